This is an optimization exercise on Yosys and OpenROAD, whose aim is small area, a short achievable clock period and few clock cycles per item, not a production implementation. At most, simulation tests tie the RTL to the original design; equivalence was not proved. The runs stand in the order in which they began. Some may have run side by side, so a run need not build on the results above it, and the first need not be the original design. Not every run is shown, and edits may drop behaviour that the tests do not exercise. Function not checked in runs 14 to 19, 21 and 26 to 29: the RTL went through the layout flow alone. The clock port is modelled as an ideal driver; clocking choices that lean on that would not hold on a real chip. No activity file was given, so power comes from the tool's default toggle rates.

==> design/flow/design.v <==
module qpsk_mimo_modulator #(
    parameter int R_W = 16,
    parameter int Y_W = 20
) (
    input  logic              i_clk,
    input  logic              i_reset_n,
    input  logic              i_r_load,
    input  logic [20*R_W-1:0] i_r,
    input  logic              i_bit_vld,
    input  logic              i_bit,
    output logic              o_bit_rdy,
    output logic              o_vld,
    input  logic              i_rdy,
    output logic [8*Y_W-1:0]  o_y_hat,
    output logic              o_busy
);
    typedef enum logic [1:0] {COLLECT, CALC, OUT} state_t;
    state_t              state, state_nxt;
    logic [2:0]          bit_cnt;
    logic [7:0]          bits;
    logic [20*R_W-1:0]   r_reg;
    logic [1:0]          row;
    logic                vld;
    logic                accept;
    logic                take;
    logic signed [Y_W-1:0] row_re, row_im;
    logic signed [Y_W-1:0] y_re, y_im;
    logic signed [R_W-1:0] ra, rb;
    logic signed [Y_W-1:0] a, b;
    int unsigned           k;
    assign accept    = (state == COLLECT) && i_bit_vld;
    assign take      = (state == OUT) && vld && i_rdy;
    assign o_vld     = vld;
    always_comb begin
        state_nxt = state;
        o_bit_rdy = 1'b0;
        o_busy    = 1'b1;
        case (state)
            COLLECT: begin
                o_bit_rdy = 1'b1;
                o_busy    = 1'b0;
                if (accept && bit_cnt == 3'd7) state_nxt = CALC;
            end
            CALC:    if (row == 2'd3) state_nxt = OUT;
            OUT:     if (take) state_nxt = COLLECT;
            default: state_nxt = COLLECT;
        endcase
    end
    always_comb begin
        row_re = '0;
        row_im = '0;
        ra     = '0;
        rb     = '0;
        a      = '0;
        b      = '0;
        k      = 0;
        for (int unsigned j = 0; j < 4; j++) begin
            if (j >= 32'(row)) begin
                k      = (j * (j + 1)) / 2 + 32'(row);
                ra     = r_reg[k*2*R_W +: R_W];
                rb     = r_reg[k*2*R_W + R_W +: R_W];
                a      = Y_W'(ra);
                b      = Y_W'(rb);
                row_re = row_re + (bits[2*j] ? -a : a) - (bits[2*j+1] ? -b : b);
                row_im = row_im + (bits[2*j+1] ? -a : a) + (bits[2*j] ? -b : b);
            end
        end
    end
    assign y_re = row_re;
    assign y_im = row_im;
    always_ff @(posedge i_clk or negedge i_reset_n) begin
        if (!i_reset_n) begin
            state   <= COLLECT;
            bit_cnt <= '0;
            bits    <= '0;
            r_reg   <= '0;
            row     <= '0;
            vld     <= 1'b0;
            o_y_hat <= '0;
        end else begin
            state <= state_nxt;
            if (i_r_load && state != CALC) r_reg <= i_r;
            if (accept) begin
                bits[bit_cnt] <= i_bit;
                bit_cnt       <= bit_cnt + 3'd1;
            end
            if (state == CALC) begin
                o_y_hat[32'(row)*2*Y_W +: 2*Y_W] <= {y_im, y_re};
                row <= row + 2'd1;
            end
            if (take) begin
                vld <= 1'b0;
            end else if (state == OUT) begin
                vld <= 1'b1;
            end
        end
    end
endmodule
==> design/flow/run.sh <==
#!/bin/bash
# synth_recipe.tcl (not shown) runs the flow's synth.tcl, then flattens the netlist and writes it again
# the make line also repeats each setting of config.mk as NAME=value (left out here)
make -C /OpenROAD-flow-scripts/flow DESIGN_CONFIG=/design/flow/config.mk WORK_HOME=/design/flow/orfs CLKGATE_MAP_FILE= SYNTH_SCRIPT=/design/flow/synth_recipe.tcl finish
==> design/flow/config.mk <==
export PLATFORM = sky130hd
export DESIGN_NAME = qpsk_mimo_modulator
export DESIGN_NICKNAME = qpsk_mimo_modulator
export VERILOG_FILES = /design/flow/design.v
export SDC_FILE = /design/flow/constraint.sdc
export NUM_CORES = 4
export LEC_CHECK = 0
export CAP_MARGIN = 20
export CORE_MARGIN = 2
export CORE_UTILIZATION = 40
export SLEW_MARGIN = 20
==> design/flow/constraint.sdc <==
create_clock -name core_clock -period 12.0 [get_ports {i_clk}]
set_input_delay 2.4000 -clock core_clock [delete_from_list [all_inputs] [get_ports {i_clk}]]
set_output_delay 2.4000 -clock core_clock [all_outputs]
set_load 0.01 [all_outputs]
==> results.tsv, run 1 <==
stage	metric	value	unit
status	outcome	no timing/DRC/antenna violations	
sta	timing.fmax	0.0879	GHz
worst_setup_path	crit_slowest_cell	xnor2_1	
worst_hold_path	hp-start	o_y_hat[126]	
logic_synthesis	syn_area_per_cell	10.1	um^2
sta	max_slew_margin	17.3	%
floorplan	rows	114	
worst_setup_path	cpMostUsedCell	a21oi_1	
logic_synthesis	yosys.area.top_type	dfrtp_1	
sta	period_needed	11380	ps
worst_setup_path	end_kind	flop	
sta	tightest_slew	1240	ps
routing	dr.pass1.iters	7	
worst_setup_path	worstSetupPathType	reg2reg	
finish	regArea	0.0124	mm^2
placed_design	hpwlAfterDp	117	mm
worst_setup_path	cp.arrival	11980	ps
finish	largest_register_ffs	320	
worst_setup_path	cpPeakStageDelay	710	ps
global_route	grt_pass1_wl	213	mm
logic_synthesis	synthesis.area	0.0389	mm^2
logic_synthesis	synth_cell_types	96	
cts	clk_pin_slew	60	ps
finish	utilization	48.9	%
global_route	antenna_found_initial	30	
cts	clockRootBuffer	clkbuf_16	
sta	finalHoldViolations	0	
finish	fillers	8950	
routing	drt.antenna.violating_nets	0	
worst_setup_path	worstSetupStartpoint	row[1]	
global_route	overflow	0	
global_route	grt_pass1_vias	31600	
floorplan	core_area	0.0966	mm^2
cts	clock-sinks	496	
logic_synthesis	syn-num-nets	4470	
logic_synthesis	ys_ff_latch	496	
sta	rsz0062_at_grt	no	
routing	wl	145	mm
finish	nets	4922	
finish	mostFrequentLayoutCell	dfrtp_1	
floorplan	initial_core_util	40.3	%
routing	routedWlPerCell	25.8	um
cts	tritoncts	done	
floorplan	ioPinCount	489	
cts	numCtsBuffers	56	
floorplan	die_h	316	um
routing	vias	32400	
routing	drc	0	
finish	mostFrequentLayoutCells	494 x dfrtp_1, 487 x clkdlybuf4s50_1, 470 x nand2_1	
cts	clock_latency	670	ps
worst_setup_path	r2r_start	row[1]	
placed_design	portBuffers	488	
floorplan	die_w	316	um
logic_synthesis	synth_top_area_share	31.9	%
routing	vias_per_cell	5.76	
worst_setup_path	worstPathRequired	12600	ps
logic_synthesis	synth_edf_count	0	
sta	final.setup.tns	0	ps
cts	htree_levels	2	
global_route	grtUsageTotal	28.9	%
worst_hold_path	min_path_type	reg2reg	
floorplan	die_area	0.0997	mm^2
job	cap_violations	0	
sta	setup_viol	0	
worst_setup_path	cp_max_fo	38	
cts	cts_buffer_depth	3	
finish	multi_input_area	0.0248	mm^2
logic_synthesis	synthFlopType	dfrtp_1	
global_route	grt_max_degree	161	
finish	drive_gt1_share	16.1	%
logic_synthesis	synth_area_leaders	dfrtp_1 32%, mux2_2 10%, mux4_2 6.4%, fa_1 6.1%, ha_1 5.6%	
logic_synthesis	yosysSeqAreaShare	31.9	%
worst_setup_path	worst_setup_path_start_kind	flop	
sta	clock_skew	56.0	ps
logic_synthesis	synthArstFlopShare	100	%
logic_synthesis	syn_inst	3850	
placed_design	gp_congestion	0.970	
logic_synthesis	yosys_warnings	1	
sta	slew_violations	0	
finish	area.growth.synth_to_final	21.5	%
sta	post-route-period-util	94.8	%
routing	drt_iter0_drc	3154	
layout make-up:
cell class                      count  share of cell area [%]
Antenna cell                        8                  0.0424
Clock buffer                       87                    3.56
Clock inverter                     15                   0.482
Inverter                          240                    1.91
Multi-Input combinational cell   2936                    52.5
Sequential cell                   496                    26.3
Tap cell                         1276                    3.38
Timing Repair Buffer              572                    11.8
synthesized netlist by cell type, types with 13 or more instances:
| cell type | instances |
|---|---|
| dfrtp_1 | 496 |
| nand2_1 | 471 |
| mux2_2 | 348 |
| inv_1 | 237 |
| nor2_1 | 230 |
| xnor2_1 | 195 |
| o21ai_0 | 182 |
| ha_1 | 175 |
| xor2_1 | 159 |
| a21oi_1 | 146 |
| fa_1 | 119 |
| clkbuf_1 | 118 |
| mux4_2 | 110 |
| a21o_1 | 60 |
| or3_1 | 51 |
| nor3_1 | 47 |
| a22oi_1 | 46 |
| nand2b_1 | 45 |
| nand3_1 | 44 |
| mux2i_1 | 40 |
| nor2b_1 | 33 |
| o21bai_1 | 30 |
| o21a_1 | 27 |
| o221ai_1 | 27 |
| o31ai_1 | 27 |
| a22o_1 | 26 |
| a31oi_1 | 25 |
| a221o_1 | 20 |
| a222oi_1 | 20 |
| buf_1 | 18 |
| buf_2 | 16 |
| nor4_1 | 16 |
| or2_2 | 16 |
| and2_1 | 14 |
| mux4_1 | 13 |
| nand4_1 | 13 |
| o211ai_1 | 13 |
metrics by stage:
step                area (um^2)  cells  setup slack [ps]  hold slack, ps
floorplan                 38900   3850              1160             456
global placement          45200   5514               247             455
detailed placement        45200   5514               278             461
CTS                       47100   5616               206             474
global route              47200   5624              17.5             502
finish                    47200   5630               624             466
worst max-delay path: cells and delay by family (launching register included):
family                   cells  cell delay [ps]
AO/OA/AOI/OAI               17             3880
adder cells (fa/ha/maj)      7             2830
AND/OR/NAND/NOR             10             1390
XOR/XNOR                     5             1330
buffers and inverters        5              720
multiplexers                 1              610
flip-flops                   1              550
final timing paths:
kind | to | slack [ps] | depth (start not counted)
worst max-delay path | o_y_hat[110] | 620 | 45
worst min-delay path | o_y_hat[126] | 470 | 2
worst max register to register | o_y_hat[110] | 620 | 45
worst min register to register | o_y_hat[126] | 470 | 2
max in group asynchronous | r_reg[265] | 8050 | 3
min in group asynchronous | o_y_hat[62] | 1790 | 1
timing repair:
action,in CTS,in global routing
endpoints found under the setup margin,0,82
gates resized for setup,0,16
hold buffers,0,0
setup buffers,0,5
routing by layer:
metal  GRT usage [%]  part of all wire, %  up-vias
met5               0                 0.20        -
met4            8.79                  3.3       44
met3            7.33                  8.8      251
li1                -                    -    14600
met1            39.8                   43    16100
met2            44.8                   45     1348
cells by family (layout without fill, tap and decap cells):
kind of cell / Yosys count / in the layout / share of synthesized area [%]
fa+ha+maj: 294 / 294 / 11.8
flops: 496 / 496 / 31.9
simple gates: 1025 / 1025 / 12.0
compound gates: 740 / 740 / 12.7
mux: 514 / 514 / 18.6
xor+xnor: 363 / 363 / 8.48
other cells: 0 / 8 / 0
buf+inv: 418 / 914 / 4.53
Testbench counts, summed over its fixed seeds: cycles 7,200, items 512.
Power of run 1 is not shown: default switching activity piles up to over one toggle a cycle in this logic, so the estimate is an artifact.
==> inputs of run 2 (changes only) <==
==> design/flow/design.v (replaced) <==
module qpsk_mimo_modulator #(
    parameter int R_W = 16,
    parameter int Y_W = 20
) (
    input  logic              i_clk,
    input  logic              i_reset_n,
    input  logic              i_r_load,
    input  logic [20*R_W-1:0] i_r,
    input  logic              i_bit_vld,
    input  logic              i_bit,
    output logic              o_bit_rdy,
    output logic              o_vld,
    input  logic              i_rdy,
    output logic [8*Y_W-1:0]  o_y_hat,
    output logic              o_busy
);
    logic [9:0][15:0] ra, rb;
    logic [2:0]       p;           
    logic [2:0]       cnt;         
    logic [6:0]       col;         
    logic [7:0]       x;           
    logic             xpend;       
    logic             win;         
    logic             vld;
    logic             rdy;
    logic             busy;
    logic p0, p7, start, win_c, xfree, acc, acc8, take;
    logic xpend_n, win_n, vld_n;
    assign p0    = (p == 3'd0);
    assign p7    = (p == 3'd7);
    assign take  = vld & i_rdy;
    assign start = xpend & p0 & (~vld | i_rdy);
    assign win_c = win | start;
    assign xfree = ~xpend & (~win | p7);
    assign acc   = i_bit_vld & rdy;
    assign acc8  = acc & (cnt == 3'd7);
    assign xpend_n = (xpend & ~start) | acc8;
    assign win_n   = win_c & ~p7;
    assign vld_n   = (vld & ~take) | (win_c & p7);
    assign o_bit_rdy = rdy;
    assign o_vld     = vld;
    assign o_busy    = busy;
    always_ff @(posedge i_clk or negedge i_reset_n) begin
        if (!i_reset_n) begin
            p     <= '0;
            cnt   <= '0;
            xpend <= 1'b0;
            win   <= 1'b0;
            vld   <= 1'b0;
            rdy   <= 1'b1;
            busy  <= 1'b0;
        end else begin
            p     <= i_r_load ? 3'd0 : p + 3'd1;
            if (acc) cnt <= cnt + 3'd1;
            xpend <= xpend_n;
            win   <= win_n;
            vld   <= vld_n;
            busy  <= xpend_n | win_n | vld_n;
            rdy   <= ((acc ? cnt + 3'd1 : cnt) != 3'd7) |
                     (~xpend_n & (~win_n | (p == 3'd6)));
        end
    end
    always_ff @(posedge i_clk) begin
        if (i_r_load) begin
            for (int k = 0; k < 10; k++) begin
                ra[k] <= i_r[32*k +: 16];
                rb[k] <= i_r[32*k+16 +: 16];
            end
        end else begin
            for (int k = 0; k < 10; k++) begin
                ra[k] <= {ra[k][1:0], ra[k][15:2]};
                rb[k] <= {rb[k][1:0], rb[k][15:2]};
            end
        end
        if (acc) col <= {i_bit, col[6:1]};
        if (acc8) x <= {i_bit, col};
    end
    for (genvar o = 0; o < 8; o++) begin : g_out
        localparam int I  = o / 2;
        localparam bit IM = (o % 2) == 1;
        localparam int N  = 2 * (4 - I);                          
        localparam int SW = (N == 8) ? 6 : (N == 2) ? 4 : 5;      
        localparam int CW = (N == 8) ? 4 : (N == 2) ? 2 : 3;      
        logic [CW-1:0] c;
        logic [SW-1:0] s, nneg;
        logic [19:0]   y;
        always_comb begin
            logic n0, n1;
            logic [1:0] t0, t1;
            nneg = '0;
            s    = '0;
            for (int j = I; j < 4; j++) begin
                if (!IM) begin
                    n0 = x[2*j];     t0 = ra[j*(j+1)/2 + I][1:0];
                    n1 = ~x[2*j+1];  t1 = rb[j*(j+1)/2 + I][1:0];
                end else begin
                    n0 = x[2*j];     t0 = rb[j*(j+1)/2 + I][1:0];
                    n1 = x[2*j+1];   t1 = ra[j*(j+1)/2 + I][1:0];
                end
                nneg = nneg + SW'(n0) + SW'(n1);
                s = s + SW'({t0[1] ^ n0 ^ p7, t0[0] ^ n0})
                      + SW'({t1[1] ^ n1 ^ p7, t1[0] ^ n1});
            end
            s = s + (p0 ? nneg : SW'(c));
        end
        always_ff @(posedge i_clk) begin
            c <= CW'(s >> 2);
            if (win_c) begin
                y[15:0] <= {s[1:0], y[15:2]};
                if (p7) y[19:16] <= 4'(s >> 2) - 4'(N / 2);
            end
        end
        assign o_y_hat[20*o +: 20] = y;
    end
endmodule
==> results.tsv, run 2 <==
stage	metric	value	unit
worst_setup_path	worstSetupPathType	reg2reg	
power	p_sw_share	32.7	%
power	power_frac_comb	42.8	%
finish	area.growth.synth_to_final	35.5	%
sta	clock_skew	14.2	ps
sta	final.setup.tns	0	ps
logic_synthesis	synthFlopType	dfxtp_1	
sta	post-route-period-util	54.7	%
cts	numCtsBuffers	56	
finish	regArea	0.0123	mm^2
global_route	grt_max_degree	161	
logic_synthesis	netlist_top_cells_count	344 x dfxtp_1, 323 x mux2_2, 171 x edfxtp_1	
global_route	antenna_found_initial	4	
logic_synthesis	synth.most_common_cell	dfxtp_1	
cts	clk_pin_slew	60	ps
sta	slew_violations	0	
floorplan	initial_core_util	40.4	%
routing	drt_iter0_drc	482	
finish	multi_input_area	0.00773	mm^2
finish	n_antenna_cell	0	
logic_synthesis	syn_area_per_cell	15.1	um^2
routing	vias_per_cell	4.54	
finish	fillers	4317	
cts	clockRootBuffer	clkbuf_16	
worst_setup_path	r2r_setup_slack	5430	ps
logic_synthesis	synthArstFlopShare	2.09	%
cts	post_cts_resized	0	
floorplan	die_w	231	um
logic_synthesis	yosysSeqAreaShare	59.4	%
sta	period_needed	6570	ps
sta	tightest_slew	1050	ps
placed_design	hpwlAfterDp	36.8	mm
logic_synthesis	ys_ff_latch	526	
logic_synthesis	synth_cell_types	42	
power	power_switching	2600	uW
floorplan	die_h	231	um
worst_setup_path	worst_setup_path_start_kind	flop	
sta	hold_ws	428	ps
floorplan	core_area	0.0512	mm^2
routing	drt.antenna.violating_nets	0	
logic_synthesis	yosys_warnings	1	
floorplan	die_area	0.0536	mm^2
global_route	grt_pass1_vias	12600	
cts	postCtsSetupBuffers	0	
logic_synthesis	synthesis.area	0.0207	mm^2
power	peakVddDrop	0.000228	V
sta	rsz0062_at_grt	no	
worst_setup_path	end_kind	flop	
sta	setup_viol	0	
logic_synthesis	synth_edf_count	171	
worst_setup_path	cp_max_fo	10	
status	outcome	no timing/DRC/antenna violations	
routing	drc	0	
worst_hold_path	min_path_type	reg2reg	
floorplan	ioPinCount	489	
cts	clock_latency	600	ps
routing	routedWlPerCell	18.7	um
cts	cts_buffer_depth	3	
finish	drive_gt1_share	22.6	%
job	cap_violations	0	
worst_setup_path	worstPathRequired	12350	ps
cts	clock-sinks	526	
sta	max_slew_margin	30.3	%
cts	htree_levels	2	
finish	nets	2334	
finish	mostFrequentLayoutCells	487 x clkdlybuf4s50_1, 344 x dfxtp_1, 323 x mux2_2	
power	pwr-share-clk	21.9	%
logic_synthesis	synth_top_area_share	33.3	%
placed_design	gp_congestion	0.797	
cts	tritoncts	done	
routing	wl	48.5	mm
power	power.density	283	mW/mm^2
power	leakagePower	0.0111	uW
sta	timing.fmax	0.152	GHz
logic_synthesis	syn-num-nets	1834	
cts	cts-hold-fix-buffers	0	
finish	mostFrequentLayoutCell	clkdlybuf4s50_1	
global_route	overflow	0	
power	pwr-share-seq	35.3	%
routing	vias	11800	
floorplan	rows	83	
worst_setup_path	cp.arrival	6910	ps
routing	dr.pass1.iters	4	
logic_synthesis	synth_area_leaders	dfxtp_1 33%, edfxtp_1 25%, mux2_2 18%, fa_1 7.4%, ha_1 3.9%	
global_route	grtUsageTotal	18.0	%
global_route	grt_pass1_wl	72.7	mm
placed_design	portBuffers	488	
sta	finalHoldViolations	0	
logic_synthesis	yosys.area.top_type	dfxtp_1	
power	internal-power	5340	uW
logic_synthesis	syn_inst	1368	
## run 2: cell count changes after synthesis, moves of 136 or more
cell | previous run | this run
dfrtp_1 | 496 | 10
dfxtp_1 | 0 | 344
edfxtp_1 | 0 | 171
inv_1 | 237 | 87
nand2_1 | 471 | 49
nor2_1 | 230 | 9
o21ai_0 | 182 | 11
xnor2_1 | 195 | 59
## run 2: logic make-up (layout without fill, tap and decap cells)
| logic type | after synthesis | count (layout) | share of synthesized area [%] |
|---|---|---|---|
| adders and majority gates | 140 | 140 | 11.2 |
| xor gates and xnor gates | 113 | 113 | 5.23 |
| DFF | 526 | 526 | 59.4 |
| buffers and inverters | 140 | 687 | 3.31 |
| AOI/OAI and AO/OA | 45 | 45 | 1.37 |
| muxes | 328 | 328 | 17.8 |
| and+or+nand+nor | 76 | 76 | 1.65 |
## run 2: cell type report
cell class                      instances  share of cell area, %
Multi-Input combinational cell        702                   27.5
Clock buffer                           88                   6.01
Inverter                               87                   1.18
Timing Repair Buffer                  495                   17.7
Sequential cell                       526                   43.8
Clock inverter                         17                  0.727
Tap cell                              680                   3.03
## run 2: metal layers
| layer | track usage [%] | vias up | share of wire (%) |
|---|---|---|---|
| met2 | 31.1 | 359 | 49 |
| met1 | 20.8 | 5661 | 39 |
| met4 | 5.60 | 4 | 2.3 |
| li1 | - | 5683 | - |
| met5 | 0 | - | 0.056 |
| met3 | 6.31 | 70 | 9.0 |
## run 2: path summary, 6_finish.rpt
path / startpoint / to / cells after the start
min in group asynchronous: i_reset_n / p[2] / 1
worst max-delay path: x[2] / g_out[0].y[19] / 18
worst max register to register: x[2] / g_out[0].y[19] / 18
worst min register to register: col[0] / x[0] / 0
worst min-delay path: col[0] / x[0] / 0
max in group asynchronous: i_reset_n / rdy / 1
## run 2: metrics by stage
| step | std cells | setup slack (ps) | power (uW) | cell area [um^2] | util (%) |
|---|---|---|---|---|---|
| after floorplan | 1368 | 5910 | 5040 | 20700 | - |
| after global placement | 2490 | 5570 | 6160 | 26200 | 51.1 |
| after detailed placement | 2490 | 5420 | 6280 | 26200 | 51.1 |
| after CTS | 2595 | 5420 | 8070 | 28100 | 54.8 |
| after global routing | 2595 | 5160 | 8570 | 28100 | 54.8 |
| final | 2595 | 5430 | 7940 | 28100 | 54.8 |
## run 2: power by group through the flow
stage	Clock, uW	Sequential, uW	Combinational [uW]
floorplan	0	2910	2130
global placement	0	2840	3330
detailed placement	0	2850	3430
CTS	1800	2820	3450
global route	1870	2860	3850
finish	1740	2800	3400
## run 2: critical path, stage by stage, from the launching register on
cell and delay, ps:
edfxtp_1 730, fa_1 550, fa_1 490, fa_1 520, ha_1 160, inv_1 50, fa_1 440, o21ai_2 250
xor2_1 170, ha_1 250, ha_1 320, xnor2_1 240, fa_1 450, fa_1 440, fa_1 440, nand2b_1 200
a21oi_2 230, xnor2_1 110, a221o_1 300
Testbench counts for the RTL of run 2, summed over its fixed seeds: cycles 4,416, items 512.
==> inputs of run 3 (changes only) <==
==> design/flow/design.v (replaced) <==
module qpsk_mimo_modulator #(
    parameter int R_W = 16,
    parameter int Y_W = 20
) (
    input  logic              i_clk,
    input  logic              i_reset_n,
    input  logic              i_r_load,
    input  logic [20*R_W-1:0] i_r,
    input  logic              i_bit_vld,
    input  logic              i_bit,
    output logic              o_bit_rdy,
    output logic              o_vld,
    input  logic              i_rdy,
    output logic [8*Y_W-1:0]  o_y_hat,
    output logic              o_busy
);
    logic [9:0][15:0] ra, rb;
    logic [2:0]       p;           
    logic [2:0]       cnt;         
    logic [6:0]       col;         
    logic [7:0]       x;           
    logic             xv;          
    logic             win;         
    logic             fin;         
    logic             vld;
    logic             rdy;
    logic             busy;
    logic       p0, p7, act, acc, acc8, wr_lo;
    logic [7:3] wr_d;
    logic       xv_n, win_n, vld_n;
    logic [2:0] p_n, cnt_n;
    assign p0    = (p == 3'd0);
    assign p7    = (p == 3'd7);
    assign act   = (p0 & xv) | win;
    assign acc   = i_bit_vld & rdy;
    assign acc8  = acc & (cnt == 3'd7);
    assign wr_lo = win & (p == 3'd2) & ~vld;
    always_comb
        for (int d = 3; d < 8; d++) wr_d[d] = win & (p == 3'(d));
    assign p_n   = i_r_load ? 3'd0 : p + 3'd1;
    assign cnt_n = acc ? cnt + 3'd1 : cnt;
    assign xv_n  = acc8 | (xv & ~(win & p7));
    assign win_n = act & ~p7 & ~((p == 3'd2) & vld);
    assign vld_n = fin | (vld & ~i_rdy);
    assign o_bit_rdy = rdy;
    assign o_vld     = vld;
    assign o_busy    = busy;
    always_ff @(posedge i_clk or negedge i_reset_n) begin
        if (!i_reset_n) begin
            p    <= '0;
            cnt  <= '0;
            xv   <= 1'b0;
            win  <= 1'b0;
            fin  <= 1'b0;
            vld  <= 1'b0;
            rdy  <= 1'b1;
            busy <= 1'b0;
        end else begin
            p    <= p_n;
            cnt  <= cnt_n;
            xv   <= xv_n;
            win  <= win_n;
            fin  <= win & p7;
            vld  <= vld_n;
            busy <= xv_n | (win & p7) | vld_n;
            rdy  <= (cnt_n != 3'd7) | ~xv_n | (win_n & (p_n == 3'd7));
        end
    end
    always_ff @(posedge i_clk) begin
        if (i_r_load) begin
            for (int k = 0; k < 10; k++) begin
                ra[k] <= i_r[32*k +: 16];
                rb[k] <= i_r[32*k+16 +: 16];
            end
        end else begin
            for (int k = 0; k < 10; k++) begin
                ra[k] <= {ra[k][1:0], ra[k][15:2]};
                rb[k] <= {rb[k][1:0], rb[k][15:2]};
            end
        end
        if (acc) col <= {i_bit, col[6:1]};
        if (acc8) x <= {i_bit, col};
    end
    logic [7:0] g0_u0, g0_u1, g0_ng, g0_si, g0_st, g0_co;
    logic [1:0] g0_dig, g0_dq1, g0_dq2;
    logic [3:0] g0_top;
    logic [19:0] g0_y;
    logic g0_t1, g0_t2, g0_t3, g0_t4, g0_t5, g0_t6, g0_t7, g0_t8, g0_t9, g0_t10, g0_t11, g0_t12, g0_t13, g0_t14, g0_t15, g0_t16, g0_t17, g0_t18, g0_t19, g0_t20, g0_t21, g0_t22, g0_t23, g0_t24, g0_t25, g0_t26, g0_t27, g0_t28, g0_t29, g0_t30, g0_t31, g0_t32;
    logic g0_p1, g0_p2, g0_p3, g0_p4, g0_p5, g0_p6, g0_p7, g0_p8, g0_p9, g0_p10, g0_p11, g0_p12, g0_p13, g0_p14, g0_p15, g0_p16;
    assign g0_u0[0] = ra[0][0] ^ x[0];
    assign g0_u1[0] = ra[0][1] ^ x[0] ^ p7;
    assign g0_ng[0] = x[0];
    assign g0_u0[1] = rb[0][0] ^ ~x[1];
    assign g0_u1[1] = rb[0][1] ^ ~x[1] ^ p7;
    assign g0_ng[1] = ~x[1];
    assign g0_u0[2] = ra[1][0] ^ x[2];
    assign g0_u1[2] = ra[1][1] ^ x[2] ^ p7;
    assign g0_ng[2] = x[2];
    assign g0_u0[3] = rb[1][0] ^ ~x[3];
    assign g0_u1[3] = rb[1][1] ^ ~x[3] ^ p7;
    assign g0_ng[3] = ~x[3];
    assign g0_u0[4] = ra[3][0] ^ x[4];
    assign g0_u1[4] = ra[3][1] ^ x[4] ^ p7;
    assign g0_ng[4] = x[4];
    assign g0_u0[5] = rb[3][0] ^ ~x[5];
    assign g0_u1[5] = rb[3][1] ^ ~x[5] ^ p7;
    assign g0_ng[5] = ~x[5];
    assign g0_u0[6] = ra[6][0] ^ x[6];
    assign g0_u1[6] = ra[6][1] ^ x[6] ^ p7;
    assign g0_ng[6] = x[6];
    assign g0_u0[7] = rb[6][0] ^ ~x[7];
    assign g0_u1[7] = rb[6][1] ^ ~x[7] ^ p7;
    assign g0_ng[7] = ~x[7];
    assign g0_si = p0 ? g0_ng : g0_st;
    assign g0_dig = {g0_t31, g0_t15};
    assign g0_co = {g0_t32, g0_t30, g0_t28, g0_t26, g0_t24, g0_t22, g0_t20, g0_t18};
    assign g0_top = {g0_p15, g0_p13, g0_p11, g0_p7};
    assign {g0_t2, g0_t1} = {1'b0, g0_u0[0]} + {1'b0, g0_u0[1]} + {1'b0, g0_u0[2]};
    assign {g0_t4, g0_t3} = {1'b0, g0_u0[3]} + {1'b0, g0_u0[4]} + {1'b0, g0_u0[5]};
    assign {g0_t6, g0_t5} = {1'b0, g0_u0[6]} + {1'b0, g0_u0[7]} + {1'b0, g0_si[0]};
    assign {g0_t8, g0_t7} = {1'b0, g0_si[1]} + {1'b0, g0_si[2]} + {1'b0, g0_si[3]};
    assign {g0_t10, g0_t9} = {1'b0, g0_si[4]} + {1'b0, g0_si[5]} + {1'b0, g0_si[6]};
    assign {g0_t12, g0_t11} = {1'b0, g0_si[7]} + {1'b0, g0_t1} + {1'b0, g0_t3};
    assign {g0_t14, g0_t13} = {1'b0, g0_t5} + {1'b0, g0_t7} + {1'b0, g0_t9};
    assign {g0_t16, g0_t15} = {1'b0, g0_t11} + {1'b0, g0_t13};
    assign {g0_t18, g0_t17} = {1'b0, g0_u1[0]} + {1'b0, g0_u1[1]} + {1'b0, g0_u1[2]};
    assign {g0_t20, g0_t19} = {1'b0, g0_u1[3]} + {1'b0, g0_u1[4]} + {1'b0, g0_u1[5]};
    assign {g0_t22, g0_t21} = {1'b0, g0_u1[6]} + {1'b0, g0_u1[7]} + {1'b0, g0_t2};
    assign {g0_t24, g0_t23} = {1'b0, g0_t4} + {1'b0, g0_t6} + {1'b0, g0_t8};
    assign {g0_t26, g0_t25} = {1'b0, g0_t10} + {1'b0, g0_t17} + {1'b0, g0_t19};
    assign {g0_t28, g0_t27} = {1'b0, g0_t12} + {1'b0, g0_t14} + {1'b0, g0_t21};
    assign {g0_t30, g0_t29} = {1'b0, g0_t23} + {1'b0, g0_t25} + {1'b0, g0_t16};
    assign {g0_t32, g0_t31} = {1'b0, g0_t27} + {1'b0, g0_t29};
    assign {g0_p2, g0_p1} = {1'b0, g0_st[0]} + {1'b0, g0_st[1]} + {1'b0, g0_st[2]};
    assign {g0_p4, g0_p3} = {1'b0, g0_st[3]} + {1'b0, g0_st[4]} + {1'b0, g0_st[5]};
    assign {g0_p6, g0_p5} = {1'b0, g0_st[6]} + {1'b0, g0_st[7]} + {1'b0, g0_p1};
    assign {g0_p8, g0_p7} = {1'b0, g0_p3} + {1'b0, g0_p5};
    assign {g0_p10, g0_p9} = {1'b0, g0_p2} + {1'b0, g0_p4} + {1'b0, g0_p6};
    assign {g0_p12, g0_p11} = {1'b0, g0_p8} + {1'b0, g0_p9};
    assign {g0_p14, g0_p13} = {1'b0, 1'b1} + {1'b0, g0_p10} + {1'b0, g0_p12};
    assign {g0_p16, g0_p15} = {1'b0, 1'b1} + {1'b0, g0_p14};
    always_ff @(posedge i_clk) begin
        g0_st  <= g0_co;
        g0_dq1 <= g0_dig;
        g0_dq2 <= g0_dq1;
        if (wr_lo) g0_y[5:0] <= {g0_dig, g0_dq1, g0_dq2};
        if (wr_d[3]) g0_y[7:6]   <= g0_dig;
        if (wr_d[4]) g0_y[9:8]   <= g0_dig;
        if (wr_d[5]) g0_y[11:10] <= g0_dig;
        if (wr_d[6]) g0_y[13:12] <= g0_dig;
        if (wr_d[7]) g0_y[15:14] <= g0_dig;
        if (fin) g0_y[19:16] <= g0_top;
    end
    assign o_y_hat[0 +: 20] = g0_y;
    logic [7:0] g1_u0, g1_u1, g1_ng, g1_si, g1_st, g1_co;
    logic [1:0] g1_dig, g1_dq1, g1_dq2;
    logic [3:0] g1_top;
    logic [19:0] g1_y;
    logic g1_t1, g1_t2, g1_t3, g1_t4, g1_t5, g1_t6, g1_t7, g1_t8, g1_t9, g1_t10, g1_t11, g1_t12, g1_t13, g1_t14, g1_t15, g1_t16, g1_t17, g1_t18, g1_t19, g1_t20, g1_t21, g1_t22, g1_t23, g1_t24, g1_t25, g1_t26, g1_t27, g1_t28, g1_t29, g1_t30, g1_t31, g1_t32;
    logic g1_p1, g1_p2, g1_p3, g1_p4, g1_p5, g1_p6, g1_p7, g1_p8, g1_p9, g1_p10, g1_p11, g1_p12, g1_p13, g1_p14, g1_p15, g1_p16;
    assign g1_u0[0] = rb[0][0] ^ x[0];
    assign g1_u1[0] = rb[0][1] ^ x[0] ^ p7;
    assign g1_ng[0] = x[0];
    assign g1_u0[1] = ra[0][0] ^ x[1];
    assign g1_u1[1] = ra[0][1] ^ x[1] ^ p7;
    assign g1_ng[1] = x[1];
    assign g1_u0[2] = rb[1][0] ^ x[2];
    assign g1_u1[2] = rb[1][1] ^ x[2] ^ p7;
    assign g1_ng[2] = x[2];
    assign g1_u0[3] = ra[1][0] ^ x[3];
    assign g1_u1[3] = ra[1][1] ^ x[3] ^ p7;
    assign g1_ng[3] = x[3];
    assign g1_u0[4] = rb[3][0] ^ x[4];
    assign g1_u1[4] = rb[3][1] ^ x[4] ^ p7;
    assign g1_ng[4] = x[4];
    assign g1_u0[5] = ra[3][0] ^ x[5];
    assign g1_u1[5] = ra[3][1] ^ x[5] ^ p7;
    assign g1_ng[5] = x[5];
    assign g1_u0[6] = rb[6][0] ^ x[6];
    assign g1_u1[6] = rb[6][1] ^ x[6] ^ p7;
    assign g1_ng[6] = x[6];
    assign g1_u0[7] = ra[6][0] ^ x[7];
    assign g1_u1[7] = ra[6][1] ^ x[7] ^ p7;
    assign g1_ng[7] = x[7];
    assign g1_si = p0 ? g1_ng : g1_st;
    assign g1_dig = {g1_t31, g1_t15};
    assign g1_co = {g1_t32, g1_t30, g1_t28, g1_t26, g1_t24, g1_t22, g1_t20, g1_t18};
    assign g1_top = {g1_p15, g1_p13, g1_p11, g1_p7};
    assign {g1_t2, g1_t1} = {1'b0, g1_u0[0]} + {1'b0, g1_u0[1]} + {1'b0, g1_u0[2]};
    assign {g1_t4, g1_t3} = {1'b0, g1_u0[3]} + {1'b0, g1_u0[4]} + {1'b0, g1_u0[5]};
    assign {g1_t6, g1_t5} = {1'b0, g1_u0[6]} + {1'b0, g1_u0[7]} + {1'b0, g1_si[0]};
    assign {g1_t8, g1_t7} = {1'b0, g1_si[1]} + {1'b0, g1_si[2]} + {1'b0, g1_si[3]};
    assign {g1_t10, g1_t9} = {1'b0, g1_si[4]} + {1'b0, g1_si[5]} + {1'b0, g1_si[6]};
    assign {g1_t12, g1_t11} = {1'b0, g1_si[7]} + {1'b0, g1_t1} + {1'b0, g1_t3};
    assign {g1_t14, g1_t13} = {1'b0, g1_t5} + {1'b0, g1_t7} + {1'b0, g1_t9};
    assign {g1_t16, g1_t15} = {1'b0, g1_t11} + {1'b0, g1_t13};
    assign {g1_t18, g1_t17} = {1'b0, g1_u1[0]} + {1'b0, g1_u1[1]} + {1'b0, g1_u1[2]};
    assign {g1_t20, g1_t19} = {1'b0, g1_u1[3]} + {1'b0, g1_u1[4]} + {1'b0, g1_u1[5]};
    assign {g1_t22, g1_t21} = {1'b0, g1_u1[6]} + {1'b0, g1_u1[7]} + {1'b0, g1_t2};
    assign {g1_t24, g1_t23} = {1'b0, g1_t4} + {1'b0, g1_t6} + {1'b0, g1_t8};
    assign {g1_t26, g1_t25} = {1'b0, g1_t10} + {1'b0, g1_t17} + {1'b0, g1_t19};
    assign {g1_t28, g1_t27} = {1'b0, g1_t12} + {1'b0, g1_t14} + {1'b0, g1_t21};
    assign {g1_t30, g1_t29} = {1'b0, g1_t23} + {1'b0, g1_t25} + {1'b0, g1_t16};
    assign {g1_t32, g1_t31} = {1'b0, g1_t27} + {1'b0, g1_t29};
    assign {g1_p2, g1_p1} = {1'b0, g1_st[0]} + {1'b0, g1_st[1]} + {1'b0, g1_st[2]};
    assign {g1_p4, g1_p3} = {1'b0, g1_st[3]} + {1'b0, g1_st[4]} + {1'b0, g1_st[5]};
    assign {g1_p6, g1_p5} = {1'b0, g1_st[6]} + {1'b0, g1_st[7]} + {1'b0, g1_p1};
    assign {g1_p8, g1_p7} = {1'b0, g1_p3} + {1'b0, g1_p5};
    assign {g1_p10, g1_p9} = {1'b0, g1_p2} + {1'b0, g1_p4} + {1'b0, g1_p6};
    assign {g1_p12, g1_p11} = {1'b0, g1_p8} + {1'b0, g1_p9};
    assign {g1_p14, g1_p13} = {1'b0, 1'b1} + {1'b0, g1_p10} + {1'b0, g1_p12};
    assign {g1_p16, g1_p15} = {1'b0, 1'b1} + {1'b0, g1_p14};
    always_ff @(posedge i_clk) begin
        g1_st  <= g1_co;
        g1_dq1 <= g1_dig;
        g1_dq2 <= g1_dq1;
        if (wr_lo) g1_y[5:0] <= {g1_dig, g1_dq1, g1_dq2};
        if (wr_d[3]) g1_y[7:6]   <= g1_dig;
        if (wr_d[4]) g1_y[9:8]   <= g1_dig;
        if (wr_d[5]) g1_y[11:10] <= g1_dig;
        if (wr_d[6]) g1_y[13:12] <= g1_dig;
        if (wr_d[7]) g1_y[15:14] <= g1_dig;
        if (fin) g1_y[19:16] <= g1_top;
    end
    assign o_y_hat[20 +: 20] = g1_y;
    logic [5:0] g2_u0, g2_u1, g2_ng, g2_si, g2_st, g2_co;
    logic [1:0] g2_dig, g2_dq1, g2_dq2;
    logic [3:0] g2_top;
    logic [19:0] g2_y;
    logic g2_t1, g2_t2, g2_t3, g2_t4, g2_t5, g2_t6, g2_t7, g2_t8, g2_t9, g2_t10, g2_t11, g2_t12, g2_t13, g2_t14, g2_t15, g2_t16, g2_t17, g2_t18, g2_t19, g2_t20, g2_t21, g2_t22, g2_t23, g2_t24;
    logic g2_p1, g2_p2, g2_p3, g2_p4, g2_p5, g2_p6, g2_p7, g2_p8, g2_p9, g2_p10, g2_p11, g2_p12;
    assign g2_u0[0] = ra[2][0] ^ x[2];
    assign g2_u1[0] = ra[2][1] ^ x[2] ^ p7;
    assign g2_ng[0] = x[2];
    assign g2_u0[1] = rb[2][0] ^ ~x[3];
    assign g2_u1[1] = rb[2][1] ^ ~x[3] ^ p7;
    assign g2_ng[1] = ~x[3];
    assign g2_u0[2] = ra[4][0] ^ x[4];
    assign g2_u1[2] = ra[4][1] ^ x[4] ^ p7;
    assign g2_ng[2] = x[4];
    assign g2_u0[3] = rb[4][0] ^ ~x[5];
    assign g2_u1[3] = rb[4][1] ^ ~x[5] ^ p7;
    assign g2_ng[3] = ~x[5];
    assign g2_u0[4] = ra[7][0] ^ x[6];
    assign g2_u1[4] = ra[7][1] ^ x[6] ^ p7;
    assign g2_ng[4] = x[6];
    assign g2_u0[5] = rb[7][0] ^ ~x[7];
    assign g2_u1[5] = rb[7][1] ^ ~x[7] ^ p7;
    assign g2_ng[5] = ~x[7];
    assign g2_si = p0 ? g2_ng : g2_st;
    assign g2_dig = {g2_t23, g2_t11};
    assign g2_co = {g2_t24, g2_t22, g2_t20, g2_t18, g2_t16, g2_t14};
    assign g2_top = {g2_p11, g2_p9, g2_p7, g2_p5};
    assign {g2_t2, g2_t1} = {1'b0, g2_u0[0]} + {1'b0, g2_u0[1]} + {1'b0, g2_u0[2]};
    assign {g2_t4, g2_t3} = {1'b0, g2_u0[3]} + {1'b0, g2_u0[4]} + {1'b0, g2_u0[5]};
    assign {g2_t6, g2_t5} = {1'b0, g2_si[0]} + {1'b0, g2_si[1]} + {1'b0, g2_si[2]};
    assign {g2_t8, g2_t7} = {1'b0, g2_si[3]} + {1'b0, g2_si[4]} + {1'b0, g2_si[5]};
    assign {g2_t10, g2_t9} = {1'b0, g2_t1} + {1'b0, g2_t3} + {1'b0, g2_t5};
    assign {g2_t12, g2_t11} = {1'b0, g2_t7} + {1'b0, g2_t9};
    assign {g2_t14, g2_t13} = {1'b0, g2_u1[0]} + {1'b0, g2_u1[1]} + {1'b0, g2_u1[2]};
    assign {g2_t16, g2_t15} = {1'b0, g2_u1[3]} + {1'b0, g2_u1[4]} + {1'b0, g2_u1[5]};
    assign {g2_t18, g2_t17} = {1'b0, g2_t2} + {1'b0, g2_t4} + {1'b0, g2_t6};
    assign {g2_t20, g2_t19} = {1'b0, g2_t8} + {1'b0, g2_t13} + {1'b0, g2_t15};
    assign {g2_t22, g2_t21} = {1'b0, g2_t10} + {1'b0, g2_t17} + {1'b0, g2_t19};
    assign {g2_t24, g2_t23} = {1'b0, g2_t12} + {1'b0, g2_t21};
    assign {g2_p2, g2_p1} = {1'b0, g2_st[0]} + {1'b0, g2_st[1]} + {1'b0, g2_st[2]};
    assign {g2_p4, g2_p3} = {1'b0, g2_st[3]} + {1'b0, g2_st[4]} + {1'b0, g2_st[5]};
    assign {g2_p6, g2_p5} = {1'b0, 1'b1} + {1'b0, g2_p1} + {1'b0, g2_p3};
    assign {g2_p8, g2_p7} = {1'b0, g2_p2} + {1'b0, g2_p4} + {1'b0, g2_p6};
    assign {g2_p10, g2_p9} = {1'b0, 1'b1} + {1'b0, g2_p8};
    assign {g2_p12, g2_p11} = {1'b0, 1'b1} + {1'b0, g2_p10};
    always_ff @(posedge i_clk) begin
        g2_st  <= g2_co;
        g2_dq1 <= g2_dig;
        g2_dq2 <= g2_dq1;
        if (wr_lo) g2_y[5:0] <= {g2_dig, g2_dq1, g2_dq2};
        if (wr_d[3]) g2_y[7:6]   <= g2_dig;
        if (wr_d[4]) g2_y[9:8]   <= g2_dig;
        if (wr_d[5]) g2_y[11:10] <= g2_dig;
        if (wr_d[6]) g2_y[13:12] <= g2_dig;
        if (wr_d[7]) g2_y[15:14] <= g2_dig;
        if (fin) g2_y[19:16] <= g2_top;
    end
    assign o_y_hat[40 +: 20] = g2_y;
    logic [5:0] g3_u0, g3_u1, g3_ng, g3_si, g3_st, g3_co;
    logic [1:0] g3_dig, g3_dq1, g3_dq2;
    logic [3:0] g3_top;
    logic [19:0] g3_y;
    logic g3_t1, g3_t2, g3_t3, g3_t4, g3_t5, g3_t6, g3_t7, g3_t8, g3_t9, g3_t10, g3_t11, g3_t12, g3_t13, g3_t14, g3_t15, g3_t16, g3_t17, g3_t18, g3_t19, g3_t20, g3_t21, g3_t22, g3_t23, g3_t24;
    logic g3_p1, g3_p2, g3_p3, g3_p4, g3_p5, g3_p6, g3_p7, g3_p8, g3_p9, g3_p10, g3_p11, g3_p12;
    assign g3_u0[0] = rb[2][0] ^ x[2];
    assign g3_u1[0] = rb[2][1] ^ x[2] ^ p7;
    assign g3_ng[0] = x[2];
    assign g3_u0[1] = ra[2][0] ^ x[3];
    assign g3_u1[1] = ra[2][1] ^ x[3] ^ p7;
    assign g3_ng[1] = x[3];
    assign g3_u0[2] = rb[4][0] ^ x[4];
    assign g3_u1[2] = rb[4][1] ^ x[4] ^ p7;
    assign g3_ng[2] = x[4];
    assign g3_u0[3] = ra[4][0] ^ x[5];
    assign g3_u1[3] = ra[4][1] ^ x[5] ^ p7;
    assign g3_ng[3] = x[5];
    assign g3_u0[4] = rb[7][0] ^ x[6];
    assign g3_u1[4] = rb[7][1] ^ x[6] ^ p7;
    assign g3_ng[4] = x[6];
    assign g3_u0[5] = ra[7][0] ^ x[7];
    assign g3_u1[5] = ra[7][1] ^ x[7] ^ p7;
    assign g3_ng[5] = x[7];
    assign g3_si = p0 ? g3_ng : g3_st;
    assign g3_dig = {g3_t23, g3_t11};
    assign g3_co = {g3_t24, g3_t22, g3_t20, g3_t18, g3_t16, g3_t14};
    assign g3_top = {g3_p11, g3_p9, g3_p7, g3_p5};
    assign {g3_t2, g3_t1} = {1'b0, g3_u0[0]} + {1'b0, g3_u0[1]} + {1'b0, g3_u0[2]};
    assign {g3_t4, g3_t3} = {1'b0, g3_u0[3]} + {1'b0, g3_u0[4]} + {1'b0, g3_u0[5]};
    assign {g3_t6, g3_t5} = {1'b0, g3_si[0]} + {1'b0, g3_si[1]} + {1'b0, g3_si[2]};
    assign {g3_t8, g3_t7} = {1'b0, g3_si[3]} + {1'b0, g3_si[4]} + {1'b0, g3_si[5]};
    assign {g3_t10, g3_t9} = {1'b0, g3_t1} + {1'b0, g3_t3} + {1'b0, g3_t5};
    assign {g3_t12, g3_t11} = {1'b0, g3_t7} + {1'b0, g3_t9};
    assign {g3_t14, g3_t13} = {1'b0, g3_u1[0]} + {1'b0, g3_u1[1]} + {1'b0, g3_u1[2]};
    assign {g3_t16, g3_t15} = {1'b0, g3_u1[3]} + {1'b0, g3_u1[4]} + {1'b0, g3_u1[5]};
    assign {g3_t18, g3_t17} = {1'b0, g3_t2} + {1'b0, g3_t4} + {1'b0, g3_t6};
    assign {g3_t20, g3_t19} = {1'b0, g3_t8} + {1'b0, g3_t13} + {1'b0, g3_t15};
    assign {g3_t22, g3_t21} = {1'b0, g3_t10} + {1'b0, g3_t17} + {1'b0, g3_t19};
    assign {g3_t24, g3_t23} = {1'b0, g3_t12} + {1'b0, g3_t21};
    assign {g3_p2, g3_p1} = {1'b0, g3_st[0]} + {1'b0, g3_st[1]} + {1'b0, g3_st[2]};
    assign {g3_p4, g3_p3} = {1'b0, g3_st[3]} + {1'b0, g3_st[4]} + {1'b0, g3_st[5]};
    assign {g3_p6, g3_p5} = {1'b0, 1'b1} + {1'b0, g3_p1} + {1'b0, g3_p3};
    assign {g3_p8, g3_p7} = {1'b0, g3_p2} + {1'b0, g3_p4} + {1'b0, g3_p6};
    assign {g3_p10, g3_p9} = {1'b0, 1'b1} + {1'b0, g3_p8};
    assign {g3_p12, g3_p11} = {1'b0, 1'b1} + {1'b0, g3_p10};
    always_ff @(posedge i_clk) begin
        g3_st  <= g3_co;
        g3_dq1 <= g3_dig;
        g3_dq2 <= g3_dq1;
        if (wr_lo) g3_y[5:0] <= {g3_dig, g3_dq1, g3_dq2};
        if (wr_d[3]) g3_y[7:6]   <= g3_dig;
        if (wr_d[4]) g3_y[9:8]   <= g3_dig;
        if (wr_d[5]) g3_y[11:10] <= g3_dig;
        if (wr_d[6]) g3_y[13:12] <= g3_dig;
        if (wr_d[7]) g3_y[15:14] <= g3_dig;
        if (fin) g3_y[19:16] <= g3_top;
    end
    assign o_y_hat[60 +: 20] = g3_y;
    logic [3:0] g4_u0, g4_u1, g4_ng, g4_si, g4_st, g4_co;
    logic [1:0] g4_dig, g4_dq1, g4_dq2;
    logic [3:0] g4_top;
    logic [19:0] g4_y;
    logic g4_t1, g4_t2, g4_t3, g4_t4, g4_t5, g4_t6, g4_t7, g4_t8, g4_t9, g4_t10, g4_t11, g4_t12, g4_t13, g4_t14, g4_t15, g4_t16;
    logic g4_p1, g4_p2, g4_p3, g4_p4, g4_p5, g4_p6, g4_p7, g4_p8, g4_p9, g4_p10;
    assign g4_u0[0] = ra[5][0] ^ x[4];
    assign g4_u1[0] = ra[5][1] ^ x[4] ^ p7;
    assign g4_ng[0] = x[4];
    assign g4_u0[1] = rb[5][0] ^ ~x[5];
    assign g4_u1[1] = rb[5][1] ^ ~x[5] ^ p7;
    assign g4_ng[1] = ~x[5];
    assign g4_u0[2] = ra[8][0] ^ x[6];
    assign g4_u1[2] = ra[8][1] ^ x[6] ^ p7;
    assign g4_ng[2] = x[6];
    assign g4_u0[3] = rb[8][0] ^ ~x[7];
    assign g4_u1[3] = rb[8][1] ^ ~x[7] ^ p7;
    assign g4_ng[3] = ~x[7];
    assign g4_si = p0 ? g4_ng : g4_st;
    assign g4_dig = {g4_t15, g4_t7};
    assign g4_co = {g4_t16, g4_t14, g4_t12, g4_t10};
    assign g4_top = {g4_p9, g4_p7, g4_p5, g4_p3};
    assign {g4_t2, g4_t1} = {1'b0, g4_u0[0]} + {1'b0, g4_u0[1]} + {1'b0, g4_u0[2]};
    assign {g4_t4, g4_t3} = {1'b0, g4_u0[3]} + {1'b0, g4_si[0]} + {1'b0, g4_si[1]};
    assign {g4_t6, g4_t5} = {1'b0, g4_si[2]} + {1'b0, g4_si[3]} + {1'b0, g4_t1};
    assign {g4_t8, g4_t7} = {1'b0, g4_t3} + {1'b0, g4_t5};
    assign {g4_t10, g4_t9} = {1'b0, g4_u1[0]} + {1'b0, g4_u1[1]} + {1'b0, g4_u1[2]};
    assign {g4_t12, g4_t11} = {1'b0, g4_u1[3]} + {1'b0, g4_t2} + {1'b0, g4_t4};
    assign {g4_t14, g4_t13} = {1'b0, g4_t9} + {1'b0, g4_t6} + {1'b0, g4_t11};
    assign {g4_t16, g4_t15} = {1'b0, g4_t8} + {1'b0, g4_t13};
    assign {g4_p2, g4_p1} = {1'b0, g4_st[0]} + {1'b0, g4_st[1]} + {1'b0, g4_st[2]};
    assign {g4_p4, g4_p3} = {1'b0, g4_st[3]} + {1'b0, g4_p1};
    assign {g4_p6, g4_p5} = {1'b0, 1'b1} + {1'b0, g4_p2} + {1'b0, g4_p4};
    assign {g4_p8, g4_p7} = {1'b0, 1'b1} + {1'b0, g4_p6};
    assign {g4_p10, g4_p9} = {1'b0, 1'b1} + {1'b0, g4_p8};
    always_ff @(posedge i_clk) begin
        g4_st  <= g4_co;
        g4_dq1 <= g4_dig;
        g4_dq2 <= g4_dq1;
        if (wr_lo) g4_y[5:0] <= {g4_dig, g4_dq1, g4_dq2};
        if (wr_d[3]) g4_y[7:6]   <= g4_dig;
        if (wr_d[4]) g4_y[9:8]   <= g4_dig;
        if (wr_d[5]) g4_y[11:10] <= g4_dig;
        if (wr_d[6]) g4_y[13:12] <= g4_dig;
        if (wr_d[7]) g4_y[15:14] <= g4_dig;
        if (fin) g4_y[19:16] <= g4_top;
    end
    assign o_y_hat[80 +: 20] = g4_y;
    logic [3:0] g5_u0, g5_u1, g5_ng, g5_si, g5_st, g5_co;
    logic [1:0] g5_dig, g5_dq1, g5_dq2;
    logic [3:0] g5_top;
    logic [19:0] g5_y;
    logic g5_t1, g5_t2, g5_t3, g5_t4, g5_t5, g5_t6, g5_t7, g5_t8, g5_t9, g5_t10, g5_t11, g5_t12, g5_t13, g5_t14, g5_t15, g5_t16;
    logic g5_p1, g5_p2, g5_p3, g5_p4, g5_p5, g5_p6, g5_p7, g5_p8, g5_p9, g5_p10;
    assign g5_u0[0] = rb[5][0] ^ x[4];
    assign g5_u1[0] = rb[5][1] ^ x[4] ^ p7;
    assign g5_ng[0] = x[4];
    assign g5_u0[1] = ra[5][0] ^ x[5];
    assign g5_u1[1] = ra[5][1] ^ x[5] ^ p7;
    assign g5_ng[1] = x[5];
    assign g5_u0[2] = rb[8][0] ^ x[6];
    assign g5_u1[2] = rb[8][1] ^ x[6] ^ p7;
    assign g5_ng[2] = x[6];
    assign g5_u0[3] = ra[8][0] ^ x[7];
    assign g5_u1[3] = ra[8][1] ^ x[7] ^ p7;
    assign g5_ng[3] = x[7];
    assign g5_si = p0 ? g5_ng : g5_st;
    assign g5_dig = {g5_t15, g5_t7};
    assign g5_co = {g5_t16, g5_t14, g5_t12, g5_t10};
    assign g5_top = {g5_p9, g5_p7, g5_p5, g5_p3};
    assign {g5_t2, g5_t1} = {1'b0, g5_u0[0]} + {1'b0, g5_u0[1]} + {1'b0, g5_u0[2]};
    assign {g5_t4, g5_t3} = {1'b0, g5_u0[3]} + {1'b0, g5_si[0]} + {1'b0, g5_si[1]};
    assign {g5_t6, g5_t5} = {1'b0, g5_si[2]} + {1'b0, g5_si[3]} + {1'b0, g5_t1};
    assign {g5_t8, g5_t7} = {1'b0, g5_t3} + {1'b0, g5_t5};
    assign {g5_t10, g5_t9} = {1'b0, g5_u1[0]} + {1'b0, g5_u1[1]} + {1'b0, g5_u1[2]};
    assign {g5_t12, g5_t11} = {1'b0, g5_u1[3]} + {1'b0, g5_t2} + {1'b0, g5_t4};
    assign {g5_t14, g5_t13} = {1'b0, g5_t9} + {1'b0, g5_t6} + {1'b0, g5_t11};
    assign {g5_t16, g5_t15} = {1'b0, g5_t8} + {1'b0, g5_t13};
    assign {g5_p2, g5_p1} = {1'b0, g5_st[0]} + {1'b0, g5_st[1]} + {1'b0, g5_st[2]};
    assign {g5_p4, g5_p3} = {1'b0, g5_st[3]} + {1'b0, g5_p1};
    assign {g5_p6, g5_p5} = {1'b0, 1'b1} + {1'b0, g5_p2} + {1'b0, g5_p4};
    assign {g5_p8, g5_p7} = {1'b0, 1'b1} + {1'b0, g5_p6};
    assign {g5_p10, g5_p9} = {1'b0, 1'b1} + {1'b0, g5_p8};
    always_ff @(posedge i_clk) begin
        g5_st  <= g5_co;
        g5_dq1 <= g5_dig;
        g5_dq2 <= g5_dq1;
        if (wr_lo) g5_y[5:0] <= {g5_dig, g5_dq1, g5_dq2};
        if (wr_d[3]) g5_y[7:6]   <= g5_dig;
        if (wr_d[4]) g5_y[9:8]   <= g5_dig;
        if (wr_d[5]) g5_y[11:10] <= g5_dig;
        if (wr_d[6]) g5_y[13:12] <= g5_dig;
        if (wr_d[7]) g5_y[15:14] <= g5_dig;
        if (fin) g5_y[19:16] <= g5_top;
    end
    assign o_y_hat[100 +: 20] = g5_y;
    logic [1:0] g6_u0, g6_u1, g6_ng, g6_si, g6_st, g6_co;
    logic [1:0] g6_dig, g6_dq1, g6_dq2;
    logic [3:0] g6_top;
    logic [19:0] g6_y;
    logic g6_t1, g6_t2, g6_t3, g6_t4, g6_t5, g6_t6, g6_t7, g6_t8;
    logic g6_p1, g6_p2, g6_p3, g6_p4, g6_p5, g6_p6, g6_p7, g6_p8;
    assign g6_u0[0] = ra[9][0] ^ x[6];
    assign g6_u1[0] = ra[9][1] ^ x[6] ^ p7;
    assign g6_ng[0] = x[6];
    assign g6_u0[1] = rb[9][0] ^ ~x[7];
    assign g6_u1[1] = rb[9][1] ^ ~x[7] ^ p7;
    assign g6_ng[1] = ~x[7];
    assign g6_si = p0 ? g6_ng : g6_st;
    assign g6_dig = {g6_t7, g6_t3};
    assign g6_co = {g6_t8, g6_t6};
    assign g6_top = {g6_p7, g6_p5, g6_p3, g6_p1};
    assign {g6_t2, g6_t1} = {1'b0, g6_u0[0]} + {1'b0, g6_u0[1]} + {1'b0, g6_si[0]};
    assign {g6_t4, g6_t3} = {1'b0, g6_si[1]} + {1'b0, g6_t1};
    assign {g6_t6, g6_t5} = {1'b0, g6_u1[0]} + {1'b0, g6_u1[1]} + {1'b0, g6_t2};
    assign {g6_t8, g6_t7} = {1'b0, g6_t4} + {1'b0, g6_t5};
    assign {g6_p2, g6_p1} = {1'b0, g6_st[0]} + {1'b0, g6_st[1]} + {1'b0, 1'b1};
    assign {g6_p4, g6_p3} = {1'b0, 1'b1} + {1'b0, g6_p2};
    assign {g6_p6, g6_p5} = {1'b0, 1'b1} + {1'b0, g6_p4};
    assign {g6_p8, g6_p7} = {1'b0, 1'b1} + {1'b0, g6_p6};
    always_ff @(posedge i_clk) begin
        g6_st  <= g6_co;
        g6_dq1 <= g6_dig;
        g6_dq2 <= g6_dq1;
        if (wr_lo) g6_y[5:0] <= {g6_dig, g6_dq1, g6_dq2};
        if (wr_d[3]) g6_y[7:6]   <= g6_dig;
        if (wr_d[4]) g6_y[9:8]   <= g6_dig;
        if (wr_d[5]) g6_y[11:10] <= g6_dig;
        if (wr_d[6]) g6_y[13:12] <= g6_dig;
        if (wr_d[7]) g6_y[15:14] <= g6_dig;
        if (fin) g6_y[19:16] <= g6_top;
    end
    assign o_y_hat[120 +: 20] = g6_y;
    logic [1:0] g7_u0, g7_u1, g7_ng, g7_si, g7_st, g7_co;
    logic [1:0] g7_dig, g7_dq1, g7_dq2;
    logic [3:0] g7_top;
    logic [19:0] g7_y;
    logic g7_t1, g7_t2, g7_t3, g7_t4, g7_t5, g7_t6, g7_t7, g7_t8;
    logic g7_p1, g7_p2, g7_p3, g7_p4, g7_p5, g7_p6, g7_p7, g7_p8;
    assign g7_u0[0] = rb[9][0] ^ x[6];
    assign g7_u1[0] = rb[9][1] ^ x[6] ^ p7;
    assign g7_ng[0] = x[6];
    assign g7_u0[1] = ra[9][0] ^ x[7];
    assign g7_u1[1] = ra[9][1] ^ x[7] ^ p7;
    assign g7_ng[1] = x[7];
    assign g7_si = p0 ? g7_ng : g7_st;
    assign g7_dig = {g7_t7, g7_t3};
    assign g7_co = {g7_t8, g7_t6};
    assign g7_top = {g7_p7, g7_p5, g7_p3, g7_p1};
    assign {g7_t2, g7_t1} = {1'b0, g7_u0[0]} + {1'b0, g7_u0[1]} + {1'b0, g7_si[0]};
    assign {g7_t4, g7_t3} = {1'b0, g7_si[1]} + {1'b0, g7_t1};
    assign {g7_t6, g7_t5} = {1'b0, g7_u1[0]} + {1'b0, g7_u1[1]} + {1'b0, g7_t2};
    assign {g7_t8, g7_t7} = {1'b0, g7_t4} + {1'b0, g7_t5};
    assign {g7_p2, g7_p1} = {1'b0, g7_st[0]} + {1'b0, g7_st[1]} + {1'b0, 1'b1};
    assign {g7_p4, g7_p3} = {1'b0, 1'b1} + {1'b0, g7_p2};
    assign {g7_p6, g7_p5} = {1'b0, 1'b1} + {1'b0, g7_p4};
    assign {g7_p8, g7_p7} = {1'b0, 1'b1} + {1'b0, g7_p6};
    always_ff @(posedge i_clk) begin
        g7_st  <= g7_co;
        g7_dq1 <= g7_dig;
        g7_dq2 <= g7_dq1;
        if (wr_lo) g7_y[5:0] <= {g7_dig, g7_dq1, g7_dq2};
        if (wr_d[3]) g7_y[7:6]   <= g7_dig;
        if (wr_d[4]) g7_y[9:8]   <= g7_dig;
        if (wr_d[5]) g7_y[11:10] <= g7_dig;
        if (wr_d[6]) g7_y[13:12] <= g7_dig;
        if (wr_d[7]) g7_y[15:14] <= g7_dig;
        if (fin) g7_y[19:16] <= g7_top;
    end
    assign o_y_hat[140 +: 20] = g7_y;
endmodule
==> results.tsv, run 3 <==
stage	metric	value	unit
status	outcome	no timing/DRC/antenna violations	
cts	clockRootBuffer	clkbuf_16	
logic_synthesis	synth.most_common_cell	dfxtp_1	
sta	timing.final.ws_setup	7510	ps
logic_synthesis	synthesis.area	0.0211	mm^2
global_route	grt_pass1_vias	12300	
logic_synthesis	yosysSeqAreaShare	62.5	%
finish	mostFrequentLayoutCells	487 x clkdlybuf4s50_1, 392 x dfxtp_1, 321 x mux2_2	
cts	cts_buffer_depth	3	
routing	routedWlPerCell	19.3	um
routing	drc	0	
floorplan	die_area	0.0545	mm^2
global_route	grtUsageTotal	18.3	%
floorplan	ioPinCount	489	
logic_synthesis	synthArstFlopShare	2.10	%
worst_setup_path	cp_max_fo	13	
placed_design	portBuffers	488	
logic_synthesis	yosys.area.top_type	dfxtp_1	
routing	vias	11700	
routing	vias_per_cell	4.48	
logic_synthesis	yosys_warnings	1	
finish	drive_gt1_share	22.0	%
power	pwr-share-seq	44.9	%
cts	clock-sinks	571	
finish	nets	2307	
logic_synthesis	syn-num-nets	1816	
power	leakagePower	0.0111	uW
power	internal-power	4560	uW
routing	drt.antenna.violating_nets	0	
cts	tritoncts	done	
power	pwr-share-clk	26.8	%
cts	htree_levels	2	
power	power.density	229	mW/mm^2
floorplan	die_w	233	um
cts	clk_pin_slew	60	ps
routing	drt_iter0_drc	561	
cts	postCtsSetupBuffers	0	
placed_design	pre_cts_ws	7420	ps
logic_synthesis	synth_area_leaders	dfxtp_1 37%, edfxtp_1 24%, mux2_2 17%, fa_1 7.6%, xnor2_1 2.9%	
floorplan	core_area	0.0523	mm^2
power	peakVddDrop	0.000210	V
logic_synthesis	syn_inst	1372	
sta	tightest_slew	1130	ps
power	power_switching	1920	uW
worst_hold_path	hold_path_depth	0	
sta	setup_viol	0	
logic_synthesis	syn_area_per_cell	15.3	um^2
worst_setup_path	worst_setup_path_start_kind	flop	
logic_synthesis	netlist_top_cells_count	392 x dfxtp_1, 321 x mux2_2, 167 x edfxtp_1	
sta	timing.fmax	0.223	GHz
sta	rsz0062_at_grt	no	
worst_setup_path	end_kind	flop	
power	total_power	6480	uW
sta	post-route-period-util	37.4	%
cts	cts-hold-fix-buffers	0	
floorplan	initial_core_util	40.2	%
finish	area.growth.synth_to_final	34.5	%
sta	period_needed	4490	ps
worst_setup_path	r2r.worst_path.cells	10	
power	power_frac_comb	28.3	%
logic_synthesis	synth_cell_types	35	
sta	clock_skew	27.6	ps
cts	post_cts_resized	0	
sta	final.setup.tns	0	ps
worst_setup_path	worstSetupPathType	reg2reg	
global_route	antenna_found_initial	22	
routing	wl	50.3	mm
sta	finalHoldViolations	0	
placed_design	hpwlAfterDp	38.6	mm
floorplan	die_h	233	um
global_route	grt_pass1_wl	73.6	mm
routing	dr.pass1.iters	4	
placed_design	gp_congestion	0.787	
cts	numCtsBuffers	58	
logic_synthesis	synth_top_area_share	37.3	%
worst_setup_path	worstPathRequired	12300	ps
global_route	grt_max_degree	197	
logic_synthesis	ys_ff_latch	571	
finish	mostFrequentLayoutCell	clkdlybuf4s50_1	
worst_setup_path	cp.arrival	4790	ps
logic_synthesis	synth_edf_count	167	
logic_synthesis	synthFlopType	dfxtp_1	
sta	max_slew_margin	24.7	%
global_route	overflow	0	
cts	clock_latency	620	ps
power	p_sw_share	29.6	%
job	cap_violations	0	
sta	slew_violations	0	
floorplan	rows	84	
worst_hold_path	min_path_type	reg2reg	
## run 3: layout make-up
type	count	area (um^2)
fill	4435	24000
antenna	11	27.5
timing repair buffer	491	4920
multi-input combinational	613	7020
clock buffer	85	1660
inverter	128	480
tap	688	861
clock inverter	20	184
sequential	571	13200
## run 3: critical path, stage by stage (launching register included)
cell	delay, ps
dfrtp_1	420
ha_1	200
ha_1	890
xnor2_2	350
xnor2_1	360
fa_1	470
inv_1	90
fa_1	440
fa_1	540
inv_1	50
ha_1	380
## run 3: kinds of logic (layout without fill, tap and decap cells)
kind of cell,after synthesis,count (layout),share of synthesized area [%]
flip-flops,571,571,62.5
multiplexers,323,323,17.3
buffers and inverters,188,724,4.15
adder cells (fa/ha/maj),118,118,9.87
XOR/XNOR,92,92,4.10
AND/OR/NAND/NOR,41,41,1.01
AO/OA/AOI/OAI,39,39,1.08
other,0,11,0
## run 3: final timing paths
path,from,end,slack [ps]
worst max-delay path,p[0],g2_y[5],7510
worst min-delay path,g4_dq1[0],g4_dq2[0],350
worst max register to register,p[0],g2_y[5],7510
worst min register to register,g4_dq1[0],g4_dq2[0],350
max in group asynchronous,i_reset_n,fin,9430
min in group asynchronous,i_reset_n,busy,2170
## run 3: layer usage
layer / share of wire [%] / wire, um / global-route usage, % / vias up
met5: 0.25 / 126 / 0 / -
met4: 2.5 / 1260 / 5.48 / 22
met3: 9.7 / 4860 / 8.11 / 101
met2: 47 / 23800 / 30.2 / 372
met1: 40 / 20200 / 21.6 / 5583
li1: - / - / - / 5594
## run 3: power groups by stage
stage / Sequential [uW] / Clock (uW) / Combinational, uW
after floorplan: 2910 / 0 / 1090
after global placement: 2950 / 0 / 1810
after detailed placement: 2950 / 0 / 1860
after CTS: 2910 / 1790 / 1880
after global routing: 2940 / 1870 / 2140
final: 2910 / 1740 / 1830
## run 3: metrics by stage
step                      utilization (%)  std cells  cell area [um^2]  hold slack, ps
after floorplan                         -       1372             21100             327
after global placement               50.5       2491             26400             327
after detailed placement             50.5       2491             26400             334
after CTS                            54.1       2596             28300             349
after global routing                 54.1       2599             28300             353
final                                54.1       2607             28300             347
Testbench counts for the RTL of run 3, summed over its fixed seeds: cycles 4,448, items 512.
==> inputs of run 4 (changes only) <==
--- a/design/flow/design.v
+++ b/design/flow/design.v
@@ -27,3 +27,4 @@
     logic             busy;
-    logic       p0, p7, act, acc, acc8, wr_lo;
+    logic             p0;          
+    logic       p7, act, acc, acc8, wr_lo;
     logic [7:3] wr_d;
@@ -31,3 +32,2 @@
     logic [2:0] p_n, cnt_n;
-    assign p0    = (p == 3'd0);
     assign p7    = (p == 3'd7);
@@ -50,2 +50,3 @@
             p    <= '0;
+            p0   <= 1'b1;
             cnt  <= '0;
@@ -59,2 +60,3 @@
             p    <= p_n;
+            p0   <= (p_n == 3'd0);
             cnt  <= cnt_n;
@@ -71,4 +73,4 @@
             for (int k = 0; k < 10; k++) begin
-                ra[k] <= i_r[32*k +: 16];
-                rb[k] <= i_r[32*k+16 +: 16];
+                ra[k] <= i_r[32*k +: 16] ^ 16'h8000;
+                rb[k] <= i_r[32*k+16 +: 16] ^ 16'h8000;
             end
@@ -90,24 +92,24 @@
     assign g0_u0[0] = ra[0][0] ^ x[0];
-    assign g0_u1[0] = ra[0][1] ^ x[0] ^ p7;
+    assign g0_u1[0] = ra[0][1] ^ x[0];
     assign g0_ng[0] = x[0];
     assign g0_u0[1] = rb[0][0] ^ ~x[1];
-    assign g0_u1[1] = rb[0][1] ^ ~x[1] ^ p7;
+    assign g0_u1[1] = rb[0][1] ^ ~x[1];
     assign g0_ng[1] = ~x[1];
     assign g0_u0[2] = ra[1][0] ^ x[2];
-    assign g0_u1[2] = ra[1][1] ^ x[2] ^ p7;
+    assign g0_u1[2] = ra[1][1] ^ x[2];
     assign g0_ng[2] = x[2];
     assign g0_u0[3] = rb[1][0] ^ ~x[3];
-    assign g0_u1[3] = rb[1][1] ^ ~x[3] ^ p7;
+    assign g0_u1[3] = rb[1][1] ^ ~x[3];
     assign g0_ng[3] = ~x[3];
     assign g0_u0[4] = ra[3][0] ^ x[4];
-    assign g0_u1[4] = ra[3][1] ^ x[4] ^ p7;
+    assign g0_u1[4] = ra[3][1] ^ x[4];
     assign g0_ng[4] = x[4];
     assign g0_u0[5] = rb[3][0] ^ ~x[5];
-    assign g0_u1[5] = rb[3][1] ^ ~x[5] ^ p7;
+    assign g0_u1[5] = rb[3][1] ^ ~x[5];
     assign g0_ng[5] = ~x[5];
     assign g0_u0[6] = ra[6][0] ^ x[6];
-    assign g0_u1[6] = ra[6][1] ^ x[6] ^ p7;
+    assign g0_u1[6] = ra[6][1] ^ x[6];
     assign g0_ng[6] = x[6];
     assign g0_u0[7] = rb[6][0] ^ ~x[7];
-    assign g0_u1[7] = rb[6][1] ^ ~x[7] ^ p7;
+    assign g0_u1[7] = rb[6][1] ^ ~x[7];
     assign g0_ng[7] = ~x[7];
@@ -161,24 +163,24 @@
     assign g1_u0[0] = rb[0][0] ^ x[0];
-    assign g1_u1[0] = rb[0][1] ^ x[0] ^ p7;
+    assign g1_u1[0] = rb[0][1] ^ x[0];
     assign g1_ng[0] = x[0];
     assign g1_u0[1] = ra[0][0] ^ x[1];
-    assign g1_u1[1] = ra[0][1] ^ x[1] ^ p7;
+    assign g1_u1[1] = ra[0][1] ^ x[1];
     assign g1_ng[1] = x[1];
     assign g1_u0[2] = rb[1][0] ^ x[2];
-    assign g1_u1[2] = rb[1][1] ^ x[2] ^ p7;
+    assign g1_u1[2] = rb[1][1] ^ x[2];
     assign g1_ng[2] = x[2];
     assign g1_u0[3] = ra[1][0] ^ x[3];
-    assign g1_u1[3] = ra[1][1] ^ x[3] ^ p7;
+    assign g1_u1[3] = ra[1][1] ^ x[3];
     assign g1_ng[3] = x[3];
     assign g1_u0[4] = rb[3][0] ^ x[4];
-    assign g1_u1[4] = rb[3][1] ^ x[4] ^ p7;
+    assign g1_u1[4] = rb[3][1] ^ x[4];
     assign g1_ng[4] = x[4];
     assign g1_u0[5] = ra[3][0] ^ x[5];
-    assign g1_u1[5] = ra[3][1] ^ x[5] ^ p7;
+    assign g1_u1[5] = ra[3][1] ^ x[5];
     assign g1_ng[5] = x[5];
     assign g1_u0[6] = rb[6][0] ^ x[6];
-    assign g1_u1[6] = rb[6][1] ^ x[6] ^ p7;
+    assign g1_u1[6] = rb[6][1] ^ x[6];
     assign g1_ng[6] = x[6];
     assign g1_u0[7] = ra[6][0] ^ x[7];
-    assign g1_u1[7] = ra[6][1] ^ x[7] ^ p7;
+    assign g1_u1[7] = ra[6][1] ^ x[7];
     assign g1_ng[7] = x[7];
@@ -232,18 +234,18 @@
     assign g2_u0[0] = ra[2][0] ^ x[2];
-    assign g2_u1[0] = ra[2][1] ^ x[2] ^ p7;
+    assign g2_u1[0] = ra[2][1] ^ x[2];
     assign g2_ng[0] = x[2];
     assign g2_u0[1] = rb[2][0] ^ ~x[3];
-    assign g2_u1[1] = rb[2][1] ^ ~x[3] ^ p7;
+    assign g2_u1[1] = rb[2][1] ^ ~x[3];
     assign g2_ng[1] = ~x[3];
     assign g2_u0[2] = ra[4][0] ^ x[4];
-    assign g2_u1[2] = ra[4][1] ^ x[4] ^ p7;
+    assign g2_u1[2] = ra[4][1] ^ x[4];
     assign g2_ng[2] = x[4];
     assign g2_u0[3] = rb[4][0] ^ ~x[5];
-    assign g2_u1[3] = rb[4][1] ^ ~x[5] ^ p7;
+    assign g2_u1[3] = rb[4][1] ^ ~x[5];
     assign g2_ng[3] = ~x[5];
     assign g2_u0[4] = ra[7][0] ^ x[6];
-    assign g2_u1[4] = ra[7][1] ^ x[6] ^ p7;
+    assign g2_u1[4] = ra[7][1] ^ x[6];
     assign g2_ng[4] = x[6];
     assign g2_u0[5] = rb[7][0] ^ ~x[7];
-    assign g2_u1[5] = rb[7][1] ^ ~x[7] ^ p7;
+    assign g2_u1[5] = rb[7][1] ^ ~x[7];
     assign g2_ng[5] = ~x[7];
@@ -291,18 +293,18 @@
     assign g3_u0[0] = rb[2][0] ^ x[2];
-    assign g3_u1[0] = rb[2][1] ^ x[2] ^ p7;
+    assign g3_u1[0] = rb[2][1] ^ x[2];
     assign g3_ng[0] = x[2];
     assign g3_u0[1] = ra[2][0] ^ x[3];
-    assign g3_u1[1] = ra[2][1] ^ x[3] ^ p7;
+    assign g3_u1[1] = ra[2][1] ^ x[3];
     assign g3_ng[1] = x[3];
     assign g3_u0[2] = rb[4][0] ^ x[4];
-    assign g3_u1[2] = rb[4][1] ^ x[4] ^ p7;
+    assign g3_u1[2] = rb[4][1] ^ x[4];
     assign g3_ng[2] = x[4];
     assign g3_u0[3] = ra[4][0] ^ x[5];
-    assign g3_u1[3] = ra[4][1] ^ x[5] ^ p7;
+    assign g3_u1[3] = ra[4][1] ^ x[5];
     assign g3_ng[3] = x[5];
     assign g3_u0[4] = rb[7][0] ^ x[6];
-    assign g3_u1[4] = rb[7][1] ^ x[6] ^ p7;
+    assign g3_u1[4] = rb[7][1] ^ x[6];
     assign g3_ng[4] = x[6];
     assign g3_u0[5] = ra[7][0] ^ x[7];
-    assign g3_u1[5] = ra[7][1] ^ x[7] ^ p7;
+    assign g3_u1[5] = ra[7][1] ^ x[7];
     assign g3_ng[5] = x[7];
@@ -350,12 +352,12 @@
     assign g4_u0[0] = ra[5][0] ^ x[4];
-    assign g4_u1[0] = ra[5][1] ^ x[4] ^ p7;
+    assign g4_u1[0] = ra[5][1] ^ x[4];
     assign g4_ng[0] = x[4];
     assign g4_u0[1] = rb[5][0] ^ ~x[5];
-    assign g4_u1[1] = rb[5][1] ^ ~x[5] ^ p7;
+    assign g4_u1[1] = rb[5][1] ^ ~x[5];
     assign g4_ng[1] = ~x[5];
     assign g4_u0[2] = ra[8][0] ^ x[6];
-    assign g4_u1[2] = ra[8][1] ^ x[6] ^ p7;
+    assign g4_u1[2] = ra[8][1] ^ x[6];
     assign g4_ng[2] = x[6];
     assign g4_u0[3] = rb[8][0] ^ ~x[7];
-    assign g4_u1[3] = rb[8][1] ^ ~x[7] ^ p7;
+    assign g4_u1[3] = rb[8][1] ^ ~x[7];
     assign g4_ng[3] = ~x[7];
@@ -398,12 +400,12 @@
     assign g5_u0[0] = rb[5][0] ^ x[4];
-    assign g5_u1[0] = rb[5][1] ^ x[4] ^ p7;
+    assign g5_u1[0] = rb[5][1] ^ x[4];
     assign g5_ng[0] = x[4];
     assign g5_u0[1] = ra[5][0] ^ x[5];
-    assign g5_u1[1] = ra[5][1] ^ x[5] ^ p7;
+    assign g5_u1[1] = ra[5][1] ^ x[5];
     assign g5_ng[1] = x[5];
     assign g5_u0[2] = rb[8][0] ^ x[6];
-    assign g5_u1[2] = rb[8][1] ^ x[6] ^ p7;
+    assign g5_u1[2] = rb[8][1] ^ x[6];
     assign g5_ng[2] = x[6];
     assign g5_u0[3] = ra[8][0] ^ x[7];
-    assign g5_u1[3] = ra[8][1] ^ x[7] ^ p7;
+    assign g5_u1[3] = ra[8][1] ^ x[7];
     assign g5_ng[3] = x[7];
@@ -446,6 +448,6 @@
     assign g6_u0[0] = ra[9][0] ^ x[6];
-    assign g6_u1[0] = ra[9][1] ^ x[6] ^ p7;
+    assign g6_u1[0] = ra[9][1] ^ x[6];
     assign g6_ng[0] = x[6];
     assign g6_u0[1] = rb[9][0] ^ ~x[7];
-    assign g6_u1[1] = rb[9][1] ^ ~x[7] ^ p7;
+    assign g6_u1[1] = rb[9][1] ^ ~x[7];
     assign g6_ng[1] = ~x[7];
@@ -483,6 +485,6 @@
     assign g7_u0[0] = rb[9][0] ^ x[6];
-    assign g7_u1[0] = rb[9][1] ^ x[6] ^ p7;
+    assign g7_u1[0] = rb[9][1] ^ x[6];
     assign g7_ng[0] = x[6];
     assign g7_u0[1] = ra[9][0] ^ x[7];
-    assign g7_u1[1] = ra[9][1] ^ x[7] ^ p7;
+    assign g7_u1[1] = ra[9][1] ^ x[7];
     assign g7_ng[1] = x[7];
==> results.tsv, run 4 <==
stage	metric	value	unit
sta	tightest_slew	966	ps
placed_design	gp_congestion	0.776	
logic_synthesis	synth_cell_types	33	
sta	clock_skew	15.5	ps
power	leakagePower	0.0112	uW
worst_hold_path	min_path_type	reg2reg	
global_route	grt_pass1_vias	12400	
sta	setup_viol	0	
job	cap_violations	0	
power	peakVddDrop	0.000216	V
cts	htree_levels	2	
cts	numCtsBuffers	59	
logic_synthesis	yosys_warnings	1	
worst_setup_path	cp.arrival	4890	ps
power	power_frac_comb	28.0	%
floorplan	rows	84	
logic_synthesis	yosysSeqAreaShare	62.7	%
finish	mostFrequentLayoutCell	clkdlybuf4s50_1	
placed_design	pre_cts_ws	6760	ps
finish	area.growth.synth_to_final	34.7	%
finish	nets	2312	
worst_setup_path	worstPathRequired	12490	ps
logic_synthesis	syn_inst	1377	
logic_synthesis	synth_top_area_share	37.3	%
sta	timing.fmax	0.227	GHz
cts	tritoncts	done	
status	outcome	no timing/DRC/antenna violations	
routing	drc	0	
logic_synthesis	yosys.area.top_type	dfxtp_1	
logic_synthesis	netlist_top_cells_count	392 x dfxtp_1, 301 x mux2_2, 167 x edfxtp_1	
power	p_sw_share	29.5	%
floorplan	die_h	233	um
routing	drt.antenna.violating_nets	0	
logic_synthesis	syn_area_per_cell	15.3	um^2
logic_synthesis	synthArstFlopShare	2.27	%
routing	vias_per_cell	4.50	
logic_synthesis	ys_ff_latch	572	
finish	mostFrequentLayoutCells	487 x clkdlybuf4s50_1, 392 x dfxtp_1, 301 x mux2_2	
cts	cts-hold-fix-buffers	0	
routing	wl	47.8	mm
logic_synthesis	synthFlopType	dfxtp_1	
global_route	grt_max_degree	177	
sta	max_slew_margin	35.6	%
floorplan	die_area	0.0544	mm^2
logic_synthesis	synth_edf_count	167	
logic_synthesis	synth_area_leaders	dfxtp_1 37%, edfxtp_1 24%, mux2_2 16%, fa_1 7.6%, inv_1 2.4%	
cts	clk_pin_slew	60	ps
routing	routedWlPerCell	18.4	um
global_route	overflow	0	
power	pwr-share-clk	28.0	%
floorplan	die_w	233	um
sta	slew_violations	0	
finish	fillers	4423	
sta	final.setup.tns	0	ps
logic_synthesis	synthesis.area	0.0210	mm^2
sta	rsz0062_at_grt	no	
power	internal-power	4660	uW
floorplan	core_area	0.0522	mm^2
logic_synthesis	syn-num-nets	1821	
placed_design	portBuffers	488	
power	power_switching	1940	uW
finish	drive_gt1_share	21.2	%
power	power.density	233	mW/mm^2
power	pwr-share-seq	44.0	%
routing	vias	11700	
worst_setup_path	end_kind	flop	
worst_setup_path	worst_setup_path_start_kind	input pin	
cts	clock-sinks	572	
worst_setup_path	worstSetupPathType	in2reg	
cts	clock_latency	600	ps
sta	post-route-period-util	36.7	%
cts	post_cts_resized	0	
logic_synthesis	synth.most_common_cell	dfxtp_1	
worst_setup_path	cp_max_fo	176	
sta	period_needed	4400	ps
sta	finalHoldViolations	0	
global_route	antenna_found_initial	9	
cts	postCtsSetupBuffers	0	
floorplan	ioPinCount	489	
routing	drt_iter0_drc	466	
sta	timing.final.ws_setup	7600	ps
routing	dr.pass1.iters	4	
global_route	grtUsageTotal	17.6	%
global_route	grt_pass1_wl	71.7	mm
floorplan	initial_core_util	40.2	%
cts	cts_buffer_depth	3	
cts	clockRootBuffer	clkbuf_16	
placed_design	hpwlAfterDp	36.4	mm
## run 4: metrics by stage
stage	utilization (%)	hold WS, ps	power, uW	std cells	area, um^2
floorplan	-	327	4000	1377	21000
global placement	50.4	330	4760	2495	26300
detailed placement	50.4	335	4820	2495	26300
CTS	54.2	348	6700	2602	28300
global route	54.2	352	7080	2602	28300
finish	54.2	347	6600	2603	28300
## run 4: critical path, cell delays in order
cell,delay [ps]
buf_8,390
buf_12,650
buf_6,680
mux2_2,420
## run 4: layout make-up
type	instances	area (um^2)	area share, %
well taps	688	861	3.04
multi-input cells	610	6830	24.1
clock buffers	81	1720	6.08
inverters	132	495	1.75
repair buffers	493	4940	17.5
diodes	1	2.50	0.00884
clock inverters	26	272	0.959
flip-flops and latches	572	13200	46.6
## run 4: power groups by stage
stage / clock network (uW) / registers (uW) / logic (uW)
3_3_place_gp: 0 / 2950 / 1810
6_report: 1850 / 2900 / 1850
3_5_place_dp: 0 / 2950 / 1870
4_1_cts: 1900 / 2910 / 1880
2_1_floorplan: 0 / 2910 / 1090
5_1_grt: 1980 / 2940 / 2160
## run 4: final timing paths
path / start / endpoint / slack, ps / cells past startpoint
worst max-delay path: i_r_load / rb[131] / 7600 / 4
worst min-delay path: g4_dq1[1] / g4_dq2[1] / 350 / 0
worst max register to register: p0 / g0_y[9] / 7730 / 11
worst min register to register: g4_dq1[1] / g4_dq2[1] / 350 / 0
max in group asynchronous: i_reset_n / fin / 9400 / 1
min in group asynchronous: i_reset_n / win / 2180 / 1
## run 4: cell families (layout without fill, tap and decap cells)
logic type / after synthesis / count (layout) / share of synthesized area (%)
flip-flops: 572 / 572 / 62.7
multiplexers: 311 / 311 / 16.6
buffers and inverters: 195 / 732 / 4.83
adder cells (fa/ha/maj): 118 / 118 / 9.88
XOR/XNOR: 81 / 81 / 3.37
AO/OA/AOI/OAI: 57 / 57 / 1.62
AND/OR/NAND/NOR: 43 / 43 / 0.964
other: 0 / 1 / 0
## run 4: routing by layer
| layer | vias up | part of all wire [%] | global-route usage, % |
|---|---|---|---|
| met4 | 14 | 1.9 | 4.28 |
| li1 | 5596 | - | - |
| met2 | 381 | 48 | 29.7 |
| met3 | 78 | 9.3 | 6.71 |
| met1 | 5635 | 40 | 21.1 |
| met5 | - | 0.17 | 0 |
Testbench counts for the RTL of run 4, summed over its fixed seeds: cycles 4,448, items 512.
==> inputs of run 5 (changes only) <==
--- a/design/flow/config.mk
+++ b/design/flow/config.mk
@@ -7,5 +7,6 @@
 export LEC_CHECK = 0
-export CAP_MARGIN = 20
+export CAP_MARGIN = 50
 export CORE_MARGIN = 2
 export CORE_UTILIZATION = 40
-export SLEW_MARGIN = 20
+export CTS_BUF_LIST = sky130_fd_sc_hd__clkbuf_8 sky130_fd_sc_hd__clkbuf_4
+export SLEW_MARGIN = 60
==> results.tsv, run 5 <==
stage	metric	value	unit
status	outcome	no timing/DRC/antenna violations	
worst_setup_path	cp_max_fo	4	
sta	period_needed	4220	ps
routing	drc	0	
worst_setup_path	crit_family	buffers and inverters	
cts	clk_pin_slew	60	ps
sta	slew_violations	0	
power	internal-power	4620	uW
routing	vias	12000	
sta	final.setup.tns	0	ps
cts	clockRootBuffer	clkbuf_8	
sta	max_slew_margin	67.7	%
global_route	overflow	0	
logic_synthesis	ys_ff_latch	572	
logic_synthesis	synthMuxAreaShare	16.6	%
logic_synthesis	syn-num-nets	1821	
cts	cts-hold-fix-buffers	0	
logic_synthesis	yosys.area.top_type	dfxtp_1	
cts	post_cts_resized	0	
floorplan	die_area	0.0544	mm^2
sta	tightest_slew	484	ps
worst_setup_path	crit_slowest_cell	clkdlybuf4s50_1	
routing	drt.antenna.violating_nets	0	
logic_synthesis	yosys_warnings	1	
power	p_sw_share	30.0	%
logic_synthesis	synth_area_leaders	dfxtp_1 37%, edfxtp_1 24%, mux2_2 16%, fa_1 7.6%, inv_1 2.4%	
floorplan	die_w	233	um
cts	tritoncts	done	
sta	setup_viol	0	
sta	post-route-period-util	35.2	%
placed_design	dp_cells	2504	
power	power_switching	1980	uW
power	pwr-share-clk	27.9	%
placed_design	portBuffers	488	
worst_setup_path	worstPathRequired	9600	ps
floorplan	core_area	0.0522	mm^2
finish	mostFrequentLayoutCell	clkdlybuf4s50_1	
routing	wl	48.7	mm
sta	timing.fmax	0.237	GHz
logic_synthesis	synth_xor_area_share	3.37	%
finish	postLayoutCellArea	0.0286	mm^2
sta	clock_skew	25.9	ps
power	leakagePower	0.0114	uW
power	peakVddDrop	0.000229	V
logic_synthesis	synth_comb_area_leader	multiplexers	
global_route	grtUsageTotal	17.9	%
logic_synthesis	synth.most_common_cell	dfxtp_1	
logic_synthesis	yosys.area_share.simple	0.964	%
routing	routedWlPerCell	18.1	um
floorplan	ioPinCount	489	
logic_synthesis	synth_compound_area_share	1.62	%
logic_synthesis	syn_area_per_cell	15.3	um^2
finish	mostFrequentLayoutCells	486 x clkdlybuf4s50_1, 392 x dfxtp_1, 301 x mux2_2	
sta	hold_ws	342	ps
job	cap_violations	0	
worst_setup_path	end_kind	output pin	
sta	timing.final.ws_setup	7780	ps
worst_setup_path	cp.arrival	1820	ps
logic_synthesis	synthAdderAreaFrac	9.88	%
routing	drt_iter0_drc	324	
placed_design	pre_cts_ws	7210	ps
logic_synthesis	synth_cell_types	33	
routing	vias_per_cell	4.45	
global_route	antenna_found_initial	12	
finish	fin_cells	2684	
floorplan	initial_core_util	40.2	%
power	power_frac_comb	28.2	%
logic_synthesis	yosysSeqAreaShare	62.7	%
routing	dr.pass1.iters	4	
finish	drive_gt1_share	25.0	%
cts	cts_buffer_depth	3	
placed_design	post_dp_cell_area	0.0265	mm^2
cts	numCtsBuffers	96	
floorplan	rows	84	
worst_hold_path	min_path_type	reg2reg	
cts	htree_levels	3	
cts	clock_latency	680	ps
finish	nets	2359	
floorplan	die_h	233	um
logic_synthesis	synth_top_area_share	37.3	%
worst_setup_path	cpPeakStageDelay	590	ps
logic_synthesis	netlist_top_cells_count	392 x dfxtp_1, 301 x mux2_2, 167 x edfxtp_1	
global_route	grt_max_degree	78	
worst_setup_path	worst-path-buf-inv	1	
worst_setup_path	worst_setup_path_start_kind	flop	
global_route	grt_pass1_vias	12700	
sta	rsz0062_at_grt	no	
power	power.density	231	mW/mm^2
placed_design	hpwlAfterDp	36.8	mm
sta	finalHoldViolations	0	
global_route	grt_pass1_wl	72.4	mm
power	pwr-share-seq	43.9	%
cts	postCtsSetupBuffers	0	
logic_synthesis	synthFlopType	dfxtp_1	
placed_design	gp_congestion	0.776	
logic_synthesis	synth_edf_count	167	
worst_setup_path	cp_cell_sequence	clkdlybuf4s50_1	
cts	clock-sinks	572	
logic_synthesis	syn_inst	1377	
logic_synthesis	synthArstFlopShare	2.27	%
worst_setup_path	worstSetupPathType	reg2out	
logic_synthesis	synthesis.area	0.0210	mm^2
finish	area.growth.synth_to_final	36.0	%
## run 5: worst paths after layout
kind	from	slack, ps	to	cells past startpoint
setup / recovery	rdy	7780	o_bit_rdy	1
hold / removal	g0_dq1[1]	340	g0_dq2[1]	0
setup reg to reg	p0	8090	g1_y[9]	11
hold reg to reg	g0_dq1[1]	340	g0_dq2[1]	0
max in group asynchronous	i_reset_n	10120	rdy	1
min in group asynchronous	i_reset_n	1600	p[2]	1
## run 5: kinds of logic (layout without fill, tap and decap cells)
family,after synthesis,count (layout)
buffers and inverters,195,812
multiplexers,311,311
flip-flops,572,572
adder cells (fa/ha/maj),118,118
other,0,2
XOR/XNOR,81,81
AND/OR/NAND/NOR,43,43
AO/OA/AOI/OAI,57,57
## run 5: stage by stage
stage	utilization (%)	power [uW]
after floorplan	-	4000
after global placement	50.4	4760
after detailed placement	50.7	4830
after CTS	54.7	6720
after global routing	54.7	7120
final	54.7	6600
## run 5: layout make-up
| type | instances | area, um^2 |
|---|---|---|
| fillers | 4382 | 23600 |
| flip-flops and latches | 572 | 13200 |
| multi-input cells | 610 | 6840 |
| repair buffers | 503 | 5100 |
| clock buffers | 142 | 1790 |
| well taps | 688 | 861 |
| inverters | 132 | 495 |
| clock inverters | 35 | 309 |
| diodes | 2 | 5.00 |
## run 5: power groups by stage
stage | sequential [uW] | combinational (uW) | clock, uW
5_1_grt | 2930 | 2180 | 2000
2_1_floorplan | 2910 | 1090 | 0
4_1_cts | 2910 | 1900 | 1910
6_report | 2900 | 1860 | 1840
3_5_place_dp | 2950 | 1890 | 0
3_3_place_gp | 2950 | 1810 | 0
## run 5: routing by layer
metal	track usage (%)	up-vias	wire, um
li1	-	5719	-
met2	29.8	393	23400
met3	7.28	98	4780
met1	20.8	5722	19400
met4	6.31	18	999
met5	0	-	108
==> inputs of run 6 (changes only) <==
==> design/flow/flow/run.sh (new file) <==
#!/bin/bash
# Standard ORFS layout with two changes to how it is built:
#  - ports buffered with buf_2 cells instead of the resizer's default pick
#  - timing repair aims for 7 ns of extra setup slack (the SDC is unchanged)
export BUFFER_PORTS_ARGS="-buffer_cell sky130_fd_sc_hd__buf_2"
export SETUP_SLACK_MARGIN=7
bash standard.sh > standard.log 2>&1
==> design/flow/standard.sh (new file) <==
#!/bin/bash
# synth_recipe.tcl (not shown) runs the flow's synth.tcl, then flattens the netlist and writes it again
# the make line also repeats each setting of config.mk as NAME=value (left out here)
make -C /OpenROAD-flow-scripts/flow DESIGN_CONFIG=/design/flow/config.mk WORK_HOME=/design/flow/orfs CLKGATE_MAP_FILE= SYNTH_SCRIPT=/design/flow/synth_recipe.tcl "${@:-finish}"
removed: design/flow/run.sh
==> results.tsv, run 6 <==
stage	metric	value	unit
sta	slew_violations	0	
floorplan	die_h	233	um
power	leakagePower	0.0113	uW
cts	htree_levels	3	
power	peakVddDrop	0.000156	V
sta	setup_viol	0	
logic_synthesis	synthFlopType	dfxtp_1	
finish	fin_cells	2678	
routing	vias_per_cell	4.43	
floorplan	die_w	233	um
global_route	grtUsageTotal	17.5	%
cts	postCtsSetupBuffers	0	
worst_setup_path	worstSetupPathType	reg2reg	
floorplan	initial_core_util	40.2	%
power	power_frac_comb	27.0	%
floorplan	ioPinCount	489	
routing	wl_met1	19.6	mm
worst_setup_path	worst_setup_path_start_kind	flop	
worst_setup_path	worstPathRequired	12330	ps
placed_design	hpwlAfterDp	36.2	mm
global_route	grt_pass1_vias	12500	
logic_synthesis	yosysSeqAreaShare	62.7	%
logic_synthesis	syn_area_per_cell	15.3	um^2
worst_hold_path	min_path_type	reg2reg	
power	power_switching	1960	uW
logic_synthesis	synthesis.area	0.0210	mm^2
routing	drt_iter0_drc	408	
routing	wl	47.8	mm
logic_synthesis	synthArstFlopShare	2.27	%
sta	rsz0062_at_grt	no	
cts	clockRootBuffer	clkbuf_8	
routing	met2_length	23.0	mm
finish	nets	2355	
routing	wl_met3	4.05	mm
logic_synthesis	synth_edf_count	167	
routing	vias	11900	
logic_synthesis	syn-num-nets	1821	
cts	cts-hold-fix-buffers	0	
logic_synthesis	synth_top_area_share	37.3	%
sta	tightest_slew	512	ps
cts	tritoncts	done	
finish	mostFrequentLayoutCell	buf_2	
finish	drive_gt1_share	49.0	%
cts	numCtsBuffers	93	
floorplan	die_area	0.0544	mm^2
worst_setup_path	crit_slowest_cell	dfstp_4	
logic_synthesis	synth_cell_types	33	
routing	drc	0	
power	power.density	247	mW/mm^2
status	outcome	no timing/DRC/antenna violations	
worst_setup_path	cpMostUsedCell	inv_1	
worst_setup_path	cp_max_fo	28	
logic_synthesis	synth.most_common_cell	dfxtp_1	
placed_design	portBuffers	488	
logic_synthesis	yosys_warnings	1	
routing	routedWlPerCell	17.8	um
logic_synthesis	synth_area_leaders	dfxtp_1 37%, edfxtp_1 24%, mux2_2 16%, fa_1 7.6%, inv_1 2.4%	
worst_setup_path	worst-path-buf-inv	4	
routing	top_layer	met5	
job	cap_violations	0	
floorplan	rows	84	
cts	cts_buffer_depth	3	
placed_design	dp_cells	2504	
sta	finalHoldViolations	0	
logic_synthesis	yosys.area.top_type	dfxtp_1	
global_route	overflow	0	
routing	dr.pass1.iters	6	
routing	drt.antenna.violating_nets	0	
global_route	antenna_found_initial	16	
cts	clk_pin_slew	70	ps
worst_setup_path	crit_family	adder cells	
sta	clock_skew	40.0	ps
finish	utilization	49.9	%
cts	clock_latency	670	ps
floorplan	core_area	0.0522	mm^2
finish	area.growth.synth_to_final	24.1	%
power	pwr-share-clk	27.9	%
global_route	grt_max_degree	68	
worst_setup_path	cp.arrival	4160	ps
sta	max_slew_margin	65.9	%
cts	post_cts_resized	0	
worst_setup_path	cp_cell_sequence	nand2_1 -> o21ai_0 -> fa_1 -> inv_1 -> fa_1 -> inv_1 -> ha_1 -> inv_1 -> fa_1 -> inv_1 -> ha_1	
finish	mostFrequentLayoutCells	487 x buf_2, 392 x dfxtp_1, 301 x mux2_2	
sta	post-route-period-util	31.9	%
global_route	grt_pass1_wl	70.7	mm
power	pwr-share-seq	45.1	%
worst_setup_path	cpPeakStageDelay	820	ps
sta	timing.fmax	0.261	GHz
sta	period_needed	3830	ps
worst_setup_path	end_kind	flop	
sta	final.setup.tns	0	ps
logic_synthesis	ys_ff_latch	572	
placed_design	gp_congestion	0.794	
logic_synthesis	syn_inst	1377	
cts	clock-sinks	572	
power	internal-power	4470	uW
power	p_sw_share	30.5	%
logic_synthesis	netlist_top_cells_count	392 x dfxtp_1, 301 x mux2_2, 167 x edfxtp_1	
## run 6: layout make-up
type | instances | area, um^2
antenna | 8 | 20.0
clock buffer | 126 | 1600
clock inverter | 40 | 407
fill | 4649 | 26200
inverter | 132 | 495
multi-input combinational | 610 | 6840
sequential | 572 | 13200
tap | 688 | 861
timing repair buffer | 502 | 2660
## run 6: metal layers
| metal | vias to the layer above | GRT usage, % |
|---|---|---|
| li1 | 5712 | - |
| met4 | 20 | 6.41 |
| met1 | 5649 | 20.6 |
| met2 | 397 | 29.2 |
| met3 | 95 | 6.51 |
| met5 | - | 0 |
## run 6: per-stage QoR
step                area [um^2]  setup slack [ps]  hold slack, ps  power, uW
CTS                       26100              7910             348       6550
detailed placement        24000              7700             334       4720
global placement          23900              7610             330       4660
finish                    26100              8170             346       6430
floorplan                 21000              8050             327       4000
global route              26100              7910             355       6910
## run 6: kinds of logic (layout without fill, tap and decap cells)
logic type                 count (synthesis)  after routing  share of synthesized area [%]
muxes                                    311            311                           16.6
AOI/OAI and AO/OA                         57             57                           1.62
other                                      0              8                              0
buffers and inverters                    195            800                           4.83
DFF                                      572            572                           62.7
and+or+nand+nor                           43             43                          0.964
adders and majority gates                118            118                           9.88
xor gates and xnor gates                  81             81                           3.37
## run 6: power by group through the flow
stage / Clock, uW / Sequential, uW / Combinational [uW]
floorplan: 0 / 2910 / 1090
global placement: 0 / 2940 / 1710
detailed placement: 0 / 2950 / 1770
CTS: 1860 / 2910 / 1790
global route: 1950 / 2940 / 2030
finish: 1790 / 2900 / 1740
## run 6: worst paths after layout
| check | startpoint | endpoint | slack [ps] | depth (start not counted) |
|---|---|---|---|---|
| hold / removal | g1_dq1[1] | g1_dq2[1] | 350 | 0 |
| min in group asynchronous | i_reset_n | xv | 1600 | 1 |
| max in group asynchronous | i_reset_n | rdy | 10100 | 1 |
| setup reg to reg | p0 | g1_y[9] | 8170 | 11 |
| setup / recovery | p0 | g1_y[9] | 8170 | 11 |
| hold reg to reg | g1_dq1[1] | g1_dq2[1] | 350 | 0 |
==> inputs of run 7 (changes only) <==
==> design/flow/flow/run.sh (replaced) <==
#!/bin/bash
# Standard ORFS layout with two changes to how it is built:
#  - ports buffered with buf_2 cells instead of the resizer's default pick
#  - timing repair aims for 8.5 ns of extra setup slack (the SDC is unchanged)
export BUFFER_PORTS_ARGS="-buffer_cell sky130_fd_sc_hd__buf_2"
export SETUP_SLACK_MARGIN=8.5
bash standard.sh > standard.log 2>&1
==> results.tsv, run 7 <==
stage	metric	value	unit
status	outcome	no timing/DRC/antenna violations	
sta	timing.fmax	0.270	GHz
sta	max_slew_margin	66.2	%
power	power_switching	2020	uW
worst_hold_path	hold_path_depth	0	
finish	drive_gt1_share	50.4	%
logic_synthesis	synthArstFlopShare	2.27	%
sta	finalHoldViolations	0	
cts	cts_buffer_depth	3	
finish	mostFrequentLayoutCell	buf_2	
sta	period_needed	3710	ps
logic_synthesis	syn_area_per_cell	15.3	um^2
logic_synthesis	synth_cell_types	33	
worst_setup_path	worstPathRequired	9600	ps
worst_setup_path	cp_max_fo	2	
sta	clock_skew	31.2	ps
power	internal-power	4530	uW
cts	tritoncts	done	
worst_setup_path	cpPeakStageDelay	540	ps
sta	slew_violations	0	
routing	drt_iter0_drc	403	
global_route	overflow	0	
cts	clock_latency	660	ps
placed_design	gp_congestion	0.785	
cts	clock-sinks	572	
cts	numCtsBuffers	94	
power	pwr-share-clk	26.2	%
worst_setup_path	worst_setup_path_start_kind	flop	
logic_synthesis	yosys_warnings	1	
routing	drc	0	
logic_synthesis	syn-num-nets	1821	
floorplan	die_h	233	um
worst_setup_path	cp.arrival	1310	ps
worst_setup_path	path_depth	1	
floorplan	initial_core_util	40.2	%
worst_setup_path	crit_family	flip-flops	
global_route	antenna_found_initial	27	
worst_setup_path	end_kind	output pin	
logic_synthesis	yosysSeqAreaShare	62.7	%
logic_synthesis	synth_top_area_share	37.3	%
job	cap_violations	0	
power	power_frac_comb	29.6	%
global_route	grt_pass1_vias	12800	
power	peakVddDrop	0.000225	V
cts	clk_pin_slew	60	ps
routing	wl	49.4	mm
power	power.density	246	mW/mm^2
sta	tightest_slew	507	ps
finish	mostFrequentLayoutCells	477 x buf_2, 392 x dfxtp_1, 301 x mux2_2	
logic_synthesis	synthesis.area	0.0210	mm^2
finish	nets	2377	
logic_synthesis	synth_area_leaders	dfxtp_1 37%, edfxtp_1 24%, mux2_2 16%, fa_1 7.6%, inv_1 2.4%	
sta	post-route-period-util	30.9	%
routing	vias	12200	
worst_setup_path	worst-path-buf-inv	1	
logic_synthesis	syn_inst	1377	
finish	area.growth.synth_to_final	26.6	%
worst_setup_path	crit_slowest_cell	dfstp_2	
global_route	grt_max_degree	63	
routing	vias_per_cell	4.52	
logic_synthesis	ys_ff_latch	572	
placed_design	portBuffers	488	
placed_design	hpwlAfterDp	35.8	mm
floorplan	rows	84	
logic_synthesis	netlist_top_cells_count	392 x dfxtp_1, 301 x mux2_2, 167 x edfxtp_1	
worst_setup_path	cp_cell_sequence	buf_6	
power	leakagePower	0.0116	uW
logic_synthesis	yosys.area.top_type	dfxtp_1	
sta	final.setup.tns	0	ps
worst_setup_path	r2r.worst_path.cells	12	
routing	routedWlPerCell	18.3	um
sta	setup_viol	0	
floorplan	core_area	0.0522	mm^2
power	total_power	6550	uW
routing	drt.antenna.violating_nets	0	
floorplan	ioPinCount	489	
sta	rsz0062_at_grt	yes	
worst_hold_path	min_path_type	reg2reg	
cts	clockRootBuffer	clkbuf_8	
logic_synthesis	synthFlopType	dfxtp_1	
worst_setup_path	worstSetupPathType	reg2out	
global_route	grt_pass1_wl	72.5	mm
cts	htree_levels	3	
routing	dr.pass1.iters	4	
logic_synthesis	synth_edf_count	167	
logic_synthesis	synth.most_common_cell	dfxtp_1	
power	pwr-share-seq	44.2	%
global_route	grtUsageTotal	17.9	%
floorplan	die_w	233	um
floorplan	die_area	0.0544	mm^2
power	p_sw_share	30.8	%
run 7: final cells by class:
cell class | instances | area (um^2)
antenna | 8 | 20.0
clock buffer | 145 | 1740
clock inverter | 22 | 185
fill | 4505 | 25600
inverter | 132 | 498
multi-input combinational | 610 | 6940
sequential | 572 | 13200
tap | 688 | 861
timing repair buffer | 523 | 3170
run 7: timing repair:
item / 4_1_cts / 5_1_grt
pin swaps: 1 / 4
cloned: 7 / 3
resized for setup: 19 / 29
endpoints found under the hold margin: 0 / 0
setup buffers: 8 / 4
setup endpoints to repair: 339 / 249
hold buffers: 0 / 0
run 7: stage by stage:
step / cells / hold WS, ps / setup WS [ps] / area, um^2 / utilization [%]
CTS: 2685 / 333 / 8210 / 26300 / 50.4
global route: 2699 / 349 / 8220 / 26600 / 50.9
global placement: 2497 / 330 / 6910 / 23900 / 45.8
floorplan: 1377 / 327 / 8580 / 21000 / -
detailed placement: 2503 / 333 / 7170 / 24000 / 46.0
finish: 2700 / 333 / 8290 / 26600 / 50.9
run 7: kinds of logic (layout without fill, tap and decap cells):
family,count (synthesis),after routing,share of synthesized area (%)
compound gates,57,57,1.62
xor+xnor,81,81,3.37
fa+ha+maj,118,118,9.88
buf+inv,195,822,4.83
flops,572,572,62.7
mux,311,311,16.6
other cells,0,8,0
simple gates,43,43,0.964
run 7: worst paths after layout:
kind | slack, ps | startpoint | end
worst max-delay path | 8290 | rdy | o_bit_rdy
worst min-delay path | 330 | g5_dq1[0] | g5_dq2[0]
worst max register to register | 8540 | p0 | g1_y[15]
worst min register to register | 330 | g5_dq1[0] | g5_dq2[0]
max in group asynchronous | 10090 | i_reset_n | rdy
min in group asynchronous | 1620 | i_reset_n | win
run 7: power by group through the flow:
stage	sequential (uW)	clock, uW	combinational, uW
5_1_grt	2930	1860	2230
6_report	2900	1720	1940
3_5_place_dp	2950	0	1790
3_3_place_gp	2940	0	1730
2_1_floorplan	2910	0	1090
4_1_cts	2900	1770	1900
run 7: layer usage:
metal / track usage, % / up-vias / wire length, um
met5: 0 / - / 197
met4: 7.25 / 32 / 1300
met3: 6.80 / 120 / 4300
met2: 29.5 / 440 / 23600
met1: 20.9 / 5845 / 20000
li1: - / 5767 / -
==> inputs of run 8 (changes only) <==
==> design/flow/flow/run.sh (replaced) <==
#!/bin/bash
# Standard ORFS layout (standard.sh) with two changes to how it is built:
#  - ports are buffered with buf_2 cells instead of the resizer's default pick
#  - timing repair aims for 8.5 ns of setup slack beyond the SDC's (the SDC is unchanged)
export BUFFER_PORTS_ARGS="-buffer_cell sky130_fd_sc_hd__buf_2"
export SETUP_SLACK_MARGIN=8.5
bash standard.sh > standard.log 2>&1
--- a/design/flow/config.mk
+++ b/design/flow/config.mk
@@ -10,3 +10,5 @@
 export CORE_UTILIZATION = 40
-export CTS_BUF_LIST = sky130_fd_sc_hd__clkbuf_8 sky130_fd_sc_hd__clkbuf_4
+export CTS_BUF_LIST = sky130_fd_sc_hd__clkbuf_16
+export CTS_CLUSTER_DIAMETER = 100
+export CTS_CLUSTER_SIZE = 30
 export SLEW_MARGIN = 60
==> results.tsv, run 8 <==
stage	metric	value	unit
routing	drt_iter0_drc	417	
routing	vias_per_cell	4.55	
worst_hold_path	hold_path_depth	0	
logic_synthesis	syn-num-nets	1821	
worst_setup_path	cp.arrival	1270	ps
worst_setup_path	r2r_start	p0	
finish	postLayoutCellArea	0.0255	mm^2
sta	finalHoldViolations	0	
logic_synthesis	netlist_top_cells_count	392 x dfxtp_1, 301 x mux2_2, 167 x edfxtp_1	
power	peakVddDrop	0.000235	V
sta	timing.final.ws_setup	8330	ps
finish	mostFrequentLayoutCell	buf_2	
worst_setup_path	end_kind	output pin	
job	cap_violations	0	
cts	tritoncts	done	
floorplan	die_area	0.0544	mm^2
finish	drive_gt1_share	47.4	%
logic_synthesis	syn_area_per_cell	15.3	um^2
worst_setup_path	cp_cell_sequence	buf_6	
floorplan	die_h	233	um
sta	final.setup.tns	0	ps
routing	drt.antenna.violating_nets	0	
cts	clockRootBuffer	clkbuf_16	
power	power.density	230	mW/mm^2
logic_synthesis	synth_top_area_share	37.3	%
cts	cts_buffer_depth	3	
sta	post-route-period-util	30.6	%
power	internal-power	3980	uW
sta	setup_viol	0	
routing	routedWlPerCell	18.4	um
power	p_sw_share	32.1	%
floorplan	die_w	233	um
sta	period_needed	3670	ps
global_route	grt_pass1_vias	12000	
cts	clk_pin_slew	110	ps
sta	clock_skew	26.9	ps
sta	rsz0062_at_grt	yes	
logic_synthesis	synth.most_common_cell	dfxtp_1	
sta	slew_violations	0	
power	pwr-share-clk	17.6	%
logic_synthesis	ys_ff_latch	572	
cts	htree_levels	1	
worst_setup_path	r2r-end	g0_y[11]	
logic_synthesis	synthesis.area	0.0210	mm^2
worst_setup_path	worst_setup_path_start_kind	flop	
sta	max_slew_margin	65.9	%
worst_setup_path	crit_family	flip-flops	
global_route	antenna_found_initial	27	
power	power_frac_comb	33.1	%
sta	hold_ws	351	ps
finish	mostFrequentLayoutCells	476 x buf_2, 392 x dfxtp_1, 301 x mux2_2	
worst_hold_path	hp-start	g4_dq1[1]	
worst_setup_path	cp_max_fo	2	
finish	regArea	0.0132	mm^2
global_route	overflow	0	
floorplan	initial_core_util	40.2	%
routing	dr.pass1.iters	4	
finish	fillers	4563	
routing	vias	11700	
worst_hold_path	min_to	g4_dq2[1]	
cts	clock_latency	600	ps
placed_design	pre_cts_ws	7170	ps
sta	tightest_slew	511	ps
logic_synthesis	synth_edf_count	167	
floorplan	ioPinCount	489	
floorplan	core_area	0.0522	mm^2
global_route	grtUsageTotal	17.0	%
logic_synthesis	synthArstFlopShare	2.27	%
worst_setup_path	worst-path-buf-inv	1	
finish	multi_input_area	0.00693	mm^2
finish	nets	2309	
logic_synthesis	syn_inst	1377	
routing	wl	47.5	mm
worst_setup_path	worstSetupPathType	reg2out	
sta	timing.fmax	0.273	GHz
worst_setup_path	worstPathRequired	9600	ps
power	leakagePower	0.0110	uW
finish	area.growth.synth_to_final	21.2	%
placed_design	hpwlAfterDp	35.8	mm
placed_design	post_dp_cell_area	0.0240	mm^2
logic_synthesis	synthFlopType	dfxtp_1	
worst_setup_path	crit_slowest_cell	dfstp_2	
finish	fin_cells	2577	
worst_setup_path	r2r.worst_path.cells	10	
global_route	grt_max_degree	63	
global_route	grt_pass1_wl	69.9	mm
power	pwr-share-seq	49.3	%
placed_design	gp_congestion	0.785	
cts	cts-hold-fix-buffers	0	
worst_hold_path	min_path_type	reg2reg	
placed_design	portBuffers	488	
logic_synthesis	synth_cell_types	33	
logic_synthesis	yosysSeqAreaShare	62.7	%
cts	clock-sinks	572	
logic_synthesis	synth_area_leaders	dfxtp_1 37%, edfxtp_1 24%, mux2_2 16%, fa_1 7.6%, inv_1 2.4%	
logic_synthesis	yosys_warnings	1	
worst_setup_path	r2r_setup_slack	8590	ps
worst_setup_path	cpPeakStageDelay	560	ps
floorplan	rows	84	
placed_design	dp_cells	2503	
power	power_switching	1880	uW
cts	numCtsBuffers	25	
status	outcome	no timing/DRC/antenna violations	
logic_synthesis	yosys.area.top_type	dfxtp_1	
routing	drc	0	
[run 8: changes by cell type in the layout (fill, tap and decap cells not counted), sizes merged]
cell and change:
clkbuf -121, clkinv -14, inv +13, clkinvlp -3, buf +2, bufinv -2, bufbuf +1, diode +1
[run 8: kinds of logic after synthesis]
kind of cell / synth area share, %
and+or+nand+nor: 0.964
buffers and inverters: 4.83
muxes: 16.6
DFF: 62.7
adders and majority gates: 9.88
AOI/OAI and AO/OA: 1.62
xor gates and xnor gates: 3.37
[run 8: timing repair]
item,in CTS,in global routing
pin swaps,0,8
cloned,9,1
endpoints found under the setup margin,398,254
hold endpoints to repair,0,0
setup buffers,5,8
resized for setup,21,38
[run 8: metrics by stage]
stage               utilization [%]  total power [uW]
finish                         48.8              5860
global route                   48.8              6290
CTS                            48.3              5910
detailed placement             46.0              4740
global placement               45.8              4670
floorplan                         -              4000
[run 8: area by class of cell]
class                           count  share of cell area [%]
Sequential cell                   572                    51.8
Multi-Input combinational cell    610                    27.2
Timing Repair Buffer              524                    12.5
Tap cell                          688                    3.38
Clock buffer                       26                    2.55
Inverter                          132                    1.97
Clock inverter                     16                   0.526
Antenna cell                        9                  0.0884
[run 8: routing by layer]
metal  global-route usage, %  vias up  wire length (um)  part of all wire, %
met5                       0        -               178                 0.37
met4                    4.84       30              1470                  3.1
met3                    5.74      101              3850                  8.1
met2                    28.5      376             22500                   47
met1                    20.9     5652             19500                   41
li1                        -     5564                 -                    -
[run 8: power by group through the flow]
stage,logic (uW),registers (uW),clock network [uW]
2_1_floorplan,1090,2910,0
3_3_place_gp,1730,2940,0
3_5_place_dp,1790,2950,0
4_1_cts,1940,2900,1080
5_1_grt,2230,2930,1140
6_report,1940,2890,1030
[run 8: how the worst max path moves through the flow]
| stage | startpoint | endpoint | slack (ps) | cells after the start |
|---|---|---|---|---|
| global placement | i_r_load | rb[140] | 6910 | 4 |
| CTS | rdy | o_bit_rdy | 8290 | 1 |
| detailed placement | i_r_load | ra[130] | 7170 | 7 |
| floorplan | p0 | g1_y[11] | 8580 | 11 |
| global route | rdy | o_bit_rdy | 8290 | 1 |
| finish | rdy | o_bit_rdy | 8330 | 1 |
==> inputs of run 9 (changes only) <==
--- a/design/flow/config.mk
+++ b/design/flow/config.mk
@@ -9,6 +9,6 @@
 export CORE_MARGIN = 2
-export CORE_UTILIZATION = 40
-export CTS_BUF_LIST = sky130_fd_sc_hd__clkbuf_16
-export CTS_CLUSTER_DIAMETER = 100
-export CTS_CLUSTER_SIZE = 30
+export CORE_UTILIZATION = 60
+export CTS_BUF_LIST = sky130_fd_sc_hd__clkbuf_16 sky130_fd_sc_hd__clkbuf_8
+export CTS_CLUSTER_DIAMETER = 60
+export CTS_CLUSTER_SIZE = 20
 export SLEW_MARGIN = 60
==> results.tsv, run 9 <==
stage	metric	value	unit
status	outcome	no timing/DRC/antenna violations	
routing	vias_per_cell	5.00	
finish	drive_gt1_share	47.9	%
logic_synthesis	synthArstFlopShare	2.27	%
logic_synthesis	syn_area_per_cell	15.3	um^2
worst_setup_path	cp_max_fo	2	
placed_design	hpwlAfterDp	33.7	mm
floorplan	rows	68	
cts	clockRootBuffer	clkbuf_16	
sta	max_slew_margin	67.6	%
finish	area.growth.synth_to_final	22.7	%
routing	vias	11900	
logic_synthesis	synth_top_area_share	37.3	%
cts	tritoncts	done	
global_route	overflow	0	
placed_design	post_dp_cell_area	0.0238	mm^2
routing	drt_iter0_drc	463	
floorplan	core_area	0.0345	mm^2
sta	setup_viol	0	
routing	wl	46.2	mm
power	leakagePower	0.0113	uW
power	peakVddDrop	0.000277	V
logic_synthesis	synth_edf_count	167	
placed_design	gp_congestion	0.821	
worst_setup_path	crit_slowest_cell	dfstp_2	
logic_synthesis	ys_ff_latch	572	
floorplan	die_area	0.0366	mm^2
worst_setup_path	worst-path-buf-inv	1	
logic_synthesis	yosys.area.top_type	dfxtp_1	
global_route	antenna_found_initial	24	
cts	cts-hold-fix-buffers	0	
routing	dr.pass1.iters	4	
floorplan	die_w	191	um
power	power.density	241	mW/mm^2
worst_setup_path	worstPathRequired	9600	ps
worst_setup_path	cpPeakStageDelay	550	ps
logic_synthesis	synthesis.area	0.0210	mm^2
routing	drt.antenna.violating_nets	0	
sta	rsz0062_at_grt	yes	
worst_setup_path	end_kind	output pin	
sta	period_needed	3580	ps
logic_synthesis	syn-num-nets	1821	
placed_design	pre_cts_ws	7120	ps
logic_synthesis	syn_inst	1377	
worst_setup_path	worst_setup_path_start_kind	flop	
sta	timing.final.ws_setup	8420	ps
sta	hold_ws	349	ps
sta	slew_violations	0	
sta	finalHoldViolations	0	
logic_synthesis	synth_cell_types	33	
finish	nets	2332	
worst_hold_path	min_path_type	reg2reg	
cts	clk_pin_slew	80	ps
sta	timing.fmax	0.279	GHz
sta	final.setup.tns	0	ps
global_route	grtUsageTotal	25.2	%
job	cap_violations	0	
sta	post-route-period-util	29.8	%
routing	routedWlPerCell	19.4	um
floorplan	die_h	191	um
cts	htree_levels	2	
finish	utilization	74.7	%
finish	mostFrequentLayoutCell	buf_2	
sta	tightest_slew	485	ps
worst_setup_path	crit_family	flip-flops	
finish	mostFrequentLayoutCells	477 x buf_2, 392 x dfxtp_1, 301 x mux2_2	
placed_design	portBuffers	488	
worst_setup_path	cp_cell_sequence	buf_6	
global_route	grt_max_degree	49	
logic_synthesis	yosysSeqAreaShare	62.7	%
finish	postLayoutCellArea	0.0258	mm^2
routing	drc	0	
logic_synthesis	synthFlopType	dfxtp_1	
logic_synthesis	netlist_top_cells_count	392 x dfxtp_1, 301 x mux2_2, 167 x edfxtp_1	
logic_synthesis	synth.most_common_cell	dfxtp_1	
logic_synthesis	synth_area_leaders	dfxtp_1 37%, edfxtp_1 24%, mux2_2 16%, fa_1 7.6%, inv_1 2.4%	
cts	clock_latency	540	ps
cts	clock-sinks	572	
logic_synthesis	yosys_warnings	1	
global_route	grt_pass1_vias	12400	
worst_setup_path	cp.arrival	1180	ps
cts	cts_buffer_depth	3	
cts	numCtsBuffers	38	
global_route	grt_pass1_wl	69.3	mm
floorplan	ioPinCount	489	
worst_setup_path	worstSetupPathType	reg2out	
floorplan	initial_core_util	60.9	%
sta	clock_skew	14.0	ps
[run 9: cell count changes in the layout (fill, tap and decap cells not counted), sizes merged]
cell	before	now
clkbuf	27	41
buf	516	524
clkinv	1	7
bufbuf	7	10
bufinv	0	2
diode	9	11
clkinvlp	0	1
[run 9: logic make-up after synthesis]
| group | count (synthesis) | synth area share, % |
|---|---|---|
| xor+xnor | 81 | 3.37 |
| mux | 311 | 16.6 |
| simple gates | 43 | 0.964 |
| flops | 572 | 62.7 |
| buf+inv | 195 | 4.83 |
| compound gates | 57 | 1.62 |
| fa+ha+maj | 118 | 9.88 |
[run 9: final cells by class]
class                   instances  area (um^2)
inverters                     132          500
diodes                         11         27.5
well taps                     455          569
clock inverters                25          208
fillers                      2320         8750
clock buffers                  41         1030
repair buffers                534         3310
flip-flops and latches        572        13200
multi-input cells             610         6950
[run 9: path summary, 6_finish.rpt]
kind	start	to	cells past startpoint	slack [ps]
setup / recovery	rdy	o_bit_rdy	1	8420
hold / removal	g3_dq1[1]	g3_dq2[1]	0	350
setup reg to reg	p0	g1_y[11]	11	8550
hold reg to reg	g3_dq1[1]	g3_dq2[1]	0	350
max in group asynchronous	i_reset_n	p0	1	9960
min in group asynchronous	i_reset_n	cnt[2]	1	1750
[run 9: routing by layer]
layer | vias up | part of all wire, % | GRT usage (%)
li1 | 5639 | - | -
met1 | 5758 | 39 | 30.3
met3 | 79 | 8.8 | 8.02
met4 | 26 | 1.7 | 5.56
met5 | - | 0.33 | 0
met2 | 405 | 50 | 44.4
[run 9: power breakdown]
part / internal, uW / switching [uW] / leakage (uW) / total (uW)
Sequential: 2740 / 148 / 0.00497 / 2890
Clock: 673 / 644 / 0.000642 / 1320
Combinational: 867 / 1130 / 0.00566 / 2000
[run 9: repair_timing]
| action | 4_1_cts | 5_1_grt |
|---|---|---|
| endpoints found under the hold margin | 0 | 0 |
| endpoints found under the setup margin | 241 | 91 |
| pin swaps | 0 | 4 |
| setup buffers | 7 | 12 |
| gates cloned | 11 | 0 |
| gates resized for setup | 20 | 36 |
[run 9: stage by stage]
step | total power, uW | std cells
4_1_cts | 6150 | 2357
3_3_place_gp | 4580 | 2259
5_1_grt | 6650 | 2376
6_report | 6210 | 2380
3_5_place_dp | 4710 | 2273
2_1_floorplan | 4000 | 1377
==> inputs of run 10 (changes only) <==
==> design/flow/flow/run.sh (replaced) <==
#!/bin/bash
# Standard ORFS layout (standard.sh) with two changes to how it is built:
#  - ports are buffered with buf_1 cells instead of the resizer's default pick
#  - timing repair aims for 8.5 ns of setup slack beyond the SDC's (the SDC is unchanged)
export BUFFER_PORTS_ARGS="-buffer_cell sky130_fd_sc_hd__buf_1"
export SETUP_SLACK_MARGIN=8.5
bash standard.sh > standard.log 2>&1
--- a/design/flow/config.mk
+++ b/design/flow/config.mk
@@ -10,5 +10,5 @@
 export CORE_UTILIZATION = 60
-export CTS_BUF_LIST = sky130_fd_sc_hd__clkbuf_16 sky130_fd_sc_hd__clkbuf_8
-export CTS_CLUSTER_DIAMETER = 60
-export CTS_CLUSTER_SIZE = 20
+export CTS_BUF_LIST = sky130_fd_sc_hd__clkbuf_16
+export CTS_CLUSTER_DIAMETER = 100
+export CTS_CLUSTER_SIZE = 30
 export SLEW_MARGIN = 60
==> results.tsv, run 10 <==
stage	metric	value	unit
finish	drive_gt1_share	28.6	%
logic_synthesis	yosys.area.top_type	dfxtp_1	
sta	clock_skew	35.2	ps
logic_synthesis	synth.most_common_cell	dfxtp_1	
finish	area.growth.synth_to_final	16.3	%
sta	max_slew_margin	66.9	%
floorplan	die_w	191	um
global_route	antenna_found_initial	10	
cts	tritoncts	done	
routing	drc	0	
logic_synthesis	synth_area_leaders	dfxtp_1 37%, edfxtp_1 24%, mux2_2 16%, fa_1 7.6%, inv_1 2.4%	
placed_design	hpwlAfterDp	33.2	mm
routing	drt.antenna.violating_nets	0	
logic_synthesis	synthFlopType	dfxtp_1	
cts	numCtsBuffers	23	
logic_synthesis	synthesis.area	0.0210	mm^2
cts	clk_pin_slew	110	ps
floorplan	die_area	0.0366	mm^2
logic_synthesis	synthArstFlopShare	2.27	%
worst_setup_path	crit_slowest_cell	dfstp_2	
floorplan	core_area	0.0345	mm^2
worst_setup_path	worstPathRequired	9600	ps
global_route	grt_max_degree	55	
worst_setup_path	r2r_start	p0	
sta	slew_violations	0	
placed_design	dp_cells	2274	
finish	fin_cells	2331	
sta	timing.fmax	0.277	GHz
worst_setup_path	worst-path-buf-inv	1	
worst_setup_path	worstSetupPathType	reg2out	
sta	post-route-period-util	30.1	%
finish	mostFrequentLayoutCells	392 x dfxtp_1, 350 x buf_1, 301 x mux2_2	
cts	clockRootBuffer	clkbuf_16	
worst_setup_path	worst_setup_path_start_kind	flop	
worst_setup_path	cp_max_fo	2	
power	power.density	233	mW/mm^2
power	peakVddDrop	0.000284	V
placed_design	portBuffers	488	
logic_synthesis	yosysSeqAreaShare	62.7	%
sta	rsz0062_at_grt	yes	
worst_setup_path	cpPeakStageDelay	550	ps
logic_synthesis	synth_edf_count	167	
floorplan	rows	68	
floorplan	initial_core_util	60.9	%
logic_synthesis	yosys_warnings	1	
sta	finalHoldViolations	0	
status	outcome	no timing/DRC/antenna violations	
logic_synthesis	syn_area_per_cell	15.3	um^2
logic_synthesis	netlist_top_cells_count	392 x dfxtp_1, 301 x mux2_2, 167 x edfxtp_1	
routing	routedWlPerCell	19.0	um
floorplan	ioPinCount	489	
routing	vias	11600	
cts	clock_latency	560	ps
sta	hold_ws	347	ps
routing	drt_iter0_drc	509	
global_route	overflow	0	
sta	tightest_slew	496	ps
sta	final.setup.tns	0	ps
global_route	grt_pass1_wl	66.0	mm
cts	htree_levels	1	
sta	setup_viol	0	
worst_setup_path	worstSetupStartpoint	rdy	
worst_setup_path	crit_family	flip-flops	
placed_design	gp_congestion	0.793	
cts	clock-sinks	572	
routing	wl	44.2	mm
power	leakagePower	0.00986	uW
finish	mostFrequentLayoutCell	dfxtp_1	
logic_synthesis	syn_inst	1377	
finish	nets	2307	
logic_synthesis	syn-num-nets	1821	
floorplan	die_h	191	um
sta	period_needed	3610	ps
logic_synthesis	ys_ff_latch	572	
job	cap_violations	0	
global_route	grtUsageTotal	23.9	%
worst_setup_path	cp.arrival	1210	ps
worst_setup_path	end_kind	output pin	
routing	dr.pass1.iters	7	
routing	vias_per_cell	4.99	
worst_hold_path	hp-start	g7_dq1[1]	
global_route	grt_pass1_vias	11800	
logic_synthesis	synth_top_area_share	37.3	%
logic_synthesis	synth_cell_types	33	
worst_setup_path	cp_cell_sequence	buf_6	
worst_hold_path	min_path_type	reg2reg	
cts	cts_buffer_depth	3	
-- run 10: power breakdown --
part           switching (uW)  internal (uW)
Sequential                149           2740
Clock                     562            357
Combinational            1090            790
-- run 10: final timing paths --
check	endpoint	slack [ps]	depth (start not counted)
max	o_bit_rdy	8390	1
min	g7_dq2[1]	350	0
max reg2reg	g0_y[15]	8570	12
min reg2reg	g7_dq2[1]	350	0
max in group asynchronous	rdy	10000	1
min in group asynchronous	cnt[1]	1710	1
-- run 10: final cells by class --
class                      instances  area [um^2]
sequential                       572        13200
fill                            2541        10100
multi-input combinational        610         6980
timing repair buffer             524         2540
clock buffer                      23          576
tap                              455          569
inverter                         132          500
clock inverter                    12         71.3
antenna                            3         7.51
-- run 10: cell families after synthesis --
family	share of synthesized area (%)
xor+xnor	3.37
fa+ha+maj	9.88
simple gates	0.964
buf+inv	4.83
flops	62.7
compound gates	1.62
mux	16.6
-- run 10: timing repair --
action,in CTS,in global routing
pin swaps,1,9
cloned,4,1
hold buffers,0,0
endpoints found under the setup margin,203,198
setup buffers,9,5
gates resized for setup,48,148
-- run 10: metrics by stage --
| stage | util, % | power, uW | cell area [um^2] | setup WS, ps |
|---|---|---|---|---|
| 2_1_floorplan | - | 4000 | 21000 | 8580 |
| 3_3_place_gp | 66.5 | 4550 | 23000 | 7320 |
| 3_5_place_dp | 67.0 | 4650 | 23200 | 7610 |
| 4_1_cts | 69.8 | 5650 | 24100 | 8350 |
| 5_1_grt | 70.8 | 6110 | 24400 | 8340 |
| 6_report | 70.8 | 5690 | 24400 | 8390 |
-- run 10: layer usage --
| metal | vias up | wire length [um] | track usage, % |
|---|---|---|---|
| li1 | 5551 | - | - |
| met3 | 75 | 4240 | 8.11 |
| met1 | 5607 | 17000 | 29.0 |
| met4 | 16 | 1200 | 5.98 |
| met5 | - | 101 | 0 |
| met2 | 394 | 21600 | 40.9 |
==> inputs of run 11 (changes only) <==
==> design/flow/run.sh (new file) <==
#!/bin/bash
# synth_recipe.tcl (not shown) runs the flow's synth.tcl, then flattens the netlist and writes it again
# the make line also repeats each setting of config.mk as NAME=value (left out here)
make -C /OpenROAD-flow-scripts/flow DESIGN_CONFIG=/design/flow/config.mk WORK_HOME=/design/flow/orfs CLKGATE_MAP_FILE= SYNTH_SCRIPT=/design/flow/synth_recipe.tcl finish
--- a/design/flow/config.mk
+++ b/design/flow/config.mk
@@ -12,3 +12,4 @@
 export CTS_CLUSTER_DIAMETER = 100
-export CTS_CLUSTER_SIZE = 30
+export CTS_CLUSTER_SIZE = 25
+export SETUP_SLACK_MARGIN = 5
 export SLEW_MARGIN = 60
removed: design/flow/flow/run.sh
removed: design/flow/standard.sh
==> results.tsv, run 11 <==
stage	metric	value	unit
global_route	met1_usage	29.4	%
finish	fin_cells	2318	
worst_setup_path	cp_cell_sequence	clkdlybuf4s50_1	
cts	postCtsSetupBuffers	0	
logic_synthesis	synth_edf_count	167	
cts	clock-sinks	572	
worst_setup_path	crit_family	flip-flops	
routing	wl	45.4	mm
global_route	met2_usage	44.6	%
sta	finalHoldViolations	0	
routing	routedWlPerCell	19.6	um
sta	post-route-period-util	34.0	%
sta	tightest_slew	513	ps
logic_synthesis	synthFlopType	dfxtp_1	
logic_synthesis	synthesis.area	0.0210	mm^2
power	leakagePower	0.0107	uW
sta	setup_viol	0	
logic_synthesis	synthArstFlopShare	2.27	%
sta	hold_ws	355	ps
logic_synthesis	netlist_top_cells_count	392 x dfxtp_1, 301 x mux2_2, 167 x edfxtp_1	
global_route	grtUsageTotal	24.9	%
global_route	grt_max_degree	85	
global_route	antenna_found_initial	10	
power	pwr-share-clk	16.9	%
cts	clock_latency	580	ps
logic_synthesis	yosys.area_share.simple	0.964	%
sta	rsz0062_at_grt	no	
logic_synthesis	yosys_warnings	1	
floorplan	die_w	191	um
logic_synthesis	synth_compound_area_share	1.62	%
cts	clockRootBuffer	clkbuf_16	
floorplan	ioPinCount	489	
logic_synthesis	ys_ff_latch	572	
routing	dr.pass1.iters	4	
job	cap_violations	0	
logic_synthesis	synth_xor_area_share	3.37	%
routing	drt_iter0_drc	487	
cts	numCtsBuffers	26	
power	pwr-share-seq	50.4	%
routing	vias_per_cell	5.01	
routing	vias	11600	
finish	utilization	78.0	%
cts	cts_buffer_depth	3	
worst_hold_path	min_path_type	reg2reg	
logic_synthesis	synthAdderAreaFrac	9.88	%
placed_design	post_dp_cell_area	0.0262	mm^2
logic_synthesis	syn-num-nets	1821	
finish	mostFrequentLayoutCell	clkdlybuf4s50_1	
global_route	overflow	0	
worst_setup_path	crit_slowest_cell	dfstp_2	
worst_setup_path	cpPeakStageDelay	560	ps
sta	final.setup.tns	0	ps
logic_synthesis	synthMuxAreaShare	16.6	%
placed_design	dp_cells	2272	
logic_synthesis	syn_area_per_cell	15.3	um^2
floorplan	core_area	0.0345	mm^2
worst_setup_path	cp.arrival	1680	ps
placed_design	gp_congestion	0.805	
cts	cts-hold-fix-buffers	0	
logic_synthesis	synth.most_common_cell	dfxtp_1	
sta	max_slew_margin	65.8	%
floorplan	rows	68	
status	outcome	no timing/DRC/antenna violations	
logic_synthesis	synth_area_leaders	dfxtp_1 37%, edfxtp_1 24%, mux2_2 16%, fa_1 7.6%, inv_1 2.4%	
logic_synthesis	synth_cell_types	33	
finish	area.growth.synth_to_final	28.2	%
power	power_switching	1790	uW
sta	period_needed	4080	ps
power	p_sw_share	31.1	%
floorplan	initial_core_util	60.9	%
sta	clock_skew	20.1	ps
routing	drt.antenna.violating_nets	0	
placed_design	hpwlAfterDp	35.3	mm
placed_design	portBuffers	488	
logic_synthesis	yosys.area.top_type	dfxtp_1	
global_route	grt_pass1_wl	68.6	mm
sta	timing.fmax	0.245	GHz
logic_synthesis	yosysSeqAreaShare	62.7	%
sta	slew_violations	0	
worst_setup_path	worstPathRequired	9600	ps
global_route	grt_pass1_vias	12300	
finish	drive_gt1_share	19.3	%
worst_setup_path	end_kind	output pin	
power	internal-power	3970	uW
global_route	grt-busiest-layer	met2	
finish	postLayoutCellArea	0.0269	mm^2
logic_synthesis	synth_comb_area_leader	multiplexers	
cts	clk_pin_slew	90	ps
global_route	met3_usage	7.31	%
worst_setup_path	worstSetupPathType	reg2out	
cts	post_cts_resized	0	
logic_synthesis	synth_top_area_share	37.3	%
cts	tritoncts	done	
logic_synthesis	syn_inst	1377	
worst_setup_path	worst-path-buf-inv	1	
cts	htree_levels	1	
finish	mostFrequentLayoutCells	486 x clkdlybuf4s50_1, 392 x dfxtp_1, 301 x mux2_2	
floorplan	die_h	191	um
routing	drc	0	
finish	nets	2290	
floorplan	die_area	0.0366	mm^2
worst_setup_path	cp_max_fo	4	
worst_setup_path	worst_setup_path_start_kind	flop	
power	peakVddDrop	0.000205	V
power	power.density	214	mW/mm^2
power	power_frac_comb	32.7	%
==> run 11: cell counts after synthesis <==
No cell type changed its count.
==> run 11: path summary, 6_finish.rpt <==
path / end / cells past startpoint / slack, ps / startpoint
hold / removal: g0_dq2[0] / 0 / 360 / g0_dq1[0]
setup reg to reg: g1_y[7] / 11 / 8110 / p0
hold reg to reg: g0_dq2[0] / 0 / 360 / g0_dq1[0]
min in group asynchronous: p[1] / 1 / 1710 / i_reset_n
max in group asynchronous: rdy / 1 / 10010 / i_reset_n
setup / recovery: o_bit_rdy / 1 / 7920 / rdy
==> run 11: metrics by stage <==
step                setup WS, ps  total power [uW]
global route                7850              6140
finish                      7920              5750
CTS                         7860              5800
global placement            7480              4710
floorplan                   6170              4000
detailed placement          7790              4830
==> run 11: kinds of logic after synthesis <==
kind of cell,Yosys count
XOR/XNOR,81
adder cells (fa/ha/maj),118
flip-flops,572
AND/OR/NAND/NOR,43
buffers and inverters,195
multiplexers,311
AO/OA/AOI/OAI,57
==> run 11: metal layers <==
metal  vias to the layer above  wire (um)
li1                       5513          -
met1                      5633      17400
met2                       392      23000
met3                        69       3930
met4                        12       1070
met5                         -         80
==> run 11: cell type report <==
class	count	area, um^2
Tap cell	455	569
Clock inverter	15	57.6
Fill cell	2168	7600
Clock buffer	27	676
Timing Repair Buffer	504	5100
Multi-Input combinational cell	610	6840
Antenna cell	3	7.51
Sequential cell	572	13200
Inverter	132	495
==> run 11: power by group through the flow <==
stage               combinational, uW  clock (uW)  sequential (uW)
finish                           1880         970             2900
global route                     2140        1060             2940
CTS                              1900         996             2910
detailed placement               1880           0             2950
global placement                 1760           0             2940
floorplan                        1090           0             2910
==> inputs of run 12 (changes only) <==
==> design/flow/flow/run.sh (new file) <==
#!/bin/bash
# Standard ORFS layout (standard.sh) with two changes to how it is built:
#  - ports are buffered with buf_1 cells instead of the resizer's default pick
#  - timing repair aims for 8.5 ns of setup slack beyond the SDC's (the SDC is unchanged)
export BUFFER_PORTS_ARGS="-buffer_cell sky130_fd_sc_hd__buf_1"
export SETUP_SLACK_MARGIN=8.5
bash standard.sh > standard.log 2>&1
==> design/flow/standard.sh (new file) <==
#!/bin/bash
# synth_recipe.tcl (not shown) runs the flow's synth.tcl, then flattens the netlist and writes it again
# the make line also repeats each setting of config.mk as NAME=value (left out here)
make -C /OpenROAD-flow-scripts/flow DESIGN_CONFIG=/design/flow/config.mk WORK_HOME=/design/flow/orfs CLKGATE_MAP_FILE= SYNTH_SCRIPT=/design/flow/synth_recipe.tcl "${@:-finish}"
--- a/design/flow/config.mk
+++ b/design/flow/config.mk
@@ -13,3 +13,2 @@
 export CTS_CLUSTER_SIZE = 25
-export SETUP_SLACK_MARGIN = 5
 export SLEW_MARGIN = 60
removed: design/flow/run.sh
==> results.tsv, run 12 <==
stage	metric	value	unit
status	outcome	no timing/DRC/antenna violations	
cts	clk_pin_slew	100	ps
logic_synthesis	yosysSeqAreaShare	62.7	%
power	peakVddDrop	0.000295	V
placed_design	hpwlAfterDp	33.2	mm
logic_synthesis	synth.most_common_cell	dfxtp_1	
routing	dr.pass1.iters	6	
routing	drt_iter0_drc	568	
sta	timing.fmax	0.276	GHz
logic_synthesis	synth_xor_area_share	3.37	%
cts	tritoncts	done	
worst_setup_path	crit_slowest_cell	dfstp_2	
logic_synthesis	synth_cell_types	33	
finish	nets	2307	
global_route	grt_pass1_vias	11900	
logic_synthesis	synth_comb_area_leader	multiplexers	
logic_synthesis	synthFlopType	dfxtp_1	
power	total_power	5730	uW
floorplan	die_h	191	um
worst_setup_path	worst_setup_path_start_kind	flop	
cts	clock-sinks	572	
sta	period_needed	3620	ps
worst_setup_path	cp_max_fo	2	
global_route	grt_max_degree	55	
finish	utilization	70.9	%
logic_synthesis	syn-num-nets	1821	
sta	tightest_slew	488	ps
worst_setup_path	worstPathRequired	9600	ps
global_route	antenna_found_initial	10	
logic_synthesis	synthArstFlopShare	2.27	%
global_route	overflow	0	
routing	vias_per_cell	5.00	
logic_synthesis	synth_compound_area_share	1.62	%
sta	finalHoldViolations	0	
sta	final.setup.tns	0	ps
logic_synthesis	synth_edf_count	167	
sta	max_slew_margin	67.5	%
logic_synthesis	synthMuxAreaShare	16.6	%
routing	vias	11700	
placed_design	dp_cells	2274	
cts	numCtsBuffers	26	
floorplan	die_area	0.0366	mm^2
logic_synthesis	synthesis.area	0.0210	mm^2
logic_synthesis	synth_area_leaders	dfxtp_1 37%, edfxtp_1 24%, mux2_2 16%, fa_1 7.6%, inv_1 2.4%	
sta	rsz0062_at_grt	yes	
cts	htree_levels	1	
sta	slew_violations	0	
cts	clockRootBuffer	clkbuf_16	
floorplan	rows	68	
routing	drt.antenna.violating_nets	0	
finish	mostFrequentLayoutCells	392 x dfxtp_1, 346 x buf_1, 301 x mux2_2	
worst_setup_path	worst-path-buf-inv	1	
logic_synthesis	syn_area_per_cell	15.3	um^2
floorplan	ioPinCount	489	
finish	drive_gt1_share	28.7	%
finish	area.growth.synth_to_final	16.4	%
routing	wl	44.2	mm
routing	drc	0	
placed_design	pre_cts_ws	7610	ps
routing	routedWlPerCell	18.9	um
global_route	grt_pass1_wl	66.1	mm
finish	fin_cells	2333	
sta	post-route-period-util	30.2	%
worst_setup_path	worstSetupPathType	reg2out	
logic_synthesis	yosys_warnings	1	
finish	mostFrequentLayoutCell	dfxtp_1	
power	leakagePower	0.00991	uW
global_route	grtUsageTotal	24.0	%
floorplan	core_area	0.0345	mm^2
logic_synthesis	yosys.area_share.simple	0.964	%
placed_design	gp_congestion	0.793	
placed_design	portBuffers	488	
logic_synthesis	netlist_top_cells_count	392 x dfxtp_1, 301 x mux2_2, 167 x edfxtp_1	
worst_setup_path	crit_family	flip-flops	
worst_setup_path	end_kind	output pin	
job	cap_violations	0	
worst_setup_path	cp.arrival	1220	ps
power	power.density	234	mW/mm^2
floorplan	die_w	191	um
logic_synthesis	syn_inst	1377	
floorplan	initial_core_util	60.9	%
logic_synthesis	synthAdderAreaFrac	9.88	%
worst_setup_path	cp_cell_sequence	buf_6	
sta	setup_viol	0	
sta	clock_skew	20.9	ps
worst_setup_path	cpPeakStageDelay	550	ps
cts	cts_buffer_depth	3	
logic_synthesis	ys_ff_latch	572	
logic_synthesis	synth_top_area_share	37.3	%
sta	timing.final.ws_setup	8380	ps
logic_synthesis	yosys.area.top_type	dfxtp_1	
cts	clock_latency	580	ps
worst_hold_path	min_path_type	reg2reg	
## run 12: cell counts after synthesis
Identical to the previous run, type by type.
## run 12: metal layers
layer	GRT usage [%]	part of all wire [%]
met5	0	0.24
met4	5.47	2.4
met3	7.82	8.7
met2	41.3	49
met1	29.3	40
## run 12: final timing paths
path	from	end	slack, ps	cells past startpoint
min	g5_dq1[0]	g5_dq2[0]	350	0
max	rdy	o_bit_rdy	8380	1
max reg2reg	p0	g1_y[9]	8570	10
max in group asynchronous	i_reset_n	rdy	10010	1
min reg2reg	g5_dq1[0]	g5_dq2[0]	350	0
min in group asynchronous	i_reset_n	xv	1700	1
## run 12: kinds of logic (layout without fill, tap and decap cells)
| family | Yosys count | count (layout) |
|---|---|---|
| simple gates | 43 | 43 |
| xor+xnor | 81 | 81 |
| fa+ha+maj | 118 | 118 |
| compound gates | 57 | 57 |
| mux | 311 | 311 |
| buf+inv | 195 | 694 |
| flops | 572 | 572 |
| other cells | 0 | 2 |
## run 12: cell type report
| type | instances | area (um^2) |
|---|---|---|
| fillers | 2535 | 10100 |
| flip-flops and latches | 572 | 13200 |
| diodes | 2 | 5.00 |
| clock inverters | 14 | 53.8 |
| multi-input cells | 610 | 6960 |
| inverters | 132 | 500 |
| clock buffers | 27 | 676 |
| well taps | 455 | 569 |
| repair buffers | 521 | 2520 |
## run 12: timing repair
item / in CTS / in global routing
setup endpoints to repair: 201 / 211
setup buffers: 6 / 5
gates resized for setup: 48 / 145
pin swaps: 1 / 8
hold buffers: 0 / 0
gates cloned: 4 / 1
## run 12: where the power goes
| part | switching, uW | total (uW) | internal (uW) | leakage (uW) |
|---|---|---|---|---|
| Combinational | 1080 | 1860 | 782 | 0.00453 |
| Clock | 565 | 972 | 408 | 0.000406 |
| Sequential | 148 | 2890 | 2740 | 0.00497 |
## run 12: stage by stage
step           hold slack, ps  cell area (um^2)
6_report                  352             24500
3_3_place_gp              328             23000
5_1_grt                   358             24500
4_1_cts                   352             24200
2_1_floorplan             327             21000
3_5_place_dp              333             23200
==> inputs of run 13 (changes only) <==
==> design/flow/design.v (replaced) <==
module qpsk_mimo_modulator #(
    parameter int R_W = 16,
    parameter int Y_W = 20
) (
    input  logic              i_clk,
    input  logic              i_reset_n,
    input  logic              i_r_load,
    input  logic [20*R_W-1:0] i_r,
    input  logic              i_bit_vld,
    input  logic              i_bit,
    output logic              o_bit_rdy,
    output logic              o_vld,
    input  logic              i_rdy,
    output logic [8*Y_W-1:0]  o_y_hat,
    output logic              o_busy
);
    logic [9:0][15:0] ra, rb;
    logic [2:0]       p;           
    logic [2:0]       cnt;         
    logic [6:0]       col;         
    logic [7:0]       x;           
    logic             xv;          
    logic             win;         
    logic             fin;         
    logic             vld;
    logic             rdy;
    logic             busy;
    logic             p0;          
    logic       p7, act, acc, acc8, wr_lo;
    logic [7:3] wr_d;
    logic       xv_n, win_n, vld_n;
    logic [2:0] p_n, cnt_n;
    assign p7    = (p == 3'd7);
    assign act   = (p0 & xv) | win;
    assign acc   = i_bit_vld & rdy;
    assign acc8  = acc & (cnt == 3'd7);
    assign wr_lo = win & (p == 3'd2) & ~vld;
    always_comb
        for (int d = 3; d < 8; d++) wr_d[d] = win & (p == 3'(d));
    assign p_n   = i_r_load ? 3'd0 : p + 3'd1;
    assign cnt_n = acc ? cnt + 3'd1 : cnt;
    assign xv_n  = acc8 | (xv & ~(win & p7));
    assign win_n = act & ~p7 & ~((p == 3'd2) & vld);
    assign vld_n = fin | (vld & ~i_rdy);
    assign o_bit_rdy = rdy;
    assign o_vld     = vld;
    assign o_busy    = busy;
    always_ff @(posedge i_clk or negedge i_reset_n) begin
        if (!i_reset_n) begin
            p    <= '0;
            p0   <= 1'b1;
            cnt  <= '0;
            xv   <= 1'b0;
            win  <= 1'b0;
            fin  <= 1'b0;
            vld  <= 1'b0;
            rdy  <= 1'b1;
            busy <= 1'b0;
        end else begin
            p    <= p_n;
            p0   <= (p_n == 3'd0);
            cnt  <= cnt_n;
            xv   <= xv_n;
            win  <= win_n;
            fin  <= win & p7;
            vld  <= vld_n;
            busy <= xv_n | (win & p7) | vld_n;
            rdy  <= (cnt_n != 3'd7) | ~xv_n | (win_n & (p_n == 3'd7));
        end
    end
    always_ff @(posedge i_clk)
        x <= acc8 ? ({i_bit, col} ^ {8{~p_n[0]}}) : ~x;
    always_ff @(posedge i_clk) begin
        if (i_r_load) begin
            for (int k = 0; k < 10; k++) begin
                ra[k] <= ~(i_r[32*k +: 16] ^ 16'h8000);
                rb[k] <= ~(i_r[32*k+16 +: 16] ^ 16'h8000);
            end
        end else begin
            for (int k = 0; k < 10; k++) begin
                ra[k] <= ~{ra[k][1:0], ra[k][15:2]};
                rb[k] <= ~{rb[k][1:0], rb[k][15:2]};
            end
        end
        if (acc) col <= {i_bit, col[6:1]};
    end
    logic [7:0] g0_u0, g0_u1, g0_ng, g0_si, g0_st, g0_co;
    logic [1:0] g0_dig, g0_dq1, g0_dq2;
    logic [3:0] g0_top;
    logic [19:0] g0_y;
    logic g0_t1, g0_t2, g0_t3, g0_t4, g0_t5, g0_t6, g0_t7, g0_t8, g0_t9, g0_t10, g0_t11, g0_t12, g0_t13, g0_t14, g0_t15, g0_t16, g0_t17, g0_t18, g0_t19, g0_t20, g0_t21, g0_t22, g0_t23, g0_t24, g0_t25, g0_t26, g0_t27, g0_t28, g0_t29, g0_t30, g0_t31, g0_t32;
    logic g0_p1, g0_p2, g0_p3, g0_p4, g0_p5, g0_p6, g0_p7, g0_p8, g0_p9, g0_p10, g0_p11, g0_p12, g0_p13, g0_p14, g0_p15, g0_p16;
    assign g0_u0[0] = ra[0][0] ^ x[0];
    assign g0_u1[0] = ra[0][1] ^ x[0];
    assign g0_ng[0] = ~(x[0]);
    assign g0_u0[1] = rb[0][0] ^ ~x[1];
    assign g0_u1[1] = rb[0][1] ^ ~x[1];
    assign g0_ng[1] = ~(~x[1]);
    assign g0_u0[2] = ra[1][0] ^ x[2];
    assign g0_u1[2] = ra[1][1] ^ x[2];
    assign g0_ng[2] = ~(x[2]);
    assign g0_u0[3] = rb[1][0] ^ ~x[3];
    assign g0_u1[3] = rb[1][1] ^ ~x[3];
    assign g0_ng[3] = ~(~x[3]);
    assign g0_u0[4] = ra[3][0] ^ x[4];
    assign g0_u1[4] = ra[3][1] ^ x[4];
    assign g0_ng[4] = ~(x[4]);
    assign g0_u0[5] = rb[3][0] ^ ~x[5];
    assign g0_u1[5] = rb[3][1] ^ ~x[5];
    assign g0_ng[5] = ~(~x[5]);
    assign g0_u0[6] = ra[6][0] ^ x[6];
    assign g0_u1[6] = ra[6][1] ^ x[6];
    assign g0_ng[6] = ~(x[6]);
    assign g0_u0[7] = rb[6][0] ^ ~x[7];
    assign g0_u1[7] = rb[6][1] ^ ~x[7];
    assign g0_ng[7] = ~(~x[7]);
    assign g0_si = p0 ? g0_ng : g0_st;
    assign g0_dig = {g0_t31, g0_t15};
    assign g0_co = {g0_t32, g0_t30, g0_t28, g0_t26, g0_t24, g0_t22, g0_t20, g0_t18};
    assign g0_top = {g0_p15, g0_p13, g0_p11, g0_p7};
    assign g0_t1 = g0_u0[0] ^ g0_u0[1] ^ g0_u0[2];
    assign g0_t2 = (g0_u0[0] & g0_u0[1]) | (g0_u0[0] & g0_u0[2]) | (g0_u0[1] & g0_u0[2]);
    assign g0_t3 = g0_u0[3] ^ g0_u0[4] ^ g0_u0[5];
    assign g0_t4 = (g0_u0[3] & g0_u0[4]) | (g0_u0[3] & g0_u0[5]) | (g0_u0[4] & g0_u0[5]);
    assign g0_t5 = g0_u0[6] ^ g0_u0[7] ^ g0_si[0];
    assign g0_t6 = (g0_u0[6] & g0_u0[7]) | (g0_u0[6] & g0_si[0]) | (g0_u0[7] & g0_si[0]);
    assign g0_t7 = g0_si[1] ^ g0_si[2] ^ g0_si[3];
    assign g0_t8 = (g0_si[1] & g0_si[2]) | (g0_si[1] & g0_si[3]) | (g0_si[2] & g0_si[3]);
    assign g0_t9 = g0_si[4] ^ g0_si[5] ^ g0_si[6];
    assign g0_t10 = (g0_si[4] & g0_si[5]) | (g0_si[4] & g0_si[6]) | (g0_si[5] & g0_si[6]);
    assign g0_t11 = g0_si[7] ^ g0_t1 ^ g0_t3;
    assign g0_t12 = (g0_si[7] & g0_t1) | (g0_si[7] & g0_t3) | (g0_t1 & g0_t3);
    assign g0_t13 = g0_t5 ^ g0_t7 ^ g0_t9;
    assign g0_t14 = (g0_t5 & g0_t7) | (g0_t5 & g0_t9) | (g0_t7 & g0_t9);
    assign g0_t15 = g0_t11 ^ g0_t13;
    assign g0_t16 = g0_t11 & g0_t13;
    assign g0_t17 = g0_u1[0] ^ g0_u1[1] ^ g0_u1[2];
    assign g0_t18 = (g0_u1[0] & g0_u1[1]) | (g0_u1[0] & g0_u1[2]) | (g0_u1[1] & g0_u1[2]);
    assign g0_t19 = g0_u1[3] ^ g0_u1[4] ^ g0_u1[5];
    assign g0_t20 = (g0_u1[3] & g0_u1[4]) | (g0_u1[3] & g0_u1[5]) | (g0_u1[4] & g0_u1[5]);
    assign g0_t21 = g0_u1[6] ^ g0_u1[7] ^ g0_t2;
    assign g0_t22 = (g0_u1[6] & g0_u1[7]) | (g0_u1[6] & g0_t2) | (g0_u1[7] & g0_t2);
    assign g0_t23 = g0_t4 ^ g0_t6 ^ g0_t8;
    assign g0_t24 = (g0_t4 & g0_t6) | (g0_t4 & g0_t8) | (g0_t6 & g0_t8);
    assign g0_t25 = g0_t10 ^ g0_t17 ^ g0_t19;
    assign g0_t26 = (g0_t10 & g0_t17) | (g0_t10 & g0_t19) | (g0_t17 & g0_t19);
    assign g0_t27 = g0_t12 ^ g0_t14 ^ g0_t21;
    assign g0_t28 = (g0_t12 & g0_t14) | (g0_t12 & g0_t21) | (g0_t14 & g0_t21);
    assign g0_t29 = g0_t23 ^ g0_t25 ^ g0_t16;
    assign g0_t30 = (g0_t23 & g0_t25) | (g0_t23 & g0_t16) | (g0_t25 & g0_t16);
    assign g0_t31 = g0_t27 ^ g0_t29;
    assign g0_t32 = g0_t27 & g0_t29;
    assign g0_p1 = g0_st[0] ^ g0_st[1] ^ g0_st[2];
    assign g0_p2 = (g0_st[0] & g0_st[1]) | (g0_st[0] & g0_st[2]) | (g0_st[1] & g0_st[2]);
    assign g0_p3 = g0_st[3] ^ g0_st[4] ^ g0_st[5];
    assign g0_p4 = (g0_st[3] & g0_st[4]) | (g0_st[3] & g0_st[5]) | (g0_st[4] & g0_st[5]);
    assign g0_p5 = g0_st[6] ^ g0_st[7] ^ g0_p1;
    assign g0_p6 = (g0_st[6] & g0_st[7]) | (g0_st[6] & g0_p1) | (g0_st[7] & g0_p1);
    assign g0_p7 = g0_p3 ^ g0_p5;
    assign g0_p8 = g0_p3 & g0_p5;
    assign g0_p9 = g0_p2 ^ g0_p4 ^ g0_p6;
    assign g0_p10 = (g0_p2 & g0_p4) | (g0_p2 & g0_p6) | (g0_p4 & g0_p6);
    assign g0_p11 = g0_p8 ^ g0_p9;
    assign g0_p12 = g0_p8 & g0_p9;
    assign g0_p13 = 1'b1 ^ g0_p10 ^ g0_p12;
    assign g0_p14 = (1'b1 & g0_p10) | (1'b1 & g0_p12) | (g0_p10 & g0_p12);
    assign g0_p15 = 1'b1 ^ g0_p14;
    assign g0_p16 = 1'b1 & g0_p14;
    always_ff @(posedge i_clk) begin
        g0_st  <= g0_co;
        g0_dq1 <= g0_dig;
        g0_dq2 <= g0_dq1;
        if (wr_lo) g0_y[5:0] <= {g0_dig, g0_dq1, g0_dq2};
        if (wr_d[3]) g0_y[7:6]   <= g0_dig;
        if (wr_d[4]) g0_y[9:8]   <= g0_dig;
        if (wr_d[5]) g0_y[11:10] <= g0_dig;
        if (wr_d[6]) g0_y[13:12] <= g0_dig;
        if (wr_d[7]) g0_y[15:14] <= g0_dig;
        if (fin) g0_y[19:16] <= g0_top;
    end
    assign o_y_hat[0 +: 20] = g0_y;
    logic [7:0] g1_u0, g1_u1, g1_ng, g1_si, g1_st, g1_co;
    logic [1:0] g1_dig, g1_dq1, g1_dq2;
    logic [3:0] g1_top;
    logic [19:0] g1_y;
    logic g1_t1, g1_t2, g1_t3, g1_t4, g1_t5, g1_t6, g1_t7, g1_t8, g1_t9, g1_t10, g1_t11, g1_t12, g1_t13, g1_t14, g1_t15, g1_t16, g1_t17, g1_t18, g1_t19, g1_t20, g1_t21, g1_t22, g1_t23, g1_t24, g1_t25, g1_t26, g1_t27, g1_t28, g1_t29, g1_t30, g1_t31, g1_t32;
    logic g1_p1, g1_p2, g1_p3, g1_p4, g1_p5, g1_p6, g1_p7, g1_p8, g1_p9, g1_p10, g1_p11, g1_p12, g1_p13, g1_p14, g1_p15, g1_p16;
    assign g1_u0[0] = rb[0][0] ^ x[0];
    assign g1_u1[0] = rb[0][1] ^ x[0];
    assign g1_ng[0] = ~(x[0]);
    assign g1_u0[1] = ra[0][0] ^ x[1];
    assign g1_u1[1] = ra[0][1] ^ x[1];
    assign g1_ng[1] = ~(x[1]);
    assign g1_u0[2] = rb[1][0] ^ x[2];
    assign g1_u1[2] = rb[1][1] ^ x[2];
    assign g1_ng[2] = ~(x[2]);
    assign g1_u0[3] = ra[1][0] ^ x[3];
    assign g1_u1[3] = ra[1][1] ^ x[3];
    assign g1_ng[3] = ~(x[3]);
    assign g1_u0[4] = rb[3][0] ^ x[4];
    assign g1_u1[4] = rb[3][1] ^ x[4];
    assign g1_ng[4] = ~(x[4]);
    assign g1_u0[5] = ra[3][0] ^ x[5];
    assign g1_u1[5] = ra[3][1] ^ x[5];
    assign g1_ng[5] = ~(x[5]);
    assign g1_u0[6] = rb[6][0] ^ x[6];
    assign g1_u1[6] = rb[6][1] ^ x[6];
    assign g1_ng[6] = ~(x[6]);
    assign g1_u0[7] = ra[6][0] ^ x[7];
    assign g1_u1[7] = ra[6][1] ^ x[7];
    assign g1_ng[7] = ~(x[7]);
    assign g1_si = p0 ? g1_ng : g1_st;
    assign g1_dig = {g1_t31, g1_t15};
    assign g1_co = {g1_t32, g1_t30, g1_t28, g1_t26, g1_t24, g1_t22, g1_t20, g1_t18};
    assign g1_top = {g1_p15, g1_p13, g1_p11, g1_p7};
    assign g1_t1 = g1_u0[0] ^ g1_u0[1] ^ g1_u0[2];
    assign g1_t2 = (g1_u0[0] & g1_u0[1]) | (g1_u0[0] & g1_u0[2]) | (g1_u0[1] & g1_u0[2]);
    assign g1_t3 = g1_u0[3] ^ g1_u0[4] ^ g1_u0[5];
    assign g1_t4 = (g1_u0[3] & g1_u0[4]) | (g1_u0[3] & g1_u0[5]) | (g1_u0[4] & g1_u0[5]);
    assign g1_t5 = g1_u0[6] ^ g1_u0[7] ^ g1_si[0];
    assign g1_t6 = (g1_u0[6] & g1_u0[7]) | (g1_u0[6] & g1_si[0]) | (g1_u0[7] & g1_si[0]);
    assign g1_t7 = g1_si[1] ^ g1_si[2] ^ g1_si[3];
    assign g1_t8 = (g1_si[1] & g1_si[2]) | (g1_si[1] & g1_si[3]) | (g1_si[2] & g1_si[3]);
    assign g1_t9 = g1_si[4] ^ g1_si[5] ^ g1_si[6];
    assign g1_t10 = (g1_si[4] & g1_si[5]) | (g1_si[4] & g1_si[6]) | (g1_si[5] & g1_si[6]);
    assign g1_t11 = g1_si[7] ^ g1_t1 ^ g1_t3;
    assign g1_t12 = (g1_si[7] & g1_t1) | (g1_si[7] & g1_t3) | (g1_t1 & g1_t3);
    assign g1_t13 = g1_t5 ^ g1_t7 ^ g1_t9;
    assign g1_t14 = (g1_t5 & g1_t7) | (g1_t5 & g1_t9) | (g1_t7 & g1_t9);
    assign g1_t15 = g1_t11 ^ g1_t13;
    assign g1_t16 = g1_t11 & g1_t13;
    assign g1_t17 = g1_u1[0] ^ g1_u1[1] ^ g1_u1[2];
    assign g1_t18 = (g1_u1[0] & g1_u1[1]) | (g1_u1[0] & g1_u1[2]) | (g1_u1[1] & g1_u1[2]);
    assign g1_t19 = g1_u1[3] ^ g1_u1[4] ^ g1_u1[5];
    assign g1_t20 = (g1_u1[3] & g1_u1[4]) | (g1_u1[3] & g1_u1[5]) | (g1_u1[4] & g1_u1[5]);
    assign g1_t21 = g1_u1[6] ^ g1_u1[7] ^ g1_t2;
    assign g1_t22 = (g1_u1[6] & g1_u1[7]) | (g1_u1[6] & g1_t2) | (g1_u1[7] & g1_t2);
    assign g1_t23 = g1_t4 ^ g1_t6 ^ g1_t8;
    assign g1_t24 = (g1_t4 & g1_t6) | (g1_t4 & g1_t8) | (g1_t6 & g1_t8);
    assign g1_t25 = g1_t10 ^ g1_t17 ^ g1_t19;
    assign g1_t26 = (g1_t10 & g1_t17) | (g1_t10 & g1_t19) | (g1_t17 & g1_t19);
    assign g1_t27 = g1_t12 ^ g1_t14 ^ g1_t21;
    assign g1_t28 = (g1_t12 & g1_t14) | (g1_t12 & g1_t21) | (g1_t14 & g1_t21);
    assign g1_t29 = g1_t23 ^ g1_t25 ^ g1_t16;
    assign g1_t30 = (g1_t23 & g1_t25) | (g1_t23 & g1_t16) | (g1_t25 & g1_t16);
    assign g1_t31 = g1_t27 ^ g1_t29;
    assign g1_t32 = g1_t27 & g1_t29;
    assign g1_p1 = g1_st[0] ^ g1_st[1] ^ g1_st[2];
    assign g1_p2 = (g1_st[0] & g1_st[1]) | (g1_st[0] & g1_st[2]) | (g1_st[1] & g1_st[2]);
    assign g1_p3 = g1_st[3] ^ g1_st[4] ^ g1_st[5];
    assign g1_p4 = (g1_st[3] & g1_st[4]) | (g1_st[3] & g1_st[5]) | (g1_st[4] & g1_st[5]);
    assign g1_p5 = g1_st[6] ^ g1_st[7] ^ g1_p1;
    assign g1_p6 = (g1_st[6] & g1_st[7]) | (g1_st[6] & g1_p1) | (g1_st[7] & g1_p1);
    assign g1_p7 = g1_p3 ^ g1_p5;
    assign g1_p8 = g1_p3 & g1_p5;
    assign g1_p9 = g1_p2 ^ g1_p4 ^ g1_p6;
    assign g1_p10 = (g1_p2 & g1_p4) | (g1_p2 & g1_p6) | (g1_p4 & g1_p6);
    assign g1_p11 = g1_p8 ^ g1_p9;
    assign g1_p12 = g1_p8 & g1_p9;
    assign g1_p13 = 1'b1 ^ g1_p10 ^ g1_p12;
    assign g1_p14 = (1'b1 & g1_p10) | (1'b1 & g1_p12) | (g1_p10 & g1_p12);
    assign g1_p15 = 1'b1 ^ g1_p14;
    assign g1_p16 = 1'b1 & g1_p14;
    always_ff @(posedge i_clk) begin
        g1_st  <= g1_co;
        g1_dq1 <= g1_dig;
        g1_dq2 <= g1_dq1;
        if (wr_lo) g1_y[5:0] <= {g1_dig, g1_dq1, g1_dq2};
        if (wr_d[3]) g1_y[7:6]   <= g1_dig;
        if (wr_d[4]) g1_y[9:8]   <= g1_dig;
        if (wr_d[5]) g1_y[11:10] <= g1_dig;
        if (wr_d[6]) g1_y[13:12] <= g1_dig;
        if (wr_d[7]) g1_y[15:14] <= g1_dig;
        if (fin) g1_y[19:16] <= g1_top;
    end
    assign o_y_hat[20 +: 20] = g1_y;
    logic [5:0] g2_u0, g2_u1, g2_ng, g2_si, g2_st, g2_co;
    logic [1:0] g2_dig, g2_dq1, g2_dq2;
    logic [3:0] g2_top;
    logic [19:0] g2_y;
    logic g2_t1, g2_t2, g2_t3, g2_t4, g2_t5, g2_t6, g2_t7, g2_t8, g2_t9, g2_t10, g2_t11, g2_t12, g2_t13, g2_t14, g2_t15, g2_t16, g2_t17, g2_t18, g2_t19, g2_t20, g2_t21, g2_t22, g2_t23, g2_t24;
    logic g2_p1, g2_p2, g2_p3, g2_p4, g2_p5, g2_p6, g2_p7, g2_p8, g2_p9, g2_p10, g2_p11, g2_p12;
    assign g2_u0[0] = ra[2][0] ^ x[2];
    assign g2_u1[0] = ra[2][1] ^ x[2];
    assign g2_ng[0] = ~(x[2]);
    assign g2_u0[1] = rb[2][0] ^ ~x[3];
    assign g2_u1[1] = rb[2][1] ^ ~x[3];
    assign g2_ng[1] = ~(~x[3]);
    assign g2_u0[2] = ra[4][0] ^ x[4];
    assign g2_u1[2] = ra[4][1] ^ x[4];
    assign g2_ng[2] = ~(x[4]);
    assign g2_u0[3] = rb[4][0] ^ ~x[5];
    assign g2_u1[3] = rb[4][1] ^ ~x[5];
    assign g2_ng[3] = ~(~x[5]);
    assign g2_u0[4] = ra[7][0] ^ x[6];
    assign g2_u1[4] = ra[7][1] ^ x[6];
    assign g2_ng[4] = ~(x[6]);
    assign g2_u0[5] = rb[7][0] ^ ~x[7];
    assign g2_u1[5] = rb[7][1] ^ ~x[7];
    assign g2_ng[5] = ~(~x[7]);
    assign g2_si = p0 ? g2_ng : g2_st;
    assign g2_dig = {g2_t23, g2_t11};
    assign g2_co = {g2_t24, g2_t22, g2_t20, g2_t18, g2_t16, g2_t14};
    assign g2_top = {g2_p11, g2_p9, g2_p7, g2_p5};
    assign g2_t1 = g2_u0[0] ^ g2_u0[1] ^ g2_u0[2];
    assign g2_t2 = (g2_u0[0] & g2_u0[1]) | (g2_u0[0] & g2_u0[2]) | (g2_u0[1] & g2_u0[2]);
    assign g2_t3 = g2_u0[3] ^ g2_u0[4] ^ g2_u0[5];
    assign g2_t4 = (g2_u0[3] & g2_u0[4]) | (g2_u0[3] & g2_u0[5]) | (g2_u0[4] & g2_u0[5]);
    assign g2_t5 = g2_si[0] ^ g2_si[1] ^ g2_si[2];
    assign g2_t6 = (g2_si[0] & g2_si[1]) | (g2_si[0] & g2_si[2]) | (g2_si[1] & g2_si[2]);
    assign g2_t7 = g2_si[3] ^ g2_si[4] ^ g2_si[5];
    assign g2_t8 = (g2_si[3] & g2_si[4]) | (g2_si[3] & g2_si[5]) | (g2_si[4] & g2_si[5]);
    assign g2_t9 = g2_t1 ^ g2_t3 ^ g2_t5;
    assign g2_t10 = (g2_t1 & g2_t3) | (g2_t1 & g2_t5) | (g2_t3 & g2_t5);
    assign g2_t11 = g2_t7 ^ g2_t9;
    assign g2_t12 = g2_t7 & g2_t9;
    assign g2_t13 = g2_u1[0] ^ g2_u1[1] ^ g2_u1[2];
    assign g2_t14 = (g2_u1[0] & g2_u1[1]) | (g2_u1[0] & g2_u1[2]) | (g2_u1[1] & g2_u1[2]);
    assign g2_t15 = g2_u1[3] ^ g2_u1[4] ^ g2_u1[5];
    assign g2_t16 = (g2_u1[3] & g2_u1[4]) | (g2_u1[3] & g2_u1[5]) | (g2_u1[4] & g2_u1[5]);
    assign g2_t17 = g2_t2 ^ g2_t4 ^ g2_t6;
    assign g2_t18 = (g2_t2 & g2_t4) | (g2_t2 & g2_t6) | (g2_t4 & g2_t6);
    assign g2_t19 = g2_t8 ^ g2_t13 ^ g2_t15;
    assign g2_t20 = (g2_t8 & g2_t13) | (g2_t8 & g2_t15) | (g2_t13 & g2_t15);
    assign g2_t21 = g2_t10 ^ g2_t17 ^ g2_t19;
    assign g2_t22 = (g2_t10 & g2_t17) | (g2_t10 & g2_t19) | (g2_t17 & g2_t19);
    assign g2_t23 = g2_t12 ^ g2_t21;
    assign g2_t24 = g2_t12 & g2_t21;
    assign g2_p1 = g2_st[0] ^ g2_st[1] ^ g2_st[2];
    assign g2_p2 = (g2_st[0] & g2_st[1]) | (g2_st[0] & g2_st[2]) | (g2_st[1] & g2_st[2]);
    assign g2_p3 = g2_st[3] ^ g2_st[4] ^ g2_st[5];
    assign g2_p4 = (g2_st[3] & g2_st[4]) | (g2_st[3] & g2_st[5]) | (g2_st[4] & g2_st[5]);
    assign g2_p5 = 1'b1 ^ g2_p1 ^ g2_p3;
    assign g2_p6 = (1'b1 & g2_p1) | (1'b1 & g2_p3) | (g2_p1 & g2_p3);
    assign g2_p7 = g2_p2 ^ g2_p4 ^ g2_p6;
    assign g2_p8 = (g2_p2 & g2_p4) | (g2_p2 & g2_p6) | (g2_p4 & g2_p6);
    assign g2_p9 = 1'b1 ^ g2_p8;
    assign g2_p10 = 1'b1 & g2_p8;
    assign g2_p11 = 1'b1 ^ g2_p10;
    assign g2_p12 = 1'b1 & g2_p10;
    always_ff @(posedge i_clk) begin
        g2_st  <= g2_co;
        g2_dq1 <= g2_dig;
        g2_dq2 <= g2_dq1;
        if (wr_lo) g2_y[5:0] <= {g2_dig, g2_dq1, g2_dq2};
        if (wr_d[3]) g2_y[7:6]   <= g2_dig;
        if (wr_d[4]) g2_y[9:8]   <= g2_dig;
        if (wr_d[5]) g2_y[11:10] <= g2_dig;
        if (wr_d[6]) g2_y[13:12] <= g2_dig;
        if (wr_d[7]) g2_y[15:14] <= g2_dig;
        if (fin) g2_y[19:16] <= g2_top;
    end
    assign o_y_hat[40 +: 20] = g2_y;
    logic [5:0] g3_u0, g3_u1, g3_ng, g3_si, g3_st, g3_co;
    logic [1:0] g3_dig, g3_dq1, g3_dq2;
    logic [3:0] g3_top;
    logic [19:0] g3_y;
    logic g3_t1, g3_t2, g3_t3, g3_t4, g3_t5, g3_t6, g3_t7, g3_t8, g3_t9, g3_t10, g3_t11, g3_t12, g3_t13, g3_t14, g3_t15, g3_t16, g3_t17, g3_t18, g3_t19, g3_t20, g3_t21, g3_t22, g3_t23, g3_t24;
    logic g3_p1, g3_p2, g3_p3, g3_p4, g3_p5, g3_p6, g3_p7, g3_p8, g3_p9, g3_p10, g3_p11, g3_p12;
    assign g3_u0[0] = rb[2][0] ^ x[2];
    assign g3_u1[0] = rb[2][1] ^ x[2];
    assign g3_ng[0] = ~(x[2]);
    assign g3_u0[1] = ra[2][0] ^ x[3];
    assign g3_u1[1] = ra[2][1] ^ x[3];
    assign g3_ng[1] = ~(x[3]);
    assign g3_u0[2] = rb[4][0] ^ x[4];
    assign g3_u1[2] = rb[4][1] ^ x[4];
    assign g3_ng[2] = ~(x[4]);
    assign g3_u0[3] = ra[4][0] ^ x[5];
    assign g3_u1[3] = ra[4][1] ^ x[5];
    assign g3_ng[3] = ~(x[5]);
    assign g3_u0[4] = rb[7][0] ^ x[6];
    assign g3_u1[4] = rb[7][1] ^ x[6];
    assign g3_ng[4] = ~(x[6]);
    assign g3_u0[5] = ra[7][0] ^ x[7];
    assign g3_u1[5] = ra[7][1] ^ x[7];
    assign g3_ng[5] = ~(x[7]);
    assign g3_si = p0 ? g3_ng : g3_st;
    assign g3_dig = {g3_t23, g3_t11};
    assign g3_co = {g3_t24, g3_t22, g3_t20, g3_t18, g3_t16, g3_t14};
    assign g3_top = {g3_p11, g3_p9, g3_p7, g3_p5};
    assign g3_t1 = g3_u0[0] ^ g3_u0[1] ^ g3_u0[2];
    assign g3_t2 = (g3_u0[0] & g3_u0[1]) | (g3_u0[0] & g3_u0[2]) | (g3_u0[1] & g3_u0[2]);
    assign g3_t3 = g3_u0[3] ^ g3_u0[4] ^ g3_u0[5];
    assign g3_t4 = (g3_u0[3] & g3_u0[4]) | (g3_u0[3] & g3_u0[5]) | (g3_u0[4] & g3_u0[5]);
    assign g3_t5 = g3_si[0] ^ g3_si[1] ^ g3_si[2];
    assign g3_t6 = (g3_si[0] & g3_si[1]) | (g3_si[0] & g3_si[2]) | (g3_si[1] & g3_si[2]);
    assign g3_t7 = g3_si[3] ^ g3_si[4] ^ g3_si[5];
    assign g3_t8 = (g3_si[3] & g3_si[4]) | (g3_si[3] & g3_si[5]) | (g3_si[4] & g3_si[5]);
    assign g3_t9 = g3_t1 ^ g3_t3 ^ g3_t5;
    assign g3_t10 = (g3_t1 & g3_t3) | (g3_t1 & g3_t5) | (g3_t3 & g3_t5);
    assign g3_t11 = g3_t7 ^ g3_t9;
    assign g3_t12 = g3_t7 & g3_t9;
    assign g3_t13 = g3_u1[0] ^ g3_u1[1] ^ g3_u1[2];
    assign g3_t14 = (g3_u1[0] & g3_u1[1]) | (g3_u1[0] & g3_u1[2]) | (g3_u1[1] & g3_u1[2]);
    assign g3_t15 = g3_u1[3] ^ g3_u1[4] ^ g3_u1[5];
    assign g3_t16 = (g3_u1[3] & g3_u1[4]) | (g3_u1[3] & g3_u1[5]) | (g3_u1[4] & g3_u1[5]);
    assign g3_t17 = g3_t2 ^ g3_t4 ^ g3_t6;
    assign g3_t18 = (g3_t2 & g3_t4) | (g3_t2 & g3_t6) | (g3_t4 & g3_t6);
    assign g3_t19 = g3_t8 ^ g3_t13 ^ g3_t15;
    assign g3_t20 = (g3_t8 & g3_t13) | (g3_t8 & g3_t15) | (g3_t13 & g3_t15);
    assign g3_t21 = g3_t10 ^ g3_t17 ^ g3_t19;
    assign g3_t22 = (g3_t10 & g3_t17) | (g3_t10 & g3_t19) | (g3_t17 & g3_t19);
    assign g3_t23 = g3_t12 ^ g3_t21;
    assign g3_t24 = g3_t12 & g3_t21;
    assign g3_p1 = g3_st[0] ^ g3_st[1] ^ g3_st[2];
    assign g3_p2 = (g3_st[0] & g3_st[1]) | (g3_st[0] & g3_st[2]) | (g3_st[1] & g3_st[2]);
    assign g3_p3 = g3_st[3] ^ g3_st[4] ^ g3_st[5];
    assign g3_p4 = (g3_st[3] & g3_st[4]) | (g3_st[3] & g3_st[5]) | (g3_st[4] & g3_st[5]);
    assign g3_p5 = 1'b1 ^ g3_p1 ^ g3_p3;
    assign g3_p6 = (1'b1 & g3_p1) | (1'b1 & g3_p3) | (g3_p1 & g3_p3);
    assign g3_p7 = g3_p2 ^ g3_p4 ^ g3_p6;
    assign g3_p8 = (g3_p2 & g3_p4) | (g3_p2 & g3_p6) | (g3_p4 & g3_p6);
    assign g3_p9 = 1'b1 ^ g3_p8;
    assign g3_p10 = 1'b1 & g3_p8;
    assign g3_p11 = 1'b1 ^ g3_p10;
    assign g3_p12 = 1'b1 & g3_p10;
    always_ff @(posedge i_clk) begin
        g3_st  <= g3_co;
        g3_dq1 <= g3_dig;
        g3_dq2 <= g3_dq1;
        if (wr_lo) g3_y[5:0] <= {g3_dig, g3_dq1, g3_dq2};
        if (wr_d[3]) g3_y[7:6]   <= g3_dig;
        if (wr_d[4]) g3_y[9:8]   <= g3_dig;
        if (wr_d[5]) g3_y[11:10] <= g3_dig;
        if (wr_d[6]) g3_y[13:12] <= g3_dig;
        if (wr_d[7]) g3_y[15:14] <= g3_dig;
        if (fin) g3_y[19:16] <= g3_top;
    end
    assign o_y_hat[60 +: 20] = g3_y;
    logic [3:0] g4_u0, g4_u1, g4_ng, g4_si, g4_st, g4_co;
    logic [1:0] g4_dig, g4_dq1, g4_dq2;
    logic [3:0] g4_top;
    logic [19:0] g4_y;
    logic g4_t1, g4_t2, g4_t3, g4_t4, g4_t5, g4_t6, g4_t7, g4_t8, g4_t9, g4_t10, g4_t11, g4_t12, g4_t13, g4_t14, g4_t15, g4_t16;
    logic g4_p1, g4_p2, g4_p3, g4_p4, g4_p5, g4_p6, g4_p7, g4_p8, g4_p9, g4_p10;
    assign g4_u0[0] = ra[5][0] ^ x[4];
    assign g4_u1[0] = ra[5][1] ^ x[4];
    assign g4_ng[0] = ~(x[4]);
    assign g4_u0[1] = rb[5][0] ^ ~x[5];
    assign g4_u1[1] = rb[5][1] ^ ~x[5];
    assign g4_ng[1] = ~(~x[5]);
    assign g4_u0[2] = ra[8][0] ^ x[6];
    assign g4_u1[2] = ra[8][1] ^ x[6];
    assign g4_ng[2] = ~(x[6]);
    assign g4_u0[3] = rb[8][0] ^ ~x[7];
    assign g4_u1[3] = rb[8][1] ^ ~x[7];
    assign g4_ng[3] = ~(~x[7]);
    assign g4_si = p0 ? g4_ng : g4_st;
    assign g4_dig = {g4_t15, g4_t7};
    assign g4_co = {g4_t16, g4_t14, g4_t12, g4_t10};
    assign g4_top = {g4_p9, g4_p7, g4_p5, g4_p3};
    assign g4_t1 = g4_u0[0] ^ g4_u0[1] ^ g4_u0[2];
    assign g4_t2 = (g4_u0[0] & g4_u0[1]) | (g4_u0[0] & g4_u0[2]) | (g4_u0[1] & g4_u0[2]);
    assign g4_t3 = g4_u0[3] ^ g4_si[0] ^ g4_si[1];
    assign g4_t4 = (g4_u0[3] & g4_si[0]) | (g4_u0[3] & g4_si[1]) | (g4_si[0] & g4_si[1]);
    assign g4_t5 = g4_si[2] ^ g4_si[3] ^ g4_t1;
    assign g4_t6 = (g4_si[2] & g4_si[3]) | (g4_si[2] & g4_t1) | (g4_si[3] & g4_t1);
    assign g4_t7 = g4_t3 ^ g4_t5;
    assign g4_t8 = g4_t3 & g4_t5;
    assign g4_t9 = g4_u1[0] ^ g4_u1[1] ^ g4_u1[2];
    assign g4_t10 = (g4_u1[0] & g4_u1[1]) | (g4_u1[0] & g4_u1[2]) | (g4_u1[1] & g4_u1[2]);
    assign g4_t11 = g4_u1[3] ^ g4_t2 ^ g4_t4;
    assign g4_t12 = (g4_u1[3] & g4_t2) | (g4_u1[3] & g4_t4) | (g4_t2 & g4_t4);
    assign g4_t13 = g4_t9 ^ g4_t6 ^ g4_t11;
    assign g4_t14 = (g4_t9 & g4_t6) | (g4_t9 & g4_t11) | (g4_t6 & g4_t11);
    assign g4_t15 = g4_t8 ^ g4_t13;
    assign g4_t16 = g4_t8 & g4_t13;
    assign g4_p1 = g4_st[0] ^ g4_st[1] ^ g4_st[2];
    assign g4_p2 = (g4_st[0] & g4_st[1]) | (g4_st[0] & g4_st[2]) | (g4_st[1] & g4_st[2]);
    assign g4_p3 = g4_st[3] ^ g4_p1;
    assign g4_p4 = g4_st[3] & g4_p1;
    assign g4_p5 = 1'b1 ^ g4_p2 ^ g4_p4;
    assign g4_p6 = (1'b1 & g4_p2) | (1'b1 & g4_p4) | (g4_p2 & g4_p4);
    assign g4_p7 = 1'b1 ^ g4_p6;
    assign g4_p8 = 1'b1 & g4_p6;
    assign g4_p9 = 1'b1 ^ g4_p8;
    assign g4_p10 = 1'b1 & g4_p8;
    always_ff @(posedge i_clk) begin
        g4_st  <= g4_co;
        g4_dq1 <= g4_dig;
        g4_dq2 <= g4_dq1;
        if (wr_lo) g4_y[5:0] <= {g4_dig, g4_dq1, g4_dq2};
        if (wr_d[3]) g4_y[7:6]   <= g4_dig;
        if (wr_d[4]) g4_y[9:8]   <= g4_dig;
        if (wr_d[5]) g4_y[11:10] <= g4_dig;
        if (wr_d[6]) g4_y[13:12] <= g4_dig;
        if (wr_d[7]) g4_y[15:14] <= g4_dig;
        if (fin) g4_y[19:16] <= g4_top;
    end
    assign o_y_hat[80 +: 20] = g4_y;
    logic [3:0] g5_u0, g5_u1, g5_ng, g5_si, g5_st, g5_co;
    logic [1:0] g5_dig, g5_dq1, g5_dq2;
    logic [3:0] g5_top;
    logic [19:0] g5_y;
    logic g5_t1, g5_t2, g5_t3, g5_t4, g5_t5, g5_t6, g5_t7, g5_t8, g5_t9, g5_t10, g5_t11, g5_t12, g5_t13, g5_t14, g5_t15, g5_t16;
    logic g5_p1, g5_p2, g5_p3, g5_p4, g5_p5, g5_p6, g5_p7, g5_p8, g5_p9, g5_p10;
    assign g5_u0[0] = rb[5][0] ^ x[4];
    assign g5_u1[0] = rb[5][1] ^ x[4];
    assign g5_ng[0] = ~(x[4]);
    assign g5_u0[1] = ra[5][0] ^ x[5];
    assign g5_u1[1] = ra[5][1] ^ x[5];
    assign g5_ng[1] = ~(x[5]);
    assign g5_u0[2] = rb[8][0] ^ x[6];
    assign g5_u1[2] = rb[8][1] ^ x[6];
    assign g5_ng[2] = ~(x[6]);
    assign g5_u0[3] = ra[8][0] ^ x[7];
    assign g5_u1[3] = ra[8][1] ^ x[7];
    assign g5_ng[3] = ~(x[7]);
    assign g5_si = p0 ? g5_ng : g5_st;
    assign g5_dig = {g5_t15, g5_t7};
    assign g5_co = {g5_t16, g5_t14, g5_t12, g5_t10};
    assign g5_top = {g5_p9, g5_p7, g5_p5, g5_p3};
    assign g5_t1 = g5_u0[0] ^ g5_u0[1] ^ g5_u0[2];
    assign g5_t2 = (g5_u0[0] & g5_u0[1]) | (g5_u0[0] & g5_u0[2]) | (g5_u0[1] & g5_u0[2]);
    assign g5_t3 = g5_u0[3] ^ g5_si[0] ^ g5_si[1];
    assign g5_t4 = (g5_u0[3] & g5_si[0]) | (g5_u0[3] & g5_si[1]) | (g5_si[0] & g5_si[1]);
    assign g5_t5 = g5_si[2] ^ g5_si[3] ^ g5_t1;
    assign g5_t6 = (g5_si[2] & g5_si[3]) | (g5_si[2] & g5_t1) | (g5_si[3] & g5_t1);
    assign g5_t7 = g5_t3 ^ g5_t5;
    assign g5_t8 = g5_t3 & g5_t5;
    assign g5_t9 = g5_u1[0] ^ g5_u1[1] ^ g5_u1[2];
    assign g5_t10 = (g5_u1[0] & g5_u1[1]) | (g5_u1[0] & g5_u1[2]) | (g5_u1[1] & g5_u1[2]);
    assign g5_t11 = g5_u1[3] ^ g5_t2 ^ g5_t4;
    assign g5_t12 = (g5_u1[3] & g5_t2) | (g5_u1[3] & g5_t4) | (g5_t2 & g5_t4);
    assign g5_t13 = g5_t9 ^ g5_t6 ^ g5_t11;
    assign g5_t14 = (g5_t9 & g5_t6) | (g5_t9 & g5_t11) | (g5_t6 & g5_t11);
    assign g5_t15 = g5_t8 ^ g5_t13;
    assign g5_t16 = g5_t8 & g5_t13;
    assign g5_p1 = g5_st[0] ^ g5_st[1] ^ g5_st[2];
    assign g5_p2 = (g5_st[0] & g5_st[1]) | (g5_st[0] & g5_st[2]) | (g5_st[1] & g5_st[2]);
    assign g5_p3 = g5_st[3] ^ g5_p1;
    assign g5_p4 = g5_st[3] & g5_p1;
    assign g5_p5 = 1'b1 ^ g5_p2 ^ g5_p4;
    assign g5_p6 = (1'b1 & g5_p2) | (1'b1 & g5_p4) | (g5_p2 & g5_p4);
    assign g5_p7 = 1'b1 ^ g5_p6;
    assign g5_p8 = 1'b1 & g5_p6;
    assign g5_p9 = 1'b1 ^ g5_p8;
    assign g5_p10 = 1'b1 & g5_p8;
    always_ff @(posedge i_clk) begin
        g5_st  <= g5_co;
        g5_dq1 <= g5_dig;
        g5_dq2 <= g5_dq1;
        if (wr_lo) g5_y[5:0] <= {g5_dig, g5_dq1, g5_dq2};
        if (wr_d[3]) g5_y[7:6]   <= g5_dig;
        if (wr_d[4]) g5_y[9:8]   <= g5_dig;
        if (wr_d[5]) g5_y[11:10] <= g5_dig;
        if (wr_d[6]) g5_y[13:12] <= g5_dig;
        if (wr_d[7]) g5_y[15:14] <= g5_dig;
        if (fin) g5_y[19:16] <= g5_top;
    end
    assign o_y_hat[100 +: 20] = g5_y;
    logic [1:0] g6_u0, g6_u1, g6_ng, g6_si, g6_st, g6_co;
    logic [1:0] g6_dig, g6_dq1, g6_dq2;
    logic [3:0] g6_top;
    logic [19:0] g6_y;
    logic g6_t1, g6_t2, g6_t3, g6_t4, g6_t5, g6_t6, g6_t7, g6_t8;
    logic g6_p1, g6_p2, g6_p3, g6_p4, g6_p5, g6_p6, g6_p7, g6_p8;
    assign g6_u0[0] = ra[9][0] ^ x[6];
    assign g6_u1[0] = ra[9][1] ^ x[6];
    assign g6_ng[0] = ~(x[6]);
    assign g6_u0[1] = rb[9][0] ^ ~x[7];
    assign g6_u1[1] = rb[9][1] ^ ~x[7];
    assign g6_ng[1] = ~(~x[7]);
    assign g6_si = p0 ? g6_ng : g6_st;
    assign g6_dig = {g6_t7, g6_t3};
    assign g6_co = {g6_t8, g6_t6};
    assign g6_top = {g6_p7, g6_p5, g6_p3, g6_p1};
    assign g6_t1 = g6_u0[0] ^ g6_u0[1] ^ g6_si[0];
    assign g6_t2 = (g6_u0[0] & g6_u0[1]) | (g6_u0[0] & g6_si[0]) | (g6_u0[1] & g6_si[0]);
    assign g6_t3 = g6_si[1] ^ g6_t1;
    assign g6_t4 = g6_si[1] & g6_t1;
    assign g6_t5 = g6_u1[0] ^ g6_u1[1] ^ g6_t2;
    assign g6_t6 = (g6_u1[0] & g6_u1[1]) | (g6_u1[0] & g6_t2) | (g6_u1[1] & g6_t2);
    assign g6_t7 = g6_t4 ^ g6_t5;
    assign g6_t8 = g6_t4 & g6_t5;
    assign g6_p1 = g6_st[0] ^ g6_st[1] ^ 1'b1;
    assign g6_p2 = (g6_st[0] & g6_st[1]) | (g6_st[0] & 1'b1) | (g6_st[1] & 1'b1);
    assign g6_p3 = 1'b1 ^ g6_p2;
    assign g6_p4 = 1'b1 & g6_p2;
    assign g6_p5 = 1'b1 ^ g6_p4;
    assign g6_p6 = 1'b1 & g6_p4;
    assign g6_p7 = 1'b1 ^ g6_p6;
    assign g6_p8 = 1'b1 & g6_p6;
    always_ff @(posedge i_clk) begin
        g6_st  <= g6_co;
        g6_dq1 <= g6_dig;
        g6_dq2 <= g6_dq1;
        if (wr_lo) g6_y[5:0] <= {g6_dig, g6_dq1, g6_dq2};
        if (wr_d[3]) g6_y[7:6]   <= g6_dig;
        if (wr_d[4]) g6_y[9:8]   <= g6_dig;
        if (wr_d[5]) g6_y[11:10] <= g6_dig;
        if (wr_d[6]) g6_y[13:12] <= g6_dig;
        if (wr_d[7]) g6_y[15:14] <= g6_dig;
        if (fin) g6_y[19:16] <= g6_top;
    end
    assign o_y_hat[120 +: 20] = g6_y;
    logic [1:0] g7_u0, g7_u1, g7_ng, g7_si, g7_st, g7_co;
    logic [1:0] g7_dig, g7_dq1, g7_dq2;
    logic [3:0] g7_top;
    logic [19:0] g7_y;
    logic g7_t1, g7_t2, g7_t3, g7_t4, g7_t5, g7_t6, g7_t7, g7_t8;
    logic g7_p1, g7_p2, g7_p3, g7_p4, g7_p5, g7_p6, g7_p7, g7_p8;
    assign g7_u0[0] = rb[9][0] ^ x[6];
    assign g7_u1[0] = rb[9][1] ^ x[6];
    assign g7_ng[0] = ~(x[6]);
    assign g7_u0[1] = ra[9][0] ^ x[7];
    assign g7_u1[1] = ra[9][1] ^ x[7];
    assign g7_ng[1] = ~(x[7]);
    assign g7_si = p0 ? g7_ng : g7_st;
    assign g7_dig = {g7_t7, g7_t3};
    assign g7_co = {g7_t8, g7_t6};
    assign g7_top = {g7_p7, g7_p5, g7_p3, g7_p1};
    assign g7_t1 = g7_u0[0] ^ g7_u0[1] ^ g7_si[0];
    assign g7_t2 = (g7_u0[0] & g7_u0[1]) | (g7_u0[0] & g7_si[0]) | (g7_u0[1] & g7_si[0]);
    assign g7_t3 = g7_si[1] ^ g7_t1;
    assign g7_t4 = g7_si[1] & g7_t1;
    assign g7_t5 = g7_u1[0] ^ g7_u1[1] ^ g7_t2;
    assign g7_t6 = (g7_u1[0] & g7_u1[1]) | (g7_u1[0] & g7_t2) | (g7_u1[1] & g7_t2);
    assign g7_t7 = g7_t4 ^ g7_t5;
    assign g7_t8 = g7_t4 & g7_t5;
    assign g7_p1 = g7_st[0] ^ g7_st[1] ^ 1'b1;
    assign g7_p2 = (g7_st[0] & g7_st[1]) | (g7_st[0] & 1'b1) | (g7_st[1] & 1'b1);
    assign g7_p3 = 1'b1 ^ g7_p2;
    assign g7_p4 = 1'b1 & g7_p2;
    assign g7_p5 = 1'b1 ^ g7_p4;
    assign g7_p6 = 1'b1 & g7_p4;
    assign g7_p7 = 1'b1 ^ g7_p6;
    assign g7_p8 = 1'b1 & g7_p6;
    always_ff @(posedge i_clk) begin
        g7_st  <= g7_co;
        g7_dq1 <= g7_dig;
        g7_dq2 <= g7_dq1;
        if (wr_lo) g7_y[5:0] <= {g7_dig, g7_dq1, g7_dq2};
        if (wr_d[3]) g7_y[7:6]   <= g7_dig;
        if (wr_d[4]) g7_y[9:8]   <= g7_dig;
        if (wr_d[5]) g7_y[11:10] <= g7_dig;
        if (wr_d[6]) g7_y[13:12] <= g7_dig;
        if (wr_d[7]) g7_y[15:14] <= g7_dig;
        if (fin) g7_y[19:16] <= g7_top;
    end
    assign o_y_hat[140 +: 20] = g7_y;
endmodule
==> design/flow/flow/run.sh (replaced) <==
#!/bin/bash
# Standard ORFS layout (standard.sh) with two changes to how it is built:
#  - ports are buffered with buf_1 cells instead of the resizer's default pick
#  - timing repair aims for 9.2 ns of setup slack beyond the SDC's (the SDC is unchanged)
export BUFFER_PORTS_ARGS="-buffer_cell sky130_fd_sc_hd__buf_1"
export SETUP_SLACK_MARGIN=9.2
bash standard.sh > standard.log 2>&1
==> results.tsv, run 13 <==
stage	metric	value	unit
status	outcome	no timing/DRC/antenna violations	
floorplan	die_h	190	um
cts	cts_buffer_depth	3	
logic_synthesis	synth_comb_area_leader	multiplexers	
logic_synthesis	yosys.area_share.simple	1.16	%
placed_design	hpwlAfterDp	33.0	mm
cts	cts-hold-fix-buffers	0	
finish	mostFrequentLayoutCells	395 x dfxtp_1, 356 x buf_1, 305 x mux2i_1	
worst_setup_path	worstPathRequired	9600	ps
sta	finalHoldViolations	0	
finish	nets	2364	
sta	timing.fmax	0.276	GHz
logic_synthesis	synth_top_area_share	38.7	%
logic_synthesis	syn-num-nets	1824	
floorplan	rows	68	
routing	dr.pass1.iters	4	
routing	routedWlPerCell	19.6	um
logic_synthesis	synth_compound_area_share	1.68	%
cts	htree_levels	1	
logic_synthesis	synthArstFlopShare	2.27	%
global_route	grt_max_degree	49	
worst_setup_path	crit_family	flip-flops	
routing	drt.antenna.violating_nets	0	
worst_setup_path	crit_slowest_cell	dfstp_2	
global_route	grt_pass1_vias	12000	
cts	clk_pin_slew	100	ps
sta	period_needed	3620	ps
logic_synthesis	yosys.area.top_type	dfxtp_1	
global_route	grtUsageTotal	25.5	%
global_route	grt_pass1_wl	69.2	mm
placed_design	portBuffers	488	
floorplan	initial_core_util	60.3	%
logic_synthesis	synthMuxAreaShare	15.3	%
finish	utilization	74.4	%
worst_setup_path	worst-path-buf-inv	1	
cts	clock_latency	570	ps
logic_synthesis	syn_area_per_cell	15.0	um^2
job	cap_violations	0	
sta	final.setup.tns	0	ps
floorplan	core_area	0.0343	mm^2
cts	numCtsBuffers	26	
global_route	antenna_found_initial	7	
logic_synthesis	synthAdderAreaFrac	10.0	%
routing	vias	12000	
finish	mostFrequentLayoutCell	dfxtp_1	
placed_design	gp_congestion	0.809	
sta	slew_violations	0	
finish	drive_gt1_share	17.1	%
sta	setup_viol	0	
worst_setup_path	worstSetupPathType	reg2out	
sta	tightest_slew	477	ps
worst_setup_path	worst_setup_path_start_kind	flop	
logic_synthesis	synth_edf_count	159	
logic_synthesis	synth_cell_types	39	
logic_synthesis	yosysSeqAreaShare	63.4	%
worst_setup_path	cp_cell_sequence	buf_6	
routing	drt_iter0_drc	549	
worst_hold_path	min_path_type	reg2reg	
sta	max_slew_margin	68.2	%
worst_setup_path	end_kind	output pin	
logic_synthesis	netlist_top_cells_count	400 x dfxtp_1, 314 x mux2i_1, 159 x edfxtp_1	
logic_synthesis	synth_area_leaders	dfxtp_1 39%, edfxtp_1 23%, mux2i_1 15%, fa_1 7.7%, xor2_1 2.4%	
routing	vias_per_cell	5.01	
logic_synthesis	synthesis.area	0.0207	mm^2
global_route	overflow	0	
worst_setup_path	cpPeakStageDelay	550	ps
logic_synthesis	ys_ff_latch	572	
floorplan	die_area	0.0360	mm^2
cts	clock-sinks	572	
sta	post-route-period-util	30.2	%
sta	clock_skew	22.4	ps
logic_synthesis	synth.most_common_cell	dfxtp_1	
finish	area.growth.synth_to_final	23.2	%
routing	drc	0	
logic_synthesis	synthFlopType	dfxtp_1	
floorplan	die_w	190	um
routing	wl	46.8	mm
cts	clockRootBuffer	clkbuf_16	
sta	rsz0062_at_grt	yes	
worst_setup_path	cp.arrival	1220	ps
logic_synthesis	synth_xor_area_share	3.77	%
logic_synthesis	yosys_warnings	1	
cts	tritoncts	done	
worst_setup_path	cp_max_fo	2	
logic_synthesis	syn_inst	1380	
floorplan	ioPinCount	489	
==> run 13: final timing paths <==
path                       startpoint   endpoint  slack [ps]  cells after the start
max reg2reg                        p0   g1_y[11]        8620                      9
max in group asynchronous   i_reset_n        rdy       10010                      1
min                         g6_dq1[0]  g6_dq2[0]         350                      0
max                               rdy  o_bit_rdy        8380                      1
min reg2reg                 g6_dq1[0]  g6_dq2[0]         350                      0
min in group asynchronous   i_reset_n       p[0]        1700                      1
==> run 13: per-stage QoR <==
stage	setup WS (ps)	hold WS, ps	instances	cell area, um^2
global route	8320	360	2390	25500
finish	8380	353	2392	25500
detailed placement	7520	335	2269	22900
floorplan	8790	327	1380	21100
CTS	8350	353	2371	25000
global placement	6810	329	2265	22800
==> run 13: cell type report <==
| type | count | area, um^2 |
|---|---|---|
| Fill cell | 2311 | 8790 |
| Tap cell | 455 | 569 |
| Sequential cell | 572 | 13100 |
| Clock inverter | 15 | 57.6 |
| Inverter | 115 | 452 |
| Timing Repair inverter | 1 | 8.76 |
| Antenna cell | 3 | 7.51 |
| Multi-Input combinational cell | 629 | 7040 |
| Clock buffer | 27 | 676 |
| Timing Repair Buffer | 575 | 3560 |
==> run 13: routing by layer <==
metal | GRT usage [%] | vias up | routed length, um
met3 | 6.68 | 61 | 3550
met1 | 33.1 | 5805 | 19400
li1 | - | 5704 | -
met2 | 43.3 | 395 | 22900
met5 | 0 | - | 69
met4 | 5.49 | 10 | 854
==> run 13: cell families (layout without fill, tap and decap cells) <==
family                     count (synthesis)  after routing
DFF                                      572            572
muxes                                    316            316
buffers and inverters                    179            733
adders and majority gates                118            118
xor gates and xnor gates                  89             89
AOI/OAI and AO/OA                         60             60
and+or+nand+nor                           46             46
other                                      0              3
==> run 13: repair_timing <==
item | 4_1_cts | 5_1_grt
setup buffers | 38 | 13
cloned | 22 | 5
pin swaps | 20 | 17
resized for setup | 147 | 135
endpoints found under the setup margin | 543 | 425
Testbench counts for the RTL of run 13, summed over its fixed seeds: cycles 4,448, items 512.
Power of run 13 is not shown: the default activity estimate is doubtful for this run.
==> inputs of run 14 (changes only) <==
--- a/design/flow/design.v
+++ b/design/flow/design.v
@@ -25,5 +25,6 @@
     logic             vld;
-    logic             rdy;
+    logic             rdy_n;       
     logic             busy;
-    logic             p0;          
+    logic             p0_n;        
+    logic             p0;
     logic       p7, act, acc, acc8, wr_lo;
@@ -32,5 +33,6 @@
     logic [2:0] p_n, cnt_n;
+    assign p0    = ~p0_n;
     assign p7    = (p == 3'd7);
     assign act   = (p0 & xv) | win;
-    assign acc   = i_bit_vld & rdy;
+    assign acc   = i_bit_vld & ~rdy_n;
     assign acc8  = acc & (cnt == 3'd7);
@@ -44,3 +46,3 @@
     assign vld_n = fin | (vld & ~i_rdy);
-    assign o_bit_rdy = rdy;
+    assign o_bit_rdy = ~rdy_n;
     assign o_vld     = vld;
@@ -50,3 +52,3 @@
             p    <= '0;
-            p0   <= 1'b1;
+            p0_n <= 1'b0;
             cnt  <= '0;
@@ -56,3 +58,3 @@
             vld  <= 1'b0;
-            rdy  <= 1'b1;
+            rdy_n <= 1'b0;
             busy <= 1'b0;
@@ -60,3 +62,3 @@
             p    <= p_n;
-            p0   <= (p_n == 3'd0);
+            p0_n <= (p_n != 3'd0);
             cnt  <= cnt_n;
@@ -67,3 +69,3 @@
             busy <= xv_n | (win & p7) | vld_n;
-            rdy  <= (cnt_n != 3'd7) | ~xv_n | (win_n & (p_n == 3'd7));
+            rdy_n <= ~((cnt_n != 3'd7) | ~xv_n | (win_n & (p_n == 3'd7)));
         end
==> design/flow/flow/run.sh (replaced) <==
#!/bin/bash
# Standard ORFS layout (standard.sh) with two changes to how it is built:
#  - ports are buffered with buf_1 cells instead of the resizer's default pick
#  - timing repair aims for 8.5 ns of setup slack beyond the SDC's (the SDC is unchanged)
export BUFFER_PORTS_ARGS="-buffer_cell sky130_fd_sc_hd__buf_1"
export SETUP_SLACK_MARGIN=8.5
bash standard.sh > standard.log 2>&1
==> results.tsv, run 14 <==
stage	metric	value	unit
floorplan	core_area	0.0336	mm^2
power	leakagePower	0.0106	uW
worst_setup_path	worst_setup_path_start_kind	flop	
routing	vias	11500	
global_route	grtUsageTotal	23.8	%
global_route	grt_max_degree	49	
sta	post-route-period-util	30.4	%
sta	period_needed	3640	ps
power	peakVddDrop	0.000513	V
cts	tritoncts	done	
placed_design	hpwlAfterDp	32.0	mm
worst_setup_path	crit_family	flip-flops	
floorplan	die_area	0.0357	mm^2
logic_synthesis	ys_ff_latch	572	
sta	slew_violations	0	
routing	dr.pass1.iters	5	
routing	wl	43.3	mm
logic_synthesis	netlist_top_cells_count	400 x dfxtp_1, 310 x mux2i_1, 159 x edfxtp_1	
worst_setup_path	crit_slowest_cell	edfxtp_1	
placed_design	gp_congestion	0.804	
worst_setup_path	end_kind	output pin	
placed_design	portBuffers	488	
finish	mostFrequentLayoutCells	395 x dfxtp_1, 376 x buf_1, 310 x mux2i_1	
routing	drt_iter0_drc	556	
logic_synthesis	synth_edf_count	159	
logic_synthesis	syn_inst	1392	
placed_design	dp_cells	2273	
logic_synthesis	synthFlopType	dfxtp_1	
worst_setup_path	worstPathRequired	9600	ps
power	total_power	7970	uW
finish	area.growth.synth_to_final	17.8	%
sta	finalHoldViolations	0	
logic_synthesis	syn-num-nets	1836	
power	power.density	330	mW/mm^2
logic_synthesis	synthesis.area	0.0205	mm^2
finish	regArea	0.0131	mm^2
cts	cts-hold-fix-buffers	0	
floorplan	die_h	189	um
finish	postLayoutCellArea	0.0242	mm^2
worst_hold_path	min_path_type	reg2reg	
floorplan	rows	67	
cts	clockRootBuffer	clkbuf_16	
sta	setup_viol	0	
routing	vias_per_cell	4.93	
sta	max_slew_margin	66.9	%
global_route	grt_pass1_vias	11600	
global_route	antenna_found_initial	1	
routing	drt.antenna.violating_nets	0	
worst_setup_path	cp_cell_sequence	buf_1	
logic_synthesis	synth_top_area_share	39.0	%
sta	tightest_slew	496	ps
sta	timing.final.ws_setup	8360	ps
cts	htree_levels	1	
finish	fin_cells	2335	
cts	clk_pin_slew	100	ps
worst_setup_path	cp.arrival	1240	ps
finish	mostFrequentLayoutCell	dfxtp_1	
routing	routedWlPerCell	18.5	um
logic_synthesis	syn_area_per_cell	14.8	um^2
floorplan	initial_core_util	61.1	%
placed_design	post_dp_cell_area	0.0228	mm^2
worst_setup_path	worst-path-buf-inv	1	
worst_setup_path	cp_max_fo	2	
sta	timing.fmax	0.275	GHz
routing	drc	0	
cts	clock-sinks	572	
global_route	grt_pass1_wl	65.0	mm
logic_synthesis	synthArstFlopShare	2.27	%
cts	clock_latency	580	ps
worst_setup_path	worstSetupPathType	reg2out	
placed_design	pre_cts_ws	6960	ps
sta	rsz0062_at_grt	yes	
finish	nets	2316	
floorplan	ioPinCount	489	
finish	drive_gt1_share	10.3	%
sta	clock_skew	28.8	ps
global_route	overflow	0	
floorplan	die_w	189	um
job	cap_violations	0	
logic_synthesis	yosys_warnings	1	
cts	cts_buffer_depth	3	
finish	fillers	2452	
logic_synthesis	yosysSeqAreaShare	63.8	%
worst_setup_path	cpPeakStageDelay	510	ps
cts	numCtsBuffers	26	
logic_synthesis	synth_cell_types	34	
status	outcome	no timing/DRC/antenna violations	
finish	multi_input_area	0.00667	mm^2
logic_synthesis	synth.most_common_cell	dfxtp_1	
logic_synthesis	synth_area_leaders	dfxtp_1 39%, edfxtp_1 23%, mux2i_1 15%, fa_1 7.8%, xor2_1 2.4%	
sta	final.setup.tns	0	ps
logic_synthesis	yosys.area.top_type	dfxtp_1	
-- run 14: changes by cell type after synthesis, sizes merged, moves of 3 or more --
cell	previous run	this run
o21ai	36	23
nor2	6	9
clkbuf	5	10
nand2	24	33
a21boi	5	2
mux2i	314	310
nor2b	1	4
a21oi	14	19
a21o	2	13
-- run 14: layout make-up --
cell class                 count  share of cell area, %
antenna                        1                 0.0103
clock buffer                  27                   2.79
clock inverter                15                  0.238
inverter                     116                   1.80
multi-input combinational    637                   27.6
sequential                   572                   54.3
tap                          448                   2.32
timing repair buffer         519                   11.0
-- run 14: worst reg2reg max path, stage by stage (launching register included) --
cell and delay (ps):
dfrtp_2 490, buf_12 160, clkbuf_16 160, a21o_1 180, fa_1 540, inv_1 60, fa_1 520, inv_1 40
ha_1 200, fa_1 560, ha_4 240
-- run 14: timing repair --
item,4_1_cts,5_1_grt
resized for setup,60,89
setup buffers,2,5
gates cloned,10,2
setup endpoints to repair,262,159
pin swaps,0,4
-- run 14: cells by family (layout without fill, tap and decap cells) --
family / count (synthesis) / in the layout / synth area share (%)
flops: 572 / 572 / 63.8
buf+inv: 183 / 677 / 4.01
simple gates: 58 / 58 / 1.31
compound gates: 60 / 60 / 1.72
fa+ha+maj: 118 / 118 / 10.1
other cells: 0 / 1 / 0
xor+xnor: 89 / 89 / 3.80
mux: 312 / 312 / 15.2
-- run 14: report_power, final --
| group | internal, uW | switching (uW) |
|---|---|---|
| sequential | 3270 | 202 |
| clock | 408 | 558 |
| combinational | 1390 | 2140 |
| total | 5070 | 2910 |
-- run 14: final timing paths --
kind,endpoint,slack (ps),from,depth (start not counted)
setup / recovery,o_y_hat[58],8360,g2_y[18],1
hold / removal,g3_dq2[0],340,g3_dq1[0],0
setup reg to reg,g1_y[5],8580,p0_n,10
hold reg to reg,g3_dq2[0],340,g3_dq1[0],0
max in group asynchronous,fin,10000,i_reset_n,1
min in group asynchronous,cnt[2],1710,i_reset_n,1
-- run 14: routing by layer --
metal	GRT usage, %	vias to the layer above	part of all wire [%]
li1	-	5606	-
met3	5.91	51	7.7
met2	40.9	388	49
met1	30.7	5474	41
met5	0	-	0
met4	5.26	0	2.1
-- run 14: per-stage QoR --
| step | utilization, % | hold WS, ps |
|---|---|---|
| global route | 71.9 | 348 |
| global placement | 67.4 | 328 |
| detailed placement | 67.7 | 333 |
| floorplan | - | 327 |
| CTS | 71.2 | 339 |
| finish | 71.9 | 344 |
==> inputs of run 15 (changes only) <==
==> design/flow/flow/run.sh (replaced) <==
#!/bin/bash
# Standard ORFS layout (standard.sh) with two changes to how it is built:
#  - ports are buffered with buf_1 cells instead of the resizer's default pick
#  - timing repair aims for 8.0 ns of setup slack beyond the SDC's (the SDC is unchanged)
export BUFFER_PORTS_ARGS="-buffer_cell sky130_fd_sc_hd__buf_1"
export SETUP_SLACK_MARGIN=8.0
bash standard.sh > standard.log 2>&1
==> results.tsv, run 15 <==
stage	metric	value	unit
status	outcome	no timing/DRC/antenna violations	
sta	slew_violations	0	
cts	postCtsSetupBuffers	0	
placed_design	pre_cts_ws	6960	ps
routing	drt_iter0_drc	451	
logic_synthesis	synthesis.area	0.0205	mm^2
floorplan	ioPinCount	489	
worst_setup_path	crit_slowest_cell	bufbuf_16	
sta	timing.fmax	0.257	GHz
placed_design	dp_cells	2273	
sta	clock_skew	29.8	ps
sta	max_slew_margin	61.2	%
finish	fillers	2508	
logic_synthesis	yosysSeqAreaShare	63.8	%
worst_setup_path	worstSetupPathType	in2reg	
worst_setup_path	worstPathRequired	12490	ps
global_route	grt_max_degree	61	
routing	drc	0	
routing	routedWlPerCell	18.1	um
logic_synthesis	synth_cell_types	34	
floorplan	die_area	0.0357	mm^2
worst_setup_path	cpMostUsedCell	buf_16	
routing	wl	41.9	mm
worst_setup_path	end_kind	flop	
finish	area.growth.synth_to_final	15.2	%
logic_synthesis	synth_top_area_share	39.0	%
routing	vias_per_cell	4.94	
finish	drive_gt1_share	3.42	%
worst_setup_path	cpPeakStageDelay	400	ps
routing	dr.pass1.iters	5	
placed_design	hpwlAfterDp	32.0	mm
cts	cts_buffer_depth	3	
worst_setup_path	cp_cell_sequence	clkbuf_16 -> buf_16 -> buf_16 -> buf_16 -> buf_16 -> bufbuf_16 -> mux2i_1	
sta	post-route-period-util	32.5	%
logic_synthesis	syn_area_per_cell	14.8	um^2
worst_setup_path	cp.arrival	4390	ps
worst_setup_path	cp_max_fo	42	
logic_synthesis	yosys.area.top_type	dfxtp_1	
placed_design	gp_congestion	0.804	
cts	cts-hold-fix-buffers	0	
logic_synthesis	ys_ff_latch	572	
cts	tritoncts	done	
finish	nets	2302	
logic_synthesis	synth.most_common_cell	dfxtp_1	
global_route	grt_pass1_wl	63.6	mm
floorplan	core_area	0.0336	mm^2
global_route	met3_usage	5.99	%
floorplan	initial_core_util	61.1	%
logic_synthesis	netlist_top_cells_count	400 x dfxtp_1, 310 x mux2i_1, 159 x edfxtp_1	
floorplan	die_h	189	um
global_route	met2_usage	39.5	%
sta	tightest_slew	580	ps
sta	finalHoldViolations	0	
finish	mostFrequentLayoutCells	486 x buf_1, 397 x dfxtp_1, 310 x mux2i_1	
worst_hold_path	min_path_type	reg2reg	
logic_synthesis	yosys_warnings	1	
job	cap_violations	0	
sta	timing.final.ws_setup	8100	ps
sta	rsz0062_at_grt	no	
floorplan	rows	67	
routing	drt.antenna.violating_nets	0	
cts	clock-sinks	572	
finish	fin_cells	2321	
sta	period_needed	3900	ps
global_route	overflow	0	
global_route	antenna_found_initial	1	
logic_synthesis	syn_inst	1392	
sta	setup_viol	0	
worst_setup_path	worst_setup_path_start_kind	input pin	
sta	final.setup.tns	0	ps
logic_synthesis	syn-num-nets	1836	
global_route	met1_usage	29.9	%
global_route	grt-busiest-layer	met2	
cts	numCtsBuffers	26	
global_route	grt_pass1_vias	11500	
finish	mostFrequentLayoutCell	buf_1	
logic_synthesis	synthArstFlopShare	2.27	%
global_route	grtUsageTotal	23.2	%
cts	clock_latency	580	ps
logic_synthesis	synth_edf_count	159	
cts	clk_pin_slew	100	ps
logic_synthesis	synth_area_leaders	dfxtp_1 39%, edfxtp_1 23%, mux2i_1 15%, fa_1 7.8%, xor2_1 2.4%	
cts	htree_levels	1	
floorplan	die_w	189	um
routing	vias	11500	
cts	clockRootBuffer	clkbuf_16	
logic_synthesis	synthFlopType	dfxtp_1	
placed_design	portBuffers	488	
-- run 15: changes by cell type in the layout (fill, tap and decap cells not counted), sizes merged --
cell	before	now
bufbuf	7	3
buf	437	501
clkbuf	102	28
-- run 15: per-stage QoR --
stage | util, % | hold WS (ps) | area (um^2)
3_5_place_dp | 67.7 | 333 | 22800
5_1_grt | 70.4 | 349 | 23700
4_1_cts | 70.3 | 339 | 23600
2_1_floorplan | - | 327 | 20500
6_report | 70.4 | 344 | 23700
3_3_place_gp | 67.4 | 328 | 22600
-- run 15: layout make-up --
cell class	count	area [um^2]	share of cell area [%]
timing repair buffer	505	2180	9.22
multi-input combinational	637	6630	28.0
clock inverter	15	57.6	0.243
sequential	572	13100	55.4
antenna	1	2.50	0.0106
inverter	116	435	1.84
tap	448	561	2.37
clock buffer	27	676	2.86
-- run 15: repair_timing --
item | 4_1_cts | 5_1_grt
setup endpoints to repair | 83 | 36
gates resized for setup | 3 | 0
gates cloned | 3 | 1
-- run 15: kinds of logic after synthesis --
kind of cell / Yosys count / synth area share [%]
AO/OA/AOI/OAI: 60 / 1.72
XOR/XNOR: 89 / 3.80
flip-flops: 572 / 63.8
buffers and inverters: 183 / 4.01
AND/OR/NAND/NOR: 58 / 1.31
adder cells (fa/ha/maj): 118 / 10.1
multiplexers: 312 / 15.2
-- run 15: layer usage --
metal | vias up | wire (um)
met3 | 55 | 3240
met5 | - | 0
met4 | 0 | 981
met2 | 368 | 20100
li1 | 5582 | -
met1 | 5460 | 17600
-- run 15: path summary, 6_finish.rpt --
path                            startpoint   endpoint  slack [ps]  cells past startpoint
worst max-delay path              i_r_load    rb[132]        8100                      7
worst min-delay path             g3_dq1[0]  g3_dq2[0]         340                      0
worst max register to register        p0_n    g0_y[5]        8280                     11
worst min register to register   g3_dq1[0]  g3_dq2[0]         340                      0
max in group asynchronous        i_reset_n        fin       10000                      1
min in group asynchronous        i_reset_n     cnt[2]        1710                      1
-- run 15: worst max-delay path: cells and delay by family --
family	cells	cell delay, ps
multiplexers	1	190
buffers and inverters	6	1710
Power of run 15 is not shown: the default activity estimate is doubtful for this run.
==> inputs of run 16 (changes only) <==
==> design/flow/flow/run.sh (replaced) <==
#!/bin/bash
# Standard ORFS layout (standard.sh) with two changes to how it is built:
#  - ports are buffered with buf_1 cells instead of the resizer's default pick
#  - timing repair aims for 8.5 ns of setup slack beyond the SDC's (the SDC is unchanged)
export BUFFER_PORTS_ARGS="-buffer_cell sky130_fd_sc_hd__buf_1"
export SETUP_SLACK_MARGIN=8.5
bash standard.sh > standard.log 2>&1
--- a/design/flow/config.mk
+++ b/design/flow/config.mk
@@ -12,3 +12,3 @@
 export CTS_CLUSTER_DIAMETER = 100
-export CTS_CLUSTER_SIZE = 25
+export CTS_CLUSTER_SIZE = 20
 export SLEW_MARGIN = 60
==> results.tsv, run 16 <==
stage	metric	value	unit
sta	final.setup.tns	0	ps
worst_setup_path	cp_cell_sequence	buf_1	
floorplan	core_area	0.0336	mm^2
placed_design	portBuffers	488	
status	outcome	no timing/DRC/antenna violations	
placed_design	hpwlAfterDp	32.0	mm
cts	htree_levels	2	
sta	period_needed	3610	ps
logic_synthesis	synthesis.area	0.0205	mm^2
cts	clock_latency	530	ps
routing	vias_per_cell	4.97	
power	power.density	334	mW/mm^2
finish	area.growth.synth_to_final	18.8	%
sta	clock_skew	19.9	ps
floorplan	initial_core_util	61.1	%
worst_setup_path	cp_max_fo	2	
worst_setup_path	end_kind	output pin	
worst_setup_path	cp.arrival	1210	ps
routing	drt_iter0_drc	428	
logic_synthesis	syn_inst	1392	
cts	tritoncts	done	
logic_synthesis	syn_area_per_cell	14.8	um^2
logic_synthesis	yosys_warnings	1	
worst_hold_path	min_path_type	reg2reg	
sta	tightest_slew	503	ps
global_route	grtUsageTotal	24.7	%
sta	finalHoldViolations	0	
routing	routedWlPerCell	18.9	um
worst_setup_path	worst-path-buf-inv	1	
cts	numCtsBuffers	34	
worst_setup_path	worstSetupPathType	reg2out	
cts	clk_pin_slew	90	ps
cts	clock-sinks	572	
finish	drive_gt1_share	6.90	%
sta	setup_viol	0	
logic_synthesis	synth.most_common_cell	dfxtp_1	
global_route	overflow	0	
floorplan	ioPinCount	489	
finish	mostFrequentLayoutCells	449 x buf_1, 395 x dfxtp_1, 310 x mux2i_1	
power	leakagePower	0.0105	uW
sta	hold_ws	350	ps
sta	slew_violations	0	
worst_setup_path	crit_family	flip-flops	
sta	max_slew_margin	66.5	%
logic_synthesis	synthFlopType	dfxtp_1	
sta	rsz0062_at_grt	yes	
placed_design	gp_congestion	0.804	
finish	mostFrequentLayoutCell	buf_1	
worst_setup_path	cpPeakStageDelay	510	ps
sta	post-route-period-util	30.1	%
logic_synthesis	netlist_top_cells_count	400 x dfxtp_1, 310 x mux2i_1, 159 x edfxtp_1	
logic_synthesis	synth_cell_types	34	
logic_synthesis	yosysSeqAreaShare	63.8	%
logic_synthesis	yosys.area.top_type	dfxtp_1	
worst_setup_path	crit_slowest_cell	edfxtp_1	
sta	timing.fmax	0.277	GHz
logic_synthesis	synth_area_leaders	dfxtp_1 39%, edfxtp_1 23%, mux2i_1 15%, fa_1 7.8%, xor2_1 2.4%	
routing	vias	11700	
logic_synthesis	synthArstFlopShare	2.27	%
placed_design	dp_cells	2273	
global_route	antenna_found_initial	1	
floorplan	rows	67	
cts	cts-hold-fix-buffers	0	
logic_synthesis	syn-num-nets	1836	
floorplan	die_h	189	um
logic_synthesis	synth_top_area_share	39.0	%
cts	clockRootBuffer	clkbuf_16	
cts	cts_buffer_depth	3	
routing	wl	44.4	mm
global_route	grt_pass1_wl	66.9	mm
finish	nets	2324	
finish	fin_cells	2348	
logic_synthesis	synth_edf_count	159	
job	cap_violations	0	
global_route	grt_max_degree	49	
power	peakVddDrop	0.000508	V
worst_setup_path	worstPathRequired	9600	ps
routing	dr.pass1.iters	4	
routing	drt.antenna.violating_nets	0	
floorplan	die_w	189	um
floorplan	die_area	0.0357	mm^2
global_route	grt_pass1_vias	11800	
logic_synthesis	ys_ff_latch	572	
routing	drc	0	
worst_setup_path	worst_setup_path_start_kind	flop	
-- run 16: changes by cell type in the layout (fill, tap and decap cells not counted), moves of 6 or more --
cell and change:
clkbuf_2 +23, bufbuf_16 +6, buf_1 -37, buf_6 +6, buf_2 +8, clkbuf_16 +13
-- run 16: logic make-up (layout without fill, tap and decap cells) --
kind of cell	count (synthesis)	in the layout	synth area share, %
multiplexers	312	312	15.2
flip-flops	572	572	63.8
AND/OR/NAND/NOR	58	58	1.31
AO/OA/AOI/OAI	60	60	1.72
adder cells (fa/ha/maj)	118	118	10.1
other	0	1	0
XOR/XNOR	89	89	3.80
buffers and inverters	183	690	4.01
-- run 16: cell type report --
type / count / area, um^2
clock buffers: 37 / 926
clock inverters: 18 / 72.6
diodes: 1 / 2.50
fillers: 2438 / 9220
inverters: 116 / 435
well taps: 448 / 561
multi-input cells: 637 / 6670
flip-flops and latches: 572 / 13100
repair buffers: 519 / 2610
-- run 16: power breakdown --
part           total, uW  leakage [uW]  internal (uW)  switching (uW)
registers           3470       0.00497           3270             203
clock network       1150      0.000551            557             597
logic               3520       0.00502           1380            2140
-- run 16: layer usage --
layer	part of all wire, %	GRT usage, %
met5	0	0
met4	2.0	6.01
met2	49	42.0
met1	41	31.9
met3	7.6	6.21
-- run 16: worst paths after layout --
path                            cells past startpoint  slack [ps]  startpoint     endpoint
min in group asynchronous                           1        1760   i_reset_n       cnt[2]
worst max register to register                      9        8620        p0_n      g0_y[5]
worst min register to register                      0         350   g3_dq1[1]    g3_dq2[1]
worst max-delay path                                1        8390    g2_y[18]  o_y_hat[58]
worst min-delay path                                0         350   g3_dq1[1]    g3_dq2[1]
max in group asynchronous                           1        9970   i_reset_n          fin
-- run 16: metrics by stage --
stage / area, um^2 / utilization (%) / setup WS, ps / total power [uW]
floorplan: 20500 / - / 8590 / 5490
global placement: 22600 / 67.4 / 6730 / 6650
detailed placement: 22800 / 67.7 / 6960 / 6760
CTS: 24200 / 72.1 / 8370 / 8020
global route: 24400 / 72.6 / 8350 / 8810
finish: 24400 / 72.6 / 8390 / 8150
-- run 16: repair_timing --
action                                 4_1_cts  5_1_grt
pin swaps                                    0        2
resized for setup                           31       39
endpoints found under the hold margin        0        0
setup buffers                                2        2
gates cloned                                12        3
setup endpoints to repair                  205       97
==> inputs of run 17 (changes only) <==
--- a/design/flow/config.mk
+++ b/design/flow/config.mk
@@ -9,6 +9,6 @@
 export CORE_MARGIN = 2
-export CORE_UTILIZATION = 60
+export CORE_UTILIZATION = 70
 export CTS_BUF_LIST = sky130_fd_sc_hd__clkbuf_16
 export CTS_CLUSTER_DIAMETER = 100
-export CTS_CLUSTER_SIZE = 20
+export CTS_CLUSTER_SIZE = 25
 export SLEW_MARGIN = 60
==> results.tsv, run 17 <==
stage	metric	value	unit
logic_synthesis	synth.most_common_cell	dfxtp_1	
floorplan	rows	62	
cts	clk_pin_slew	100	ps
finish	n_antenna_cell	0	
worst_setup_path	worstPathRequired	9600	ps
routing	wl	46.5	mm
floorplan	die_area	0.0307	mm^2
worst_setup_path	crit_family	flip-flops	
routing	vias	12100	
status	outcome	no timing/DRC/antenna violations	
worst_setup_path	cp.arrival	1260	ps
finish	nets	2311	
routing	dr.pass1.iters	5	
logic_synthesis	synth_top_area_share	39.0	%
floorplan	ioPinCount	489	
logic_synthesis	synthMuxAreaShare	15.2	%
cts	numCtsBuffers	26	
logic_synthesis	synthFlopType	dfxtp_1	
worst_setup_path	r2r.worst_path.cells	10	
finish	drive_gt1_share	11.0	%
logic_synthesis	synthArstFlopShare	2.27	%
worst_setup_path	r2r-end	g1_y[11]	
logic_synthesis	netlist_top_cells_count	400 x dfxtp_1, 310 x mux2i_1, 159 x edfxtp_1	
logic_synthesis	synth_xor_area_share	3.80	%
global_route	antenna_found_initial	1	
sta	period_needed	3660	ps
finish	mostFrequentLayoutCell	dfxtp_1	
sta	max_slew_margin	61.3	%
logic_synthesis	synth_comb_area_leader	multiplexers	
global_route	grt_pass1_wl	68.8	mm
routing	routedWlPerCell	20.5	um
finish	fin_cells	2264	
worst_setup_path	worst-path-buf-inv	1	
worst_hold_path	hp-start	g7_dq1[0]	
sta	finalHoldViolations	0	
floorplan	die_w	175	um
worst_hold_path	min_to	g7_dq2[0]	
logic_synthesis	synth_compound_area_share	1.72	%
placed_design	portBuffers	488	
global_route	grt_max_degree	54	
worst_setup_path	end_kind	output pin	
logic_synthesis	syn_inst	1392	
cts	cts_buffer_depth	3	
logic_synthesis	yosys.area_share.simple	1.31	%
global_route	overflow	0	
worst_setup_path	cp_cell_sequence	clkbuf_2	
sta	slew_violations	0	
finish	area.growth.synth_to_final	16.7	%
finish	mostFrequentLayoutCells	396 x dfxtp_1, 361 x buf_1, 310 x mux2i_1	
worst_setup_path	cpPeakStageDelay	520	ps
sta	rsz0062_at_grt	yes	
logic_synthesis	synth_edf_count	159	
routing	drt.antenna.violating_nets	0	
worst_setup_path	worstSetupPathType	reg2out	
global_route	grt_pass1_vias	12400	
cts	clock_latency	580	ps
sta	hold_ws	363	ps
job	cap_violations	0	
cts	cts-hold-fix-buffers	0	
cts	tritoncts	done	
sta	setup_viol	0	
logic_synthesis	synth_cell_types	34	
worst_setup_path	worst_setup_path_start_kind	flop	
routing	drt_iter0_drc	711	
cts	clock-sinks	572	
worst_hold_path	min_path_type	reg2reg	
logic_synthesis	ys_ff_latch	572	
logic_synthesis	synthAdderAreaFrac	10.1	%
placed_design	dp_cells	2209	
cts	htree_levels	1	
worst_setup_path	r2r_start	p0_n	
sta	tightest_slew	580	ps
sta	post-route-period-util	30.5	%
routing	drc	0	
logic_synthesis	yosysSeqAreaShare	63.8	%
logic_synthesis	synthesis.area	0.0205	mm^2
logic_synthesis	syn-num-nets	1836	
worst_setup_path	cp_max_fo	2	
logic_synthesis	synth_area_leaders	dfxtp_1 39%, edfxtp_1 23%, mux2i_1 15%, fa_1 7.8%, xor2_1 2.4%	
placed_design	hpwlAfterDp	32.7	mm
logic_synthesis	yosys_warnings	1	
worst_setup_path	worstSetupStartpoint	g2_y[18]	
logic_synthesis	syn_area_per_cell	14.8	um^2
floorplan	core_area	0.0288	mm^2
placed_design	pre_cts_ws	7440	ps
logic_synthesis	yosys.area.top_type	dfxtp_1	
sta	final.setup.tns	0	ps
worst_hold_path	hold_path_depth	0	
sta	clock_skew	17.5	ps
worst_setup_path	crit_slowest_cell	edfxtp_1	
floorplan	initial_core_util	71.4	%
routing	vias_per_cell	5.35	
sta	timing.final.ws_setup	8340	ps
finish	fillers	1603	
sta	timing.fmax	0.273	GHz
cts	clockRootBuffer	clkbuf_16	
worst_setup_path	r2r_setup_slack	8570	ps
floorplan	die_h	175	um
placed_design	gp_congestion	0.814	
global_route	grtUsageTotal	29.5	%
run 17: kinds of logic after synthesis:
kind of cell	after synthesis
muxes	312
xor gates and xnor gates	89
buffers and inverters	183
AOI/OAI and AO/OA	60
adders and majority gates	118
DFF	572
and+or+nand+nor	58
run 17: metal layers:
| metal | wire length, um | track usage [%] | vias up |
|---|---|---|---|
| li1 | - | - | 5604 |
| met4 | 1710 | 9.72 | 2 |
| met2 | 23700 | 52.4 | 530 |
| met3 | 3080 | 5.82 | 96 |
| met1 | 18000 | 36.5 | 5877 |
| met5 | 13 | 0 | - |
run 17: through the flow:
stage	instance area (um^2)	utilization (%)
floorplan	20500	-
global placement	22600	78.4
detailed placement	22700	78.8
CTS	23700	82.2
global route	24000	83.3
finish	24000	83.3
run 17: worst max path at each step:
stage / depth (start not counted) / end / slack, ps
5_1_grt: 1 / o_y_hat[59] / 8320
4_1_cts: 1 / o_y_hat[59] / 8320
3_5_place_dp: 5 / ra[151] / 7440
2_1_floorplan: 4 / rdy_n / 8590
3_3_place_gp: 4 / ra[100] / 6830
6_report: 1 / o_y_hat[59] / 8340
run 17: area by class of cell:
class	count	area (um^2)	share of cell area, %
timing repair buffer	514	2520	10.5
multi-input combinational	637	6690	27.9
inverter	116	435	1.82
clock inverter	14	53.8	0.224
tap	384	480	2.00
sequential	572	13100	54.7
clock buffer	27	676	2.82
run 17: timing repair:
item / CTS / global route
setup buffers: 3 / 5
endpoints found under the setup margin: 235 / 202
resized for setup: 58 / 114
gates cloned: 3 / 3
pin swaps: 0 / 7
Power of run 17 is not shown: the default activity estimate is doubtful for this run.
==> inputs of run 18 (changes only) <==
--- a/design/flow/config.mk
+++ b/design/flow/config.mk
@@ -9,3 +9,3 @@
 export CORE_MARGIN = 2
-export CORE_UTILIZATION = 70
+export CORE_UTILIZATION = 60
 export CTS_BUF_LIST = sky130_fd_sc_hd__clkbuf_16
@@ -13,2 +13,3 @@
 export CTS_CLUSTER_SIZE = 25
+export PLACE_DENSITY = 0.8
 export SLEW_MARGIN = 60
==> results.tsv, run 18 <==
stage	metric	value	unit
worst_hold_path	min_path_type	reg2reg	
global_route	grtUsageTotal	24.7	%
logic_synthesis	synth_comb_area_leader	multiplexers	
routing	routedWlPerCell	19.2	um
worst_setup_path	end_kind	output pin	
floorplan	core_area	0.0336	mm^2
sta	slew_violations	0	
worst_setup_path	cp_max_fo	2	
logic_synthesis	synthArstFlopShare	2.27	%
finish	area.growth.synth_to_final	17.4	%
logic_synthesis	syn-num-nets	1836	
finish	drive_gt1_share	11.0	%
routing	vias	11700	
global_route	grt_pass1_wl	67.4	mm
worst_setup_path	cpPeakStageDelay	500	ps
cts	clock-sinks	572	
global_route	grt_max_degree	49	
logic_synthesis	syn_area_per_cell	14.8	um^2
logic_synthesis	netlist_top_cells_count	400 x dfxtp_1, 310 x mux2i_1, 159 x edfxtp_1	
logic_synthesis	synthFlopType	dfxtp_1	
routing	wl	44.7	mm
logic_synthesis	synthAdderAreaFrac	10.1	%
worst_setup_path	worst-path-buf-inv	1	
sta	rsz0062_at_grt	yes	
finish	fillers	2346	
logic_synthesis	synth_area_leaders	dfxtp_1 39%, edfxtp_1 23%, mux2i_1 15%, fa_1 7.8%, xor2_1 2.4%	
sta	tightest_slew	506	ps
floorplan	die_area	0.0357	mm^2
cts	clock_latency	590	ps
finish	nets	2313	
logic_synthesis	yosysSeqAreaShare	63.8	%
worst_setup_path	worst_setup_path_start_kind	flop	
job	cap_violations	0	
worst_setup_path	cp_cell_sequence	buf_1	
floorplan	rows	67	
floorplan	initial_core_util	61.1	%
cts	htree_levels	1	
placed_design	hpwlAfterDp	33.0	mm
sta	final.setup.tns	0	ps
global_route	antenna_found_initial	0	
logic_synthesis	synth_xor_area_share	3.80	%
cts	numCtsBuffers	26	
worst_setup_path	cp.arrival	1260	ps
cts	cts-hold-fix-buffers	0	
floorplan	die_h	189	um
logic_synthesis	yosys.area.top_type	dfxtp_1	
status	outcome	no timing/DRC/antenna violations	
floorplan	die_w	189	um
logic_synthesis	yosys_warnings	1	
floorplan	ioPinCount	489	
cts	tritoncts	done	
routing	drt.antenna.violating_nets	0	
logic_synthesis	synthMuxAreaShare	15.2	%
worst_setup_path	worstPathRequired	9600	ps
cts	clockRootBuffer	clkbuf_16	
global_route	overflow	0	
routing	vias_per_cell	5.02	
placed_design	portBuffers	488	
sta	max_slew_margin	66.3	%
sta	setup_viol	0	
logic_synthesis	ys_ff_latch	572	
sta	post-route-period-util	30.5	%
finish	regArea	0.0131	mm^2
global_route	grt_pass1_vias	12200	
routing	drt_iter0_drc	550	
routing	dr.pass1.iters	4	
logic_synthesis	synth_top_area_share	39.0	%
logic_synthesis	syn_inst	1392	
sta	clock_skew	21.3	ps
logic_synthesis	synth_cell_types	34	
worst_setup_path	crit_slowest_cell	edfxtp_1	
worst_setup_path	crit_family	flip-flops	
logic_synthesis	yosys.area_share.simple	1.31	%
placed_design	gp_congestion	0.805	
finish	n_antenna_cell	0	
sta	period_needed	3660	ps
logic_synthesis	synth.most_common_cell	dfxtp_1	
routing	drc	0	
finish	mostFrequentLayoutCell	dfxtp_1	
finish	mostFrequentLayoutCells	394 x dfxtp_1, 361 x buf_1, 310 x mux2i_1	
logic_synthesis	synth_edf_count	159	
cts	cts_buffer_depth	3	
cts	clk_pin_slew	100	ps
sta	finalHoldViolations	0	
worst_setup_path	worstSetupPathType	reg2out	
logic_synthesis	synth_compound_area_share	1.72	%
finish	multi_input_area	0.00667	mm^2
logic_synthesis	synthesis.area	0.0205	mm^2
sta	timing.fmax	0.273	GHz
run 18: cell counts after synthesis:
Identical to the previous run, type by type.
run 18: worst register-to-register path, stage by stage (launching register included):
cell and delay [ps]:
dfrtp_4 530, bufbuf_16 300, a21o_1 180, fa_1 530, inv_1 50, fa_1 510, inv_1 40, ha_1 200
fa_1 570, ha_4 250
run 18: kinds of logic (layout without fill, tap and decap cells):
kind of cell,after synthesis,in the layout
buf+inv,183,673
simple gates,58,58
mux,312,312
fa+ha+maj,118,118
compound gates,60,60
flops,572,572
xor+xnor,89,89
run 18: routing by layer:
| layer | track usage (%) | part of all wire [%] |
|---|---|---|
| met5 | 0 | 0 |
| met4 | 5.08 | 2.0 |
| met3 | 4.78 | 6.2 |
| met2 | 45.5 | 52 |
| met1 | 30.2 | 40 |
run 18: timing repair:
action / in CTS / in global routing
endpoints found under the hold margin: 0 / 0
setup buffers: 6 / 2
gates cloned: 7 / 1
setup endpoints to repair: 279 / 220
resized for setup: 53 / 110
pin swaps: 0 / 3
run 18: path summary, 6_finish.rpt:
kind | start | endpoint | slack, ps | cells after the start
min | g1_dq1[1] | g1_dq2[1] | 360 | 0
max in group asynchronous | i_reset_n | fin | 10030 | 1
min in group asynchronous | i_reset_n | p0_n | 1690 | 1
max | g2_y[18] | o_y_hat[59] | 8340 | 1
max reg2reg | p0_n | g1_y[5] | 8570 | 9
min reg2reg | g1_dq1[1] | g1_dq2[1] | 360 | 0
run 18: layout make-up:
cell class                 count  share of cell area (%)
timing repair buffer         516                    10.7
sequential                   572                    54.5
multi-input combinational    637                    27.7
clock inverter                15                   0.291
clock buffer                  26                    2.70
inverter                     116                    1.81
tap                          448                    2.32
run 18: through the flow:
stage,setup slack (ps),instance area (um^2),hold slack (ps),instances,utilization (%)
2_1_floorplan,8590,20500,327,1392,-
3_3_place_gp,6680,22600,329,2269,67.3
3_5_place_dp,7030,22800,333,2273,67.7
4_1_cts,8300,23900,357,2327,71.1
5_1_grt,8300,24100,360,2330,71.7
6_report,8340,24100,358,2330,71.7
Power of run 18 is not shown: the default activity estimate is doubtful for this run.
==> inputs of run 19 (changes only) <==
--- a/design/flow/config.mk
+++ b/design/flow/config.mk
@@ -11,5 +11,4 @@
 export CTS_BUF_LIST = sky130_fd_sc_hd__clkbuf_16
-export CTS_CLUSTER_DIAMETER = 100
+export CTS_CLUSTER_DIAMETER = 50
 export CTS_CLUSTER_SIZE = 25
-export PLACE_DENSITY = 0.8
 export SLEW_MARGIN = 60
==> results.tsv, run 19 <==
stage	metric	value	unit
worst_hold_path	hold_path_depth	0	
worst_setup_path	cp.arrival	1230	ps
cts	cts-hold-fix-buffers	0	
placed_design	gp_congestion	0.804	
worst_setup_path	worstSetupPathType	reg2out	
worst_setup_path	worstSetupStartpoint	g2_y[18]	
routing	wl_met3	3.71	mm
logic_synthesis	synth.most_common_cell	dfxtp_1	
worst_hold_path	min_path_type	reg2reg	
global_route	grtUsageTotal	24.6	%
finish	mostFrequentLayoutCell	dfxtp_1	
global_route	grt_max_degree	49	
routing	vias	11700	
worst_setup_path	r2r-end	g1_y[5]	
placed_design	post_dp_cell_area	0.0228	mm^2
cts	tritoncts	done	
worst_setup_path	path_depth	1	
finish	postLayoutCellArea	0.0250	mm^2
worst_setup_path	cp_cell_sequence	buf_1	
placed_design	portBuffers	488	
logic_synthesis	synthesis.area	0.0205	mm^2
worst_setup_path	crit_end	o_y_hat[58]	
logic_synthesis	synthArstFlopShare	2.27	%
logic_synthesis	synth_top_area_share	39.0	%
placed_design	dp_cells	2273	
routing	met2_length	21.5	mm
sta	period_needed	3630	ps
finish	area.growth.synth_to_final	21.5	%
routing	wl_met1	17.9	mm
cts	clock_latency	560	ps
sta	slew_violations	0	
routing	dr.pass1.iters	5	
logic_synthesis	synthFlopType	dfxtp_1	
worst_setup_path	crit_slowest_cell	edfxtp_1	
finish	drive_gt1_share	11.5	%
cts	clk_pin_slew	90	ps
worst_setup_path	crit_family	flip-flops	
global_route	overflow	0	
sta	post-route-period-util	30.2	%
floorplan	die_area	0.0357	mm^2
cts	clockRootBuffer	clkbuf_16	
worst_setup_path	r2r_setup_slack	8620	ps
sta	finalHoldViolations	0	
logic_synthesis	syn-num-nets	1836	
routing	routedWlPerCell	18.6	um
worst_setup_path	cp_max_fo	2	
sta	tightest_slew	504	ps
worst_setup_path	worst_setup_path_start_kind	flop	
logic_synthesis	yosys.area.top_type	dfxtp_1	
status	outcome	no timing/DRC/antenna violations	
floorplan	core_area	0.0336	mm^2
logic_synthesis	synth_cell_types	34	
routing	drc	0	
logic_synthesis	yosysSeqAreaShare	63.8	%
finish	mostFrequentLayoutCells	395 x dfxtp_1, 392 x buf_1, 310 x mux2i_1	
floorplan	die_h	189	um
cts	clock-sinks	572	
sta	setup_viol	0	
worst_setup_path	cpPeakStageDelay	500	ps
sta	max_slew_margin	66.4	%
sta	final.setup.tns	0	ps
floorplan	rows	67	
finish	nets	2331	
routing	wl	44.2	mm
sta	rsz0062_at_grt	yes	
sta	clock_skew	21.8	ps
logic_synthesis	yosys_warnings	1	
global_route	grt_pass1_wl	66.9	mm
logic_synthesis	ys_ff_latch	572	
routing	top_layer	met4	
worst_setup_path	worstPathRequired	9600	ps
logic_synthesis	netlist_top_cells_count	400 x dfxtp_1, 310 x mux2i_1, 159 x edfxtp_1	
placed_design	hpwlAfterDp	32.0	mm
cts	numCtsBuffers	44	
sta	timing.fmax	0.276	GHz
cts	cts_buffer_depth	3	
worst_setup_path	r2r.worst_path.cells	10	
routing	drt.antenna.violating_nets	0	
global_route	grt_pass1_vias	11900	
worst_setup_path	worst-path-buf-inv	1	
worst_setup_path	r2r_start	p0_n	
floorplan	ioPinCount	489	
floorplan	die_w	189	um
worst_setup_path	end_kind	output pin	
floorplan	initial_core_util	61.1	%
logic_synthesis	syn_inst	1392	
routing	drt_iter0_drc	546	
job	cap_violations	0	
logic_synthesis	synth_area_leaders	dfxtp_1 39%, edfxtp_1 23%, mux2i_1 15%, fa_1 7.8%, xor2_1 2.4%	
logic_synthesis	syn_area_per_cell	14.8	um^2
global_route	antenna_found_initial	1	
routing	vias_per_cell	4.94	
cts	htree_levels	2	
finish	fin_cells	2370	
logic_synthesis	synth_edf_count	159	
## run 19: logic make-up (layout without fill, tap and decap cells)
family	count (synthesis)	after routing	synth area share [%]
flip-flops	572	572	63.8
multiplexers	312	312	15.2
XOR/XNOR	89	89	3.80
other	0	1	0
AND/OR/NAND/NOR	58	58	1.31
adder cells (fa/ha/maj)	118	118	10.1
buffers and inverters	183	712	4.01
AO/OA/AOI/OAI	60	60	1.72
## run 19: per-layer routing
layer / GRT usage (%) / vias to the layer above
li1: - / 5663
met1: 31.1 / 5568
met2: 42.0 / 421
met3: 6.88 / 67
met4: 6.40 / 0
met5: 0 / -
## run 19: worst min-delay path by stage
stage / start / endpoint / slack [ps]
2_1_floorplan: g0_dq1[0] / g0_dq2[0] / 330
3_3_place_gp: g6_dq1[0] / g6_dq2[0] / 330
3_5_place_dp: g3_dq1[1] / g3_dq2[1] / 330
4_1_cts: g1_dq1[1] / g1_dq2[1] / 350
5_1_grt: g1_dq1[1] / g1_dq2[1] / 350
6_report: g1_dq1[1] / g1_dq2[1] / 350
## run 19: what timing repair did
action / 4_1_cts / 5_1_grt
setup buffers: 2 / 2
cloned: 11 / 1
pin swaps: 0 / 2
setup endpoints to repair: 237 / 137
endpoints found under the hold margin: 0 / 0
gates resized for setup: 48 / 80
## run 19: final cells by class
type,instances,area [um^2]
Sequential cell,572,13100
Fill cell,2356,8660
Multi-Input combinational cell,637,6660
Clock inverter,35,420
Tap cell,448,561
Clock buffer,45,1130
Timing Repair Buffer,516,2630
Inverter,116,435
Antenna cell,1,2.50
## run 19: per-stage QoR
stage / hold slack (ps) / utilization [%] / worst slack (ps)
after floorplan: 327 / - / 8590
after global placement: 328 / 67.4 / 6730
after detailed placement: 333 / 67.7 / 6960
after CTS: 347 / 73.7 / 8350
after global routing: 346 / 74.2 / 8340
final: 348 / 74.2 / 8370
Power of run 19 is not shown: the default activity estimate is doubtful for this run.
==> inputs of run 20 (changes only) <==
--- a/design/flow/design.v
+++ b/design/flow/design.v
@@ -25,6 +25,5 @@
     logic             vld;
-    logic             rdy_n;       
+    logic             rdy;
     logic             busy;
-    logic             p0_n;        
-    logic             p0;
+    logic             p0;          
     logic       p7, act, acc, acc8, wr_lo;
@@ -33,6 +32,5 @@
     logic [2:0] p_n, cnt_n;
-    assign p0    = ~p0_n;
     assign p7    = (p == 3'd7);
     assign act   = (p0 & xv) | win;
-    assign acc   = i_bit_vld & ~rdy_n;
+    assign acc   = i_bit_vld & rdy;
     assign acc8  = acc & (cnt == 3'd7);
@@ -46,3 +44,3 @@
     assign vld_n = fin | (vld & ~i_rdy);
-    assign o_bit_rdy = ~rdy_n;
+    assign o_bit_rdy = rdy;
     assign o_vld     = vld;
@@ -52,3 +50,3 @@
             p    <= '0;
-            p0_n <= 1'b0;
+            p0   <= 1'b1;
             cnt  <= '0;
@@ -58,3 +56,3 @@
             vld  <= 1'b0;
-            rdy_n <= 1'b0;
+            rdy  <= 1'b1;
             busy <= 1'b0;
@@ -62,3 +60,3 @@
             p    <= p_n;
-            p0_n <= (p_n != 3'd0);
+            p0   <= (p_n == 3'd0);
             cnt  <= cnt_n;
@@ -69,3 +67,3 @@
             busy <= xv_n | (win & p7) | vld_n;
-            rdy_n <= ~((cnt_n != 3'd7) | ~xv_n | (win_n & (p_n == 3'd7)));
+            rdy  <= (cnt_n != 3'd7) | ~xv_n | (win_n & (p_n == 3'd7));
         end
--- a/design/flow/config.mk
+++ b/design/flow/config.mk
@@ -11,3 +11,3 @@
 export CTS_BUF_LIST = sky130_fd_sc_hd__clkbuf_16
-export CTS_CLUSTER_DIAMETER = 50
+export CTS_CLUSTER_DIAMETER = 100
 export CTS_CLUSTER_SIZE = 25
==> results.tsv, run 20 <==
stage	metric	value	unit
routing	drt_iter0_drc	542	
sta	clock_skew	27.3	ps
floorplan	ioPinCount	489	
finish	utilization	70.3	%
finish	multi_input_area	0.00670	mm^2
worst_setup_path	worstSetupPathType	reg2out	
routing	wl	43.4	mm
logic_synthesis	netlist_top_cells_count	400 x dfxtp_1, 314 x mux2i_1, 159 x edfxtp_1	
logic_synthesis	yosys_warnings	1	
status	outcome	no timing/DRC/antenna violations	
global_route	antenna_found_initial	4	
sta	rsz0062_at_grt	yes	
routing	drc	0	
global_route	grt_pass1_vias	11500	
worst_setup_path	worstPathRequired	9600	ps
logic_synthesis	synth.most_common_cell	dfxtp_1	
logic_synthesis	synthFlopType	dfxtp_1	
worst_setup_path	crit_slowest_cell	dfstp_2	
floorplan	rows	68	
global_route	grtUsageTotal	23.5	%
sta	finalHoldViolations	0	
logic_synthesis	synth_cell_types	39	
floorplan	initial_core_util	60.3	%
logic_synthesis	ys_ff_latch	572	
cts	clockRootBuffer	clkbuf_16	
cts	clk_pin_slew	100	ps
placed_design	portBuffers	488	
sta	timing.fmax	0.277	GHz
worst_setup_path	cp.arrival	1210	ps
logic_synthesis	yosys.area.top_type	dfxtp_1	
logic_synthesis	yosysSeqAreaShare	63.4	%
placed_design	gp_congestion	0.808	
sta	post-route-period-util	30.1	%
cts	htree_levels	1	
logic_synthesis	syn-num-nets	1824	
global_route	overflow	0	
finish	drive_gt1_share	10.9	%
routing	routedWlPerCell	18.6	um
power	leakagePower	0.0105	uW
sta	slew_violations	0	
worst_setup_path	cpPeakStageDelay	550	ps
worst_setup_path	cp_cell_sequence	buf_6	
floorplan	die_w	190	um
logic_synthesis	synth_top_area_share	38.7	%
cts	clock-sinks	572	
placed_design	hpwlAfterDp	32.5	mm
finish	area.growth.synth_to_final	16.5	%
finish	nets	2303	
cts	clock_latency	570	ps
floorplan	die_h	190	um
cts	tritoncts	done	
worst_setup_path	crit_family	flip-flops	
routing	drt.antenna.violating_nets	0	
finish	mostFrequentLayoutCells	396 x dfxtp_1, 369 x buf_1, 313 x mux2i_1	
worst_hold_path	min_path_type	reg2reg	
floorplan	die_area	0.0360	mm^2
finish	mostFrequentLayoutCell	dfxtp_1	
logic_synthesis	synth_edf_count	159	
sta	final.setup.tns	0	ps
worst_setup_path	cp_max_fo	2	
global_route	grt_pass1_wl	64.3	mm
finish	fillers	2563	
logic_synthesis	synth_area_leaders	dfxtp_1 39%, edfxtp_1 23%, mux2i_1 15%, fa_1 7.7%, xor2_1 2.4%	
logic_synthesis	syn_area_per_cell	15.0	um^2
sta	tightest_slew	499	ps
routing	vias_per_cell	4.91	
finish	regArea	0.0131	mm^2
global_route	grt_max_degree	58	
logic_synthesis	syn_inst	1380	
routing	dr.pass1.iters	4	
power	power.density	331	mW/mm^2
floorplan	core_area	0.0343	mm^2
cts	numCtsBuffers	26	
sta	setup_viol	0	
sta	period_needed	3610	ps
logic_synthesis	synthArstFlopShare	2.27	%
worst_setup_path	worst-path-buf-inv	1	
cts	cts_buffer_depth	3	
worst_setup_path	worst_setup_path_start_kind	flop	
job	cap_violations	0	
power	peakVddDrop	0.000547	V
worst_setup_path	end_kind	output pin	
logic_synthesis	synthesis.area	0.0207	mm^2
sta	max_slew_margin	66.7	%
routing	vias	11500	
[run 20: worst paths after layout]
path,from,depth (start not counted),slack (ps),to
worst max-delay path,rdy,1,8390,o_bit_rdy
max in group asynchronous,i_reset_n,1,9990,rdy
worst min register to register,g2_dq1[0],0,340,g2_dq2[0]
worst min-delay path,g2_dq1[0],0,340,g2_dq2[0]
worst max register to register,p0,9,8550,g0_y[9]
min in group asynchronous,i_reset_n,1,1720,cnt[1]
[run 20: layout make-up]
type | instances | share of cell area, %
multi-input cells | 629 | 27.8
clock buffers | 27 | 2.80
clock inverters | 16 | 0.254
inverters | 115 | 1.84
diodes | 3 | 0.0311
well taps | 455 | 2.36
flip-flops and latches | 572 | 54.5
repair inverters | 1 | 0.0363
repair buffers | 514 | 10.4
[run 20: cell families (layout without fill, tap and decap cells)]
kind of cell	after synthesis	in the layout	synth area share (%)
other	0	3	0
XOR/XNOR	89	89	3.77
AO/OA/AOI/OAI	60	60	1.68
buffers and inverters	179	673	4.69
AND/OR/NAND/NOR	46	46	1.16
adder cells (fa/ha/maj)	118	118	10.0
multiplexers	316	316	15.3
flip-flops	572	572	63.4
[run 20: per-stage QoR]
step	cell area (um^2)	hold slack, ps	power (uW)	worst slack, ps	instances
2_1_floorplan	20700	327	5560	8500	1380
3_3_place_gp	22600	328	6690	7000	2264
3_5_place_dp	22800	334	6800	7510	2268
4_1_cts	23900	354	7950	8340	2321
5_1_grt	24100	362	8670	8330	2329
6_report	24100	345	7980	8390	2332
[run 20: metal layers]
layer | vias up | GRT usage [%] | part of all wire [%]
li1 | 5579 | - | -
met1 | 5467 | 30.1 | 42
met2 | 367 | 41.0 | 49
met3 | 35 | 6.25 | 7.9
met4 | 4 | 3.67 | 1.2
met5 | - | 0 | 0.062
[run 20: report_power, final]
group          internal [uW]  switching, uW
clock                    409            563
combinational           1400           2120
sequential              3290            208
[run 20: timing repair]
action | in CTS | in global routing
gates cloned | 5 | 2
setup buffers | 5 | 6
pin swaps | 0 | 5
endpoints found under the setup margin | 281 | 210
hold buffers | 0 | 0
gates resized for setup | 64 | 102
Testbench counts for the RTL of run 20, summed over its fixed seeds: cycles 4,448, items 512.
==> inputs of run 21 (changes only) <==
--- a/design/flow/design.v
+++ b/design/flow/design.v
@@ -25,5 +25,6 @@
     logic             vld;
-    logic             rdy;
+    logic             rdy_n;       
     logic             busy;
-    logic             p0;          
+    logic             p0_n;        
+    logic             p0;
     logic       p7, act, acc, acc8, wr_lo;
@@ -32,5 +33,6 @@
     logic [2:0] p_n, cnt_n;
+    assign p0    = ~p0_n;
     assign p7    = (p == 3'd7);
     assign act   = (p0 & xv) | win;
-    assign acc   = i_bit_vld & rdy;
+    assign acc   = i_bit_vld & ~rdy_n;
     assign acc8  = acc & (cnt == 3'd7);
@@ -44,3 +46,3 @@
     assign vld_n = fin | (vld & ~i_rdy);
-    assign o_bit_rdy = rdy;
+    assign o_bit_rdy = ~rdy_n;
     assign o_vld     = vld;
@@ -50,3 +52,3 @@
             p    <= '0;
-            p0   <= 1'b1;
+            p0_n <= 1'b0;
             cnt  <= '0;
@@ -56,3 +58,3 @@
             vld  <= 1'b0;
-            rdy  <= 1'b1;
+            rdy_n <= 1'b0;
             busy <= 1'b0;
@@ -60,3 +62,3 @@
             p    <= p_n;
-            p0   <= (p_n == 3'd0);
+            p0_n <= (p_n != 3'd0);
             cnt  <= cnt_n;
@@ -67,3 +69,3 @@
             busy <= xv_n | (win & p7) | vld_n;
-            rdy  <= (cnt_n != 3'd7) | ~xv_n | (win_n & (p_n == 3'd7));
+            rdy_n <= ~((cnt_n != 3'd7) | ~xv_n | (win_n & (p_n == 3'd7)));
         end
==> design/flow/flow/run.sh (replaced) <==
#!/bin/bash
# Standard ORFS layout (standard.sh) with these changes to how it is built:
#  - ports are buffered with buf_1 cells instead of the resizer's default pick
#  - timing repair aims for 8.5 ns of setup slack beyond the SDC's (the SDC is unchanged)
#  - before placement repair, a max fanout of 16 is set so high-fanout nets get buffer trees
export BUFFER_PORTS_ARGS="-buffer_cell sky130_fd_sc_hd__buf_1"
export SETUP_SLACK_MARGIN=8.5
export PRE_RESIZE_TCL=$PWD/flow/pre_resize.tcl
bash standard.sh > standard.log 2>&1
==> design/flow/flow/pre_resize.tcl (new file) <==
# Limit fanout so repair_design builds buffer trees for high-fanout nets (e.g. i_r_load)
# instead of long buffer chains.
set_max_fanout 16 [current_design]
==> results.tsv, run 21 <==
stage	metric	value	unit
routing	vias	11600	
worst_setup_path	end_kind	output pin	
cts	cts_buffer_depth	3	
worst_setup_path	path_depth	1	
worst_setup_path	cp_max_fo	2	
sta	tightest_slew	487	ps
worst_setup_path	crit_family	flip-flops	
sta	clock_skew	25.7	ps
finish	mostFrequentLayoutCell	dfxtp_1	
routing	routedWlPerCell	18.3	um
sta	max_slew_margin	67.5	%
sta	timing.fmax	0.274	GHz
logic_synthesis	synth_top_area_share	39.0	%
worst_setup_path	cp_cell_sequence	buf_1	
routing	dr.pass1.iters	4	
routing	drt.antenna.violating_nets	0	
placed_design	portBuffers	488	
routing	wl	43.4	mm
finish	regArea	0.0131	mm^2
finish	area.growth.synth_to_final	18.6	%
logic_synthesis	yosys_warnings	1	
global_route	grt_pass1_wl	65.3	mm
logic_synthesis	syn_area_per_cell	14.8	um^2
logic_synthesis	ys_ff_latch	572	
worst_setup_path	worstSetupPathType	reg2out	
worst_setup_path	worst_setup_path_start_kind	flop	
logic_synthesis	syn-num-nets	1836	
placed_design	gp_congestion	0.804	
logic_synthesis	synthArstFlopShare	2.27	%
global_route	grt_max_degree	27	
global_route	grt_pass1_vias	11700	
floorplan	die_h	189	um
worst_setup_path	worst-path-buf-inv	1	
finish	fillers	2474	
routing	vias_per_cell	4.90	
cts	clock_latency	570	ps
logic_synthesis	synthFlopType	dfxtp_1	
logic_synthesis	synth.most_common_cell	dfxtp_1	
floorplan	die_area	0.0357	mm^2
cts	clock-sinks	572	
sta	period_needed	3640	ps
finish	drive_gt1_share	12.6	%
logic_synthesis	synth_cell_types	34	
finish	mostFrequentLayoutCells	395 x dfxtp_1, 377 x buf_1, 310 x mux2i_1	
sta	post-route-period-util	30.4	%
logic_synthesis	syn_inst	1392	
sta	final.setup.tns	0	ps
finish	multi_input_area	0.00675	mm^2
cts	cts-hold-fix-buffers	0	
sta	setup_viol	0	
logic_synthesis	synth_area_leaders	dfxtp_1 39%, edfxtp_1 23%, mux2i_1 15%, fa_1 7.8%, xor2_1 2.4%	
worst_setup_path	r2r.worst_path.cells	12	
logic_synthesis	netlist_top_cells_count	400 x dfxtp_1, 310 x mux2i_1, 159 x edfxtp_1	
logic_synthesis	synthesis.area	0.0205	mm^2
job	cap_violations	0	
cts	clk_pin_slew	100	ps
sta	finalHoldViolations	0	
floorplan	rows	67	
worst_setup_path	crit_slowest_cell	edfxtp_1	
sta	rsz0062_at_grt	yes	
worst_setup_path	cpPeakStageDelay	510	ps
worst_hold_path	min_path_type	reg2reg	
logic_synthesis	yosys.area.top_type	dfxtp_1	
worst_setup_path	worstPathRequired	9600	ps
floorplan	initial_core_util	61.1	%
status	outcome	no timing/DRC/antenna violations	
global_route	overflow	0	
logic_synthesis	synth_edf_count	159	
sta	slew_violations	0	
floorplan	ioPinCount	489	
cts	tritoncts	done	
logic_synthesis	yosysSeqAreaShare	63.8	%
cts	htree_levels	1	
finish	nets	2354	
routing	drt_iter0_drc	516	
global_route	antenna_found_initial	1	
floorplan	die_w	189	um
cts	numCtsBuffers	26	
worst_hold_path	hold_path_depth	0	
worst_setup_path	cp.arrival	1240	ps
routing	drc	0	
global_route	grtUsageTotal	23.9	%
cts	clockRootBuffer	clkbuf_16	
placed_design	hpwlAfterDp	33.7	mm
floorplan	core_area	0.0336	mm^2
run 21: cell types whose count changed after synthesis, moves of 3 or more:
cell / delta
nand2_1: +9
buf_2: +18
buf_6: -30
a21o_1: +11
o21ai_0: +3
o21ai_1: -16
nor2_1: +3
nor2b_1: +3
a21oi_1: +5
buf_4: +11
clkbuf_1: +5
mux2i_1: -4
a21boi_1: -3
run 21: cell families (layout without fill, tap and decap cells):
kind of cell               after synthesis  in the layout  share of synthesized area (%)
muxes                                  312            312                           15.2
buffers and inverters                  183            716                           4.01
xor gates and xnor gates                89             89                           3.80
AOI/OAI and AO/OA                       60             60                           1.72
other                                    0              1                              0
DFF                                    572            572                           63.8
and+or+nand+nor                         58             58                           1.31
adders and majority gates              118            118                           10.1
run 21: worst paths after layout:
check,startpoint,end,slack (ps)
max,g2_y[18],o_y_hat[59],8360
min,g3_dq1[0],g3_dq2[0],340
max reg2reg,p0_n,g1_y[9],8530
min reg2reg,g3_dq1[0],g3_dq2[0],340
max in group asynchronous,i_reset_n,p0_n,10010
min in group asynchronous,i_reset_n,p[0],1710
run 21: layout make-up:
class                      count  share of cell area (%)
tap                          448                    2.30
antenna                        1                  0.0103
sequential                   572                    53.8
clock buffer                  27                    2.77
timing repair buffer         557                    11.3
inverter                     116                    1.79
clock inverter                16                   0.252
multi-input combinational    637                    27.7
run 21: per-layer routing:
metal / share of wire, % / GRT usage (%)
met5: 0 / 0
met4: 1.8 / 4.63
met3: 8.4 / 6.54
met2: 49 / 41.3
met1: 41 / 30.4
run 21: stage by stage:
step	utilization, %	std cells	setup slack [ps]	hold slack [ps]	area, um^2
final	72.5	2374	8360	341	24400
after global routing	72.5	2374	8310	348	24400
after CTS	71.6	2365	8330	342	24100
after detailed placement	68.2	2309	4780	333	22900
after global placement	67.4	2269	6730	328	22600
after floorplan	-	1392	8590	327	20500
run 21: timing repair:
| action | in CTS | in global routing |
|---|---|---|
| cloned | 1 | 1 |
| endpoints found under the setup margin | 450 | 184 |
| pin swaps | 4 | 16 |
| gates resized for setup | 141 | 114 |
| setup buffers | 12 | 7 |
Power of run 21 is not shown: the default activity estimate is doubtful for this run.
==> inputs of run 22 (changes only) <==
--- a/design/flow/design.v
+++ b/design/flow/design.v
@@ -25,6 +25,5 @@
     logic             vld;
-    logic             rdy_n;       
+    logic             rdy;
     logic             busy;
-    logic             p0_n;        
-    logic             p0;
+    logic             p0;          
     logic       p7, act, acc, acc8, wr_lo;
@@ -33,6 +32,5 @@
     logic [2:0] p_n, cnt_n;
-    assign p0    = ~p0_n;
     assign p7    = (p == 3'd7);
     assign act   = (p0 & xv) | win;
-    assign acc   = i_bit_vld & ~rdy_n;
+    assign acc   = i_bit_vld & rdy;
     assign acc8  = acc & (cnt == 3'd7);
@@ -46,3 +44,3 @@
     assign vld_n = fin | (vld & ~i_rdy);
-    assign o_bit_rdy = ~rdy_n;
+    assign o_bit_rdy = rdy;
     assign o_vld     = vld;
@@ -52,3 +50,3 @@
             p    <= '0;
-            p0_n <= 1'b0;
+            p0   <= 1'b1;
             cnt  <= '0;
@@ -58,3 +56,3 @@
             vld  <= 1'b0;
-            rdy_n <= 1'b0;
+            rdy  <= 1'b1;
             busy <= 1'b0;
@@ -62,3 +60,3 @@
             p    <= p_n;
-            p0_n <= (p_n != 3'd0);
+            p0   <= (p_n == 3'd0);
             cnt  <= cnt_n;
@@ -69,3 +67,3 @@
             busy <= xv_n | (win & p7) | vld_n;
-            rdy_n <= ~((cnt_n != 3'd7) | ~xv_n | (win_n & (p_n == 3'd7)));
+            rdy  <= (cnt_n != 3'd7) | ~xv_n | (win_n & (p_n == 3'd7));
         end
==> design/flow/flow/run.sh (replaced) <==
#!/bin/bash
# Standard ORFS layout (standard.sh) with two changes to how it is built:
#  - ports are buffered with buf_1 cells instead of the resizer's default pick
#  - timing repair aims for 8.3 ns of setup slack beyond the SDC's (the SDC is unchanged)
export BUFFER_PORTS_ARGS="-buffer_cell sky130_fd_sc_hd__buf_1"
export SETUP_SLACK_MARGIN=8.3
bash standard.sh > standard.log 2>&1
removed: design/flow/flow/pre_resize.tcl
==> results.tsv, run 22 <==
stage	metric	value	unit
finish	mostFrequentLayoutCells	485 x buf_1, 397 x dfxtp_1, 314 x mux2i_1	
sta	clock_skew	29.9	ps
cts	clockRootBuffer	clkbuf_16	
sta	tightest_slew	551	ps
logic_synthesis	syn_area_per_cell	15.0	um^2
sta	post-route-period-util	30.3	%
worst_hold_path	min_path_type	reg2reg	
finish	area.growth.synth_to_final	15.1	%
worst_setup_path	cp_max_fo	2	
logic_synthesis	syn_inst	1380	
routing	vias	11400	
global_route	overflow	0	
routing	dr.pass1.iters	4	
finish	nets	2304	
worst_setup_path	cp.arrival	1230	ps
worst_setup_path	crit_slowest_cell	dfstp_2	
cts	cts_buffer_depth	3	
routing	drt.antenna.violating_nets	0	
logic_synthesis	yosysSeqAreaShare	63.4	%
cts	clock-sinks	572	
routing	wl	43.0	mm
logic_synthesis	yosys.area.top_type	dfxtp_1	
floorplan	die_h	190	um
sta	max_slew_margin	63.2	%
routing	vias_per_cell	4.89	
logic_synthesis	synthFlopType	dfxtp_1	
worst_setup_path	cpPeakStageDelay	540	ps
floorplan	die_w	190	um
floorplan	rows	68	
sta	slew_violations	0	
logic_synthesis	synthesis.area	0.0207	mm^2
cts	clk_pin_slew	100	ps
floorplan	die_area	0.0360	mm^2
floorplan	ioPinCount	489	
logic_synthesis	synth_cell_types	39	
sta	setup_viol	0	
logic_synthesis	yosys_warnings	1	
sta	timing.fmax	0.275	GHz
worst_setup_path	worstSetupPathType	reg2out	
sta	period_needed	3630	ps
floorplan	core_area	0.0343	mm^2
logic_synthesis	netlist_top_cells_count	400 x dfxtp_1, 314 x mux2i_1, 159 x edfxtp_1	
logic_synthesis	ys_ff_latch	572	
cts	cts-hold-fix-buffers	0	
global_route	grt_max_degree	58	
logic_synthesis	synth_edf_count	159	
placed_design	hpwlAfterDp	32.5	mm
cts	htree_levels	1	
cts	tritoncts	done	
cts	clock_latency	570	ps
sta	rsz0062_at_grt	yes	
global_route	antenna_found_initial	4	
worst_setup_path	worstPathRequired	9600	ps
logic_synthesis	syn-num-nets	1824	
logic_synthesis	synth.most_common_cell	dfxtp_1	
floorplan	initial_core_util	60.3	%
worst_setup_path	crit_family	flip-flops	
worst_setup_path	cp_cell_sequence	buf_2	
placed_design	gp_congestion	0.808	
worst_setup_path	end_kind	output pin	
global_route	grt_pass1_vias	11400	
job	cap_violations	0	
cts	numCtsBuffers	26	
finish	drive_gt1_share	4.37	%
worst_setup_path	worst-path-buf-inv	1	
placed_design	portBuffers	488	
finish	fillers	2598	
logic_synthesis	synth_area_leaders	dfxtp_1 39%, edfxtp_1 23%, mux2i_1 15%, fa_1 7.7%, xor2_1 2.4%	
logic_synthesis	synth_top_area_share	38.7	%
status	outcome	no timing/DRC/antenna violations	
finish	multi_input_area	0.00665	mm^2
sta	final.setup.tns	0	ps
routing	drt_iter0_drc	526	
global_route	grtUsageTotal	23.3	%
sta	finalHoldViolations	0	
finish	regArea	0.0131	mm^2
routing	drc	0	
finish	mostFrequentLayoutCell	buf_1	
logic_synthesis	synthArstFlopShare	2.27	%
routing	routedWlPerCell	18.4	um
global_route	grt_pass1_wl	63.9	mm
worst_setup_path	worst_setup_path_start_kind	flop	
-- run 22: changes by cell type after synthesis, sizes merged, moves of 2 or more --
cell    change
o21ai      +13
a21o       -11
nand2       -9
a21oi       -5
clkbuf      -5
mux2i       +4
a21boi      +3
nor2        -3
nor2b       -3
buf         +2
dfrtp       -2
dfstp       +2
-- run 22: logic make-up after synthesis --
family                     Yosys count  share of synthesized area [%]
adders and majority gates          118                           10.0
DFF                                572                           63.4
AOI/OAI and AO/OA                   60                           1.68
xor gates and xnor gates            89                           3.77
and+or+nand+nor                     46                           1.16
buffers and inverters              179                           4.69
muxes                              316                           15.3
-- run 22: layout make-up --
type	count	share of cell area (%)
sequential	572	55.1
inverter	115	1.82
timing repair buffer	516	9.61
tap	455	2.39
clock buffer	27	2.84
antenna	3	0.0315
multi-input combinational	629	27.9
clock inverter	16	0.257
-- run 22: metrics by stage --
stage | hold slack (ps) | setup slack (ps) | util [%] | instance area [um^2] | instances
2_1_floorplan | 327 | 8500 | - | 20700 | 1380
3_5_place_dp | 334 | 7510 | 66.4 | 22800 | 2268
5_1_grt | 362 | 8290 | 69.4 | 23800 | 2330
4_1_cts | 354 | 8310 | 69.0 | 23700 | 2316
3_3_place_gp | 328 | 7000 | 66.0 | 22600 | 2264
6_report | 345 | 8370 | 69.5 | 23800 | 2333
-- run 22: timing repair --
item | CTS | global route
gates resized for setup | 7 | 7
endpoints found under the setup margin | 161 | 61
setup buffers | 2 | 13
gates cloned | 3 | 1
-- run 22: final timing paths --
| kind | startpoint | end | slack (ps) | cells after the start |
|---|---|---|---|---|
| min in group asynchronous | i_reset_n | cnt[1] | 1720 | 1 |
| worst min-delay path | g2_dq1[0] | g2_dq2[0] | 340 | 0 |
| worst max register to register | p0 | g1_y[11] | 8420 | 9 |
| worst min register to register | g2_dq1[0] | g2_dq2[0] | 340 | 0 |
| worst max-delay path | rdy | o_bit_rdy | 8370 | 1 |
| max in group asynchronous | i_reset_n | rdy | 10000 | 1 |
-- run 22: layer usage --
metal,up-vias,track usage [%],wire length (um)
met5,-,0,29
met4,4,3.49,444
met3,31,6.31,3460
met2,367,40.6,20800
met1,5436,30.0,18300
li1,5575,-,-
Testbench counts for the RTL of run 22, summed over its fixed seeds: cycles 4,448, items 512.
Power of run 22 is not shown: the default activity estimate is doubtful for this run.
==> inputs of run 23 (changes only) <==
==> design/flow/flow/run.sh (replaced) <==
#!/bin/bash
# Standard ORFS layout (standard.sh) with these changes to how it is built:
#  - ports are buffered with buf_1 cells instead of the resizer's default pick
#  - timing repair aims for 8.7 ns of setup slack beyond the SDC's (the SDC is unchanged)
#  - after CTS, the clock tree's branch level is removed (flow/post_cts.tcl): the root
#    buffer drives the leaf buffers directly; all registers stay two buffers from the port
export BUFFER_PORTS_ARGS="-buffer_cell sky130_fd_sc_hd__buf_1"
export SETUP_SLACK_MARGIN=8.7
export POST_CTS_TCL=$PWD/flow/post_cts.tcl
bash standard.sh > standard.log 2>&1
==> design/flow/flow/post_cts.tcl (new file) <==
# Make the clock tree one level shallower: the root clock buffer drives the leaf buffers
# directly instead of through the H-tree's branch buffers. Every register still gets its
# clock through exactly two buffers (root, leaf), so the tree stays balanced.
set block [ord::get_db_block]
set root [$block findInst clkbuf_0_i_clk]
if { $root == "NULL" } { error "no root clock buffer" }
set root_net [[$root findITerm X] getNet]
set moved 0
foreach inst [$block getInsts] {
  set name [$inst getName]
  if { ![string match "clkbuf_1_*_i_clk" $name] } { continue }
  set in_net [[$inst findITerm A] getNet]
  if { [$in_net getName] ne [$root_net getName] } { continue }
  set out_net [[$inst findITerm X] getNet]
  foreach it [$out_net getITerms] {
    if { [$it getInst] eq $inst } { continue }
    $it disconnect
    $it connect $root_net
    incr moved
  }
  [$inst findITerm A] disconnect
  [$inst findITerm X] disconnect
  odb::dbInst_destroy $inst
  odb::dbNet_destroy $out_net
  puts "flatten_clock: removed $name"
}
puts "flatten_clock: moved $moved leaf buffers onto [$root_net getName]"
estimate_parasitics -placement
report_clock_min_period
==> results.tsv, run 23 <==
stage	metric	value	unit
global_route	overflow	0	
routing	vias	11600	
logic_synthesis	syn-num-nets	1824	
routing	drt.antenna.violating_nets	0	
worst_setup_path	r2r-end	g1_y[9]	
floorplan	ioPinCount	489	
floorplan	rows	68	
logic_synthesis	synthFlopType	dfxtp_1	
floorplan	initial_core_util	60.3	%
sta	tightest_slew	506	ps
finish	postLayoutCellArea	0.0242	mm^2
worst_setup_path	worstSetupPathType	reg2out	
worst_setup_path	cpPeakStageDelay	550	ps
finish	nets	2301	
sta	rsz0062_at_grt	yes	
floorplan	die_h	190	um
global_route	grt_pass1_vias	11500	
placed_design	post_dp_cell_area	0.0228	mm^2
routing	routedWlPerCell	18.8	um
logic_synthesis	yosysSeqAreaShare	63.4	%
worst_setup_path	crit_family	flip-flops	
sta	final.setup.tns	0	ps
logic_synthesis	synth_area_leaders	dfxtp_1 39%, edfxtp_1 23%, mux2i_1 15%, fa_1 7.7%, xor2_1 2.4%	
sta	post-route-period-util	30.4	%
global_route	grtUsageTotal	24.8	%
logic_synthesis	syn_area_per_cell	15.0	um^2
worst_hold_path	min_path_type	reg2reg	
worst_setup_path	worst_setup_path_start_kind	flop	
logic_synthesis	synth_cell_types	39	
sta	timing.fmax	0.274	GHz
finish	regArea	0.0131	mm^2
status	outcome	no timing/DRC/antenna violations	
sta	period_needed	3650	ps
logic_synthesis	netlist_top_cells_count	400 x dfxtp_1, 314 x mux2i_1, 159 x edfxtp_1	
sta	slew_violations	0	
placed_design	pre_cts_ws	7800	ps
job	cap_violations	0	
sta	max_slew_margin	66.3	%
finish	fillers	2515	
logic_synthesis	synth.most_common_cell	dfxtp_1	
cts	clk_pin_slew	100	ps
floorplan	core_area	0.0343	mm^2
worst_setup_path	cp.arrival	1250	ps
sta	clock_skew	23.9	ps
worst_hold_path	hold_path_depth	0	
routing	vias_per_cell	4.96	
cts	clock_latency	590	ps
worst_setup_path	r2r_setup_slack	8610	ps
sta	setup_viol	0	
routing	wl	43.7	mm
finish	area.growth.synth_to_final	16.9	%
worst_setup_path	r2r_start	p0	
floorplan	die_area	0.0360	mm^2
global_route	grt_pass1_wl	65.4	mm
worst_setup_path	crit_slowest_cell	dfstp_2	
finish	mostFrequentLayoutCell	dfxtp_1	
routing	dr.pass1.iters	5	
worst_setup_path	cp_cell_sequence	buf_6	
logic_synthesis	synthesis.area	0.0207	mm^2
routing	drc	0	
placed_design	hpwlAfterDp	32.6	mm
floorplan	die_w	190	um
logic_synthesis	ys_ff_latch	572	
logic_synthesis	synthArstFlopShare	2.27	%
worst_setup_path	path_depth	1	
worst_setup_path	end_kind	output pin	
finish	multi_input_area	0.00681	mm^2
finish	mostFrequentLayoutCells	395 x dfxtp_1, 360 x buf_1, 311 x mux2i_1	
finish	utilization	70.5	%
worst_hold_path	min_to	g0_dq2[1]	
logic_synthesis	synth_top_area_share	38.7	%
placed_design	portBuffers	488	
sta	timing.final.ws_setup	8350	ps
logic_synthesis	yosys_warnings	1	
worst_setup_path	cp_max_fo	2	
cts	clock-sinks	572	
worst_setup_path	r2r.worst_path.cells	10	
global_route	grt_max_degree	49	
finish	drive_gt1_share	12.3	%
worst_hold_path	hp-start	g0_dq1[1]	
cts	tritoncts	done	
worst_setup_path	worstPathRequired	9600	ps
routing	drt_iter0_drc	513	
logic_synthesis	syn_inst	1380	
sta	finalHoldViolations	0	
global_route	antenna_found_initial	5	
worst_setup_path	worst-path-buf-inv	1	
logic_synthesis	yosys.area.top_type	dfxtp_1	
placed_design	gp_congestion	0.829	
logic_synthesis	synth_edf_count	159	
run 23: cell types whose count changed in the layout (fill, tap and decap cells not counted), sizes merged:
cell	previous run	this run
buf	511	412
clkbuf	29	124
diode	3	6
run 23: kinds of logic after synthesis:
kind of cell | count (synthesis) | share of synthesized area (%)
AO/OA/AOI/OAI | 60 | 1.68
XOR/XNOR | 89 | 3.77
adder cells (fa/ha/maj) | 118 | 10.0
buffers and inverters | 179 | 4.69
flip-flops | 572 | 63.4
multiplexers | 316 | 15.3
AND/OR/NAND/NOR | 46 | 1.16
run 23: area by class of cell:
type                       count  area share [%]
sequential                   572            54.3
multi-input combinational    629            28.2
timing repair buffer         514            10.4
clock buffer                  25            2.59
tap                          455            2.35
inverter                     115            1.84
clock inverter                15           0.238
antenna                        6          0.0621
timing repair inverter         1          0.0466
run 23: per-stage QoR:
stage	hold WS, ps	cells
finish	353	2332
global placement	330	2265
global route	357	2328
detailed placement	333	2268
floorplan	327	1380
run 23: worst max path at each step:
stage / from / end / slack [ps]
global route: rdy / o_bit_rdy / 8290
floorplan: p0 / g1_y[11] / 8710
global placement: i_r_load / rb[139] / 7270
finish: rdy / o_bit_rdy / 8350
detailed placement: i_r_load / rb[151] / 7800
run 23: routing by layer:
| metal | vias to the layer above | GRT usage (%) | wire (um) |
|---|---|---|---|
| met5 | - | 0 | 21 |
| met2 | 406 | 41.0 | 21100 |
| li1 | 5575 | - | - |
| met3 | 51 | 7.49 | 3230 |
| met1 | 5535 | 31.1 | 18500 |
| met4 | 4 | 8.83 | 901 |
Power of run 23 is not shown: the default activity estimate is doubtful for this run.
==> inputs of run 24 (changes only) <==
==> design/flow/flow/run.sh (replaced) <==
#!/bin/bash
# Standard ORFS layout (standard.sh) with these changes to how it is built:
#  - ports are buffered with buf_1 cells instead of the resizer's default pick
#  - timing repair aims for 8.4 ns of setup slack beyond the SDC's (the SDC is unchanged)
#  - after CTS, the clock tree's branch level is removed (flow/post_cts.tcl): the root
#    buffer drives the leaf buffers directly; all registers stay two buffers from the port
export BUFFER_PORTS_ARGS="-buffer_cell sky130_fd_sc_hd__buf_1"
export SETUP_SLACK_MARGIN=8.4
export POST_CTS_TCL=$PWD/flow/post_cts.tcl
bash standard.sh > standard.log 2>&1
==> results.tsv, run 24 <==
stage	metric	value	unit
sta	timing.fmax	0.275	GHz
finish	drive_gt1_share	4.83	%
job	cap_violations	0	
logic_synthesis	syn_inst	1380	
placed_design	hpwlAfterDp	32.5	mm
power	power.density	328	mW/mm^2
worst_setup_path	r2r.worst_path.cells	9	
sta	slew_violations	0	
sta	final.setup.tns	0	ps
placed_design	gp_congestion	0.808	
cts	tritoncts	done	
worst_setup_path	cp_max_fo	2	
worst_setup_path	worstPathRequired	9600	ps
floorplan	die_area	0.0360	mm^2
finish	postLayoutCellArea	0.0238	mm^2
routing	drt_iter0_drc	540	
sta	post-route-period-util	30.3	%
floorplan	die_w	190	um
finish	fillers	2594	
global_route	grt_pass1_vias	11400	
floorplan	rows	68	
worst_setup_path	cp.arrival	1240	ps
logic_synthesis	ys_ff_latch	572	
floorplan	core_area	0.0343	mm^2
routing	routedWlPerCell	18.4	um
worst_hold_path	hold_path_depth	0	
cts	clk_pin_slew	100	ps
worst_setup_path	worstSetupPathType	reg2out	
finish	mostFrequentLayoutCells	467 x buf_1, 397 x dfxtp_1, 314 x mux2i_1	
logic_synthesis	synthesis.area	0.0207	mm^2
finish	nets	2293	
routing	dr.pass1.iters	4	
worst_setup_path	cpPeakStageDelay	550	ps
placed_design	post_dp_cell_area	0.0228	mm^2
logic_synthesis	synthFlopType	dfxtp_1	
global_route	antenna_found_initial	4	
logic_synthesis	yosys_warnings	1	
logic_synthesis	yosys.area.top_type	dfxtp_1	
logic_synthesis	netlist_top_cells_count	400 x dfxtp_1, 314 x mux2i_1, 159 x edfxtp_1	
sta	rsz0062_at_grt	yes	
power	peakVddDrop	0.000541	V
global_route	grt_max_degree	58	
worst_hold_path	min_path_type	reg2reg	
finish	area.growth.synth_to_final	14.9	%
routing	vias_per_cell	4.91	
sta	tightest_slew	545	ps
logic_synthesis	synth.most_common_cell	dfxtp_1	
global_route	grtUsageTotal	24.2	%
worst_setup_path	path_depth	1	
logic_synthesis	synth_area_leaders	dfxtp_1 39%, edfxtp_1 23%, mux2i_1 15%, fa_1 7.7%, xor2_1 2.4%	
logic_synthesis	syn_area_per_cell	15.0	um^2
global_route	overflow	0	
sta	max_slew_margin	63.6	%
logic_synthesis	synth_cell_types	39	
logic_synthesis	syn-num-nets	1824	
placed_design	portBuffers	488	
sta	setup_viol	0	
routing	drt.antenna.violating_nets	0	
worst_setup_path	crit_slowest_cell	dfstp_2	
logic_synthesis	yosysSeqAreaShare	63.4	%
logic_synthesis	synth_top_area_share	38.7	%
finish	mostFrequentLayoutCell	buf_1	
logic_synthesis	synth_edf_count	159	
cts	clock_latency	580	ps
power	leakagePower	0.0101	uW
worst_setup_path	worst_setup_path_start_kind	flop	
cts	clock-sinks	572	
routing	wl	42.8	mm
status	outcome	no timing/DRC/antenna violations	
worst_setup_path	cp_cell_sequence	buf_6	
sta	finalHoldViolations	0	
sta	clock_skew	15.1	ps
sta	period_needed	3640	ps
routing	vias	11400	
sta	hold_ws	352	ps
worst_setup_path	worst-path-buf-inv	1	
floorplan	die_h	190	um
worst_setup_path	end_kind	output pin	
routing	drc	0	
worst_setup_path	crit_family	flip-flops	
global_route	grt_pass1_wl	64.1	mm
logic_synthesis	synthArstFlopShare	2.27	%
floorplan	initial_core_util	60.3	%
floorplan	ioPinCount	489	
[run 24: cell count changes in the layout (fill, tap and decap cells not counted), sizes merged]
cell    before  now
bufbuf       3    4
clkbuf     124   40
buf        412  488
diode        6    3
[run 24: cell type report]
cell class	instances	area, um^2	share of cell area, %
sequential	572	13100	55.2
multi-input combinational	629	6660	28.0
timing repair buffer	507	2290	9.65
clock buffer	25	626	2.63
tap	455	569	2.39
inverter	115	437	1.84
clock inverter	16	61.3	0.258
antenna	3	7.51	0.0316
[run 24: cells by family (layout without fill, tap and decap cells)]
family	Yosys count	count (layout)	share of synthesized area, %
xor+xnor	89	89	3.77
mux	316	316	15.3
compound gates	60	60	1.68
buf+inv	179	663	4.69
flops	572	572	63.4
fa+ha+maj	118	118	10.0
simple gates	46	46	1.16
other cells	0	3	0
[run 24: path summary, 6_finish.rpt]
check / startpoint / endpoint / slack [ps]
worst max-delay path: rdy / o_bit_rdy / 8360
worst min-delay path: g4_dq1[1] / g4_dq2[1] / 350
worst max register to register: p0 / g1_y[13] / 8490
worst min register to register: g4_dq1[1] / g4_dq2[1] / 350
max in group asynchronous: i_reset_n / rdy / 10020
min in group asynchronous: i_reset_n / busy / 1700
[run 24: layer usage]
layer / track usage, % / share of wire [%]
met1: 30.1 / 42
met2: 40.8 / 49
met3: 8.15 / 8.0
met4: 6.59 / 1.2
met5: 0 / 0.075
[run 24: stage by stage]
| step | setup slack, ps | total power (uW) | std cells | utilization [%] |
|---|---|---|---|---|
| 3_5_place_dp | 7510 | 6800 | 2268 | 66.4 |
| 6_report | 8360 | 7800 | 2322 | 69.4 |
| 2_1_floorplan | 8500 | 5560 | 1380 | - |
| 3_3_place_gp | 7000 | 6690 | 2264 | 66.0 |
| 5_1_grt | 8300 | 8490 | 2319 | 69.3 |
[run 24: where the power goes]
group	switching [uW]	total (uW)	internal, uW
Combinational	2080	3380	1300
Sequential	204	3490	3290
Clock	553	926	374
==> inputs of run 25 (changes only) <==
==> design/flow/flow/run.sh (replaced) <==
#!/bin/bash
# Standard ORFS layout (standard.sh) with two changes to how it is built:
#  - ports are buffered with buf_1 cells instead of the resizer's default pick
#  - timing repair aims for 8.4 ns of setup slack beyond the SDC's (the SDC is unchanged)
export BUFFER_PORTS_ARGS="-buffer_cell sky130_fd_sc_hd__buf_1"
export SETUP_SLACK_MARGIN=8.4
bash standard.sh > standard.log 2>&1
removed: design/flow/flow/post_cts.tcl
==> results.tsv, run 25 <==
stage	metric	value	unit
worst_setup_path	cp_max_fo	2	
routing	dr.pass1.iters	4	
logic_synthesis	yosys.area.top_type	dfxtp_1	
floorplan	die_w	190	um
routing	routedWlPerCell	18.5	um
logic_synthesis	synth_top_area_share	38.7	%
worst_setup_path	r2r-end	g1_y[13]	
global_route	antenna_found_initial	4	
logic_synthesis	syn_inst	1380	
cts	cts_buffer_depth	3	
sta	final.setup.tns	0	ps
floorplan	initial_core_util	60.3	%
routing	vias_per_cell	4.90	
sta	finalHoldViolations	0	
cts	numCtsBuffers	26	
worst_setup_path	r2r_setup_slack	8540	ps
finish	area.growth.synth_to_final	15.3	%
cts	clock-sinks	572	
finish	mostFrequentLayoutCells	473 x buf_1, 396 x dfxtp_1, 314 x mux2i_1	
routing	wl	43.0	mm
job	cap_violations	0	
worst_hold_path	hp-start	g2_dq1[0]	
finish	drive_gt1_share	4.72	%
routing	drc	0	
logic_synthesis	synthArstFlopShare	2.27	%
floorplan	die_area	0.0360	mm^2
global_route	grt_max_degree	58	
cts	htree_levels	1	
logic_synthesis	netlist_top_cells_count	400 x dfxtp_1, 314 x mux2i_1, 159 x edfxtp_1	
worst_setup_path	path_depth	1	
worst_setup_path	worstSetupPathType	reg2out	
finish	fillers	2587	
global_route	grtUsageTotal	23.4	%
worst_setup_path	worstSetupStartpoint	rdy	
cts	cts-hold-fix-buffers	0	
status	outcome	no timing/DRC/antenna violations	
cts	clockRootBuffer	clkbuf_16	
sta	post-route-period-util	30.1	%
logic_synthesis	synthFlopType	dfxtp_1	
sta	setup_viol	0	
worst_setup_path	crit_family	flip-flops	
finish	nets	2295	
cts	tritoncts	done	
worst_hold_path	hold_path_depth	0	
logic_synthesis	synthesis.area	0.0207	mm^2
logic_synthesis	synth_area_leaders	dfxtp_1 39%, edfxtp_1 23%, mux2i_1 15%, fa_1 7.7%, xor2_1 2.4%	
floorplan	rows	68	
worst_setup_path	r2r_start	p0	
routing	vias	11400	
worst_setup_path	cp_cell_sequence	buf_6	
worst_setup_path	cpPeakStageDelay	550	ps
global_route	grt_pass1_wl	64.2	mm
logic_synthesis	synth_cell_types	39	
finish	mostFrequentLayoutCell	buf_1	
placed_design	portBuffers	488	
sta	tightest_slew	496	ps
worst_setup_path	worst_setup_path_start_kind	flop	
worst_setup_path	end_kind	output pin	
cts	clk_pin_slew	100	ps
placed_design	hpwlAfterDp	32.5	mm
worst_hold_path	min_path_type	reg2reg	
sta	hold_ws	345	ps
worst_setup_path	r2r.worst_path.cells	9	
logic_synthesis	syn_area_per_cell	15.0	um^2
global_route	overflow	0	
worst_setup_path	worstPathRequired	9600	ps
sta	period_needed	3610	ps
worst_setup_path	worst-path-buf-inv	1	
floorplan	ioPinCount	489	
logic_synthesis	yosysSeqAreaShare	63.4	%
sta	max_slew_margin	66.9	%
global_route	grt_pass1_vias	11500	
logic_synthesis	synth.most_common_cell	dfxtp_1	
logic_synthesis	synth_edf_count	159	
worst_setup_path	crit_slowest_cell	dfstp_2	
logic_synthesis	ys_ff_latch	572	
sta	rsz0062_at_grt	yes	
routing	drt_iter0_drc	523	
cts	clock_latency	570	ps
sta	slew_violations	0	
worst_hold_path	min_to	g2_dq2[0]	
placed_design	gp_congestion	0.808	
floorplan	core_area	0.0343	mm^2
sta	timing.fmax	0.277	GHz
logic_synthesis	yosys_warnings	1	
routing	drt.antenna.violating_nets	0	
sta	clock_skew	25.9	ps
logic_synthesis	syn-num-nets	1824	
floorplan	die_h	190	um
worst_setup_path	cp.arrival	1210	ps
run 25: stage by stage:
stage          area [um^2]  util [%]  instances  worst slack, ps
3_3_place_gp         22600      66.0       2264             7000
3_5_place_dp         22800      66.4       2268             7510
4_1_cts              23700      69.2       2320             8340
5_1_grt              23800      69.5       2321             8330
2_1_floorplan        20700         -       1380             8500
6_report             23800      69.5       2324             8390
run 25: repair_timing:
item,4_1_cts,5_1_grt
gates cloned,4,1
setup buffers,5,0
setup endpoints to repair,174,74
resized for setup,22,21
run 25: cells by family (layout without fill, tap and decap cells):
kind of cell | after synthesis | in the layout | share of synthesized area (%)
AOI/OAI and AO/OA | 60 | 60 | 1.68
and+or+nand+nor | 46 | 46 | 1.16
other | 0 | 3 | 0
adders and majority gates | 118 | 118 | 10.0
buffers and inverters | 179 | 665 | 4.69
xor gates and xnor gates | 89 | 89 | 3.77
DFF | 572 | 572 | 63.4
muxes | 316 | 316 | 15.3
run 25: layer usage:
| metal | up-vias | wire [um] | track usage, % |
|---|---|---|---|
| li1 | 5557 | - | - |
| met1 | 5415 | 18200 | 30.1 |
| met2 | 367 | 20800 | 40.8 |
| met3 | 35 | 3480 | 6.31 |
| met4 | 4 | 480 | 3.49 |
| met5 | - | 27 | 0 |
run 25: cell type report:
| cell class | instances | area (um^2) | share of cell area (%) |
|---|---|---|---|
| antenna | 3 | 7.51 | 0.0315 |
| clock buffer | 27 | 676 | 2.83 |
| clock inverter | 16 | 61.3 | 0.257 |
| inverter | 115 | 439 | 1.84 |
| multi-input combinational | 629 | 6680 | 28.0 |
| sequential | 572 | 13100 | 55.1 |
| tap | 455 | 569 | 2.39 |
| timing repair buffer | 507 | 2290 | 9.59 |
run 25: how the worst max path moves through the flow:
stage	to
final	o_bit_rdy
after global routing	o_y_hat[59]
after CTS	o_y_hat[58]
after detailed placement	ra[150]
after global placement	rb[128]
after floorplan	g0_y[11]
Power of run 25 is not shown: the default activity estimate is doubtful for this run.
==> inputs of run 26 (changes only) <==
--- a/design/flow/design.v
+++ b/design/flow/design.v
@@ -25,5 +25,6 @@
     logic             vld;
-    logic             rdy;
+    logic             rdy_n;       
     logic             busy;
-    logic             p0;          
+    logic             p0_n;        
+    logic             p0;
     logic       p7, act, acc, acc8, wr_lo;
@@ -32,5 +33,6 @@
     logic [2:0] p_n, cnt_n;
+    assign p0    = ~p0_n;
     assign p7    = (p == 3'd7);
     assign act   = (p0 & xv) | win;
-    assign acc   = i_bit_vld & rdy;
+    assign acc   = i_bit_vld & ~rdy_n;
     assign acc8  = acc & (cnt == 3'd7);
@@ -44,3 +46,3 @@
     assign vld_n = fin | (vld & ~i_rdy);
-    assign o_bit_rdy = rdy;
+    assign o_bit_rdy = ~rdy_n;
     assign o_vld     = vld;
@@ -50,3 +52,3 @@
             p    <= '0;
-            p0   <= 1'b1;
+            p0_n <= 1'b0;
             cnt  <= '0;
@@ -56,3 +58,3 @@
             vld  <= 1'b0;
-            rdy  <= 1'b1;
+            rdy_n <= 1'b0;
             busy <= 1'b0;
@@ -60,3 +62,3 @@
             p    <= p_n;
-            p0   <= (p_n == 3'd0);
+            p0_n <= (p_n != 3'd0);
             cnt  <= cnt_n;
@@ -67,3 +69,3 @@
             busy <= xv_n | (win & p7) | vld_n;
-            rdy  <= (cnt_n != 3'd7) | ~xv_n | (win_n & (p_n == 3'd7));
+            rdy_n <= ~((cnt_n != 3'd7) | ~xv_n | (win_n & (p_n == 3'd7)));
         end
==> results.tsv, run 26 <==
stage	metric	value	unit
finish	mostFrequentLayoutCells	474 x buf_1, 395 x dfxtp_1, 310 x mux2i_1	
cts	cts-hold-fix-buffers	0	
global_route	grt_max_degree	55	
routing	routedWlPerCell	18.3	um
worst_setup_path	end_kind	output pin	
job	cap_violations	0	
logic_synthesis	syn_area_per_cell	14.8	um^2
logic_synthesis	syn_inst	1392	
logic_synthesis	syn-num-nets	1836	
power	power.density	325	mW/mm^2
floorplan	die_h	189	um
logic_synthesis	synthArstFlopShare	2.27	%
worst_setup_path	worstSetupPathType	reg2out	
floorplan	rows	67	
logic_synthesis	ys_ff_latch	572	
sta	timing.fmax	0.275	GHz
finish	area.growth.synth_to_final	16.2	%
routing	drc	0	
placed_design	dp_cells	2273	
sta	rsz0062_at_grt	yes	
routing	drt_iter0_drc	511	
cts	clock-sinks	572	
worst_hold_path	min_path_type	reg2reg	
worst_setup_path	path_depth	1	
logic_synthesis	yosys.area.top_type	dfxtp_1	
power	peakVddDrop	0.000396	V
routing	dr.pass1.iters	5	
global_route	grt_pass1_vias	11600	
logic_synthesis	synth_top_area_share	39.0	%
global_route	grtUsageTotal	23.7	%
power	internal-power	4900	uW
worst_setup_path	r2r_setup_slack	8520	ps
global_route	overflow	0	
floorplan	ioPinCount	489	
worst_hold_path	min_to	g3_dq2[0]	
power	power_switching	2850	uW
sta	setup_viol	0	
worst_setup_path	cp_cell_sequence	buf_1	
worst_hold_path	hold_path_depth	0	
finish	multi_input_area	0.00664	mm^2
routing	vias	11500	
logic_synthesis	synth.most_common_cell	dfxtp_1	
power	pwr-share-clk	12.4	%
sta	clock_skew	28.5	ps
cts	clk_pin_slew	100	ps
floorplan	core_area	0.0336	mm^2
routing	vias_per_cell	4.94	
logic_synthesis	synthesis.area	0.0205	mm^2
floorplan	die_w	189	um
power	pwr-share-seq	44.7	%
logic_synthesis	yosysSeqAreaShare	63.8	%
sta	post-route-period-util	30.3	%
worst_setup_path	r2r_start	p0_n	
logic_synthesis	synth_edf_count	159	
power	leakagePower	0.0102	uW
sta	hold_ws	345	ps
finish	fillers	2500	
status	outcome	no timing/DRC/antenna violations	
cts	clock_latency	570	ps
worst_setup_path	worstPathRequired	9600	ps
worst_hold_path	hp-start	g3_dq1[0]	
worst_setup_path	r2r.worst_path.cells	8	
cts	clockRootBuffer	clkbuf_16	
cts	cts_buffer_depth	3	
finish	mostFrequentLayoutCell	buf_1	
cts	tritoncts	done	
sta	max_slew_margin	61.8	%
global_route	antenna_found_initial	1	
power	p_sw_share	36.7	%
placed_design	portBuffers	488	
logic_synthesis	yosys_warnings	1	
finish	drive_gt1_share	4.63	%
sta	finalHoldViolations	0	
cts	numCtsBuffers	26	
floorplan	die_area	0.0357	mm^2
logic_synthesis	synth_cell_types	34	
finish	nets	2309	
floorplan	initial_core_util	61.1	%
logic_synthesis	synth_area_leaders	dfxtp_1 39%, edfxtp_1 23%, mux2i_1 15%, fa_1 7.8%, xor2_1 2.4%	
worst_setup_path	crit_slowest_cell	edfxtp_1	
routing	drt.antenna.violating_nets	0	
worst_setup_path	cp.arrival	1240	ps
sta	final.setup.tns	0	ps
global_route	grt_pass1_wl	64.6	mm
sta	period_needed	3640	ps
placed_design	hpwlAfterDp	32.0	mm
worst_setup_path	r2r-end	g3_y[11]	
worst_setup_path	cp_max_fo	2	
sta	slew_violations	0	
sta	tightest_slew	571	ps
cts	htree_levels	1	
placed_design	gp_congestion	0.804	
logic_synthesis	synthFlopType	dfxtp_1	
worst_setup_path	worst_setup_path_start_kind	flop	
finish	fin_cells	2328	
finish	regArea	0.0131	mm^2
power	power_frac_comb	42.8	%
worst_setup_path	crit_family	flip-flops	
routing	wl	42.6	mm
logic_synthesis	netlist_top_cells_count	400 x dfxtp_1, 310 x mux2i_1, 159 x edfxtp_1	
worst_setup_path	worst-path-buf-inv	1	
worst_setup_path	cpPeakStageDelay	500	ps
-- run 26: changes by cell type in the layout (fill, tap and decap cells not counted), moves of 3 or more --
cell,delta
o21ai_1,-19
a21o_1,+11
nand2_1,+10
o21ai_0,+6
a21oi_1,+5
buf_6,-4
mux2i_1,-4
a21boi_1,-3
nor2_1,+3
-- run 26: area by class of cell --
class	instances	share of cell area [%]
Antenna cell	1	0.0105
Clock buffer	27	2.83
Clock inverter	15	0.241
Inverter	116	1.82
Multi-Input combinational cell	637	27.8
Sequential cell	572	55.0
Tap cell	448	2.35
Timing Repair Buffer	512	9.92
-- run 26: power by group through the flow --
stage | sequential (uW) | clock (uW) | combinational (uW)
floorplan | 3450 | 0 | 2040
global placement | 3500 | 0 | 3150
detailed placement | 3510 | 0 | 3250
CTS | 3470 | 992 | 3310
global route | 3510 | 1060 | 3800
finish | 3470 | 964 | 3320
-- run 26: what timing repair did --
item | CTS | global route
setup endpoints to repair | 159 | 58
setup buffers | 2 | 1
resized for setup | 13 | 13
endpoints found under the hold margin | 0 | 0
cloned | 8 | 1
-- run 26: cells by family (layout without fill, tap and decap cells) --
kind of cell               after synthesis  after routing  synth area share [%]
and+or+nand+nor                         58             58                  1.31
muxes                                  312            312                  15.2
adders and majority gates              118            118                  10.1
DFF                                    572            572                  63.8
xor gates and xnor gates                89             89                  3.80
AOI/OAI and AO/OA                       60             60                  1.72
other                                    0              1                     0
buffers and inverters                  183            670                  4.01
-- run 26: how the worst max path moves through the flow --
stage	from	slack, ps	to
2_1_floorplan	i_bit_vld	8590	rdy_n
3_3_place_gp	i_r_load	6730	rdy_n
3_5_place_dp	i_r_load	6960	rb[133]
4_1_cts	g2_y[18]	8320	o_y_hat[58]
5_1_grt	g2_y[18]	8310	o_y_hat[59]
6_report	g2_y[18]	8360	o_y_hat[58]
-- run 26: per-layer routing --
metal | track usage, % | up-vias | share of wire (%) | routed length, um
met2 | 40.5 | 387 | 49 | 20700
met1 | 30.4 | 5482 | 41 | 17600
met4 | 5.56 | 0 | 2.2 | 932
met3 | 5.93 | 51 | 7.8 | 3300
li1 | - | 5585 | - | -
met5 | 0 | - | 0 | 0
-- run 26: metrics by stage --
step                      total power (uW)  area [um^2]  utilization [%]  worst slack (ps)
final                                 7750        23900             71.0              8360
after global routing                  8360        23900             71.0              8310
after floorplan                       5490        20500                -              8590
after CTS                             7770        23800             70.8              8320
after detailed placement              6760        22800             67.7              6960
after global placement                6650        22600             67.4              6730
==> inputs of run 27 (changes only) <==
--- a/design/flow/config.mk
+++ b/design/flow/config.mk
@@ -12,3 +12,3 @@
 export CTS_CLUSTER_DIAMETER = 100
-export CTS_CLUSTER_SIZE = 25
+export CTS_CLUSTER_SIZE = 22
 export SLEW_MARGIN = 60
==> results.tsv, run 27 <==
stage	metric	value	unit
power	leakagePower	0.0103	uW
sta	tightest_slew	505	ps
worst_setup_path	cpPeakStageDelay	490	ps
job	cap_violations	0	
global_route	grtUsageTotal	23.9	%
finish	nets	2312	
routing	wl_met1	17.8	mm
cts	clockRootBuffer	clkbuf_16	
worst_hold_path	min_path_type	reg2reg	
floorplan	rows	67	
logic_synthesis	synthFlopType	dfxtp_1	
status	outcome	no timing/DRC/antenna violations	
global_route	antenna_found_initial	1	
logic_synthesis	synthArstFlopShare	2.27	%
worst_setup_path	worst_setup_path_start_kind	flop	
floorplan	ioPinCount	489	
logic_synthesis	yosys_warnings	1	
floorplan	initial_core_util	61.1	%
cts	cts_buffer_depth	3	
finish	area.growth.synth_to_final	16.5	%
cts	tritoncts	done	
sta	rsz0062_at_grt	yes	
sta	hold_ws	351	ps
floorplan	die_w	189	um
worst_setup_path	cp_max_fo	2	
logic_synthesis	syn-num-nets	1836	
power	peakVddDrop	0.000419	V
worst_setup_path	crit_slowest_cell	edfxtp_1	
power	internal-power	4930	uW
power	p_sw_share	36.7	%
worst_setup_path	worst-path-buf-inv	1	
cts	clk_pin_slew	90	ps
placed_design	portBuffers	488	
cts	htree_levels	1	
logic_synthesis	synth.most_common_cell	dfxtp_1	
worst_setup_path	crit_family	flip-flops	
routing	top_layer	met4	
worst_setup_path	worstPathRequired	9600	ps
sta	timing.fmax	0.275	GHz
sta	timing.final.ws_setup	8370	ps
floorplan	core_area	0.0336	mm^2
logic_synthesis	syn_inst	1392	
placed_design	dp_cells	2273	
floorplan	die_h	189	um
power	total_power	7790	uW
floorplan	die_area	0.0357	mm^2
routing	wl	42.9	mm
logic_synthesis	ys_ff_latch	572	
power	power_switching	2860	uW
cts	clock_latency	590	ps
worst_setup_path	worstSetupPathType	reg2out	
global_route	grt_pass1_wl	65.1	mm
finish	mostFrequentLayoutCells	473 x buf_1, 395 x dfxtp_1, 310 x mux2i_1	
routing	routedWlPerCell	18.4	um
sta	finalHoldViolations	0	
finish	mostFrequentLayoutCell	buf_1	
logic_synthesis	synthesis.area	0.0205	mm^2
sta	post-route-period-util	30.3	%
logic_synthesis	synth_top_area_share	39.0	%
power	pwr-share-seq	44.5	%
sta	final.setup.tns	0	ps
cts	numCtsBuffers	29	
placed_design	gp_congestion	0.804	
routing	drc	0	
sta	slew_violations	0	
placed_design	pre_cts_ws	6960	ps
finish	drive_gt1_share	4.78	%
global_route	overflow	0	
logic_synthesis	syn_area_per_cell	14.8	um^2
logic_synthesis	yosys.area.top_type	dfxtp_1	
worst_setup_path	cp_cell_sequence	buf_1	
placed_design	hpwlAfterDp	32.0	mm
power	power_frac_comb	42.6	%
logic_synthesis	netlist_top_cells_count	400 x dfxtp_1, 310 x mux2i_1, 159 x edfxtp_1	
routing	dr.pass1.iters	5	
power	pwr-share-clk	12.9	%
routing	wl_met3	3.33	mm
worst_setup_path	cp.arrival	1230	ps
logic_synthesis	yosysSeqAreaShare	63.8	%
routing	drt.antenna.violating_nets	0	
finish	fin_cells	2333	
cts	clock-sinks	572	
global_route	grt_max_degree	55	
sta	max_slew_margin	66.3	%
sta	period_needed	3630	ps
worst_setup_path	end_kind	output pin	
logic_synthesis	synth_area_leaders	dfxtp_1 39%, edfxtp_1 23%, mux2i_1 15%, fa_1 7.8%, xor2_1 2.4%	
global_route	grt_pass1_vias	11600	
sta	clock_skew	25.8	ps
routing	vias_per_cell	4.94	
sta	setup_viol	0	
routing	met2_length	20.9	mm
routing	drt_iter0_drc	429	
logic_synthesis	synth_cell_types	34	
power	power.density	326	mW/mm^2
logic_synthesis	synth_edf_count	159	
routing	vias	11500	
[run 27: per-layer routing]
metal | GRT usage, % | up-vias
met5 | 0 | -
met4 | 5.17 | 0
met3 | 5.58 | 51
met2 | 40.9 | 380
met1 | 31.1 | 5495
li1 | - | 5592
[run 27: final timing paths]
kind | slack (ps) | endpoint | startpoint | cells past startpoint
setup / recovery | 8370 | o_y_hat[58] | g2_y[18] | 1
hold reg to reg | 350 | g3_dq2[1] | g3_dq1[1] | 0
max in group asynchronous | 10020 | fin | i_reset_n | 1
setup reg to reg | 8570 | g1_y[11] | p0_n | 10
min in group asynchronous | 1710 | p[1] | i_reset_n | 1
hold / removal | 350 | g3_dq2[1] | g3_dq1[1] | 0
[run 27: metrics by stage]
| stage | util, % | area (um^2) |
|---|---|---|
| after floorplan | - | 20500 |
| after global placement | 67.4 | 22600 |
| after detailed placement | 67.7 | 22800 |
| after CTS | 71.0 | 23900 |
| after global routing | 71.2 | 23900 |
| final | 71.2 | 23900 |
[run 27: final cells by class]
class	count	area, um^2
Antenna cell	1	2.50
Clock buffer	29	726
Clock inverter	18	67.6
Fill cell	2467	9690
Inverter	116	435
Multi-Input combinational cell	637	6640
Sequential cell	572	13100
Tap cell	448	561
Timing Repair Buffer	512	2370
[run 27: power groups by stage]
stage / Sequential, uW / Combinational (uW) / Clock, uW
finish: 3470 / 3320 / 1010
global route: 3510 / 3810 / 1100
detailed placement: 3510 / 3250 / 0
CTS: 3470 / 3310 / 1040
global placement: 3500 / 3150 / 0
floorplan: 3450 / 2040 / 0
[run 27: logic make-up (layout without fill, tap and decap cells)]
logic type | Yosys count | count (layout) | share of synthesized area (%)
AOI/OAI and AO/OA | 60 | 60 | 1.72
adders and majority gates | 118 | 118 | 10.1
muxes | 312 | 312 | 15.2
buffers and inverters | 183 | 675 | 4.01
xor gates and xnor gates | 89 | 89 | 3.80
and+or+nand+nor | 58 | 58 | 1.31
DFF | 572 | 572 | 63.8
other | 0 | 1 | 0
[run 27: timing repair]
action,4_1_cts,5_1_grt
gates cloned,8,1
hold buffers,0,0
gates resized for setup,14,13
endpoints found under the setup margin,166,53
setup buffers,2,1
==> inputs of run 28 (changes only) <==
--- a/design/flow/config.mk
+++ b/design/flow/config.mk
@@ -11,4 +11,4 @@
 export CTS_BUF_LIST = sky130_fd_sc_hd__clkbuf_16
-export CTS_CLUSTER_DIAMETER = 100
-export CTS_CLUSTER_SIZE = 22
+export CTS_CLUSTER_DIAMETER = 80
+export CTS_CLUSTER_SIZE = 28
 export SLEW_MARGIN = 60
==> results.tsv, run 28 <==
stage	metric	value	unit
worst_hold_path	hp-start	g7_dq1[0]	
placed_design	hpwlAfterDp	32.0	mm
logic_synthesis	synthAdderAreaFrac	10.1	%
logic_synthesis	netlist_top_cells_count	400 x dfxtp_1, 310 x mux2i_1, 159 x edfxtp_1	
worst_setup_path	r2r-end	g3_y[5]	
power	power_frac_comb	42.5	%
global_route	antenna_found_initial	1	
routing	drc	0	
routing	drt.antenna.violating_nets	0	
logic_synthesis	yosys.area_share.simple	1.31	%
logic_synthesis	synth_top_area_share	39.0	%
global_route	grtUsageTotal	23.6	%
floorplan	core_area	0.0336	mm^2
power	p_sw_share	36.6	%
finish	fin_cells	2329	
worst_setup_path	r2r.worst_path.cells	8	
logic_synthesis	syn_area_per_cell	14.8	um^2
logic_synthesis	syn-num-nets	1836	
power	leakagePower	0.0102	uW
floorplan	initial_core_util	61.1	%
cts	clock-sinks	572	
sta	max_slew_margin	62.4	%
placed_design	post_dp_cell_area	0.0228	mm^2
routing	wl	42.6	mm
logic_synthesis	synthMuxAreaShare	15.2	%
logic_synthesis	ys_ff_latch	572	
finish	postLayoutCellArea	0.0239	mm^2
global_route	grt_max_degree	55	
worst_setup_path	crit_slowest_cell	edfxtp_1	
placed_design	gp_congestion	0.804	
worst_setup_path	worst_setup_path_start_kind	flop	
worst_setup_path	r2r_start	p0_n	
sta	post-route-period-util	30.5	%
routing	routedWlPerCell	18.3	um
logic_synthesis	synth_area_leaders	dfxtp_1 39%, edfxtp_1 23%, mux2i_1 15%, fa_1 7.8%, xor2_1 2.4%	
cts	clk_pin_slew	100	ps
worst_setup_path	cp_max_fo	2	
logic_synthesis	yosys.area.top_type	dfxtp_1	
power	internal-power	4900	uW
worst_setup_path	end_kind	output pin	
logic_synthesis	synth_compound_area_share	1.72	%
global_route	grt_pass1_vias	11600	
sta	period_needed	3650	ps
routing	dr.pass1.iters	5	
sta	setup_viol	0	
worst_hold_path	min_path_type	reg2reg	
floorplan	ioPinCount	489	
floorplan	rows	67	
logic_synthesis	synthArstFlopShare	2.27	%
cts	clock_latency	580	ps
sta	slew_violations	0	
worst_setup_path	worst-path-buf-inv	1	
global_route	overflow	0	
logic_synthesis	syn_inst	1392	
worst_hold_path	min_to	g7_dq2[0]	
sta	clock_skew	26.1	ps
sta	hold_ws	338	ps
finish	drive_gt1_share	4.89	%
floorplan	die_w	189	um
power	power_switching	2830	uW
worst_setup_path	cp.arrival	1250	ps
logic_synthesis	synth_edf_count	159	
finish	area.growth.synth_to_final	16.3	%
logic_synthesis	synth_cell_types	34	
worst_setup_path	cpPeakStageDelay	510	ps
worst_setup_path	crit_family	flip-flops	
sta	final.setup.tns	0	ps
logic_synthesis	synthFlopType	dfxtp_1	
sta	tightest_slew	562	ps
cts	clockRootBuffer	clkbuf_16	
routing	vias	11500	
logic_synthesis	synthesis.area	0.0205	mm^2
cts	cts-hold-fix-buffers	0	
placed_design	portBuffers	488	
finish	utilization	71.1	%
logic_synthesis	synth_xor_area_share	3.80	%
logic_synthesis	synth.most_common_cell	dfxtp_1	
placed_design	dp_cells	2273	
logic_synthesis	yosysSeqAreaShare	63.8	%
job	cap_violations	0	
status	outcome	no timing/DRC/antenna violations	
finish	nets	2308	
worst_setup_path	worstPathRequired	9600	ps
routing	vias_per_cell	4.93	
cts	numCtsBuffers	25	
power	pwr-share-seq	44.8	%
sta	finalHoldViolations	0	
logic_synthesis	synth_comb_area_leader	multiplexers	
worst_setup_path	r2r_setup_slack	8540	ps
sta	timing.fmax	0.274	GHz
global_route	grt_pass1_wl	64.4	mm
power	pwr-share-clk	12.8	%
finish	mostFrequentLayoutCells	473 x buf_1, 395 x dfxtp_1, 310 x mux2i_1	
logic_synthesis	yosys_warnings	1	
cts	tritoncts	done	
floorplan	die_h	189	um
worst_setup_path	worstSetupPathType	reg2out	
sta	rsz0062_at_grt	yes	
finish	mostFrequentLayoutCell	buf_1	
worst_hold_path	hold_path_depth	0	
cts	htree_levels	1	
routing	drt_iter0_drc	467	
cts	cts_buffer_depth	3	
power	power.density	324	mW/mm^2
power	peakVddDrop	0.000414	V
floorplan	die_area	0.0357	mm^2
worst_setup_path	cp_cell_sequence	buf_1	
-- run 28: changes by cell type in the layout (fill, tap and decap cells not counted), sizes merged --
cell and change:
inv -4, clkinv +3, clkbuf -4, bufinv +1
-- run 28: kinds of logic (layout without fill, tap and decap cells) --
logic type	count (synthesis)	after routing
other	0	1
buffers and inverters	183	671
AO/OA/AOI/OAI	60	60
multiplexers	312	312
XOR/XNOR	89	89
flip-flops	572	572
adder cells (fa/ha/maj)	118	118
AND/OR/NAND/NOR	58	58
-- run 28: worst max-delay path by stage --
stage                              to  slack [ps]  startpoint  cells past startpoint
after floorplan                 rdy_n        8590   i_bit_vld                      4
after global placement          rdy_n        6730    i_r_load                      5
after detailed placement      rb[133]        6960    i_r_load                      7
after CTS                 o_y_hat[58]        8320    g2_y[18]                      1
after global routing      o_y_hat[59]        8310    g2_y[18]                      1
final                     o_y_hat[58]        8350    g2_y[18]                      1
-- run 28: what timing repair did --
item	in CTS	in global routing
gates cloned	8	1
setup buffers	2	1
resized for setup	15	12
endpoints found under the setup margin	164	52
-- run 28: stage by stage --
stage	setup WS, ps	power (uW)
2_1_floorplan	8590	5490
3_3_place_gp	6730	6650
3_5_place_dp	6960	6760
4_1_cts	8320	7790
5_1_grt	8310	8370
6_report	8350	7730
-- run 28: per-layer routing --
metal | vias to the layer above | GRT usage (%) | routed length [um]
met2 | 398 | 40.3 | 20600
met3 | 44 | 6.01 | 3540
met1 | 5463 | 30.6 | 17600
met4 | 0 | 5.05 | 759
li1 | 5583 | - | -
met5 | - | 0 | 0
-- run 28: area by class of cell --
type | instances | area (um^2)
antenna | 1 | 2.50
clock buffer | 25 | 626
clock inverter | 18 | 133
fill | 2481 | 9730
inverter | 116 | 435
multi-input combinational | 637 | 6640
sequential | 572 | 13100
tap | 448 | 561
timing repair buffer | 512 | 2370
-- run 28: power groups by stage --
stage | clock, uW | combinational (uW) | sequential, uW
after floorplan | 0 | 2040 | 3450
final | 986 | 3280 | 3460
after global routing | 1080 | 3790 | 3510
after CTS | 1010 | 3310 | 3470
after detailed placement | 0 | 3250 | 3510
after global placement | 0 | 3150 | 3500
==> inputs of run 29 (changes only) <==
--- a/design/flow/config.mk
+++ b/design/flow/config.mk
@@ -11,4 +11,5 @@
 export CTS_BUF_LIST = sky130_fd_sc_hd__clkbuf_16
-export CTS_CLUSTER_DIAMETER = 80
-export CTS_CLUSTER_SIZE = 28
+export CTS_CLUSTER_DIAMETER = 100
+export CTS_CLUSTER_SIZE = 25
+export PLACE_DENSITY = 0.7
 export SLEW_MARGIN = 60
==> results.tsv, run 29 <==
stage	metric	value	unit
status	outcome	no timing/DRC/antenna violations	
worst_setup_path	cp_max_fo	2	
finish	nets	2303	
sta	slew_violations	0	
routing	drc	0	
floorplan	core_area	0.0336	mm^2
worst_setup_path	worst_setup_path_start_kind	flop	
worst_setup_path	cpPeakStageDelay	510	ps
worst_setup_path	crit_family	flip-flops	
floorplan	ioPinCount	489	
floorplan	die_w	189	um
sta	rsz0062_at_grt	yes	
worst_setup_path	r2r_setup_slack	8540	ps
logic_synthesis	yosys.area.top_type	dfxtp_1	
worst_setup_path	crit_slowest_cell	edfxtp_1	
worst_setup_path	cp_cell_sequence	buf_1	
placed_design	portBuffers	488	
floorplan	die_h	189	um
logic_synthesis	ys_ff_latch	572	
worst_hold_path	min_to	g3_dq2[0]	
worst_setup_path	r2r.worst_path.cells	9	
logic_synthesis	synthFlopType	dfxtp_1	
routing	drt.antenna.violating_nets	0	
routing	drt_iter0_drc	545	
placed_design	gp_congestion	0.799	
cts	htree_levels	1	
worst_hold_path	hp-start	g3_dq1[0]	
logic_synthesis	netlist_top_cells_count	400 x dfxtp_1, 310 x mux2i_1, 159 x edfxtp_1	
global_route	antenna_found_initial	3	
floorplan	initial_core_util	61.1	%
logic_synthesis	synth_cell_types	34	
logic_synthesis	synth_top_area_share	39.0	%
logic_synthesis	synthArstFlopShare	2.27	%
cts	numCtsBuffers	26	
logic_synthesis	synthesis.area	0.0205	mm^2
logic_synthesis	yosysSeqAreaShare	63.8	%
global_route	grtUsageTotal	23.5	%
worst_setup_path	end_kind	output pin	
cts	clk_pin_slew	100	ps
routing	dr.pass1.iters	5	
finish	mostFrequentLayoutCells	479 x buf_1, 396 x dfxtp_1, 310 x mux2i_1	
routing	vias_per_cell	4.98	
sta	post-route-period-util	30.5	%
job	cap_violations	0	
cts	cts_buffer_depth	3	
placed_design	dp_cells	2273	
finish	area.growth.synth_to_final	15.2	%
power	power.density	326	mW/mm^2
logic_synthesis	syn_area_per_cell	14.8	um^2
sta	max_slew_margin	61.9	%
worst_setup_path	worstPathRequired	9600	ps
cts	clockRootBuffer	clkbuf_16	
finish	drive_gt1_share	4.11	%
worst_setup_path	worst-path-buf-inv	1	
logic_synthesis	syn-num-nets	1836	
routing	routedWlPerCell	18.1	um
global_route	grt_pass1_vias	11600	
cts	clock_latency	570	ps
worst_setup_path	cp.arrival	1250	ps
routing	vias	11600	
logic_synthesis	synth_edf_count	159	
worst_setup_path	worstSetupPathType	reg2out	
global_route	grt_pass1_wl	64.1	mm
sta	period_needed	3650	ps
logic_synthesis	syn_inst	1392	
finish	mostFrequentLayoutCell	buf_1	
sta	finalHoldViolations	0	
global_route	grt_max_degree	56	
floorplan	rows	67	
sta	final.setup.tns	0	ps
sta	tightest_slew	571	ps
cts	clock-sinks	572	
power	peakVddDrop	0.000576	V
power	leakagePower	0.0101	uW
logic_synthesis	yosys_warnings	1	
floorplan	die_area	0.0357	mm^2
logic_synthesis	synth.most_common_cell	dfxtp_1	
routing	wl	42.0	mm
worst_hold_path	hold_path_depth	0	
worst_setup_path	path_depth	1	
placed_design	hpwlAfterDp	32.3	mm
sta	timing.fmax	0.274	GHz
worst_setup_path	r2r_start	x[7]	
global_route	overflow	0	
sta	clock_skew	26.6	ps
finish	fin_cells	2324	
worst_hold_path	min_path_type	reg2reg	
worst_setup_path	r2r-end	g3_y[13]	
logic_synthesis	synth_area_leaders	dfxtp_1 39%, edfxtp_1 23%, mux2i_1 15%, fa_1 7.8%, xor2_1 2.4%	
sta	setup_viol	0	
cts	tritoncts	done	
==> run 29: cell counts after synthesis <==
No cell type changed its count.
==> run 29: worst reg2reg max path, delay by kind of cell, from the launching register on <==
family	cells	cell delay (ps)
AOI/OAI and AO/OA	1	200
adders and majority gates	4	1630
buffers and inverters	3	490
DFF	1	700
and+or+nand+nor	1	140
==> run 29: worst max path at each step <==
stage               from           to  slack (ps)
2_1_floorplan  i_bit_vld        rdy_n        8590
3_3_place_gp    i_r_load       ra[79]        7170
3_5_place_dp    i_r_load       ra[99]        7700
4_1_cts         g2_y[18]  o_y_hat[59]        8310
5_1_grt         g2_y[18]  o_y_hat[59]        8310
6_report        g2_y[18]  o_y_hat[59]        8350
==> run 29: per-stage QoR <==
step / area (um^2) / hold slack (ps) / util (%) / power [uW] / setup slack, ps
after floorplan: 20500 / 327 / - / 5490 / 8590
after global placement: 22600 / 327 / 67.3 / 6670 / 7170
after CTS: 23600 / 352 / 70.2 / 7800 / 8310
after detailed placement: 22800 / 333 / 67.7 / 6780 / 7700
after global routing: 23700 / 355 / 70.4 / 8410 / 8310
final: 23700 / 352 / 70.4 / 7720 / 8350
==> run 29: area by class of cell <==
cell class,instances,area (um^2)
clock buffer,27,676
tap,448,561
fill,2532,9950
antenna,1,2.50
clock inverter,17,65.1
multi-input combinational,637,6640
timing repair buffer,506,2160
sequential,572,13100
inverter,116,435
==> run 29: what timing repair did <==
item                       4_1_cts  5_1_grt
setup endpoints to repair       70       30
resized for setup               17        7
gates cloned                     1        1
setup buffers                    3        1
hold buffers                     0        0
==> run 29: layer usage <==
metal / routed length, um / part of all wire [%] / vias to the layer above / track usage, %
li1: - / - / 5594 / -
met1: 17300 / 41 / 5508 / 30.0
met2: 20600 / 49 / 413 / 40.5
met3: 3110 / 7.4 / 66 / 5.15
met4: 1040 / 2.5 / 4 / 6.40
met5: 27 / 0.064 / - / 0
==> run 29: cells by family (layout without fill, tap and decap cells) <==
group | count (synthesis) | count (layout) | synth area share (%)
flip-flops | 572 | 572 | 63.8
XOR/XNOR | 89 | 89 | 3.80
multiplexers | 312 | 312 | 15.2
AND/OR/NAND/NOR | 58 | 58 | 1.31
buffers and inverters | 183 | 666 | 4.01
AO/OA/AOI/OAI | 60 | 60 | 1.72
adder cells (fa/ha/maj) | 118 | 118 | 10.1
other | 0 | 1 | 0
==> run 29: where the power goes <==
| group | internal, uW | leakage (uW) | switching (uW) |
|---|---|---|---|
| combinational | 1220 | 0.00471 | 2050 |
| sequential | 3270 | 0.00497 | 214 |
| clock | 409 | 0.000422 | 558 |
| total | 4890 | 0.0101 | 2830 |
==> inputs of run 30 (changes only) <==
--- a/design/flow/design.v
+++ b/design/flow/design.v
@@ -25,6 +25,5 @@
     logic             vld;
-    logic             rdy_n;       
+    logic             rdy;
     logic             busy;
-    logic             p0_n;        
-    logic             p0;
+    logic             p0;          
     logic       p7, act, acc, acc8, wr_lo;
@@ -33,6 +32,5 @@
     logic [2:0] p_n, cnt_n;
-    assign p0    = ~p0_n;
     assign p7    = (p == 3'd7);
     assign act   = (p0 & xv) | win;
-    assign acc   = i_bit_vld & ~rdy_n;
+    assign acc   = i_bit_vld & rdy;
     assign acc8  = acc & (cnt == 3'd7);
@@ -46,3 +44,3 @@
     assign vld_n = fin | (vld & ~i_rdy);
-    assign o_bit_rdy = ~rdy_n;
+    assign o_bit_rdy = rdy;
     assign o_vld     = vld;
@@ -52,3 +50,3 @@
             p    <= '0;
-            p0_n <= 1'b0;
+            p0   <= 1'b1;
             cnt  <= '0;
@@ -58,3 +56,3 @@
             vld  <= 1'b0;
-            rdy_n <= 1'b0;
+            rdy  <= 1'b1;
             busy <= 1'b0;
@@ -62,3 +60,3 @@
             p    <= p_n;
-            p0_n <= (p_n != 3'd0);
+            p0   <= (p_n == 3'd0);
             cnt  <= cnt_n;
@@ -69,3 +67,3 @@
             busy <= xv_n | (win & p7) | vld_n;
-            rdy_n <= ~((cnt_n != 3'd7) | ~xv_n | (win_n & (p_n == 3'd7)));
+            rdy  <= (cnt_n != 3'd7) | ~xv_n | (win_n & (p_n == 3'd7));
         end
--- a/design/flow/config.mk
+++ b/design/flow/config.mk
@@ -7,2 +7,3 @@
 export LEC_CHECK = 0
+export ABC_CLOCK_PERIOD_IN_PS = 3500
 export CAP_MARGIN = 50
@@ -13,3 +14,2 @@
 export CTS_CLUSTER_SIZE = 25
-export PLACE_DENSITY = 0.7
 export SLEW_MARGIN = 60
==> results.tsv, run 30 <==
stage	metric	value	unit
status	outcome	no timing/DRC/antenna violations	
global_route	grtUsageTotal	23.4	%
logic_synthesis	syn_area_per_cell	15.0	um^2
worst_setup_path	end_kind	output pin	
cts	clock_latency	570	ps
cts	clock-sinks	572	
sta	slew_violations	0	
floorplan	core_area	0.0343	mm^2
worst_setup_path	crit_family	flip-flops	
sta	rsz0062_at_grt	yes	
placed_design	post_dp_cell_area	0.0228	mm^2
worst_hold_path	hold_path_depth	0	
sta	setup_viol	0	
logic_synthesis	synth_area_leaders	dfxtp_1 39%, edfxtp_1 23%, mux2i_1 15%, fa_1 7.7%, xor2_1 2.4%	
finish	mostFrequentLayoutCells	473 x buf_1, 396 x dfxtp_1, 314 x mux2i_1	
floorplan	die_area	0.0360	mm^2
global_route	antenna_found_initial	4	
placed_design	pre_cts_ws	7510	ps
placed_design	hpwlAfterDp	32.5	mm
routing	drt.antenna.violating_nets	0	
global_route	met2_usage	40.8	%
sta	post-route-period-util	30.1	%
logic_synthesis	synth_edf_count	159	
logic_synthesis	yosysSeqAreaShare	63.4	%
sta	clock_skew	25.9	ps
logic_synthesis	ys_ff_latch	572	
logic_synthesis	synthFlopType	dfxtp_1	
sta	period_needed	3610	ps
cts	tritoncts	done	
floorplan	die_h	190	um
finish	nets	2295	
worst_setup_path	worst_setup_path_start_kind	flop	
sta	timing.final.ws_setup	8390	ps
finish	regArea	0.0131	mm^2
logic_synthesis	synthArstFlopShare	2.27	%
floorplan	rows	68	
cts	cts_buffer_depth	3	
worst_setup_path	worstPathRequired	9600	ps
worst_setup_path	worst-path-buf-inv	1	
worst_setup_path	worstSetupPathType	reg2out	
sta	final.setup.tns	0	ps
worst_setup_path	path_depth	1	
routing	drc	0	
global_route	grt_max_degree	58	
job	cap_violations	0	
placed_design	portBuffers	488	
sta	tightest_slew	496	ps
global_route	grt_pass1_vias	11500	
logic_synthesis	yosys.area.top_type	dfxtp_1	
sta	finalHoldViolations	0	
cts	htree_levels	1	
routing	vias_per_cell	4.90	
logic_synthesis	synth.most_common_cell	dfxtp_1	
global_route	grt-busiest-layer	met2	
finish	fillers	2587	
sta	timing.fmax	0.277	GHz
logic_synthesis	synth_top_area_share	38.7	%
routing	routedWlPerCell	18.5	um
finish	mostFrequentLayoutCell	buf_1	
global_route	met1_usage	30.1	%
worst_setup_path	r2r.worst_path.cells	9	
sta	max_slew_margin	66.9	%
finish	postLayoutCellArea	0.0238	mm^2
logic_synthesis	synthesis.area	0.0207	mm^2
floorplan	initial_core_util	60.3	%
cts	clockRootBuffer	clkbuf_16	
floorplan	die_w	190	um
worst_setup_path	cp_cell_sequence	buf_6	
worst_setup_path	cp.arrival	1210	ps
logic_synthesis	netlist_top_cells_count	400 x dfxtp_1, 314 x mux2i_1, 159 x edfxtp_1	
routing	wl	43.0	mm
global_route	grt_pass1_wl	64.2	mm
worst_setup_path	cpPeakStageDelay	550	ps
logic_synthesis	syn_inst	1380	
cts	cts-hold-fix-buffers	0	
cts	numCtsBuffers	26	
global_route	overflow	0	
worst_setup_path	cp_max_fo	2	
finish	area.growth.synth_to_final	15.3	%
routing	vias	11400	
worst_hold_path	min_path_type	reg2reg	
routing	dr.pass1.iters	4	
placed_design	gp_congestion	0.808	
finish	multi_input_area	0.00668	mm^2
logic_synthesis	synth_cell_types	39	
finish	drive_gt1_share	4.72	%
global_route	met3_usage	6.31	%
worst_setup_path	crit_slowest_cell	dfstp_2	
cts	clk_pin_slew	100	ps
logic_synthesis	syn-num-nets	1824	
logic_synthesis	yosys_warnings	1	
routing	drt_iter0_drc	523	
floorplan	ioPinCount	489	
run 30: cell count changes after synthesis, sizes merged, moves of 3 or more:
cell,delta
a21oi,-5
o21ai,+13
nor2b,-3
mux2i,+4
a21boi,+3
clkbuf,-5
nor2,-3
nand2,-9
a21o,-11
run 30: final timing paths:
path / end / slack [ps] / from
max in group asynchronous: rdy / 9990 / i_reset_n
worst max register to register: g1_y[13] / 8540 / p0
worst min register to register: g2_dq2[0] / 350 / g2_dq1[0]
worst min-delay path: g2_dq2[0] / 350 / g2_dq1[0]
min in group asynchronous: cnt[1] / 1720 / i_reset_n
worst max-delay path: o_bit_rdy / 8390 / rdy
run 30: logic make-up after synthesis:
family	share of synthesized area, %
compound gates	1.68
xor+xnor	3.77
fa+ha+maj	10.0
buf+inv	4.69
flops	63.4
mux	15.3
simple gates	1.16
run 30: timing repair:
action | 4_1_cts | 5_1_grt
gates resized for setup | 22 | 21
endpoints found under the setup margin | 174 | 74
setup buffers | 5 | 0
cloned | 4 | 1
run 30: metal layers:
layer,routed length (um),vias up
met2,20800,367
met4,480,4
li1,-,5557
met5,27,-
met1,18200,5415
met3,3480,35
run 30: through the flow:
stage	hold slack [ps]	std cells	utilization [%]
5_1_grt	362	2321	69.5
6_report	345	2324	69.5
3_3_place_gp	328	2264	66.0
4_1_cts	354	2320	69.2
3_5_place_dp	334	2268	66.4
2_1_floorplan	327	1380	-
run 30: layout make-up:
cell class,instances,area share [%]
clock buffer,27,2.83
multi-input combinational,629,28.0
tap,455,2.39
timing repair buffer,507,9.59
antenna,3,0.0315
inverter,115,1.84
sequential,572,55.1
clock inverter,16,0.257
Testbench counts for the RTL of run 30, summed over its fixed seeds: cycles 4,448, items 512.
Power of run 30 is not shown: the default activity estimate is doubtful for this run.
==> inputs of run 31 (changes only) <==
--- a/design/flow/config.mk
+++ b/design/flow/config.mk
@@ -7,3 +7,3 @@
 export LEC_CHECK = 0
-export ABC_CLOCK_PERIOD_IN_PS = 3500
+export ABC_AREA = 1
 export CAP_MARGIN = 50
==> results.tsv, run 31 <==
stage	metric	value	unit
logic_synthesis	synthesis.area	0.0209	mm^2
worst_hold_path	hold_path_depth	0	
floorplan	rows	68	
worst_setup_path	crit_family	flip-flops	
logic_synthesis	yosys_warnings	1	
placed_design	portBuffers	488	
sta	max_slew_margin	69.5	%
logic_synthesis	synth_cell_types	32	
logic_synthesis	syn_inst	1428	
sta	finalHoldViolations	0	
sta	tightest_slew	457	ps
worst_setup_path	cp_max_fo	2	
routing	routedWlPerCell	18.9	um
floorplan	die_area	0.0364	mm^2
routing	drt.antenna.violating_nets	0	
worst_hold_path	min_path_type	reg2reg	
sta	post-route-period-util	30.0	%
logic_synthesis	synth_comb_area_leader	multiplexers	
logic_synthesis	yosys.area.top_type	dfxtp_1	
worst_setup_path	worst_setup_path_start_kind	flop	
global_route	grt_pass1_wl	66.8	mm
finish	nets	2346	
finish	mostFrequentLayoutCells	477 x buf_1, 396 x dfxtp_1, 300 x mux2i_1	
worst_setup_path	worstPathRequired	9600	ps
worst_setup_path	worstSetupStartpoint	rdy	
cts	clk_pin_slew	100	ps
logic_synthesis	netlist_top_cells_count	400 x dfxtp_1, 300 x mux2i_1, 159 x edfxtp_1	
sta	clock_skew	31.2	ps
global_route	antenna_found_initial	10	
logic_synthesis	yosysSeqAreaShare	62.6	%
cts	clock_latency	570	ps
routing	drt_iter0_drc	507	
worst_setup_path	crit_end	o_bit_rdy	
logic_synthesis	synth_top_area_share	38.2	%
logic_synthesis	syn_area_per_cell	14.7	um^2
worst_setup_path	crit_slowest_cell	dfstp_2	
logic_synthesis	synth_edf_count	159	
worst_setup_path	end_kind	output pin	
worst_setup_path	cp.arrival	1200	ps
logic_synthesis	syn-num-nets	1872	
sta	timing.fmax	0.278	GHz
logic_synthesis	ys_ff_latch	572	
global_route	grt_max_degree	67	
logic_synthesis	yosys.area_share.simple	1.92	%
finish	fillers	2622	
finish	mostFrequentLayoutCell	buf_1	
logic_synthesis	synth.most_common_cell	dfxtp_1	
floorplan	initial_core_util	60.8	%
routing	drc	0	
worst_setup_path	cp_cell_sequence	buf_6	
cts	htree_levels	1	
global_route	overflow	0	
finish	drive_gt1_share	4.50	%
logic_synthesis	synth_compound_area_share	1.45	%
placed_design	pre_cts_ws	7710	ps
worst_setup_path	worstSetupPathType	reg2out	
sta	final.setup.tns	0	ps
job	cap_violations	0	
routing	vias	11700	
logic_synthesis	synth_xor_area_share	3.68	%
logic_synthesis	synth_area_leaders	dfxtp_1 38%, edfxtp_1 23%, mux2i_1 14%, fa_1 7.6%, inv_1 2.3%	
sta	period_needed	3600	ps
worst_setup_path	worst-path-buf-inv	1	
sta	rsz0062_at_grt	yes	
status	outcome	no timing/DRC/antenna violations	
worst_setup_path	cpPeakStageDelay	550	ps
routing	vias_per_cell	4.93	
logic_synthesis	synthMuxAreaShare	14.3	%
cts	clock-sinks	572	
sta	setup_viol	0	
logic_synthesis	synthArstFlopShare	2.27	%
global_route	grt_pass1_vias	11700	
finish	area.growth.synth_to_final	13.3	%
floorplan	ioPinCount	489	
worst_setup_path	path_depth	1	
routing	dr.pass1.iters	7	
cts	numCtsBuffers	26	
sta	timing.final.ws_setup	8400	ps
cts	clockRootBuffer	clkbuf_16	
worst_setup_path	r2r_start	p0	
placed_design	gp_congestion	0.806	
global_route	grtUsageTotal	24.3	%
sta	slew_violations	0	
placed_design	hpwlAfterDp	34.3	mm
routing	wl	44.8	mm
floorplan	die_h	191	um
sta	hold_ws	346	ps
logic_synthesis	synthAdderAreaFrac	9.92	%
logic_synthesis	synthFlopType	dfxtp_1	
worst_setup_path	r2r_setup_slack	8490	ps
cts	tritoncts	done	
floorplan	die_w	191	um
cts	cts-hold-fix-buffers	0	
worst_setup_path	r2r.worst_path.cells	11	
floorplan	core_area	0.0345	mm^2
worst_setup_path	r2r-end	g1_y[15]	
cts	cts_buffer_depth	3	
run 31: worst min path at each step:
stage,start,end,slack (ps)
after floorplan,g0_dq1[0],g0_dq2[0],330
after global placement,g5_dq1[1],g5_dq2[1],330
after detailed placement,g3_dq1[0],g3_dq2[0],340
after CTS,g7_dq1[0],g7_dq2[0],350
after global routing,g7_dq1[0],g7_dq2[0],350
final,g7_dq1[0],g7_dq2[0],350
run 31: cell type report:
class	instances	area, um^2	share of cell area (%)
Antenna cell	4	10.0	0.0422
Clock buffer	27	676	2.85
Multi-Input combinational cell	660	6610	27.8
Tap cell	455	569	2.40
Inverter	132	499	2.10
Sequential cell	572	13100	55.4
Timing Repair Buffer	510	2180	9.21
Clock inverter	12	46.3	0.195
run 31: stage by stage:
stage | instances | instance area [um^2] | utilization, %
5_1_grt | 2368 | 23700 | 68.8
3_5_place_dp | 2319 | 22800 | 66.1
6_report | 2372 | 23700 | 68.8
4_1_cts | 2363 | 23600 | 68.5
2_1_floorplan | 1428 | 21000 | -
3_3_place_gp | 2316 | 22700 | 65.8
run 31: what timing repair did:
item                       4_1_cts  5_1_grt
setup buffers                    4        5
gates resized for setup         10       22
gates cloned                     1        0
pin swaps                        0        1
setup endpoints to repair       78       78
run 31: cell families after synthesis:
logic type	count (synthesis)
AND/OR/NAND/NOR	94
AO/OA/AOI/OAI	60
buffers and inverters	196
flip-flops	572
XOR/XNOR	88
multiplexers	300
adder cells (fa/ha/maj)	118
run 31: layer usage:
metal	wire (um)	up-vias	part of all wire [%]	GRT usage, %
li1	-	5659	-	-
met1	18500	5570	41	30.6
met2	21600	403	48	41.3
met3	3900	56	8.7	7.88
met4	752	16	1.7	4.38
met5	104	-	0.23	0
Power of run 31 is not shown: the default activity estimate is doubtful for this run.
==> inputs of run 32 (changes only) <==
--- a/design/flow/config.mk
+++ b/design/flow/config.mk
@@ -14,2 +14,3 @@
 export CTS_CLUSTER_SIZE = 25
+export GPL_ROUTABILITY_DRIVEN = 0
 export SLEW_MARGIN = 60
==> results.tsv, run 32 <==
stage	metric	value	unit
global_route	grt_pass1_wl	66.8	mm
worst_setup_path	worstSetupStartpoint	rdy	
finish	nets	2346	
finish	fillers	2622	
worst_setup_path	crit_family	flip-flops	
floorplan	die_area	0.0364	mm^2
logic_synthesis	syn_area_per_cell	14.7	um^2
sta	period_needed	3600	ps
logic_synthesis	yosys.area_share.simple	1.92	%
sta	tightest_slew	457	ps
floorplan	core_area	0.0345	mm^2
worst_setup_path	cp_cell_sequence	buf_6	
logic_synthesis	synthMuxAreaShare	14.3	%
finish	multi_input_area	0.00661	mm^2
worst_setup_path	cp.arrival	1200	ps
floorplan	die_w	191	um
routing	vias_per_cell	4.93	
placed_design	hpwlAfterDp	34.3	mm
routing	wl	44.8	mm
floorplan	rows	68	
global_route	overflow	0	
logic_synthesis	synth_top_area_share	38.2	%
routing	vias	11700	
finish	mostFrequentLayoutCell	buf_1	
cts	tritoncts	done	
sta	clock_skew	31.2	ps
logic_synthesis	synth_area_leaders	dfxtp_1 38%, edfxtp_1 23%, mux2i_1 14%, fa_1 7.6%, inv_1 2.3%	
logic_synthesis	synthesis.area	0.0209	mm^2
global_route	grtUsageTotal	24.3	%
logic_synthesis	synth_cell_types	32	
sta	slew_violations	0	
worst_setup_path	worst-path-buf-inv	1	
status	outcome	no timing/DRC/antenna violations	
routing	drc	0	
global_route	antenna_found_initial	10	
job	cap_violations	0	
worst_setup_path	worst_setup_path_start_kind	flop	
worst_setup_path	r2r_setup_slack	8490	ps
worst_setup_path	r2r-end	g1_y[15]	
sta	timing.final.ws_setup	8400	ps
sta	rsz0062_at_grt	yes	
global_route	grt_max_degree	67	
placed_design	portBuffers	488	
logic_synthesis	synth_comb_area_leader	multiplexers	
worst_setup_path	crit_end	o_bit_rdy	
sta	setup_viol	0	
floorplan	ioPinCount	489	
worst_setup_path	cpPeakStageDelay	550	ps
worst_hold_path	min_path_type	reg2reg	
sta	timing.fmax	0.278	GHz
logic_synthesis	yosys_warnings	1	
worst_setup_path	r2r_start	p0	
logic_synthesis	yosys.area.top_type	dfxtp_1	
finish	area.growth.synth_to_final	13.3	%
worst_setup_path	worstSetupPathType	reg2out	
cts	clock_latency	570	ps
cts	clockRootBuffer	clkbuf_16	
cts	cts_buffer_depth	3	
logic_synthesis	synth_edf_count	159	
sta	finalHoldViolations	0	
finish	regArea	0.0131	mm^2
logic_synthesis	synthAdderAreaFrac	9.92	%
floorplan	die_h	191	um
logic_synthesis	ys_ff_latch	572	
logic_synthesis	synthArstFlopShare	2.27	%
logic_synthesis	yosysSeqAreaShare	62.6	%
global_route	grt_pass1_vias	11700	
cts	htree_levels	1	
worst_setup_path	cp_max_fo	2	
worst_setup_path	end_kind	output pin	
floorplan	initial_core_util	60.8	%
cts	clock-sinks	572	
worst_setup_path	path_depth	1	
finish	drive_gt1_share	4.50	%
logic_synthesis	synth_compound_area_share	1.45	%
sta	final.setup.tns	0	ps
worst_setup_path	r2r.worst_path.cells	11	
placed_design	pre_cts_ws	7710	ps
finish	mostFrequentLayoutCells	477 x buf_1, 396 x dfxtp_1, 300 x mux2i_1	
cts	numCtsBuffers	26	
routing	drt_iter0_drc	507	
logic_synthesis	synth.most_common_cell	dfxtp_1	
routing	drt.antenna.violating_nets	0	
logic_synthesis	synth_xor_area_share	3.68	%
logic_synthesis	syn_inst	1428	
sta	post-route-period-util	30.0	%
cts	clk_pin_slew	100	ps
sta	max_slew_margin	69.5	%
routing	dr.pass1.iters	7	
worst_setup_path	crit_slowest_cell	dfstp_2	
logic_synthesis	synthFlopType	dfxtp_1	
logic_synthesis	syn-num-nets	1872	
logic_synthesis	netlist_top_cells_count	400 x dfxtp_1, 300 x mux2i_1, 159 x edfxtp_1	
routing	routedWlPerCell	18.9	um
worst_setup_path	worstPathRequired	9600	ps
## run 32: cell counts after synthesis
Identical to the previous run, type by type.
## run 32: timing repair
| action | 4_1_cts | 5_1_grt |
|---|---|---|
| setup endpoints to repair | 78 | 78 |
| gates resized for setup | 10 | 22 |
| setup buffers | 4 | 5 |
| hold buffers | 0 | 0 |
| pin swaps | 0 | 1 |
| cloned | 1 | 0 |
## run 32: final cells by class
cell class | count | share of cell area (%)
Clock inverter | 12 | 0.195
Multi-Input combinational cell | 660 | 27.8
Sequential cell | 572 | 55.4
Timing Repair Buffer | 510 | 9.21
Clock buffer | 27 | 2.85
Inverter | 132 | 2.10
Tap cell | 455 | 2.40
Antenna cell | 4 | 0.0422
## run 32: metal layers
layer	vias to the layer above	routed length, um	track usage [%]
met5	-	104	0
met4	16	752	4.38
met3	56	3900	7.88
met2	403	21600	41.3
met1	5570	18500	30.6
li1	5659	-	-
## run 32: worst min-delay path by stage
stage	start	to	slack (ps)	cells after the start
6_report	g7_dq1[0]	g7_dq2[0]	350	0
5_1_grt	g7_dq1[0]	g7_dq2[0]	350	0
4_1_cts	g7_dq1[0]	g7_dq2[0]	350	0
3_5_place_dp	g3_dq1[0]	g3_dq2[0]	340	0
3_3_place_gp	g5_dq1[1]	g5_dq2[1]	330	0
2_1_floorplan	g0_dq1[0]	g0_dq2[0]	330	0
## run 32: logic make-up (layout without fill, tap and decap cells)
group,count (synthesis),in the layout
other,0,4
XOR/XNOR,88,88
adder cells (fa/ha/maj),118,118
multiplexers,300,300
AND/OR/NAND/NOR,94,94
buffers and inverters,196,681
flip-flops,572,572
AO/OA/AOI/OAI,60,60
## run 32: stage by stage
stage / utilization [%] / instance area [um^2] / hold slack (ps) / instances
6_report: 68.8 / 23700 / 346 / 2372
5_1_grt: 68.8 / 23700 / 353 / 2368
4_1_cts: 68.5 / 23600 / 347 / 2363
3_5_place_dp: 66.1 / 22800 / 340 / 2319
3_3_place_gp: 65.8 / 22700 / 328 / 2316
2_1_floorplan: - / 21000 / 327 / 1428
Power of run 32 is not shown: the default activity estimate is doubtful for this run.
==> inputs of run 33 (changes only) <==
--- a/design/flow/config.mk
+++ b/design/flow/config.mk
@@ -10,3 +10,3 @@
 export CORE_MARGIN = 2
-export CORE_UTILIZATION = 60
+export CORE_UTILIZATION = 70
 export CTS_BUF_LIST = sky130_fd_sc_hd__clkbuf_16
@@ -14,3 +14,3 @@
 export CTS_CLUSTER_SIZE = 25
-export GPL_ROUTABILITY_DRIVEN = 0
+export PLACE_DENSITY = 0.75
 export SLEW_MARGIN = 60
==> results.tsv, run 33 <==
stage	metric	value	unit
floorplan	die_h	177	um
finish	mostFrequentLayoutCells	479 x buf_1, 394 x dfxtp_1, 300 x mux2i_1	
cts	htree_levels	1	
logic_synthesis	synth_cell_types	32	
placed_design	portBuffers	488	
cts	clock-sinks	572	
placed_design	hpwlAfterDp	33.3	mm
routing	drt.antenna.violating_nets	0	
routing	vias_per_cell	5.21	
logic_synthesis	yosys.area.top_type	dfxtp_1	
routing	vias	12000	
finish	fin_cells	2308	
routing	wl	44.8	mm
worst_setup_path	end_kind	output pin	
placed_design	gp_congestion	0.815	
global_route	grt_pass1_vias	12400	
worst_setup_path	r2r_setup_slack	8490	ps
finish	nets	2349	
sta	rsz0062_at_grt	yes	
sta	final.setup.tns	0	ps
floorplan	rows	63	
cts	clock_latency	560	ps
logic_synthesis	synth_top_area_share	38.2	%
logic_synthesis	synth_edf_count	159	
global_route	overflow	0	
logic_synthesis	synth_area_leaders	dfxtp_1 38%, edfxtp_1 23%, mux2i_1 14%, fa_1 7.6%, inv_1 2.3%	
sta	timing.fmax	0.276	GHz
worst_setup_path	crit_family	flip-flops	
job	cap_violations	0	
floorplan	die_w	177	um
worst_setup_path	worstSetupPathType	reg2out	
logic_synthesis	synth_comb_area_leader	multiplexers	
worst_setup_path	crit_slowest_cell	dfstp_2	
finish	n_antenna_cell	0	
worst_setup_path	cp_cell_sequence	buf_6	
sta	clock_skew	14.3	ps
logic_synthesis	synth.most_common_cell	dfxtp_1	
global_route	grt_pass1_wl	67.0	mm
finish	drive_gt1_share	4.64	%
worst_setup_path	r2r.worst_path.cells	11	
finish	fillers	1805	
worst_setup_path	path_depth	1	
global_route	antenna_found_initial	0	
worst_setup_path	cpPeakStageDelay	560	ps
logic_synthesis	synthArstFlopShare	2.27	%
logic_synthesis	yosys.area_share.simple	1.92	%
cts	clk_pin_slew	90	ps
worst_setup_path	worst-path-buf-inv	1	
logic_synthesis	synth_xor_area_share	3.68	%
logic_synthesis	yosys_warnings	1	
placed_design	pre_cts_ws	6970	ps
logic_synthesis	syn_inst	1428	
sta	period_needed	3620	ps
sta	setup_viol	0	
worst_setup_path	crit_end	o_bit_rdy	
worst_setup_path	cp_max_fo	2	
cts	clockRootBuffer	clkbuf_16	
floorplan	ioPinCount	489	
routing	routedWlPerCell	19.4	um
logic_synthesis	netlist_top_cells_count	400 x dfxtp_1, 300 x mux2i_1, 159 x edfxtp_1	
logic_synthesis	syn-num-nets	1872	
sta	finalHoldViolations	0	
sta	tightest_slew	560	ps
global_route	grt_max_degree	49	
worst_setup_path	worstSetupStartpoint	rdy	
logic_synthesis	synthMuxAreaShare	14.3	%
cts	tritoncts	done	
cts	cts_buffer_depth	3	
logic_synthesis	syn_area_per_cell	14.7	um^2
worst_setup_path	r2r_start	p0	
status	outcome	no timing/DRC/antenna violations	
worst_setup_path	cp.arrival	1220	ps
worst_setup_path	r2r-end	g1_y[9]	
logic_synthesis	synthFlopType	dfxtp_1	
logic_synthesis	synth_compound_area_share	1.45	%
worst_hold_path	min_path_type	reg2reg	
finish	area.growth.synth_to_final	13.5	%
finish	mostFrequentLayoutCell	buf_1	
sta	slew_violations	0	
cts	cts-hold-fix-buffers	0	
global_route	grtUsageTotal	28.3	%
floorplan	die_area	0.0313	mm^2
routing	drt_iter0_drc	756	
logic_synthesis	yosysSeqAreaShare	62.6	%
worst_setup_path	worstPathRequired	9600	ps
sta	max_slew_margin	62.6	%
logic_synthesis	synthesis.area	0.0209	mm^2
routing	drc	0	
sta	post-route-period-util	30.2	%
sta	timing.final.ws_setup	8380	ps
routing	dr.pass1.iters	5	
finish	utilization	80.4	%
worst_setup_path	worst_setup_path_start_kind	flop	
floorplan	core_area	0.0296	mm^2
placed_design	dp_cells	2252	
logic_synthesis	synthAdderAreaFrac	9.92	%
cts	numCtsBuffers	26	
floorplan	initial_core_util	70.8	%
logic_synthesis	ys_ff_latch	572	
==> run 33: cell count changes in the layout (fill, tap and decap cells not counted), sizes merged <==
cell and change:
bufbuf +3, diode -4, buf +3, clkbuf -3, inv +2
==> run 33: metrics by stage <==
step / hold slack, ps / area (um^2)
after CTS: 355 / 23700
final: 355 / 23800
after global routing: 366 / 23800
after floorplan: 327 / 21000
after detailed placement: 336 / 22700
after global placement: 328 / 22600
==> run 33: cell type report <==
cell class | count | area [um^2] | area share (%)
Sequential cell | 572 | 13100 | 55.3
Tap cell | 390 | 488 | 2.05
Clock buffer | 27 | 676 | 2.84
Inverter | 132 | 499 | 2.10
Clock inverter | 14 | 53.8 | 0.226
Timing Repair Buffer | 513 | 2300 | 9.69
Multi-Input combinational cell | 660 | 6610 | 27.8
==> run 33: repair_timing <==
item / CTS / global route
endpoints found under the setup margin: 145 / 52
resized for setup: 26 / 13
cloned: 4 / 1
setup buffers: 5 / 5
pin swaps: 0 / 1
==> run 33: worst min-delay path by stage <==
stage / startpoint / to / slack, ps / depth (start not counted)
2_1_floorplan: g0_dq1[0] / g0_dq2[0] / 330 / 0
3_3_place_gp: g5_dq1[0] / g5_dq2[0] / 330 / 0
3_5_place_dp: g7_dq1[0] / g7_dq2[0] / 340 / 0
4_1_cts: g7_dq1[1] / g7_dq2[1] / 360 / 0
5_1_grt: g7_dq1[1] / g7_dq2[1] / 370 / 0
6_report: g7_dq1[1] / g7_dq2[1] / 360 / 0
==> run 33: kinds of logic (layout without fill, tap and decap cells) <==
group | count (synthesis) | count (layout)
AND/OR/NAND/NOR | 94 | 94
buffers and inverters | 196 | 686
AO/OA/AOI/OAI | 60 | 60
flip-flops | 572 | 572
adder cells (fa/ha/maj) | 118 | 118
XOR/XNOR | 88 | 88
multiplexers | 300 | 300
==> run 33: per-layer routing <==
| metal | part of all wire, % | vias up | GRT usage [%] |
|---|---|---|---|
| met3 | 7.5 | 77 | 6.44 |
| li1 | - | 5668 | - |
| met1 | 39 | 5823 | 34.5 |
| met5 | 0 | - | 0 |
| met2 | 51 | 456 | 50.6 |
| met4 | 2.7 | 0 | 7.61 |
Power of run 33 is not shown: the default activity estimate is doubtful for this run.
==> inputs of run 34 (changes only) <==
==> design/flow/run.sh (new file) <==
#!/bin/bash
# synth_recipe.tcl (not shown) runs the flow's synth.tcl, then flattens the netlist and writes it again
# the make line also repeats each setting of config.mk as NAME=value (left out here)
make -C /OpenROAD-flow-scripts/flow DESIGN_CONFIG=/design/flow/config.mk WORK_HOME=/design/flow/orfs CLKGATE_MAP_FILE= SYNTH_SCRIPT=/design/flow/synth_recipe.tcl finish
--- a/design/flow/config.mk
+++ b/design/flow/config.mk
@@ -10,3 +10,3 @@
 export CORE_MARGIN = 2
-export CORE_UTILIZATION = 70
+export CORE_UTILIZATION = 60
 export CTS_BUF_LIST = sky130_fd_sc_hd__clkbuf_16
@@ -14,3 +14,3 @@
 export CTS_CLUSTER_SIZE = 25
-export PLACE_DENSITY = 0.75
+export SETUP_SLACK_MARGIN = 5
 export SLEW_MARGIN = 60
removed: design/flow/flow/run.sh
removed: design/flow/standard.sh
==> results.tsv, run 34 <==
stage	metric	value	unit
finish	fillers	2313	
cts	htree_levels	1	
cts	postCtsSetupBuffers	0	
finish	mostFrequentLayoutCells	486 x clkdlybuf4s50_1, 395 x dfxtp_1, 300 x mux2i_1	
worst_setup_path	r2r.worst_path.cells	8	
sta	max_slew_margin	63.7	%
logic_synthesis	synth_area_leaders	dfxtp_1 38%, edfxtp_1 23%, mux2i_1 14%, fa_1 7.6%, inv_1 2.3%	
routing	drt.antenna.violating_nets	0	
worst_setup_path	crit_slowest_cell	dfstp_2	
worst_setup_path	cp_cell_sequence	clkdlybuf4s50_1	
routing	drt_iter0_drc	483	
power	leakagePower	0.0113	uW
floorplan	initial_core_util	60.8	%
logic_synthesis	synthArstFlopShare	2.27	%
sta	period_needed	4150	ps
sta	slew_violations	0	
worst_setup_path	cp.arrival	1750	ps
power	power.density	301	mW/mm^2
worst_setup_path	worst-path-buf-inv	1	
worst_setup_path	r2r_setup_slack	8110	ps
worst_hold_path	hold_path_depth	0	
finish	mostFrequentLayoutCell	clkdlybuf4s50_1	
cts	tritoncts	done	
sta	setup_viol	0	
logic_synthesis	synth_edf_count	159	
worst_setup_path	cpPeakStageDelay	620	ps
global_route	grt_pass1_wl	67.5	mm
sta	tightest_slew	543	ps
worst_setup_path	crit_family	flip-flops	
global_route	grt_max_degree	64	
logic_synthesis	synth_top_area_share	38.2	%
worst_hold_path	hp-start	g1_dq1[1]	
finish	drive_gt1_share	3.15	%
worst_setup_path	worstSetupStartpoint	rdy	
cts	post_cts_resized	0	
logic_synthesis	ys_ff_latch	572	
cts	clockRootBuffer	clkbuf_16	
worst_setup_path	worst_setup_path_start_kind	flop	
worst_hold_path	min_path_type	reg2reg	
routing	dr.pass1.iters	4	
logic_synthesis	netlist_top_cells_count	400 x dfxtp_1, 300 x mux2i_1, 159 x edfxtp_1	
job	cap_violations	0	
floorplan	core_area	0.0345	mm^2
placed_design	gp_congestion	0.865	
cts	clk_pin_slew	100	ps
routing	drc	0	
logic_synthesis	yosysSeqAreaShare	62.6	%
cts	numCtsBuffers	26	
logic_synthesis	synthFlopType	dfxtp_1	
routing	vias	11700	
worst_setup_path	worstPathRequired	9600	ps
logic_synthesis	synth_cell_types	32	
global_route	grtUsageTotal	24.6	%
sta	rsz0062_at_grt	no	
global_route	grt_pass1_vias	12000	
logic_synthesis	syn-num-nets	1872	
worst_setup_path	path_depth	1	
logic_synthesis	synthesis.area	0.0209	mm^2
worst_setup_path	worstSetupPathType	reg2out	
worst_hold_path	min_to	g1_dq2[1]	
finish	area.growth.synth_to_final	27.1	%
worst_setup_path	r2r_start	p0	
global_route	antenna_found_initial	10	
worst_setup_path	end_kind	output pin	
routing	vias_per_cell	4.95	
cts	cts-hold-fix-buffers	0	
power	peakVddDrop	0.000377	V
floorplan	die_w	191	um
sta	hold_ws	353	ps
cts	cts_buffer_depth	3	
sta	finalHoldViolations	0	
sta	final.setup.tns	0	ps
cts	clock-sinks	572	
logic_synthesis	yosys.area.top_type	dfxtp_1	
placed_design	hpwlAfterDp	35.0	mm
cts	clock_latency	560	ps
finish	nets	2336	
worst_setup_path	r2r-end	g0_y[7]	
sta	post-route-period-util	34.6	%
logic_synthesis	syn_inst	1428	
sta	clock_skew	14.6	ps
floorplan	rows	68	
logic_synthesis	syn_area_per_cell	14.7	um^2
routing	routedWlPerCell	19.0	um
sta	timing.fmax	0.241	GHz
floorplan	die_h	191	um
logic_synthesis	yosys_warnings	1	
logic_synthesis	synth.most_common_cell	dfxtp_1	
routing	wl	44.9	mm
worst_setup_path	cp_max_fo	6	
placed_design	portBuffers	488	
floorplan	die_area	0.0364	mm^2
status	outcome	no timing/DRC/antenna violations	
floorplan	ioPinCount	489	
global_route	overflow	0	
## run 34: cell types whose count changed in the layout (fill, tap and decap cells not counted), moves of 3 or more
| cell | before | now |
|---|---|---|
| buf_1 | 479 | 0 |
| o21ai_1 | 5 | 2 |
| clkbuf_2 | 4 | 0 |
| bufbuf_16 | 4 | 0 |
| nand2_1 | 68 | 71 |
| o21ai_0 | 43 | 46 |
| buf_4 | 10 | 3 |
| diode_2 | 0 | 7 |
| clkdlybuf4s50_1 | 0 | 486 |
| buf_6 | 4 | 1 |
## run 34: report_power, final
group | internal [uW] | total (uW) | switching (uW) | leakage (uW)
clock | 407 | 964 | 558 | 0.000395
sequential | 3290 | 3510 | 216 | 0.00497
combinational | 1370 | 3520 | 2150 | 0.00593
## run 34: worst max path at each step
| stage | end | slack, ps |
|---|---|---|
| 2_1_floorplan | g0_y[0] | 6080 |
| 3_3_place_gp | x[0] | 7340 |
| 3_5_place_dp | rb[10] | 7670 |
| 4_1_cts | o_bit_rdy | 7820 |
| 5_1_grt | o_bit_rdy | 7810 |
| 6_report | o_bit_rdy | 7850 |
## run 34: cells by family after synthesis
kind of cell / synth area share [%]
flip-flops: 62.6
multiplexers: 14.3
buffers and inverters: 6.07
adder cells (fa/ha/maj): 9.92
AND/OR/NAND/NOR: 1.92
XOR/XNOR: 3.68
AO/OA/AOI/OAI: 1.45
## run 34: cell type report
cell class	count	area [um^2]	share of cell area, %
Sequential cell	572	13100	49.3
Multi-Input combinational cell	660	6570	24.7
Timing Repair Buffer	500	5100	19.2
Clock buffer	27	676	2.54
Tap cell	455	569	2.14
Inverter	132	495	1.86
Clock inverter	12	46.3	0.174
Antenna cell	7	17.5	0.0658
## run 34: routing by layer
metal  vias to the layer above  track usage (%)  part of all wire [%]
met2                       388             43.2                    50
met3                        61             6.72                   8.2
met4                         8             5.96                   2.1
li1                       5644                -                     -
met5                         -                0                  0.12
met1                      5610             30.2                    40
## run 34: worst reg2reg max path: cells and delay by family (launching register included)
kind                     cells  cell delay [ps]
AO/OA/AOI/OAI                1              290
adder cells (fa/ha/maj)      5             2110
buffers and inverters        2              360
flip-flops                   1              850
## run 34: per-stage QoR
stage	instances	power (uW)	area, um^2	setup WS [ps]	utilization, %
CTS	2357	8050	26600	7820	77.1
finish	2365	8000	26600	7850	77.2
detailed placement	2318	7080	25800	7670	75.0
floorplan	1428	5560	20900	6080	-
global route	2363	8640	26600	7810	77.2
global placement	2313	6890	25700	7340	74.5
==> inputs of run 35 (changes only) <==
--- a/design/flow/design.v
+++ b/design/flow/design.v
@@ -28,4 +28,4 @@
     logic             p0;          
-    logic       p7, act, acc, acc8, wr_lo;
-    logic [7:3] wr_d;
+    logic       p7, act, acc, acc8, hold, wr_lo;
+    logic [7:2] wr_d;
     logic       xv_n, win_n, vld_n;
@@ -36,5 +36,6 @@
     assign acc8  = acc & (cnt == 3'd7);
-    assign wr_lo = win & (p == 3'd2) & ~vld;
+    assign hold  = vld & ~i_rdy;
+    assign wr_lo = win & (p == 3'd1) & ~hold;
     always_comb
-        for (int d = 3; d < 8; d++) wr_d[d] = win & (p == 3'(d));
+        for (int d = 2; d < 8; d++) wr_d[d] = win & (p == 3'(d));
     assign p_n   = i_r_load ? 3'd0 : p + 3'd1;
@@ -42,3 +43,3 @@
     assign xv_n  = acc8 | (xv & ~(win & p7));
-    assign win_n = act & ~p7 & ~((p == 3'd2) & vld);
+    assign win_n = act & ~p7 & ~((p == 3'd1) & hold);
     assign vld_n = fin | (vld & ~i_rdy);
@@ -87,3 +88,3 @@
     logic [7:0] g0_u0, g0_u1, g0_ng, g0_si, g0_st, g0_co;
-    logic [1:0] g0_dig, g0_dq1, g0_dq2;
+    logic [1:0] g0_dig, g0_dq1;
     logic [3:0] g0_top;
@@ -171,4 +172,4 @@
         g0_dq1 <= g0_dig;
-        g0_dq2 <= g0_dq1;
-        if (wr_lo) g0_y[5:0] <= {g0_dig, g0_dq1, g0_dq2};
+        if (wr_lo) g0_y[3:0] <= {g0_dig, g0_dq1};
+        if (wr_d[2]) g0_y[5:4]   <= g0_dig;
         if (wr_d[3]) g0_y[7:6]   <= g0_dig;
@@ -182,3 +183,3 @@
     logic [7:0] g1_u0, g1_u1, g1_ng, g1_si, g1_st, g1_co;
-    logic [1:0] g1_dig, g1_dq1, g1_dq2;
+    logic [1:0] g1_dig, g1_dq1;
     logic [3:0] g1_top;
@@ -266,4 +267,4 @@
         g1_dq1 <= g1_dig;
-        g1_dq2 <= g1_dq1;
-        if (wr_lo) g1_y[5:0] <= {g1_dig, g1_dq1, g1_dq2};
+        if (wr_lo) g1_y[3:0] <= {g1_dig, g1_dq1};
+        if (wr_d[2]) g1_y[5:4]   <= g1_dig;
         if (wr_d[3]) g1_y[7:6]   <= g1_dig;
@@ -277,3 +278,3 @@
     logic [5:0] g2_u0, g2_u1, g2_ng, g2_si, g2_st, g2_co;
-    logic [1:0] g2_dig, g2_dq1, g2_dq2;
+    logic [1:0] g2_dig, g2_dq1;
     logic [3:0] g2_top;
@@ -343,4 +344,4 @@
         g2_dq1 <= g2_dig;
-        g2_dq2 <= g2_dq1;
-        if (wr_lo) g2_y[5:0] <= {g2_dig, g2_dq1, g2_dq2};
+        if (wr_lo) g2_y[3:0] <= {g2_dig, g2_dq1};
+        if (wr_d[2]) g2_y[5:4]   <= g2_dig;
         if (wr_d[3]) g2_y[7:6]   <= g2_dig;
@@ -354,3 +355,3 @@
     logic [5:0] g3_u0, g3_u1, g3_ng, g3_si, g3_st, g3_co;
-    logic [1:0] g3_dig, g3_dq1, g3_dq2;
+    logic [1:0] g3_dig, g3_dq1;
     logic [3:0] g3_top;
@@ -420,4 +421,4 @@
         g3_dq1 <= g3_dig;
-        g3_dq2 <= g3_dq1;
-        if (wr_lo) g3_y[5:0] <= {g3_dig, g3_dq1, g3_dq2};
+        if (wr_lo) g3_y[3:0] <= {g3_dig, g3_dq1};
+        if (wr_d[2]) g3_y[5:4]   <= g3_dig;
         if (wr_d[3]) g3_y[7:6]   <= g3_dig;
@@ -431,3 +432,3 @@
     logic [3:0] g4_u0, g4_u1, g4_ng, g4_si, g4_st, g4_co;
-    logic [1:0] g4_dig, g4_dq1, g4_dq2;
+    logic [1:0] g4_dig, g4_dq1;
     logic [3:0] g4_top;
@@ -481,4 +482,4 @@
         g4_dq1 <= g4_dig;
-        g4_dq2 <= g4_dq1;
-        if (wr_lo) g4_y[5:0] <= {g4_dig, g4_dq1, g4_dq2};
+        if (wr_lo) g4_y[3:0] <= {g4_dig, g4_dq1};
+        if (wr_d[2]) g4_y[5:4]   <= g4_dig;
         if (wr_d[3]) g4_y[7:6]   <= g4_dig;
@@ -492,3 +493,3 @@
     logic [3:0] g5_u0, g5_u1, g5_ng, g5_si, g5_st, g5_co;
-    logic [1:0] g5_dig, g5_dq1, g5_dq2;
+    logic [1:0] g5_dig, g5_dq1;
     logic [3:0] g5_top;
@@ -542,4 +543,4 @@
         g5_dq1 <= g5_dig;
-        g5_dq2 <= g5_dq1;
-        if (wr_lo) g5_y[5:0] <= {g5_dig, g5_dq1, g5_dq2};
+        if (wr_lo) g5_y[3:0] <= {g5_dig, g5_dq1};
+        if (wr_d[2]) g5_y[5:4]   <= g5_dig;
         if (wr_d[3]) g5_y[7:6]   <= g5_dig;
@@ -553,3 +554,3 @@
     logic [1:0] g6_u0, g6_u1, g6_ng, g6_si, g6_st, g6_co;
-    logic [1:0] g6_dig, g6_dq1, g6_dq2;
+    logic [1:0] g6_dig, g6_dq1;
     logic [3:0] g6_top;
@@ -587,4 +588,4 @@
         g6_dq1 <= g6_dig;
-        g6_dq2 <= g6_dq1;
-        if (wr_lo) g6_y[5:0] <= {g6_dig, g6_dq1, g6_dq2};
+        if (wr_lo) g6_y[3:0] <= {g6_dig, g6_dq1};
+        if (wr_d[2]) g6_y[5:4]   <= g6_dig;
         if (wr_d[3]) g6_y[7:6]   <= g6_dig;
@@ -598,3 +599,3 @@
     logic [1:0] g7_u0, g7_u1, g7_ng, g7_si, g7_st, g7_co;
-    logic [1:0] g7_dig, g7_dq1, g7_dq2;
+    logic [1:0] g7_dig, g7_dq1;
     logic [3:0] g7_top;
@@ -632,4 +633,4 @@
         g7_dq1 <= g7_dig;
-        g7_dq2 <= g7_dq1;
-        if (wr_lo) g7_y[5:0] <= {g7_dig, g7_dq1, g7_dq2};
+        if (wr_lo) g7_y[3:0] <= {g7_dig, g7_dq1};
+        if (wr_d[2]) g7_y[5:4]   <= g7_dig;
         if (wr_d[3]) g7_y[7:6]   <= g7_dig;
==> design/flow/flow/run.sh (new file) <==
#!/bin/bash
# Standard ORFS layout (standard.sh) with two changes to how it is built:
#  - ports are buffered with buf_1 cells instead of the resizer's default pick
#  - timing repair aims for 8.4 ns of setup slack beyond the SDC's (the SDC is unchanged)
export BUFFER_PORTS_ARGS="-buffer_cell sky130_fd_sc_hd__buf_1"
export SETUP_SLACK_MARGIN=8.4
bash standard.sh > standard.log 2>&1
==> design/flow/standard.sh (new file) <==
#!/bin/bash
# synth_recipe.tcl (not shown) runs the flow's synth.tcl, then flattens the netlist and writes it again
# the make line also repeats each setting of config.mk as NAME=value (left out here)
make -C /OpenROAD-flow-scripts/flow DESIGN_CONFIG=/design/flow/config.mk WORK_HOME=/design/flow/orfs CLKGATE_MAP_FILE= SYNTH_SCRIPT=/design/flow/synth_recipe.tcl "${@:-finish}"
--- a/design/flow/config.mk
+++ b/design/flow/config.mk
@@ -14,3 +14,2 @@
 export CTS_CLUSTER_SIZE = 25
-export SETUP_SLACK_MARGIN = 5
 export SLEW_MARGIN = 60
removed: design/flow/run.sh
==> results.tsv, run 35 <==
stage	metric	value	unit
placed_design	post_dp_cell_area	0.0225	mm^2
logic_synthesis	syn_inst	1414	
logic_synthesis	synthArstFlopShare	2.34	%
sta	setup_viol	0	
global_route	grt_max_degree	67	
finish	multi_input_area	0.00666	mm^2
worst_hold_path	min_path_type	reg2reg	
sta	slew_violations	0	
finish	mostFrequentLayoutCells	477 x buf_1, 381 x dfxtp_1, 300 x mux2i_1	
placed_design	portBuffers	488	
worst_setup_path	cp_cell_sequence	clkbuf_2	
logic_synthesis	synth_area_leaders	dfxtp_1 37%, edfxtp_1 23%, mux2i_1 15%, fa_1 7.8%, inv_1 2.4%	
floorplan	die_w	189	um
logic_synthesis	synth_edf_count	159	
cts	numCtsBuffers	26	
global_route	overflow	0	
logic_synthesis	synth_top_area_share	37.3	%
logic_synthesis	synth_cell_types	32	
worst_setup_path	worstPathRequired	9600	ps
global_route	grtUsageTotal	24.4	%
sta	tightest_slew	500	ps
worst_setup_path	crit_family	flip-flops	
cts	clockRootBuffer	clkbuf_16	
placed_design	gp_congestion	0.813	
global_route	grt_pass1_wl	66.3	mm
logic_synthesis	synth.most_common_cell	dfxtp_1	
worst_setup_path	worstSetupPathType	reg2out	
worst_setup_path	worst-path-buf-inv	1	
sta	rsz0062_at_grt	yes	
floorplan	ioPinCount	489	
finish	postLayoutCellArea	0.0235	mm^2
sta	post-route-period-util	30.2	%
finish	fillers	2573	
cts	clk_pin_slew	90	ps
routing	drc	0	
worst_setup_path	worst_setup_path_start_kind	flop	
logic_synthesis	syn-num-nets	1858	
cts	cts_buffer_depth	3	
cts	htree_levels	1	
routing	vias_per_cell	4.95	
cts	cts-hold-fix-buffers	0	
cts	clock_latency	570	ps
worst_setup_path	cp.arrival	1230	ps
cts	clock-sinks	556	
job	cap_violations	0	
routing	drt_iter0_drc	561	
placed_design	hpwlAfterDp	33.7	mm
finish	nets	2331	
routing	wl	44.2	mm
logic_synthesis	ys_ff_latch	556	
logic_synthesis	yosysSeqAreaShare	62.0	%
worst_setup_path	end_kind	output pin	
floorplan	initial_core_util	61.2	%
global_route	grt_pass1_vias	11700	
finish	drive_gt1_share	4.74	%
cts	tritoncts	done	
worst_setup_path	crit_slowest_cell	edfxtp_1	
floorplan	die_area	0.0359	mm^2
status	outcome	no timing/DRC/antenna violations	
sta	period_needed	3630	ps
sta	finalHoldViolations	0	
floorplan	core_area	0.0337	mm^2
floorplan	rows	67	
routing	routedWlPerCell	18.8	um
routing	dr.pass1.iters	5	
finish	area.growth.synth_to_final	13.8	%
logic_synthesis	yosys_warnings	1	
worst_setup_path	cp_max_fo	1	
finish	utilization	69.6	%
logic_synthesis	netlist_top_cells_count	384 x dfxtp_1, 300 x mux2i_1, 159 x edfxtp_1	
sta	clock_skew	28.2	ps
sta	timing.fmax	0.276	GHz
finish	regArea	0.0128	mm^2
global_route	antenna_found_initial	8	
logic_synthesis	synthFlopType	dfxtp_1	
floorplan	die_h	189	um
sta	final.setup.tns	0	ps
logic_synthesis	syn_area_per_cell	14.6	um^2
sta	max_slew_margin	66.7	%
routing	drt.antenna.violating_nets	0	
routing	vias	11600	
worst_setup_path	cpPeakStageDelay	490	ps
logic_synthesis	synthesis.area	0.0206	mm^2
finish	mostFrequentLayoutCell	buf_1	
logic_synthesis	yosys.area.top_type	dfxtp_1	
==> run 35: cell types whose count changed after synthesis, sizes merged <==
cell and change:
a21oi -1, dfxtp -16, nor2 +2, nor3 +1
==> run 35: logic make-up (layout without fill, tap and decap cells) <==
family / Yosys count / after routing / synth area share (%)
flops: 556 / 556 / 62.0
buf+inv: 196 / 680 / 6.16
mux: 300 / 300 / 14.6
xor+xnor: 88 / 88 / 3.74
fa+ha+maj: 118 / 118 / 10.1
other cells: 0 / 3 / 0
compound gates: 59 / 59 / 1.44
simple gates: 97 / 97 / 2.01
==> run 35: path summary, 6_finish.rpt <==
check,startpoint,slack [ps],end,depth (start not counted)
worst max-delay path,g1_y[11],8370,o_y_hat[31],1
worst min-delay path,rb[85],380,rb[83],1
worst max register to register,p0,8510,g1_y[9],10
worst min register to register,rb[85],380,rb[83],1
max in group asynchronous,i_reset_n,10000,rdy,1
min in group asynchronous,i_reset_n,1720,p[0],1
==> run 35: metal layers <==
layer  share of wire, %  vias to the layer above  GRT usage (%)
met5               0.17                        -              0
met4                1.9                       10           4.95
met3                7.4                       56           6.51
met2                 50                      384           42.7
met1                 41                     5560           30.5
li1                   -                     5624              -
==> run 35: repair_timing <==
action,4_1_cts,5_1_grt
setup buffers,4,1
setup endpoints to repair,151,116
pin swaps,0,3
gates resized for setup,17,24
gates cloned,2,1
==> run 35: area by class of cell <==
class | count | area share, %
clock inverters | 12 | 0.261
repair buffers | 509 | 9.41
multi-input cells | 662 | 28.4
clock buffers | 27 | 2.88
flip-flops and latches | 556 | 54.6
well taps | 448 | 2.39
diodes | 3 | 0.0320
inverters | 132 | 2.11
==> run 35: worst register-to-register path, cell delays in order (launching register included) <==
cell and delay, ps:
dfstp_4 690, clkbuf_4 200, nand2_2 100, o21a_1 150
fa_1 510, inv_1 60, fa_1 490, inv_1 40
ha_1 200, fa_1 550, ha_4 250
==> run 35: stage by stage <==
stage	std cells	hold WS (ps)	setup WS (ps)
2_1_floorplan	1414	386	8110
3_3_place_gp	2296	386	6570
3_5_place_dp	2298	389	7430
4_1_cts	2343	382	8350
5_1_grt	2347	389	8330
6_report	2349	383	8370
Testbench counts for the RTL of run 35, summed over its fixed seeds: cycles 4,448, items 512.
Power of run 35 is not shown: the default activity estimate is doubtful for this run.
==> inputs of run 36 (changes only) <==
==> design/flow/flow/run.sh (replaced) <==
#!/bin/bash
# Standard ORFS layout (standard.sh) with two changes to how it is built:
#  - ports are buffered with buf_1 cells instead of the resizer's default pick
#  - timing repair aims for 8.5 ns of setup slack beyond the SDC's (the SDC is unchanged)
export BUFFER_PORTS_ARGS="-buffer_cell sky130_fd_sc_hd__buf_1"
export SETUP_SLACK_MARGIN=8.5
bash standard.sh > standard.log 2>&1
==> results.tsv, run 36 <==
stage	metric	value	unit
status	outcome	no timing/DRC/antenna violations	
worst_setup_path	r2r_start	p0	
worst_setup_path	worst-path-buf-inv	1	
job	cap_violations	0	
routing	wl	44.4	mm
global_route	grt_max_degree	68	
global_route	overflow	0	
finish	fin_cells	2353	
worst_setup_path	end_kind	output pin	
worst_hold_path	min_path_type	reg2reg	
finish	nets	2335	
finish	utilization	70.3	%
logic_synthesis	synth.most_common_cell	dfxtp_1	
worst_setup_path	worstSetupPathType	reg2out	
sta	timing.fmax	0.276	GHz
floorplan	initial_core_util	61.2	%
logic_synthesis	syn_area_per_cell	14.6	um^2
routing	drt.antenna.violating_nets	0	
worst_setup_path	cpPeakStageDelay	490	ps
logic_synthesis	ys_ff_latch	556	
sta	final.setup.tns	0	ps
placed_design	hpwlAfterDp	33.7	mm
finish	mostFrequentLayoutCells	381 x dfxtp_1, 368 x buf_1, 300 x mux2i_1	
finish	area.growth.synth_to_final	14.9	%
worst_setup_path	cp.arrival	1220	ps
sta	slew_violations	0	
worst_hold_path	hold_path_depth	1	
sta	post-route-period-util	30.2	%
finish	mostFrequentLayoutCell	dfxtp_1	
floorplan	ioPinCount	489	
sta	setup_viol	0	
logic_synthesis	synth_edf_count	159	
logic_synthesis	synth_top_area_share	37.3	%
global_route	antenna_found_initial	8	
cts	htree_levels	1	
floorplan	core_area	0.0337	mm^2
placed_design	portBuffers	488	
routing	routedWlPerCell	18.9	um
sta	tightest_slew	496	ps
placed_design	dp_cells	2298	
worst_setup_path	worstPathRequired	9600	ps
global_route	grt_pass1_wl	66.7	mm
cts	numCtsBuffers	26	
global_route	grtUsageTotal	24.6	%
worst_setup_path	crit_family	flip-flops	
worst_hold_path	hp-start	rb[85]	
sta	max_slew_margin	66.9	%
logic_synthesis	yosys_warnings	1	
sta	hold_ws	384	ps
logic_synthesis	syn_inst	1414	
sta	rsz0062_at_grt	yes	
logic_synthesis	synthArstFlopShare	2.34	%
logic_synthesis	synthesis.area	0.0206	mm^2
cts	clockRootBuffer	clkbuf_16	
routing	drc	0	
floorplan	die_h	189	um
logic_synthesis	yosys.area.top_type	dfxtp_1	
routing	drt_iter0_drc	606	
logic_synthesis	synth_area_leaders	dfxtp_1 37%, edfxtp_1 23%, mux2i_1 15%, fa_1 7.8%, inv_1 2.4%	
cts	clock-sinks	556	
floorplan	die_w	189	um
worst_setup_path	r2r.worst_path.cells	10	
cts	clk_pin_slew	100	ps
logic_synthesis	synth_cell_types	32	
worst_setup_path	cp_cell_sequence	clkbuf_2	
sta	period_needed	3620	ps
worst_setup_path	worst_setup_path_start_kind	flop	
sta	finalHoldViolations	0	
cts	tritoncts	done	
cts	cts-hold-fix-buffers	0	
routing	vias	11700	
logic_synthesis	yosysSeqAreaShare	62.0	%
logic_synthesis	syn-num-nets	1858	
routing	vias_per_cell	4.95	
worst_setup_path	r2r-end	g1_y[13]	
routing	dr.pass1.iters	5	
finish	drive_gt1_share	10.8	%
sta	clock_skew	28.7	ps
logic_synthesis	synthFlopType	dfxtp_1	
floorplan	rows	67	
worst_hold_path	min_to	rb[83]	
cts	clock_latency	570	ps
worst_setup_path	path_depth	1	
floorplan	die_area	0.0359	mm^2
cts	cts_buffer_depth	3	
worst_setup_path	r2r_setup_slack	8560	ps
global_route	grt_pass1_vias	11700	
logic_synthesis	netlist_top_cells_count	384 x dfxtp_1, 300 x mux2i_1, 159 x edfxtp_1	
worst_setup_path	cp_max_fo	1	
finish	fillers	2579	
placed_design	gp_congestion	0.813	
worst_setup_path	crit_slowest_cell	edfxtp_1	
## run 36: cell types whose count changed in the layout (fill, tap and decap cells not counted), sizes merged
| cell | previous run | this run |
|---|---|---|
| clkbuf | 36 | 116 |
| bufbuf | 2 | 3 |
| buf | 498 | 421 |
| clkinvlp | 0 | 1 |
| inv | 144 | 143 |
## run 36: cell families after synthesis
kind of cell | synth area share (%)
buffers and inverters | 6.16
XOR/XNOR | 3.74
adder cells (fa/ha/maj) | 10.1
flip-flops | 62.0
multiplexers | 14.6
AO/OA/AOI/OAI | 1.44
AND/OR/NAND/NOR | 2.01
## run 36: through the flow
stage                     instance area, um^2  setup WS [ps]
final                                   23700           8380
after CTS                               23500           8350
after global placement                  22400           6570
after detailed placement                22500           7430
after global routing                    23700           8330
after floorplan                         20600           8110
## run 36: layout make-up
class	count	area [um^2]	share of cell area [%]
flip-flops and latches	556	12800	54.0
multi-input cells	662	6660	28.1
repair buffers	513	2420	10.2
clock buffers	27	676	2.85
well taps	448	561	2.37
inverters	132	499	2.11
clock inverters	12	61.3	0.259
diodes	3	7.51	0.0317
## run 36: repair_timing
item                       CTS  global route
setup endpoints to repair  223           210
pin swaps                    2             6
cloned                       3             1
setup buffers                5             3
resized for setup           55           115
hold endpoints to repair     0             0
## run 36: how the worst max path moves through the flow
stage | from | to | slack (ps)
after floorplan | i_rdy | g0_y[0] | 8110
after global placement | i_r_load | ra[95] | 6570
after detailed placement | i_r_load | x[2] | 7430
after CTS | g1_y[11] | o_y_hat[31] | 8350
after global routing | g1_y[11] | o_y_hat[31] | 8330
final | g1_y[11] | o_y_hat[31] | 8380
## run 36: routing by layer
metal	vias to the layer above	share of wire, %	GRT usage (%)
met5	-	0.18	0
met4	10	1.9	4.95
met3	53	7.6	6.41
met2	407	50	43.1
met1	5555	41	30.9
li1	5627	-	-
Power of run 36 is not shown: the default activity estimate is doubtful for this run.
==> inputs of run 37 (changes only) <==
==> design/flow/flow/run.sh (replaced) <==
#!/bin/bash
# Standard ORFS layout (standard.sh) with two changes to how it is built:
#  - ports are buffered with buf_1 cells instead of the resizer's default pick
#  - timing repair aims for 8.2 ns of setup slack beyond the SDC's (the SDC is unchanged)
export BUFFER_PORTS_ARGS="-buffer_cell sky130_fd_sc_hd__buf_1"
export SETUP_SLACK_MARGIN=8.2
bash standard.sh > standard.log 2>&1
==> results.tsv, run 37 <==
stage	metric	value	unit
status	outcome	no timing/DRC/antenna violations	
worst_setup_path	worst-path-buf-inv	1	
worst_setup_path	worst_setup_path_start_kind	flop	
sta	final.setup.tns	0	ps
sta	period_needed	3740	ps
placed_design	dp_cells	2298	
floorplan	core_area	0.0337	mm^2
logic_synthesis	yosys.area.top_type	dfxtp_1	
sta	tightest_slew	495	ps
logic_synthesis	synthFlopType	dfxtp_1	
cts	clk_pin_slew	100	ps
logic_synthesis	synth_edf_count	159	
cts	clock_latency	580	ps
logic_synthesis	synthArstFlopShare	2.34	%
finish	fin_cells	2346	
logic_synthesis	yosysSeqAreaShare	62.0	%
finish	area.growth.synth_to_final	13.2	%
global_route	overflow	0	
sta	max_slew_margin	67.0	%
routing	drt.antenna.violating_nets	0	
floorplan	ioPinCount	489	
logic_synthesis	syn_area_per_cell	14.6	um^2
logic_synthesis	syn-num-nets	1858	
worst_setup_path	cp_max_fo	6	
global_route	grt_pass1_vias	11500	
floorplan	die_h	189	um
finish	nets	2328	
routing	wl	43.9	mm
sta	clock_skew	32.0	ps
finish	drive_gt1_share	3.64	%
logic_synthesis	syn_inst	1414	
finish	multi_input_area	0.00661	mm^2
floorplan	die_area	0.0359	mm^2
floorplan	die_w	189	um
logic_synthesis	synth.most_common_cell	dfxtp_1	
sta	rsz0062_at_grt	no	
routing	vias_per_cell	4.95	
worst_setup_path	crit_slowest_cell	dfstp_2	
routing	drt_iter0_drc	585	
worst_setup_path	cpPeakStageDelay	590	ps
cts	tritoncts	done	
job	cap_violations	0	
logic_synthesis	netlist_top_cells_count	384 x dfxtp_1, 300 x mux2i_1, 159 x edfxtp_1	
cts	clockRootBuffer	clkbuf_16	
finish	regArea	0.0128	mm^2
floorplan	rows	67	
worst_setup_path	worstSetupPathType	reg2out	
worst_hold_path	min_path_type	reg2reg	
finish	mostFrequentLayoutCells	486 x buf_1, 381 x dfxtp_1, 300 x mux2i_1	
finish	mostFrequentLayoutCell	buf_1	
sta	setup_viol	0	
floorplan	initial_core_util	61.2	%
cts	clock-sinks	556	
cts	cts_buffer_depth	3	
worst_setup_path	cp.arrival	1340	ps
worst_setup_path	crit_family	flip-flops	
sta	post-route-period-util	31.2	%
cts	numCtsBuffers	26	
logic_synthesis	synth_cell_types	32	
placed_design	gp_congestion	0.813	
logic_synthesis	yosys_warnings	1	
routing	dr.pass1.iters	4	
cts	htree_levels	1	
placed_design	portBuffers	488	
finish	fillers	2586	
sta	hold_ws	385	ps
routing	drc	0	
cts	cts-hold-fix-buffers	0	
global_route	grt_pass1_wl	65.3	mm
worst_setup_path	end_kind	output pin	
global_route	antenna_found_initial	8	
routing	vias	11600	
global_route	grtUsageTotal	24.1	%
worst_setup_path	worstPathRequired	9600	ps
sta	timing.fmax	0.267	GHz
logic_synthesis	ys_ff_latch	556	
sta	slew_violations	0	
worst_setup_path	cp_cell_sequence	buf_1	
placed_design	hpwlAfterDp	33.7	mm
global_route	grt_max_degree	67	
routing	routedWlPerCell	18.7	um
logic_synthesis	synthesis.area	0.0206	mm^2
logic_synthesis	synth_top_area_share	37.3	%
logic_synthesis	synth_area_leaders	dfxtp_1 37%, edfxtp_1 23%, mux2i_1 15%, fa_1 7.8%, inv_1 2.4%	
sta	finalHoldViolations	0	
## run 37: changes by cell type in the layout (fill, tap and decap cells not counted), moves of 3 or more
cell,change
buf_4,-3
o21ai_1,-3
nand2_1,+4
buf_6,-8
buf_1,+118
buf_2,-24
ha_1,+4
o21ai_0,+3
clkbuf_2,-88
bufbuf_16,-3
## run 37: layer usage
layer	share of wire (%)	GRT usage [%]	wire length [um]
met2	50	42.3	21800
met1	41	30.1	18000
met5	0.18	0	80
met4	1.8	4.68	787
met3	7.6	6.47	3330
## run 37: final cells by class
class                      count  share of cell area (%)
clock inverter                12                   0.263
timing repair buffer         506                    9.13
tap                          448                    2.40
inverter                     132                    2.12
clock buffer                  27                    2.89
multi-input combinational    662                    28.3
sequential                   556                    54.8
antenna                        3                  0.0322
## run 37: stage by stage
stage | cell area (um^2) | setup slack (ps) | util, %
after global placement | 22400 | 6570 | 66.4
final | 23300 | 8260 | 69.3
after detailed placement | 22500 | 7430 | 66.6
after global routing | 23300 | 8200 | 69.2
after floorplan | 20600 | 8110 | -
after CTS | 23200 | 8210 | 68.9
## run 37: timing repair
action | CTS | global route
setup buffers | 1 | 1
endpoints found under the setup margin | 90 | 56
resized for setup | 3 | 5
gates cloned | 0 | 2
## run 37: cells by family (layout without fill, tap and decap cells)
group	Yosys count	in the layout	share of synthesized area (%)
other	0	3	0
xor gates and xnor gates	88	88	3.74
adders and majority gates	118	118	10.1
muxes	300	300	14.6
DFF	556	556	62.0
AOI/OAI and AO/OA	59	59	1.44
and+or+nand+nor	97	97	2.01
buffers and inverters	196	677	6.16
## run 37: worst paths after layout
check / startpoint / to / slack, ps / cells past startpoint
max: rdy / o_bit_rdy / 8260 / 1
min: rb[85] / rb[83] / 380 / 1
min in group asynchronous: i_reset_n / p[0] / 1710 / 1
min reg2reg: rb[85] / rb[83] / 380 / 1
max in group asynchronous: i_reset_n / rdy / 10000 / 1
max reg2reg: p0 / g0_y[5] / 8340 / 10
Power of run 37 is not shown: the default activity estimate is doubtful for this run.
==> inputs of run 38 (changes only) <==
==> design/flow/flow/run.sh (replaced) <==
#!/bin/bash
# Standard ORFS layout (standard.sh) with two changes to how it is built:
#  - ports are buffered with buf_1 cells instead of the resizer's default pick
#  - timing repair aims for 8.1 ns of setup slack beyond the SDC's (the SDC is unchanged)
export BUFFER_PORTS_ARGS="-buffer_cell sky130_fd_sc_hd__buf_1"
export SETUP_SLACK_MARGIN=8.1
bash standard.sh > standard.log 2>&1
==> results.tsv, run 38 <==
stage	metric	value	unit
floorplan	core_area	0.0337	mm^2
floorplan	die_w	189	um
sta	rsz0062_at_grt	no	
global_route	overflow	0	
floorplan	ioPinCount	489	
sta	clock_skew	32.0	ps
finish	nets	2326	
logic_synthesis	synth_top_area_share	37.3	%
worst_setup_path	worstPathRequired	9600	ps
worst_setup_path	crit_family	flip-flops	
worst_setup_path	cp_max_fo	6	
cts	cts_buffer_depth	3	
logic_synthesis	syn_inst	1414	
logic_synthesis	yosys.area.top_type	dfxtp_1	
placed_design	dp_cells	2297	
cts	numCtsBuffers	26	
logic_synthesis	syn_area_per_cell	14.6	um^2
finish	drive_gt1_share	3.54	%
routing	drc	0	
worst_setup_path	crit_end	o_bit_rdy	
worst_setup_path	r2r.worst_path.cells	10	
routing	drt_iter0_drc	624	
sta	setup_viol	0	
finish	fin_cells	2347	
logic_synthesis	yosysSeqAreaShare	62.0	%
logic_synthesis	synthesis.area	0.0206	mm^2
worst_setup_path	path_depth	1	
worst_setup_path	worstSetupPathType	reg2out	
sta	slew_violations	0	
worst_setup_path	worst-path-buf-inv	1	
global_route	grt_max_degree	61	
worst_setup_path	r2r_start	p0	
routing	dr.pass1.iters	4	
sta	tightest_slew	502	ps
floorplan	die_area	0.0359	mm^2
placed_design	hpwlAfterDp	33.5	mm
finish	mostFrequentLayoutCells	486 x buf_1, 379 x dfxtp_1, 300 x mux2i_1	
worst_hold_path	min_path_type	reg2reg	
logic_synthesis	yosys_warnings	1	
sta	period_needed	3750	ps
floorplan	initial_core_util	61.2	%
sta	post-route-period-util	31.2	%
placed_design	post_dp_cell_area	0.0224	mm^2
sta	max_slew_margin	66.5	%
routing	wl	43.9	mm
worst_setup_path	worst_setup_path_start_kind	flop	
logic_synthesis	netlist_top_cells_count	384 x dfxtp_1, 300 x mux2i_1, 159 x edfxtp_1	
worst_setup_path	end_kind	output pin	
cts	htree_levels	1	
job	cap_violations	0	
global_route	grt_pass1_wl	66.0	mm
finish	utilization	69.3	%
global_route	grt_pass1_vias	11600	
logic_synthesis	synth_cell_types	32	
routing	routedWlPerCell	18.7	um
sta	finalHoldViolations	0	
worst_setup_path	r2r-end	g0_y[7]	
logic_synthesis	syn-num-nets	1858	
routing	vias_per_cell	4.95	
cts	clockRootBuffer	clkbuf_16	
global_route	antenna_found_initial	7	
finish	area.growth.synth_to_final	13.2	%
worst_setup_path	cp_cell_sequence	buf_1	
worst_setup_path	cpPeakStageDelay	610	ps
logic_synthesis	ys_ff_latch	556	
routing	drt.antenna.violating_nets	0	
sta	timing.fmax	0.267	GHz
finish	postLayoutCellArea	0.0233	mm^2
floorplan	rows	67	
logic_synthesis	synth_edf_count	159	
placed_design	gp_congestion	0.813	
floorplan	die_h	189	um
cts	clk_pin_slew	100	ps
cts	clock-sinks	556	
global_route	grtUsageTotal	24.4	%
status	outcome	no timing/DRC/antenna violations	
worst_setup_path	cp.arrival	1350	ps
logic_synthesis	synthFlopType	dfxtp_1	
logic_synthesis	synth_area_leaders	dfxtp_1 37%, edfxtp_1 23%, mux2i_1 15%, fa_1 7.8%, inv_1 2.4%	
finish	mostFrequentLayoutCell	buf_1	
sta	final.setup.tns	0	ps
logic_synthesis	synth.most_common_cell	dfxtp_1	
logic_synthesis	synthArstFlopShare	2.34	%
worst_setup_path	worstSetupStartpoint	rdy	
cts	clock_latency	580	ps
routing	vias	11600	
cts	tritoncts	done	
cts	cts-hold-fix-buffers	0	
worst_setup_path	r2r_setup_slack	8300	ps
placed_design	portBuffers	488	
worst_setup_path	crit_slowest_cell	dfstp_2	
-- run 38: cell count changes in the layout (fill, tap and decap cells not counted), sizes merged --
| cell | change |
|---|---|
| diode | +2 |
| buf | -2 |
| bufbuf | +1 |
| inv | +1 |
| clkbuf | -1 |
-- run 38: area by class of cell --
cell class,count,area [um^2]
sequential,556,12800
fill,2544,10400
multi-input combinational,662,6590
timing repair buffer,504,2130
clock buffer,27,676
tap,448,561
inverter,132,495
clock inverter,13,65.1
antenna,5,12.5
-- run 38: worst min-delay path by stage --
| stage | from | end | slack [ps] | cells after the start |
|---|---|---|---|---|
| detailed placement | g0_dq1[0] | g0_y[0] | 390 | 0 |
| CTS | rb[83] | rb[81] | 390 | 1 |
| finish | rb[57] | rb[55] | 390 | 1 |
| floorplan | g0_dq1[0] | g0_y[0] | 390 | 0 |
| global placement | g5_dq1[1] | g5_y[1] | 390 | 0 |
| global route | rb[83] | rb[81] | 400 | 1 |
-- run 38: cells by family (layout without fill, tap and decap cells) --
group / Yosys count / in the layout / share of synthesized area, %
other: 0 / 5 / 0
buffers and inverters: 196 / 676 / 6.16
flip-flops: 556 / 556 / 62.0
adder cells (fa/ha/maj): 118 / 118 / 10.1
AO/OA/AOI/OAI: 59 / 59 / 1.44
AND/OR/NAND/NOR: 97 / 97 / 2.01
XOR/XNOR: 88 / 88 / 3.74
multiplexers: 300 / 300 / 14.6
-- run 38: stage by stage --
stage / hold slack [ps] / worst slack (ps)
after detailed placement: 389 / 7130
after global placement: 386 / 6720
after floorplan: 386 / 8100
after CTS: 389 / 8190
final: 386 / 8250
after global routing: 399 / 8120
-- run 38: repair_timing --
| action | in CTS | in global routing |
|---|---|---|
| endpoints found under the setup margin | 67 | 67 |
| setup buffers | 1 | 1 |
| pin swaps | 0 | 0 |
| resized for setup | 4 | 2 |
| gates cloned | 1 | 1 |
-- run 38: metal layers --
| metal | up-vias | share of wire [%] | global-route usage (%) |
|---|---|---|---|
| li1 | 5617 | - | - |
| met1 | 5525 | 40 | 31.2 |
| met2 | 425 | 50 | 42.5 |
| met3 | 46 | 8.2 | 5.88 |
| met4 | 2 | 1.7 | 4.71 |
| met5 | - | 0.030 | 0 |
Power of run 38 is not shown: the default activity estimate is doubtful for this run.
==> inputs of run 39 (changes only) <==
==> design/flow/flow/run.sh (replaced) <==
#!/bin/bash
# Standard ORFS layout (standard.sh) with two changes to how it is built:
#  - ports are buffered with buf_1 cells instead of the resizer's default pick
#  - timing repair aims for 8.3 ns of setup slack beyond the SDC's (the SDC is unchanged)
export BUFFER_PORTS_ARGS="-buffer_cell sky130_fd_sc_hd__buf_1"
export SETUP_SLACK_MARGIN=8.3
bash standard.sh > standard.log 2>&1
==> results.tsv, run 39 <==
stage	metric	value	unit
status	outcome	no timing/DRC/antenna violations	
worst_setup_path	worstPathRequired	9600	ps
worst_setup_path	cpPeakStageDelay	550	ps
logic_synthesis	synth_cell_types	32	
worst_setup_path	crit_slowest_cell	dfstp_2	
floorplan	initial_core_util	61.2	%
cts	clock-sinks	556	
sta	finalHoldViolations	0	
logic_synthesis	synthesis.area	0.0206	mm^2
logic_synthesis	synth.most_common_cell	dfxtp_1	
sta	rsz0062_at_grt	yes	
cts	clk_pin_slew	100	ps
global_route	grtUsageTotal	24.2	%
worst_setup_path	cp.arrival	1240	ps
job	cap_violations	0	
sta	clock_skew	31.6	ps
sta	period_needed	3640	ps
logic_synthesis	netlist_top_cells_count	384 x dfxtp_1, 300 x mux2i_1, 159 x edfxtp_1	
worst_setup_path	worstSetupPathType	reg2out	
floorplan	die_area	0.0359	mm^2
routing	dr.pass1.iters	5	
logic_synthesis	yosys_warnings	1	
routing	vias_per_cell	4.94	
logic_synthesis	syn_area_per_cell	14.6	um^2
worst_hold_path	min_path_type	reg2reg	
placed_design	pre_cts_ws	7430	ps
routing	routedWlPerCell	18.7	um
global_route	overflow	0	
sta	max_slew_margin	67.1	%
floorplan	die_h	189	um
logic_synthesis	synthFlopType	dfxtp_1	
global_route	grt_max_degree	67	
finish	fillers	2585	
logic_synthesis	synth_top_area_share	37.3	%
routing	drt_iter0_drc	583	
logic_synthesis	syn-num-nets	1858	
finish	utilization	69.4	%
worst_setup_path	cp_cell_sequence	buf_2	
floorplan	die_w	189	um
finish	nets	2332	
cts	clock_latency	580	ps
logic_synthesis	synthArstFlopShare	2.34	%
logic_synthesis	yosys.area.top_type	dfxtp_1	
finish	drive_gt1_share	4.00	%
worst_hold_path	hp-start	rb[85]	
floorplan	core_area	0.0337	mm^2
routing	drt.antenna.violating_nets	0	
worst_setup_path	cp_max_fo	2	
worst_setup_path	r2r_setup_slack	8410	ps
placed_design	hpwlAfterDp	33.7	mm
finish	mostFrequentLayoutCells	485 x buf_1, 381 x dfxtp_1, 300 x mux2i_1	
sta	setup_viol	0	
cts	cts-hold-fix-buffers	0	
sta	tightest_slew	493	ps
placed_design	portBuffers	488	
sta	timing.fmax	0.275	GHz
placed_design	dp_cells	2298	
cts	htree_levels	1	
placed_design	gp_congestion	0.813	
worst_setup_path	crit_family	flip-flops	
sta	post-route-period-util	30.3	%
sta	timing.final.ws_setup	8360	ps
worst_setup_path	end_kind	output pin	
worst_setup_path	worstSetupStartpoint	rdy	
finish	area.growth.synth_to_final	13.4	%
routing	wl	43.9	mm
logic_synthesis	syn_inst	1414	
global_route	antenna_found_initial	8	
finish	fin_cells	2350	
routing	drc	0	
logic_synthesis	ys_ff_latch	556	
worst_setup_path	worst-path-buf-inv	1	
logic_synthesis	synth_edf_count	159	
sta	final.setup.tns	0	ps
routing	vias	11600	
cts	numCtsBuffers	26	
global_route	grt_pass1_wl	65.6	mm
cts	clockRootBuffer	clkbuf_16	
global_route	grt_pass1_vias	11600	
cts	tritoncts	done	
worst_setup_path	r2r_start	p0	
cts	cts_buffer_depth	3	
sta	slew_violations	0	
finish	mostFrequentLayoutCell	buf_1	
floorplan	ioPinCount	489	
worst_setup_path	worst_setup_path_start_kind	flop	
logic_synthesis	synth_area_leaders	dfxtp_1 37%, edfxtp_1 23%, mux2i_1 15%, fa_1 7.8%, inv_1 2.4%	
floorplan	rows	67	
logic_synthesis	yosysSeqAreaShare	62.0	%
==> run 39: kinds of logic after synthesis <==
| group | after synthesis | synth area share, % |
|---|---|---|
| fa+ha+maj | 118 | 10.1 |
| flops | 556 | 62.0 |
| buf+inv | 196 | 6.16 |
| mux | 300 | 14.6 |
| simple gates | 97 | 2.01 |
| xor+xnor | 88 | 3.74 |
| compound gates | 59 | 1.44 |
==> run 39: repair_timing <==
item | 4_1_cts | 5_1_grt
cloned | 1 | 1
resized for setup | 7 | 7
setup buffers | 2 | 5
hold endpoints to repair | 0 | 0
setup endpoints to repair | 148 | 88
==> run 39: layout make-up <==
cell class	count	area, um^2	area share, %
Antenna cell	3	7.51	0.0321
Clock buffer	27	676	2.89
Clock inverter	12	61.3	0.262
Inverter	132	499	2.13
Multi-Input combinational cell	662	6620	28.3
Sequential cell	556	12800	54.7
Tap cell	448	561	2.40
Timing Repair Buffer	510	2160	9.23
==> run 39: routing by layer <==
metal	share of wire (%)	track usage (%)
met1	41	30.3
met2	50	42.5
met3	7.8	6.47
met4	1.8	4.68
met5	0.18	0
==> run 39: worst reg2reg max path, stage by stage, from the launching register on <==
cell and delay, ps:
dfstp_4 540, buf_4 210, nand2_1 160, o21ai_0 140
fa_1 530, inv_1 60, fa_1 530, inv_1 40
ha_1 200, fa_1 540, ha_2 350
==> run 39: final timing paths <==
kind	to	cells after the start
max	o_bit_rdy	1
min	rb[83]	1
max reg2reg	g1_y[3]	10
min reg2reg	rb[83]	1
max in group asynchronous	rdy	1
min in group asynchronous	xv	1
==> run 39: stage by stage <==
step	hold WS, ps	area, um^2
floorplan	386	20600
global placement	386	22400
detailed placement	389	22500
CTS	382	23300
global route	389	23400
finish	385	23400
Power of run 39 is not shown: the default activity estimate is doubtful for this run.

what the ideal ports hide:
In the flow no input, the clock included, has a driving cell. The finished layouts below were timed again as built, in two steps. Step 1: set_driving_cell puts a clkbuf_16 on i_clk and a buf_2 on each other input, an assumption about the parent block. Step 2, shift: input delay + t, output delay - t, t = (earliest + latest rising clock arrival at the registers) / 2. This alone moves slack from input paths to output paths. Three values: no drivers, after step 1, after step 2; two values: the first two.
run | shift t [ns] | setup WS [ns] | hold WS [ns] | worst setup path after step 2 | worst data-port slew with drivers (ns)
run 1 | 0.712 | 0.624 / 0.624 / 0.624 | 0.466 / 0.466 / 0.466 | register to register | 0.13
run 2 | 0.655 | 5.433 / 5.433 / 5.433 | 0.428 / 0.428 / 0.428 | register to register | 0.07
run 3 | 0.661 | 7.513 / 7.513 / 7.287 | 0.347 / 0.347 / 0.347 | input to register | 0.10
run 4 | 0.655 | 7.601 / 7.593 / 6.938 | 0.347 / 0.347 / 0.347 | input to register | 0.10
run 5 | 0.721 | 7.780 / 7.724 / 7.122 | 0.342 / 0.342 / 0.342 | input to register | 0.10
run 6 | 0.703 | 8.174 / 8.174 / 7.658 | 0.346 / 0.346 / 0.346 | input to register | 0.11
run 7 | 0.699 | 8.293 / 8.241 / 7.813 | 0.333 / 0.333 / 0.333 | input to register | 0.09
run 8 | 0.635 | 8.332 / 8.278 / 7.895 | 0.351 / 0.351 / 0.351 | input to register | 0.08
run 9 | 0.582 | 8.422 / 8.370 / 7.911 | 0.349 / 0.349 / 0.349 | input to register | 0.13
run 10 | 0.601 | 8.391 / 8.339 / 7.948 | 0.347 / 0.347 / 0.347 | input to register | 0.11
run 11 | 0.619 | 7.918 / 7.865 / 7.773 | 0.355 / 0.355 / 0.355 | input to register | 0.10
run 12 | 0.621 | 8.377 / 8.324 / 7.934 | 0.352 / 0.352 / 0.352 | input to register | 0.12
run 13 | 0.613 | 8.376 / 8.326 / 8.389 | 0.353 / 0.353 / 0.353 | input to register | 0.12
run 14 | 0.615 | 8.358 / 8.304 / 7.867 | 0.344 / 0.344 / 0.344 | input to register | 0.14
run 15 | 0.614 | 8.104 / 8.057 / 7.443 | 0.344 / 0.344 / 0.344 | input to register | 0.09
run 16 | 0.577 | 8.390 / 8.336 / 7.909 | 0.350 / 0.350 / 0.350 | input to register | 0.13
run 17 | 0.617 | 8.340 / 8.288 / 7.966 | 0.363 / 0.363 / 0.363 | input to register | 0.08
run 18 | 0.630 | 8.335 / 8.282 / 7.970 | 0.358 / 0.358 / 0.358 | input to register | 0.07
run 19 | 0.599 | 8.371 / 8.319 / 7.887 | 0.348 / 0.348 / 0.348 | input to register | 0.09
run 20 | 0.614 | 8.388 / 8.332 / 8.033 | 0.345 / 0.345 / 0.345 | input to register | 0.11
run 21 | 0.614 | 8.356 / 8.302 / 7.920 | 0.341 / 0.341 / 0.341 | input to register | 0.09
run 22 | 0.615 | 8.366 / 8.310 / 7.805 | 0.345 / 0.345 / 0.345 | input to register | 0.11
run 23 | 0.634 | 8.348 / 8.297 / 8.195 | 0.353 / 0.353 / 0.353 | input to register | 0.12
run 24 | 0.626 | 8.365 / 8.313 / 7.901 | 0.352 / 0.352 / 0.352 | input to register | 0.11
run 25 | 0.613 | 8.387 / 8.331 / 7.900 | 0.345 / 0.345 / 0.345 | input to register | 0.11
run 26 | 0.613 | 8.361 / 8.309 / 7.833 | 0.345 / 0.345 / 0.345 | input to register | 0.08
run 27 | 0.624 | 8.365 / 8.313 / 7.828 | 0.351 / 0.351 / 0.351 | input to register | 0.09
run 28 | 0.619 | 8.346 / 8.291 / 7.833 | 0.338 / 0.338 / 0.338 | input to register | 0.09
run 29 | 0.609 | 8.345 / 8.291 / 7.903 | 0.352 / 0.352 / 0.352 | input to register | 0.08
run 30 | 0.613 | 8.387 / 8.331 / 7.900 | 0.345 / 0.345 / 0.345 | input to register | 0.11
run 31 | 0.608 | 8.397 / 8.346 / 7.863 | 0.346 / 0.346 / 0.346 | input to register | 0.12
run 32 | 0.608 | 8.397 / 8.346 / 7.863 | 0.346 / 0.346 / 0.346 | input to register | 0.12
run 33 | 0.604 | 8.381 / 8.330 / 7.874 | 0.355 / 0.355 / 0.355 | input to register | 0.11
run 34 | 0.611 | 7.852 / 7.798 / 7.665 | 0.353 / 0.353 / 0.353 | input to register | 0.12
run 35 | 0.615 | 8.373 / 8.318 / 7.890 | 0.383 / 0.383 / 0.383 | input to register | 0.10
run 36 | 0.615 | 8.375 / 8.320 / 7.954 | 0.384 / 0.384 / 0.384 | input to register | 0.11
run 37 | 0.616 | 8.260 / 8.205 / 7.736 | 0.385 / 0.385 / 0.385 | input to register | 0.10
run 38 | 0.611 | 8.252 / 8.200 / 7.644 | 0.386 / 0.386 / 0.386 | input to register | 0.10
run 39 | 0.615 | 8.363 / 8.308 / 7.817 | 0.385 / 0.385 / 0.385 | input to register | 0.11
After both steps every run listed still meets setup and hold. The setup slack of run 4, which loses most, moves by -0.008 ns with the drivers and by -0.663 ns with both steps.
